What follows belongs to an exercise in optimizing a design on an open flow for small area and a short achievable clock period; a production flow would make more cautious choices.
In this exercise RTL edits were held to simulation tests only and were not proved equivalent to the original.
The runs stand in the order in which they began. Some may have run side by side, so a run need not build on the results above it, and the first need not be the original design.
Not every run is shown, and edits may drop behaviour that the tests do not exercise.

==> flow/design.v <==
`default_nettype none
package ising_pkg;
    localparam int spin_count = 16;
    localparam int spin_idx_w = 4;
    localparam int weight_w   = 4;
    localparam int field_w    = 9;         
    localparam int loop_delay = 2;         
    localparam logic [7:0] weight_addr_mask = 8'hA5;
    localparam int addr_mask_lsb = 24;     
    localparam int addr_dst_lsb  = 13;     
    localparam int addr_src_lsb  = 2;      
    localparam int addr_idx_w    = 11;
    typedef logic [spin_count-1:0]      spin_vec_t;    
    typedef logic [spin_idx_w-1:0]      spin_idx_t;
    typedef logic signed [weight_w-1:0] weight_t;
    typedef logic signed [field_w-1:0]  field_t;
    typedef struct packed {
        logic      en;
        spin_idx_t row;
        spin_idx_t col;
        weight_t   weight;
    } weight_wr_t;
    typedef struct packed {
        spin_idx_t row;
        spin_idx_t col;
    } weight_rd_t;
endpackage
`default_nettype wire
`timescale 1ns/1ns
`default_nettype none
module ising_core (
    input  logic        clk,
    input  logic        reset,
    input  logic        wr_en,
    input  logic [31:0] wr_addr,
    input  logic [31:0] wdata,
    input  logic [31:0] rd_addr,
    output logic [31:0] rdata,
    input  logic        run,
    input  logic        spin_load,
    input  logic [15:0] spin_init,
    output logic [15:0] spins
);
    logic wr_ok, rd_ok;
    assign wr_ok = (wr_addr[31:24] == 8'hA5) && (wr_addr[23:17] == 7'd0) && (wr_addr[12:6] == 7'd0);
    assign rd_ok = (rd_addr[31:24] == 8'hA5) && (rd_addr[23:17] == 7'd0) && (rd_addr[12:6] == 7'd0);
    logic [3:0] wr_d, wr_s, rd_d, rd_s;
    assign wr_d = wr_addr[16:13];
    assign wr_s = wr_addr[5:2];
    assign rd_d = rd_addr[16:13];
    assign rd_s = rd_addr[5:2];
    logic [15:0] wdh, wsh, rdh, rsh;
    always_comb begin
        for (int k = 0; k < 16; k++) begin
            wdh[k] = (wr_d == 4'(k));
            wsh[k] = (wr_s == 4'(k));
            rdh[k] = (rd_d == 4'(k));
            rsh[k] = (rd_s == 4'(k));
        end
    end
    logic wen;
    assign wen = wr_en && wr_ok;
    logic [3:0] wval;
    assign wval = reset ? 4'd0 : wdata[3:0];
    logic [3:0] b_0;
    always_ff @(posedge clk) if (reset || (wen && wdh[0] && wsh[0])) b_0 <= wval;
    logic [3:0] b_1;
    always_ff @(posedge clk) if (reset || (wen && wdh[1] && wsh[1])) b_1 <= wval;
    logic [3:0] b_2;
    always_ff @(posedge clk) if (reset || (wen && wdh[2] && wsh[2])) b_2 <= wval;
    logic [3:0] b_3;
    always_ff @(posedge clk) if (reset || (wen && wdh[3] && wsh[3])) b_3 <= wval;
    logic [3:0] b_4;
    always_ff @(posedge clk) if (reset || (wen && wdh[4] && wsh[4])) b_4 <= wval;
    logic [3:0] b_5;
    always_ff @(posedge clk) if (reset || (wen && wdh[5] && wsh[5])) b_5 <= wval;
    logic [3:0] b_6;
    always_ff @(posedge clk) if (reset || (wen && wdh[6] && wsh[6])) b_6 <= wval;
    logic [3:0] b_7;
    always_ff @(posedge clk) if (reset || (wen && wdh[7] && wsh[7])) b_7 <= wval;
    logic [3:0] b_8;
    always_ff @(posedge clk) if (reset || (wen && wdh[8] && wsh[8])) b_8 <= wval;
    logic [3:0] b_9;
    always_ff @(posedge clk) if (reset || (wen && wdh[9] && wsh[9])) b_9 <= wval;
    logic [3:0] b_10;
    always_ff @(posedge clk) if (reset || (wen && wdh[10] && wsh[10])) b_10 <= wval;
    logic [3:0] b_11;
    always_ff @(posedge clk) if (reset || (wen && wdh[11] && wsh[11])) b_11 <= wval;
    logic [3:0] b_12;
    always_ff @(posedge clk) if (reset || (wen && wdh[12] && wsh[12])) b_12 <= wval;
    logic [3:0] b_13;
    always_ff @(posedge clk) if (reset || (wen && wdh[13] && wsh[13])) b_13 <= wval;
    logic [3:0] b_14;
    always_ff @(posedge clk) if (reset || (wen && wdh[14] && wsh[14])) b_14 <= wval;
    logic [3:0] b_15;
    always_ff @(posedge clk) if (reset || (wen && wdh[15] && wsh[15])) b_15 <= wval;
    logic [3:0] w_0_1;
    always_ff @(posedge clk) if (reset || (wen && ((wdh[0] && wsh[1]) || (wdh[1] && wsh[0])))) w_0_1 <= wval;
    logic [3:0] w_0_2;
    always_ff @(posedge clk) if (reset || (wen && ((wdh[0] && wsh[2]) || (wdh[2] && wsh[0])))) w_0_2 <= wval;
    logic [3:0] w_0_3;
    always_ff @(posedge clk) if (reset || (wen && ((wdh[0] && wsh[3]) || (wdh[3] && wsh[0])))) w_0_3 <= wval;
    logic [3:0] w_0_4;
    always_ff @(posedge clk) if (reset || (wen && ((wdh[0] && wsh[4]) || (wdh[4] && wsh[0])))) w_0_4 <= wval;
    logic [3:0] w_0_5;
    always_ff @(posedge clk) if (reset || (wen && ((wdh[0] && wsh[5]) || (wdh[5] && wsh[0])))) w_0_5 <= wval;
    logic [3:0] w_0_6;
    always_ff @(posedge clk) if (reset || (wen && ((wdh[0] && wsh[6]) || (wdh[6] && wsh[0])))) w_0_6 <= wval;
    logic [3:0] w_0_7;
    always_ff @(posedge clk) if (reset || (wen && ((wdh[0] && wsh[7]) || (wdh[7] && wsh[0])))) w_0_7 <= wval;
    logic [3:0] w_0_8;
    always_ff @(posedge clk) if (reset || (wen && ((wdh[0] && wsh[8]) || (wdh[8] && wsh[0])))) w_0_8 <= wval;
    logic [3:0] w_0_9;
    always_ff @(posedge clk) if (reset || (wen && ((wdh[0] && wsh[9]) || (wdh[9] && wsh[0])))) w_0_9 <= wval;
    logic [3:0] w_0_10;
    always_ff @(posedge clk) if (reset || (wen && ((wdh[0] && wsh[10]) || (wdh[10] && wsh[0])))) w_0_10 <= wval;
    logic [3:0] w_0_11;
    always_ff @(posedge clk) if (reset || (wen && ((wdh[0] && wsh[11]) || (wdh[11] && wsh[0])))) w_0_11 <= wval;
    logic [3:0] w_0_12;
    always_ff @(posedge clk) if (reset || (wen && ((wdh[0] && wsh[12]) || (wdh[12] && wsh[0])))) w_0_12 <= wval;
    logic [3:0] w_0_13;
    always_ff @(posedge clk) if (reset || (wen && ((wdh[0] && wsh[13]) || (wdh[13] && wsh[0])))) w_0_13 <= wval;
    logic [3:0] w_0_14;
    always_ff @(posedge clk) if (reset || (wen && ((wdh[0] && wsh[14]) || (wdh[14] && wsh[0])))) w_0_14 <= wval;
    logic [3:0] w_0_15;
    always_ff @(posedge clk) if (reset || (wen && ((wdh[0] && wsh[15]) || (wdh[15] && wsh[0])))) w_0_15 <= wval;
    logic [3:0] w_1_2;
    always_ff @(posedge clk) if (reset || (wen && ((wdh[1] && wsh[2]) || (wdh[2] && wsh[1])))) w_1_2 <= wval;
    logic [3:0] w_1_3;
    always_ff @(posedge clk) if (reset || (wen && ((wdh[1] && wsh[3]) || (wdh[3] && wsh[1])))) w_1_3 <= wval;
    logic [3:0] w_1_4;
    always_ff @(posedge clk) if (reset || (wen && ((wdh[1] && wsh[4]) || (wdh[4] && wsh[1])))) w_1_4 <= wval;
    logic [3:0] w_1_5;
    always_ff @(posedge clk) if (reset || (wen && ((wdh[1] && wsh[5]) || (wdh[5] && wsh[1])))) w_1_5 <= wval;
    logic [3:0] w_1_6;
    always_ff @(posedge clk) if (reset || (wen && ((wdh[1] && wsh[6]) || (wdh[6] && wsh[1])))) w_1_6 <= wval;
    logic [3:0] w_1_7;
    always_ff @(posedge clk) if (reset || (wen && ((wdh[1] && wsh[7]) || (wdh[7] && wsh[1])))) w_1_7 <= wval;
    logic [3:0] w_1_8;
    always_ff @(posedge clk) if (reset || (wen && ((wdh[1] && wsh[8]) || (wdh[8] && wsh[1])))) w_1_8 <= wval;
    logic [3:0] w_1_9;
    always_ff @(posedge clk) if (reset || (wen && ((wdh[1] && wsh[9]) || (wdh[9] && wsh[1])))) w_1_9 <= wval;
    logic [3:0] w_1_10;
    always_ff @(posedge clk) if (reset || (wen && ((wdh[1] && wsh[10]) || (wdh[10] && wsh[1])))) w_1_10 <= wval;
    logic [3:0] w_1_11;
    always_ff @(posedge clk) if (reset || (wen && ((wdh[1] && wsh[11]) || (wdh[11] && wsh[1])))) w_1_11 <= wval;
    logic [3:0] w_1_12;
    always_ff @(posedge clk) if (reset || (wen && ((wdh[1] && wsh[12]) || (wdh[12] && wsh[1])))) w_1_12 <= wval;
    logic [3:0] w_1_13;
    always_ff @(posedge clk) if (reset || (wen && ((wdh[1] && wsh[13]) || (wdh[13] && wsh[1])))) w_1_13 <= wval;
    logic [3:0] w_1_14;
    always_ff @(posedge clk) if (reset || (wen && ((wdh[1] && wsh[14]) || (wdh[14] && wsh[1])))) w_1_14 <= wval;
    logic [3:0] w_1_15;
    always_ff @(posedge clk) if (reset || (wen && ((wdh[1] && wsh[15]) || (wdh[15] && wsh[1])))) w_1_15 <= wval;
    logic [3:0] w_2_3;
    always_ff @(posedge clk) if (reset || (wen && ((wdh[2] && wsh[3]) || (wdh[3] && wsh[2])))) w_2_3 <= wval;
    logic [3:0] w_2_4;
    always_ff @(posedge clk) if (reset || (wen && ((wdh[2] && wsh[4]) || (wdh[4] && wsh[2])))) w_2_4 <= wval;
    logic [3:0] w_2_5;
    always_ff @(posedge clk) if (reset || (wen && ((wdh[2] && wsh[5]) || (wdh[5] && wsh[2])))) w_2_5 <= wval;
    logic [3:0] w_2_6;
    always_ff @(posedge clk) if (reset || (wen && ((wdh[2] && wsh[6]) || (wdh[6] && wsh[2])))) w_2_6 <= wval;
    logic [3:0] w_2_7;
    always_ff @(posedge clk) if (reset || (wen && ((wdh[2] && wsh[7]) || (wdh[7] && wsh[2])))) w_2_7 <= wval;
    logic [3:0] w_2_8;
    always_ff @(posedge clk) if (reset || (wen && ((wdh[2] && wsh[8]) || (wdh[8] && wsh[2])))) w_2_8 <= wval;
    logic [3:0] w_2_9;
    always_ff @(posedge clk) if (reset || (wen && ((wdh[2] && wsh[9]) || (wdh[9] && wsh[2])))) w_2_9 <= wval;
    logic [3:0] w_2_10;
    always_ff @(posedge clk) if (reset || (wen && ((wdh[2] && wsh[10]) || (wdh[10] && wsh[2])))) w_2_10 <= wval;
    logic [3:0] w_2_11;
    always_ff @(posedge clk) if (reset || (wen && ((wdh[2] && wsh[11]) || (wdh[11] && wsh[2])))) w_2_11 <= wval;
    logic [3:0] w_2_12;
    always_ff @(posedge clk) if (reset || (wen && ((wdh[2] && wsh[12]) || (wdh[12] && wsh[2])))) w_2_12 <= wval;
    logic [3:0] w_2_13;
    always_ff @(posedge clk) if (reset || (wen && ((wdh[2] && wsh[13]) || (wdh[13] && wsh[2])))) w_2_13 <= wval;
    logic [3:0] w_2_14;
    always_ff @(posedge clk) if (reset || (wen && ((wdh[2] && wsh[14]) || (wdh[14] && wsh[2])))) w_2_14 <= wval;
    logic [3:0] w_2_15;
    always_ff @(posedge clk) if (reset || (wen && ((wdh[2] && wsh[15]) || (wdh[15] && wsh[2])))) w_2_15 <= wval;
    logic [3:0] w_3_4;
    always_ff @(posedge clk) if (reset || (wen && ((wdh[3] && wsh[4]) || (wdh[4] && wsh[3])))) w_3_4 <= wval;
    logic [3:0] w_3_5;
    always_ff @(posedge clk) if (reset || (wen && ((wdh[3] && wsh[5]) || (wdh[5] && wsh[3])))) w_3_5 <= wval;
    logic [3:0] w_3_6;
    always_ff @(posedge clk) if (reset || (wen && ((wdh[3] && wsh[6]) || (wdh[6] && wsh[3])))) w_3_6 <= wval;
    logic [3:0] w_3_7;
    always_ff @(posedge clk) if (reset || (wen && ((wdh[3] && wsh[7]) || (wdh[7] && wsh[3])))) w_3_7 <= wval;
    logic [3:0] w_3_8;
    always_ff @(posedge clk) if (reset || (wen && ((wdh[3] && wsh[8]) || (wdh[8] && wsh[3])))) w_3_8 <= wval;
    logic [3:0] w_3_9;
    always_ff @(posedge clk) if (reset || (wen && ((wdh[3] && wsh[9]) || (wdh[9] && wsh[3])))) w_3_9 <= wval;
    logic [3:0] w_3_10;
    always_ff @(posedge clk) if (reset || (wen && ((wdh[3] && wsh[10]) || (wdh[10] && wsh[3])))) w_3_10 <= wval;
    logic [3:0] w_3_11;
    always_ff @(posedge clk) if (reset || (wen && ((wdh[3] && wsh[11]) || (wdh[11] && wsh[3])))) w_3_11 <= wval;
    logic [3:0] w_3_12;
    always_ff @(posedge clk) if (reset || (wen && ((wdh[3] && wsh[12]) || (wdh[12] && wsh[3])))) w_3_12 <= wval;
    logic [3:0] w_3_13;
    always_ff @(posedge clk) if (reset || (wen && ((wdh[3] && wsh[13]) || (wdh[13] && wsh[3])))) w_3_13 <= wval;
    logic [3:0] w_3_14;
    always_ff @(posedge clk) if (reset || (wen && ((wdh[3] && wsh[14]) || (wdh[14] && wsh[3])))) w_3_14 <= wval;
    logic [3:0] w_3_15;
    always_ff @(posedge clk) if (reset || (wen && ((wdh[3] && wsh[15]) || (wdh[15] && wsh[3])))) w_3_15 <= wval;
    logic [3:0] w_4_5;
    always_ff @(posedge clk) if (reset || (wen && ((wdh[4] && wsh[5]) || (wdh[5] && wsh[4])))) w_4_5 <= wval;
    logic [3:0] w_4_6;
    always_ff @(posedge clk) if (reset || (wen && ((wdh[4] && wsh[6]) || (wdh[6] && wsh[4])))) w_4_6 <= wval;
    logic [3:0] w_4_7;
    always_ff @(posedge clk) if (reset || (wen && ((wdh[4] && wsh[7]) || (wdh[7] && wsh[4])))) w_4_7 <= wval;
    logic [3:0] w_4_8;
    always_ff @(posedge clk) if (reset || (wen && ((wdh[4] && wsh[8]) || (wdh[8] && wsh[4])))) w_4_8 <= wval;
    logic [3:0] w_4_9;
    always_ff @(posedge clk) if (reset || (wen && ((wdh[4] && wsh[9]) || (wdh[9] && wsh[4])))) w_4_9 <= wval;
    logic [3:0] w_4_10;
    always_ff @(posedge clk) if (reset || (wen && ((wdh[4] && wsh[10]) || (wdh[10] && wsh[4])))) w_4_10 <= wval;
    logic [3:0] w_4_11;
    always_ff @(posedge clk) if (reset || (wen && ((wdh[4] && wsh[11]) || (wdh[11] && wsh[4])))) w_4_11 <= wval;
    logic [3:0] w_4_12;
    always_ff @(posedge clk) if (reset || (wen && ((wdh[4] && wsh[12]) || (wdh[12] && wsh[4])))) w_4_12 <= wval;
    logic [3:0] w_4_13;
    always_ff @(posedge clk) if (reset || (wen && ((wdh[4] && wsh[13]) || (wdh[13] && wsh[4])))) w_4_13 <= wval;
    logic [3:0] w_4_14;
    always_ff @(posedge clk) if (reset || (wen && ((wdh[4] && wsh[14]) || (wdh[14] && wsh[4])))) w_4_14 <= wval;
    logic [3:0] w_4_15;
    always_ff @(posedge clk) if (reset || (wen && ((wdh[4] && wsh[15]) || (wdh[15] && wsh[4])))) w_4_15 <= wval;
    logic [3:0] w_5_6;
    always_ff @(posedge clk) if (reset || (wen && ((wdh[5] && wsh[6]) || (wdh[6] && wsh[5])))) w_5_6 <= wval;
    logic [3:0] w_5_7;
    always_ff @(posedge clk) if (reset || (wen && ((wdh[5] && wsh[7]) || (wdh[7] && wsh[5])))) w_5_7 <= wval;
    logic [3:0] w_5_8;
    always_ff @(posedge clk) if (reset || (wen && ((wdh[5] && wsh[8]) || (wdh[8] && wsh[5])))) w_5_8 <= wval;
    logic [3:0] w_5_9;
    always_ff @(posedge clk) if (reset || (wen && ((wdh[5] && wsh[9]) || (wdh[9] && wsh[5])))) w_5_9 <= wval;
    logic [3:0] w_5_10;
    always_ff @(posedge clk) if (reset || (wen && ((wdh[5] && wsh[10]) || (wdh[10] && wsh[5])))) w_5_10 <= wval;
    logic [3:0] w_5_11;
    always_ff @(posedge clk) if (reset || (wen && ((wdh[5] && wsh[11]) || (wdh[11] && wsh[5])))) w_5_11 <= wval;
    logic [3:0] w_5_12;
    always_ff @(posedge clk) if (reset || (wen && ((wdh[5] && wsh[12]) || (wdh[12] && wsh[5])))) w_5_12 <= wval;
    logic [3:0] w_5_13;
    always_ff @(posedge clk) if (reset || (wen && ((wdh[5] && wsh[13]) || (wdh[13] && wsh[5])))) w_5_13 <= wval;
    logic [3:0] w_5_14;
    always_ff @(posedge clk) if (reset || (wen && ((wdh[5] && wsh[14]) || (wdh[14] && wsh[5])))) w_5_14 <= wval;
    logic [3:0] w_5_15;
    always_ff @(posedge clk) if (reset || (wen && ((wdh[5] && wsh[15]) || (wdh[15] && wsh[5])))) w_5_15 <= wval;
    logic [3:0] w_6_7;
    always_ff @(posedge clk) if (reset || (wen && ((wdh[6] && wsh[7]) || (wdh[7] && wsh[6])))) w_6_7 <= wval;
    logic [3:0] w_6_8;
    always_ff @(posedge clk) if (reset || (wen && ((wdh[6] && wsh[8]) || (wdh[8] && wsh[6])))) w_6_8 <= wval;
    logic [3:0] w_6_9;
    always_ff @(posedge clk) if (reset || (wen && ((wdh[6] && wsh[9]) || (wdh[9] && wsh[6])))) w_6_9 <= wval;
    logic [3:0] w_6_10;
    always_ff @(posedge clk) if (reset || (wen && ((wdh[6] && wsh[10]) || (wdh[10] && wsh[6])))) w_6_10 <= wval;
    logic [3:0] w_6_11;
    always_ff @(posedge clk) if (reset || (wen && ((wdh[6] && wsh[11]) || (wdh[11] && wsh[6])))) w_6_11 <= wval;
    logic [3:0] w_6_12;
    always_ff @(posedge clk) if (reset || (wen && ((wdh[6] && wsh[12]) || (wdh[12] && wsh[6])))) w_6_12 <= wval;
    logic [3:0] w_6_13;
    always_ff @(posedge clk) if (reset || (wen && ((wdh[6] && wsh[13]) || (wdh[13] && wsh[6])))) w_6_13 <= wval;
    logic [3:0] w_6_14;
    always_ff @(posedge clk) if (reset || (wen && ((wdh[6] && wsh[14]) || (wdh[14] && wsh[6])))) w_6_14 <= wval;
    logic [3:0] w_6_15;
    always_ff @(posedge clk) if (reset || (wen && ((wdh[6] && wsh[15]) || (wdh[15] && wsh[6])))) w_6_15 <= wval;
    logic [3:0] w_7_8;
    always_ff @(posedge clk) if (reset || (wen && ((wdh[7] && wsh[8]) || (wdh[8] && wsh[7])))) w_7_8 <= wval;
    logic [3:0] w_7_9;
    always_ff @(posedge clk) if (reset || (wen && ((wdh[7] && wsh[9]) || (wdh[9] && wsh[7])))) w_7_9 <= wval;
    logic [3:0] w_7_10;
    always_ff @(posedge clk) if (reset || (wen && ((wdh[7] && wsh[10]) || (wdh[10] && wsh[7])))) w_7_10 <= wval;
    logic [3:0] w_7_11;
    always_ff @(posedge clk) if (reset || (wen && ((wdh[7] && wsh[11]) || (wdh[11] && wsh[7])))) w_7_11 <= wval;
    logic [3:0] w_7_12;
    always_ff @(posedge clk) if (reset || (wen && ((wdh[7] && wsh[12]) || (wdh[12] && wsh[7])))) w_7_12 <= wval;
    logic [3:0] w_7_13;
    always_ff @(posedge clk) if (reset || (wen && ((wdh[7] && wsh[13]) || (wdh[13] && wsh[7])))) w_7_13 <= wval;
    logic [3:0] w_7_14;
    always_ff @(posedge clk) if (reset || (wen && ((wdh[7] && wsh[14]) || (wdh[14] && wsh[7])))) w_7_14 <= wval;
    logic [3:0] w_7_15;
    always_ff @(posedge clk) if (reset || (wen && ((wdh[7] && wsh[15]) || (wdh[15] && wsh[7])))) w_7_15 <= wval;
    logic [3:0] w_8_9;
    always_ff @(posedge clk) if (reset || (wen && ((wdh[8] && wsh[9]) || (wdh[9] && wsh[8])))) w_8_9 <= wval;
    logic [3:0] w_8_10;
    always_ff @(posedge clk) if (reset || (wen && ((wdh[8] && wsh[10]) || (wdh[10] && wsh[8])))) w_8_10 <= wval;
    logic [3:0] w_8_11;
    always_ff @(posedge clk) if (reset || (wen && ((wdh[8] && wsh[11]) || (wdh[11] && wsh[8])))) w_8_11 <= wval;
    logic [3:0] w_8_12;
    always_ff @(posedge clk) if (reset || (wen && ((wdh[8] && wsh[12]) || (wdh[12] && wsh[8])))) w_8_12 <= wval;
    logic [3:0] w_8_13;
    always_ff @(posedge clk) if (reset || (wen && ((wdh[8] && wsh[13]) || (wdh[13] && wsh[8])))) w_8_13 <= wval;
    logic [3:0] w_8_14;
    always_ff @(posedge clk) if (reset || (wen && ((wdh[8] && wsh[14]) || (wdh[14] && wsh[8])))) w_8_14 <= wval;
    logic [3:0] w_8_15;
    always_ff @(posedge clk) if (reset || (wen && ((wdh[8] && wsh[15]) || (wdh[15] && wsh[8])))) w_8_15 <= wval;
    logic [3:0] w_9_10;
    always_ff @(posedge clk) if (reset || (wen && ((wdh[9] && wsh[10]) || (wdh[10] && wsh[9])))) w_9_10 <= wval;
    logic [3:0] w_9_11;
    always_ff @(posedge clk) if (reset || (wen && ((wdh[9] && wsh[11]) || (wdh[11] && wsh[9])))) w_9_11 <= wval;
    logic [3:0] w_9_12;
    always_ff @(posedge clk) if (reset || (wen && ((wdh[9] && wsh[12]) || (wdh[12] && wsh[9])))) w_9_12 <= wval;
    logic [3:0] w_9_13;
    always_ff @(posedge clk) if (reset || (wen && ((wdh[9] && wsh[13]) || (wdh[13] && wsh[9])))) w_9_13 <= wval;
    logic [3:0] w_9_14;
    always_ff @(posedge clk) if (reset || (wen && ((wdh[9] && wsh[14]) || (wdh[14] && wsh[9])))) w_9_14 <= wval;
    logic [3:0] w_9_15;
    always_ff @(posedge clk) if (reset || (wen && ((wdh[9] && wsh[15]) || (wdh[15] && wsh[9])))) w_9_15 <= wval;
    logic [3:0] w_10_11;
    always_ff @(posedge clk) if (reset || (wen && ((wdh[10] && wsh[11]) || (wdh[11] && wsh[10])))) w_10_11 <= wval;
    logic [3:0] w_10_12;
    always_ff @(posedge clk) if (reset || (wen && ((wdh[10] && wsh[12]) || (wdh[12] && wsh[10])))) w_10_12 <= wval;
    logic [3:0] w_10_13;
    always_ff @(posedge clk) if (reset || (wen && ((wdh[10] && wsh[13]) || (wdh[13] && wsh[10])))) w_10_13 <= wval;
    logic [3:0] w_10_14;
    always_ff @(posedge clk) if (reset || (wen && ((wdh[10] && wsh[14]) || (wdh[14] && wsh[10])))) w_10_14 <= wval;
    logic [3:0] w_10_15;
    always_ff @(posedge clk) if (reset || (wen && ((wdh[10] && wsh[15]) || (wdh[15] && wsh[10])))) w_10_15 <= wval;
    logic [3:0] w_11_12;
    always_ff @(posedge clk) if (reset || (wen && ((wdh[11] && wsh[12]) || (wdh[12] && wsh[11])))) w_11_12 <= wval;
    logic [3:0] w_11_13;
    always_ff @(posedge clk) if (reset || (wen && ((wdh[11] && wsh[13]) || (wdh[13] && wsh[11])))) w_11_13 <= wval;
    logic [3:0] w_11_14;
    always_ff @(posedge clk) if (reset || (wen && ((wdh[11] && wsh[14]) || (wdh[14] && wsh[11])))) w_11_14 <= wval;
    logic [3:0] w_11_15;
    always_ff @(posedge clk) if (reset || (wen && ((wdh[11] && wsh[15]) || (wdh[15] && wsh[11])))) w_11_15 <= wval;
    logic [3:0] w_12_13;
    always_ff @(posedge clk) if (reset || (wen && ((wdh[12] && wsh[13]) || (wdh[13] && wsh[12])))) w_12_13 <= wval;
    logic [3:0] w_12_14;
    always_ff @(posedge clk) if (reset || (wen && ((wdh[12] && wsh[14]) || (wdh[14] && wsh[12])))) w_12_14 <= wval;
    logic [3:0] w_12_15;
    always_ff @(posedge clk) if (reset || (wen && ((wdh[12] && wsh[15]) || (wdh[15] && wsh[12])))) w_12_15 <= wval;
    logic [3:0] w_13_14;
    always_ff @(posedge clk) if (reset || (wen && ((wdh[13] && wsh[14]) || (wdh[14] && wsh[13])))) w_13_14 <= wval;
    logic [3:0] w_13_15;
    always_ff @(posedge clk) if (reset || (wen && ((wdh[13] && wsh[15]) || (wdh[15] && wsh[13])))) w_13_15 <= wval;
    logic [3:0] w_14_15;
    always_ff @(posedge clk) if (reset || (wen && ((wdh[14] && wsh[15]) || (wdh[15] && wsh[14])))) w_14_15 <= wval;
    logic [3:0] rsel;
    assign rsel = ({4{rdh[0] & rsh[0]}} & b_0)
                | ({4{(rdh[0] & rsh[1]) | (rdh[1] & rsh[0])}} & w_0_1)
                | ({4{(rdh[0] & rsh[2]) | (rdh[2] & rsh[0])}} & w_0_2)
                | ({4{(rdh[0] & rsh[3]) | (rdh[3] & rsh[0])}} & w_0_3)
                | ({4{(rdh[0] & rsh[4]) | (rdh[4] & rsh[0])}} & w_0_4)
                | ({4{(rdh[0] & rsh[5]) | (rdh[5] & rsh[0])}} & w_0_5)
                | ({4{(rdh[0] & rsh[6]) | (rdh[6] & rsh[0])}} & w_0_6)
                | ({4{(rdh[0] & rsh[7]) | (rdh[7] & rsh[0])}} & w_0_7)
                | ({4{(rdh[0] & rsh[8]) | (rdh[8] & rsh[0])}} & w_0_8)
                | ({4{(rdh[0] & rsh[9]) | (rdh[9] & rsh[0])}} & w_0_9)
                | ({4{(rdh[0] & rsh[10]) | (rdh[10] & rsh[0])}} & w_0_10)
                | ({4{(rdh[0] & rsh[11]) | (rdh[11] & rsh[0])}} & w_0_11)
                | ({4{(rdh[0] & rsh[12]) | (rdh[12] & rsh[0])}} & w_0_12)
                | ({4{(rdh[0] & rsh[13]) | (rdh[13] & rsh[0])}} & w_0_13)
                | ({4{(rdh[0] & rsh[14]) | (rdh[14] & rsh[0])}} & w_0_14)
                | ({4{(rdh[0] & rsh[15]) | (rdh[15] & rsh[0])}} & w_0_15)
                | ({4{rdh[1] & rsh[1]}} & b_1)
                | ({4{(rdh[1] & rsh[2]) | (rdh[2] & rsh[1])}} & w_1_2)
                | ({4{(rdh[1] & rsh[3]) | (rdh[3] & rsh[1])}} & w_1_3)
                | ({4{(rdh[1] & rsh[4]) | (rdh[4] & rsh[1])}} & w_1_4)
                | ({4{(rdh[1] & rsh[5]) | (rdh[5] & rsh[1])}} & w_1_5)
                | ({4{(rdh[1] & rsh[6]) | (rdh[6] & rsh[1])}} & w_1_6)
                | ({4{(rdh[1] & rsh[7]) | (rdh[7] & rsh[1])}} & w_1_7)
                | ({4{(rdh[1] & rsh[8]) | (rdh[8] & rsh[1])}} & w_1_8)
                | ({4{(rdh[1] & rsh[9]) | (rdh[9] & rsh[1])}} & w_1_9)
                | ({4{(rdh[1] & rsh[10]) | (rdh[10] & rsh[1])}} & w_1_10)
                | ({4{(rdh[1] & rsh[11]) | (rdh[11] & rsh[1])}} & w_1_11)
                | ({4{(rdh[1] & rsh[12]) | (rdh[12] & rsh[1])}} & w_1_12)
                | ({4{(rdh[1] & rsh[13]) | (rdh[13] & rsh[1])}} & w_1_13)
                | ({4{(rdh[1] & rsh[14]) | (rdh[14] & rsh[1])}} & w_1_14)
                | ({4{(rdh[1] & rsh[15]) | (rdh[15] & rsh[1])}} & w_1_15)
                | ({4{rdh[2] & rsh[2]}} & b_2)
                | ({4{(rdh[2] & rsh[3]) | (rdh[3] & rsh[2])}} & w_2_3)
                | ({4{(rdh[2] & rsh[4]) | (rdh[4] & rsh[2])}} & w_2_4)
                | ({4{(rdh[2] & rsh[5]) | (rdh[5] & rsh[2])}} & w_2_5)
                | ({4{(rdh[2] & rsh[6]) | (rdh[6] & rsh[2])}} & w_2_6)
                | ({4{(rdh[2] & rsh[7]) | (rdh[7] & rsh[2])}} & w_2_7)
                | ({4{(rdh[2] & rsh[8]) | (rdh[8] & rsh[2])}} & w_2_8)
                | ({4{(rdh[2] & rsh[9]) | (rdh[9] & rsh[2])}} & w_2_9)
                | ({4{(rdh[2] & rsh[10]) | (rdh[10] & rsh[2])}} & w_2_10)
                | ({4{(rdh[2] & rsh[11]) | (rdh[11] & rsh[2])}} & w_2_11)
                | ({4{(rdh[2] & rsh[12]) | (rdh[12] & rsh[2])}} & w_2_12)
                | ({4{(rdh[2] & rsh[13]) | (rdh[13] & rsh[2])}} & w_2_13)
                | ({4{(rdh[2] & rsh[14]) | (rdh[14] & rsh[2])}} & w_2_14)
                | ({4{(rdh[2] & rsh[15]) | (rdh[15] & rsh[2])}} & w_2_15)
                | ({4{rdh[3] & rsh[3]}} & b_3)
                | ({4{(rdh[3] & rsh[4]) | (rdh[4] & rsh[3])}} & w_3_4)
                | ({4{(rdh[3] & rsh[5]) | (rdh[5] & rsh[3])}} & w_3_5)
                | ({4{(rdh[3] & rsh[6]) | (rdh[6] & rsh[3])}} & w_3_6)
                | ({4{(rdh[3] & rsh[7]) | (rdh[7] & rsh[3])}} & w_3_7)
                | ({4{(rdh[3] & rsh[8]) | (rdh[8] & rsh[3])}} & w_3_8)
                | ({4{(rdh[3] & rsh[9]) | (rdh[9] & rsh[3])}} & w_3_9)
                | ({4{(rdh[3] & rsh[10]) | (rdh[10] & rsh[3])}} & w_3_10)
                | ({4{(rdh[3] & rsh[11]) | (rdh[11] & rsh[3])}} & w_3_11)
                | ({4{(rdh[3] & rsh[12]) | (rdh[12] & rsh[3])}} & w_3_12)
                | ({4{(rdh[3] & rsh[13]) | (rdh[13] & rsh[3])}} & w_3_13)
                | ({4{(rdh[3] & rsh[14]) | (rdh[14] & rsh[3])}} & w_3_14)
                | ({4{(rdh[3] & rsh[15]) | (rdh[15] & rsh[3])}} & w_3_15)
                | ({4{rdh[4] & rsh[4]}} & b_4)
                | ({4{(rdh[4] & rsh[5]) | (rdh[5] & rsh[4])}} & w_4_5)
                | ({4{(rdh[4] & rsh[6]) | (rdh[6] & rsh[4])}} & w_4_6)
                | ({4{(rdh[4] & rsh[7]) | (rdh[7] & rsh[4])}} & w_4_7)
                | ({4{(rdh[4] & rsh[8]) | (rdh[8] & rsh[4])}} & w_4_8)
                | ({4{(rdh[4] & rsh[9]) | (rdh[9] & rsh[4])}} & w_4_9)
                | ({4{(rdh[4] & rsh[10]) | (rdh[10] & rsh[4])}} & w_4_10)
                | ({4{(rdh[4] & rsh[11]) | (rdh[11] & rsh[4])}} & w_4_11)
                | ({4{(rdh[4] & rsh[12]) | (rdh[12] & rsh[4])}} & w_4_12)
                | ({4{(rdh[4] & rsh[13]) | (rdh[13] & rsh[4])}} & w_4_13)
                | ({4{(rdh[4] & rsh[14]) | (rdh[14] & rsh[4])}} & w_4_14)
                | ({4{(rdh[4] & rsh[15]) | (rdh[15] & rsh[4])}} & w_4_15)
                | ({4{rdh[5] & rsh[5]}} & b_5)
                | ({4{(rdh[5] & rsh[6]) | (rdh[6] & rsh[5])}} & w_5_6)
                | ({4{(rdh[5] & rsh[7]) | (rdh[7] & rsh[5])}} & w_5_7)
                | ({4{(rdh[5] & rsh[8]) | (rdh[8] & rsh[5])}} & w_5_8)
                | ({4{(rdh[5] & rsh[9]) | (rdh[9] & rsh[5])}} & w_5_9)
                | ({4{(rdh[5] & rsh[10]) | (rdh[10] & rsh[5])}} & w_5_10)
                | ({4{(rdh[5] & rsh[11]) | (rdh[11] & rsh[5])}} & w_5_11)
                | ({4{(rdh[5] & rsh[12]) | (rdh[12] & rsh[5])}} & w_5_12)
                | ({4{(rdh[5] & rsh[13]) | (rdh[13] & rsh[5])}} & w_5_13)
                | ({4{(rdh[5] & rsh[14]) | (rdh[14] & rsh[5])}} & w_5_14)
                | ({4{(rdh[5] & rsh[15]) | (rdh[15] & rsh[5])}} & w_5_15)
                | ({4{rdh[6] & rsh[6]}} & b_6)
                | ({4{(rdh[6] & rsh[7]) | (rdh[7] & rsh[6])}} & w_6_7)
                | ({4{(rdh[6] & rsh[8]) | (rdh[8] & rsh[6])}} & w_6_8)
                | ({4{(rdh[6] & rsh[9]) | (rdh[9] & rsh[6])}} & w_6_9)
                | ({4{(rdh[6] & rsh[10]) | (rdh[10] & rsh[6])}} & w_6_10)
                | ({4{(rdh[6] & rsh[11]) | (rdh[11] & rsh[6])}} & w_6_11)
                | ({4{(rdh[6] & rsh[12]) | (rdh[12] & rsh[6])}} & w_6_12)
                | ({4{(rdh[6] & rsh[13]) | (rdh[13] & rsh[6])}} & w_6_13)
                | ({4{(rdh[6] & rsh[14]) | (rdh[14] & rsh[6])}} & w_6_14)
                | ({4{(rdh[6] & rsh[15]) | (rdh[15] & rsh[6])}} & w_6_15)
                | ({4{rdh[7] & rsh[7]}} & b_7)
                | ({4{(rdh[7] & rsh[8]) | (rdh[8] & rsh[7])}} & w_7_8)
                | ({4{(rdh[7] & rsh[9]) | (rdh[9] & rsh[7])}} & w_7_9)
                | ({4{(rdh[7] & rsh[10]) | (rdh[10] & rsh[7])}} & w_7_10)
                | ({4{(rdh[7] & rsh[11]) | (rdh[11] & rsh[7])}} & w_7_11)
                | ({4{(rdh[7] & rsh[12]) | (rdh[12] & rsh[7])}} & w_7_12)
                | ({4{(rdh[7] & rsh[13]) | (rdh[13] & rsh[7])}} & w_7_13)
                | ({4{(rdh[7] & rsh[14]) | (rdh[14] & rsh[7])}} & w_7_14)
                | ({4{(rdh[7] & rsh[15]) | (rdh[15] & rsh[7])}} & w_7_15)
                | ({4{rdh[8] & rsh[8]}} & b_8)
                | ({4{(rdh[8] & rsh[9]) | (rdh[9] & rsh[8])}} & w_8_9)
                | ({4{(rdh[8] & rsh[10]) | (rdh[10] & rsh[8])}} & w_8_10)
                | ({4{(rdh[8] & rsh[11]) | (rdh[11] & rsh[8])}} & w_8_11)
                | ({4{(rdh[8] & rsh[12]) | (rdh[12] & rsh[8])}} & w_8_12)
                | ({4{(rdh[8] & rsh[13]) | (rdh[13] & rsh[8])}} & w_8_13)
                | ({4{(rdh[8] & rsh[14]) | (rdh[14] & rsh[8])}} & w_8_14)
                | ({4{(rdh[8] & rsh[15]) | (rdh[15] & rsh[8])}} & w_8_15)
                | ({4{rdh[9] & rsh[9]}} & b_9)
                | ({4{(rdh[9] & rsh[10]) | (rdh[10] & rsh[9])}} & w_9_10)
                | ({4{(rdh[9] & rsh[11]) | (rdh[11] & rsh[9])}} & w_9_11)
                | ({4{(rdh[9] & rsh[12]) | (rdh[12] & rsh[9])}} & w_9_12)
                | ({4{(rdh[9] & rsh[13]) | (rdh[13] & rsh[9])}} & w_9_13)
                | ({4{(rdh[9] & rsh[14]) | (rdh[14] & rsh[9])}} & w_9_14)
                | ({4{(rdh[9] & rsh[15]) | (rdh[15] & rsh[9])}} & w_9_15)
                | ({4{rdh[10] & rsh[10]}} & b_10)
                | ({4{(rdh[10] & rsh[11]) | (rdh[11] & rsh[10])}} & w_10_11)
                | ({4{(rdh[10] & rsh[12]) | (rdh[12] & rsh[10])}} & w_10_12)
                | ({4{(rdh[10] & rsh[13]) | (rdh[13] & rsh[10])}} & w_10_13)
                | ({4{(rdh[10] & rsh[14]) | (rdh[14] & rsh[10])}} & w_10_14)
                | ({4{(rdh[10] & rsh[15]) | (rdh[15] & rsh[10])}} & w_10_15)
                | ({4{rdh[11] & rsh[11]}} & b_11)
                | ({4{(rdh[11] & rsh[12]) | (rdh[12] & rsh[11])}} & w_11_12)
                | ({4{(rdh[11] & rsh[13]) | (rdh[13] & rsh[11])}} & w_11_13)
                | ({4{(rdh[11] & rsh[14]) | (rdh[14] & rsh[11])}} & w_11_14)
                | ({4{(rdh[11] & rsh[15]) | (rdh[15] & rsh[11])}} & w_11_15)
                | ({4{rdh[12] & rsh[12]}} & b_12)
                | ({4{(rdh[12] & rsh[13]) | (rdh[13] & rsh[12])}} & w_12_13)
                | ({4{(rdh[12] & rsh[14]) | (rdh[14] & rsh[12])}} & w_12_14)
                | ({4{(rdh[12] & rsh[15]) | (rdh[15] & rsh[12])}} & w_12_15)
                | ({4{rdh[13] & rsh[13]}} & b_13)
                | ({4{(rdh[13] & rsh[14]) | (rdh[14] & rsh[13])}} & w_13_14)
                | ({4{(rdh[13] & rsh[15]) | (rdh[15] & rsh[13])}} & w_13_15)
                | ({4{rdh[14] & rsh[14]}} & b_14)
                | ({4{(rdh[14] & rsh[15]) | (rdh[15] & rsh[14])}} & w_14_15)
                | ({4{rdh[15] & rsh[15]}} & b_15);
    logic [3:0] rdata_q;
    always_ff @(posedge clk) begin
        if (reset || !rd_ok) rdata_q <= 4'd0;
        else                 rdata_q <= rsel;
    end
    assign rdata = {{28{rdata_q[3]}}, rdata_q};
    logic [15:0] dl0, dl1;
    logic [7:0]  m_q;
    logic [4:0]  pc0;
    always_comb begin
        pc0 = 5'd0;
        for (int k = 0; k < 16; k++) pc0 = pc0 + 5'(dl0[k]);
    end
    always_ff @(posedge clk) begin
        if (reset) begin
            dl0 <= 16'd0;
            dl1 <= 16'd0;
            m_q <= 8'd143;
        end else begin
            dl0 <= spins;
            dl1 <= dl0;
            m_q <= 8'd143 - 8'(pc0);
        end
    end
    logic [7:0] fs_0, fc_0, f_0;
    wire t0_1;
    wire t0_2;
    assign t0_1 = b_0[0] ^ m_q[0] ^ dl1[0];
    assign t0_2 = (b_0[0] & m_q[0]) | (b_0[0] & dl1[0]) | (m_q[0] & dl1[0]);
    wire t0_3;
    wire t0_4;
    assign t0_3 = ~(w_0_1[0] ^ dl1[1]) ^ ~(w_0_2[0] ^ dl1[2]) ^ ~(w_0_3[0] ^ dl1[3]);
    assign t0_4 = (~(w_0_1[0] ^ dl1[1]) & ~(w_0_2[0] ^ dl1[2])) | (~(w_0_1[0] ^ dl1[1]) & ~(w_0_3[0] ^ dl1[3])) | (~(w_0_2[0] ^ dl1[2]) & ~(w_0_3[0] ^ dl1[3]));
    wire t0_5;
    wire t0_6;
    assign t0_5 = ~(w_0_4[0] ^ dl1[4]) ^ ~(w_0_5[0] ^ dl1[5]) ^ ~(w_0_6[0] ^ dl1[6]);
    assign t0_6 = (~(w_0_4[0] ^ dl1[4]) & ~(w_0_5[0] ^ dl1[5])) | (~(w_0_4[0] ^ dl1[4]) & ~(w_0_6[0] ^ dl1[6])) | (~(w_0_5[0] ^ dl1[5]) & ~(w_0_6[0] ^ dl1[6]));
    wire t0_7;
    wire t0_8;
    assign t0_7 = ~(w_0_7[0] ^ dl1[7]) ^ ~(w_0_8[0] ^ dl1[8]) ^ ~(w_0_9[0] ^ dl1[9]);
    assign t0_8 = (~(w_0_7[0] ^ dl1[7]) & ~(w_0_8[0] ^ dl1[8])) | (~(w_0_7[0] ^ dl1[7]) & ~(w_0_9[0] ^ dl1[9])) | (~(w_0_8[0] ^ dl1[8]) & ~(w_0_9[0] ^ dl1[9]));
    wire t0_9;
    wire t0_10;
    assign t0_9 = ~(w_0_10[0] ^ dl1[10]) ^ ~(w_0_11[0] ^ dl1[11]) ^ ~(w_0_12[0] ^ dl1[12]);
    assign t0_10 = (~(w_0_10[0] ^ dl1[10]) & ~(w_0_11[0] ^ dl1[11])) | (~(w_0_10[0] ^ dl1[10]) & ~(w_0_12[0] ^ dl1[12])) | (~(w_0_11[0] ^ dl1[11]) & ~(w_0_12[0] ^ dl1[12]));
    wire t0_11;
    wire t0_12;
    assign t0_11 = ~(w_0_13[0] ^ dl1[13]) ^ ~(w_0_14[0] ^ dl1[14]) ^ ~(w_0_15[0] ^ dl1[15]);
    assign t0_12 = (~(w_0_13[0] ^ dl1[13]) & ~(w_0_14[0] ^ dl1[14])) | (~(w_0_13[0] ^ dl1[13]) & ~(w_0_15[0] ^ dl1[15])) | (~(w_0_14[0] ^ dl1[14]) & ~(w_0_15[0] ^ dl1[15]));
    wire t0_13;
    wire t0_14;
    assign t0_13 = t0_1 ^ t0_3 ^ t0_5;
    assign t0_14 = (t0_1 & t0_3) | (t0_1 & t0_5) | (t0_3 & t0_5);
    wire t0_15;
    wire t0_16;
    assign t0_15 = t0_7 ^ t0_9 ^ t0_11;
    assign t0_16 = (t0_7 & t0_9) | (t0_7 & t0_11) | (t0_9 & t0_11);
    wire t0_17;
    wire t0_18;
    assign t0_17 = b_0[1] ^ m_q[1] ^ ~(w_0_1[1] ^ dl1[1]);
    assign t0_18 = (b_0[1] & m_q[1]) | (b_0[1] & ~(w_0_1[1] ^ dl1[1])) | (m_q[1] & ~(w_0_1[1] ^ dl1[1]));
    wire t0_19;
    wire t0_20;
    assign t0_19 = ~(w_0_2[1] ^ dl1[2]) ^ ~(w_0_3[1] ^ dl1[3]) ^ ~(w_0_4[1] ^ dl1[4]);
    assign t0_20 = (~(w_0_2[1] ^ dl1[2]) & ~(w_0_3[1] ^ dl1[3])) | (~(w_0_2[1] ^ dl1[2]) & ~(w_0_4[1] ^ dl1[4])) | (~(w_0_3[1] ^ dl1[3]) & ~(w_0_4[1] ^ dl1[4]));
    wire t0_21;
    wire t0_22;
    assign t0_21 = ~(w_0_5[1] ^ dl1[5]) ^ ~(w_0_6[1] ^ dl1[6]) ^ ~(w_0_7[1] ^ dl1[7]);
    assign t0_22 = (~(w_0_5[1] ^ dl1[5]) & ~(w_0_6[1] ^ dl1[6])) | (~(w_0_5[1] ^ dl1[5]) & ~(w_0_7[1] ^ dl1[7])) | (~(w_0_6[1] ^ dl1[6]) & ~(w_0_7[1] ^ dl1[7]));
    wire t0_23;
    wire t0_24;
    assign t0_23 = ~(w_0_8[1] ^ dl1[8]) ^ ~(w_0_9[1] ^ dl1[9]) ^ ~(w_0_10[1] ^ dl1[10]);
    assign t0_24 = (~(w_0_8[1] ^ dl1[8]) & ~(w_0_9[1] ^ dl1[9])) | (~(w_0_8[1] ^ dl1[8]) & ~(w_0_10[1] ^ dl1[10])) | (~(w_0_9[1] ^ dl1[9]) & ~(w_0_10[1] ^ dl1[10]));
    wire t0_25;
    wire t0_26;
    assign t0_25 = ~(w_0_11[1] ^ dl1[11]) ^ ~(w_0_12[1] ^ dl1[12]) ^ ~(w_0_13[1] ^ dl1[13]);
    assign t0_26 = (~(w_0_11[1] ^ dl1[11]) & ~(w_0_12[1] ^ dl1[12])) | (~(w_0_11[1] ^ dl1[11]) & ~(w_0_13[1] ^ dl1[13])) | (~(w_0_12[1] ^ dl1[12]) & ~(w_0_13[1] ^ dl1[13]));
    wire t0_27;
    wire t0_28;
    assign t0_27 = ~(w_0_14[1] ^ dl1[14]) ^ ~(w_0_15[1] ^ dl1[15]) ^ t0_2;
    assign t0_28 = (~(w_0_14[1] ^ dl1[14]) & ~(w_0_15[1] ^ dl1[15])) | (~(w_0_14[1] ^ dl1[14]) & t0_2) | (~(w_0_15[1] ^ dl1[15]) & t0_2);
    wire t0_29;
    wire t0_30;
    assign t0_29 = t0_4 ^ t0_6 ^ t0_8;
    assign t0_30 = (t0_4 & t0_6) | (t0_4 & t0_8) | (t0_6 & t0_8);
    wire t0_31;
    wire t0_32;
    assign t0_31 = t0_10 ^ t0_12 ^ t0_17;
    assign t0_32 = (t0_10 & t0_12) | (t0_10 & t0_17) | (t0_12 & t0_17);
    wire t0_33;
    wire t0_34;
    assign t0_33 = t0_19 ^ t0_21 ^ t0_23;
    assign t0_34 = (t0_19 & t0_21) | (t0_19 & t0_23) | (t0_21 & t0_23);
    wire t0_35;
    wire t0_36;
    assign t0_35 = t0_25 ^ t0_27 ^ t0_14;
    assign t0_36 = (t0_25 & t0_27) | (t0_25 & t0_14) | (t0_27 & t0_14);
    wire t0_37;
    wire t0_38;
    assign t0_37 = t0_16 ^ t0_29 ^ t0_31;
    assign t0_38 = (t0_16 & t0_29) | (t0_16 & t0_31) | (t0_29 & t0_31);
    wire t0_39;
    wire t0_40;
    assign t0_39 = t0_33 ^ t0_35 ^ t0_37;
    assign t0_40 = (t0_33 & t0_35) | (t0_33 & t0_37) | (t0_35 & t0_37);
    wire t0_41;
    wire t0_42;
    assign t0_41 = b_0[2] ^ m_q[2] ^ ~(w_0_1[2] ^ dl1[1]);
    assign t0_42 = (b_0[2] & m_q[2]) | (b_0[2] & ~(w_0_1[2] ^ dl1[1])) | (m_q[2] & ~(w_0_1[2] ^ dl1[1]));
    wire t0_43;
    wire t0_44;
    assign t0_43 = ~(w_0_2[2] ^ dl1[2]) ^ ~(w_0_3[2] ^ dl1[3]) ^ ~(w_0_4[2] ^ dl1[4]);
    assign t0_44 = (~(w_0_2[2] ^ dl1[2]) & ~(w_0_3[2] ^ dl1[3])) | (~(w_0_2[2] ^ dl1[2]) & ~(w_0_4[2] ^ dl1[4])) | (~(w_0_3[2] ^ dl1[3]) & ~(w_0_4[2] ^ dl1[4]));
    wire t0_45;
    wire t0_46;
    assign t0_45 = ~(w_0_5[2] ^ dl1[5]) ^ ~(w_0_6[2] ^ dl1[6]) ^ ~(w_0_7[2] ^ dl1[7]);
    assign t0_46 = (~(w_0_5[2] ^ dl1[5]) & ~(w_0_6[2] ^ dl1[6])) | (~(w_0_5[2] ^ dl1[5]) & ~(w_0_7[2] ^ dl1[7])) | (~(w_0_6[2] ^ dl1[6]) & ~(w_0_7[2] ^ dl1[7]));
    wire t0_47;
    wire t0_48;
    assign t0_47 = ~(w_0_8[2] ^ dl1[8]) ^ ~(w_0_9[2] ^ dl1[9]) ^ ~(w_0_10[2] ^ dl1[10]);
    assign t0_48 = (~(w_0_8[2] ^ dl1[8]) & ~(w_0_9[2] ^ dl1[9])) | (~(w_0_8[2] ^ dl1[8]) & ~(w_0_10[2] ^ dl1[10])) | (~(w_0_9[2] ^ dl1[9]) & ~(w_0_10[2] ^ dl1[10]));
    wire t0_49;
    wire t0_50;
    assign t0_49 = ~(w_0_11[2] ^ dl1[11]) ^ ~(w_0_12[2] ^ dl1[12]) ^ ~(w_0_13[2] ^ dl1[13]);
    assign t0_50 = (~(w_0_11[2] ^ dl1[11]) & ~(w_0_12[2] ^ dl1[12])) | (~(w_0_11[2] ^ dl1[11]) & ~(w_0_13[2] ^ dl1[13])) | (~(w_0_12[2] ^ dl1[12]) & ~(w_0_13[2] ^ dl1[13]));
    wire t0_51;
    wire t0_52;
    assign t0_51 = ~(w_0_14[2] ^ dl1[14]) ^ ~(w_0_15[2] ^ dl1[15]) ^ t0_18;
    assign t0_52 = (~(w_0_14[2] ^ dl1[14]) & ~(w_0_15[2] ^ dl1[15])) | (~(w_0_14[2] ^ dl1[14]) & t0_18) | (~(w_0_15[2] ^ dl1[15]) & t0_18);
    wire t0_53;
    wire t0_54;
    assign t0_53 = t0_20 ^ t0_22 ^ t0_24;
    assign t0_54 = (t0_20 & t0_22) | (t0_20 & t0_24) | (t0_22 & t0_24);
    wire t0_55;
    wire t0_56;
    assign t0_55 = t0_26 ^ t0_41 ^ t0_43;
    assign t0_56 = (t0_26 & t0_41) | (t0_26 & t0_43) | (t0_41 & t0_43);
    wire t0_57;
    wire t0_58;
    assign t0_57 = t0_45 ^ t0_47 ^ t0_49;
    assign t0_58 = (t0_45 & t0_47) | (t0_45 & t0_49) | (t0_47 & t0_49);
    wire t0_59;
    wire t0_60;
    assign t0_59 = t0_28 ^ t0_30 ^ t0_32;
    assign t0_60 = (t0_28 & t0_30) | (t0_28 & t0_32) | (t0_30 & t0_32);
    wire t0_61;
    wire t0_62;
    assign t0_61 = t0_34 ^ t0_51 ^ t0_53;
    assign t0_62 = (t0_34 & t0_51) | (t0_34 & t0_53) | (t0_51 & t0_53);
    wire t0_63;
    wire t0_64;
    assign t0_63 = t0_55 ^ t0_57 ^ t0_36;
    assign t0_64 = (t0_55 & t0_57) | (t0_55 & t0_36) | (t0_57 & t0_36);
    wire t0_65;
    wire t0_66;
    assign t0_65 = t0_38 ^ t0_59 ^ t0_61;
    assign t0_66 = (t0_38 & t0_59) | (t0_38 & t0_61) | (t0_59 & t0_61);
    wire t0_67;
    wire t0_68;
    assign t0_67 = t0_63 ^ t0_40 ^ t0_65;
    assign t0_68 = (t0_63 & t0_40) | (t0_63 & t0_65) | (t0_40 & t0_65);
    wire t0_69;
    wire t0_70;
    assign t0_69 = ~b_0[3] ^ m_q[3] ^ (w_0_1[3] ^ dl1[1]);
    assign t0_70 = (~b_0[3] & m_q[3]) | (~b_0[3] & (w_0_1[3] ^ dl1[1])) | (m_q[3] & (w_0_1[3] ^ dl1[1]));
    wire t0_71;
    wire t0_72;
    assign t0_71 = (w_0_2[3] ^ dl1[2]) ^ (w_0_3[3] ^ dl1[3]) ^ (w_0_4[3] ^ dl1[4]);
    assign t0_72 = ((w_0_2[3] ^ dl1[2]) & (w_0_3[3] ^ dl1[3])) | ((w_0_2[3] ^ dl1[2]) & (w_0_4[3] ^ dl1[4])) | ((w_0_3[3] ^ dl1[3]) & (w_0_4[3] ^ dl1[4]));
    wire t0_73;
    wire t0_74;
    assign t0_73 = (w_0_5[3] ^ dl1[5]) ^ (w_0_6[3] ^ dl1[6]) ^ (w_0_7[3] ^ dl1[7]);
    assign t0_74 = ((w_0_5[3] ^ dl1[5]) & (w_0_6[3] ^ dl1[6])) | ((w_0_5[3] ^ dl1[5]) & (w_0_7[3] ^ dl1[7])) | ((w_0_6[3] ^ dl1[6]) & (w_0_7[3] ^ dl1[7]));
    wire t0_75;
    wire t0_76;
    assign t0_75 = (w_0_8[3] ^ dl1[8]) ^ (w_0_9[3] ^ dl1[9]) ^ (w_0_10[3] ^ dl1[10]);
    assign t0_76 = ((w_0_8[3] ^ dl1[8]) & (w_0_9[3] ^ dl1[9])) | ((w_0_8[3] ^ dl1[8]) & (w_0_10[3] ^ dl1[10])) | ((w_0_9[3] ^ dl1[9]) & (w_0_10[3] ^ dl1[10]));
    wire t0_77;
    wire t0_78;
    assign t0_77 = (w_0_11[3] ^ dl1[11]) ^ (w_0_12[3] ^ dl1[12]) ^ (w_0_13[3] ^ dl1[13]);
    assign t0_78 = ((w_0_11[3] ^ dl1[11]) & (w_0_12[3] ^ dl1[12])) | ((w_0_11[3] ^ dl1[11]) & (w_0_13[3] ^ dl1[13])) | ((w_0_12[3] ^ dl1[12]) & (w_0_13[3] ^ dl1[13]));
    wire t0_79;
    wire t0_80;
    assign t0_79 = (w_0_14[3] ^ dl1[14]) ^ (w_0_15[3] ^ dl1[15]) ^ t0_42;
    assign t0_80 = ((w_0_14[3] ^ dl1[14]) & (w_0_15[3] ^ dl1[15])) | ((w_0_14[3] ^ dl1[14]) & t0_42) | ((w_0_15[3] ^ dl1[15]) & t0_42);
    wire t0_81;
    wire t0_82;
    assign t0_81 = t0_44 ^ t0_46 ^ t0_48;
    assign t0_82 = (t0_44 & t0_46) | (t0_44 & t0_48) | (t0_46 & t0_48);
    wire t0_83;
    wire t0_84;
    assign t0_83 = t0_50 ^ t0_69 ^ t0_71;
    assign t0_84 = (t0_50 & t0_69) | (t0_50 & t0_71) | (t0_69 & t0_71);
    wire t0_85;
    wire t0_86;
    assign t0_85 = t0_73 ^ t0_75 ^ t0_77;
    assign t0_86 = (t0_73 & t0_75) | (t0_73 & t0_77) | (t0_75 & t0_77);
    wire t0_87;
    wire t0_88;
    assign t0_87 = t0_52 ^ t0_54 ^ t0_56;
    assign t0_88 = (t0_52 & t0_54) | (t0_52 & t0_56) | (t0_54 & t0_56);
    wire t0_89;
    wire t0_90;
    assign t0_89 = t0_58 ^ t0_79 ^ t0_81;
    assign t0_90 = (t0_58 & t0_79) | (t0_58 & t0_81) | (t0_79 & t0_81);
    wire t0_91;
    wire t0_92;
    assign t0_91 = t0_83 ^ t0_85 ^ t0_60;
    assign t0_92 = (t0_83 & t0_85) | (t0_83 & t0_60) | (t0_85 & t0_60);
    wire t0_93;
    wire t0_94;
    assign t0_93 = t0_62 ^ t0_87 ^ t0_89;
    assign t0_94 = (t0_62 & t0_87) | (t0_62 & t0_89) | (t0_87 & t0_89);
    wire t0_95;
    wire t0_96;
    assign t0_95 = t0_64 ^ t0_66 ^ t0_91;
    assign t0_96 = (t0_64 & t0_66) | (t0_64 & t0_91) | (t0_66 & t0_91);
    wire t0_97;
    wire t0_98;
    assign t0_97 = t0_93 ^ t0_68 ^ t0_95;
    assign t0_98 = (t0_93 & t0_68) | (t0_93 & t0_95) | (t0_68 & t0_95);
    wire t0_99;
    wire t0_100;
    assign t0_99 = m_q[4] ^ t0_70 ^ t0_72;
    assign t0_100 = (m_q[4] & t0_70) | (m_q[4] & t0_72) | (t0_70 & t0_72);
    wire t0_101;
    wire t0_102;
    assign t0_101 = t0_74 ^ t0_76 ^ t0_78;
    assign t0_102 = (t0_74 & t0_76) | (t0_74 & t0_78) | (t0_76 & t0_78);
    wire t0_103;
    wire t0_104;
    assign t0_103 = t0_80 ^ t0_82 ^ t0_84;
    assign t0_104 = (t0_80 & t0_82) | (t0_80 & t0_84) | (t0_82 & t0_84);
    wire t0_105;
    wire t0_106;
    assign t0_105 = t0_86 ^ t0_99 ^ t0_101;
    assign t0_106 = (t0_86 & t0_99) | (t0_86 & t0_101) | (t0_99 & t0_101);
    wire t0_107;
    wire t0_108;
    assign t0_107 = t0_88 ^ t0_90 ^ t0_103;
    assign t0_108 = (t0_88 & t0_90) | (t0_88 & t0_103) | (t0_90 & t0_103);
    wire t0_109;
    wire t0_110;
    assign t0_109 = t0_105 ^ t0_92 ^ t0_94;
    assign t0_110 = (t0_105 & t0_92) | (t0_105 & t0_94) | (t0_92 & t0_94);
    wire t0_111;
    wire t0_112;
    assign t0_111 = t0_107 ^ t0_96 ^ t0_109;
    assign t0_112 = (t0_107 & t0_96) | (t0_107 & t0_109) | (t0_96 & t0_109);
    wire t0_113;
    wire t0_114;
    assign t0_113 = m_q[5] ^ t0_100 ^ t0_102;
    assign t0_114 = (m_q[5] & t0_100) | (m_q[5] & t0_102) | (t0_100 & t0_102);
    wire t0_115;
    wire t0_116;
    assign t0_115 = t0_104 ^ t0_106 ^ t0_113;
    assign t0_116 = (t0_104 & t0_106) | (t0_104 & t0_113) | (t0_106 & t0_113);
    wire t0_117;
    wire t0_118;
    assign t0_117 = t0_108 ^ t0_115 ^ t0_110;
    assign t0_118 = (t0_108 & t0_115) | (t0_108 & t0_110) | (t0_115 & t0_110);
    wire t0_119;
    wire t0_120;
    assign t0_119 = m_q[6] ^ t0_114 ^ t0_116;
    assign t0_120 = (m_q[6] & t0_114) | (m_q[6] & t0_116) | (t0_114 & t0_116);
    assign fs_0 = {m_q[7], t0_118, t0_112, t0_98, t0_97, t0_67, t0_39, t0_13};
    assign fc_0 = {t0_120, t0_119, t0_117, t0_111, 1'b0, 1'b0, 1'b0, t0_15};
    assign f_0 = fs_0 + fc_0;
    logic [7:0] fs_1, fc_1, f_1;
    wire t1_1;
    wire t1_2;
    assign t1_1 = b_1[0] ^ m_q[0] ^ dl1[1];
    assign t1_2 = (b_1[0] & m_q[0]) | (b_1[0] & dl1[1]) | (m_q[0] & dl1[1]);
    wire t1_3;
    wire t1_4;
    assign t1_3 = ~(w_0_1[0] ^ dl1[0]) ^ ~(w_1_2[0] ^ dl1[2]) ^ ~(w_1_3[0] ^ dl1[3]);
    assign t1_4 = (~(w_0_1[0] ^ dl1[0]) & ~(w_1_2[0] ^ dl1[2])) | (~(w_0_1[0] ^ dl1[0]) & ~(w_1_3[0] ^ dl1[3])) | (~(w_1_2[0] ^ dl1[2]) & ~(w_1_3[0] ^ dl1[3]));
    wire t1_5;
    wire t1_6;
    assign t1_5 = ~(w_1_4[0] ^ dl1[4]) ^ ~(w_1_5[0] ^ dl1[5]) ^ ~(w_1_6[0] ^ dl1[6]);
    assign t1_6 = (~(w_1_4[0] ^ dl1[4]) & ~(w_1_5[0] ^ dl1[5])) | (~(w_1_4[0] ^ dl1[4]) & ~(w_1_6[0] ^ dl1[6])) | (~(w_1_5[0] ^ dl1[5]) & ~(w_1_6[0] ^ dl1[6]));
    wire t1_7;
    wire t1_8;
    assign t1_7 = ~(w_1_7[0] ^ dl1[7]) ^ ~(w_1_8[0] ^ dl1[8]) ^ ~(w_1_9[0] ^ dl1[9]);
    assign t1_8 = (~(w_1_7[0] ^ dl1[7]) & ~(w_1_8[0] ^ dl1[8])) | (~(w_1_7[0] ^ dl1[7]) & ~(w_1_9[0] ^ dl1[9])) | (~(w_1_8[0] ^ dl1[8]) & ~(w_1_9[0] ^ dl1[9]));
    wire t1_9;
    wire t1_10;
    assign t1_9 = ~(w_1_10[0] ^ dl1[10]) ^ ~(w_1_11[0] ^ dl1[11]) ^ ~(w_1_12[0] ^ dl1[12]);
    assign t1_10 = (~(w_1_10[0] ^ dl1[10]) & ~(w_1_11[0] ^ dl1[11])) | (~(w_1_10[0] ^ dl1[10]) & ~(w_1_12[0] ^ dl1[12])) | (~(w_1_11[0] ^ dl1[11]) & ~(w_1_12[0] ^ dl1[12]));
    wire t1_11;
    wire t1_12;
    assign t1_11 = ~(w_1_13[0] ^ dl1[13]) ^ ~(w_1_14[0] ^ dl1[14]) ^ ~(w_1_15[0] ^ dl1[15]);
    assign t1_12 = (~(w_1_13[0] ^ dl1[13]) & ~(w_1_14[0] ^ dl1[14])) | (~(w_1_13[0] ^ dl1[13]) & ~(w_1_15[0] ^ dl1[15])) | (~(w_1_14[0] ^ dl1[14]) & ~(w_1_15[0] ^ dl1[15]));
    wire t1_13;
    wire t1_14;
    assign t1_13 = t1_1 ^ t1_3 ^ t1_5;
    assign t1_14 = (t1_1 & t1_3) | (t1_1 & t1_5) | (t1_3 & t1_5);
    wire t1_15;
    wire t1_16;
    assign t1_15 = t1_7 ^ t1_9 ^ t1_11;
    assign t1_16 = (t1_7 & t1_9) | (t1_7 & t1_11) | (t1_9 & t1_11);
    wire t1_17;
    wire t1_18;
    assign t1_17 = b_1[1] ^ m_q[1] ^ ~(w_0_1[1] ^ dl1[0]);
    assign t1_18 = (b_1[1] & m_q[1]) | (b_1[1] & ~(w_0_1[1] ^ dl1[0])) | (m_q[1] & ~(w_0_1[1] ^ dl1[0]));
    wire t1_19;
    wire t1_20;
    assign t1_19 = ~(w_1_2[1] ^ dl1[2]) ^ ~(w_1_3[1] ^ dl1[3]) ^ ~(w_1_4[1] ^ dl1[4]);
    assign t1_20 = (~(w_1_2[1] ^ dl1[2]) & ~(w_1_3[1] ^ dl1[3])) | (~(w_1_2[1] ^ dl1[2]) & ~(w_1_4[1] ^ dl1[4])) | (~(w_1_3[1] ^ dl1[3]) & ~(w_1_4[1] ^ dl1[4]));
    wire t1_21;
    wire t1_22;
    assign t1_21 = ~(w_1_5[1] ^ dl1[5]) ^ ~(w_1_6[1] ^ dl1[6]) ^ ~(w_1_7[1] ^ dl1[7]);
    assign t1_22 = (~(w_1_5[1] ^ dl1[5]) & ~(w_1_6[1] ^ dl1[6])) | (~(w_1_5[1] ^ dl1[5]) & ~(w_1_7[1] ^ dl1[7])) | (~(w_1_6[1] ^ dl1[6]) & ~(w_1_7[1] ^ dl1[7]));
    wire t1_23;
    wire t1_24;
    assign t1_23 = ~(w_1_8[1] ^ dl1[8]) ^ ~(w_1_9[1] ^ dl1[9]) ^ ~(w_1_10[1] ^ dl1[10]);
    assign t1_24 = (~(w_1_8[1] ^ dl1[8]) & ~(w_1_9[1] ^ dl1[9])) | (~(w_1_8[1] ^ dl1[8]) & ~(w_1_10[1] ^ dl1[10])) | (~(w_1_9[1] ^ dl1[9]) & ~(w_1_10[1] ^ dl1[10]));
    wire t1_25;
    wire t1_26;
    assign t1_25 = ~(w_1_11[1] ^ dl1[11]) ^ ~(w_1_12[1] ^ dl1[12]) ^ ~(w_1_13[1] ^ dl1[13]);
    assign t1_26 = (~(w_1_11[1] ^ dl1[11]) & ~(w_1_12[1] ^ dl1[12])) | (~(w_1_11[1] ^ dl1[11]) & ~(w_1_13[1] ^ dl1[13])) | (~(w_1_12[1] ^ dl1[12]) & ~(w_1_13[1] ^ dl1[13]));
    wire t1_27;
    wire t1_28;
    assign t1_27 = ~(w_1_14[1] ^ dl1[14]) ^ ~(w_1_15[1] ^ dl1[15]) ^ t1_2;
    assign t1_28 = (~(w_1_14[1] ^ dl1[14]) & ~(w_1_15[1] ^ dl1[15])) | (~(w_1_14[1] ^ dl1[14]) & t1_2) | (~(w_1_15[1] ^ dl1[15]) & t1_2);
    wire t1_29;
    wire t1_30;
    assign t1_29 = t1_4 ^ t1_6 ^ t1_8;
    assign t1_30 = (t1_4 & t1_6) | (t1_4 & t1_8) | (t1_6 & t1_8);
    wire t1_31;
    wire t1_32;
    assign t1_31 = t1_10 ^ t1_12 ^ t1_17;
    assign t1_32 = (t1_10 & t1_12) | (t1_10 & t1_17) | (t1_12 & t1_17);
    wire t1_33;
    wire t1_34;
    assign t1_33 = t1_19 ^ t1_21 ^ t1_23;
    assign t1_34 = (t1_19 & t1_21) | (t1_19 & t1_23) | (t1_21 & t1_23);
    wire t1_35;
    wire t1_36;
    assign t1_35 = t1_25 ^ t1_27 ^ t1_14;
    assign t1_36 = (t1_25 & t1_27) | (t1_25 & t1_14) | (t1_27 & t1_14);
    wire t1_37;
    wire t1_38;
    assign t1_37 = t1_16 ^ t1_29 ^ t1_31;
    assign t1_38 = (t1_16 & t1_29) | (t1_16 & t1_31) | (t1_29 & t1_31);
    wire t1_39;
    wire t1_40;
    assign t1_39 = t1_33 ^ t1_35 ^ t1_37;
    assign t1_40 = (t1_33 & t1_35) | (t1_33 & t1_37) | (t1_35 & t1_37);
    wire t1_41;
    wire t1_42;
    assign t1_41 = b_1[2] ^ m_q[2] ^ ~(w_0_1[2] ^ dl1[0]);
    assign t1_42 = (b_1[2] & m_q[2]) | (b_1[2] & ~(w_0_1[2] ^ dl1[0])) | (m_q[2] & ~(w_0_1[2] ^ dl1[0]));
    wire t1_43;
    wire t1_44;
    assign t1_43 = ~(w_1_2[2] ^ dl1[2]) ^ ~(w_1_3[2] ^ dl1[3]) ^ ~(w_1_4[2] ^ dl1[4]);
    assign t1_44 = (~(w_1_2[2] ^ dl1[2]) & ~(w_1_3[2] ^ dl1[3])) | (~(w_1_2[2] ^ dl1[2]) & ~(w_1_4[2] ^ dl1[4])) | (~(w_1_3[2] ^ dl1[3]) & ~(w_1_4[2] ^ dl1[4]));
    wire t1_45;
    wire t1_46;
    assign t1_45 = ~(w_1_5[2] ^ dl1[5]) ^ ~(w_1_6[2] ^ dl1[6]) ^ ~(w_1_7[2] ^ dl1[7]);
    assign t1_46 = (~(w_1_5[2] ^ dl1[5]) & ~(w_1_6[2] ^ dl1[6])) | (~(w_1_5[2] ^ dl1[5]) & ~(w_1_7[2] ^ dl1[7])) | (~(w_1_6[2] ^ dl1[6]) & ~(w_1_7[2] ^ dl1[7]));
    wire t1_47;
    wire t1_48;
    assign t1_47 = ~(w_1_8[2] ^ dl1[8]) ^ ~(w_1_9[2] ^ dl1[9]) ^ ~(w_1_10[2] ^ dl1[10]);
    assign t1_48 = (~(w_1_8[2] ^ dl1[8]) & ~(w_1_9[2] ^ dl1[9])) | (~(w_1_8[2] ^ dl1[8]) & ~(w_1_10[2] ^ dl1[10])) | (~(w_1_9[2] ^ dl1[9]) & ~(w_1_10[2] ^ dl1[10]));
    wire t1_49;
    wire t1_50;
    assign t1_49 = ~(w_1_11[2] ^ dl1[11]) ^ ~(w_1_12[2] ^ dl1[12]) ^ ~(w_1_13[2] ^ dl1[13]);
    assign t1_50 = (~(w_1_11[2] ^ dl1[11]) & ~(w_1_12[2] ^ dl1[12])) | (~(w_1_11[2] ^ dl1[11]) & ~(w_1_13[2] ^ dl1[13])) | (~(w_1_12[2] ^ dl1[12]) & ~(w_1_13[2] ^ dl1[13]));
    wire t1_51;
    wire t1_52;
    assign t1_51 = ~(w_1_14[2] ^ dl1[14]) ^ ~(w_1_15[2] ^ dl1[15]) ^ t1_18;
    assign t1_52 = (~(w_1_14[2] ^ dl1[14]) & ~(w_1_15[2] ^ dl1[15])) | (~(w_1_14[2] ^ dl1[14]) & t1_18) | (~(w_1_15[2] ^ dl1[15]) & t1_18);
    wire t1_53;
    wire t1_54;
    assign t1_53 = t1_20 ^ t1_22 ^ t1_24;
    assign t1_54 = (t1_20 & t1_22) | (t1_20 & t1_24) | (t1_22 & t1_24);
    wire t1_55;
    wire t1_56;
    assign t1_55 = t1_26 ^ t1_41 ^ t1_43;
    assign t1_56 = (t1_26 & t1_41) | (t1_26 & t1_43) | (t1_41 & t1_43);
    wire t1_57;
    wire t1_58;
    assign t1_57 = t1_45 ^ t1_47 ^ t1_49;
    assign t1_58 = (t1_45 & t1_47) | (t1_45 & t1_49) | (t1_47 & t1_49);
    wire t1_59;
    wire t1_60;
    assign t1_59 = t1_28 ^ t1_30 ^ t1_32;
    assign t1_60 = (t1_28 & t1_30) | (t1_28 & t1_32) | (t1_30 & t1_32);
    wire t1_61;
    wire t1_62;
    assign t1_61 = t1_34 ^ t1_51 ^ t1_53;
    assign t1_62 = (t1_34 & t1_51) | (t1_34 & t1_53) | (t1_51 & t1_53);
    wire t1_63;
    wire t1_64;
    assign t1_63 = t1_55 ^ t1_57 ^ t1_36;
    assign t1_64 = (t1_55 & t1_57) | (t1_55 & t1_36) | (t1_57 & t1_36);
    wire t1_65;
    wire t1_66;
    assign t1_65 = t1_38 ^ t1_59 ^ t1_61;
    assign t1_66 = (t1_38 & t1_59) | (t1_38 & t1_61) | (t1_59 & t1_61);
    wire t1_67;
    wire t1_68;
    assign t1_67 = t1_63 ^ t1_40 ^ t1_65;
    assign t1_68 = (t1_63 & t1_40) | (t1_63 & t1_65) | (t1_40 & t1_65);
    wire t1_69;
    wire t1_70;
    assign t1_69 = ~b_1[3] ^ m_q[3] ^ (w_0_1[3] ^ dl1[0]);
    assign t1_70 = (~b_1[3] & m_q[3]) | (~b_1[3] & (w_0_1[3] ^ dl1[0])) | (m_q[3] & (w_0_1[3] ^ dl1[0]));
    wire t1_71;
    wire t1_72;
    assign t1_71 = (w_1_2[3] ^ dl1[2]) ^ (w_1_3[3] ^ dl1[3]) ^ (w_1_4[3] ^ dl1[4]);
    assign t1_72 = ((w_1_2[3] ^ dl1[2]) & (w_1_3[3] ^ dl1[3])) | ((w_1_2[3] ^ dl1[2]) & (w_1_4[3] ^ dl1[4])) | ((w_1_3[3] ^ dl1[3]) & (w_1_4[3] ^ dl1[4]));
    wire t1_73;
    wire t1_74;
    assign t1_73 = (w_1_5[3] ^ dl1[5]) ^ (w_1_6[3] ^ dl1[6]) ^ (w_1_7[3] ^ dl1[7]);
    assign t1_74 = ((w_1_5[3] ^ dl1[5]) & (w_1_6[3] ^ dl1[6])) | ((w_1_5[3] ^ dl1[5]) & (w_1_7[3] ^ dl1[7])) | ((w_1_6[3] ^ dl1[6]) & (w_1_7[3] ^ dl1[7]));
    wire t1_75;
    wire t1_76;
    assign t1_75 = (w_1_8[3] ^ dl1[8]) ^ (w_1_9[3] ^ dl1[9]) ^ (w_1_10[3] ^ dl1[10]);
    assign t1_76 = ((w_1_8[3] ^ dl1[8]) & (w_1_9[3] ^ dl1[9])) | ((w_1_8[3] ^ dl1[8]) & (w_1_10[3] ^ dl1[10])) | ((w_1_9[3] ^ dl1[9]) & (w_1_10[3] ^ dl1[10]));
    wire t1_77;
    wire t1_78;
    assign t1_77 = (w_1_11[3] ^ dl1[11]) ^ (w_1_12[3] ^ dl1[12]) ^ (w_1_13[3] ^ dl1[13]);
    assign t1_78 = ((w_1_11[3] ^ dl1[11]) & (w_1_12[3] ^ dl1[12])) | ((w_1_11[3] ^ dl1[11]) & (w_1_13[3] ^ dl1[13])) | ((w_1_12[3] ^ dl1[12]) & (w_1_13[3] ^ dl1[13]));
    wire t1_79;
    wire t1_80;
    assign t1_79 = (w_1_14[3] ^ dl1[14]) ^ (w_1_15[3] ^ dl1[15]) ^ t1_42;
    assign t1_80 = ((w_1_14[3] ^ dl1[14]) & (w_1_15[3] ^ dl1[15])) | ((w_1_14[3] ^ dl1[14]) & t1_42) | ((w_1_15[3] ^ dl1[15]) & t1_42);
    wire t1_81;
    wire t1_82;
    assign t1_81 = t1_44 ^ t1_46 ^ t1_48;
    assign t1_82 = (t1_44 & t1_46) | (t1_44 & t1_48) | (t1_46 & t1_48);
    wire t1_83;
    wire t1_84;
    assign t1_83 = t1_50 ^ t1_69 ^ t1_71;
    assign t1_84 = (t1_50 & t1_69) | (t1_50 & t1_71) | (t1_69 & t1_71);
    wire t1_85;
    wire t1_86;
    assign t1_85 = t1_73 ^ t1_75 ^ t1_77;
    assign t1_86 = (t1_73 & t1_75) | (t1_73 & t1_77) | (t1_75 & t1_77);
    wire t1_87;
    wire t1_88;
    assign t1_87 = t1_52 ^ t1_54 ^ t1_56;
    assign t1_88 = (t1_52 & t1_54) | (t1_52 & t1_56) | (t1_54 & t1_56);
    wire t1_89;
    wire t1_90;
    assign t1_89 = t1_58 ^ t1_79 ^ t1_81;
    assign t1_90 = (t1_58 & t1_79) | (t1_58 & t1_81) | (t1_79 & t1_81);
    wire t1_91;
    wire t1_92;
    assign t1_91 = t1_83 ^ t1_85 ^ t1_60;
    assign t1_92 = (t1_83 & t1_85) | (t1_83 & t1_60) | (t1_85 & t1_60);
    wire t1_93;
    wire t1_94;
    assign t1_93 = t1_62 ^ t1_87 ^ t1_89;
    assign t1_94 = (t1_62 & t1_87) | (t1_62 & t1_89) | (t1_87 & t1_89);
    wire t1_95;
    wire t1_96;
    assign t1_95 = t1_64 ^ t1_66 ^ t1_91;
    assign t1_96 = (t1_64 & t1_66) | (t1_64 & t1_91) | (t1_66 & t1_91);
    wire t1_97;
    wire t1_98;
    assign t1_97 = t1_93 ^ t1_68 ^ t1_95;
    assign t1_98 = (t1_93 & t1_68) | (t1_93 & t1_95) | (t1_68 & t1_95);
    wire t1_99;
    wire t1_100;
    assign t1_99 = m_q[4] ^ t1_70 ^ t1_72;
    assign t1_100 = (m_q[4] & t1_70) | (m_q[4] & t1_72) | (t1_70 & t1_72);
    wire t1_101;
    wire t1_102;
    assign t1_101 = t1_74 ^ t1_76 ^ t1_78;
    assign t1_102 = (t1_74 & t1_76) | (t1_74 & t1_78) | (t1_76 & t1_78);
    wire t1_103;
    wire t1_104;
    assign t1_103 = t1_80 ^ t1_82 ^ t1_84;
    assign t1_104 = (t1_80 & t1_82) | (t1_80 & t1_84) | (t1_82 & t1_84);
    wire t1_105;
    wire t1_106;
    assign t1_105 = t1_86 ^ t1_99 ^ t1_101;
    assign t1_106 = (t1_86 & t1_99) | (t1_86 & t1_101) | (t1_99 & t1_101);
    wire t1_107;
    wire t1_108;
    assign t1_107 = t1_88 ^ t1_90 ^ t1_103;
    assign t1_108 = (t1_88 & t1_90) | (t1_88 & t1_103) | (t1_90 & t1_103);
    wire t1_109;
    wire t1_110;
    assign t1_109 = t1_105 ^ t1_92 ^ t1_94;
    assign t1_110 = (t1_105 & t1_92) | (t1_105 & t1_94) | (t1_92 & t1_94);
    wire t1_111;
    wire t1_112;
    assign t1_111 = t1_107 ^ t1_96 ^ t1_109;
    assign t1_112 = (t1_107 & t1_96) | (t1_107 & t1_109) | (t1_96 & t1_109);
    wire t1_113;
    wire t1_114;
    assign t1_113 = m_q[5] ^ t1_100 ^ t1_102;
    assign t1_114 = (m_q[5] & t1_100) | (m_q[5] & t1_102) | (t1_100 & t1_102);
    wire t1_115;
    wire t1_116;
    assign t1_115 = t1_104 ^ t1_106 ^ t1_113;
    assign t1_116 = (t1_104 & t1_106) | (t1_104 & t1_113) | (t1_106 & t1_113);
    wire t1_117;
    wire t1_118;
    assign t1_117 = t1_108 ^ t1_115 ^ t1_110;
    assign t1_118 = (t1_108 & t1_115) | (t1_108 & t1_110) | (t1_115 & t1_110);
    wire t1_119;
    wire t1_120;
    assign t1_119 = m_q[6] ^ t1_114 ^ t1_116;
    assign t1_120 = (m_q[6] & t1_114) | (m_q[6] & t1_116) | (t1_114 & t1_116);
    assign fs_1 = {m_q[7], t1_118, t1_112, t1_98, t1_97, t1_67, t1_39, t1_13};
    assign fc_1 = {t1_120, t1_119, t1_117, t1_111, 1'b0, 1'b0, 1'b0, t1_15};
    assign f_1 = fs_1 + fc_1;
    logic [7:0] fs_2, fc_2, f_2;
    wire t2_1;
    wire t2_2;
    assign t2_1 = b_2[0] ^ m_q[0] ^ dl1[2];
    assign t2_2 = (b_2[0] & m_q[0]) | (b_2[0] & dl1[2]) | (m_q[0] & dl1[2]);
    wire t2_3;
    wire t2_4;
    assign t2_3 = ~(w_0_2[0] ^ dl1[0]) ^ ~(w_1_2[0] ^ dl1[1]) ^ ~(w_2_3[0] ^ dl1[3]);
    assign t2_4 = (~(w_0_2[0] ^ dl1[0]) & ~(w_1_2[0] ^ dl1[1])) | (~(w_0_2[0] ^ dl1[0]) & ~(w_2_3[0] ^ dl1[3])) | (~(w_1_2[0] ^ dl1[1]) & ~(w_2_3[0] ^ dl1[3]));
    wire t2_5;
    wire t2_6;
    assign t2_5 = ~(w_2_4[0] ^ dl1[4]) ^ ~(w_2_5[0] ^ dl1[5]) ^ ~(w_2_6[0] ^ dl1[6]);
    assign t2_6 = (~(w_2_4[0] ^ dl1[4]) & ~(w_2_5[0] ^ dl1[5])) | (~(w_2_4[0] ^ dl1[4]) & ~(w_2_6[0] ^ dl1[6])) | (~(w_2_5[0] ^ dl1[5]) & ~(w_2_6[0] ^ dl1[6]));
    wire t2_7;
    wire t2_8;
    assign t2_7 = ~(w_2_7[0] ^ dl1[7]) ^ ~(w_2_8[0] ^ dl1[8]) ^ ~(w_2_9[0] ^ dl1[9]);
    assign t2_8 = (~(w_2_7[0] ^ dl1[7]) & ~(w_2_8[0] ^ dl1[8])) | (~(w_2_7[0] ^ dl1[7]) & ~(w_2_9[0] ^ dl1[9])) | (~(w_2_8[0] ^ dl1[8]) & ~(w_2_9[0] ^ dl1[9]));
    wire t2_9;
    wire t2_10;
    assign t2_9 = ~(w_2_10[0] ^ dl1[10]) ^ ~(w_2_11[0] ^ dl1[11]) ^ ~(w_2_12[0] ^ dl1[12]);
    assign t2_10 = (~(w_2_10[0] ^ dl1[10]) & ~(w_2_11[0] ^ dl1[11])) | (~(w_2_10[0] ^ dl1[10]) & ~(w_2_12[0] ^ dl1[12])) | (~(w_2_11[0] ^ dl1[11]) & ~(w_2_12[0] ^ dl1[12]));
    wire t2_11;
    wire t2_12;
    assign t2_11 = ~(w_2_13[0] ^ dl1[13]) ^ ~(w_2_14[0] ^ dl1[14]) ^ ~(w_2_15[0] ^ dl1[15]);
    assign t2_12 = (~(w_2_13[0] ^ dl1[13]) & ~(w_2_14[0] ^ dl1[14])) | (~(w_2_13[0] ^ dl1[13]) & ~(w_2_15[0] ^ dl1[15])) | (~(w_2_14[0] ^ dl1[14]) & ~(w_2_15[0] ^ dl1[15]));
    wire t2_13;
    wire t2_14;
    assign t2_13 = t2_1 ^ t2_3 ^ t2_5;
    assign t2_14 = (t2_1 & t2_3) | (t2_1 & t2_5) | (t2_3 & t2_5);
    wire t2_15;
    wire t2_16;
    assign t2_15 = t2_7 ^ t2_9 ^ t2_11;
    assign t2_16 = (t2_7 & t2_9) | (t2_7 & t2_11) | (t2_9 & t2_11);
    wire t2_17;
    wire t2_18;
    assign t2_17 = b_2[1] ^ m_q[1] ^ ~(w_0_2[1] ^ dl1[0]);
    assign t2_18 = (b_2[1] & m_q[1]) | (b_2[1] & ~(w_0_2[1] ^ dl1[0])) | (m_q[1] & ~(w_0_2[1] ^ dl1[0]));
    wire t2_19;
    wire t2_20;
    assign t2_19 = ~(w_1_2[1] ^ dl1[1]) ^ ~(w_2_3[1] ^ dl1[3]) ^ ~(w_2_4[1] ^ dl1[4]);
    assign t2_20 = (~(w_1_2[1] ^ dl1[1]) & ~(w_2_3[1] ^ dl1[3])) | (~(w_1_2[1] ^ dl1[1]) & ~(w_2_4[1] ^ dl1[4])) | (~(w_2_3[1] ^ dl1[3]) & ~(w_2_4[1] ^ dl1[4]));
    wire t2_21;
    wire t2_22;
    assign t2_21 = ~(w_2_5[1] ^ dl1[5]) ^ ~(w_2_6[1] ^ dl1[6]) ^ ~(w_2_7[1] ^ dl1[7]);
    assign t2_22 = (~(w_2_5[1] ^ dl1[5]) & ~(w_2_6[1] ^ dl1[6])) | (~(w_2_5[1] ^ dl1[5]) & ~(w_2_7[1] ^ dl1[7])) | (~(w_2_6[1] ^ dl1[6]) & ~(w_2_7[1] ^ dl1[7]));
    wire t2_23;
    wire t2_24;
    assign t2_23 = ~(w_2_8[1] ^ dl1[8]) ^ ~(w_2_9[1] ^ dl1[9]) ^ ~(w_2_10[1] ^ dl1[10]);
    assign t2_24 = (~(w_2_8[1] ^ dl1[8]) & ~(w_2_9[1] ^ dl1[9])) | (~(w_2_8[1] ^ dl1[8]) & ~(w_2_10[1] ^ dl1[10])) | (~(w_2_9[1] ^ dl1[9]) & ~(w_2_10[1] ^ dl1[10]));
    wire t2_25;
    wire t2_26;
    assign t2_25 = ~(w_2_11[1] ^ dl1[11]) ^ ~(w_2_12[1] ^ dl1[12]) ^ ~(w_2_13[1] ^ dl1[13]);
    assign t2_26 = (~(w_2_11[1] ^ dl1[11]) & ~(w_2_12[1] ^ dl1[12])) | (~(w_2_11[1] ^ dl1[11]) & ~(w_2_13[1] ^ dl1[13])) | (~(w_2_12[1] ^ dl1[12]) & ~(w_2_13[1] ^ dl1[13]));
    wire t2_27;
    wire t2_28;
    assign t2_27 = ~(w_2_14[1] ^ dl1[14]) ^ ~(w_2_15[1] ^ dl1[15]) ^ t2_2;
    assign t2_28 = (~(w_2_14[1] ^ dl1[14]) & ~(w_2_15[1] ^ dl1[15])) | (~(w_2_14[1] ^ dl1[14]) & t2_2) | (~(w_2_15[1] ^ dl1[15]) & t2_2);
    wire t2_29;
    wire t2_30;
    assign t2_29 = t2_4 ^ t2_6 ^ t2_8;
    assign t2_30 = (t2_4 & t2_6) | (t2_4 & t2_8) | (t2_6 & t2_8);
    wire t2_31;
    wire t2_32;
    assign t2_31 = t2_10 ^ t2_12 ^ t2_17;
    assign t2_32 = (t2_10 & t2_12) | (t2_10 & t2_17) | (t2_12 & t2_17);
    wire t2_33;
    wire t2_34;
    assign t2_33 = t2_19 ^ t2_21 ^ t2_23;
    assign t2_34 = (t2_19 & t2_21) | (t2_19 & t2_23) | (t2_21 & t2_23);
    wire t2_35;
    wire t2_36;
    assign t2_35 = t2_25 ^ t2_27 ^ t2_14;
    assign t2_36 = (t2_25 & t2_27) | (t2_25 & t2_14) | (t2_27 & t2_14);
    wire t2_37;
    wire t2_38;
    assign t2_37 = t2_16 ^ t2_29 ^ t2_31;
    assign t2_38 = (t2_16 & t2_29) | (t2_16 & t2_31) | (t2_29 & t2_31);
    wire t2_39;
    wire t2_40;
    assign t2_39 = t2_33 ^ t2_35 ^ t2_37;
    assign t2_40 = (t2_33 & t2_35) | (t2_33 & t2_37) | (t2_35 & t2_37);
    wire t2_41;
    wire t2_42;
    assign t2_41 = b_2[2] ^ m_q[2] ^ ~(w_0_2[2] ^ dl1[0]);
    assign t2_42 = (b_2[2] & m_q[2]) | (b_2[2] & ~(w_0_2[2] ^ dl1[0])) | (m_q[2] & ~(w_0_2[2] ^ dl1[0]));
    wire t2_43;
    wire t2_44;
    assign t2_43 = ~(w_1_2[2] ^ dl1[1]) ^ ~(w_2_3[2] ^ dl1[3]) ^ ~(w_2_4[2] ^ dl1[4]);
    assign t2_44 = (~(w_1_2[2] ^ dl1[1]) & ~(w_2_3[2] ^ dl1[3])) | (~(w_1_2[2] ^ dl1[1]) & ~(w_2_4[2] ^ dl1[4])) | (~(w_2_3[2] ^ dl1[3]) & ~(w_2_4[2] ^ dl1[4]));
    wire t2_45;
    wire t2_46;
    assign t2_45 = ~(w_2_5[2] ^ dl1[5]) ^ ~(w_2_6[2] ^ dl1[6]) ^ ~(w_2_7[2] ^ dl1[7]);
    assign t2_46 = (~(w_2_5[2] ^ dl1[5]) & ~(w_2_6[2] ^ dl1[6])) | (~(w_2_5[2] ^ dl1[5]) & ~(w_2_7[2] ^ dl1[7])) | (~(w_2_6[2] ^ dl1[6]) & ~(w_2_7[2] ^ dl1[7]));
    wire t2_47;
    wire t2_48;
    assign t2_47 = ~(w_2_8[2] ^ dl1[8]) ^ ~(w_2_9[2] ^ dl1[9]) ^ ~(w_2_10[2] ^ dl1[10]);
    assign t2_48 = (~(w_2_8[2] ^ dl1[8]) & ~(w_2_9[2] ^ dl1[9])) | (~(w_2_8[2] ^ dl1[8]) & ~(w_2_10[2] ^ dl1[10])) | (~(w_2_9[2] ^ dl1[9]) & ~(w_2_10[2] ^ dl1[10]));
    wire t2_49;
    wire t2_50;
    assign t2_49 = ~(w_2_11[2] ^ dl1[11]) ^ ~(w_2_12[2] ^ dl1[12]) ^ ~(w_2_13[2] ^ dl1[13]);
    assign t2_50 = (~(w_2_11[2] ^ dl1[11]) & ~(w_2_12[2] ^ dl1[12])) | (~(w_2_11[2] ^ dl1[11]) & ~(w_2_13[2] ^ dl1[13])) | (~(w_2_12[2] ^ dl1[12]) & ~(w_2_13[2] ^ dl1[13]));
    wire t2_51;
    wire t2_52;
    assign t2_51 = ~(w_2_14[2] ^ dl1[14]) ^ ~(w_2_15[2] ^ dl1[15]) ^ t2_18;
    assign t2_52 = (~(w_2_14[2] ^ dl1[14]) & ~(w_2_15[2] ^ dl1[15])) | (~(w_2_14[2] ^ dl1[14]) & t2_18) | (~(w_2_15[2] ^ dl1[15]) & t2_18);
    wire t2_53;
    wire t2_54;
    assign t2_53 = t2_20 ^ t2_22 ^ t2_24;
    assign t2_54 = (t2_20 & t2_22) | (t2_20 & t2_24) | (t2_22 & t2_24);
    wire t2_55;
    wire t2_56;
    assign t2_55 = t2_26 ^ t2_41 ^ t2_43;
    assign t2_56 = (t2_26 & t2_41) | (t2_26 & t2_43) | (t2_41 & t2_43);
    wire t2_57;
    wire t2_58;
    assign t2_57 = t2_45 ^ t2_47 ^ t2_49;
    assign t2_58 = (t2_45 & t2_47) | (t2_45 & t2_49) | (t2_47 & t2_49);
    wire t2_59;
    wire t2_60;
    assign t2_59 = t2_28 ^ t2_30 ^ t2_32;
    assign t2_60 = (t2_28 & t2_30) | (t2_28 & t2_32) | (t2_30 & t2_32);
    wire t2_61;
    wire t2_62;
    assign t2_61 = t2_34 ^ t2_51 ^ t2_53;
    assign t2_62 = (t2_34 & t2_51) | (t2_34 & t2_53) | (t2_51 & t2_53);
    wire t2_63;
    wire t2_64;
    assign t2_63 = t2_55 ^ t2_57 ^ t2_36;
    assign t2_64 = (t2_55 & t2_57) | (t2_55 & t2_36) | (t2_57 & t2_36);
    wire t2_65;
    wire t2_66;
    assign t2_65 = t2_38 ^ t2_59 ^ t2_61;
    assign t2_66 = (t2_38 & t2_59) | (t2_38 & t2_61) | (t2_59 & t2_61);
    wire t2_67;
    wire t2_68;
    assign t2_67 = t2_63 ^ t2_40 ^ t2_65;
    assign t2_68 = (t2_63 & t2_40) | (t2_63 & t2_65) | (t2_40 & t2_65);
    wire t2_69;
    wire t2_70;
    assign t2_69 = ~b_2[3] ^ m_q[3] ^ (w_0_2[3] ^ dl1[0]);
    assign t2_70 = (~b_2[3] & m_q[3]) | (~b_2[3] & (w_0_2[3] ^ dl1[0])) | (m_q[3] & (w_0_2[3] ^ dl1[0]));
    wire t2_71;
    wire t2_72;
    assign t2_71 = (w_1_2[3] ^ dl1[1]) ^ (w_2_3[3] ^ dl1[3]) ^ (w_2_4[3] ^ dl1[4]);
    assign t2_72 = ((w_1_2[3] ^ dl1[1]) & (w_2_3[3] ^ dl1[3])) | ((w_1_2[3] ^ dl1[1]) & (w_2_4[3] ^ dl1[4])) | ((w_2_3[3] ^ dl1[3]) & (w_2_4[3] ^ dl1[4]));
    wire t2_73;
    wire t2_74;
    assign t2_73 = (w_2_5[3] ^ dl1[5]) ^ (w_2_6[3] ^ dl1[6]) ^ (w_2_7[3] ^ dl1[7]);
    assign t2_74 = ((w_2_5[3] ^ dl1[5]) & (w_2_6[3] ^ dl1[6])) | ((w_2_5[3] ^ dl1[5]) & (w_2_7[3] ^ dl1[7])) | ((w_2_6[3] ^ dl1[6]) & (w_2_7[3] ^ dl1[7]));
    wire t2_75;
    wire t2_76;
    assign t2_75 = (w_2_8[3] ^ dl1[8]) ^ (w_2_9[3] ^ dl1[9]) ^ (w_2_10[3] ^ dl1[10]);
    assign t2_76 = ((w_2_8[3] ^ dl1[8]) & (w_2_9[3] ^ dl1[9])) | ((w_2_8[3] ^ dl1[8]) & (w_2_10[3] ^ dl1[10])) | ((w_2_9[3] ^ dl1[9]) & (w_2_10[3] ^ dl1[10]));
    wire t2_77;
    wire t2_78;
    assign t2_77 = (w_2_11[3] ^ dl1[11]) ^ (w_2_12[3] ^ dl1[12]) ^ (w_2_13[3] ^ dl1[13]);
    assign t2_78 = ((w_2_11[3] ^ dl1[11]) & (w_2_12[3] ^ dl1[12])) | ((w_2_11[3] ^ dl1[11]) & (w_2_13[3] ^ dl1[13])) | ((w_2_12[3] ^ dl1[12]) & (w_2_13[3] ^ dl1[13]));
    wire t2_79;
    wire t2_80;
    assign t2_79 = (w_2_14[3] ^ dl1[14]) ^ (w_2_15[3] ^ dl1[15]) ^ t2_42;
    assign t2_80 = ((w_2_14[3] ^ dl1[14]) & (w_2_15[3] ^ dl1[15])) | ((w_2_14[3] ^ dl1[14]) & t2_42) | ((w_2_15[3] ^ dl1[15]) & t2_42);
    wire t2_81;
    wire t2_82;
    assign t2_81 = t2_44 ^ t2_46 ^ t2_48;
    assign t2_82 = (t2_44 & t2_46) | (t2_44 & t2_48) | (t2_46 & t2_48);
    wire t2_83;
    wire t2_84;
    assign t2_83 = t2_50 ^ t2_69 ^ t2_71;
    assign t2_84 = (t2_50 & t2_69) | (t2_50 & t2_71) | (t2_69 & t2_71);
    wire t2_85;
    wire t2_86;
    assign t2_85 = t2_73 ^ t2_75 ^ t2_77;
    assign t2_86 = (t2_73 & t2_75) | (t2_73 & t2_77) | (t2_75 & t2_77);
    wire t2_87;
    wire t2_88;
    assign t2_87 = t2_52 ^ t2_54 ^ t2_56;
    assign t2_88 = (t2_52 & t2_54) | (t2_52 & t2_56) | (t2_54 & t2_56);
    wire t2_89;
    wire t2_90;
    assign t2_89 = t2_58 ^ t2_79 ^ t2_81;
    assign t2_90 = (t2_58 & t2_79) | (t2_58 & t2_81) | (t2_79 & t2_81);
    wire t2_91;
    wire t2_92;
    assign t2_91 = t2_83 ^ t2_85 ^ t2_60;
    assign t2_92 = (t2_83 & t2_85) | (t2_83 & t2_60) | (t2_85 & t2_60);
    wire t2_93;
    wire t2_94;
    assign t2_93 = t2_62 ^ t2_87 ^ t2_89;
    assign t2_94 = (t2_62 & t2_87) | (t2_62 & t2_89) | (t2_87 & t2_89);
    wire t2_95;
    wire t2_96;
    assign t2_95 = t2_64 ^ t2_66 ^ t2_91;
    assign t2_96 = (t2_64 & t2_66) | (t2_64 & t2_91) | (t2_66 & t2_91);
    wire t2_97;
    wire t2_98;
    assign t2_97 = t2_93 ^ t2_68 ^ t2_95;
    assign t2_98 = (t2_93 & t2_68) | (t2_93 & t2_95) | (t2_68 & t2_95);
    wire t2_99;
    wire t2_100;
    assign t2_99 = m_q[4] ^ t2_70 ^ t2_72;
    assign t2_100 = (m_q[4] & t2_70) | (m_q[4] & t2_72) | (t2_70 & t2_72);
    wire t2_101;
    wire t2_102;
    assign t2_101 = t2_74 ^ t2_76 ^ t2_78;
    assign t2_102 = (t2_74 & t2_76) | (t2_74 & t2_78) | (t2_76 & t2_78);
    wire t2_103;
    wire t2_104;
    assign t2_103 = t2_80 ^ t2_82 ^ t2_84;
    assign t2_104 = (t2_80 & t2_82) | (t2_80 & t2_84) | (t2_82 & t2_84);
    wire t2_105;
    wire t2_106;
    assign t2_105 = t2_86 ^ t2_99 ^ t2_101;
    assign t2_106 = (t2_86 & t2_99) | (t2_86 & t2_101) | (t2_99 & t2_101);
    wire t2_107;
    wire t2_108;
    assign t2_107 = t2_88 ^ t2_90 ^ t2_103;
    assign t2_108 = (t2_88 & t2_90) | (t2_88 & t2_103) | (t2_90 & t2_103);
    wire t2_109;
    wire t2_110;
    assign t2_109 = t2_105 ^ t2_92 ^ t2_94;
    assign t2_110 = (t2_105 & t2_92) | (t2_105 & t2_94) | (t2_92 & t2_94);
    wire t2_111;
    wire t2_112;
    assign t2_111 = t2_107 ^ t2_96 ^ t2_109;
    assign t2_112 = (t2_107 & t2_96) | (t2_107 & t2_109) | (t2_96 & t2_109);
    wire t2_113;
    wire t2_114;
    assign t2_113 = m_q[5] ^ t2_100 ^ t2_102;
    assign t2_114 = (m_q[5] & t2_100) | (m_q[5] & t2_102) | (t2_100 & t2_102);
    wire t2_115;
    wire t2_116;
    assign t2_115 = t2_104 ^ t2_106 ^ t2_113;
    assign t2_116 = (t2_104 & t2_106) | (t2_104 & t2_113) | (t2_106 & t2_113);
    wire t2_117;
    wire t2_118;
    assign t2_117 = t2_108 ^ t2_115 ^ t2_110;
    assign t2_118 = (t2_108 & t2_115) | (t2_108 & t2_110) | (t2_115 & t2_110);
    wire t2_119;
    wire t2_120;
    assign t2_119 = m_q[6] ^ t2_114 ^ t2_116;
    assign t2_120 = (m_q[6] & t2_114) | (m_q[6] & t2_116) | (t2_114 & t2_116);
    assign fs_2 = {m_q[7], t2_118, t2_112, t2_98, t2_97, t2_67, t2_39, t2_13};
    assign fc_2 = {t2_120, t2_119, t2_117, t2_111, 1'b0, 1'b0, 1'b0, t2_15};
    assign f_2 = fs_2 + fc_2;
    logic [7:0] fs_3, fc_3, f_3;
    wire t3_1;
    wire t3_2;
    assign t3_1 = b_3[0] ^ m_q[0] ^ dl1[3];
    assign t3_2 = (b_3[0] & m_q[0]) | (b_3[0] & dl1[3]) | (m_q[0] & dl1[3]);
    wire t3_3;
    wire t3_4;
    assign t3_3 = ~(w_0_3[0] ^ dl1[0]) ^ ~(w_1_3[0] ^ dl1[1]) ^ ~(w_2_3[0] ^ dl1[2]);
    assign t3_4 = (~(w_0_3[0] ^ dl1[0]) & ~(w_1_3[0] ^ dl1[1])) | (~(w_0_3[0] ^ dl1[0]) & ~(w_2_3[0] ^ dl1[2])) | (~(w_1_3[0] ^ dl1[1]) & ~(w_2_3[0] ^ dl1[2]));
    wire t3_5;
    wire t3_6;
    assign t3_5 = ~(w_3_4[0] ^ dl1[4]) ^ ~(w_3_5[0] ^ dl1[5]) ^ ~(w_3_6[0] ^ dl1[6]);
    assign t3_6 = (~(w_3_4[0] ^ dl1[4]) & ~(w_3_5[0] ^ dl1[5])) | (~(w_3_4[0] ^ dl1[4]) & ~(w_3_6[0] ^ dl1[6])) | (~(w_3_5[0] ^ dl1[5]) & ~(w_3_6[0] ^ dl1[6]));
    wire t3_7;
    wire t3_8;
    assign t3_7 = ~(w_3_7[0] ^ dl1[7]) ^ ~(w_3_8[0] ^ dl1[8]) ^ ~(w_3_9[0] ^ dl1[9]);
    assign t3_8 = (~(w_3_7[0] ^ dl1[7]) & ~(w_3_8[0] ^ dl1[8])) | (~(w_3_7[0] ^ dl1[7]) & ~(w_3_9[0] ^ dl1[9])) | (~(w_3_8[0] ^ dl1[8]) & ~(w_3_9[0] ^ dl1[9]));
    wire t3_9;
    wire t3_10;
    assign t3_9 = ~(w_3_10[0] ^ dl1[10]) ^ ~(w_3_11[0] ^ dl1[11]) ^ ~(w_3_12[0] ^ dl1[12]);
    assign t3_10 = (~(w_3_10[0] ^ dl1[10]) & ~(w_3_11[0] ^ dl1[11])) | (~(w_3_10[0] ^ dl1[10]) & ~(w_3_12[0] ^ dl1[12])) | (~(w_3_11[0] ^ dl1[11]) & ~(w_3_12[0] ^ dl1[12]));
    wire t3_11;
    wire t3_12;
    assign t3_11 = ~(w_3_13[0] ^ dl1[13]) ^ ~(w_3_14[0] ^ dl1[14]) ^ ~(w_3_15[0] ^ dl1[15]);
    assign t3_12 = (~(w_3_13[0] ^ dl1[13]) & ~(w_3_14[0] ^ dl1[14])) | (~(w_3_13[0] ^ dl1[13]) & ~(w_3_15[0] ^ dl1[15])) | (~(w_3_14[0] ^ dl1[14]) & ~(w_3_15[0] ^ dl1[15]));
    wire t3_13;
    wire t3_14;
    assign t3_13 = t3_1 ^ t3_3 ^ t3_5;
    assign t3_14 = (t3_1 & t3_3) | (t3_1 & t3_5) | (t3_3 & t3_5);
    wire t3_15;
    wire t3_16;
    assign t3_15 = t3_7 ^ t3_9 ^ t3_11;
    assign t3_16 = (t3_7 & t3_9) | (t3_7 & t3_11) | (t3_9 & t3_11);
    wire t3_17;
    wire t3_18;
    assign t3_17 = b_3[1] ^ m_q[1] ^ ~(w_0_3[1] ^ dl1[0]);
    assign t3_18 = (b_3[1] & m_q[1]) | (b_3[1] & ~(w_0_3[1] ^ dl1[0])) | (m_q[1] & ~(w_0_3[1] ^ dl1[0]));
    wire t3_19;
    wire t3_20;
    assign t3_19 = ~(w_1_3[1] ^ dl1[1]) ^ ~(w_2_3[1] ^ dl1[2]) ^ ~(w_3_4[1] ^ dl1[4]);
    assign t3_20 = (~(w_1_3[1] ^ dl1[1]) & ~(w_2_3[1] ^ dl1[2])) | (~(w_1_3[1] ^ dl1[1]) & ~(w_3_4[1] ^ dl1[4])) | (~(w_2_3[1] ^ dl1[2]) & ~(w_3_4[1] ^ dl1[4]));
    wire t3_21;
    wire t3_22;
    assign t3_21 = ~(w_3_5[1] ^ dl1[5]) ^ ~(w_3_6[1] ^ dl1[6]) ^ ~(w_3_7[1] ^ dl1[7]);
    assign t3_22 = (~(w_3_5[1] ^ dl1[5]) & ~(w_3_6[1] ^ dl1[6])) | (~(w_3_5[1] ^ dl1[5]) & ~(w_3_7[1] ^ dl1[7])) | (~(w_3_6[1] ^ dl1[6]) & ~(w_3_7[1] ^ dl1[7]));
    wire t3_23;
    wire t3_24;
    assign t3_23 = ~(w_3_8[1] ^ dl1[8]) ^ ~(w_3_9[1] ^ dl1[9]) ^ ~(w_3_10[1] ^ dl1[10]);
    assign t3_24 = (~(w_3_8[1] ^ dl1[8]) & ~(w_3_9[1] ^ dl1[9])) | (~(w_3_8[1] ^ dl1[8]) & ~(w_3_10[1] ^ dl1[10])) | (~(w_3_9[1] ^ dl1[9]) & ~(w_3_10[1] ^ dl1[10]));
    wire t3_25;
    wire t3_26;
    assign t3_25 = ~(w_3_11[1] ^ dl1[11]) ^ ~(w_3_12[1] ^ dl1[12]) ^ ~(w_3_13[1] ^ dl1[13]);
    assign t3_26 = (~(w_3_11[1] ^ dl1[11]) & ~(w_3_12[1] ^ dl1[12])) | (~(w_3_11[1] ^ dl1[11]) & ~(w_3_13[1] ^ dl1[13])) | (~(w_3_12[1] ^ dl1[12]) & ~(w_3_13[1] ^ dl1[13]));
    wire t3_27;
    wire t3_28;
    assign t3_27 = ~(w_3_14[1] ^ dl1[14]) ^ ~(w_3_15[1] ^ dl1[15]) ^ t3_2;
    assign t3_28 = (~(w_3_14[1] ^ dl1[14]) & ~(w_3_15[1] ^ dl1[15])) | (~(w_3_14[1] ^ dl1[14]) & t3_2) | (~(w_3_15[1] ^ dl1[15]) & t3_2);
    wire t3_29;
    wire t3_30;
    assign t3_29 = t3_4 ^ t3_6 ^ t3_8;
    assign t3_30 = (t3_4 & t3_6) | (t3_4 & t3_8) | (t3_6 & t3_8);
    wire t3_31;
    wire t3_32;
    assign t3_31 = t3_10 ^ t3_12 ^ t3_17;
    assign t3_32 = (t3_10 & t3_12) | (t3_10 & t3_17) | (t3_12 & t3_17);
    wire t3_33;
    wire t3_34;
    assign t3_33 = t3_19 ^ t3_21 ^ t3_23;
    assign t3_34 = (t3_19 & t3_21) | (t3_19 & t3_23) | (t3_21 & t3_23);
    wire t3_35;
    wire t3_36;
    assign t3_35 = t3_25 ^ t3_27 ^ t3_14;
    assign t3_36 = (t3_25 & t3_27) | (t3_25 & t3_14) | (t3_27 & t3_14);
    wire t3_37;
    wire t3_38;
    assign t3_37 = t3_16 ^ t3_29 ^ t3_31;
    assign t3_38 = (t3_16 & t3_29) | (t3_16 & t3_31) | (t3_29 & t3_31);
    wire t3_39;
    wire t3_40;
    assign t3_39 = t3_33 ^ t3_35 ^ t3_37;
    assign t3_40 = (t3_33 & t3_35) | (t3_33 & t3_37) | (t3_35 & t3_37);
    wire t3_41;
    wire t3_42;
    assign t3_41 = b_3[2] ^ m_q[2] ^ ~(w_0_3[2] ^ dl1[0]);
    assign t3_42 = (b_3[2] & m_q[2]) | (b_3[2] & ~(w_0_3[2] ^ dl1[0])) | (m_q[2] & ~(w_0_3[2] ^ dl1[0]));
    wire t3_43;
    wire t3_44;
    assign t3_43 = ~(w_1_3[2] ^ dl1[1]) ^ ~(w_2_3[2] ^ dl1[2]) ^ ~(w_3_4[2] ^ dl1[4]);
    assign t3_44 = (~(w_1_3[2] ^ dl1[1]) & ~(w_2_3[2] ^ dl1[2])) | (~(w_1_3[2] ^ dl1[1]) & ~(w_3_4[2] ^ dl1[4])) | (~(w_2_3[2] ^ dl1[2]) & ~(w_3_4[2] ^ dl1[4]));
    wire t3_45;
    wire t3_46;
    assign t3_45 = ~(w_3_5[2] ^ dl1[5]) ^ ~(w_3_6[2] ^ dl1[6]) ^ ~(w_3_7[2] ^ dl1[7]);
    assign t3_46 = (~(w_3_5[2] ^ dl1[5]) & ~(w_3_6[2] ^ dl1[6])) | (~(w_3_5[2] ^ dl1[5]) & ~(w_3_7[2] ^ dl1[7])) | (~(w_3_6[2] ^ dl1[6]) & ~(w_3_7[2] ^ dl1[7]));
    wire t3_47;
    wire t3_48;
    assign t3_47 = ~(w_3_8[2] ^ dl1[8]) ^ ~(w_3_9[2] ^ dl1[9]) ^ ~(w_3_10[2] ^ dl1[10]);
    assign t3_48 = (~(w_3_8[2] ^ dl1[8]) & ~(w_3_9[2] ^ dl1[9])) | (~(w_3_8[2] ^ dl1[8]) & ~(w_3_10[2] ^ dl1[10])) | (~(w_3_9[2] ^ dl1[9]) & ~(w_3_10[2] ^ dl1[10]));
    wire t3_49;
    wire t3_50;
    assign t3_49 = ~(w_3_11[2] ^ dl1[11]) ^ ~(w_3_12[2] ^ dl1[12]) ^ ~(w_3_13[2] ^ dl1[13]);
    assign t3_50 = (~(w_3_11[2] ^ dl1[11]) & ~(w_3_12[2] ^ dl1[12])) | (~(w_3_11[2] ^ dl1[11]) & ~(w_3_13[2] ^ dl1[13])) | (~(w_3_12[2] ^ dl1[12]) & ~(w_3_13[2] ^ dl1[13]));
    wire t3_51;
    wire t3_52;
    assign t3_51 = ~(w_3_14[2] ^ dl1[14]) ^ ~(w_3_15[2] ^ dl1[15]) ^ t3_18;
    assign t3_52 = (~(w_3_14[2] ^ dl1[14]) & ~(w_3_15[2] ^ dl1[15])) | (~(w_3_14[2] ^ dl1[14]) & t3_18) | (~(w_3_15[2] ^ dl1[15]) & t3_18);
    wire t3_53;
    wire t3_54;
    assign t3_53 = t3_20 ^ t3_22 ^ t3_24;
    assign t3_54 = (t3_20 & t3_22) | (t3_20 & t3_24) | (t3_22 & t3_24);
    wire t3_55;
    wire t3_56;
    assign t3_55 = t3_26 ^ t3_41 ^ t3_43;
    assign t3_56 = (t3_26 & t3_41) | (t3_26 & t3_43) | (t3_41 & t3_43);
    wire t3_57;
    wire t3_58;
    assign t3_57 = t3_45 ^ t3_47 ^ t3_49;
    assign t3_58 = (t3_45 & t3_47) | (t3_45 & t3_49) | (t3_47 & t3_49);
    wire t3_59;
    wire t3_60;
    assign t3_59 = t3_28 ^ t3_30 ^ t3_32;
    assign t3_60 = (t3_28 & t3_30) | (t3_28 & t3_32) | (t3_30 & t3_32);
    wire t3_61;
    wire t3_62;
    assign t3_61 = t3_34 ^ t3_51 ^ t3_53;
    assign t3_62 = (t3_34 & t3_51) | (t3_34 & t3_53) | (t3_51 & t3_53);
    wire t3_63;
    wire t3_64;
    assign t3_63 = t3_55 ^ t3_57 ^ t3_36;
    assign t3_64 = (t3_55 & t3_57) | (t3_55 & t3_36) | (t3_57 & t3_36);
    wire t3_65;
    wire t3_66;
    assign t3_65 = t3_38 ^ t3_59 ^ t3_61;
    assign t3_66 = (t3_38 & t3_59) | (t3_38 & t3_61) | (t3_59 & t3_61);
    wire t3_67;
    wire t3_68;
    assign t3_67 = t3_63 ^ t3_40 ^ t3_65;
    assign t3_68 = (t3_63 & t3_40) | (t3_63 & t3_65) | (t3_40 & t3_65);
    wire t3_69;
    wire t3_70;
    assign t3_69 = ~b_3[3] ^ m_q[3] ^ (w_0_3[3] ^ dl1[0]);
    assign t3_70 = (~b_3[3] & m_q[3]) | (~b_3[3] & (w_0_3[3] ^ dl1[0])) | (m_q[3] & (w_0_3[3] ^ dl1[0]));
    wire t3_71;
    wire t3_72;
    assign t3_71 = (w_1_3[3] ^ dl1[1]) ^ (w_2_3[3] ^ dl1[2]) ^ (w_3_4[3] ^ dl1[4]);
    assign t3_72 = ((w_1_3[3] ^ dl1[1]) & (w_2_3[3] ^ dl1[2])) | ((w_1_3[3] ^ dl1[1]) & (w_3_4[3] ^ dl1[4])) | ((w_2_3[3] ^ dl1[2]) & (w_3_4[3] ^ dl1[4]));
    wire t3_73;
    wire t3_74;
    assign t3_73 = (w_3_5[3] ^ dl1[5]) ^ (w_3_6[3] ^ dl1[6]) ^ (w_3_7[3] ^ dl1[7]);
    assign t3_74 = ((w_3_5[3] ^ dl1[5]) & (w_3_6[3] ^ dl1[6])) | ((w_3_5[3] ^ dl1[5]) & (w_3_7[3] ^ dl1[7])) | ((w_3_6[3] ^ dl1[6]) & (w_3_7[3] ^ dl1[7]));
    wire t3_75;
    wire t3_76;
    assign t3_75 = (w_3_8[3] ^ dl1[8]) ^ (w_3_9[3] ^ dl1[9]) ^ (w_3_10[3] ^ dl1[10]);
    assign t3_76 = ((w_3_8[3] ^ dl1[8]) & (w_3_9[3] ^ dl1[9])) | ((w_3_8[3] ^ dl1[8]) & (w_3_10[3] ^ dl1[10])) | ((w_3_9[3] ^ dl1[9]) & (w_3_10[3] ^ dl1[10]));
    wire t3_77;
    wire t3_78;
    assign t3_77 = (w_3_11[3] ^ dl1[11]) ^ (w_3_12[3] ^ dl1[12]) ^ (w_3_13[3] ^ dl1[13]);
    assign t3_78 = ((w_3_11[3] ^ dl1[11]) & (w_3_12[3] ^ dl1[12])) | ((w_3_11[3] ^ dl1[11]) & (w_3_13[3] ^ dl1[13])) | ((w_3_12[3] ^ dl1[12]) & (w_3_13[3] ^ dl1[13]));
    wire t3_79;
    wire t3_80;
    assign t3_79 = (w_3_14[3] ^ dl1[14]) ^ (w_3_15[3] ^ dl1[15]) ^ t3_42;
    assign t3_80 = ((w_3_14[3] ^ dl1[14]) & (w_3_15[3] ^ dl1[15])) | ((w_3_14[3] ^ dl1[14]) & t3_42) | ((w_3_15[3] ^ dl1[15]) & t3_42);
    wire t3_81;
    wire t3_82;
    assign t3_81 = t3_44 ^ t3_46 ^ t3_48;
    assign t3_82 = (t3_44 & t3_46) | (t3_44 & t3_48) | (t3_46 & t3_48);
    wire t3_83;
    wire t3_84;
    assign t3_83 = t3_50 ^ t3_69 ^ t3_71;
    assign t3_84 = (t3_50 & t3_69) | (t3_50 & t3_71) | (t3_69 & t3_71);
    wire t3_85;
    wire t3_86;
    assign t3_85 = t3_73 ^ t3_75 ^ t3_77;
    assign t3_86 = (t3_73 & t3_75) | (t3_73 & t3_77) | (t3_75 & t3_77);
    wire t3_87;
    wire t3_88;
    assign t3_87 = t3_52 ^ t3_54 ^ t3_56;
    assign t3_88 = (t3_52 & t3_54) | (t3_52 & t3_56) | (t3_54 & t3_56);
    wire t3_89;
    wire t3_90;
    assign t3_89 = t3_58 ^ t3_79 ^ t3_81;
    assign t3_90 = (t3_58 & t3_79) | (t3_58 & t3_81) | (t3_79 & t3_81);
    wire t3_91;
    wire t3_92;
    assign t3_91 = t3_83 ^ t3_85 ^ t3_60;
    assign t3_92 = (t3_83 & t3_85) | (t3_83 & t3_60) | (t3_85 & t3_60);
    wire t3_93;
    wire t3_94;
    assign t3_93 = t3_62 ^ t3_87 ^ t3_89;
    assign t3_94 = (t3_62 & t3_87) | (t3_62 & t3_89) | (t3_87 & t3_89);
    wire t3_95;
    wire t3_96;
    assign t3_95 = t3_64 ^ t3_66 ^ t3_91;
    assign t3_96 = (t3_64 & t3_66) | (t3_64 & t3_91) | (t3_66 & t3_91);
    wire t3_97;
    wire t3_98;
    assign t3_97 = t3_93 ^ t3_68 ^ t3_95;
    assign t3_98 = (t3_93 & t3_68) | (t3_93 & t3_95) | (t3_68 & t3_95);
    wire t3_99;
    wire t3_100;
    assign t3_99 = m_q[4] ^ t3_70 ^ t3_72;
    assign t3_100 = (m_q[4] & t3_70) | (m_q[4] & t3_72) | (t3_70 & t3_72);
    wire t3_101;
    wire t3_102;
    assign t3_101 = t3_74 ^ t3_76 ^ t3_78;
    assign t3_102 = (t3_74 & t3_76) | (t3_74 & t3_78) | (t3_76 & t3_78);
    wire t3_103;
    wire t3_104;
    assign t3_103 = t3_80 ^ t3_82 ^ t3_84;
    assign t3_104 = (t3_80 & t3_82) | (t3_80 & t3_84) | (t3_82 & t3_84);
    wire t3_105;
    wire t3_106;
    assign t3_105 = t3_86 ^ t3_99 ^ t3_101;
    assign t3_106 = (t3_86 & t3_99) | (t3_86 & t3_101) | (t3_99 & t3_101);
    wire t3_107;
    wire t3_108;
    assign t3_107 = t3_88 ^ t3_90 ^ t3_103;
    assign t3_108 = (t3_88 & t3_90) | (t3_88 & t3_103) | (t3_90 & t3_103);
    wire t3_109;
    wire t3_110;
    assign t3_109 = t3_105 ^ t3_92 ^ t3_94;
    assign t3_110 = (t3_105 & t3_92) | (t3_105 & t3_94) | (t3_92 & t3_94);
    wire t3_111;
    wire t3_112;
    assign t3_111 = t3_107 ^ t3_96 ^ t3_109;
    assign t3_112 = (t3_107 & t3_96) | (t3_107 & t3_109) | (t3_96 & t3_109);
    wire t3_113;
    wire t3_114;
    assign t3_113 = m_q[5] ^ t3_100 ^ t3_102;
    assign t3_114 = (m_q[5] & t3_100) | (m_q[5] & t3_102) | (t3_100 & t3_102);
    wire t3_115;
    wire t3_116;
    assign t3_115 = t3_104 ^ t3_106 ^ t3_113;
    assign t3_116 = (t3_104 & t3_106) | (t3_104 & t3_113) | (t3_106 & t3_113);
    wire t3_117;
    wire t3_118;
    assign t3_117 = t3_108 ^ t3_115 ^ t3_110;
    assign t3_118 = (t3_108 & t3_115) | (t3_108 & t3_110) | (t3_115 & t3_110);
    wire t3_119;
    wire t3_120;
    assign t3_119 = m_q[6] ^ t3_114 ^ t3_116;
    assign t3_120 = (m_q[6] & t3_114) | (m_q[6] & t3_116) | (t3_114 & t3_116);
    assign fs_3 = {m_q[7], t3_118, t3_112, t3_98, t3_97, t3_67, t3_39, t3_13};
    assign fc_3 = {t3_120, t3_119, t3_117, t3_111, 1'b0, 1'b0, 1'b0, t3_15};
    assign f_3 = fs_3 + fc_3;
    logic [7:0] fs_4, fc_4, f_4;
    wire t4_1;
    wire t4_2;
    assign t4_1 = b_4[0] ^ m_q[0] ^ dl1[4];
    assign t4_2 = (b_4[0] & m_q[0]) | (b_4[0] & dl1[4]) | (m_q[0] & dl1[4]);
    wire t4_3;
    wire t4_4;
    assign t4_3 = ~(w_0_4[0] ^ dl1[0]) ^ ~(w_1_4[0] ^ dl1[1]) ^ ~(w_2_4[0] ^ dl1[2]);
    assign t4_4 = (~(w_0_4[0] ^ dl1[0]) & ~(w_1_4[0] ^ dl1[1])) | (~(w_0_4[0] ^ dl1[0]) & ~(w_2_4[0] ^ dl1[2])) | (~(w_1_4[0] ^ dl1[1]) & ~(w_2_4[0] ^ dl1[2]));
    wire t4_5;
    wire t4_6;
    assign t4_5 = ~(w_3_4[0] ^ dl1[3]) ^ ~(w_4_5[0] ^ dl1[5]) ^ ~(w_4_6[0] ^ dl1[6]);
    assign t4_6 = (~(w_3_4[0] ^ dl1[3]) & ~(w_4_5[0] ^ dl1[5])) | (~(w_3_4[0] ^ dl1[3]) & ~(w_4_6[0] ^ dl1[6])) | (~(w_4_5[0] ^ dl1[5]) & ~(w_4_6[0] ^ dl1[6]));
    wire t4_7;
    wire t4_8;
    assign t4_7 = ~(w_4_7[0] ^ dl1[7]) ^ ~(w_4_8[0] ^ dl1[8]) ^ ~(w_4_9[0] ^ dl1[9]);
    assign t4_8 = (~(w_4_7[0] ^ dl1[7]) & ~(w_4_8[0] ^ dl1[8])) | (~(w_4_7[0] ^ dl1[7]) & ~(w_4_9[0] ^ dl1[9])) | (~(w_4_8[0] ^ dl1[8]) & ~(w_4_9[0] ^ dl1[9]));
    wire t4_9;
    wire t4_10;
    assign t4_9 = ~(w_4_10[0] ^ dl1[10]) ^ ~(w_4_11[0] ^ dl1[11]) ^ ~(w_4_12[0] ^ dl1[12]);
    assign t4_10 = (~(w_4_10[0] ^ dl1[10]) & ~(w_4_11[0] ^ dl1[11])) | (~(w_4_10[0] ^ dl1[10]) & ~(w_4_12[0] ^ dl1[12])) | (~(w_4_11[0] ^ dl1[11]) & ~(w_4_12[0] ^ dl1[12]));
    wire t4_11;
    wire t4_12;
    assign t4_11 = ~(w_4_13[0] ^ dl1[13]) ^ ~(w_4_14[0] ^ dl1[14]) ^ ~(w_4_15[0] ^ dl1[15]);
    assign t4_12 = (~(w_4_13[0] ^ dl1[13]) & ~(w_4_14[0] ^ dl1[14])) | (~(w_4_13[0] ^ dl1[13]) & ~(w_4_15[0] ^ dl1[15])) | (~(w_4_14[0] ^ dl1[14]) & ~(w_4_15[0] ^ dl1[15]));
    wire t4_13;
    wire t4_14;
    assign t4_13 = t4_1 ^ t4_3 ^ t4_5;
    assign t4_14 = (t4_1 & t4_3) | (t4_1 & t4_5) | (t4_3 & t4_5);
    wire t4_15;
    wire t4_16;
    assign t4_15 = t4_7 ^ t4_9 ^ t4_11;
    assign t4_16 = (t4_7 & t4_9) | (t4_7 & t4_11) | (t4_9 & t4_11);
    wire t4_17;
    wire t4_18;
    assign t4_17 = b_4[1] ^ m_q[1] ^ ~(w_0_4[1] ^ dl1[0]);
    assign t4_18 = (b_4[1] & m_q[1]) | (b_4[1] & ~(w_0_4[1] ^ dl1[0])) | (m_q[1] & ~(w_0_4[1] ^ dl1[0]));
    wire t4_19;
    wire t4_20;
    assign t4_19 = ~(w_1_4[1] ^ dl1[1]) ^ ~(w_2_4[1] ^ dl1[2]) ^ ~(w_3_4[1] ^ dl1[3]);
    assign t4_20 = (~(w_1_4[1] ^ dl1[1]) & ~(w_2_4[1] ^ dl1[2])) | (~(w_1_4[1] ^ dl1[1]) & ~(w_3_4[1] ^ dl1[3])) | (~(w_2_4[1] ^ dl1[2]) & ~(w_3_4[1] ^ dl1[3]));
    wire t4_21;
    wire t4_22;
    assign t4_21 = ~(w_4_5[1] ^ dl1[5]) ^ ~(w_4_6[1] ^ dl1[6]) ^ ~(w_4_7[1] ^ dl1[7]);
    assign t4_22 = (~(w_4_5[1] ^ dl1[5]) & ~(w_4_6[1] ^ dl1[6])) | (~(w_4_5[1] ^ dl1[5]) & ~(w_4_7[1] ^ dl1[7])) | (~(w_4_6[1] ^ dl1[6]) & ~(w_4_7[1] ^ dl1[7]));
    wire t4_23;
    wire t4_24;
    assign t4_23 = ~(w_4_8[1] ^ dl1[8]) ^ ~(w_4_9[1] ^ dl1[9]) ^ ~(w_4_10[1] ^ dl1[10]);
    assign t4_24 = (~(w_4_8[1] ^ dl1[8]) & ~(w_4_9[1] ^ dl1[9])) | (~(w_4_8[1] ^ dl1[8]) & ~(w_4_10[1] ^ dl1[10])) | (~(w_4_9[1] ^ dl1[9]) & ~(w_4_10[1] ^ dl1[10]));
    wire t4_25;
    wire t4_26;
    assign t4_25 = ~(w_4_11[1] ^ dl1[11]) ^ ~(w_4_12[1] ^ dl1[12]) ^ ~(w_4_13[1] ^ dl1[13]);
    assign t4_26 = (~(w_4_11[1] ^ dl1[11]) & ~(w_4_12[1] ^ dl1[12])) | (~(w_4_11[1] ^ dl1[11]) & ~(w_4_13[1] ^ dl1[13])) | (~(w_4_12[1] ^ dl1[12]) & ~(w_4_13[1] ^ dl1[13]));
    wire t4_27;
    wire t4_28;
    assign t4_27 = ~(w_4_14[1] ^ dl1[14]) ^ ~(w_4_15[1] ^ dl1[15]) ^ t4_2;
    assign t4_28 = (~(w_4_14[1] ^ dl1[14]) & ~(w_4_15[1] ^ dl1[15])) | (~(w_4_14[1] ^ dl1[14]) & t4_2) | (~(w_4_15[1] ^ dl1[15]) & t4_2);
    wire t4_29;
    wire t4_30;
    assign t4_29 = t4_4 ^ t4_6 ^ t4_8;
    assign t4_30 = (t4_4 & t4_6) | (t4_4 & t4_8) | (t4_6 & t4_8);
    wire t4_31;
    wire t4_32;
    assign t4_31 = t4_10 ^ t4_12 ^ t4_17;
    assign t4_32 = (t4_10 & t4_12) | (t4_10 & t4_17) | (t4_12 & t4_17);
    wire t4_33;
    wire t4_34;
    assign t4_33 = t4_19 ^ t4_21 ^ t4_23;
    assign t4_34 = (t4_19 & t4_21) | (t4_19 & t4_23) | (t4_21 & t4_23);
    wire t4_35;
    wire t4_36;
    assign t4_35 = t4_25 ^ t4_27 ^ t4_14;
    assign t4_36 = (t4_25 & t4_27) | (t4_25 & t4_14) | (t4_27 & t4_14);
    wire t4_37;
    wire t4_38;
    assign t4_37 = t4_16 ^ t4_29 ^ t4_31;
    assign t4_38 = (t4_16 & t4_29) | (t4_16 & t4_31) | (t4_29 & t4_31);
    wire t4_39;
    wire t4_40;
    assign t4_39 = t4_33 ^ t4_35 ^ t4_37;
    assign t4_40 = (t4_33 & t4_35) | (t4_33 & t4_37) | (t4_35 & t4_37);
    wire t4_41;
    wire t4_42;
    assign t4_41 = b_4[2] ^ m_q[2] ^ ~(w_0_4[2] ^ dl1[0]);
    assign t4_42 = (b_4[2] & m_q[2]) | (b_4[2] & ~(w_0_4[2] ^ dl1[0])) | (m_q[2] & ~(w_0_4[2] ^ dl1[0]));
    wire t4_43;
    wire t4_44;
    assign t4_43 = ~(w_1_4[2] ^ dl1[1]) ^ ~(w_2_4[2] ^ dl1[2]) ^ ~(w_3_4[2] ^ dl1[3]);
    assign t4_44 = (~(w_1_4[2] ^ dl1[1]) & ~(w_2_4[2] ^ dl1[2])) | (~(w_1_4[2] ^ dl1[1]) & ~(w_3_4[2] ^ dl1[3])) | (~(w_2_4[2] ^ dl1[2]) & ~(w_3_4[2] ^ dl1[3]));
    wire t4_45;
    wire t4_46;
    assign t4_45 = ~(w_4_5[2] ^ dl1[5]) ^ ~(w_4_6[2] ^ dl1[6]) ^ ~(w_4_7[2] ^ dl1[7]);
    assign t4_46 = (~(w_4_5[2] ^ dl1[5]) & ~(w_4_6[2] ^ dl1[6])) | (~(w_4_5[2] ^ dl1[5]) & ~(w_4_7[2] ^ dl1[7])) | (~(w_4_6[2] ^ dl1[6]) & ~(w_4_7[2] ^ dl1[7]));
    wire t4_47;
    wire t4_48;
    assign t4_47 = ~(w_4_8[2] ^ dl1[8]) ^ ~(w_4_9[2] ^ dl1[9]) ^ ~(w_4_10[2] ^ dl1[10]);
    assign t4_48 = (~(w_4_8[2] ^ dl1[8]) & ~(w_4_9[2] ^ dl1[9])) | (~(w_4_8[2] ^ dl1[8]) & ~(w_4_10[2] ^ dl1[10])) | (~(w_4_9[2] ^ dl1[9]) & ~(w_4_10[2] ^ dl1[10]));
    wire t4_49;
    wire t4_50;
    assign t4_49 = ~(w_4_11[2] ^ dl1[11]) ^ ~(w_4_12[2] ^ dl1[12]) ^ ~(w_4_13[2] ^ dl1[13]);
    assign t4_50 = (~(w_4_11[2] ^ dl1[11]) & ~(w_4_12[2] ^ dl1[12])) | (~(w_4_11[2] ^ dl1[11]) & ~(w_4_13[2] ^ dl1[13])) | (~(w_4_12[2] ^ dl1[12]) & ~(w_4_13[2] ^ dl1[13]));
    wire t4_51;
    wire t4_52;
    assign t4_51 = ~(w_4_14[2] ^ dl1[14]) ^ ~(w_4_15[2] ^ dl1[15]) ^ t4_18;
    assign t4_52 = (~(w_4_14[2] ^ dl1[14]) & ~(w_4_15[2] ^ dl1[15])) | (~(w_4_14[2] ^ dl1[14]) & t4_18) | (~(w_4_15[2] ^ dl1[15]) & t4_18);
    wire t4_53;
    wire t4_54;
    assign t4_53 = t4_20 ^ t4_22 ^ t4_24;
    assign t4_54 = (t4_20 & t4_22) | (t4_20 & t4_24) | (t4_22 & t4_24);
    wire t4_55;
    wire t4_56;
    assign t4_55 = t4_26 ^ t4_41 ^ t4_43;
    assign t4_56 = (t4_26 & t4_41) | (t4_26 & t4_43) | (t4_41 & t4_43);
    wire t4_57;
    wire t4_58;
    assign t4_57 = t4_45 ^ t4_47 ^ t4_49;
    assign t4_58 = (t4_45 & t4_47) | (t4_45 & t4_49) | (t4_47 & t4_49);
    wire t4_59;
    wire t4_60;
    assign t4_59 = t4_28 ^ t4_30 ^ t4_32;
    assign t4_60 = (t4_28 & t4_30) | (t4_28 & t4_32) | (t4_30 & t4_32);
    wire t4_61;
    wire t4_62;
    assign t4_61 = t4_34 ^ t4_51 ^ t4_53;
    assign t4_62 = (t4_34 & t4_51) | (t4_34 & t4_53) | (t4_51 & t4_53);
    wire t4_63;
    wire t4_64;
    assign t4_63 = t4_55 ^ t4_57 ^ t4_36;
    assign t4_64 = (t4_55 & t4_57) | (t4_55 & t4_36) | (t4_57 & t4_36);
    wire t4_65;
    wire t4_66;
    assign t4_65 = t4_38 ^ t4_59 ^ t4_61;
    assign t4_66 = (t4_38 & t4_59) | (t4_38 & t4_61) | (t4_59 & t4_61);
    wire t4_67;
    wire t4_68;
    assign t4_67 = t4_63 ^ t4_40 ^ t4_65;
    assign t4_68 = (t4_63 & t4_40) | (t4_63 & t4_65) | (t4_40 & t4_65);
    wire t4_69;
    wire t4_70;
    assign t4_69 = ~b_4[3] ^ m_q[3] ^ (w_0_4[3] ^ dl1[0]);
    assign t4_70 = (~b_4[3] & m_q[3]) | (~b_4[3] & (w_0_4[3] ^ dl1[0])) | (m_q[3] & (w_0_4[3] ^ dl1[0]));
    wire t4_71;
    wire t4_72;
    assign t4_71 = (w_1_4[3] ^ dl1[1]) ^ (w_2_4[3] ^ dl1[2]) ^ (w_3_4[3] ^ dl1[3]);
    assign t4_72 = ((w_1_4[3] ^ dl1[1]) & (w_2_4[3] ^ dl1[2])) | ((w_1_4[3] ^ dl1[1]) & (w_3_4[3] ^ dl1[3])) | ((w_2_4[3] ^ dl1[2]) & (w_3_4[3] ^ dl1[3]));
    wire t4_73;
    wire t4_74;
    assign t4_73 = (w_4_5[3] ^ dl1[5]) ^ (w_4_6[3] ^ dl1[6]) ^ (w_4_7[3] ^ dl1[7]);
    assign t4_74 = ((w_4_5[3] ^ dl1[5]) & (w_4_6[3] ^ dl1[6])) | ((w_4_5[3] ^ dl1[5]) & (w_4_7[3] ^ dl1[7])) | ((w_4_6[3] ^ dl1[6]) & (w_4_7[3] ^ dl1[7]));
    wire t4_75;
    wire t4_76;
    assign t4_75 = (w_4_8[3] ^ dl1[8]) ^ (w_4_9[3] ^ dl1[9]) ^ (w_4_10[3] ^ dl1[10]);
    assign t4_76 = ((w_4_8[3] ^ dl1[8]) & (w_4_9[3] ^ dl1[9])) | ((w_4_8[3] ^ dl1[8]) & (w_4_10[3] ^ dl1[10])) | ((w_4_9[3] ^ dl1[9]) & (w_4_10[3] ^ dl1[10]));
    wire t4_77;
    wire t4_78;
    assign t4_77 = (w_4_11[3] ^ dl1[11]) ^ (w_4_12[3] ^ dl1[12]) ^ (w_4_13[3] ^ dl1[13]);
    assign t4_78 = ((w_4_11[3] ^ dl1[11]) & (w_4_12[3] ^ dl1[12])) | ((w_4_11[3] ^ dl1[11]) & (w_4_13[3] ^ dl1[13])) | ((w_4_12[3] ^ dl1[12]) & (w_4_13[3] ^ dl1[13]));
    wire t4_79;
    wire t4_80;
    assign t4_79 = (w_4_14[3] ^ dl1[14]) ^ (w_4_15[3] ^ dl1[15]) ^ t4_42;
    assign t4_80 = ((w_4_14[3] ^ dl1[14]) & (w_4_15[3] ^ dl1[15])) | ((w_4_14[3] ^ dl1[14]) & t4_42) | ((w_4_15[3] ^ dl1[15]) & t4_42);
    wire t4_81;
    wire t4_82;
    assign t4_81 = t4_44 ^ t4_46 ^ t4_48;
    assign t4_82 = (t4_44 & t4_46) | (t4_44 & t4_48) | (t4_46 & t4_48);
    wire t4_83;
    wire t4_84;
    assign t4_83 = t4_50 ^ t4_69 ^ t4_71;
    assign t4_84 = (t4_50 & t4_69) | (t4_50 & t4_71) | (t4_69 & t4_71);
    wire t4_85;
    wire t4_86;
    assign t4_85 = t4_73 ^ t4_75 ^ t4_77;
    assign t4_86 = (t4_73 & t4_75) | (t4_73 & t4_77) | (t4_75 & t4_77);
    wire t4_87;
    wire t4_88;
    assign t4_87 = t4_52 ^ t4_54 ^ t4_56;
    assign t4_88 = (t4_52 & t4_54) | (t4_52 & t4_56) | (t4_54 & t4_56);
    wire t4_89;
    wire t4_90;
    assign t4_89 = t4_58 ^ t4_79 ^ t4_81;
    assign t4_90 = (t4_58 & t4_79) | (t4_58 & t4_81) | (t4_79 & t4_81);
    wire t4_91;
    wire t4_92;
    assign t4_91 = t4_83 ^ t4_85 ^ t4_60;
    assign t4_92 = (t4_83 & t4_85) | (t4_83 & t4_60) | (t4_85 & t4_60);
    wire t4_93;
    wire t4_94;
    assign t4_93 = t4_62 ^ t4_87 ^ t4_89;
    assign t4_94 = (t4_62 & t4_87) | (t4_62 & t4_89) | (t4_87 & t4_89);
    wire t4_95;
    wire t4_96;
    assign t4_95 = t4_64 ^ t4_66 ^ t4_91;
    assign t4_96 = (t4_64 & t4_66) | (t4_64 & t4_91) | (t4_66 & t4_91);
    wire t4_97;
    wire t4_98;
    assign t4_97 = t4_93 ^ t4_68 ^ t4_95;
    assign t4_98 = (t4_93 & t4_68) | (t4_93 & t4_95) | (t4_68 & t4_95);
    wire t4_99;
    wire t4_100;
    assign t4_99 = m_q[4] ^ t4_70 ^ t4_72;
    assign t4_100 = (m_q[4] & t4_70) | (m_q[4] & t4_72) | (t4_70 & t4_72);
    wire t4_101;
    wire t4_102;
    assign t4_101 = t4_74 ^ t4_76 ^ t4_78;
    assign t4_102 = (t4_74 & t4_76) | (t4_74 & t4_78) | (t4_76 & t4_78);
    wire t4_103;
    wire t4_104;
    assign t4_103 = t4_80 ^ t4_82 ^ t4_84;
    assign t4_104 = (t4_80 & t4_82) | (t4_80 & t4_84) | (t4_82 & t4_84);
    wire t4_105;
    wire t4_106;
    assign t4_105 = t4_86 ^ t4_99 ^ t4_101;
    assign t4_106 = (t4_86 & t4_99) | (t4_86 & t4_101) | (t4_99 & t4_101);
    wire t4_107;
    wire t4_108;
    assign t4_107 = t4_88 ^ t4_90 ^ t4_103;
    assign t4_108 = (t4_88 & t4_90) | (t4_88 & t4_103) | (t4_90 & t4_103);
    wire t4_109;
    wire t4_110;
    assign t4_109 = t4_105 ^ t4_92 ^ t4_94;
    assign t4_110 = (t4_105 & t4_92) | (t4_105 & t4_94) | (t4_92 & t4_94);
    wire t4_111;
    wire t4_112;
    assign t4_111 = t4_107 ^ t4_96 ^ t4_109;
    assign t4_112 = (t4_107 & t4_96) | (t4_107 & t4_109) | (t4_96 & t4_109);
    wire t4_113;
    wire t4_114;
    assign t4_113 = m_q[5] ^ t4_100 ^ t4_102;
    assign t4_114 = (m_q[5] & t4_100) | (m_q[5] & t4_102) | (t4_100 & t4_102);
    wire t4_115;
    wire t4_116;
    assign t4_115 = t4_104 ^ t4_106 ^ t4_113;
    assign t4_116 = (t4_104 & t4_106) | (t4_104 & t4_113) | (t4_106 & t4_113);
    wire t4_117;
    wire t4_118;
    assign t4_117 = t4_108 ^ t4_115 ^ t4_110;
    assign t4_118 = (t4_108 & t4_115) | (t4_108 & t4_110) | (t4_115 & t4_110);
    wire t4_119;
    wire t4_120;
    assign t4_119 = m_q[6] ^ t4_114 ^ t4_116;
    assign t4_120 = (m_q[6] & t4_114) | (m_q[6] & t4_116) | (t4_114 & t4_116);
    assign fs_4 = {m_q[7], t4_118, t4_112, t4_98, t4_97, t4_67, t4_39, t4_13};
    assign fc_4 = {t4_120, t4_119, t4_117, t4_111, 1'b0, 1'b0, 1'b0, t4_15};
    assign f_4 = fs_4 + fc_4;
    logic [7:0] fs_5, fc_5, f_5;
    wire t5_1;
    wire t5_2;
    assign t5_1 = b_5[0] ^ m_q[0] ^ dl1[5];
    assign t5_2 = (b_5[0] & m_q[0]) | (b_5[0] & dl1[5]) | (m_q[0] & dl1[5]);
    wire t5_3;
    wire t5_4;
    assign t5_3 = ~(w_0_5[0] ^ dl1[0]) ^ ~(w_1_5[0] ^ dl1[1]) ^ ~(w_2_5[0] ^ dl1[2]);
    assign t5_4 = (~(w_0_5[0] ^ dl1[0]) & ~(w_1_5[0] ^ dl1[1])) | (~(w_0_5[0] ^ dl1[0]) & ~(w_2_5[0] ^ dl1[2])) | (~(w_1_5[0] ^ dl1[1]) & ~(w_2_5[0] ^ dl1[2]));
    wire t5_5;
    wire t5_6;
    assign t5_5 = ~(w_3_5[0] ^ dl1[3]) ^ ~(w_4_5[0] ^ dl1[4]) ^ ~(w_5_6[0] ^ dl1[6]);
    assign t5_6 = (~(w_3_5[0] ^ dl1[3]) & ~(w_4_5[0] ^ dl1[4])) | (~(w_3_5[0] ^ dl1[3]) & ~(w_5_6[0] ^ dl1[6])) | (~(w_4_5[0] ^ dl1[4]) & ~(w_5_6[0] ^ dl1[6]));
    wire t5_7;
    wire t5_8;
    assign t5_7 = ~(w_5_7[0] ^ dl1[7]) ^ ~(w_5_8[0] ^ dl1[8]) ^ ~(w_5_9[0] ^ dl1[9]);
    assign t5_8 = (~(w_5_7[0] ^ dl1[7]) & ~(w_5_8[0] ^ dl1[8])) | (~(w_5_7[0] ^ dl1[7]) & ~(w_5_9[0] ^ dl1[9])) | (~(w_5_8[0] ^ dl1[8]) & ~(w_5_9[0] ^ dl1[9]));
    wire t5_9;
    wire t5_10;
    assign t5_9 = ~(w_5_10[0] ^ dl1[10]) ^ ~(w_5_11[0] ^ dl1[11]) ^ ~(w_5_12[0] ^ dl1[12]);
    assign t5_10 = (~(w_5_10[0] ^ dl1[10]) & ~(w_5_11[0] ^ dl1[11])) | (~(w_5_10[0] ^ dl1[10]) & ~(w_5_12[0] ^ dl1[12])) | (~(w_5_11[0] ^ dl1[11]) & ~(w_5_12[0] ^ dl1[12]));
    wire t5_11;
    wire t5_12;
    assign t5_11 = ~(w_5_13[0] ^ dl1[13]) ^ ~(w_5_14[0] ^ dl1[14]) ^ ~(w_5_15[0] ^ dl1[15]);
    assign t5_12 = (~(w_5_13[0] ^ dl1[13]) & ~(w_5_14[0] ^ dl1[14])) | (~(w_5_13[0] ^ dl1[13]) & ~(w_5_15[0] ^ dl1[15])) | (~(w_5_14[0] ^ dl1[14]) & ~(w_5_15[0] ^ dl1[15]));
    wire t5_13;
    wire t5_14;
    assign t5_13 = t5_1 ^ t5_3 ^ t5_5;
    assign t5_14 = (t5_1 & t5_3) | (t5_1 & t5_5) | (t5_3 & t5_5);
    wire t5_15;
    wire t5_16;
    assign t5_15 = t5_7 ^ t5_9 ^ t5_11;
    assign t5_16 = (t5_7 & t5_9) | (t5_7 & t5_11) | (t5_9 & t5_11);
    wire t5_17;
    wire t5_18;
    assign t5_17 = b_5[1] ^ m_q[1] ^ ~(w_0_5[1] ^ dl1[0]);
    assign t5_18 = (b_5[1] & m_q[1]) | (b_5[1] & ~(w_0_5[1] ^ dl1[0])) | (m_q[1] & ~(w_0_5[1] ^ dl1[0]));
    wire t5_19;
    wire t5_20;
    assign t5_19 = ~(w_1_5[1] ^ dl1[1]) ^ ~(w_2_5[1] ^ dl1[2]) ^ ~(w_3_5[1] ^ dl1[3]);
    assign t5_20 = (~(w_1_5[1] ^ dl1[1]) & ~(w_2_5[1] ^ dl1[2])) | (~(w_1_5[1] ^ dl1[1]) & ~(w_3_5[1] ^ dl1[3])) | (~(w_2_5[1] ^ dl1[2]) & ~(w_3_5[1] ^ dl1[3]));
    wire t5_21;
    wire t5_22;
    assign t5_21 = ~(w_4_5[1] ^ dl1[4]) ^ ~(w_5_6[1] ^ dl1[6]) ^ ~(w_5_7[1] ^ dl1[7]);
    assign t5_22 = (~(w_4_5[1] ^ dl1[4]) & ~(w_5_6[1] ^ dl1[6])) | (~(w_4_5[1] ^ dl1[4]) & ~(w_5_7[1] ^ dl1[7])) | (~(w_5_6[1] ^ dl1[6]) & ~(w_5_7[1] ^ dl1[7]));
    wire t5_23;
    wire t5_24;
    assign t5_23 = ~(w_5_8[1] ^ dl1[8]) ^ ~(w_5_9[1] ^ dl1[9]) ^ ~(w_5_10[1] ^ dl1[10]);
    assign t5_24 = (~(w_5_8[1] ^ dl1[8]) & ~(w_5_9[1] ^ dl1[9])) | (~(w_5_8[1] ^ dl1[8]) & ~(w_5_10[1] ^ dl1[10])) | (~(w_5_9[1] ^ dl1[9]) & ~(w_5_10[1] ^ dl1[10]));
    wire t5_25;
    wire t5_26;
    assign t5_25 = ~(w_5_11[1] ^ dl1[11]) ^ ~(w_5_12[1] ^ dl1[12]) ^ ~(w_5_13[1] ^ dl1[13]);
    assign t5_26 = (~(w_5_11[1] ^ dl1[11]) & ~(w_5_12[1] ^ dl1[12])) | (~(w_5_11[1] ^ dl1[11]) & ~(w_5_13[1] ^ dl1[13])) | (~(w_5_12[1] ^ dl1[12]) & ~(w_5_13[1] ^ dl1[13]));
    wire t5_27;
    wire t5_28;
    assign t5_27 = ~(w_5_14[1] ^ dl1[14]) ^ ~(w_5_15[1] ^ dl1[15]) ^ t5_2;
    assign t5_28 = (~(w_5_14[1] ^ dl1[14]) & ~(w_5_15[1] ^ dl1[15])) | (~(w_5_14[1] ^ dl1[14]) & t5_2) | (~(w_5_15[1] ^ dl1[15]) & t5_2);
    wire t5_29;
    wire t5_30;
    assign t5_29 = t5_4 ^ t5_6 ^ t5_8;
    assign t5_30 = (t5_4 & t5_6) | (t5_4 & t5_8) | (t5_6 & t5_8);
    wire t5_31;
    wire t5_32;
    assign t5_31 = t5_10 ^ t5_12 ^ t5_17;
    assign t5_32 = (t5_10 & t5_12) | (t5_10 & t5_17) | (t5_12 & t5_17);
    wire t5_33;
    wire t5_34;
    assign t5_33 = t5_19 ^ t5_21 ^ t5_23;
    assign t5_34 = (t5_19 & t5_21) | (t5_19 & t5_23) | (t5_21 & t5_23);
    wire t5_35;
    wire t5_36;
    assign t5_35 = t5_25 ^ t5_27 ^ t5_14;
    assign t5_36 = (t5_25 & t5_27) | (t5_25 & t5_14) | (t5_27 & t5_14);
    wire t5_37;
    wire t5_38;
    assign t5_37 = t5_16 ^ t5_29 ^ t5_31;
    assign t5_38 = (t5_16 & t5_29) | (t5_16 & t5_31) | (t5_29 & t5_31);
    wire t5_39;
    wire t5_40;
    assign t5_39 = t5_33 ^ t5_35 ^ t5_37;
    assign t5_40 = (t5_33 & t5_35) | (t5_33 & t5_37) | (t5_35 & t5_37);
    wire t5_41;
    wire t5_42;
    assign t5_41 = b_5[2] ^ m_q[2] ^ ~(w_0_5[2] ^ dl1[0]);
    assign t5_42 = (b_5[2] & m_q[2]) | (b_5[2] & ~(w_0_5[2] ^ dl1[0])) | (m_q[2] & ~(w_0_5[2] ^ dl1[0]));
    wire t5_43;
    wire t5_44;
    assign t5_43 = ~(w_1_5[2] ^ dl1[1]) ^ ~(w_2_5[2] ^ dl1[2]) ^ ~(w_3_5[2] ^ dl1[3]);
    assign t5_44 = (~(w_1_5[2] ^ dl1[1]) & ~(w_2_5[2] ^ dl1[2])) | (~(w_1_5[2] ^ dl1[1]) & ~(w_3_5[2] ^ dl1[3])) | (~(w_2_5[2] ^ dl1[2]) & ~(w_3_5[2] ^ dl1[3]));
    wire t5_45;
    wire t5_46;
    assign t5_45 = ~(w_4_5[2] ^ dl1[4]) ^ ~(w_5_6[2] ^ dl1[6]) ^ ~(w_5_7[2] ^ dl1[7]);
    assign t5_46 = (~(w_4_5[2] ^ dl1[4]) & ~(w_5_6[2] ^ dl1[6])) | (~(w_4_5[2] ^ dl1[4]) & ~(w_5_7[2] ^ dl1[7])) | (~(w_5_6[2] ^ dl1[6]) & ~(w_5_7[2] ^ dl1[7]));
    wire t5_47;
    wire t5_48;
    assign t5_47 = ~(w_5_8[2] ^ dl1[8]) ^ ~(w_5_9[2] ^ dl1[9]) ^ ~(w_5_10[2] ^ dl1[10]);
    assign t5_48 = (~(w_5_8[2] ^ dl1[8]) & ~(w_5_9[2] ^ dl1[9])) | (~(w_5_8[2] ^ dl1[8]) & ~(w_5_10[2] ^ dl1[10])) | (~(w_5_9[2] ^ dl1[9]) & ~(w_5_10[2] ^ dl1[10]));
    wire t5_49;
    wire t5_50;
    assign t5_49 = ~(w_5_11[2] ^ dl1[11]) ^ ~(w_5_12[2] ^ dl1[12]) ^ ~(w_5_13[2] ^ dl1[13]);
    assign t5_50 = (~(w_5_11[2] ^ dl1[11]) & ~(w_5_12[2] ^ dl1[12])) | (~(w_5_11[2] ^ dl1[11]) & ~(w_5_13[2] ^ dl1[13])) | (~(w_5_12[2] ^ dl1[12]) & ~(w_5_13[2] ^ dl1[13]));
    wire t5_51;
    wire t5_52;
    assign t5_51 = ~(w_5_14[2] ^ dl1[14]) ^ ~(w_5_15[2] ^ dl1[15]) ^ t5_18;
    assign t5_52 = (~(w_5_14[2] ^ dl1[14]) & ~(w_5_15[2] ^ dl1[15])) | (~(w_5_14[2] ^ dl1[14]) & t5_18) | (~(w_5_15[2] ^ dl1[15]) & t5_18);
    wire t5_53;
    wire t5_54;
    assign t5_53 = t5_20 ^ t5_22 ^ t5_24;
    assign t5_54 = (t5_20 & t5_22) | (t5_20 & t5_24) | (t5_22 & t5_24);
    wire t5_55;
    wire t5_56;
    assign t5_55 = t5_26 ^ t5_41 ^ t5_43;
    assign t5_56 = (t5_26 & t5_41) | (t5_26 & t5_43) | (t5_41 & t5_43);
    wire t5_57;
    wire t5_58;
    assign t5_57 = t5_45 ^ t5_47 ^ t5_49;
    assign t5_58 = (t5_45 & t5_47) | (t5_45 & t5_49) | (t5_47 & t5_49);
    wire t5_59;
    wire t5_60;
    assign t5_59 = t5_28 ^ t5_30 ^ t5_32;
    assign t5_60 = (t5_28 & t5_30) | (t5_28 & t5_32) | (t5_30 & t5_32);
    wire t5_61;
    wire t5_62;
    assign t5_61 = t5_34 ^ t5_51 ^ t5_53;
    assign t5_62 = (t5_34 & t5_51) | (t5_34 & t5_53) | (t5_51 & t5_53);
    wire t5_63;
    wire t5_64;
    assign t5_63 = t5_55 ^ t5_57 ^ t5_36;
    assign t5_64 = (t5_55 & t5_57) | (t5_55 & t5_36) | (t5_57 & t5_36);
    wire t5_65;
    wire t5_66;
    assign t5_65 = t5_38 ^ t5_59 ^ t5_61;
    assign t5_66 = (t5_38 & t5_59) | (t5_38 & t5_61) | (t5_59 & t5_61);
    wire t5_67;
    wire t5_68;
    assign t5_67 = t5_63 ^ t5_40 ^ t5_65;
    assign t5_68 = (t5_63 & t5_40) | (t5_63 & t5_65) | (t5_40 & t5_65);
    wire t5_69;
    wire t5_70;
    assign t5_69 = ~b_5[3] ^ m_q[3] ^ (w_0_5[3] ^ dl1[0]);
    assign t5_70 = (~b_5[3] & m_q[3]) | (~b_5[3] & (w_0_5[3] ^ dl1[0])) | (m_q[3] & (w_0_5[3] ^ dl1[0]));
    wire t5_71;
    wire t5_72;
    assign t5_71 = (w_1_5[3] ^ dl1[1]) ^ (w_2_5[3] ^ dl1[2]) ^ (w_3_5[3] ^ dl1[3]);
    assign t5_72 = ((w_1_5[3] ^ dl1[1]) & (w_2_5[3] ^ dl1[2])) | ((w_1_5[3] ^ dl1[1]) & (w_3_5[3] ^ dl1[3])) | ((w_2_5[3] ^ dl1[2]) & (w_3_5[3] ^ dl1[3]));
    wire t5_73;
    wire t5_74;
    assign t5_73 = (w_4_5[3] ^ dl1[4]) ^ (w_5_6[3] ^ dl1[6]) ^ (w_5_7[3] ^ dl1[7]);
    assign t5_74 = ((w_4_5[3] ^ dl1[4]) & (w_5_6[3] ^ dl1[6])) | ((w_4_5[3] ^ dl1[4]) & (w_5_7[3] ^ dl1[7])) | ((w_5_6[3] ^ dl1[6]) & (w_5_7[3] ^ dl1[7]));
    wire t5_75;
    wire t5_76;
    assign t5_75 = (w_5_8[3] ^ dl1[8]) ^ (w_5_9[3] ^ dl1[9]) ^ (w_5_10[3] ^ dl1[10]);
    assign t5_76 = ((w_5_8[3] ^ dl1[8]) & (w_5_9[3] ^ dl1[9])) | ((w_5_8[3] ^ dl1[8]) & (w_5_10[3] ^ dl1[10])) | ((w_5_9[3] ^ dl1[9]) & (w_5_10[3] ^ dl1[10]));
    wire t5_77;
    wire t5_78;
    assign t5_77 = (w_5_11[3] ^ dl1[11]) ^ (w_5_12[3] ^ dl1[12]) ^ (w_5_13[3] ^ dl1[13]);
    assign t5_78 = ((w_5_11[3] ^ dl1[11]) & (w_5_12[3] ^ dl1[12])) | ((w_5_11[3] ^ dl1[11]) & (w_5_13[3] ^ dl1[13])) | ((w_5_12[3] ^ dl1[12]) & (w_5_13[3] ^ dl1[13]));
    wire t5_79;
    wire t5_80;
    assign t5_79 = (w_5_14[3] ^ dl1[14]) ^ (w_5_15[3] ^ dl1[15]) ^ t5_42;
    assign t5_80 = ((w_5_14[3] ^ dl1[14]) & (w_5_15[3] ^ dl1[15])) | ((w_5_14[3] ^ dl1[14]) & t5_42) | ((w_5_15[3] ^ dl1[15]) & t5_42);
    wire t5_81;
    wire t5_82;
    assign t5_81 = t5_44 ^ t5_46 ^ t5_48;
    assign t5_82 = (t5_44 & t5_46) | (t5_44 & t5_48) | (t5_46 & t5_48);
    wire t5_83;
    wire t5_84;
    assign t5_83 = t5_50 ^ t5_69 ^ t5_71;
    assign t5_84 = (t5_50 & t5_69) | (t5_50 & t5_71) | (t5_69 & t5_71);
    wire t5_85;
    wire t5_86;
    assign t5_85 = t5_73 ^ t5_75 ^ t5_77;
    assign t5_86 = (t5_73 & t5_75) | (t5_73 & t5_77) | (t5_75 & t5_77);
    wire t5_87;
    wire t5_88;
    assign t5_87 = t5_52 ^ t5_54 ^ t5_56;
    assign t5_88 = (t5_52 & t5_54) | (t5_52 & t5_56) | (t5_54 & t5_56);
    wire t5_89;
    wire t5_90;
    assign t5_89 = t5_58 ^ t5_79 ^ t5_81;
    assign t5_90 = (t5_58 & t5_79) | (t5_58 & t5_81) | (t5_79 & t5_81);
    wire t5_91;
    wire t5_92;
    assign t5_91 = t5_83 ^ t5_85 ^ t5_60;
    assign t5_92 = (t5_83 & t5_85) | (t5_83 & t5_60) | (t5_85 & t5_60);
    wire t5_93;
    wire t5_94;
    assign t5_93 = t5_62 ^ t5_87 ^ t5_89;
    assign t5_94 = (t5_62 & t5_87) | (t5_62 & t5_89) | (t5_87 & t5_89);
    wire t5_95;
    wire t5_96;
    assign t5_95 = t5_64 ^ t5_66 ^ t5_91;
    assign t5_96 = (t5_64 & t5_66) | (t5_64 & t5_91) | (t5_66 & t5_91);
    wire t5_97;
    wire t5_98;
    assign t5_97 = t5_93 ^ t5_68 ^ t5_95;
    assign t5_98 = (t5_93 & t5_68) | (t5_93 & t5_95) | (t5_68 & t5_95);
    wire t5_99;
    wire t5_100;
    assign t5_99 = m_q[4] ^ t5_70 ^ t5_72;
    assign t5_100 = (m_q[4] & t5_70) | (m_q[4] & t5_72) | (t5_70 & t5_72);
    wire t5_101;
    wire t5_102;
    assign t5_101 = t5_74 ^ t5_76 ^ t5_78;
    assign t5_102 = (t5_74 & t5_76) | (t5_74 & t5_78) | (t5_76 & t5_78);
    wire t5_103;
    wire t5_104;
    assign t5_103 = t5_80 ^ t5_82 ^ t5_84;
    assign t5_104 = (t5_80 & t5_82) | (t5_80 & t5_84) | (t5_82 & t5_84);
    wire t5_105;
    wire t5_106;
    assign t5_105 = t5_86 ^ t5_99 ^ t5_101;
    assign t5_106 = (t5_86 & t5_99) | (t5_86 & t5_101) | (t5_99 & t5_101);
    wire t5_107;
    wire t5_108;
    assign t5_107 = t5_88 ^ t5_90 ^ t5_103;
    assign t5_108 = (t5_88 & t5_90) | (t5_88 & t5_103) | (t5_90 & t5_103);
    wire t5_109;
    wire t5_110;
    assign t5_109 = t5_105 ^ t5_92 ^ t5_94;
    assign t5_110 = (t5_105 & t5_92) | (t5_105 & t5_94) | (t5_92 & t5_94);
    wire t5_111;
    wire t5_112;
    assign t5_111 = t5_107 ^ t5_96 ^ t5_109;
    assign t5_112 = (t5_107 & t5_96) | (t5_107 & t5_109) | (t5_96 & t5_109);
    wire t5_113;
    wire t5_114;
    assign t5_113 = m_q[5] ^ t5_100 ^ t5_102;
    assign t5_114 = (m_q[5] & t5_100) | (m_q[5] & t5_102) | (t5_100 & t5_102);
    wire t5_115;
    wire t5_116;
    assign t5_115 = t5_104 ^ t5_106 ^ t5_113;
    assign t5_116 = (t5_104 & t5_106) | (t5_104 & t5_113) | (t5_106 & t5_113);
    wire t5_117;
    wire t5_118;
    assign t5_117 = t5_108 ^ t5_115 ^ t5_110;
    assign t5_118 = (t5_108 & t5_115) | (t5_108 & t5_110) | (t5_115 & t5_110);
    wire t5_119;
    wire t5_120;
    assign t5_119 = m_q[6] ^ t5_114 ^ t5_116;
    assign t5_120 = (m_q[6] & t5_114) | (m_q[6] & t5_116) | (t5_114 & t5_116);
    assign fs_5 = {m_q[7], t5_118, t5_112, t5_98, t5_97, t5_67, t5_39, t5_13};
    assign fc_5 = {t5_120, t5_119, t5_117, t5_111, 1'b0, 1'b0, 1'b0, t5_15};
    assign f_5 = fs_5 + fc_5;
    logic [7:0] fs_6, fc_6, f_6;
    wire t6_1;
    wire t6_2;
    assign t6_1 = b_6[0] ^ m_q[0] ^ dl1[6];
    assign t6_2 = (b_6[0] & m_q[0]) | (b_6[0] & dl1[6]) | (m_q[0] & dl1[6]);
    wire t6_3;
    wire t6_4;
    assign t6_3 = ~(w_0_6[0] ^ dl1[0]) ^ ~(w_1_6[0] ^ dl1[1]) ^ ~(w_2_6[0] ^ dl1[2]);
    assign t6_4 = (~(w_0_6[0] ^ dl1[0]) & ~(w_1_6[0] ^ dl1[1])) | (~(w_0_6[0] ^ dl1[0]) & ~(w_2_6[0] ^ dl1[2])) | (~(w_1_6[0] ^ dl1[1]) & ~(w_2_6[0] ^ dl1[2]));
    wire t6_5;
    wire t6_6;
    assign t6_5 = ~(w_3_6[0] ^ dl1[3]) ^ ~(w_4_6[0] ^ dl1[4]) ^ ~(w_5_6[0] ^ dl1[5]);
    assign t6_6 = (~(w_3_6[0] ^ dl1[3]) & ~(w_4_6[0] ^ dl1[4])) | (~(w_3_6[0] ^ dl1[3]) & ~(w_5_6[0] ^ dl1[5])) | (~(w_4_6[0] ^ dl1[4]) & ~(w_5_6[0] ^ dl1[5]));
    wire t6_7;
    wire t6_8;
    assign t6_7 = ~(w_6_7[0] ^ dl1[7]) ^ ~(w_6_8[0] ^ dl1[8]) ^ ~(w_6_9[0] ^ dl1[9]);
    assign t6_8 = (~(w_6_7[0] ^ dl1[7]) & ~(w_6_8[0] ^ dl1[8])) | (~(w_6_7[0] ^ dl1[7]) & ~(w_6_9[0] ^ dl1[9])) | (~(w_6_8[0] ^ dl1[8]) & ~(w_6_9[0] ^ dl1[9]));
    wire t6_9;
    wire t6_10;
    assign t6_9 = ~(w_6_10[0] ^ dl1[10]) ^ ~(w_6_11[0] ^ dl1[11]) ^ ~(w_6_12[0] ^ dl1[12]);
    assign t6_10 = (~(w_6_10[0] ^ dl1[10]) & ~(w_6_11[0] ^ dl1[11])) | (~(w_6_10[0] ^ dl1[10]) & ~(w_6_12[0] ^ dl1[12])) | (~(w_6_11[0] ^ dl1[11]) & ~(w_6_12[0] ^ dl1[12]));
    wire t6_11;
    wire t6_12;
    assign t6_11 = ~(w_6_13[0] ^ dl1[13]) ^ ~(w_6_14[0] ^ dl1[14]) ^ ~(w_6_15[0] ^ dl1[15]);
    assign t6_12 = (~(w_6_13[0] ^ dl1[13]) & ~(w_6_14[0] ^ dl1[14])) | (~(w_6_13[0] ^ dl1[13]) & ~(w_6_15[0] ^ dl1[15])) | (~(w_6_14[0] ^ dl1[14]) & ~(w_6_15[0] ^ dl1[15]));
    wire t6_13;
    wire t6_14;
    assign t6_13 = t6_1 ^ t6_3 ^ t6_5;
    assign t6_14 = (t6_1 & t6_3) | (t6_1 & t6_5) | (t6_3 & t6_5);
    wire t6_15;
    wire t6_16;
    assign t6_15 = t6_7 ^ t6_9 ^ t6_11;
    assign t6_16 = (t6_7 & t6_9) | (t6_7 & t6_11) | (t6_9 & t6_11);
    wire t6_17;
    wire t6_18;
    assign t6_17 = b_6[1] ^ m_q[1] ^ ~(w_0_6[1] ^ dl1[0]);
    assign t6_18 = (b_6[1] & m_q[1]) | (b_6[1] & ~(w_0_6[1] ^ dl1[0])) | (m_q[1] & ~(w_0_6[1] ^ dl1[0]));
    wire t6_19;
    wire t6_20;
    assign t6_19 = ~(w_1_6[1] ^ dl1[1]) ^ ~(w_2_6[1] ^ dl1[2]) ^ ~(w_3_6[1] ^ dl1[3]);
    assign t6_20 = (~(w_1_6[1] ^ dl1[1]) & ~(w_2_6[1] ^ dl1[2])) | (~(w_1_6[1] ^ dl1[1]) & ~(w_3_6[1] ^ dl1[3])) | (~(w_2_6[1] ^ dl1[2]) & ~(w_3_6[1] ^ dl1[3]));
    wire t6_21;
    wire t6_22;
    assign t6_21 = ~(w_4_6[1] ^ dl1[4]) ^ ~(w_5_6[1] ^ dl1[5]) ^ ~(w_6_7[1] ^ dl1[7]);
    assign t6_22 = (~(w_4_6[1] ^ dl1[4]) & ~(w_5_6[1] ^ dl1[5])) | (~(w_4_6[1] ^ dl1[4]) & ~(w_6_7[1] ^ dl1[7])) | (~(w_5_6[1] ^ dl1[5]) & ~(w_6_7[1] ^ dl1[7]));
    wire t6_23;
    wire t6_24;
    assign t6_23 = ~(w_6_8[1] ^ dl1[8]) ^ ~(w_6_9[1] ^ dl1[9]) ^ ~(w_6_10[1] ^ dl1[10]);
    assign t6_24 = (~(w_6_8[1] ^ dl1[8]) & ~(w_6_9[1] ^ dl1[9])) | (~(w_6_8[1] ^ dl1[8]) & ~(w_6_10[1] ^ dl1[10])) | (~(w_6_9[1] ^ dl1[9]) & ~(w_6_10[1] ^ dl1[10]));
    wire t6_25;
    wire t6_26;
    assign t6_25 = ~(w_6_11[1] ^ dl1[11]) ^ ~(w_6_12[1] ^ dl1[12]) ^ ~(w_6_13[1] ^ dl1[13]);
    assign t6_26 = (~(w_6_11[1] ^ dl1[11]) & ~(w_6_12[1] ^ dl1[12])) | (~(w_6_11[1] ^ dl1[11]) & ~(w_6_13[1] ^ dl1[13])) | (~(w_6_12[1] ^ dl1[12]) & ~(w_6_13[1] ^ dl1[13]));
    wire t6_27;
    wire t6_28;
    assign t6_27 = ~(w_6_14[1] ^ dl1[14]) ^ ~(w_6_15[1] ^ dl1[15]) ^ t6_2;
    assign t6_28 = (~(w_6_14[1] ^ dl1[14]) & ~(w_6_15[1] ^ dl1[15])) | (~(w_6_14[1] ^ dl1[14]) & t6_2) | (~(w_6_15[1] ^ dl1[15]) & t6_2);
    wire t6_29;
    wire t6_30;
    assign t6_29 = t6_4 ^ t6_6 ^ t6_8;
    assign t6_30 = (t6_4 & t6_6) | (t6_4 & t6_8) | (t6_6 & t6_8);
    wire t6_31;
    wire t6_32;
    assign t6_31 = t6_10 ^ t6_12 ^ t6_17;
    assign t6_32 = (t6_10 & t6_12) | (t6_10 & t6_17) | (t6_12 & t6_17);
    wire t6_33;
    wire t6_34;
    assign t6_33 = t6_19 ^ t6_21 ^ t6_23;
    assign t6_34 = (t6_19 & t6_21) | (t6_19 & t6_23) | (t6_21 & t6_23);
    wire t6_35;
    wire t6_36;
    assign t6_35 = t6_25 ^ t6_27 ^ t6_14;
    assign t6_36 = (t6_25 & t6_27) | (t6_25 & t6_14) | (t6_27 & t6_14);
    wire t6_37;
    wire t6_38;
    assign t6_37 = t6_16 ^ t6_29 ^ t6_31;
    assign t6_38 = (t6_16 & t6_29) | (t6_16 & t6_31) | (t6_29 & t6_31);
    wire t6_39;
    wire t6_40;
    assign t6_39 = t6_33 ^ t6_35 ^ t6_37;
    assign t6_40 = (t6_33 & t6_35) | (t6_33 & t6_37) | (t6_35 & t6_37);
    wire t6_41;
    wire t6_42;
    assign t6_41 = b_6[2] ^ m_q[2] ^ ~(w_0_6[2] ^ dl1[0]);
    assign t6_42 = (b_6[2] & m_q[2]) | (b_6[2] & ~(w_0_6[2] ^ dl1[0])) | (m_q[2] & ~(w_0_6[2] ^ dl1[0]));
    wire t6_43;
    wire t6_44;
    assign t6_43 = ~(w_1_6[2] ^ dl1[1]) ^ ~(w_2_6[2] ^ dl1[2]) ^ ~(w_3_6[2] ^ dl1[3]);
    assign t6_44 = (~(w_1_6[2] ^ dl1[1]) & ~(w_2_6[2] ^ dl1[2])) | (~(w_1_6[2] ^ dl1[1]) & ~(w_3_6[2] ^ dl1[3])) | (~(w_2_6[2] ^ dl1[2]) & ~(w_3_6[2] ^ dl1[3]));
    wire t6_45;
    wire t6_46;
    assign t6_45 = ~(w_4_6[2] ^ dl1[4]) ^ ~(w_5_6[2] ^ dl1[5]) ^ ~(w_6_7[2] ^ dl1[7]);
    assign t6_46 = (~(w_4_6[2] ^ dl1[4]) & ~(w_5_6[2] ^ dl1[5])) | (~(w_4_6[2] ^ dl1[4]) & ~(w_6_7[2] ^ dl1[7])) | (~(w_5_6[2] ^ dl1[5]) & ~(w_6_7[2] ^ dl1[7]));
    wire t6_47;
    wire t6_48;
    assign t6_47 = ~(w_6_8[2] ^ dl1[8]) ^ ~(w_6_9[2] ^ dl1[9]) ^ ~(w_6_10[2] ^ dl1[10]);
    assign t6_48 = (~(w_6_8[2] ^ dl1[8]) & ~(w_6_9[2] ^ dl1[9])) | (~(w_6_8[2] ^ dl1[8]) & ~(w_6_10[2] ^ dl1[10])) | (~(w_6_9[2] ^ dl1[9]) & ~(w_6_10[2] ^ dl1[10]));
    wire t6_49;
    wire t6_50;
    assign t6_49 = ~(w_6_11[2] ^ dl1[11]) ^ ~(w_6_12[2] ^ dl1[12]) ^ ~(w_6_13[2] ^ dl1[13]);
    assign t6_50 = (~(w_6_11[2] ^ dl1[11]) & ~(w_6_12[2] ^ dl1[12])) | (~(w_6_11[2] ^ dl1[11]) & ~(w_6_13[2] ^ dl1[13])) | (~(w_6_12[2] ^ dl1[12]) & ~(w_6_13[2] ^ dl1[13]));
    wire t6_51;
    wire t6_52;
    assign t6_51 = ~(w_6_14[2] ^ dl1[14]) ^ ~(w_6_15[2] ^ dl1[15]) ^ t6_18;
    assign t6_52 = (~(w_6_14[2] ^ dl1[14]) & ~(w_6_15[2] ^ dl1[15])) | (~(w_6_14[2] ^ dl1[14]) & t6_18) | (~(w_6_15[2] ^ dl1[15]) & t6_18);
    wire t6_53;
    wire t6_54;
    assign t6_53 = t6_20 ^ t6_22 ^ t6_24;
    assign t6_54 = (t6_20 & t6_22) | (t6_20 & t6_24) | (t6_22 & t6_24);
    wire t6_55;
    wire t6_56;
    assign t6_55 = t6_26 ^ t6_41 ^ t6_43;
    assign t6_56 = (t6_26 & t6_41) | (t6_26 & t6_43) | (t6_41 & t6_43);
    wire t6_57;
    wire t6_58;
    assign t6_57 = t6_45 ^ t6_47 ^ t6_49;
    assign t6_58 = (t6_45 & t6_47) | (t6_45 & t6_49) | (t6_47 & t6_49);
    wire t6_59;
    wire t6_60;
    assign t6_59 = t6_28 ^ t6_30 ^ t6_32;
    assign t6_60 = (t6_28 & t6_30) | (t6_28 & t6_32) | (t6_30 & t6_32);
    wire t6_61;
    wire t6_62;
    assign t6_61 = t6_34 ^ t6_51 ^ t6_53;
    assign t6_62 = (t6_34 & t6_51) | (t6_34 & t6_53) | (t6_51 & t6_53);
    wire t6_63;
    wire t6_64;
    assign t6_63 = t6_55 ^ t6_57 ^ t6_36;
    assign t6_64 = (t6_55 & t6_57) | (t6_55 & t6_36) | (t6_57 & t6_36);
    wire t6_65;
    wire t6_66;
    assign t6_65 = t6_38 ^ t6_59 ^ t6_61;
    assign t6_66 = (t6_38 & t6_59) | (t6_38 & t6_61) | (t6_59 & t6_61);
    wire t6_67;
    wire t6_68;
    assign t6_67 = t6_63 ^ t6_40 ^ t6_65;
    assign t6_68 = (t6_63 & t6_40) | (t6_63 & t6_65) | (t6_40 & t6_65);
    wire t6_69;
    wire t6_70;
    assign t6_69 = ~b_6[3] ^ m_q[3] ^ (w_0_6[3] ^ dl1[0]);
    assign t6_70 = (~b_6[3] & m_q[3]) | (~b_6[3] & (w_0_6[3] ^ dl1[0])) | (m_q[3] & (w_0_6[3] ^ dl1[0]));
    wire t6_71;
    wire t6_72;
    assign t6_71 = (w_1_6[3] ^ dl1[1]) ^ (w_2_6[3] ^ dl1[2]) ^ (w_3_6[3] ^ dl1[3]);
    assign t6_72 = ((w_1_6[3] ^ dl1[1]) & (w_2_6[3] ^ dl1[2])) | ((w_1_6[3] ^ dl1[1]) & (w_3_6[3] ^ dl1[3])) | ((w_2_6[3] ^ dl1[2]) & (w_3_6[3] ^ dl1[3]));
    wire t6_73;
    wire t6_74;
    assign t6_73 = (w_4_6[3] ^ dl1[4]) ^ (w_5_6[3] ^ dl1[5]) ^ (w_6_7[3] ^ dl1[7]);
    assign t6_74 = ((w_4_6[3] ^ dl1[4]) & (w_5_6[3] ^ dl1[5])) | ((w_4_6[3] ^ dl1[4]) & (w_6_7[3] ^ dl1[7])) | ((w_5_6[3] ^ dl1[5]) & (w_6_7[3] ^ dl1[7]));
    wire t6_75;
    wire t6_76;
    assign t6_75 = (w_6_8[3] ^ dl1[8]) ^ (w_6_9[3] ^ dl1[9]) ^ (w_6_10[3] ^ dl1[10]);
    assign t6_76 = ((w_6_8[3] ^ dl1[8]) & (w_6_9[3] ^ dl1[9])) | ((w_6_8[3] ^ dl1[8]) & (w_6_10[3] ^ dl1[10])) | ((w_6_9[3] ^ dl1[9]) & (w_6_10[3] ^ dl1[10]));
    wire t6_77;
    wire t6_78;
    assign t6_77 = (w_6_11[3] ^ dl1[11]) ^ (w_6_12[3] ^ dl1[12]) ^ (w_6_13[3] ^ dl1[13]);
    assign t6_78 = ((w_6_11[3] ^ dl1[11]) & (w_6_12[3] ^ dl1[12])) | ((w_6_11[3] ^ dl1[11]) & (w_6_13[3] ^ dl1[13])) | ((w_6_12[3] ^ dl1[12]) & (w_6_13[3] ^ dl1[13]));
    wire t6_79;
    wire t6_80;
    assign t6_79 = (w_6_14[3] ^ dl1[14]) ^ (w_6_15[3] ^ dl1[15]) ^ t6_42;
    assign t6_80 = ((w_6_14[3] ^ dl1[14]) & (w_6_15[3] ^ dl1[15])) | ((w_6_14[3] ^ dl1[14]) & t6_42) | ((w_6_15[3] ^ dl1[15]) & t6_42);
    wire t6_81;
    wire t6_82;
    assign t6_81 = t6_44 ^ t6_46 ^ t6_48;
    assign t6_82 = (t6_44 & t6_46) | (t6_44 & t6_48) | (t6_46 & t6_48);
    wire t6_83;
    wire t6_84;
    assign t6_83 = t6_50 ^ t6_69 ^ t6_71;
    assign t6_84 = (t6_50 & t6_69) | (t6_50 & t6_71) | (t6_69 & t6_71);
    wire t6_85;
    wire t6_86;
    assign t6_85 = t6_73 ^ t6_75 ^ t6_77;
    assign t6_86 = (t6_73 & t6_75) | (t6_73 & t6_77) | (t6_75 & t6_77);
    wire t6_87;
    wire t6_88;
    assign t6_87 = t6_52 ^ t6_54 ^ t6_56;
    assign t6_88 = (t6_52 & t6_54) | (t6_52 & t6_56) | (t6_54 & t6_56);
    wire t6_89;
    wire t6_90;
    assign t6_89 = t6_58 ^ t6_79 ^ t6_81;
    assign t6_90 = (t6_58 & t6_79) | (t6_58 & t6_81) | (t6_79 & t6_81);
    wire t6_91;
    wire t6_92;
    assign t6_91 = t6_83 ^ t6_85 ^ t6_60;
    assign t6_92 = (t6_83 & t6_85) | (t6_83 & t6_60) | (t6_85 & t6_60);
    wire t6_93;
    wire t6_94;
    assign t6_93 = t6_62 ^ t6_87 ^ t6_89;
    assign t6_94 = (t6_62 & t6_87) | (t6_62 & t6_89) | (t6_87 & t6_89);
    wire t6_95;
    wire t6_96;
    assign t6_95 = t6_64 ^ t6_66 ^ t6_91;
    assign t6_96 = (t6_64 & t6_66) | (t6_64 & t6_91) | (t6_66 & t6_91);
    wire t6_97;
    wire t6_98;
    assign t6_97 = t6_93 ^ t6_68 ^ t6_95;
    assign t6_98 = (t6_93 & t6_68) | (t6_93 & t6_95) | (t6_68 & t6_95);
    wire t6_99;
    wire t6_100;
    assign t6_99 = m_q[4] ^ t6_70 ^ t6_72;
    assign t6_100 = (m_q[4] & t6_70) | (m_q[4] & t6_72) | (t6_70 & t6_72);
    wire t6_101;
    wire t6_102;
    assign t6_101 = t6_74 ^ t6_76 ^ t6_78;
    assign t6_102 = (t6_74 & t6_76) | (t6_74 & t6_78) | (t6_76 & t6_78);
    wire t6_103;
    wire t6_104;
    assign t6_103 = t6_80 ^ t6_82 ^ t6_84;
    assign t6_104 = (t6_80 & t6_82) | (t6_80 & t6_84) | (t6_82 & t6_84);
    wire t6_105;
    wire t6_106;
    assign t6_105 = t6_86 ^ t6_99 ^ t6_101;
    assign t6_106 = (t6_86 & t6_99) | (t6_86 & t6_101) | (t6_99 & t6_101);
    wire t6_107;
    wire t6_108;
    assign t6_107 = t6_88 ^ t6_90 ^ t6_103;
    assign t6_108 = (t6_88 & t6_90) | (t6_88 & t6_103) | (t6_90 & t6_103);
    wire t6_109;
    wire t6_110;
    assign t6_109 = t6_105 ^ t6_92 ^ t6_94;
    assign t6_110 = (t6_105 & t6_92) | (t6_105 & t6_94) | (t6_92 & t6_94);
    wire t6_111;
    wire t6_112;
    assign t6_111 = t6_107 ^ t6_96 ^ t6_109;
    assign t6_112 = (t6_107 & t6_96) | (t6_107 & t6_109) | (t6_96 & t6_109);
    wire t6_113;
    wire t6_114;
    assign t6_113 = m_q[5] ^ t6_100 ^ t6_102;
    assign t6_114 = (m_q[5] & t6_100) | (m_q[5] & t6_102) | (t6_100 & t6_102);
    wire t6_115;
    wire t6_116;
    assign t6_115 = t6_104 ^ t6_106 ^ t6_113;
    assign t6_116 = (t6_104 & t6_106) | (t6_104 & t6_113) | (t6_106 & t6_113);
    wire t6_117;
    wire t6_118;
    assign t6_117 = t6_108 ^ t6_115 ^ t6_110;
    assign t6_118 = (t6_108 & t6_115) | (t6_108 & t6_110) | (t6_115 & t6_110);
    wire t6_119;
    wire t6_120;
    assign t6_119 = m_q[6] ^ t6_114 ^ t6_116;
    assign t6_120 = (m_q[6] & t6_114) | (m_q[6] & t6_116) | (t6_114 & t6_116);
    assign fs_6 = {m_q[7], t6_118, t6_112, t6_98, t6_97, t6_67, t6_39, t6_13};
    assign fc_6 = {t6_120, t6_119, t6_117, t6_111, 1'b0, 1'b0, 1'b0, t6_15};
    assign f_6 = fs_6 + fc_6;
    logic [7:0] fs_7, fc_7, f_7;
    wire t7_1;
    wire t7_2;
    assign t7_1 = b_7[0] ^ m_q[0] ^ dl1[7];
    assign t7_2 = (b_7[0] & m_q[0]) | (b_7[0] & dl1[7]) | (m_q[0] & dl1[7]);
    wire t7_3;
    wire t7_4;
    assign t7_3 = ~(w_0_7[0] ^ dl1[0]) ^ ~(w_1_7[0] ^ dl1[1]) ^ ~(w_2_7[0] ^ dl1[2]);
    assign t7_4 = (~(w_0_7[0] ^ dl1[0]) & ~(w_1_7[0] ^ dl1[1])) | (~(w_0_7[0] ^ dl1[0]) & ~(w_2_7[0] ^ dl1[2])) | (~(w_1_7[0] ^ dl1[1]) & ~(w_2_7[0] ^ dl1[2]));
    wire t7_5;
    wire t7_6;
    assign t7_5 = ~(w_3_7[0] ^ dl1[3]) ^ ~(w_4_7[0] ^ dl1[4]) ^ ~(w_5_7[0] ^ dl1[5]);
    assign t7_6 = (~(w_3_7[0] ^ dl1[3]) & ~(w_4_7[0] ^ dl1[4])) | (~(w_3_7[0] ^ dl1[3]) & ~(w_5_7[0] ^ dl1[5])) | (~(w_4_7[0] ^ dl1[4]) & ~(w_5_7[0] ^ dl1[5]));
    wire t7_7;
    wire t7_8;
    assign t7_7 = ~(w_6_7[0] ^ dl1[6]) ^ ~(w_7_8[0] ^ dl1[8]) ^ ~(w_7_9[0] ^ dl1[9]);
    assign t7_8 = (~(w_6_7[0] ^ dl1[6]) & ~(w_7_8[0] ^ dl1[8])) | (~(w_6_7[0] ^ dl1[6]) & ~(w_7_9[0] ^ dl1[9])) | (~(w_7_8[0] ^ dl1[8]) & ~(w_7_9[0] ^ dl1[9]));
    wire t7_9;
    wire t7_10;
    assign t7_9 = ~(w_7_10[0] ^ dl1[10]) ^ ~(w_7_11[0] ^ dl1[11]) ^ ~(w_7_12[0] ^ dl1[12]);
    assign t7_10 = (~(w_7_10[0] ^ dl1[10]) & ~(w_7_11[0] ^ dl1[11])) | (~(w_7_10[0] ^ dl1[10]) & ~(w_7_12[0] ^ dl1[12])) | (~(w_7_11[0] ^ dl1[11]) & ~(w_7_12[0] ^ dl1[12]));
    wire t7_11;
    wire t7_12;
    assign t7_11 = ~(w_7_13[0] ^ dl1[13]) ^ ~(w_7_14[0] ^ dl1[14]) ^ ~(w_7_15[0] ^ dl1[15]);
    assign t7_12 = (~(w_7_13[0] ^ dl1[13]) & ~(w_7_14[0] ^ dl1[14])) | (~(w_7_13[0] ^ dl1[13]) & ~(w_7_15[0] ^ dl1[15])) | (~(w_7_14[0] ^ dl1[14]) & ~(w_7_15[0] ^ dl1[15]));
    wire t7_13;
    wire t7_14;
    assign t7_13 = t7_1 ^ t7_3 ^ t7_5;
    assign t7_14 = (t7_1 & t7_3) | (t7_1 & t7_5) | (t7_3 & t7_5);
    wire t7_15;
    wire t7_16;
    assign t7_15 = t7_7 ^ t7_9 ^ t7_11;
    assign t7_16 = (t7_7 & t7_9) | (t7_7 & t7_11) | (t7_9 & t7_11);
    wire t7_17;
    wire t7_18;
    assign t7_17 = b_7[1] ^ m_q[1] ^ ~(w_0_7[1] ^ dl1[0]);
    assign t7_18 = (b_7[1] & m_q[1]) | (b_7[1] & ~(w_0_7[1] ^ dl1[0])) | (m_q[1] & ~(w_0_7[1] ^ dl1[0]));
    wire t7_19;
    wire t7_20;
    assign t7_19 = ~(w_1_7[1] ^ dl1[1]) ^ ~(w_2_7[1] ^ dl1[2]) ^ ~(w_3_7[1] ^ dl1[3]);
    assign t7_20 = (~(w_1_7[1] ^ dl1[1]) & ~(w_2_7[1] ^ dl1[2])) | (~(w_1_7[1] ^ dl1[1]) & ~(w_3_7[1] ^ dl1[3])) | (~(w_2_7[1] ^ dl1[2]) & ~(w_3_7[1] ^ dl1[3]));
    wire t7_21;
    wire t7_22;
    assign t7_21 = ~(w_4_7[1] ^ dl1[4]) ^ ~(w_5_7[1] ^ dl1[5]) ^ ~(w_6_7[1] ^ dl1[6]);
    assign t7_22 = (~(w_4_7[1] ^ dl1[4]) & ~(w_5_7[1] ^ dl1[5])) | (~(w_4_7[1] ^ dl1[4]) & ~(w_6_7[1] ^ dl1[6])) | (~(w_5_7[1] ^ dl1[5]) & ~(w_6_7[1] ^ dl1[6]));
    wire t7_23;
    wire t7_24;
    assign t7_23 = ~(w_7_8[1] ^ dl1[8]) ^ ~(w_7_9[1] ^ dl1[9]) ^ ~(w_7_10[1] ^ dl1[10]);
    assign t7_24 = (~(w_7_8[1] ^ dl1[8]) & ~(w_7_9[1] ^ dl1[9])) | (~(w_7_8[1] ^ dl1[8]) & ~(w_7_10[1] ^ dl1[10])) | (~(w_7_9[1] ^ dl1[9]) & ~(w_7_10[1] ^ dl1[10]));
    wire t7_25;
    wire t7_26;
    assign t7_25 = ~(w_7_11[1] ^ dl1[11]) ^ ~(w_7_12[1] ^ dl1[12]) ^ ~(w_7_13[1] ^ dl1[13]);
    assign t7_26 = (~(w_7_11[1] ^ dl1[11]) & ~(w_7_12[1] ^ dl1[12])) | (~(w_7_11[1] ^ dl1[11]) & ~(w_7_13[1] ^ dl1[13])) | (~(w_7_12[1] ^ dl1[12]) & ~(w_7_13[1] ^ dl1[13]));
    wire t7_27;
    wire t7_28;
    assign t7_27 = ~(w_7_14[1] ^ dl1[14]) ^ ~(w_7_15[1] ^ dl1[15]) ^ t7_2;
    assign t7_28 = (~(w_7_14[1] ^ dl1[14]) & ~(w_7_15[1] ^ dl1[15])) | (~(w_7_14[1] ^ dl1[14]) & t7_2) | (~(w_7_15[1] ^ dl1[15]) & t7_2);
    wire t7_29;
    wire t7_30;
    assign t7_29 = t7_4 ^ t7_6 ^ t7_8;
    assign t7_30 = (t7_4 & t7_6) | (t7_4 & t7_8) | (t7_6 & t7_8);
    wire t7_31;
    wire t7_32;
    assign t7_31 = t7_10 ^ t7_12 ^ t7_17;
    assign t7_32 = (t7_10 & t7_12) | (t7_10 & t7_17) | (t7_12 & t7_17);
    wire t7_33;
    wire t7_34;
    assign t7_33 = t7_19 ^ t7_21 ^ t7_23;
    assign t7_34 = (t7_19 & t7_21) | (t7_19 & t7_23) | (t7_21 & t7_23);
    wire t7_35;
    wire t7_36;
    assign t7_35 = t7_25 ^ t7_27 ^ t7_14;
    assign t7_36 = (t7_25 & t7_27) | (t7_25 & t7_14) | (t7_27 & t7_14);
    wire t7_37;
    wire t7_38;
    assign t7_37 = t7_16 ^ t7_29 ^ t7_31;
    assign t7_38 = (t7_16 & t7_29) | (t7_16 & t7_31) | (t7_29 & t7_31);
    wire t7_39;
    wire t7_40;
    assign t7_39 = t7_33 ^ t7_35 ^ t7_37;
    assign t7_40 = (t7_33 & t7_35) | (t7_33 & t7_37) | (t7_35 & t7_37);
    wire t7_41;
    wire t7_42;
    assign t7_41 = b_7[2] ^ m_q[2] ^ ~(w_0_7[2] ^ dl1[0]);
    assign t7_42 = (b_7[2] & m_q[2]) | (b_7[2] & ~(w_0_7[2] ^ dl1[0])) | (m_q[2] & ~(w_0_7[2] ^ dl1[0]));
    wire t7_43;
    wire t7_44;
    assign t7_43 = ~(w_1_7[2] ^ dl1[1]) ^ ~(w_2_7[2] ^ dl1[2]) ^ ~(w_3_7[2] ^ dl1[3]);
    assign t7_44 = (~(w_1_7[2] ^ dl1[1]) & ~(w_2_7[2] ^ dl1[2])) | (~(w_1_7[2] ^ dl1[1]) & ~(w_3_7[2] ^ dl1[3])) | (~(w_2_7[2] ^ dl1[2]) & ~(w_3_7[2] ^ dl1[3]));
    wire t7_45;
    wire t7_46;
    assign t7_45 = ~(w_4_7[2] ^ dl1[4]) ^ ~(w_5_7[2] ^ dl1[5]) ^ ~(w_6_7[2] ^ dl1[6]);
    assign t7_46 = (~(w_4_7[2] ^ dl1[4]) & ~(w_5_7[2] ^ dl1[5])) | (~(w_4_7[2] ^ dl1[4]) & ~(w_6_7[2] ^ dl1[6])) | (~(w_5_7[2] ^ dl1[5]) & ~(w_6_7[2] ^ dl1[6]));
    wire t7_47;
    wire t7_48;
    assign t7_47 = ~(w_7_8[2] ^ dl1[8]) ^ ~(w_7_9[2] ^ dl1[9]) ^ ~(w_7_10[2] ^ dl1[10]);
    assign t7_48 = (~(w_7_8[2] ^ dl1[8]) & ~(w_7_9[2] ^ dl1[9])) | (~(w_7_8[2] ^ dl1[8]) & ~(w_7_10[2] ^ dl1[10])) | (~(w_7_9[2] ^ dl1[9]) & ~(w_7_10[2] ^ dl1[10]));
    wire t7_49;
    wire t7_50;
    assign t7_49 = ~(w_7_11[2] ^ dl1[11]) ^ ~(w_7_12[2] ^ dl1[12]) ^ ~(w_7_13[2] ^ dl1[13]);
    assign t7_50 = (~(w_7_11[2] ^ dl1[11]) & ~(w_7_12[2] ^ dl1[12])) | (~(w_7_11[2] ^ dl1[11]) & ~(w_7_13[2] ^ dl1[13])) | (~(w_7_12[2] ^ dl1[12]) & ~(w_7_13[2] ^ dl1[13]));
    wire t7_51;
    wire t7_52;
    assign t7_51 = ~(w_7_14[2] ^ dl1[14]) ^ ~(w_7_15[2] ^ dl1[15]) ^ t7_18;
    assign t7_52 = (~(w_7_14[2] ^ dl1[14]) & ~(w_7_15[2] ^ dl1[15])) | (~(w_7_14[2] ^ dl1[14]) & t7_18) | (~(w_7_15[2] ^ dl1[15]) & t7_18);
    wire t7_53;
    wire t7_54;
    assign t7_53 = t7_20 ^ t7_22 ^ t7_24;
    assign t7_54 = (t7_20 & t7_22) | (t7_20 & t7_24) | (t7_22 & t7_24);
    wire t7_55;
    wire t7_56;
    assign t7_55 = t7_26 ^ t7_41 ^ t7_43;
    assign t7_56 = (t7_26 & t7_41) | (t7_26 & t7_43) | (t7_41 & t7_43);
    wire t7_57;
    wire t7_58;
    assign t7_57 = t7_45 ^ t7_47 ^ t7_49;
    assign t7_58 = (t7_45 & t7_47) | (t7_45 & t7_49) | (t7_47 & t7_49);
    wire t7_59;
    wire t7_60;
    assign t7_59 = t7_28 ^ t7_30 ^ t7_32;
    assign t7_60 = (t7_28 & t7_30) | (t7_28 & t7_32) | (t7_30 & t7_32);
    wire t7_61;
    wire t7_62;
    assign t7_61 = t7_34 ^ t7_51 ^ t7_53;
    assign t7_62 = (t7_34 & t7_51) | (t7_34 & t7_53) | (t7_51 & t7_53);
    wire t7_63;
    wire t7_64;
    assign t7_63 = t7_55 ^ t7_57 ^ t7_36;
    assign t7_64 = (t7_55 & t7_57) | (t7_55 & t7_36) | (t7_57 & t7_36);
    wire t7_65;
    wire t7_66;
    assign t7_65 = t7_38 ^ t7_59 ^ t7_61;
    assign t7_66 = (t7_38 & t7_59) | (t7_38 & t7_61) | (t7_59 & t7_61);
    wire t7_67;
    wire t7_68;
    assign t7_67 = t7_63 ^ t7_40 ^ t7_65;
    assign t7_68 = (t7_63 & t7_40) | (t7_63 & t7_65) | (t7_40 & t7_65);
    wire t7_69;
    wire t7_70;
    assign t7_69 = ~b_7[3] ^ m_q[3] ^ (w_0_7[3] ^ dl1[0]);
    assign t7_70 = (~b_7[3] & m_q[3]) | (~b_7[3] & (w_0_7[3] ^ dl1[0])) | (m_q[3] & (w_0_7[3] ^ dl1[0]));
    wire t7_71;
    wire t7_72;
    assign t7_71 = (w_1_7[3] ^ dl1[1]) ^ (w_2_7[3] ^ dl1[2]) ^ (w_3_7[3] ^ dl1[3]);
    assign t7_72 = ((w_1_7[3] ^ dl1[1]) & (w_2_7[3] ^ dl1[2])) | ((w_1_7[3] ^ dl1[1]) & (w_3_7[3] ^ dl1[3])) | ((w_2_7[3] ^ dl1[2]) & (w_3_7[3] ^ dl1[3]));
    wire t7_73;
    wire t7_74;
    assign t7_73 = (w_4_7[3] ^ dl1[4]) ^ (w_5_7[3] ^ dl1[5]) ^ (w_6_7[3] ^ dl1[6]);
    assign t7_74 = ((w_4_7[3] ^ dl1[4]) & (w_5_7[3] ^ dl1[5])) | ((w_4_7[3] ^ dl1[4]) & (w_6_7[3] ^ dl1[6])) | ((w_5_7[3] ^ dl1[5]) & (w_6_7[3] ^ dl1[6]));
    wire t7_75;
    wire t7_76;
    assign t7_75 = (w_7_8[3] ^ dl1[8]) ^ (w_7_9[3] ^ dl1[9]) ^ (w_7_10[3] ^ dl1[10]);
    assign t7_76 = ((w_7_8[3] ^ dl1[8]) & (w_7_9[3] ^ dl1[9])) | ((w_7_8[3] ^ dl1[8]) & (w_7_10[3] ^ dl1[10])) | ((w_7_9[3] ^ dl1[9]) & (w_7_10[3] ^ dl1[10]));
    wire t7_77;
    wire t7_78;
    assign t7_77 = (w_7_11[3] ^ dl1[11]) ^ (w_7_12[3] ^ dl1[12]) ^ (w_7_13[3] ^ dl1[13]);
    assign t7_78 = ((w_7_11[3] ^ dl1[11]) & (w_7_12[3] ^ dl1[12])) | ((w_7_11[3] ^ dl1[11]) & (w_7_13[3] ^ dl1[13])) | ((w_7_12[3] ^ dl1[12]) & (w_7_13[3] ^ dl1[13]));
    wire t7_79;
    wire t7_80;
    assign t7_79 = (w_7_14[3] ^ dl1[14]) ^ (w_7_15[3] ^ dl1[15]) ^ t7_42;
    assign t7_80 = ((w_7_14[3] ^ dl1[14]) & (w_7_15[3] ^ dl1[15])) | ((w_7_14[3] ^ dl1[14]) & t7_42) | ((w_7_15[3] ^ dl1[15]) & t7_42);
    wire t7_81;
    wire t7_82;
    assign t7_81 = t7_44 ^ t7_46 ^ t7_48;
    assign t7_82 = (t7_44 & t7_46) | (t7_44 & t7_48) | (t7_46 & t7_48);
    wire t7_83;
    wire t7_84;
    assign t7_83 = t7_50 ^ t7_69 ^ t7_71;
    assign t7_84 = (t7_50 & t7_69) | (t7_50 & t7_71) | (t7_69 & t7_71);
    wire t7_85;
    wire t7_86;
    assign t7_85 = t7_73 ^ t7_75 ^ t7_77;
    assign t7_86 = (t7_73 & t7_75) | (t7_73 & t7_77) | (t7_75 & t7_77);
    wire t7_87;
    wire t7_88;
    assign t7_87 = t7_52 ^ t7_54 ^ t7_56;
    assign t7_88 = (t7_52 & t7_54) | (t7_52 & t7_56) | (t7_54 & t7_56);
    wire t7_89;
    wire t7_90;
    assign t7_89 = t7_58 ^ t7_79 ^ t7_81;
    assign t7_90 = (t7_58 & t7_79) | (t7_58 & t7_81) | (t7_79 & t7_81);
    wire t7_91;
    wire t7_92;
    assign t7_91 = t7_83 ^ t7_85 ^ t7_60;
    assign t7_92 = (t7_83 & t7_85) | (t7_83 & t7_60) | (t7_85 & t7_60);
    wire t7_93;
    wire t7_94;
    assign t7_93 = t7_62 ^ t7_87 ^ t7_89;
    assign t7_94 = (t7_62 & t7_87) | (t7_62 & t7_89) | (t7_87 & t7_89);
    wire t7_95;
    wire t7_96;
    assign t7_95 = t7_64 ^ t7_66 ^ t7_91;
    assign t7_96 = (t7_64 & t7_66) | (t7_64 & t7_91) | (t7_66 & t7_91);
    wire t7_97;
    wire t7_98;
    assign t7_97 = t7_93 ^ t7_68 ^ t7_95;
    assign t7_98 = (t7_93 & t7_68) | (t7_93 & t7_95) | (t7_68 & t7_95);
    wire t7_99;
    wire t7_100;
    assign t7_99 = m_q[4] ^ t7_70 ^ t7_72;
    assign t7_100 = (m_q[4] & t7_70) | (m_q[4] & t7_72) | (t7_70 & t7_72);
    wire t7_101;
    wire t7_102;
    assign t7_101 = t7_74 ^ t7_76 ^ t7_78;
    assign t7_102 = (t7_74 & t7_76) | (t7_74 & t7_78) | (t7_76 & t7_78);
    wire t7_103;
    wire t7_104;
    assign t7_103 = t7_80 ^ t7_82 ^ t7_84;
    assign t7_104 = (t7_80 & t7_82) | (t7_80 & t7_84) | (t7_82 & t7_84);
    wire t7_105;
    wire t7_106;
    assign t7_105 = t7_86 ^ t7_99 ^ t7_101;
    assign t7_106 = (t7_86 & t7_99) | (t7_86 & t7_101) | (t7_99 & t7_101);
    wire t7_107;
    wire t7_108;
    assign t7_107 = t7_88 ^ t7_90 ^ t7_103;
    assign t7_108 = (t7_88 & t7_90) | (t7_88 & t7_103) | (t7_90 & t7_103);
    wire t7_109;
    wire t7_110;
    assign t7_109 = t7_105 ^ t7_92 ^ t7_94;
    assign t7_110 = (t7_105 & t7_92) | (t7_105 & t7_94) | (t7_92 & t7_94);
    wire t7_111;
    wire t7_112;
    assign t7_111 = t7_107 ^ t7_96 ^ t7_109;
    assign t7_112 = (t7_107 & t7_96) | (t7_107 & t7_109) | (t7_96 & t7_109);
    wire t7_113;
    wire t7_114;
    assign t7_113 = m_q[5] ^ t7_100 ^ t7_102;
    assign t7_114 = (m_q[5] & t7_100) | (m_q[5] & t7_102) | (t7_100 & t7_102);
    wire t7_115;
    wire t7_116;
    assign t7_115 = t7_104 ^ t7_106 ^ t7_113;
    assign t7_116 = (t7_104 & t7_106) | (t7_104 & t7_113) | (t7_106 & t7_113);
    wire t7_117;
    wire t7_118;
    assign t7_117 = t7_108 ^ t7_115 ^ t7_110;
    assign t7_118 = (t7_108 & t7_115) | (t7_108 & t7_110) | (t7_115 & t7_110);
    wire t7_119;
    wire t7_120;
    assign t7_119 = m_q[6] ^ t7_114 ^ t7_116;
    assign t7_120 = (m_q[6] & t7_114) | (m_q[6] & t7_116) | (t7_114 & t7_116);
    assign fs_7 = {m_q[7], t7_118, t7_112, t7_98, t7_97, t7_67, t7_39, t7_13};
    assign fc_7 = {t7_120, t7_119, t7_117, t7_111, 1'b0, 1'b0, 1'b0, t7_15};
    assign f_7 = fs_7 + fc_7;
    logic [7:0] fs_8, fc_8, f_8;
    wire t8_1;
    wire t8_2;
    assign t8_1 = b_8[0] ^ m_q[0] ^ dl1[8];
    assign t8_2 = (b_8[0] & m_q[0]) | (b_8[0] & dl1[8]) | (m_q[0] & dl1[8]);
    wire t8_3;
    wire t8_4;
    assign t8_3 = ~(w_0_8[0] ^ dl1[0]) ^ ~(w_1_8[0] ^ dl1[1]) ^ ~(w_2_8[0] ^ dl1[2]);
    assign t8_4 = (~(w_0_8[0] ^ dl1[0]) & ~(w_1_8[0] ^ dl1[1])) | (~(w_0_8[0] ^ dl1[0]) & ~(w_2_8[0] ^ dl1[2])) | (~(w_1_8[0] ^ dl1[1]) & ~(w_2_8[0] ^ dl1[2]));
    wire t8_5;
    wire t8_6;
    assign t8_5 = ~(w_3_8[0] ^ dl1[3]) ^ ~(w_4_8[0] ^ dl1[4]) ^ ~(w_5_8[0] ^ dl1[5]);
    assign t8_6 = (~(w_3_8[0] ^ dl1[3]) & ~(w_4_8[0] ^ dl1[4])) | (~(w_3_8[0] ^ dl1[3]) & ~(w_5_8[0] ^ dl1[5])) | (~(w_4_8[0] ^ dl1[4]) & ~(w_5_8[0] ^ dl1[5]));
    wire t8_7;
    wire t8_8;
    assign t8_7 = ~(w_6_8[0] ^ dl1[6]) ^ ~(w_7_8[0] ^ dl1[7]) ^ ~(w_8_9[0] ^ dl1[9]);
    assign t8_8 = (~(w_6_8[0] ^ dl1[6]) & ~(w_7_8[0] ^ dl1[7])) | (~(w_6_8[0] ^ dl1[6]) & ~(w_8_9[0] ^ dl1[9])) | (~(w_7_8[0] ^ dl1[7]) & ~(w_8_9[0] ^ dl1[9]));
    wire t8_9;
    wire t8_10;
    assign t8_9 = ~(w_8_10[0] ^ dl1[10]) ^ ~(w_8_11[0] ^ dl1[11]) ^ ~(w_8_12[0] ^ dl1[12]);
    assign t8_10 = (~(w_8_10[0] ^ dl1[10]) & ~(w_8_11[0] ^ dl1[11])) | (~(w_8_10[0] ^ dl1[10]) & ~(w_8_12[0] ^ dl1[12])) | (~(w_8_11[0] ^ dl1[11]) & ~(w_8_12[0] ^ dl1[12]));
    wire t8_11;
    wire t8_12;
    assign t8_11 = ~(w_8_13[0] ^ dl1[13]) ^ ~(w_8_14[0] ^ dl1[14]) ^ ~(w_8_15[0] ^ dl1[15]);
    assign t8_12 = (~(w_8_13[0] ^ dl1[13]) & ~(w_8_14[0] ^ dl1[14])) | (~(w_8_13[0] ^ dl1[13]) & ~(w_8_15[0] ^ dl1[15])) | (~(w_8_14[0] ^ dl1[14]) & ~(w_8_15[0] ^ dl1[15]));
    wire t8_13;
    wire t8_14;
    assign t8_13 = t8_1 ^ t8_3 ^ t8_5;
    assign t8_14 = (t8_1 & t8_3) | (t8_1 & t8_5) | (t8_3 & t8_5);
    wire t8_15;
    wire t8_16;
    assign t8_15 = t8_7 ^ t8_9 ^ t8_11;
    assign t8_16 = (t8_7 & t8_9) | (t8_7 & t8_11) | (t8_9 & t8_11);
    wire t8_17;
    wire t8_18;
    assign t8_17 = b_8[1] ^ m_q[1] ^ ~(w_0_8[1] ^ dl1[0]);
    assign t8_18 = (b_8[1] & m_q[1]) | (b_8[1] & ~(w_0_8[1] ^ dl1[0])) | (m_q[1] & ~(w_0_8[1] ^ dl1[0]));
    wire t8_19;
    wire t8_20;
    assign t8_19 = ~(w_1_8[1] ^ dl1[1]) ^ ~(w_2_8[1] ^ dl1[2]) ^ ~(w_3_8[1] ^ dl1[3]);
    assign t8_20 = (~(w_1_8[1] ^ dl1[1]) & ~(w_2_8[1] ^ dl1[2])) | (~(w_1_8[1] ^ dl1[1]) & ~(w_3_8[1] ^ dl1[3])) | (~(w_2_8[1] ^ dl1[2]) & ~(w_3_8[1] ^ dl1[3]));
    wire t8_21;
    wire t8_22;
    assign t8_21 = ~(w_4_8[1] ^ dl1[4]) ^ ~(w_5_8[1] ^ dl1[5]) ^ ~(w_6_8[1] ^ dl1[6]);
    assign t8_22 = (~(w_4_8[1] ^ dl1[4]) & ~(w_5_8[1] ^ dl1[5])) | (~(w_4_8[1] ^ dl1[4]) & ~(w_6_8[1] ^ dl1[6])) | (~(w_5_8[1] ^ dl1[5]) & ~(w_6_8[1] ^ dl1[6]));
    wire t8_23;
    wire t8_24;
    assign t8_23 = ~(w_7_8[1] ^ dl1[7]) ^ ~(w_8_9[1] ^ dl1[9]) ^ ~(w_8_10[1] ^ dl1[10]);
    assign t8_24 = (~(w_7_8[1] ^ dl1[7]) & ~(w_8_9[1] ^ dl1[9])) | (~(w_7_8[1] ^ dl1[7]) & ~(w_8_10[1] ^ dl1[10])) | (~(w_8_9[1] ^ dl1[9]) & ~(w_8_10[1] ^ dl1[10]));
    wire t8_25;
    wire t8_26;
    assign t8_25 = ~(w_8_11[1] ^ dl1[11]) ^ ~(w_8_12[1] ^ dl1[12]) ^ ~(w_8_13[1] ^ dl1[13]);
    assign t8_26 = (~(w_8_11[1] ^ dl1[11]) & ~(w_8_12[1] ^ dl1[12])) | (~(w_8_11[1] ^ dl1[11]) & ~(w_8_13[1] ^ dl1[13])) | (~(w_8_12[1] ^ dl1[12]) & ~(w_8_13[1] ^ dl1[13]));
    wire t8_27;
    wire t8_28;
    assign t8_27 = ~(w_8_14[1] ^ dl1[14]) ^ ~(w_8_15[1] ^ dl1[15]) ^ t8_2;
    assign t8_28 = (~(w_8_14[1] ^ dl1[14]) & ~(w_8_15[1] ^ dl1[15])) | (~(w_8_14[1] ^ dl1[14]) & t8_2) | (~(w_8_15[1] ^ dl1[15]) & t8_2);
    wire t8_29;
    wire t8_30;
    assign t8_29 = t8_4 ^ t8_6 ^ t8_8;
    assign t8_30 = (t8_4 & t8_6) | (t8_4 & t8_8) | (t8_6 & t8_8);
    wire t8_31;
    wire t8_32;
    assign t8_31 = t8_10 ^ t8_12 ^ t8_17;
    assign t8_32 = (t8_10 & t8_12) | (t8_10 & t8_17) | (t8_12 & t8_17);
    wire t8_33;
    wire t8_34;
    assign t8_33 = t8_19 ^ t8_21 ^ t8_23;
    assign t8_34 = (t8_19 & t8_21) | (t8_19 & t8_23) | (t8_21 & t8_23);
    wire t8_35;
    wire t8_36;
    assign t8_35 = t8_25 ^ t8_27 ^ t8_14;
    assign t8_36 = (t8_25 & t8_27) | (t8_25 & t8_14) | (t8_27 & t8_14);
    wire t8_37;
    wire t8_38;
    assign t8_37 = t8_16 ^ t8_29 ^ t8_31;
    assign t8_38 = (t8_16 & t8_29) | (t8_16 & t8_31) | (t8_29 & t8_31);
    wire t8_39;
    wire t8_40;
    assign t8_39 = t8_33 ^ t8_35 ^ t8_37;
    assign t8_40 = (t8_33 & t8_35) | (t8_33 & t8_37) | (t8_35 & t8_37);
    wire t8_41;
    wire t8_42;
    assign t8_41 = b_8[2] ^ m_q[2] ^ ~(w_0_8[2] ^ dl1[0]);
    assign t8_42 = (b_8[2] & m_q[2]) | (b_8[2] & ~(w_0_8[2] ^ dl1[0])) | (m_q[2] & ~(w_0_8[2] ^ dl1[0]));
    wire t8_43;
    wire t8_44;
    assign t8_43 = ~(w_1_8[2] ^ dl1[1]) ^ ~(w_2_8[2] ^ dl1[2]) ^ ~(w_3_8[2] ^ dl1[3]);
    assign t8_44 = (~(w_1_8[2] ^ dl1[1]) & ~(w_2_8[2] ^ dl1[2])) | (~(w_1_8[2] ^ dl1[1]) & ~(w_3_8[2] ^ dl1[3])) | (~(w_2_8[2] ^ dl1[2]) & ~(w_3_8[2] ^ dl1[3]));
    wire t8_45;
    wire t8_46;
    assign t8_45 = ~(w_4_8[2] ^ dl1[4]) ^ ~(w_5_8[2] ^ dl1[5]) ^ ~(w_6_8[2] ^ dl1[6]);
    assign t8_46 = (~(w_4_8[2] ^ dl1[4]) & ~(w_5_8[2] ^ dl1[5])) | (~(w_4_8[2] ^ dl1[4]) & ~(w_6_8[2] ^ dl1[6])) | (~(w_5_8[2] ^ dl1[5]) & ~(w_6_8[2] ^ dl1[6]));
    wire t8_47;
    wire t8_48;
    assign t8_47 = ~(w_7_8[2] ^ dl1[7]) ^ ~(w_8_9[2] ^ dl1[9]) ^ ~(w_8_10[2] ^ dl1[10]);
    assign t8_48 = (~(w_7_8[2] ^ dl1[7]) & ~(w_8_9[2] ^ dl1[9])) | (~(w_7_8[2] ^ dl1[7]) & ~(w_8_10[2] ^ dl1[10])) | (~(w_8_9[2] ^ dl1[9]) & ~(w_8_10[2] ^ dl1[10]));
    wire t8_49;
    wire t8_50;
    assign t8_49 = ~(w_8_11[2] ^ dl1[11]) ^ ~(w_8_12[2] ^ dl1[12]) ^ ~(w_8_13[2] ^ dl1[13]);
    assign t8_50 = (~(w_8_11[2] ^ dl1[11]) & ~(w_8_12[2] ^ dl1[12])) | (~(w_8_11[2] ^ dl1[11]) & ~(w_8_13[2] ^ dl1[13])) | (~(w_8_12[2] ^ dl1[12]) & ~(w_8_13[2] ^ dl1[13]));
    wire t8_51;
    wire t8_52;
    assign t8_51 = ~(w_8_14[2] ^ dl1[14]) ^ ~(w_8_15[2] ^ dl1[15]) ^ t8_18;
    assign t8_52 = (~(w_8_14[2] ^ dl1[14]) & ~(w_8_15[2] ^ dl1[15])) | (~(w_8_14[2] ^ dl1[14]) & t8_18) | (~(w_8_15[2] ^ dl1[15]) & t8_18);
    wire t8_53;
    wire t8_54;
    assign t8_53 = t8_20 ^ t8_22 ^ t8_24;
    assign t8_54 = (t8_20 & t8_22) | (t8_20 & t8_24) | (t8_22 & t8_24);
    wire t8_55;
    wire t8_56;
    assign t8_55 = t8_26 ^ t8_41 ^ t8_43;
    assign t8_56 = (t8_26 & t8_41) | (t8_26 & t8_43) | (t8_41 & t8_43);
    wire t8_57;
    wire t8_58;
    assign t8_57 = t8_45 ^ t8_47 ^ t8_49;
    assign t8_58 = (t8_45 & t8_47) | (t8_45 & t8_49) | (t8_47 & t8_49);
    wire t8_59;
    wire t8_60;
    assign t8_59 = t8_28 ^ t8_30 ^ t8_32;
    assign t8_60 = (t8_28 & t8_30) | (t8_28 & t8_32) | (t8_30 & t8_32);
    wire t8_61;
    wire t8_62;
    assign t8_61 = t8_34 ^ t8_51 ^ t8_53;
    assign t8_62 = (t8_34 & t8_51) | (t8_34 & t8_53) | (t8_51 & t8_53);
    wire t8_63;
    wire t8_64;
    assign t8_63 = t8_55 ^ t8_57 ^ t8_36;
    assign t8_64 = (t8_55 & t8_57) | (t8_55 & t8_36) | (t8_57 & t8_36);
    wire t8_65;
    wire t8_66;
    assign t8_65 = t8_38 ^ t8_59 ^ t8_61;
    assign t8_66 = (t8_38 & t8_59) | (t8_38 & t8_61) | (t8_59 & t8_61);
    wire t8_67;
    wire t8_68;
    assign t8_67 = t8_63 ^ t8_40 ^ t8_65;
    assign t8_68 = (t8_63 & t8_40) | (t8_63 & t8_65) | (t8_40 & t8_65);
    wire t8_69;
    wire t8_70;
    assign t8_69 = ~b_8[3] ^ m_q[3] ^ (w_0_8[3] ^ dl1[0]);
    assign t8_70 = (~b_8[3] & m_q[3]) | (~b_8[3] & (w_0_8[3] ^ dl1[0])) | (m_q[3] & (w_0_8[3] ^ dl1[0]));
    wire t8_71;
    wire t8_72;
    assign t8_71 = (w_1_8[3] ^ dl1[1]) ^ (w_2_8[3] ^ dl1[2]) ^ (w_3_8[3] ^ dl1[3]);
    assign t8_72 = ((w_1_8[3] ^ dl1[1]) & (w_2_8[3] ^ dl1[2])) | ((w_1_8[3] ^ dl1[1]) & (w_3_8[3] ^ dl1[3])) | ((w_2_8[3] ^ dl1[2]) & (w_3_8[3] ^ dl1[3]));
    wire t8_73;
    wire t8_74;
    assign t8_73 = (w_4_8[3] ^ dl1[4]) ^ (w_5_8[3] ^ dl1[5]) ^ (w_6_8[3] ^ dl1[6]);
    assign t8_74 = ((w_4_8[3] ^ dl1[4]) & (w_5_8[3] ^ dl1[5])) | ((w_4_8[3] ^ dl1[4]) & (w_6_8[3] ^ dl1[6])) | ((w_5_8[3] ^ dl1[5]) & (w_6_8[3] ^ dl1[6]));
    wire t8_75;
    wire t8_76;
    assign t8_75 = (w_7_8[3] ^ dl1[7]) ^ (w_8_9[3] ^ dl1[9]) ^ (w_8_10[3] ^ dl1[10]);
    assign t8_76 = ((w_7_8[3] ^ dl1[7]) & (w_8_9[3] ^ dl1[9])) | ((w_7_8[3] ^ dl1[7]) & (w_8_10[3] ^ dl1[10])) | ((w_8_9[3] ^ dl1[9]) & (w_8_10[3] ^ dl1[10]));
    wire t8_77;
    wire t8_78;
    assign t8_77 = (w_8_11[3] ^ dl1[11]) ^ (w_8_12[3] ^ dl1[12]) ^ (w_8_13[3] ^ dl1[13]);
    assign t8_78 = ((w_8_11[3] ^ dl1[11]) & (w_8_12[3] ^ dl1[12])) | ((w_8_11[3] ^ dl1[11]) & (w_8_13[3] ^ dl1[13])) | ((w_8_12[3] ^ dl1[12]) & (w_8_13[3] ^ dl1[13]));
    wire t8_79;
    wire t8_80;
    assign t8_79 = (w_8_14[3] ^ dl1[14]) ^ (w_8_15[3] ^ dl1[15]) ^ t8_42;
    assign t8_80 = ((w_8_14[3] ^ dl1[14]) & (w_8_15[3] ^ dl1[15])) | ((w_8_14[3] ^ dl1[14]) & t8_42) | ((w_8_15[3] ^ dl1[15]) & t8_42);
    wire t8_81;
    wire t8_82;
    assign t8_81 = t8_44 ^ t8_46 ^ t8_48;
    assign t8_82 = (t8_44 & t8_46) | (t8_44 & t8_48) | (t8_46 & t8_48);
    wire t8_83;
    wire t8_84;
    assign t8_83 = t8_50 ^ t8_69 ^ t8_71;
    assign t8_84 = (t8_50 & t8_69) | (t8_50 & t8_71) | (t8_69 & t8_71);
    wire t8_85;
    wire t8_86;
    assign t8_85 = t8_73 ^ t8_75 ^ t8_77;
    assign t8_86 = (t8_73 & t8_75) | (t8_73 & t8_77) | (t8_75 & t8_77);
    wire t8_87;
    wire t8_88;
    assign t8_87 = t8_52 ^ t8_54 ^ t8_56;
    assign t8_88 = (t8_52 & t8_54) | (t8_52 & t8_56) | (t8_54 & t8_56);
    wire t8_89;
    wire t8_90;
    assign t8_89 = t8_58 ^ t8_79 ^ t8_81;
    assign t8_90 = (t8_58 & t8_79) | (t8_58 & t8_81) | (t8_79 & t8_81);
    wire t8_91;
    wire t8_92;
    assign t8_91 = t8_83 ^ t8_85 ^ t8_60;
    assign t8_92 = (t8_83 & t8_85) | (t8_83 & t8_60) | (t8_85 & t8_60);
    wire t8_93;
    wire t8_94;
    assign t8_93 = t8_62 ^ t8_87 ^ t8_89;
    assign t8_94 = (t8_62 & t8_87) | (t8_62 & t8_89) | (t8_87 & t8_89);
    wire t8_95;
    wire t8_96;
    assign t8_95 = t8_64 ^ t8_66 ^ t8_91;
    assign t8_96 = (t8_64 & t8_66) | (t8_64 & t8_91) | (t8_66 & t8_91);
    wire t8_97;
    wire t8_98;
    assign t8_97 = t8_93 ^ t8_68 ^ t8_95;
    assign t8_98 = (t8_93 & t8_68) | (t8_93 & t8_95) | (t8_68 & t8_95);
    wire t8_99;
    wire t8_100;
    assign t8_99 = m_q[4] ^ t8_70 ^ t8_72;
    assign t8_100 = (m_q[4] & t8_70) | (m_q[4] & t8_72) | (t8_70 & t8_72);
    wire t8_101;
    wire t8_102;
    assign t8_101 = t8_74 ^ t8_76 ^ t8_78;
    assign t8_102 = (t8_74 & t8_76) | (t8_74 & t8_78) | (t8_76 & t8_78);
    wire t8_103;
    wire t8_104;
    assign t8_103 = t8_80 ^ t8_82 ^ t8_84;
    assign t8_104 = (t8_80 & t8_82) | (t8_80 & t8_84) | (t8_82 & t8_84);
    wire t8_105;
    wire t8_106;
    assign t8_105 = t8_86 ^ t8_99 ^ t8_101;
    assign t8_106 = (t8_86 & t8_99) | (t8_86 & t8_101) | (t8_99 & t8_101);
    wire t8_107;
    wire t8_108;
    assign t8_107 = t8_88 ^ t8_90 ^ t8_103;
    assign t8_108 = (t8_88 & t8_90) | (t8_88 & t8_103) | (t8_90 & t8_103);
    wire t8_109;
    wire t8_110;
    assign t8_109 = t8_105 ^ t8_92 ^ t8_94;
    assign t8_110 = (t8_105 & t8_92) | (t8_105 & t8_94) | (t8_92 & t8_94);
    wire t8_111;
    wire t8_112;
    assign t8_111 = t8_107 ^ t8_96 ^ t8_109;
    assign t8_112 = (t8_107 & t8_96) | (t8_107 & t8_109) | (t8_96 & t8_109);
    wire t8_113;
    wire t8_114;
    assign t8_113 = m_q[5] ^ t8_100 ^ t8_102;
    assign t8_114 = (m_q[5] & t8_100) | (m_q[5] & t8_102) | (t8_100 & t8_102);
    wire t8_115;
    wire t8_116;
    assign t8_115 = t8_104 ^ t8_106 ^ t8_113;
    assign t8_116 = (t8_104 & t8_106) | (t8_104 & t8_113) | (t8_106 & t8_113);
    wire t8_117;
    wire t8_118;
    assign t8_117 = t8_108 ^ t8_115 ^ t8_110;
    assign t8_118 = (t8_108 & t8_115) | (t8_108 & t8_110) | (t8_115 & t8_110);
    wire t8_119;
    wire t8_120;
    assign t8_119 = m_q[6] ^ t8_114 ^ t8_116;
    assign t8_120 = (m_q[6] & t8_114) | (m_q[6] & t8_116) | (t8_114 & t8_116);
    assign fs_8 = {m_q[7], t8_118, t8_112, t8_98, t8_97, t8_67, t8_39, t8_13};
    assign fc_8 = {t8_120, t8_119, t8_117, t8_111, 1'b0, 1'b0, 1'b0, t8_15};
    assign f_8 = fs_8 + fc_8;
    logic [7:0] fs_9, fc_9, f_9;
    wire t9_1;
    wire t9_2;
    assign t9_1 = b_9[0] ^ m_q[0] ^ dl1[9];
    assign t9_2 = (b_9[0] & m_q[0]) | (b_9[0] & dl1[9]) | (m_q[0] & dl1[9]);
    wire t9_3;
    wire t9_4;
    assign t9_3 = ~(w_0_9[0] ^ dl1[0]) ^ ~(w_1_9[0] ^ dl1[1]) ^ ~(w_2_9[0] ^ dl1[2]);
    assign t9_4 = (~(w_0_9[0] ^ dl1[0]) & ~(w_1_9[0] ^ dl1[1])) | (~(w_0_9[0] ^ dl1[0]) & ~(w_2_9[0] ^ dl1[2])) | (~(w_1_9[0] ^ dl1[1]) & ~(w_2_9[0] ^ dl1[2]));
    wire t9_5;
    wire t9_6;
    assign t9_5 = ~(w_3_9[0] ^ dl1[3]) ^ ~(w_4_9[0] ^ dl1[4]) ^ ~(w_5_9[0] ^ dl1[5]);
    assign t9_6 = (~(w_3_9[0] ^ dl1[3]) & ~(w_4_9[0] ^ dl1[4])) | (~(w_3_9[0] ^ dl1[3]) & ~(w_5_9[0] ^ dl1[5])) | (~(w_4_9[0] ^ dl1[4]) & ~(w_5_9[0] ^ dl1[5]));
    wire t9_7;
    wire t9_8;
    assign t9_7 = ~(w_6_9[0] ^ dl1[6]) ^ ~(w_7_9[0] ^ dl1[7]) ^ ~(w_8_9[0] ^ dl1[8]);
    assign t9_8 = (~(w_6_9[0] ^ dl1[6]) & ~(w_7_9[0] ^ dl1[7])) | (~(w_6_9[0] ^ dl1[6]) & ~(w_8_9[0] ^ dl1[8])) | (~(w_7_9[0] ^ dl1[7]) & ~(w_8_9[0] ^ dl1[8]));
    wire t9_9;
    wire t9_10;
    assign t9_9 = ~(w_9_10[0] ^ dl1[10]) ^ ~(w_9_11[0] ^ dl1[11]) ^ ~(w_9_12[0] ^ dl1[12]);
    assign t9_10 = (~(w_9_10[0] ^ dl1[10]) & ~(w_9_11[0] ^ dl1[11])) | (~(w_9_10[0] ^ dl1[10]) & ~(w_9_12[0] ^ dl1[12])) | (~(w_9_11[0] ^ dl1[11]) & ~(w_9_12[0] ^ dl1[12]));
    wire t9_11;
    wire t9_12;
    assign t9_11 = ~(w_9_13[0] ^ dl1[13]) ^ ~(w_9_14[0] ^ dl1[14]) ^ ~(w_9_15[0] ^ dl1[15]);
    assign t9_12 = (~(w_9_13[0] ^ dl1[13]) & ~(w_9_14[0] ^ dl1[14])) | (~(w_9_13[0] ^ dl1[13]) & ~(w_9_15[0] ^ dl1[15])) | (~(w_9_14[0] ^ dl1[14]) & ~(w_9_15[0] ^ dl1[15]));
    wire t9_13;
    wire t9_14;
    assign t9_13 = t9_1 ^ t9_3 ^ t9_5;
    assign t9_14 = (t9_1 & t9_3) | (t9_1 & t9_5) | (t9_3 & t9_5);
    wire t9_15;
    wire t9_16;
    assign t9_15 = t9_7 ^ t9_9 ^ t9_11;
    assign t9_16 = (t9_7 & t9_9) | (t9_7 & t9_11) | (t9_9 & t9_11);
    wire t9_17;
    wire t9_18;
    assign t9_17 = b_9[1] ^ m_q[1] ^ ~(w_0_9[1] ^ dl1[0]);
    assign t9_18 = (b_9[1] & m_q[1]) | (b_9[1] & ~(w_0_9[1] ^ dl1[0])) | (m_q[1] & ~(w_0_9[1] ^ dl1[0]));
    wire t9_19;
    wire t9_20;
    assign t9_19 = ~(w_1_9[1] ^ dl1[1]) ^ ~(w_2_9[1] ^ dl1[2]) ^ ~(w_3_9[1] ^ dl1[3]);
    assign t9_20 = (~(w_1_9[1] ^ dl1[1]) & ~(w_2_9[1] ^ dl1[2])) | (~(w_1_9[1] ^ dl1[1]) & ~(w_3_9[1] ^ dl1[3])) | (~(w_2_9[1] ^ dl1[2]) & ~(w_3_9[1] ^ dl1[3]));
    wire t9_21;
    wire t9_22;
    assign t9_21 = ~(w_4_9[1] ^ dl1[4]) ^ ~(w_5_9[1] ^ dl1[5]) ^ ~(w_6_9[1] ^ dl1[6]);
    assign t9_22 = (~(w_4_9[1] ^ dl1[4]) & ~(w_5_9[1] ^ dl1[5])) | (~(w_4_9[1] ^ dl1[4]) & ~(w_6_9[1] ^ dl1[6])) | (~(w_5_9[1] ^ dl1[5]) & ~(w_6_9[1] ^ dl1[6]));
    wire t9_23;
    wire t9_24;
    assign t9_23 = ~(w_7_9[1] ^ dl1[7]) ^ ~(w_8_9[1] ^ dl1[8]) ^ ~(w_9_10[1] ^ dl1[10]);
    assign t9_24 = (~(w_7_9[1] ^ dl1[7]) & ~(w_8_9[1] ^ dl1[8])) | (~(w_7_9[1] ^ dl1[7]) & ~(w_9_10[1] ^ dl1[10])) | (~(w_8_9[1] ^ dl1[8]) & ~(w_9_10[1] ^ dl1[10]));
    wire t9_25;
    wire t9_26;
    assign t9_25 = ~(w_9_11[1] ^ dl1[11]) ^ ~(w_9_12[1] ^ dl1[12]) ^ ~(w_9_13[1] ^ dl1[13]);
    assign t9_26 = (~(w_9_11[1] ^ dl1[11]) & ~(w_9_12[1] ^ dl1[12])) | (~(w_9_11[1] ^ dl1[11]) & ~(w_9_13[1] ^ dl1[13])) | (~(w_9_12[1] ^ dl1[12]) & ~(w_9_13[1] ^ dl1[13]));
    wire t9_27;
    wire t9_28;
    assign t9_27 = ~(w_9_14[1] ^ dl1[14]) ^ ~(w_9_15[1] ^ dl1[15]) ^ t9_2;
    assign t9_28 = (~(w_9_14[1] ^ dl1[14]) & ~(w_9_15[1] ^ dl1[15])) | (~(w_9_14[1] ^ dl1[14]) & t9_2) | (~(w_9_15[1] ^ dl1[15]) & t9_2);
    wire t9_29;
    wire t9_30;
    assign t9_29 = t9_4 ^ t9_6 ^ t9_8;
    assign t9_30 = (t9_4 & t9_6) | (t9_4 & t9_8) | (t9_6 & t9_8);
    wire t9_31;
    wire t9_32;
    assign t9_31 = t9_10 ^ t9_12 ^ t9_17;
    assign t9_32 = (t9_10 & t9_12) | (t9_10 & t9_17) | (t9_12 & t9_17);
    wire t9_33;
    wire t9_34;
    assign t9_33 = t9_19 ^ t9_21 ^ t9_23;
    assign t9_34 = (t9_19 & t9_21) | (t9_19 & t9_23) | (t9_21 & t9_23);
    wire t9_35;
    wire t9_36;
    assign t9_35 = t9_25 ^ t9_27 ^ t9_14;
    assign t9_36 = (t9_25 & t9_27) | (t9_25 & t9_14) | (t9_27 & t9_14);
    wire t9_37;
    wire t9_38;
    assign t9_37 = t9_16 ^ t9_29 ^ t9_31;
    assign t9_38 = (t9_16 & t9_29) | (t9_16 & t9_31) | (t9_29 & t9_31);
    wire t9_39;
    wire t9_40;
    assign t9_39 = t9_33 ^ t9_35 ^ t9_37;
    assign t9_40 = (t9_33 & t9_35) | (t9_33 & t9_37) | (t9_35 & t9_37);
    wire t9_41;
    wire t9_42;
    assign t9_41 = b_9[2] ^ m_q[2] ^ ~(w_0_9[2] ^ dl1[0]);
    assign t9_42 = (b_9[2] & m_q[2]) | (b_9[2] & ~(w_0_9[2] ^ dl1[0])) | (m_q[2] & ~(w_0_9[2] ^ dl1[0]));
    wire t9_43;
    wire t9_44;
    assign t9_43 = ~(w_1_9[2] ^ dl1[1]) ^ ~(w_2_9[2] ^ dl1[2]) ^ ~(w_3_9[2] ^ dl1[3]);
    assign t9_44 = (~(w_1_9[2] ^ dl1[1]) & ~(w_2_9[2] ^ dl1[2])) | (~(w_1_9[2] ^ dl1[1]) & ~(w_3_9[2] ^ dl1[3])) | (~(w_2_9[2] ^ dl1[2]) & ~(w_3_9[2] ^ dl1[3]));
    wire t9_45;
    wire t9_46;
    assign t9_45 = ~(w_4_9[2] ^ dl1[4]) ^ ~(w_5_9[2] ^ dl1[5]) ^ ~(w_6_9[2] ^ dl1[6]);
    assign t9_46 = (~(w_4_9[2] ^ dl1[4]) & ~(w_5_9[2] ^ dl1[5])) | (~(w_4_9[2] ^ dl1[4]) & ~(w_6_9[2] ^ dl1[6])) | (~(w_5_9[2] ^ dl1[5]) & ~(w_6_9[2] ^ dl1[6]));
    wire t9_47;
    wire t9_48;
    assign t9_47 = ~(w_7_9[2] ^ dl1[7]) ^ ~(w_8_9[2] ^ dl1[8]) ^ ~(w_9_10[2] ^ dl1[10]);
    assign t9_48 = (~(w_7_9[2] ^ dl1[7]) & ~(w_8_9[2] ^ dl1[8])) | (~(w_7_9[2] ^ dl1[7]) & ~(w_9_10[2] ^ dl1[10])) | (~(w_8_9[2] ^ dl1[8]) & ~(w_9_10[2] ^ dl1[10]));
    wire t9_49;
    wire t9_50;
    assign t9_49 = ~(w_9_11[2] ^ dl1[11]) ^ ~(w_9_12[2] ^ dl1[12]) ^ ~(w_9_13[2] ^ dl1[13]);
    assign t9_50 = (~(w_9_11[2] ^ dl1[11]) & ~(w_9_12[2] ^ dl1[12])) | (~(w_9_11[2] ^ dl1[11]) & ~(w_9_13[2] ^ dl1[13])) | (~(w_9_12[2] ^ dl1[12]) & ~(w_9_13[2] ^ dl1[13]));
    wire t9_51;
    wire t9_52;
    assign t9_51 = ~(w_9_14[2] ^ dl1[14]) ^ ~(w_9_15[2] ^ dl1[15]) ^ t9_18;
    assign t9_52 = (~(w_9_14[2] ^ dl1[14]) & ~(w_9_15[2] ^ dl1[15])) | (~(w_9_14[2] ^ dl1[14]) & t9_18) | (~(w_9_15[2] ^ dl1[15]) & t9_18);
    wire t9_53;
    wire t9_54;
    assign t9_53 = t9_20 ^ t9_22 ^ t9_24;
    assign t9_54 = (t9_20 & t9_22) | (t9_20 & t9_24) | (t9_22 & t9_24);
    wire t9_55;
    wire t9_56;
    assign t9_55 = t9_26 ^ t9_41 ^ t9_43;
    assign t9_56 = (t9_26 & t9_41) | (t9_26 & t9_43) | (t9_41 & t9_43);
    wire t9_57;
    wire t9_58;
    assign t9_57 = t9_45 ^ t9_47 ^ t9_49;
    assign t9_58 = (t9_45 & t9_47) | (t9_45 & t9_49) | (t9_47 & t9_49);
    wire t9_59;
    wire t9_60;
    assign t9_59 = t9_28 ^ t9_30 ^ t9_32;
    assign t9_60 = (t9_28 & t9_30) | (t9_28 & t9_32) | (t9_30 & t9_32);
    wire t9_61;
    wire t9_62;
    assign t9_61 = t9_34 ^ t9_51 ^ t9_53;
    assign t9_62 = (t9_34 & t9_51) | (t9_34 & t9_53) | (t9_51 & t9_53);
    wire t9_63;
    wire t9_64;
    assign t9_63 = t9_55 ^ t9_57 ^ t9_36;
    assign t9_64 = (t9_55 & t9_57) | (t9_55 & t9_36) | (t9_57 & t9_36);
    wire t9_65;
    wire t9_66;
    assign t9_65 = t9_38 ^ t9_59 ^ t9_61;
    assign t9_66 = (t9_38 & t9_59) | (t9_38 & t9_61) | (t9_59 & t9_61);
    wire t9_67;
    wire t9_68;
    assign t9_67 = t9_63 ^ t9_40 ^ t9_65;
    assign t9_68 = (t9_63 & t9_40) | (t9_63 & t9_65) | (t9_40 & t9_65);
    wire t9_69;
    wire t9_70;
    assign t9_69 = ~b_9[3] ^ m_q[3] ^ (w_0_9[3] ^ dl1[0]);
    assign t9_70 = (~b_9[3] & m_q[3]) | (~b_9[3] & (w_0_9[3] ^ dl1[0])) | (m_q[3] & (w_0_9[3] ^ dl1[0]));
    wire t9_71;
    wire t9_72;
    assign t9_71 = (w_1_9[3] ^ dl1[1]) ^ (w_2_9[3] ^ dl1[2]) ^ (w_3_9[3] ^ dl1[3]);
    assign t9_72 = ((w_1_9[3] ^ dl1[1]) & (w_2_9[3] ^ dl1[2])) | ((w_1_9[3] ^ dl1[1]) & (w_3_9[3] ^ dl1[3])) | ((w_2_9[3] ^ dl1[2]) & (w_3_9[3] ^ dl1[3]));
    wire t9_73;
    wire t9_74;
    assign t9_73 = (w_4_9[3] ^ dl1[4]) ^ (w_5_9[3] ^ dl1[5]) ^ (w_6_9[3] ^ dl1[6]);
    assign t9_74 = ((w_4_9[3] ^ dl1[4]) & (w_5_9[3] ^ dl1[5])) | ((w_4_9[3] ^ dl1[4]) & (w_6_9[3] ^ dl1[6])) | ((w_5_9[3] ^ dl1[5]) & (w_6_9[3] ^ dl1[6]));
    wire t9_75;
    wire t9_76;
    assign t9_75 = (w_7_9[3] ^ dl1[7]) ^ (w_8_9[3] ^ dl1[8]) ^ (w_9_10[3] ^ dl1[10]);
    assign t9_76 = ((w_7_9[3] ^ dl1[7]) & (w_8_9[3] ^ dl1[8])) | ((w_7_9[3] ^ dl1[7]) & (w_9_10[3] ^ dl1[10])) | ((w_8_9[3] ^ dl1[8]) & (w_9_10[3] ^ dl1[10]));
    wire t9_77;
    wire t9_78;
    assign t9_77 = (w_9_11[3] ^ dl1[11]) ^ (w_9_12[3] ^ dl1[12]) ^ (w_9_13[3] ^ dl1[13]);
    assign t9_78 = ((w_9_11[3] ^ dl1[11]) & (w_9_12[3] ^ dl1[12])) | ((w_9_11[3] ^ dl1[11]) & (w_9_13[3] ^ dl1[13])) | ((w_9_12[3] ^ dl1[12]) & (w_9_13[3] ^ dl1[13]));
    wire t9_79;
    wire t9_80;
    assign t9_79 = (w_9_14[3] ^ dl1[14]) ^ (w_9_15[3] ^ dl1[15]) ^ t9_42;
    assign t9_80 = ((w_9_14[3] ^ dl1[14]) & (w_9_15[3] ^ dl1[15])) | ((w_9_14[3] ^ dl1[14]) & t9_42) | ((w_9_15[3] ^ dl1[15]) & t9_42);
    wire t9_81;
    wire t9_82;
    assign t9_81 = t9_44 ^ t9_46 ^ t9_48;
    assign t9_82 = (t9_44 & t9_46) | (t9_44 & t9_48) | (t9_46 & t9_48);
    wire t9_83;
    wire t9_84;
    assign t9_83 = t9_50 ^ t9_69 ^ t9_71;
    assign t9_84 = (t9_50 & t9_69) | (t9_50 & t9_71) | (t9_69 & t9_71);
    wire t9_85;
    wire t9_86;
    assign t9_85 = t9_73 ^ t9_75 ^ t9_77;
    assign t9_86 = (t9_73 & t9_75) | (t9_73 & t9_77) | (t9_75 & t9_77);
    wire t9_87;
    wire t9_88;
    assign t9_87 = t9_52 ^ t9_54 ^ t9_56;
    assign t9_88 = (t9_52 & t9_54) | (t9_52 & t9_56) | (t9_54 & t9_56);
    wire t9_89;
    wire t9_90;
    assign t9_89 = t9_58 ^ t9_79 ^ t9_81;
    assign t9_90 = (t9_58 & t9_79) | (t9_58 & t9_81) | (t9_79 & t9_81);
    wire t9_91;
    wire t9_92;
    assign t9_91 = t9_83 ^ t9_85 ^ t9_60;
    assign t9_92 = (t9_83 & t9_85) | (t9_83 & t9_60) | (t9_85 & t9_60);
    wire t9_93;
    wire t9_94;
    assign t9_93 = t9_62 ^ t9_87 ^ t9_89;
    assign t9_94 = (t9_62 & t9_87) | (t9_62 & t9_89) | (t9_87 & t9_89);
    wire t9_95;
    wire t9_96;
    assign t9_95 = t9_64 ^ t9_66 ^ t9_91;
    assign t9_96 = (t9_64 & t9_66) | (t9_64 & t9_91) | (t9_66 & t9_91);
    wire t9_97;
    wire t9_98;
    assign t9_97 = t9_93 ^ t9_68 ^ t9_95;
    assign t9_98 = (t9_93 & t9_68) | (t9_93 & t9_95) | (t9_68 & t9_95);
    wire t9_99;
    wire t9_100;
    assign t9_99 = m_q[4] ^ t9_70 ^ t9_72;
    assign t9_100 = (m_q[4] & t9_70) | (m_q[4] & t9_72) | (t9_70 & t9_72);
    wire t9_101;
    wire t9_102;
    assign t9_101 = t9_74 ^ t9_76 ^ t9_78;
    assign t9_102 = (t9_74 & t9_76) | (t9_74 & t9_78) | (t9_76 & t9_78);
    wire t9_103;
    wire t9_104;
    assign t9_103 = t9_80 ^ t9_82 ^ t9_84;
    assign t9_104 = (t9_80 & t9_82) | (t9_80 & t9_84) | (t9_82 & t9_84);
    wire t9_105;
    wire t9_106;
    assign t9_105 = t9_86 ^ t9_99 ^ t9_101;
    assign t9_106 = (t9_86 & t9_99) | (t9_86 & t9_101) | (t9_99 & t9_101);
    wire t9_107;
    wire t9_108;
    assign t9_107 = t9_88 ^ t9_90 ^ t9_103;
    assign t9_108 = (t9_88 & t9_90) | (t9_88 & t9_103) | (t9_90 & t9_103);
    wire t9_109;
    wire t9_110;
    assign t9_109 = t9_105 ^ t9_92 ^ t9_94;
    assign t9_110 = (t9_105 & t9_92) | (t9_105 & t9_94) | (t9_92 & t9_94);
    wire t9_111;
    wire t9_112;
    assign t9_111 = t9_107 ^ t9_96 ^ t9_109;
    assign t9_112 = (t9_107 & t9_96) | (t9_107 & t9_109) | (t9_96 & t9_109);
    wire t9_113;
    wire t9_114;
    assign t9_113 = m_q[5] ^ t9_100 ^ t9_102;
    assign t9_114 = (m_q[5] & t9_100) | (m_q[5] & t9_102) | (t9_100 & t9_102);
    wire t9_115;
    wire t9_116;
    assign t9_115 = t9_104 ^ t9_106 ^ t9_113;
    assign t9_116 = (t9_104 & t9_106) | (t9_104 & t9_113) | (t9_106 & t9_113);
    wire t9_117;
    wire t9_118;
    assign t9_117 = t9_108 ^ t9_115 ^ t9_110;
    assign t9_118 = (t9_108 & t9_115) | (t9_108 & t9_110) | (t9_115 & t9_110);
    wire t9_119;
    wire t9_120;
    assign t9_119 = m_q[6] ^ t9_114 ^ t9_116;
    assign t9_120 = (m_q[6] & t9_114) | (m_q[6] & t9_116) | (t9_114 & t9_116);
    assign fs_9 = {m_q[7], t9_118, t9_112, t9_98, t9_97, t9_67, t9_39, t9_13};
    assign fc_9 = {t9_120, t9_119, t9_117, t9_111, 1'b0, 1'b0, 1'b0, t9_15};
    assign f_9 = fs_9 + fc_9;
    logic [7:0] fs_10, fc_10, f_10;
    wire t10_1;
    wire t10_2;
    assign t10_1 = b_10[0] ^ m_q[0] ^ dl1[10];
    assign t10_2 = (b_10[0] & m_q[0]) | (b_10[0] & dl1[10]) | (m_q[0] & dl1[10]);
    wire t10_3;
    wire t10_4;
    assign t10_3 = ~(w_0_10[0] ^ dl1[0]) ^ ~(w_1_10[0] ^ dl1[1]) ^ ~(w_2_10[0] ^ dl1[2]);
    assign t10_4 = (~(w_0_10[0] ^ dl1[0]) & ~(w_1_10[0] ^ dl1[1])) | (~(w_0_10[0] ^ dl1[0]) & ~(w_2_10[0] ^ dl1[2])) | (~(w_1_10[0] ^ dl1[1]) & ~(w_2_10[0] ^ dl1[2]));
    wire t10_5;
    wire t10_6;
    assign t10_5 = ~(w_3_10[0] ^ dl1[3]) ^ ~(w_4_10[0] ^ dl1[4]) ^ ~(w_5_10[0] ^ dl1[5]);
    assign t10_6 = (~(w_3_10[0] ^ dl1[3]) & ~(w_4_10[0] ^ dl1[4])) | (~(w_3_10[0] ^ dl1[3]) & ~(w_5_10[0] ^ dl1[5])) | (~(w_4_10[0] ^ dl1[4]) & ~(w_5_10[0] ^ dl1[5]));
    wire t10_7;
    wire t10_8;
    assign t10_7 = ~(w_6_10[0] ^ dl1[6]) ^ ~(w_7_10[0] ^ dl1[7]) ^ ~(w_8_10[0] ^ dl1[8]);
    assign t10_8 = (~(w_6_10[0] ^ dl1[6]) & ~(w_7_10[0] ^ dl1[7])) | (~(w_6_10[0] ^ dl1[6]) & ~(w_8_10[0] ^ dl1[8])) | (~(w_7_10[0] ^ dl1[7]) & ~(w_8_10[0] ^ dl1[8]));
    wire t10_9;
    wire t10_10;
    assign t10_9 = ~(w_9_10[0] ^ dl1[9]) ^ ~(w_10_11[0] ^ dl1[11]) ^ ~(w_10_12[0] ^ dl1[12]);
    assign t10_10 = (~(w_9_10[0] ^ dl1[9]) & ~(w_10_11[0] ^ dl1[11])) | (~(w_9_10[0] ^ dl1[9]) & ~(w_10_12[0] ^ dl1[12])) | (~(w_10_11[0] ^ dl1[11]) & ~(w_10_12[0] ^ dl1[12]));
    wire t10_11;
    wire t10_12;
    assign t10_11 = ~(w_10_13[0] ^ dl1[13]) ^ ~(w_10_14[0] ^ dl1[14]) ^ ~(w_10_15[0] ^ dl1[15]);
    assign t10_12 = (~(w_10_13[0] ^ dl1[13]) & ~(w_10_14[0] ^ dl1[14])) | (~(w_10_13[0] ^ dl1[13]) & ~(w_10_15[0] ^ dl1[15])) | (~(w_10_14[0] ^ dl1[14]) & ~(w_10_15[0] ^ dl1[15]));
    wire t10_13;
    wire t10_14;
    assign t10_13 = t10_1 ^ t10_3 ^ t10_5;
    assign t10_14 = (t10_1 & t10_3) | (t10_1 & t10_5) | (t10_3 & t10_5);
    wire t10_15;
    wire t10_16;
    assign t10_15 = t10_7 ^ t10_9 ^ t10_11;
    assign t10_16 = (t10_7 & t10_9) | (t10_7 & t10_11) | (t10_9 & t10_11);
    wire t10_17;
    wire t10_18;
    assign t10_17 = b_10[1] ^ m_q[1] ^ ~(w_0_10[1] ^ dl1[0]);
    assign t10_18 = (b_10[1] & m_q[1]) | (b_10[1] & ~(w_0_10[1] ^ dl1[0])) | (m_q[1] & ~(w_0_10[1] ^ dl1[0]));
    wire t10_19;
    wire t10_20;
    assign t10_19 = ~(w_1_10[1] ^ dl1[1]) ^ ~(w_2_10[1] ^ dl1[2]) ^ ~(w_3_10[1] ^ dl1[3]);
    assign t10_20 = (~(w_1_10[1] ^ dl1[1]) & ~(w_2_10[1] ^ dl1[2])) | (~(w_1_10[1] ^ dl1[1]) & ~(w_3_10[1] ^ dl1[3])) | (~(w_2_10[1] ^ dl1[2]) & ~(w_3_10[1] ^ dl1[3]));
    wire t10_21;
    wire t10_22;
    assign t10_21 = ~(w_4_10[1] ^ dl1[4]) ^ ~(w_5_10[1] ^ dl1[5]) ^ ~(w_6_10[1] ^ dl1[6]);
    assign t10_22 = (~(w_4_10[1] ^ dl1[4]) & ~(w_5_10[1] ^ dl1[5])) | (~(w_4_10[1] ^ dl1[4]) & ~(w_6_10[1] ^ dl1[6])) | (~(w_5_10[1] ^ dl1[5]) & ~(w_6_10[1] ^ dl1[6]));
    wire t10_23;
    wire t10_24;
    assign t10_23 = ~(w_7_10[1] ^ dl1[7]) ^ ~(w_8_10[1] ^ dl1[8]) ^ ~(w_9_10[1] ^ dl1[9]);
    assign t10_24 = (~(w_7_10[1] ^ dl1[7]) & ~(w_8_10[1] ^ dl1[8])) | (~(w_7_10[1] ^ dl1[7]) & ~(w_9_10[1] ^ dl1[9])) | (~(w_8_10[1] ^ dl1[8]) & ~(w_9_10[1] ^ dl1[9]));
    wire t10_25;
    wire t10_26;
    assign t10_25 = ~(w_10_11[1] ^ dl1[11]) ^ ~(w_10_12[1] ^ dl1[12]) ^ ~(w_10_13[1] ^ dl1[13]);
    assign t10_26 = (~(w_10_11[1] ^ dl1[11]) & ~(w_10_12[1] ^ dl1[12])) | (~(w_10_11[1] ^ dl1[11]) & ~(w_10_13[1] ^ dl1[13])) | (~(w_10_12[1] ^ dl1[12]) & ~(w_10_13[1] ^ dl1[13]));
    wire t10_27;
    wire t10_28;
    assign t10_27 = ~(w_10_14[1] ^ dl1[14]) ^ ~(w_10_15[1] ^ dl1[15]) ^ t10_2;
    assign t10_28 = (~(w_10_14[1] ^ dl1[14]) & ~(w_10_15[1] ^ dl1[15])) | (~(w_10_14[1] ^ dl1[14]) & t10_2) | (~(w_10_15[1] ^ dl1[15]) & t10_2);
    wire t10_29;
    wire t10_30;
    assign t10_29 = t10_4 ^ t10_6 ^ t10_8;
    assign t10_30 = (t10_4 & t10_6) | (t10_4 & t10_8) | (t10_6 & t10_8);
    wire t10_31;
    wire t10_32;
    assign t10_31 = t10_10 ^ t10_12 ^ t10_17;
    assign t10_32 = (t10_10 & t10_12) | (t10_10 & t10_17) | (t10_12 & t10_17);
    wire t10_33;
    wire t10_34;
    assign t10_33 = t10_19 ^ t10_21 ^ t10_23;
    assign t10_34 = (t10_19 & t10_21) | (t10_19 & t10_23) | (t10_21 & t10_23);
    wire t10_35;
    wire t10_36;
    assign t10_35 = t10_25 ^ t10_27 ^ t10_14;
    assign t10_36 = (t10_25 & t10_27) | (t10_25 & t10_14) | (t10_27 & t10_14);
    wire t10_37;
    wire t10_38;
    assign t10_37 = t10_16 ^ t10_29 ^ t10_31;
    assign t10_38 = (t10_16 & t10_29) | (t10_16 & t10_31) | (t10_29 & t10_31);
    wire t10_39;
    wire t10_40;
    assign t10_39 = t10_33 ^ t10_35 ^ t10_37;
    assign t10_40 = (t10_33 & t10_35) | (t10_33 & t10_37) | (t10_35 & t10_37);
    wire t10_41;
    wire t10_42;
    assign t10_41 = b_10[2] ^ m_q[2] ^ ~(w_0_10[2] ^ dl1[0]);
    assign t10_42 = (b_10[2] & m_q[2]) | (b_10[2] & ~(w_0_10[2] ^ dl1[0])) | (m_q[2] & ~(w_0_10[2] ^ dl1[0]));
    wire t10_43;
    wire t10_44;
    assign t10_43 = ~(w_1_10[2] ^ dl1[1]) ^ ~(w_2_10[2] ^ dl1[2]) ^ ~(w_3_10[2] ^ dl1[3]);
    assign t10_44 = (~(w_1_10[2] ^ dl1[1]) & ~(w_2_10[2] ^ dl1[2])) | (~(w_1_10[2] ^ dl1[1]) & ~(w_3_10[2] ^ dl1[3])) | (~(w_2_10[2] ^ dl1[2]) & ~(w_3_10[2] ^ dl1[3]));
    wire t10_45;
    wire t10_46;
    assign t10_45 = ~(w_4_10[2] ^ dl1[4]) ^ ~(w_5_10[2] ^ dl1[5]) ^ ~(w_6_10[2] ^ dl1[6]);
    assign t10_46 = (~(w_4_10[2] ^ dl1[4]) & ~(w_5_10[2] ^ dl1[5])) | (~(w_4_10[2] ^ dl1[4]) & ~(w_6_10[2] ^ dl1[6])) | (~(w_5_10[2] ^ dl1[5]) & ~(w_6_10[2] ^ dl1[6]));
    wire t10_47;
    wire t10_48;
    assign t10_47 = ~(w_7_10[2] ^ dl1[7]) ^ ~(w_8_10[2] ^ dl1[8]) ^ ~(w_9_10[2] ^ dl1[9]);
    assign t10_48 = (~(w_7_10[2] ^ dl1[7]) & ~(w_8_10[2] ^ dl1[8])) | (~(w_7_10[2] ^ dl1[7]) & ~(w_9_10[2] ^ dl1[9])) | (~(w_8_10[2] ^ dl1[8]) & ~(w_9_10[2] ^ dl1[9]));
    wire t10_49;
    wire t10_50;
    assign t10_49 = ~(w_10_11[2] ^ dl1[11]) ^ ~(w_10_12[2] ^ dl1[12]) ^ ~(w_10_13[2] ^ dl1[13]);
    assign t10_50 = (~(w_10_11[2] ^ dl1[11]) & ~(w_10_12[2] ^ dl1[12])) | (~(w_10_11[2] ^ dl1[11]) & ~(w_10_13[2] ^ dl1[13])) | (~(w_10_12[2] ^ dl1[12]) & ~(w_10_13[2] ^ dl1[13]));
    wire t10_51;
    wire t10_52;
    assign t10_51 = ~(w_10_14[2] ^ dl1[14]) ^ ~(w_10_15[2] ^ dl1[15]) ^ t10_18;
    assign t10_52 = (~(w_10_14[2] ^ dl1[14]) & ~(w_10_15[2] ^ dl1[15])) | (~(w_10_14[2] ^ dl1[14]) & t10_18) | (~(w_10_15[2] ^ dl1[15]) & t10_18);
    wire t10_53;
    wire t10_54;
    assign t10_53 = t10_20 ^ t10_22 ^ t10_24;
    assign t10_54 = (t10_20 & t10_22) | (t10_20 & t10_24) | (t10_22 & t10_24);
    wire t10_55;
    wire t10_56;
    assign t10_55 = t10_26 ^ t10_41 ^ t10_43;
    assign t10_56 = (t10_26 & t10_41) | (t10_26 & t10_43) | (t10_41 & t10_43);
    wire t10_57;
    wire t10_58;
    assign t10_57 = t10_45 ^ t10_47 ^ t10_49;
    assign t10_58 = (t10_45 & t10_47) | (t10_45 & t10_49) | (t10_47 & t10_49);
    wire t10_59;
    wire t10_60;
    assign t10_59 = t10_28 ^ t10_30 ^ t10_32;
    assign t10_60 = (t10_28 & t10_30) | (t10_28 & t10_32) | (t10_30 & t10_32);
    wire t10_61;
    wire t10_62;
    assign t10_61 = t10_34 ^ t10_51 ^ t10_53;
    assign t10_62 = (t10_34 & t10_51) | (t10_34 & t10_53) | (t10_51 & t10_53);
    wire t10_63;
    wire t10_64;
    assign t10_63 = t10_55 ^ t10_57 ^ t10_36;
    assign t10_64 = (t10_55 & t10_57) | (t10_55 & t10_36) | (t10_57 & t10_36);
    wire t10_65;
    wire t10_66;
    assign t10_65 = t10_38 ^ t10_59 ^ t10_61;
    assign t10_66 = (t10_38 & t10_59) | (t10_38 & t10_61) | (t10_59 & t10_61);
    wire t10_67;
    wire t10_68;
    assign t10_67 = t10_63 ^ t10_40 ^ t10_65;
    assign t10_68 = (t10_63 & t10_40) | (t10_63 & t10_65) | (t10_40 & t10_65);
    wire t10_69;
    wire t10_70;
    assign t10_69 = ~b_10[3] ^ m_q[3] ^ (w_0_10[3] ^ dl1[0]);
    assign t10_70 = (~b_10[3] & m_q[3]) | (~b_10[3] & (w_0_10[3] ^ dl1[0])) | (m_q[3] & (w_0_10[3] ^ dl1[0]));
    wire t10_71;
    wire t10_72;
    assign t10_71 = (w_1_10[3] ^ dl1[1]) ^ (w_2_10[3] ^ dl1[2]) ^ (w_3_10[3] ^ dl1[3]);
    assign t10_72 = ((w_1_10[3] ^ dl1[1]) & (w_2_10[3] ^ dl1[2])) | ((w_1_10[3] ^ dl1[1]) & (w_3_10[3] ^ dl1[3])) | ((w_2_10[3] ^ dl1[2]) & (w_3_10[3] ^ dl1[3]));
    wire t10_73;
    wire t10_74;
    assign t10_73 = (w_4_10[3] ^ dl1[4]) ^ (w_5_10[3] ^ dl1[5]) ^ (w_6_10[3] ^ dl1[6]);
    assign t10_74 = ((w_4_10[3] ^ dl1[4]) & (w_5_10[3] ^ dl1[5])) | ((w_4_10[3] ^ dl1[4]) & (w_6_10[3] ^ dl1[6])) | ((w_5_10[3] ^ dl1[5]) & (w_6_10[3] ^ dl1[6]));
    wire t10_75;
    wire t10_76;
    assign t10_75 = (w_7_10[3] ^ dl1[7]) ^ (w_8_10[3] ^ dl1[8]) ^ (w_9_10[3] ^ dl1[9]);
    assign t10_76 = ((w_7_10[3] ^ dl1[7]) & (w_8_10[3] ^ dl1[8])) | ((w_7_10[3] ^ dl1[7]) & (w_9_10[3] ^ dl1[9])) | ((w_8_10[3] ^ dl1[8]) & (w_9_10[3] ^ dl1[9]));
    wire t10_77;
    wire t10_78;
    assign t10_77 = (w_10_11[3] ^ dl1[11]) ^ (w_10_12[3] ^ dl1[12]) ^ (w_10_13[3] ^ dl1[13]);
    assign t10_78 = ((w_10_11[3] ^ dl1[11]) & (w_10_12[3] ^ dl1[12])) | ((w_10_11[3] ^ dl1[11]) & (w_10_13[3] ^ dl1[13])) | ((w_10_12[3] ^ dl1[12]) & (w_10_13[3] ^ dl1[13]));
    wire t10_79;
    wire t10_80;
    assign t10_79 = (w_10_14[3] ^ dl1[14]) ^ (w_10_15[3] ^ dl1[15]) ^ t10_42;
    assign t10_80 = ((w_10_14[3] ^ dl1[14]) & (w_10_15[3] ^ dl1[15])) | ((w_10_14[3] ^ dl1[14]) & t10_42) | ((w_10_15[3] ^ dl1[15]) & t10_42);
    wire t10_81;
    wire t10_82;
    assign t10_81 = t10_44 ^ t10_46 ^ t10_48;
    assign t10_82 = (t10_44 & t10_46) | (t10_44 & t10_48) | (t10_46 & t10_48);
    wire t10_83;
    wire t10_84;
    assign t10_83 = t10_50 ^ t10_69 ^ t10_71;
    assign t10_84 = (t10_50 & t10_69) | (t10_50 & t10_71) | (t10_69 & t10_71);
    wire t10_85;
    wire t10_86;
    assign t10_85 = t10_73 ^ t10_75 ^ t10_77;
    assign t10_86 = (t10_73 & t10_75) | (t10_73 & t10_77) | (t10_75 & t10_77);
    wire t10_87;
    wire t10_88;
    assign t10_87 = t10_52 ^ t10_54 ^ t10_56;
    assign t10_88 = (t10_52 & t10_54) | (t10_52 & t10_56) | (t10_54 & t10_56);
    wire t10_89;
    wire t10_90;
    assign t10_89 = t10_58 ^ t10_79 ^ t10_81;
    assign t10_90 = (t10_58 & t10_79) | (t10_58 & t10_81) | (t10_79 & t10_81);
    wire t10_91;
    wire t10_92;
    assign t10_91 = t10_83 ^ t10_85 ^ t10_60;
    assign t10_92 = (t10_83 & t10_85) | (t10_83 & t10_60) | (t10_85 & t10_60);
    wire t10_93;
    wire t10_94;
    assign t10_93 = t10_62 ^ t10_87 ^ t10_89;
    assign t10_94 = (t10_62 & t10_87) | (t10_62 & t10_89) | (t10_87 & t10_89);
    wire t10_95;
    wire t10_96;
    assign t10_95 = t10_64 ^ t10_66 ^ t10_91;
    assign t10_96 = (t10_64 & t10_66) | (t10_64 & t10_91) | (t10_66 & t10_91);
    wire t10_97;
    wire t10_98;
    assign t10_97 = t10_93 ^ t10_68 ^ t10_95;
    assign t10_98 = (t10_93 & t10_68) | (t10_93 & t10_95) | (t10_68 & t10_95);
    wire t10_99;
    wire t10_100;
    assign t10_99 = m_q[4] ^ t10_70 ^ t10_72;
    assign t10_100 = (m_q[4] & t10_70) | (m_q[4] & t10_72) | (t10_70 & t10_72);
    wire t10_101;
    wire t10_102;
    assign t10_101 = t10_74 ^ t10_76 ^ t10_78;
    assign t10_102 = (t10_74 & t10_76) | (t10_74 & t10_78) | (t10_76 & t10_78);
    wire t10_103;
    wire t10_104;
    assign t10_103 = t10_80 ^ t10_82 ^ t10_84;
    assign t10_104 = (t10_80 & t10_82) | (t10_80 & t10_84) | (t10_82 & t10_84);
    wire t10_105;
    wire t10_106;
    assign t10_105 = t10_86 ^ t10_99 ^ t10_101;
    assign t10_106 = (t10_86 & t10_99) | (t10_86 & t10_101) | (t10_99 & t10_101);
    wire t10_107;
    wire t10_108;
    assign t10_107 = t10_88 ^ t10_90 ^ t10_103;
    assign t10_108 = (t10_88 & t10_90) | (t10_88 & t10_103) | (t10_90 & t10_103);
    wire t10_109;
    wire t10_110;
    assign t10_109 = t10_105 ^ t10_92 ^ t10_94;
    assign t10_110 = (t10_105 & t10_92) | (t10_105 & t10_94) | (t10_92 & t10_94);
    wire t10_111;
    wire t10_112;
    assign t10_111 = t10_107 ^ t10_96 ^ t10_109;
    assign t10_112 = (t10_107 & t10_96) | (t10_107 & t10_109) | (t10_96 & t10_109);
    wire t10_113;
    wire t10_114;
    assign t10_113 = m_q[5] ^ t10_100 ^ t10_102;
    assign t10_114 = (m_q[5] & t10_100) | (m_q[5] & t10_102) | (t10_100 & t10_102);
    wire t10_115;
    wire t10_116;
    assign t10_115 = t10_104 ^ t10_106 ^ t10_113;
    assign t10_116 = (t10_104 & t10_106) | (t10_104 & t10_113) | (t10_106 & t10_113);
    wire t10_117;
    wire t10_118;
    assign t10_117 = t10_108 ^ t10_115 ^ t10_110;
    assign t10_118 = (t10_108 & t10_115) | (t10_108 & t10_110) | (t10_115 & t10_110);
    wire t10_119;
    wire t10_120;
    assign t10_119 = m_q[6] ^ t10_114 ^ t10_116;
    assign t10_120 = (m_q[6] & t10_114) | (m_q[6] & t10_116) | (t10_114 & t10_116);
    assign fs_10 = {m_q[7], t10_118, t10_112, t10_98, t10_97, t10_67, t10_39, t10_13};
    assign fc_10 = {t10_120, t10_119, t10_117, t10_111, 1'b0, 1'b0, 1'b0, t10_15};
    assign f_10 = fs_10 + fc_10;
    logic [7:0] fs_11, fc_11, f_11;
    wire t11_1;
    wire t11_2;
    assign t11_1 = b_11[0] ^ m_q[0] ^ dl1[11];
    assign t11_2 = (b_11[0] & m_q[0]) | (b_11[0] & dl1[11]) | (m_q[0] & dl1[11]);
    wire t11_3;
    wire t11_4;
    assign t11_3 = ~(w_0_11[0] ^ dl1[0]) ^ ~(w_1_11[0] ^ dl1[1]) ^ ~(w_2_11[0] ^ dl1[2]);
    assign t11_4 = (~(w_0_11[0] ^ dl1[0]) & ~(w_1_11[0] ^ dl1[1])) | (~(w_0_11[0] ^ dl1[0]) & ~(w_2_11[0] ^ dl1[2])) | (~(w_1_11[0] ^ dl1[1]) & ~(w_2_11[0] ^ dl1[2]));
    wire t11_5;
    wire t11_6;
    assign t11_5 = ~(w_3_11[0] ^ dl1[3]) ^ ~(w_4_11[0] ^ dl1[4]) ^ ~(w_5_11[0] ^ dl1[5]);
    assign t11_6 = (~(w_3_11[0] ^ dl1[3]) & ~(w_4_11[0] ^ dl1[4])) | (~(w_3_11[0] ^ dl1[3]) & ~(w_5_11[0] ^ dl1[5])) | (~(w_4_11[0] ^ dl1[4]) & ~(w_5_11[0] ^ dl1[5]));
    wire t11_7;
    wire t11_8;
    assign t11_7 = ~(w_6_11[0] ^ dl1[6]) ^ ~(w_7_11[0] ^ dl1[7]) ^ ~(w_8_11[0] ^ dl1[8]);
    assign t11_8 = (~(w_6_11[0] ^ dl1[6]) & ~(w_7_11[0] ^ dl1[7])) | (~(w_6_11[0] ^ dl1[6]) & ~(w_8_11[0] ^ dl1[8])) | (~(w_7_11[0] ^ dl1[7]) & ~(w_8_11[0] ^ dl1[8]));
    wire t11_9;
    wire t11_10;
    assign t11_9 = ~(w_9_11[0] ^ dl1[9]) ^ ~(w_10_11[0] ^ dl1[10]) ^ ~(w_11_12[0] ^ dl1[12]);
    assign t11_10 = (~(w_9_11[0] ^ dl1[9]) & ~(w_10_11[0] ^ dl1[10])) | (~(w_9_11[0] ^ dl1[9]) & ~(w_11_12[0] ^ dl1[12])) | (~(w_10_11[0] ^ dl1[10]) & ~(w_11_12[0] ^ dl1[12]));
    wire t11_11;
    wire t11_12;
    assign t11_11 = ~(w_11_13[0] ^ dl1[13]) ^ ~(w_11_14[0] ^ dl1[14]) ^ ~(w_11_15[0] ^ dl1[15]);
    assign t11_12 = (~(w_11_13[0] ^ dl1[13]) & ~(w_11_14[0] ^ dl1[14])) | (~(w_11_13[0] ^ dl1[13]) & ~(w_11_15[0] ^ dl1[15])) | (~(w_11_14[0] ^ dl1[14]) & ~(w_11_15[0] ^ dl1[15]));
    wire t11_13;
    wire t11_14;
    assign t11_13 = t11_1 ^ t11_3 ^ t11_5;
    assign t11_14 = (t11_1 & t11_3) | (t11_1 & t11_5) | (t11_3 & t11_5);
    wire t11_15;
    wire t11_16;
    assign t11_15 = t11_7 ^ t11_9 ^ t11_11;
    assign t11_16 = (t11_7 & t11_9) | (t11_7 & t11_11) | (t11_9 & t11_11);
    wire t11_17;
    wire t11_18;
    assign t11_17 = b_11[1] ^ m_q[1] ^ ~(w_0_11[1] ^ dl1[0]);
    assign t11_18 = (b_11[1] & m_q[1]) | (b_11[1] & ~(w_0_11[1] ^ dl1[0])) | (m_q[1] & ~(w_0_11[1] ^ dl1[0]));
    wire t11_19;
    wire t11_20;
    assign t11_19 = ~(w_1_11[1] ^ dl1[1]) ^ ~(w_2_11[1] ^ dl1[2]) ^ ~(w_3_11[1] ^ dl1[3]);
    assign t11_20 = (~(w_1_11[1] ^ dl1[1]) & ~(w_2_11[1] ^ dl1[2])) | (~(w_1_11[1] ^ dl1[1]) & ~(w_3_11[1] ^ dl1[3])) | (~(w_2_11[1] ^ dl1[2]) & ~(w_3_11[1] ^ dl1[3]));
    wire t11_21;
    wire t11_22;
    assign t11_21 = ~(w_4_11[1] ^ dl1[4]) ^ ~(w_5_11[1] ^ dl1[5]) ^ ~(w_6_11[1] ^ dl1[6]);
    assign t11_22 = (~(w_4_11[1] ^ dl1[4]) & ~(w_5_11[1] ^ dl1[5])) | (~(w_4_11[1] ^ dl1[4]) & ~(w_6_11[1] ^ dl1[6])) | (~(w_5_11[1] ^ dl1[5]) & ~(w_6_11[1] ^ dl1[6]));
    wire t11_23;
    wire t11_24;
    assign t11_23 = ~(w_7_11[1] ^ dl1[7]) ^ ~(w_8_11[1] ^ dl1[8]) ^ ~(w_9_11[1] ^ dl1[9]);
    assign t11_24 = (~(w_7_11[1] ^ dl1[7]) & ~(w_8_11[1] ^ dl1[8])) | (~(w_7_11[1] ^ dl1[7]) & ~(w_9_11[1] ^ dl1[9])) | (~(w_8_11[1] ^ dl1[8]) & ~(w_9_11[1] ^ dl1[9]));
    wire t11_25;
    wire t11_26;
    assign t11_25 = ~(w_10_11[1] ^ dl1[10]) ^ ~(w_11_12[1] ^ dl1[12]) ^ ~(w_11_13[1] ^ dl1[13]);
    assign t11_26 = (~(w_10_11[1] ^ dl1[10]) & ~(w_11_12[1] ^ dl1[12])) | (~(w_10_11[1] ^ dl1[10]) & ~(w_11_13[1] ^ dl1[13])) | (~(w_11_12[1] ^ dl1[12]) & ~(w_11_13[1] ^ dl1[13]));
    wire t11_27;
    wire t11_28;
    assign t11_27 = ~(w_11_14[1] ^ dl1[14]) ^ ~(w_11_15[1] ^ dl1[15]) ^ t11_2;
    assign t11_28 = (~(w_11_14[1] ^ dl1[14]) & ~(w_11_15[1] ^ dl1[15])) | (~(w_11_14[1] ^ dl1[14]) & t11_2) | (~(w_11_15[1] ^ dl1[15]) & t11_2);
    wire t11_29;
    wire t11_30;
    assign t11_29 = t11_4 ^ t11_6 ^ t11_8;
    assign t11_30 = (t11_4 & t11_6) | (t11_4 & t11_8) | (t11_6 & t11_8);
    wire t11_31;
    wire t11_32;
    assign t11_31 = t11_10 ^ t11_12 ^ t11_17;
    assign t11_32 = (t11_10 & t11_12) | (t11_10 & t11_17) | (t11_12 & t11_17);
    wire t11_33;
    wire t11_34;
    assign t11_33 = t11_19 ^ t11_21 ^ t11_23;
    assign t11_34 = (t11_19 & t11_21) | (t11_19 & t11_23) | (t11_21 & t11_23);
    wire t11_35;
    wire t11_36;
    assign t11_35 = t11_25 ^ t11_27 ^ t11_14;
    assign t11_36 = (t11_25 & t11_27) | (t11_25 & t11_14) | (t11_27 & t11_14);
    wire t11_37;
    wire t11_38;
    assign t11_37 = t11_16 ^ t11_29 ^ t11_31;
    assign t11_38 = (t11_16 & t11_29) | (t11_16 & t11_31) | (t11_29 & t11_31);
    wire t11_39;
    wire t11_40;
    assign t11_39 = t11_33 ^ t11_35 ^ t11_37;
    assign t11_40 = (t11_33 & t11_35) | (t11_33 & t11_37) | (t11_35 & t11_37);
    wire t11_41;
    wire t11_42;
    assign t11_41 = b_11[2] ^ m_q[2] ^ ~(w_0_11[2] ^ dl1[0]);
    assign t11_42 = (b_11[2] & m_q[2]) | (b_11[2] & ~(w_0_11[2] ^ dl1[0])) | (m_q[2] & ~(w_0_11[2] ^ dl1[0]));
    wire t11_43;
    wire t11_44;
    assign t11_43 = ~(w_1_11[2] ^ dl1[1]) ^ ~(w_2_11[2] ^ dl1[2]) ^ ~(w_3_11[2] ^ dl1[3]);
    assign t11_44 = (~(w_1_11[2] ^ dl1[1]) & ~(w_2_11[2] ^ dl1[2])) | (~(w_1_11[2] ^ dl1[1]) & ~(w_3_11[2] ^ dl1[3])) | (~(w_2_11[2] ^ dl1[2]) & ~(w_3_11[2] ^ dl1[3]));
    wire t11_45;
    wire t11_46;
    assign t11_45 = ~(w_4_11[2] ^ dl1[4]) ^ ~(w_5_11[2] ^ dl1[5]) ^ ~(w_6_11[2] ^ dl1[6]);
    assign t11_46 = (~(w_4_11[2] ^ dl1[4]) & ~(w_5_11[2] ^ dl1[5])) | (~(w_4_11[2] ^ dl1[4]) & ~(w_6_11[2] ^ dl1[6])) | (~(w_5_11[2] ^ dl1[5]) & ~(w_6_11[2] ^ dl1[6]));
    wire t11_47;
    wire t11_48;
    assign t11_47 = ~(w_7_11[2] ^ dl1[7]) ^ ~(w_8_11[2] ^ dl1[8]) ^ ~(w_9_11[2] ^ dl1[9]);
    assign t11_48 = (~(w_7_11[2] ^ dl1[7]) & ~(w_8_11[2] ^ dl1[8])) | (~(w_7_11[2] ^ dl1[7]) & ~(w_9_11[2] ^ dl1[9])) | (~(w_8_11[2] ^ dl1[8]) & ~(w_9_11[2] ^ dl1[9]));
    wire t11_49;
    wire t11_50;
    assign t11_49 = ~(w_10_11[2] ^ dl1[10]) ^ ~(w_11_12[2] ^ dl1[12]) ^ ~(w_11_13[2] ^ dl1[13]);
    assign t11_50 = (~(w_10_11[2] ^ dl1[10]) & ~(w_11_12[2] ^ dl1[12])) | (~(w_10_11[2] ^ dl1[10]) & ~(w_11_13[2] ^ dl1[13])) | (~(w_11_12[2] ^ dl1[12]) & ~(w_11_13[2] ^ dl1[13]));
    wire t11_51;
    wire t11_52;
    assign t11_51 = ~(w_11_14[2] ^ dl1[14]) ^ ~(w_11_15[2] ^ dl1[15]) ^ t11_18;
    assign t11_52 = (~(w_11_14[2] ^ dl1[14]) & ~(w_11_15[2] ^ dl1[15])) | (~(w_11_14[2] ^ dl1[14]) & t11_18) | (~(w_11_15[2] ^ dl1[15]) & t11_18);
    wire t11_53;
    wire t11_54;
    assign t11_53 = t11_20 ^ t11_22 ^ t11_24;
    assign t11_54 = (t11_20 & t11_22) | (t11_20 & t11_24) | (t11_22 & t11_24);
    wire t11_55;
    wire t11_56;
    assign t11_55 = t11_26 ^ t11_41 ^ t11_43;
    assign t11_56 = (t11_26 & t11_41) | (t11_26 & t11_43) | (t11_41 & t11_43);
    wire t11_57;
    wire t11_58;
    assign t11_57 = t11_45 ^ t11_47 ^ t11_49;
    assign t11_58 = (t11_45 & t11_47) | (t11_45 & t11_49) | (t11_47 & t11_49);
    wire t11_59;
    wire t11_60;
    assign t11_59 = t11_28 ^ t11_30 ^ t11_32;
    assign t11_60 = (t11_28 & t11_30) | (t11_28 & t11_32) | (t11_30 & t11_32);
    wire t11_61;
    wire t11_62;
    assign t11_61 = t11_34 ^ t11_51 ^ t11_53;
    assign t11_62 = (t11_34 & t11_51) | (t11_34 & t11_53) | (t11_51 & t11_53);
    wire t11_63;
    wire t11_64;
    assign t11_63 = t11_55 ^ t11_57 ^ t11_36;
    assign t11_64 = (t11_55 & t11_57) | (t11_55 & t11_36) | (t11_57 & t11_36);
    wire t11_65;
    wire t11_66;
    assign t11_65 = t11_38 ^ t11_59 ^ t11_61;
    assign t11_66 = (t11_38 & t11_59) | (t11_38 & t11_61) | (t11_59 & t11_61);
    wire t11_67;
    wire t11_68;
    assign t11_67 = t11_63 ^ t11_40 ^ t11_65;
    assign t11_68 = (t11_63 & t11_40) | (t11_63 & t11_65) | (t11_40 & t11_65);
    wire t11_69;
    wire t11_70;
    assign t11_69 = ~b_11[3] ^ m_q[3] ^ (w_0_11[3] ^ dl1[0]);
    assign t11_70 = (~b_11[3] & m_q[3]) | (~b_11[3] & (w_0_11[3] ^ dl1[0])) | (m_q[3] & (w_0_11[3] ^ dl1[0]));
    wire t11_71;
    wire t11_72;
    assign t11_71 = (w_1_11[3] ^ dl1[1]) ^ (w_2_11[3] ^ dl1[2]) ^ (w_3_11[3] ^ dl1[3]);
    assign t11_72 = ((w_1_11[3] ^ dl1[1]) & (w_2_11[3] ^ dl1[2])) | ((w_1_11[3] ^ dl1[1]) & (w_3_11[3] ^ dl1[3])) | ((w_2_11[3] ^ dl1[2]) & (w_3_11[3] ^ dl1[3]));
    wire t11_73;
    wire t11_74;
    assign t11_73 = (w_4_11[3] ^ dl1[4]) ^ (w_5_11[3] ^ dl1[5]) ^ (w_6_11[3] ^ dl1[6]);
    assign t11_74 = ((w_4_11[3] ^ dl1[4]) & (w_5_11[3] ^ dl1[5])) | ((w_4_11[3] ^ dl1[4]) & (w_6_11[3] ^ dl1[6])) | ((w_5_11[3] ^ dl1[5]) & (w_6_11[3] ^ dl1[6]));
    wire t11_75;
    wire t11_76;
    assign t11_75 = (w_7_11[3] ^ dl1[7]) ^ (w_8_11[3] ^ dl1[8]) ^ (w_9_11[3] ^ dl1[9]);
    assign t11_76 = ((w_7_11[3] ^ dl1[7]) & (w_8_11[3] ^ dl1[8])) | ((w_7_11[3] ^ dl1[7]) & (w_9_11[3] ^ dl1[9])) | ((w_8_11[3] ^ dl1[8]) & (w_9_11[3] ^ dl1[9]));
    wire t11_77;
    wire t11_78;
    assign t11_77 = (w_10_11[3] ^ dl1[10]) ^ (w_11_12[3] ^ dl1[12]) ^ (w_11_13[3] ^ dl1[13]);
    assign t11_78 = ((w_10_11[3] ^ dl1[10]) & (w_11_12[3] ^ dl1[12])) | ((w_10_11[3] ^ dl1[10]) & (w_11_13[3] ^ dl1[13])) | ((w_11_12[3] ^ dl1[12]) & (w_11_13[3] ^ dl1[13]));
    wire t11_79;
    wire t11_80;
    assign t11_79 = (w_11_14[3] ^ dl1[14]) ^ (w_11_15[3] ^ dl1[15]) ^ t11_42;
    assign t11_80 = ((w_11_14[3] ^ dl1[14]) & (w_11_15[3] ^ dl1[15])) | ((w_11_14[3] ^ dl1[14]) & t11_42) | ((w_11_15[3] ^ dl1[15]) & t11_42);
    wire t11_81;
    wire t11_82;
    assign t11_81 = t11_44 ^ t11_46 ^ t11_48;
    assign t11_82 = (t11_44 & t11_46) | (t11_44 & t11_48) | (t11_46 & t11_48);
    wire t11_83;
    wire t11_84;
    assign t11_83 = t11_50 ^ t11_69 ^ t11_71;
    assign t11_84 = (t11_50 & t11_69) | (t11_50 & t11_71) | (t11_69 & t11_71);
    wire t11_85;
    wire t11_86;
    assign t11_85 = t11_73 ^ t11_75 ^ t11_77;
    assign t11_86 = (t11_73 & t11_75) | (t11_73 & t11_77) | (t11_75 & t11_77);
    wire t11_87;
    wire t11_88;
    assign t11_87 = t11_52 ^ t11_54 ^ t11_56;
    assign t11_88 = (t11_52 & t11_54) | (t11_52 & t11_56) | (t11_54 & t11_56);
    wire t11_89;
    wire t11_90;
    assign t11_89 = t11_58 ^ t11_79 ^ t11_81;
    assign t11_90 = (t11_58 & t11_79) | (t11_58 & t11_81) | (t11_79 & t11_81);
    wire t11_91;
    wire t11_92;
    assign t11_91 = t11_83 ^ t11_85 ^ t11_60;
    assign t11_92 = (t11_83 & t11_85) | (t11_83 & t11_60) | (t11_85 & t11_60);
    wire t11_93;
    wire t11_94;
    assign t11_93 = t11_62 ^ t11_87 ^ t11_89;
    assign t11_94 = (t11_62 & t11_87) | (t11_62 & t11_89) | (t11_87 & t11_89);
    wire t11_95;
    wire t11_96;
    assign t11_95 = t11_64 ^ t11_66 ^ t11_91;
    assign t11_96 = (t11_64 & t11_66) | (t11_64 & t11_91) | (t11_66 & t11_91);
    wire t11_97;
    wire t11_98;
    assign t11_97 = t11_93 ^ t11_68 ^ t11_95;
    assign t11_98 = (t11_93 & t11_68) | (t11_93 & t11_95) | (t11_68 & t11_95);
    wire t11_99;
    wire t11_100;
    assign t11_99 = m_q[4] ^ t11_70 ^ t11_72;
    assign t11_100 = (m_q[4] & t11_70) | (m_q[4] & t11_72) | (t11_70 & t11_72);
    wire t11_101;
    wire t11_102;
    assign t11_101 = t11_74 ^ t11_76 ^ t11_78;
    assign t11_102 = (t11_74 & t11_76) | (t11_74 & t11_78) | (t11_76 & t11_78);
    wire t11_103;
    wire t11_104;
    assign t11_103 = t11_80 ^ t11_82 ^ t11_84;
    assign t11_104 = (t11_80 & t11_82) | (t11_80 & t11_84) | (t11_82 & t11_84);
    wire t11_105;
    wire t11_106;
    assign t11_105 = t11_86 ^ t11_99 ^ t11_101;
    assign t11_106 = (t11_86 & t11_99) | (t11_86 & t11_101) | (t11_99 & t11_101);
    wire t11_107;
    wire t11_108;
    assign t11_107 = t11_88 ^ t11_90 ^ t11_103;
    assign t11_108 = (t11_88 & t11_90) | (t11_88 & t11_103) | (t11_90 & t11_103);
    wire t11_109;
    wire t11_110;
    assign t11_109 = t11_105 ^ t11_92 ^ t11_94;
    assign t11_110 = (t11_105 & t11_92) | (t11_105 & t11_94) | (t11_92 & t11_94);
    wire t11_111;
    wire t11_112;
    assign t11_111 = t11_107 ^ t11_96 ^ t11_109;
    assign t11_112 = (t11_107 & t11_96) | (t11_107 & t11_109) | (t11_96 & t11_109);
    wire t11_113;
    wire t11_114;
    assign t11_113 = m_q[5] ^ t11_100 ^ t11_102;
    assign t11_114 = (m_q[5] & t11_100) | (m_q[5] & t11_102) | (t11_100 & t11_102);
    wire t11_115;
    wire t11_116;
    assign t11_115 = t11_104 ^ t11_106 ^ t11_113;
    assign t11_116 = (t11_104 & t11_106) | (t11_104 & t11_113) | (t11_106 & t11_113);
    wire t11_117;
    wire t11_118;
    assign t11_117 = t11_108 ^ t11_115 ^ t11_110;
    assign t11_118 = (t11_108 & t11_115) | (t11_108 & t11_110) | (t11_115 & t11_110);
    wire t11_119;
    wire t11_120;
    assign t11_119 = m_q[6] ^ t11_114 ^ t11_116;
    assign t11_120 = (m_q[6] & t11_114) | (m_q[6] & t11_116) | (t11_114 & t11_116);
    assign fs_11 = {m_q[7], t11_118, t11_112, t11_98, t11_97, t11_67, t11_39, t11_13};
    assign fc_11 = {t11_120, t11_119, t11_117, t11_111, 1'b0, 1'b0, 1'b0, t11_15};
    assign f_11 = fs_11 + fc_11;
    logic [7:0] fs_12, fc_12, f_12;
    wire t12_1;
    wire t12_2;
    assign t12_1 = b_12[0] ^ m_q[0] ^ dl1[12];
    assign t12_2 = (b_12[0] & m_q[0]) | (b_12[0] & dl1[12]) | (m_q[0] & dl1[12]);
    wire t12_3;
    wire t12_4;
    assign t12_3 = ~(w_0_12[0] ^ dl1[0]) ^ ~(w_1_12[0] ^ dl1[1]) ^ ~(w_2_12[0] ^ dl1[2]);
    assign t12_4 = (~(w_0_12[0] ^ dl1[0]) & ~(w_1_12[0] ^ dl1[1])) | (~(w_0_12[0] ^ dl1[0]) & ~(w_2_12[0] ^ dl1[2])) | (~(w_1_12[0] ^ dl1[1]) & ~(w_2_12[0] ^ dl1[2]));
    wire t12_5;
    wire t12_6;
    assign t12_5 = ~(w_3_12[0] ^ dl1[3]) ^ ~(w_4_12[0] ^ dl1[4]) ^ ~(w_5_12[0] ^ dl1[5]);
    assign t12_6 = (~(w_3_12[0] ^ dl1[3]) & ~(w_4_12[0] ^ dl1[4])) | (~(w_3_12[0] ^ dl1[3]) & ~(w_5_12[0] ^ dl1[5])) | (~(w_4_12[0] ^ dl1[4]) & ~(w_5_12[0] ^ dl1[5]));
    wire t12_7;
    wire t12_8;
    assign t12_7 = ~(w_6_12[0] ^ dl1[6]) ^ ~(w_7_12[0] ^ dl1[7]) ^ ~(w_8_12[0] ^ dl1[8]);
    assign t12_8 = (~(w_6_12[0] ^ dl1[6]) & ~(w_7_12[0] ^ dl1[7])) | (~(w_6_12[0] ^ dl1[6]) & ~(w_8_12[0] ^ dl1[8])) | (~(w_7_12[0] ^ dl1[7]) & ~(w_8_12[0] ^ dl1[8]));
    wire t12_9;
    wire t12_10;
    assign t12_9 = ~(w_9_12[0] ^ dl1[9]) ^ ~(w_10_12[0] ^ dl1[10]) ^ ~(w_11_12[0] ^ dl1[11]);
    assign t12_10 = (~(w_9_12[0] ^ dl1[9]) & ~(w_10_12[0] ^ dl1[10])) | (~(w_9_12[0] ^ dl1[9]) & ~(w_11_12[0] ^ dl1[11])) | (~(w_10_12[0] ^ dl1[10]) & ~(w_11_12[0] ^ dl1[11]));
    wire t12_11;
    wire t12_12;
    assign t12_11 = ~(w_12_13[0] ^ dl1[13]) ^ ~(w_12_14[0] ^ dl1[14]) ^ ~(w_12_15[0] ^ dl1[15]);
    assign t12_12 = (~(w_12_13[0] ^ dl1[13]) & ~(w_12_14[0] ^ dl1[14])) | (~(w_12_13[0] ^ dl1[13]) & ~(w_12_15[0] ^ dl1[15])) | (~(w_12_14[0] ^ dl1[14]) & ~(w_12_15[0] ^ dl1[15]));
    wire t12_13;
    wire t12_14;
    assign t12_13 = t12_1 ^ t12_3 ^ t12_5;
    assign t12_14 = (t12_1 & t12_3) | (t12_1 & t12_5) | (t12_3 & t12_5);
    wire t12_15;
    wire t12_16;
    assign t12_15 = t12_7 ^ t12_9 ^ t12_11;
    assign t12_16 = (t12_7 & t12_9) | (t12_7 & t12_11) | (t12_9 & t12_11);
    wire t12_17;
    wire t12_18;
    assign t12_17 = b_12[1] ^ m_q[1] ^ ~(w_0_12[1] ^ dl1[0]);
    assign t12_18 = (b_12[1] & m_q[1]) | (b_12[1] & ~(w_0_12[1] ^ dl1[0])) | (m_q[1] & ~(w_0_12[1] ^ dl1[0]));
    wire t12_19;
    wire t12_20;
    assign t12_19 = ~(w_1_12[1] ^ dl1[1]) ^ ~(w_2_12[1] ^ dl1[2]) ^ ~(w_3_12[1] ^ dl1[3]);
    assign t12_20 = (~(w_1_12[1] ^ dl1[1]) & ~(w_2_12[1] ^ dl1[2])) | (~(w_1_12[1] ^ dl1[1]) & ~(w_3_12[1] ^ dl1[3])) | (~(w_2_12[1] ^ dl1[2]) & ~(w_3_12[1] ^ dl1[3]));
    wire t12_21;
    wire t12_22;
    assign t12_21 = ~(w_4_12[1] ^ dl1[4]) ^ ~(w_5_12[1] ^ dl1[5]) ^ ~(w_6_12[1] ^ dl1[6]);
    assign t12_22 = (~(w_4_12[1] ^ dl1[4]) & ~(w_5_12[1] ^ dl1[5])) | (~(w_4_12[1] ^ dl1[4]) & ~(w_6_12[1] ^ dl1[6])) | (~(w_5_12[1] ^ dl1[5]) & ~(w_6_12[1] ^ dl1[6]));
    wire t12_23;
    wire t12_24;
    assign t12_23 = ~(w_7_12[1] ^ dl1[7]) ^ ~(w_8_12[1] ^ dl1[8]) ^ ~(w_9_12[1] ^ dl1[9]);
    assign t12_24 = (~(w_7_12[1] ^ dl1[7]) & ~(w_8_12[1] ^ dl1[8])) | (~(w_7_12[1] ^ dl1[7]) & ~(w_9_12[1] ^ dl1[9])) | (~(w_8_12[1] ^ dl1[8]) & ~(w_9_12[1] ^ dl1[9]));
    wire t12_25;
    wire t12_26;
    assign t12_25 = ~(w_10_12[1] ^ dl1[10]) ^ ~(w_11_12[1] ^ dl1[11]) ^ ~(w_12_13[1] ^ dl1[13]);
    assign t12_26 = (~(w_10_12[1] ^ dl1[10]) & ~(w_11_12[1] ^ dl1[11])) | (~(w_10_12[1] ^ dl1[10]) & ~(w_12_13[1] ^ dl1[13])) | (~(w_11_12[1] ^ dl1[11]) & ~(w_12_13[1] ^ dl1[13]));
    wire t12_27;
    wire t12_28;
    assign t12_27 = ~(w_12_14[1] ^ dl1[14]) ^ ~(w_12_15[1] ^ dl1[15]) ^ t12_2;
    assign t12_28 = (~(w_12_14[1] ^ dl1[14]) & ~(w_12_15[1] ^ dl1[15])) | (~(w_12_14[1] ^ dl1[14]) & t12_2) | (~(w_12_15[1] ^ dl1[15]) & t12_2);
    wire t12_29;
    wire t12_30;
    assign t12_29 = t12_4 ^ t12_6 ^ t12_8;
    assign t12_30 = (t12_4 & t12_6) | (t12_4 & t12_8) | (t12_6 & t12_8);
    wire t12_31;
    wire t12_32;
    assign t12_31 = t12_10 ^ t12_12 ^ t12_17;
    assign t12_32 = (t12_10 & t12_12) | (t12_10 & t12_17) | (t12_12 & t12_17);
    wire t12_33;
    wire t12_34;
    assign t12_33 = t12_19 ^ t12_21 ^ t12_23;
    assign t12_34 = (t12_19 & t12_21) | (t12_19 & t12_23) | (t12_21 & t12_23);
    wire t12_35;
    wire t12_36;
    assign t12_35 = t12_25 ^ t12_27 ^ t12_14;
    assign t12_36 = (t12_25 & t12_27) | (t12_25 & t12_14) | (t12_27 & t12_14);
    wire t12_37;
    wire t12_38;
    assign t12_37 = t12_16 ^ t12_29 ^ t12_31;
    assign t12_38 = (t12_16 & t12_29) | (t12_16 & t12_31) | (t12_29 & t12_31);
    wire t12_39;
    wire t12_40;
    assign t12_39 = t12_33 ^ t12_35 ^ t12_37;
    assign t12_40 = (t12_33 & t12_35) | (t12_33 & t12_37) | (t12_35 & t12_37);
    wire t12_41;
    wire t12_42;
    assign t12_41 = b_12[2] ^ m_q[2] ^ ~(w_0_12[2] ^ dl1[0]);
    assign t12_42 = (b_12[2] & m_q[2]) | (b_12[2] & ~(w_0_12[2] ^ dl1[0])) | (m_q[2] & ~(w_0_12[2] ^ dl1[0]));
    wire t12_43;
    wire t12_44;
    assign t12_43 = ~(w_1_12[2] ^ dl1[1]) ^ ~(w_2_12[2] ^ dl1[2]) ^ ~(w_3_12[2] ^ dl1[3]);
    assign t12_44 = (~(w_1_12[2] ^ dl1[1]) & ~(w_2_12[2] ^ dl1[2])) | (~(w_1_12[2] ^ dl1[1]) & ~(w_3_12[2] ^ dl1[3])) | (~(w_2_12[2] ^ dl1[2]) & ~(w_3_12[2] ^ dl1[3]));
    wire t12_45;
    wire t12_46;
    assign t12_45 = ~(w_4_12[2] ^ dl1[4]) ^ ~(w_5_12[2] ^ dl1[5]) ^ ~(w_6_12[2] ^ dl1[6]);
    assign t12_46 = (~(w_4_12[2] ^ dl1[4]) & ~(w_5_12[2] ^ dl1[5])) | (~(w_4_12[2] ^ dl1[4]) & ~(w_6_12[2] ^ dl1[6])) | (~(w_5_12[2] ^ dl1[5]) & ~(w_6_12[2] ^ dl1[6]));
    wire t12_47;
    wire t12_48;
    assign t12_47 = ~(w_7_12[2] ^ dl1[7]) ^ ~(w_8_12[2] ^ dl1[8]) ^ ~(w_9_12[2] ^ dl1[9]);
    assign t12_48 = (~(w_7_12[2] ^ dl1[7]) & ~(w_8_12[2] ^ dl1[8])) | (~(w_7_12[2] ^ dl1[7]) & ~(w_9_12[2] ^ dl1[9])) | (~(w_8_12[2] ^ dl1[8]) & ~(w_9_12[2] ^ dl1[9]));
    wire t12_49;
    wire t12_50;
    assign t12_49 = ~(w_10_12[2] ^ dl1[10]) ^ ~(w_11_12[2] ^ dl1[11]) ^ ~(w_12_13[2] ^ dl1[13]);
    assign t12_50 = (~(w_10_12[2] ^ dl1[10]) & ~(w_11_12[2] ^ dl1[11])) | (~(w_10_12[2] ^ dl1[10]) & ~(w_12_13[2] ^ dl1[13])) | (~(w_11_12[2] ^ dl1[11]) & ~(w_12_13[2] ^ dl1[13]));
    wire t12_51;
    wire t12_52;
    assign t12_51 = ~(w_12_14[2] ^ dl1[14]) ^ ~(w_12_15[2] ^ dl1[15]) ^ t12_18;
    assign t12_52 = (~(w_12_14[2] ^ dl1[14]) & ~(w_12_15[2] ^ dl1[15])) | (~(w_12_14[2] ^ dl1[14]) & t12_18) | (~(w_12_15[2] ^ dl1[15]) & t12_18);
    wire t12_53;
    wire t12_54;
    assign t12_53 = t12_20 ^ t12_22 ^ t12_24;
    assign t12_54 = (t12_20 & t12_22) | (t12_20 & t12_24) | (t12_22 & t12_24);
    wire t12_55;
    wire t12_56;
    assign t12_55 = t12_26 ^ t12_41 ^ t12_43;
    assign t12_56 = (t12_26 & t12_41) | (t12_26 & t12_43) | (t12_41 & t12_43);
    wire t12_57;
    wire t12_58;
    assign t12_57 = t12_45 ^ t12_47 ^ t12_49;
    assign t12_58 = (t12_45 & t12_47) | (t12_45 & t12_49) | (t12_47 & t12_49);
    wire t12_59;
    wire t12_60;
    assign t12_59 = t12_28 ^ t12_30 ^ t12_32;
    assign t12_60 = (t12_28 & t12_30) | (t12_28 & t12_32) | (t12_30 & t12_32);
    wire t12_61;
    wire t12_62;
    assign t12_61 = t12_34 ^ t12_51 ^ t12_53;
    assign t12_62 = (t12_34 & t12_51) | (t12_34 & t12_53) | (t12_51 & t12_53);
    wire t12_63;
    wire t12_64;
    assign t12_63 = t12_55 ^ t12_57 ^ t12_36;
    assign t12_64 = (t12_55 & t12_57) | (t12_55 & t12_36) | (t12_57 & t12_36);
    wire t12_65;
    wire t12_66;
    assign t12_65 = t12_38 ^ t12_59 ^ t12_61;
    assign t12_66 = (t12_38 & t12_59) | (t12_38 & t12_61) | (t12_59 & t12_61);
    wire t12_67;
    wire t12_68;
    assign t12_67 = t12_63 ^ t12_40 ^ t12_65;
    assign t12_68 = (t12_63 & t12_40) | (t12_63 & t12_65) | (t12_40 & t12_65);
    wire t12_69;
    wire t12_70;
    assign t12_69 = ~b_12[3] ^ m_q[3] ^ (w_0_12[3] ^ dl1[0]);
    assign t12_70 = (~b_12[3] & m_q[3]) | (~b_12[3] & (w_0_12[3] ^ dl1[0])) | (m_q[3] & (w_0_12[3] ^ dl1[0]));
    wire t12_71;
    wire t12_72;
    assign t12_71 = (w_1_12[3] ^ dl1[1]) ^ (w_2_12[3] ^ dl1[2]) ^ (w_3_12[3] ^ dl1[3]);
    assign t12_72 = ((w_1_12[3] ^ dl1[1]) & (w_2_12[3] ^ dl1[2])) | ((w_1_12[3] ^ dl1[1]) & (w_3_12[3] ^ dl1[3])) | ((w_2_12[3] ^ dl1[2]) & (w_3_12[3] ^ dl1[3]));
    wire t12_73;
    wire t12_74;
    assign t12_73 = (w_4_12[3] ^ dl1[4]) ^ (w_5_12[3] ^ dl1[5]) ^ (w_6_12[3] ^ dl1[6]);
    assign t12_74 = ((w_4_12[3] ^ dl1[4]) & (w_5_12[3] ^ dl1[5])) | ((w_4_12[3] ^ dl1[4]) & (w_6_12[3] ^ dl1[6])) | ((w_5_12[3] ^ dl1[5]) & (w_6_12[3] ^ dl1[6]));
    wire t12_75;
    wire t12_76;
    assign t12_75 = (w_7_12[3] ^ dl1[7]) ^ (w_8_12[3] ^ dl1[8]) ^ (w_9_12[3] ^ dl1[9]);
    assign t12_76 = ((w_7_12[3] ^ dl1[7]) & (w_8_12[3] ^ dl1[8])) | ((w_7_12[3] ^ dl1[7]) & (w_9_12[3] ^ dl1[9])) | ((w_8_12[3] ^ dl1[8]) & (w_9_12[3] ^ dl1[9]));
    wire t12_77;
    wire t12_78;
    assign t12_77 = (w_10_12[3] ^ dl1[10]) ^ (w_11_12[3] ^ dl1[11]) ^ (w_12_13[3] ^ dl1[13]);
    assign t12_78 = ((w_10_12[3] ^ dl1[10]) & (w_11_12[3] ^ dl1[11])) | ((w_10_12[3] ^ dl1[10]) & (w_12_13[3] ^ dl1[13])) | ((w_11_12[3] ^ dl1[11]) & (w_12_13[3] ^ dl1[13]));
    wire t12_79;
    wire t12_80;
    assign t12_79 = (w_12_14[3] ^ dl1[14]) ^ (w_12_15[3] ^ dl1[15]) ^ t12_42;
    assign t12_80 = ((w_12_14[3] ^ dl1[14]) & (w_12_15[3] ^ dl1[15])) | ((w_12_14[3] ^ dl1[14]) & t12_42) | ((w_12_15[3] ^ dl1[15]) & t12_42);
    wire t12_81;
    wire t12_82;
    assign t12_81 = t12_44 ^ t12_46 ^ t12_48;
    assign t12_82 = (t12_44 & t12_46) | (t12_44 & t12_48) | (t12_46 & t12_48);
    wire t12_83;
    wire t12_84;
    assign t12_83 = t12_50 ^ t12_69 ^ t12_71;
    assign t12_84 = (t12_50 & t12_69) | (t12_50 & t12_71) | (t12_69 & t12_71);
    wire t12_85;
    wire t12_86;
    assign t12_85 = t12_73 ^ t12_75 ^ t12_77;
    assign t12_86 = (t12_73 & t12_75) | (t12_73 & t12_77) | (t12_75 & t12_77);
    wire t12_87;
    wire t12_88;
    assign t12_87 = t12_52 ^ t12_54 ^ t12_56;
    assign t12_88 = (t12_52 & t12_54) | (t12_52 & t12_56) | (t12_54 & t12_56);
    wire t12_89;
    wire t12_90;
    assign t12_89 = t12_58 ^ t12_79 ^ t12_81;
    assign t12_90 = (t12_58 & t12_79) | (t12_58 & t12_81) | (t12_79 & t12_81);
    wire t12_91;
    wire t12_92;
    assign t12_91 = t12_83 ^ t12_85 ^ t12_60;
    assign t12_92 = (t12_83 & t12_85) | (t12_83 & t12_60) | (t12_85 & t12_60);
    wire t12_93;
    wire t12_94;
    assign t12_93 = t12_62 ^ t12_87 ^ t12_89;
    assign t12_94 = (t12_62 & t12_87) | (t12_62 & t12_89) | (t12_87 & t12_89);
    wire t12_95;
    wire t12_96;
    assign t12_95 = t12_64 ^ t12_66 ^ t12_91;
    assign t12_96 = (t12_64 & t12_66) | (t12_64 & t12_91) | (t12_66 & t12_91);
    wire t12_97;
    wire t12_98;
    assign t12_97 = t12_93 ^ t12_68 ^ t12_95;
    assign t12_98 = (t12_93 & t12_68) | (t12_93 & t12_95) | (t12_68 & t12_95);
    wire t12_99;
    wire t12_100;
    assign t12_99 = m_q[4] ^ t12_70 ^ t12_72;
    assign t12_100 = (m_q[4] & t12_70) | (m_q[4] & t12_72) | (t12_70 & t12_72);
    wire t12_101;
    wire t12_102;
    assign t12_101 = t12_74 ^ t12_76 ^ t12_78;
    assign t12_102 = (t12_74 & t12_76) | (t12_74 & t12_78) | (t12_76 & t12_78);
    wire t12_103;
    wire t12_104;
    assign t12_103 = t12_80 ^ t12_82 ^ t12_84;
    assign t12_104 = (t12_80 & t12_82) | (t12_80 & t12_84) | (t12_82 & t12_84);
    wire t12_105;
    wire t12_106;
    assign t12_105 = t12_86 ^ t12_99 ^ t12_101;
    assign t12_106 = (t12_86 & t12_99) | (t12_86 & t12_101) | (t12_99 & t12_101);
    wire t12_107;
    wire t12_108;
    assign t12_107 = t12_88 ^ t12_90 ^ t12_103;
    assign t12_108 = (t12_88 & t12_90) | (t12_88 & t12_103) | (t12_90 & t12_103);
    wire t12_109;
    wire t12_110;
    assign t12_109 = t12_105 ^ t12_92 ^ t12_94;
    assign t12_110 = (t12_105 & t12_92) | (t12_105 & t12_94) | (t12_92 & t12_94);
    wire t12_111;
    wire t12_112;
    assign t12_111 = t12_107 ^ t12_96 ^ t12_109;
    assign t12_112 = (t12_107 & t12_96) | (t12_107 & t12_109) | (t12_96 & t12_109);
    wire t12_113;
    wire t12_114;
    assign t12_113 = m_q[5] ^ t12_100 ^ t12_102;
    assign t12_114 = (m_q[5] & t12_100) | (m_q[5] & t12_102) | (t12_100 & t12_102);
    wire t12_115;
    wire t12_116;
    assign t12_115 = t12_104 ^ t12_106 ^ t12_113;
    assign t12_116 = (t12_104 & t12_106) | (t12_104 & t12_113) | (t12_106 & t12_113);
    wire t12_117;
    wire t12_118;
    assign t12_117 = t12_108 ^ t12_115 ^ t12_110;
    assign t12_118 = (t12_108 & t12_115) | (t12_108 & t12_110) | (t12_115 & t12_110);
    wire t12_119;
    wire t12_120;
    assign t12_119 = m_q[6] ^ t12_114 ^ t12_116;
    assign t12_120 = (m_q[6] & t12_114) | (m_q[6] & t12_116) | (t12_114 & t12_116);
    assign fs_12 = {m_q[7], t12_118, t12_112, t12_98, t12_97, t12_67, t12_39, t12_13};
    assign fc_12 = {t12_120, t12_119, t12_117, t12_111, 1'b0, 1'b0, 1'b0, t12_15};
    assign f_12 = fs_12 + fc_12;
    logic [7:0] fs_13, fc_13, f_13;
    wire t13_1;
    wire t13_2;
    assign t13_1 = b_13[0] ^ m_q[0] ^ dl1[13];
    assign t13_2 = (b_13[0] & m_q[0]) | (b_13[0] & dl1[13]) | (m_q[0] & dl1[13]);
    wire t13_3;
    wire t13_4;
    assign t13_3 = ~(w_0_13[0] ^ dl1[0]) ^ ~(w_1_13[0] ^ dl1[1]) ^ ~(w_2_13[0] ^ dl1[2]);
    assign t13_4 = (~(w_0_13[0] ^ dl1[0]) & ~(w_1_13[0] ^ dl1[1])) | (~(w_0_13[0] ^ dl1[0]) & ~(w_2_13[0] ^ dl1[2])) | (~(w_1_13[0] ^ dl1[1]) & ~(w_2_13[0] ^ dl1[2]));
    wire t13_5;
    wire t13_6;
    assign t13_5 = ~(w_3_13[0] ^ dl1[3]) ^ ~(w_4_13[0] ^ dl1[4]) ^ ~(w_5_13[0] ^ dl1[5]);
    assign t13_6 = (~(w_3_13[0] ^ dl1[3]) & ~(w_4_13[0] ^ dl1[4])) | (~(w_3_13[0] ^ dl1[3]) & ~(w_5_13[0] ^ dl1[5])) | (~(w_4_13[0] ^ dl1[4]) & ~(w_5_13[0] ^ dl1[5]));
    wire t13_7;
    wire t13_8;
    assign t13_7 = ~(w_6_13[0] ^ dl1[6]) ^ ~(w_7_13[0] ^ dl1[7]) ^ ~(w_8_13[0] ^ dl1[8]);
    assign t13_8 = (~(w_6_13[0] ^ dl1[6]) & ~(w_7_13[0] ^ dl1[7])) | (~(w_6_13[0] ^ dl1[6]) & ~(w_8_13[0] ^ dl1[8])) | (~(w_7_13[0] ^ dl1[7]) & ~(w_8_13[0] ^ dl1[8]));
    wire t13_9;
    wire t13_10;
    assign t13_9 = ~(w_9_13[0] ^ dl1[9]) ^ ~(w_10_13[0] ^ dl1[10]) ^ ~(w_11_13[0] ^ dl1[11]);
    assign t13_10 = (~(w_9_13[0] ^ dl1[9]) & ~(w_10_13[0] ^ dl1[10])) | (~(w_9_13[0] ^ dl1[9]) & ~(w_11_13[0] ^ dl1[11])) | (~(w_10_13[0] ^ dl1[10]) & ~(w_11_13[0] ^ dl1[11]));
    wire t13_11;
    wire t13_12;
    assign t13_11 = ~(w_12_13[0] ^ dl1[12]) ^ ~(w_13_14[0] ^ dl1[14]) ^ ~(w_13_15[0] ^ dl1[15]);
    assign t13_12 = (~(w_12_13[0] ^ dl1[12]) & ~(w_13_14[0] ^ dl1[14])) | (~(w_12_13[0] ^ dl1[12]) & ~(w_13_15[0] ^ dl1[15])) | (~(w_13_14[0] ^ dl1[14]) & ~(w_13_15[0] ^ dl1[15]));
    wire t13_13;
    wire t13_14;
    assign t13_13 = t13_1 ^ t13_3 ^ t13_5;
    assign t13_14 = (t13_1 & t13_3) | (t13_1 & t13_5) | (t13_3 & t13_5);
    wire t13_15;
    wire t13_16;
    assign t13_15 = t13_7 ^ t13_9 ^ t13_11;
    assign t13_16 = (t13_7 & t13_9) | (t13_7 & t13_11) | (t13_9 & t13_11);
    wire t13_17;
    wire t13_18;
    assign t13_17 = b_13[1] ^ m_q[1] ^ ~(w_0_13[1] ^ dl1[0]);
    assign t13_18 = (b_13[1] & m_q[1]) | (b_13[1] & ~(w_0_13[1] ^ dl1[0])) | (m_q[1] & ~(w_0_13[1] ^ dl1[0]));
    wire t13_19;
    wire t13_20;
    assign t13_19 = ~(w_1_13[1] ^ dl1[1]) ^ ~(w_2_13[1] ^ dl1[2]) ^ ~(w_3_13[1] ^ dl1[3]);
    assign t13_20 = (~(w_1_13[1] ^ dl1[1]) & ~(w_2_13[1] ^ dl1[2])) | (~(w_1_13[1] ^ dl1[1]) & ~(w_3_13[1] ^ dl1[3])) | (~(w_2_13[1] ^ dl1[2]) & ~(w_3_13[1] ^ dl1[3]));
    wire t13_21;
    wire t13_22;
    assign t13_21 = ~(w_4_13[1] ^ dl1[4]) ^ ~(w_5_13[1] ^ dl1[5]) ^ ~(w_6_13[1] ^ dl1[6]);
    assign t13_22 = (~(w_4_13[1] ^ dl1[4]) & ~(w_5_13[1] ^ dl1[5])) | (~(w_4_13[1] ^ dl1[4]) & ~(w_6_13[1] ^ dl1[6])) | (~(w_5_13[1] ^ dl1[5]) & ~(w_6_13[1] ^ dl1[6]));
    wire t13_23;
    wire t13_24;
    assign t13_23 = ~(w_7_13[1] ^ dl1[7]) ^ ~(w_8_13[1] ^ dl1[8]) ^ ~(w_9_13[1] ^ dl1[9]);
    assign t13_24 = (~(w_7_13[1] ^ dl1[7]) & ~(w_8_13[1] ^ dl1[8])) | (~(w_7_13[1] ^ dl1[7]) & ~(w_9_13[1] ^ dl1[9])) | (~(w_8_13[1] ^ dl1[8]) & ~(w_9_13[1] ^ dl1[9]));
    wire t13_25;
    wire t13_26;
    assign t13_25 = ~(w_10_13[1] ^ dl1[10]) ^ ~(w_11_13[1] ^ dl1[11]) ^ ~(w_12_13[1] ^ dl1[12]);
    assign t13_26 = (~(w_10_13[1] ^ dl1[10]) & ~(w_11_13[1] ^ dl1[11])) | (~(w_10_13[1] ^ dl1[10]) & ~(w_12_13[1] ^ dl1[12])) | (~(w_11_13[1] ^ dl1[11]) & ~(w_12_13[1] ^ dl1[12]));
    wire t13_27;
    wire t13_28;
    assign t13_27 = ~(w_13_14[1] ^ dl1[14]) ^ ~(w_13_15[1] ^ dl1[15]) ^ t13_2;
    assign t13_28 = (~(w_13_14[1] ^ dl1[14]) & ~(w_13_15[1] ^ dl1[15])) | (~(w_13_14[1] ^ dl1[14]) & t13_2) | (~(w_13_15[1] ^ dl1[15]) & t13_2);
    wire t13_29;
    wire t13_30;
    assign t13_29 = t13_4 ^ t13_6 ^ t13_8;
    assign t13_30 = (t13_4 & t13_6) | (t13_4 & t13_8) | (t13_6 & t13_8);
    wire t13_31;
    wire t13_32;
    assign t13_31 = t13_10 ^ t13_12 ^ t13_17;
    assign t13_32 = (t13_10 & t13_12) | (t13_10 & t13_17) | (t13_12 & t13_17);
    wire t13_33;
    wire t13_34;
    assign t13_33 = t13_19 ^ t13_21 ^ t13_23;
    assign t13_34 = (t13_19 & t13_21) | (t13_19 & t13_23) | (t13_21 & t13_23);
    wire t13_35;
    wire t13_36;
    assign t13_35 = t13_25 ^ t13_27 ^ t13_14;
    assign t13_36 = (t13_25 & t13_27) | (t13_25 & t13_14) | (t13_27 & t13_14);
    wire t13_37;
    wire t13_38;
    assign t13_37 = t13_16 ^ t13_29 ^ t13_31;
    assign t13_38 = (t13_16 & t13_29) | (t13_16 & t13_31) | (t13_29 & t13_31);
    wire t13_39;
    wire t13_40;
    assign t13_39 = t13_33 ^ t13_35 ^ t13_37;
    assign t13_40 = (t13_33 & t13_35) | (t13_33 & t13_37) | (t13_35 & t13_37);
    wire t13_41;
    wire t13_42;
    assign t13_41 = b_13[2] ^ m_q[2] ^ ~(w_0_13[2] ^ dl1[0]);
    assign t13_42 = (b_13[2] & m_q[2]) | (b_13[2] & ~(w_0_13[2] ^ dl1[0])) | (m_q[2] & ~(w_0_13[2] ^ dl1[0]));
    wire t13_43;
    wire t13_44;
    assign t13_43 = ~(w_1_13[2] ^ dl1[1]) ^ ~(w_2_13[2] ^ dl1[2]) ^ ~(w_3_13[2] ^ dl1[3]);
    assign t13_44 = (~(w_1_13[2] ^ dl1[1]) & ~(w_2_13[2] ^ dl1[2])) | (~(w_1_13[2] ^ dl1[1]) & ~(w_3_13[2] ^ dl1[3])) | (~(w_2_13[2] ^ dl1[2]) & ~(w_3_13[2] ^ dl1[3]));
    wire t13_45;
    wire t13_46;
    assign t13_45 = ~(w_4_13[2] ^ dl1[4]) ^ ~(w_5_13[2] ^ dl1[5]) ^ ~(w_6_13[2] ^ dl1[6]);
    assign t13_46 = (~(w_4_13[2] ^ dl1[4]) & ~(w_5_13[2] ^ dl1[5])) | (~(w_4_13[2] ^ dl1[4]) & ~(w_6_13[2] ^ dl1[6])) | (~(w_5_13[2] ^ dl1[5]) & ~(w_6_13[2] ^ dl1[6]));
    wire t13_47;
    wire t13_48;
    assign t13_47 = ~(w_7_13[2] ^ dl1[7]) ^ ~(w_8_13[2] ^ dl1[8]) ^ ~(w_9_13[2] ^ dl1[9]);
    assign t13_48 = (~(w_7_13[2] ^ dl1[7]) & ~(w_8_13[2] ^ dl1[8])) | (~(w_7_13[2] ^ dl1[7]) & ~(w_9_13[2] ^ dl1[9])) | (~(w_8_13[2] ^ dl1[8]) & ~(w_9_13[2] ^ dl1[9]));
    wire t13_49;
    wire t13_50;
    assign t13_49 = ~(w_10_13[2] ^ dl1[10]) ^ ~(w_11_13[2] ^ dl1[11]) ^ ~(w_12_13[2] ^ dl1[12]);
    assign t13_50 = (~(w_10_13[2] ^ dl1[10]) & ~(w_11_13[2] ^ dl1[11])) | (~(w_10_13[2] ^ dl1[10]) & ~(w_12_13[2] ^ dl1[12])) | (~(w_11_13[2] ^ dl1[11]) & ~(w_12_13[2] ^ dl1[12]));
    wire t13_51;
    wire t13_52;
    assign t13_51 = ~(w_13_14[2] ^ dl1[14]) ^ ~(w_13_15[2] ^ dl1[15]) ^ t13_18;
    assign t13_52 = (~(w_13_14[2] ^ dl1[14]) & ~(w_13_15[2] ^ dl1[15])) | (~(w_13_14[2] ^ dl1[14]) & t13_18) | (~(w_13_15[2] ^ dl1[15]) & t13_18);
    wire t13_53;
    wire t13_54;
    assign t13_53 = t13_20 ^ t13_22 ^ t13_24;
    assign t13_54 = (t13_20 & t13_22) | (t13_20 & t13_24) | (t13_22 & t13_24);
    wire t13_55;
    wire t13_56;
    assign t13_55 = t13_26 ^ t13_41 ^ t13_43;
    assign t13_56 = (t13_26 & t13_41) | (t13_26 & t13_43) | (t13_41 & t13_43);
    wire t13_57;
    wire t13_58;
    assign t13_57 = t13_45 ^ t13_47 ^ t13_49;
    assign t13_58 = (t13_45 & t13_47) | (t13_45 & t13_49) | (t13_47 & t13_49);
    wire t13_59;
    wire t13_60;
    assign t13_59 = t13_28 ^ t13_30 ^ t13_32;
    assign t13_60 = (t13_28 & t13_30) | (t13_28 & t13_32) | (t13_30 & t13_32);
    wire t13_61;
    wire t13_62;
    assign t13_61 = t13_34 ^ t13_51 ^ t13_53;
    assign t13_62 = (t13_34 & t13_51) | (t13_34 & t13_53) | (t13_51 & t13_53);
    wire t13_63;
    wire t13_64;
    assign t13_63 = t13_55 ^ t13_57 ^ t13_36;
    assign t13_64 = (t13_55 & t13_57) | (t13_55 & t13_36) | (t13_57 & t13_36);
    wire t13_65;
    wire t13_66;
    assign t13_65 = t13_38 ^ t13_59 ^ t13_61;
    assign t13_66 = (t13_38 & t13_59) | (t13_38 & t13_61) | (t13_59 & t13_61);
    wire t13_67;
    wire t13_68;
    assign t13_67 = t13_63 ^ t13_40 ^ t13_65;
    assign t13_68 = (t13_63 & t13_40) | (t13_63 & t13_65) | (t13_40 & t13_65);
    wire t13_69;
    wire t13_70;
    assign t13_69 = ~b_13[3] ^ m_q[3] ^ (w_0_13[3] ^ dl1[0]);
    assign t13_70 = (~b_13[3] & m_q[3]) | (~b_13[3] & (w_0_13[3] ^ dl1[0])) | (m_q[3] & (w_0_13[3] ^ dl1[0]));
    wire t13_71;
    wire t13_72;
    assign t13_71 = (w_1_13[3] ^ dl1[1]) ^ (w_2_13[3] ^ dl1[2]) ^ (w_3_13[3] ^ dl1[3]);
    assign t13_72 = ((w_1_13[3] ^ dl1[1]) & (w_2_13[3] ^ dl1[2])) | ((w_1_13[3] ^ dl1[1]) & (w_3_13[3] ^ dl1[3])) | ((w_2_13[3] ^ dl1[2]) & (w_3_13[3] ^ dl1[3]));
    wire t13_73;
    wire t13_74;
    assign t13_73 = (w_4_13[3] ^ dl1[4]) ^ (w_5_13[3] ^ dl1[5]) ^ (w_6_13[3] ^ dl1[6]);
    assign t13_74 = ((w_4_13[3] ^ dl1[4]) & (w_5_13[3] ^ dl1[5])) | ((w_4_13[3] ^ dl1[4]) & (w_6_13[3] ^ dl1[6])) | ((w_5_13[3] ^ dl1[5]) & (w_6_13[3] ^ dl1[6]));
    wire t13_75;
    wire t13_76;
    assign t13_75 = (w_7_13[3] ^ dl1[7]) ^ (w_8_13[3] ^ dl1[8]) ^ (w_9_13[3] ^ dl1[9]);
    assign t13_76 = ((w_7_13[3] ^ dl1[7]) & (w_8_13[3] ^ dl1[8])) | ((w_7_13[3] ^ dl1[7]) & (w_9_13[3] ^ dl1[9])) | ((w_8_13[3] ^ dl1[8]) & (w_9_13[3] ^ dl1[9]));
    wire t13_77;
    wire t13_78;
    assign t13_77 = (w_10_13[3] ^ dl1[10]) ^ (w_11_13[3] ^ dl1[11]) ^ (w_12_13[3] ^ dl1[12]);
    assign t13_78 = ((w_10_13[3] ^ dl1[10]) & (w_11_13[3] ^ dl1[11])) | ((w_10_13[3] ^ dl1[10]) & (w_12_13[3] ^ dl1[12])) | ((w_11_13[3] ^ dl1[11]) & (w_12_13[3] ^ dl1[12]));
    wire t13_79;
    wire t13_80;
    assign t13_79 = (w_13_14[3] ^ dl1[14]) ^ (w_13_15[3] ^ dl1[15]) ^ t13_42;
    assign t13_80 = ((w_13_14[3] ^ dl1[14]) & (w_13_15[3] ^ dl1[15])) | ((w_13_14[3] ^ dl1[14]) & t13_42) | ((w_13_15[3] ^ dl1[15]) & t13_42);
    wire t13_81;
    wire t13_82;
    assign t13_81 = t13_44 ^ t13_46 ^ t13_48;
    assign t13_82 = (t13_44 & t13_46) | (t13_44 & t13_48) | (t13_46 & t13_48);
    wire t13_83;
    wire t13_84;
    assign t13_83 = t13_50 ^ t13_69 ^ t13_71;
    assign t13_84 = (t13_50 & t13_69) | (t13_50 & t13_71) | (t13_69 & t13_71);
    wire t13_85;
    wire t13_86;
    assign t13_85 = t13_73 ^ t13_75 ^ t13_77;
    assign t13_86 = (t13_73 & t13_75) | (t13_73 & t13_77) | (t13_75 & t13_77);
    wire t13_87;
    wire t13_88;
    assign t13_87 = t13_52 ^ t13_54 ^ t13_56;
    assign t13_88 = (t13_52 & t13_54) | (t13_52 & t13_56) | (t13_54 & t13_56);
    wire t13_89;
    wire t13_90;
    assign t13_89 = t13_58 ^ t13_79 ^ t13_81;
    assign t13_90 = (t13_58 & t13_79) | (t13_58 & t13_81) | (t13_79 & t13_81);
    wire t13_91;
    wire t13_92;
    assign t13_91 = t13_83 ^ t13_85 ^ t13_60;
    assign t13_92 = (t13_83 & t13_85) | (t13_83 & t13_60) | (t13_85 & t13_60);
    wire t13_93;
    wire t13_94;
    assign t13_93 = t13_62 ^ t13_87 ^ t13_89;
    assign t13_94 = (t13_62 & t13_87) | (t13_62 & t13_89) | (t13_87 & t13_89);
    wire t13_95;
    wire t13_96;
    assign t13_95 = t13_64 ^ t13_66 ^ t13_91;
    assign t13_96 = (t13_64 & t13_66) | (t13_64 & t13_91) | (t13_66 & t13_91);
    wire t13_97;
    wire t13_98;
    assign t13_97 = t13_93 ^ t13_68 ^ t13_95;
    assign t13_98 = (t13_93 & t13_68) | (t13_93 & t13_95) | (t13_68 & t13_95);
    wire t13_99;
    wire t13_100;
    assign t13_99 = m_q[4] ^ t13_70 ^ t13_72;
    assign t13_100 = (m_q[4] & t13_70) | (m_q[4] & t13_72) | (t13_70 & t13_72);
    wire t13_101;
    wire t13_102;
    assign t13_101 = t13_74 ^ t13_76 ^ t13_78;
    assign t13_102 = (t13_74 & t13_76) | (t13_74 & t13_78) | (t13_76 & t13_78);
    wire t13_103;
    wire t13_104;
    assign t13_103 = t13_80 ^ t13_82 ^ t13_84;
    assign t13_104 = (t13_80 & t13_82) | (t13_80 & t13_84) | (t13_82 & t13_84);
    wire t13_105;
    wire t13_106;
    assign t13_105 = t13_86 ^ t13_99 ^ t13_101;
    assign t13_106 = (t13_86 & t13_99) | (t13_86 & t13_101) | (t13_99 & t13_101);
    wire t13_107;
    wire t13_108;
    assign t13_107 = t13_88 ^ t13_90 ^ t13_103;
    assign t13_108 = (t13_88 & t13_90) | (t13_88 & t13_103) | (t13_90 & t13_103);
    wire t13_109;
    wire t13_110;
    assign t13_109 = t13_105 ^ t13_92 ^ t13_94;
    assign t13_110 = (t13_105 & t13_92) | (t13_105 & t13_94) | (t13_92 & t13_94);
    wire t13_111;
    wire t13_112;
    assign t13_111 = t13_107 ^ t13_96 ^ t13_109;
    assign t13_112 = (t13_107 & t13_96) | (t13_107 & t13_109) | (t13_96 & t13_109);
    wire t13_113;
    wire t13_114;
    assign t13_113 = m_q[5] ^ t13_100 ^ t13_102;
    assign t13_114 = (m_q[5] & t13_100) | (m_q[5] & t13_102) | (t13_100 & t13_102);
    wire t13_115;
    wire t13_116;
    assign t13_115 = t13_104 ^ t13_106 ^ t13_113;
    assign t13_116 = (t13_104 & t13_106) | (t13_104 & t13_113) | (t13_106 & t13_113);
    wire t13_117;
    wire t13_118;
    assign t13_117 = t13_108 ^ t13_115 ^ t13_110;
    assign t13_118 = (t13_108 & t13_115) | (t13_108 & t13_110) | (t13_115 & t13_110);
    wire t13_119;
    wire t13_120;
    assign t13_119 = m_q[6] ^ t13_114 ^ t13_116;
    assign t13_120 = (m_q[6] & t13_114) | (m_q[6] & t13_116) | (t13_114 & t13_116);
    assign fs_13 = {m_q[7], t13_118, t13_112, t13_98, t13_97, t13_67, t13_39, t13_13};
    assign fc_13 = {t13_120, t13_119, t13_117, t13_111, 1'b0, 1'b0, 1'b0, t13_15};
    assign f_13 = fs_13 + fc_13;
    logic [7:0] fs_14, fc_14, f_14;
    wire t14_1;
    wire t14_2;
    assign t14_1 = b_14[0] ^ m_q[0] ^ dl1[14];
    assign t14_2 = (b_14[0] & m_q[0]) | (b_14[0] & dl1[14]) | (m_q[0] & dl1[14]);
    wire t14_3;
    wire t14_4;
    assign t14_3 = ~(w_0_14[0] ^ dl1[0]) ^ ~(w_1_14[0] ^ dl1[1]) ^ ~(w_2_14[0] ^ dl1[2]);
    assign t14_4 = (~(w_0_14[0] ^ dl1[0]) & ~(w_1_14[0] ^ dl1[1])) | (~(w_0_14[0] ^ dl1[0]) & ~(w_2_14[0] ^ dl1[2])) | (~(w_1_14[0] ^ dl1[1]) & ~(w_2_14[0] ^ dl1[2]));
    wire t14_5;
    wire t14_6;
    assign t14_5 = ~(w_3_14[0] ^ dl1[3]) ^ ~(w_4_14[0] ^ dl1[4]) ^ ~(w_5_14[0] ^ dl1[5]);
    assign t14_6 = (~(w_3_14[0] ^ dl1[3]) & ~(w_4_14[0] ^ dl1[4])) | (~(w_3_14[0] ^ dl1[3]) & ~(w_5_14[0] ^ dl1[5])) | (~(w_4_14[0] ^ dl1[4]) & ~(w_5_14[0] ^ dl1[5]));
    wire t14_7;
    wire t14_8;
    assign t14_7 = ~(w_6_14[0] ^ dl1[6]) ^ ~(w_7_14[0] ^ dl1[7]) ^ ~(w_8_14[0] ^ dl1[8]);
    assign t14_8 = (~(w_6_14[0] ^ dl1[6]) & ~(w_7_14[0] ^ dl1[7])) | (~(w_6_14[0] ^ dl1[6]) & ~(w_8_14[0] ^ dl1[8])) | (~(w_7_14[0] ^ dl1[7]) & ~(w_8_14[0] ^ dl1[8]));
    wire t14_9;
    wire t14_10;
    assign t14_9 = ~(w_9_14[0] ^ dl1[9]) ^ ~(w_10_14[0] ^ dl1[10]) ^ ~(w_11_14[0] ^ dl1[11]);
    assign t14_10 = (~(w_9_14[0] ^ dl1[9]) & ~(w_10_14[0] ^ dl1[10])) | (~(w_9_14[0] ^ dl1[9]) & ~(w_11_14[0] ^ dl1[11])) | (~(w_10_14[0] ^ dl1[10]) & ~(w_11_14[0] ^ dl1[11]));
    wire t14_11;
    wire t14_12;
    assign t14_11 = ~(w_12_14[0] ^ dl1[12]) ^ ~(w_13_14[0] ^ dl1[13]) ^ ~(w_14_15[0] ^ dl1[15]);
    assign t14_12 = (~(w_12_14[0] ^ dl1[12]) & ~(w_13_14[0] ^ dl1[13])) | (~(w_12_14[0] ^ dl1[12]) & ~(w_14_15[0] ^ dl1[15])) | (~(w_13_14[0] ^ dl1[13]) & ~(w_14_15[0] ^ dl1[15]));
    wire t14_13;
    wire t14_14;
    assign t14_13 = t14_1 ^ t14_3 ^ t14_5;
    assign t14_14 = (t14_1 & t14_3) | (t14_1 & t14_5) | (t14_3 & t14_5);
    wire t14_15;
    wire t14_16;
    assign t14_15 = t14_7 ^ t14_9 ^ t14_11;
    assign t14_16 = (t14_7 & t14_9) | (t14_7 & t14_11) | (t14_9 & t14_11);
    wire t14_17;
    wire t14_18;
    assign t14_17 = b_14[1] ^ m_q[1] ^ ~(w_0_14[1] ^ dl1[0]);
    assign t14_18 = (b_14[1] & m_q[1]) | (b_14[1] & ~(w_0_14[1] ^ dl1[0])) | (m_q[1] & ~(w_0_14[1] ^ dl1[0]));
    wire t14_19;
    wire t14_20;
    assign t14_19 = ~(w_1_14[1] ^ dl1[1]) ^ ~(w_2_14[1] ^ dl1[2]) ^ ~(w_3_14[1] ^ dl1[3]);
    assign t14_20 = (~(w_1_14[1] ^ dl1[1]) & ~(w_2_14[1] ^ dl1[2])) | (~(w_1_14[1] ^ dl1[1]) & ~(w_3_14[1] ^ dl1[3])) | (~(w_2_14[1] ^ dl1[2]) & ~(w_3_14[1] ^ dl1[3]));
    wire t14_21;
    wire t14_22;
    assign t14_21 = ~(w_4_14[1] ^ dl1[4]) ^ ~(w_5_14[1] ^ dl1[5]) ^ ~(w_6_14[1] ^ dl1[6]);
    assign t14_22 = (~(w_4_14[1] ^ dl1[4]) & ~(w_5_14[1] ^ dl1[5])) | (~(w_4_14[1] ^ dl1[4]) & ~(w_6_14[1] ^ dl1[6])) | (~(w_5_14[1] ^ dl1[5]) & ~(w_6_14[1] ^ dl1[6]));
    wire t14_23;
    wire t14_24;
    assign t14_23 = ~(w_7_14[1] ^ dl1[7]) ^ ~(w_8_14[1] ^ dl1[8]) ^ ~(w_9_14[1] ^ dl1[9]);
    assign t14_24 = (~(w_7_14[1] ^ dl1[7]) & ~(w_8_14[1] ^ dl1[8])) | (~(w_7_14[1] ^ dl1[7]) & ~(w_9_14[1] ^ dl1[9])) | (~(w_8_14[1] ^ dl1[8]) & ~(w_9_14[1] ^ dl1[9]));
    wire t14_25;
    wire t14_26;
    assign t14_25 = ~(w_10_14[1] ^ dl1[10]) ^ ~(w_11_14[1] ^ dl1[11]) ^ ~(w_12_14[1] ^ dl1[12]);
    assign t14_26 = (~(w_10_14[1] ^ dl1[10]) & ~(w_11_14[1] ^ dl1[11])) | (~(w_10_14[1] ^ dl1[10]) & ~(w_12_14[1] ^ dl1[12])) | (~(w_11_14[1] ^ dl1[11]) & ~(w_12_14[1] ^ dl1[12]));
    wire t14_27;
    wire t14_28;
    assign t14_27 = ~(w_13_14[1] ^ dl1[13]) ^ ~(w_14_15[1] ^ dl1[15]) ^ t14_2;
    assign t14_28 = (~(w_13_14[1] ^ dl1[13]) & ~(w_14_15[1] ^ dl1[15])) | (~(w_13_14[1] ^ dl1[13]) & t14_2) | (~(w_14_15[1] ^ dl1[15]) & t14_2);
    wire t14_29;
    wire t14_30;
    assign t14_29 = t14_4 ^ t14_6 ^ t14_8;
    assign t14_30 = (t14_4 & t14_6) | (t14_4 & t14_8) | (t14_6 & t14_8);
    wire t14_31;
    wire t14_32;
    assign t14_31 = t14_10 ^ t14_12 ^ t14_17;
    assign t14_32 = (t14_10 & t14_12) | (t14_10 & t14_17) | (t14_12 & t14_17);
    wire t14_33;
    wire t14_34;
    assign t14_33 = t14_19 ^ t14_21 ^ t14_23;
    assign t14_34 = (t14_19 & t14_21) | (t14_19 & t14_23) | (t14_21 & t14_23);
    wire t14_35;
    wire t14_36;
    assign t14_35 = t14_25 ^ t14_27 ^ t14_14;
    assign t14_36 = (t14_25 & t14_27) | (t14_25 & t14_14) | (t14_27 & t14_14);
    wire t14_37;
    wire t14_38;
    assign t14_37 = t14_16 ^ t14_29 ^ t14_31;
    assign t14_38 = (t14_16 & t14_29) | (t14_16 & t14_31) | (t14_29 & t14_31);
    wire t14_39;
    wire t14_40;
    assign t14_39 = t14_33 ^ t14_35 ^ t14_37;
    assign t14_40 = (t14_33 & t14_35) | (t14_33 & t14_37) | (t14_35 & t14_37);
    wire t14_41;
    wire t14_42;
    assign t14_41 = b_14[2] ^ m_q[2] ^ ~(w_0_14[2] ^ dl1[0]);
    assign t14_42 = (b_14[2] & m_q[2]) | (b_14[2] & ~(w_0_14[2] ^ dl1[0])) | (m_q[2] & ~(w_0_14[2] ^ dl1[0]));
    wire t14_43;
    wire t14_44;
    assign t14_43 = ~(w_1_14[2] ^ dl1[1]) ^ ~(w_2_14[2] ^ dl1[2]) ^ ~(w_3_14[2] ^ dl1[3]);
    assign t14_44 = (~(w_1_14[2] ^ dl1[1]) & ~(w_2_14[2] ^ dl1[2])) | (~(w_1_14[2] ^ dl1[1]) & ~(w_3_14[2] ^ dl1[3])) | (~(w_2_14[2] ^ dl1[2]) & ~(w_3_14[2] ^ dl1[3]));
    wire t14_45;
    wire t14_46;
    assign t14_45 = ~(w_4_14[2] ^ dl1[4]) ^ ~(w_5_14[2] ^ dl1[5]) ^ ~(w_6_14[2] ^ dl1[6]);
    assign t14_46 = (~(w_4_14[2] ^ dl1[4]) & ~(w_5_14[2] ^ dl1[5])) | (~(w_4_14[2] ^ dl1[4]) & ~(w_6_14[2] ^ dl1[6])) | (~(w_5_14[2] ^ dl1[5]) & ~(w_6_14[2] ^ dl1[6]));
    wire t14_47;
    wire t14_48;
    assign t14_47 = ~(w_7_14[2] ^ dl1[7]) ^ ~(w_8_14[2] ^ dl1[8]) ^ ~(w_9_14[2] ^ dl1[9]);
    assign t14_48 = (~(w_7_14[2] ^ dl1[7]) & ~(w_8_14[2] ^ dl1[8])) | (~(w_7_14[2] ^ dl1[7]) & ~(w_9_14[2] ^ dl1[9])) | (~(w_8_14[2] ^ dl1[8]) & ~(w_9_14[2] ^ dl1[9]));
    wire t14_49;
    wire t14_50;
    assign t14_49 = ~(w_10_14[2] ^ dl1[10]) ^ ~(w_11_14[2] ^ dl1[11]) ^ ~(w_12_14[2] ^ dl1[12]);
    assign t14_50 = (~(w_10_14[2] ^ dl1[10]) & ~(w_11_14[2] ^ dl1[11])) | (~(w_10_14[2] ^ dl1[10]) & ~(w_12_14[2] ^ dl1[12])) | (~(w_11_14[2] ^ dl1[11]) & ~(w_12_14[2] ^ dl1[12]));
    wire t14_51;
    wire t14_52;
    assign t14_51 = ~(w_13_14[2] ^ dl1[13]) ^ ~(w_14_15[2] ^ dl1[15]) ^ t14_18;
    assign t14_52 = (~(w_13_14[2] ^ dl1[13]) & ~(w_14_15[2] ^ dl1[15])) | (~(w_13_14[2] ^ dl1[13]) & t14_18) | (~(w_14_15[2] ^ dl1[15]) & t14_18);
    wire t14_53;
    wire t14_54;
    assign t14_53 = t14_20 ^ t14_22 ^ t14_24;
    assign t14_54 = (t14_20 & t14_22) | (t14_20 & t14_24) | (t14_22 & t14_24);
    wire t14_55;
    wire t14_56;
    assign t14_55 = t14_26 ^ t14_41 ^ t14_43;
    assign t14_56 = (t14_26 & t14_41) | (t14_26 & t14_43) | (t14_41 & t14_43);
    wire t14_57;
    wire t14_58;
    assign t14_57 = t14_45 ^ t14_47 ^ t14_49;
    assign t14_58 = (t14_45 & t14_47) | (t14_45 & t14_49) | (t14_47 & t14_49);
    wire t14_59;
    wire t14_60;
    assign t14_59 = t14_28 ^ t14_30 ^ t14_32;
    assign t14_60 = (t14_28 & t14_30) | (t14_28 & t14_32) | (t14_30 & t14_32);
    wire t14_61;
    wire t14_62;
    assign t14_61 = t14_34 ^ t14_51 ^ t14_53;
    assign t14_62 = (t14_34 & t14_51) | (t14_34 & t14_53) | (t14_51 & t14_53);
    wire t14_63;
    wire t14_64;
    assign t14_63 = t14_55 ^ t14_57 ^ t14_36;
    assign t14_64 = (t14_55 & t14_57) | (t14_55 & t14_36) | (t14_57 & t14_36);
    wire t14_65;
    wire t14_66;
    assign t14_65 = t14_38 ^ t14_59 ^ t14_61;
    assign t14_66 = (t14_38 & t14_59) | (t14_38 & t14_61) | (t14_59 & t14_61);
    wire t14_67;
    wire t14_68;
    assign t14_67 = t14_63 ^ t14_40 ^ t14_65;
    assign t14_68 = (t14_63 & t14_40) | (t14_63 & t14_65) | (t14_40 & t14_65);
    wire t14_69;
    wire t14_70;
    assign t14_69 = ~b_14[3] ^ m_q[3] ^ (w_0_14[3] ^ dl1[0]);
    assign t14_70 = (~b_14[3] & m_q[3]) | (~b_14[3] & (w_0_14[3] ^ dl1[0])) | (m_q[3] & (w_0_14[3] ^ dl1[0]));
    wire t14_71;
    wire t14_72;
    assign t14_71 = (w_1_14[3] ^ dl1[1]) ^ (w_2_14[3] ^ dl1[2]) ^ (w_3_14[3] ^ dl1[3]);
    assign t14_72 = ((w_1_14[3] ^ dl1[1]) & (w_2_14[3] ^ dl1[2])) | ((w_1_14[3] ^ dl1[1]) & (w_3_14[3] ^ dl1[3])) | ((w_2_14[3] ^ dl1[2]) & (w_3_14[3] ^ dl1[3]));
    wire t14_73;
    wire t14_74;
    assign t14_73 = (w_4_14[3] ^ dl1[4]) ^ (w_5_14[3] ^ dl1[5]) ^ (w_6_14[3] ^ dl1[6]);
    assign t14_74 = ((w_4_14[3] ^ dl1[4]) & (w_5_14[3] ^ dl1[5])) | ((w_4_14[3] ^ dl1[4]) & (w_6_14[3] ^ dl1[6])) | ((w_5_14[3] ^ dl1[5]) & (w_6_14[3] ^ dl1[6]));
    wire t14_75;
    wire t14_76;
    assign t14_75 = (w_7_14[3] ^ dl1[7]) ^ (w_8_14[3] ^ dl1[8]) ^ (w_9_14[3] ^ dl1[9]);
    assign t14_76 = ((w_7_14[3] ^ dl1[7]) & (w_8_14[3] ^ dl1[8])) | ((w_7_14[3] ^ dl1[7]) & (w_9_14[3] ^ dl1[9])) | ((w_8_14[3] ^ dl1[8]) & (w_9_14[3] ^ dl1[9]));
    wire t14_77;
    wire t14_78;
    assign t14_77 = (w_10_14[3] ^ dl1[10]) ^ (w_11_14[3] ^ dl1[11]) ^ (w_12_14[3] ^ dl1[12]);
    assign t14_78 = ((w_10_14[3] ^ dl1[10]) & (w_11_14[3] ^ dl1[11])) | ((w_10_14[3] ^ dl1[10]) & (w_12_14[3] ^ dl1[12])) | ((w_11_14[3] ^ dl1[11]) & (w_12_14[3] ^ dl1[12]));
    wire t14_79;
    wire t14_80;
    assign t14_79 = (w_13_14[3] ^ dl1[13]) ^ (w_14_15[3] ^ dl1[15]) ^ t14_42;
    assign t14_80 = ((w_13_14[3] ^ dl1[13]) & (w_14_15[3] ^ dl1[15])) | ((w_13_14[3] ^ dl1[13]) & t14_42) | ((w_14_15[3] ^ dl1[15]) & t14_42);
    wire t14_81;
    wire t14_82;
    assign t14_81 = t14_44 ^ t14_46 ^ t14_48;
    assign t14_82 = (t14_44 & t14_46) | (t14_44 & t14_48) | (t14_46 & t14_48);
    wire t14_83;
    wire t14_84;
    assign t14_83 = t14_50 ^ t14_69 ^ t14_71;
    assign t14_84 = (t14_50 & t14_69) | (t14_50 & t14_71) | (t14_69 & t14_71);
    wire t14_85;
    wire t14_86;
    assign t14_85 = t14_73 ^ t14_75 ^ t14_77;
    assign t14_86 = (t14_73 & t14_75) | (t14_73 & t14_77) | (t14_75 & t14_77);
    wire t14_87;
    wire t14_88;
    assign t14_87 = t14_52 ^ t14_54 ^ t14_56;
    assign t14_88 = (t14_52 & t14_54) | (t14_52 & t14_56) | (t14_54 & t14_56);
    wire t14_89;
    wire t14_90;
    assign t14_89 = t14_58 ^ t14_79 ^ t14_81;
    assign t14_90 = (t14_58 & t14_79) | (t14_58 & t14_81) | (t14_79 & t14_81);
    wire t14_91;
    wire t14_92;
    assign t14_91 = t14_83 ^ t14_85 ^ t14_60;
    assign t14_92 = (t14_83 & t14_85) | (t14_83 & t14_60) | (t14_85 & t14_60);
    wire t14_93;
    wire t14_94;
    assign t14_93 = t14_62 ^ t14_87 ^ t14_89;
    assign t14_94 = (t14_62 & t14_87) | (t14_62 & t14_89) | (t14_87 & t14_89);
    wire t14_95;
    wire t14_96;
    assign t14_95 = t14_64 ^ t14_66 ^ t14_91;
    assign t14_96 = (t14_64 & t14_66) | (t14_64 & t14_91) | (t14_66 & t14_91);
    wire t14_97;
    wire t14_98;
    assign t14_97 = t14_93 ^ t14_68 ^ t14_95;
    assign t14_98 = (t14_93 & t14_68) | (t14_93 & t14_95) | (t14_68 & t14_95);
    wire t14_99;
    wire t14_100;
    assign t14_99 = m_q[4] ^ t14_70 ^ t14_72;
    assign t14_100 = (m_q[4] & t14_70) | (m_q[4] & t14_72) | (t14_70 & t14_72);
    wire t14_101;
    wire t14_102;
    assign t14_101 = t14_74 ^ t14_76 ^ t14_78;
    assign t14_102 = (t14_74 & t14_76) | (t14_74 & t14_78) | (t14_76 & t14_78);
    wire t14_103;
    wire t14_104;
    assign t14_103 = t14_80 ^ t14_82 ^ t14_84;
    assign t14_104 = (t14_80 & t14_82) | (t14_80 & t14_84) | (t14_82 & t14_84);
    wire t14_105;
    wire t14_106;
    assign t14_105 = t14_86 ^ t14_99 ^ t14_101;
    assign t14_106 = (t14_86 & t14_99) | (t14_86 & t14_101) | (t14_99 & t14_101);
    wire t14_107;
    wire t14_108;
    assign t14_107 = t14_88 ^ t14_90 ^ t14_103;
    assign t14_108 = (t14_88 & t14_90) | (t14_88 & t14_103) | (t14_90 & t14_103);
    wire t14_109;
    wire t14_110;
    assign t14_109 = t14_105 ^ t14_92 ^ t14_94;
    assign t14_110 = (t14_105 & t14_92) | (t14_105 & t14_94) | (t14_92 & t14_94);
    wire t14_111;
    wire t14_112;
    assign t14_111 = t14_107 ^ t14_96 ^ t14_109;
    assign t14_112 = (t14_107 & t14_96) | (t14_107 & t14_109) | (t14_96 & t14_109);
    wire t14_113;
    wire t14_114;
    assign t14_113 = m_q[5] ^ t14_100 ^ t14_102;
    assign t14_114 = (m_q[5] & t14_100) | (m_q[5] & t14_102) | (t14_100 & t14_102);
    wire t14_115;
    wire t14_116;
    assign t14_115 = t14_104 ^ t14_106 ^ t14_113;
    assign t14_116 = (t14_104 & t14_106) | (t14_104 & t14_113) | (t14_106 & t14_113);
    wire t14_117;
    wire t14_118;
    assign t14_117 = t14_108 ^ t14_115 ^ t14_110;
    assign t14_118 = (t14_108 & t14_115) | (t14_108 & t14_110) | (t14_115 & t14_110);
    wire t14_119;
    wire t14_120;
    assign t14_119 = m_q[6] ^ t14_114 ^ t14_116;
    assign t14_120 = (m_q[6] & t14_114) | (m_q[6] & t14_116) | (t14_114 & t14_116);
    assign fs_14 = {m_q[7], t14_118, t14_112, t14_98, t14_97, t14_67, t14_39, t14_13};
    assign fc_14 = {t14_120, t14_119, t14_117, t14_111, 1'b0, 1'b0, 1'b0, t14_15};
    assign f_14 = fs_14 + fc_14;
    logic [7:0] fs_15, fc_15, f_15;
    wire t15_1;
    wire t15_2;
    assign t15_1 = b_15[0] ^ m_q[0] ^ dl1[15];
    assign t15_2 = (b_15[0] & m_q[0]) | (b_15[0] & dl1[15]) | (m_q[0] & dl1[15]);
    wire t15_3;
    wire t15_4;
    assign t15_3 = ~(w_0_15[0] ^ dl1[0]) ^ ~(w_1_15[0] ^ dl1[1]) ^ ~(w_2_15[0] ^ dl1[2]);
    assign t15_4 = (~(w_0_15[0] ^ dl1[0]) & ~(w_1_15[0] ^ dl1[1])) | (~(w_0_15[0] ^ dl1[0]) & ~(w_2_15[0] ^ dl1[2])) | (~(w_1_15[0] ^ dl1[1]) & ~(w_2_15[0] ^ dl1[2]));
    wire t15_5;
    wire t15_6;
    assign t15_5 = ~(w_3_15[0] ^ dl1[3]) ^ ~(w_4_15[0] ^ dl1[4]) ^ ~(w_5_15[0] ^ dl1[5]);
    assign t15_6 = (~(w_3_15[0] ^ dl1[3]) & ~(w_4_15[0] ^ dl1[4])) | (~(w_3_15[0] ^ dl1[3]) & ~(w_5_15[0] ^ dl1[5])) | (~(w_4_15[0] ^ dl1[4]) & ~(w_5_15[0] ^ dl1[5]));
    wire t15_7;
    wire t15_8;
    assign t15_7 = ~(w_6_15[0] ^ dl1[6]) ^ ~(w_7_15[0] ^ dl1[7]) ^ ~(w_8_15[0] ^ dl1[8]);
    assign t15_8 = (~(w_6_15[0] ^ dl1[6]) & ~(w_7_15[0] ^ dl1[7])) | (~(w_6_15[0] ^ dl1[6]) & ~(w_8_15[0] ^ dl1[8])) | (~(w_7_15[0] ^ dl1[7]) & ~(w_8_15[0] ^ dl1[8]));
    wire t15_9;
    wire t15_10;
    assign t15_9 = ~(w_9_15[0] ^ dl1[9]) ^ ~(w_10_15[0] ^ dl1[10]) ^ ~(w_11_15[0] ^ dl1[11]);
    assign t15_10 = (~(w_9_15[0] ^ dl1[9]) & ~(w_10_15[0] ^ dl1[10])) | (~(w_9_15[0] ^ dl1[9]) & ~(w_11_15[0] ^ dl1[11])) | (~(w_10_15[0] ^ dl1[10]) & ~(w_11_15[0] ^ dl1[11]));
    wire t15_11;
    wire t15_12;
    assign t15_11 = ~(w_12_15[0] ^ dl1[12]) ^ ~(w_13_15[0] ^ dl1[13]) ^ ~(w_14_15[0] ^ dl1[14]);
    assign t15_12 = (~(w_12_15[0] ^ dl1[12]) & ~(w_13_15[0] ^ dl1[13])) | (~(w_12_15[0] ^ dl1[12]) & ~(w_14_15[0] ^ dl1[14])) | (~(w_13_15[0] ^ dl1[13]) & ~(w_14_15[0] ^ dl1[14]));
    wire t15_13;
    wire t15_14;
    assign t15_13 = t15_1 ^ t15_3 ^ t15_5;
    assign t15_14 = (t15_1 & t15_3) | (t15_1 & t15_5) | (t15_3 & t15_5);
    wire t15_15;
    wire t15_16;
    assign t15_15 = t15_7 ^ t15_9 ^ t15_11;
    assign t15_16 = (t15_7 & t15_9) | (t15_7 & t15_11) | (t15_9 & t15_11);
    wire t15_17;
    wire t15_18;
    assign t15_17 = b_15[1] ^ m_q[1] ^ ~(w_0_15[1] ^ dl1[0]);
    assign t15_18 = (b_15[1] & m_q[1]) | (b_15[1] & ~(w_0_15[1] ^ dl1[0])) | (m_q[1] & ~(w_0_15[1] ^ dl1[0]));
    wire t15_19;
    wire t15_20;
    assign t15_19 = ~(w_1_15[1] ^ dl1[1]) ^ ~(w_2_15[1] ^ dl1[2]) ^ ~(w_3_15[1] ^ dl1[3]);
    assign t15_20 = (~(w_1_15[1] ^ dl1[1]) & ~(w_2_15[1] ^ dl1[2])) | (~(w_1_15[1] ^ dl1[1]) & ~(w_3_15[1] ^ dl1[3])) | (~(w_2_15[1] ^ dl1[2]) & ~(w_3_15[1] ^ dl1[3]));
    wire t15_21;
    wire t15_22;
    assign t15_21 = ~(w_4_15[1] ^ dl1[4]) ^ ~(w_5_15[1] ^ dl1[5]) ^ ~(w_6_15[1] ^ dl1[6]);
    assign t15_22 = (~(w_4_15[1] ^ dl1[4]) & ~(w_5_15[1] ^ dl1[5])) | (~(w_4_15[1] ^ dl1[4]) & ~(w_6_15[1] ^ dl1[6])) | (~(w_5_15[1] ^ dl1[5]) & ~(w_6_15[1] ^ dl1[6]));
    wire t15_23;
    wire t15_24;
    assign t15_23 = ~(w_7_15[1] ^ dl1[7]) ^ ~(w_8_15[1] ^ dl1[8]) ^ ~(w_9_15[1] ^ dl1[9]);
    assign t15_24 = (~(w_7_15[1] ^ dl1[7]) & ~(w_8_15[1] ^ dl1[8])) | (~(w_7_15[1] ^ dl1[7]) & ~(w_9_15[1] ^ dl1[9])) | (~(w_8_15[1] ^ dl1[8]) & ~(w_9_15[1] ^ dl1[9]));
    wire t15_25;
    wire t15_26;
    assign t15_25 = ~(w_10_15[1] ^ dl1[10]) ^ ~(w_11_15[1] ^ dl1[11]) ^ ~(w_12_15[1] ^ dl1[12]);
    assign t15_26 = (~(w_10_15[1] ^ dl1[10]) & ~(w_11_15[1] ^ dl1[11])) | (~(w_10_15[1] ^ dl1[10]) & ~(w_12_15[1] ^ dl1[12])) | (~(w_11_15[1] ^ dl1[11]) & ~(w_12_15[1] ^ dl1[12]));
    wire t15_27;
    wire t15_28;
    assign t15_27 = ~(w_13_15[1] ^ dl1[13]) ^ ~(w_14_15[1] ^ dl1[14]) ^ t15_2;
    assign t15_28 = (~(w_13_15[1] ^ dl1[13]) & ~(w_14_15[1] ^ dl1[14])) | (~(w_13_15[1] ^ dl1[13]) & t15_2) | (~(w_14_15[1] ^ dl1[14]) & t15_2);
    wire t15_29;
    wire t15_30;
    assign t15_29 = t15_4 ^ t15_6 ^ t15_8;
    assign t15_30 = (t15_4 & t15_6) | (t15_4 & t15_8) | (t15_6 & t15_8);
    wire t15_31;
    wire t15_32;
    assign t15_31 = t15_10 ^ t15_12 ^ t15_17;
    assign t15_32 = (t15_10 & t15_12) | (t15_10 & t15_17) | (t15_12 & t15_17);
    wire t15_33;
    wire t15_34;
    assign t15_33 = t15_19 ^ t15_21 ^ t15_23;
    assign t15_34 = (t15_19 & t15_21) | (t15_19 & t15_23) | (t15_21 & t15_23);
    wire t15_35;
    wire t15_36;
    assign t15_35 = t15_25 ^ t15_27 ^ t15_14;
    assign t15_36 = (t15_25 & t15_27) | (t15_25 & t15_14) | (t15_27 & t15_14);
    wire t15_37;
    wire t15_38;
    assign t15_37 = t15_16 ^ t15_29 ^ t15_31;
    assign t15_38 = (t15_16 & t15_29) | (t15_16 & t15_31) | (t15_29 & t15_31);
    wire t15_39;
    wire t15_40;
    assign t15_39 = t15_33 ^ t15_35 ^ t15_37;
    assign t15_40 = (t15_33 & t15_35) | (t15_33 & t15_37) | (t15_35 & t15_37);
    wire t15_41;
    wire t15_42;
    assign t15_41 = b_15[2] ^ m_q[2] ^ ~(w_0_15[2] ^ dl1[0]);
    assign t15_42 = (b_15[2] & m_q[2]) | (b_15[2] & ~(w_0_15[2] ^ dl1[0])) | (m_q[2] & ~(w_0_15[2] ^ dl1[0]));
    wire t15_43;
    wire t15_44;
    assign t15_43 = ~(w_1_15[2] ^ dl1[1]) ^ ~(w_2_15[2] ^ dl1[2]) ^ ~(w_3_15[2] ^ dl1[3]);
    assign t15_44 = (~(w_1_15[2] ^ dl1[1]) & ~(w_2_15[2] ^ dl1[2])) | (~(w_1_15[2] ^ dl1[1]) & ~(w_3_15[2] ^ dl1[3])) | (~(w_2_15[2] ^ dl1[2]) & ~(w_3_15[2] ^ dl1[3]));
    wire t15_45;
    wire t15_46;
    assign t15_45 = ~(w_4_15[2] ^ dl1[4]) ^ ~(w_5_15[2] ^ dl1[5]) ^ ~(w_6_15[2] ^ dl1[6]);
    assign t15_46 = (~(w_4_15[2] ^ dl1[4]) & ~(w_5_15[2] ^ dl1[5])) | (~(w_4_15[2] ^ dl1[4]) & ~(w_6_15[2] ^ dl1[6])) | (~(w_5_15[2] ^ dl1[5]) & ~(w_6_15[2] ^ dl1[6]));
    wire t15_47;
    wire t15_48;
    assign t15_47 = ~(w_7_15[2] ^ dl1[7]) ^ ~(w_8_15[2] ^ dl1[8]) ^ ~(w_9_15[2] ^ dl1[9]);
    assign t15_48 = (~(w_7_15[2] ^ dl1[7]) & ~(w_8_15[2] ^ dl1[8])) | (~(w_7_15[2] ^ dl1[7]) & ~(w_9_15[2] ^ dl1[9])) | (~(w_8_15[2] ^ dl1[8]) & ~(w_9_15[2] ^ dl1[9]));
    wire t15_49;
    wire t15_50;
    assign t15_49 = ~(w_10_15[2] ^ dl1[10]) ^ ~(w_11_15[2] ^ dl1[11]) ^ ~(w_12_15[2] ^ dl1[12]);
    assign t15_50 = (~(w_10_15[2] ^ dl1[10]) & ~(w_11_15[2] ^ dl1[11])) | (~(w_10_15[2] ^ dl1[10]) & ~(w_12_15[2] ^ dl1[12])) | (~(w_11_15[2] ^ dl1[11]) & ~(w_12_15[2] ^ dl1[12]));
    wire t15_51;
    wire t15_52;
    assign t15_51 = ~(w_13_15[2] ^ dl1[13]) ^ ~(w_14_15[2] ^ dl1[14]) ^ t15_18;
    assign t15_52 = (~(w_13_15[2] ^ dl1[13]) & ~(w_14_15[2] ^ dl1[14])) | (~(w_13_15[2] ^ dl1[13]) & t15_18) | (~(w_14_15[2] ^ dl1[14]) & t15_18);
    wire t15_53;
    wire t15_54;
    assign t15_53 = t15_20 ^ t15_22 ^ t15_24;
    assign t15_54 = (t15_20 & t15_22) | (t15_20 & t15_24) | (t15_22 & t15_24);
    wire t15_55;
    wire t15_56;
    assign t15_55 = t15_26 ^ t15_41 ^ t15_43;
    assign t15_56 = (t15_26 & t15_41) | (t15_26 & t15_43) | (t15_41 & t15_43);
    wire t15_57;
    wire t15_58;
    assign t15_57 = t15_45 ^ t15_47 ^ t15_49;
    assign t15_58 = (t15_45 & t15_47) | (t15_45 & t15_49) | (t15_47 & t15_49);
    wire t15_59;
    wire t15_60;
    assign t15_59 = t15_28 ^ t15_30 ^ t15_32;
    assign t15_60 = (t15_28 & t15_30) | (t15_28 & t15_32) | (t15_30 & t15_32);
    wire t15_61;
    wire t15_62;
    assign t15_61 = t15_34 ^ t15_51 ^ t15_53;
    assign t15_62 = (t15_34 & t15_51) | (t15_34 & t15_53) | (t15_51 & t15_53);
    wire t15_63;
    wire t15_64;
    assign t15_63 = t15_55 ^ t15_57 ^ t15_36;
    assign t15_64 = (t15_55 & t15_57) | (t15_55 & t15_36) | (t15_57 & t15_36);
    wire t15_65;
    wire t15_66;
    assign t15_65 = t15_38 ^ t15_59 ^ t15_61;
    assign t15_66 = (t15_38 & t15_59) | (t15_38 & t15_61) | (t15_59 & t15_61);
    wire t15_67;
    wire t15_68;
    assign t15_67 = t15_63 ^ t15_40 ^ t15_65;
    assign t15_68 = (t15_63 & t15_40) | (t15_63 & t15_65) | (t15_40 & t15_65);
    wire t15_69;
    wire t15_70;
    assign t15_69 = ~b_15[3] ^ m_q[3] ^ (w_0_15[3] ^ dl1[0]);
    assign t15_70 = (~b_15[3] & m_q[3]) | (~b_15[3] & (w_0_15[3] ^ dl1[0])) | (m_q[3] & (w_0_15[3] ^ dl1[0]));
    wire t15_71;
    wire t15_72;
    assign t15_71 = (w_1_15[3] ^ dl1[1]) ^ (w_2_15[3] ^ dl1[2]) ^ (w_3_15[3] ^ dl1[3]);
    assign t15_72 = ((w_1_15[3] ^ dl1[1]) & (w_2_15[3] ^ dl1[2])) | ((w_1_15[3] ^ dl1[1]) & (w_3_15[3] ^ dl1[3])) | ((w_2_15[3] ^ dl1[2]) & (w_3_15[3] ^ dl1[3]));
    wire t15_73;
    wire t15_74;
    assign t15_73 = (w_4_15[3] ^ dl1[4]) ^ (w_5_15[3] ^ dl1[5]) ^ (w_6_15[3] ^ dl1[6]);
    assign t15_74 = ((w_4_15[3] ^ dl1[4]) & (w_5_15[3] ^ dl1[5])) | ((w_4_15[3] ^ dl1[4]) & (w_6_15[3] ^ dl1[6])) | ((w_5_15[3] ^ dl1[5]) & (w_6_15[3] ^ dl1[6]));
    wire t15_75;
    wire t15_76;
    assign t15_75 = (w_7_15[3] ^ dl1[7]) ^ (w_8_15[3] ^ dl1[8]) ^ (w_9_15[3] ^ dl1[9]);
    assign t15_76 = ((w_7_15[3] ^ dl1[7]) & (w_8_15[3] ^ dl1[8])) | ((w_7_15[3] ^ dl1[7]) & (w_9_15[3] ^ dl1[9])) | ((w_8_15[3] ^ dl1[8]) & (w_9_15[3] ^ dl1[9]));
    wire t15_77;
    wire t15_78;
    assign t15_77 = (w_10_15[3] ^ dl1[10]) ^ (w_11_15[3] ^ dl1[11]) ^ (w_12_15[3] ^ dl1[12]);
    assign t15_78 = ((w_10_15[3] ^ dl1[10]) & (w_11_15[3] ^ dl1[11])) | ((w_10_15[3] ^ dl1[10]) & (w_12_15[3] ^ dl1[12])) | ((w_11_15[3] ^ dl1[11]) & (w_12_15[3] ^ dl1[12]));
    wire t15_79;
    wire t15_80;
    assign t15_79 = (w_13_15[3] ^ dl1[13]) ^ (w_14_15[3] ^ dl1[14]) ^ t15_42;
    assign t15_80 = ((w_13_15[3] ^ dl1[13]) & (w_14_15[3] ^ dl1[14])) | ((w_13_15[3] ^ dl1[13]) & t15_42) | ((w_14_15[3] ^ dl1[14]) & t15_42);
    wire t15_81;
    wire t15_82;
    assign t15_81 = t15_44 ^ t15_46 ^ t15_48;
    assign t15_82 = (t15_44 & t15_46) | (t15_44 & t15_48) | (t15_46 & t15_48);
    wire t15_83;
    wire t15_84;
    assign t15_83 = t15_50 ^ t15_69 ^ t15_71;
    assign t15_84 = (t15_50 & t15_69) | (t15_50 & t15_71) | (t15_69 & t15_71);
    wire t15_85;
    wire t15_86;
    assign t15_85 = t15_73 ^ t15_75 ^ t15_77;
    assign t15_86 = (t15_73 & t15_75) | (t15_73 & t15_77) | (t15_75 & t15_77);
    wire t15_87;
    wire t15_88;
    assign t15_87 = t15_52 ^ t15_54 ^ t15_56;
    assign t15_88 = (t15_52 & t15_54) | (t15_52 & t15_56) | (t15_54 & t15_56);
    wire t15_89;
    wire t15_90;
    assign t15_89 = t15_58 ^ t15_79 ^ t15_81;
    assign t15_90 = (t15_58 & t15_79) | (t15_58 & t15_81) | (t15_79 & t15_81);
    wire t15_91;
    wire t15_92;
    assign t15_91 = t15_83 ^ t15_85 ^ t15_60;
    assign t15_92 = (t15_83 & t15_85) | (t15_83 & t15_60) | (t15_85 & t15_60);
    wire t15_93;
    wire t15_94;
    assign t15_93 = t15_62 ^ t15_87 ^ t15_89;
    assign t15_94 = (t15_62 & t15_87) | (t15_62 & t15_89) | (t15_87 & t15_89);
    wire t15_95;
    wire t15_96;
    assign t15_95 = t15_64 ^ t15_66 ^ t15_91;
    assign t15_96 = (t15_64 & t15_66) | (t15_64 & t15_91) | (t15_66 & t15_91);
    wire t15_97;
    wire t15_98;
    assign t15_97 = t15_93 ^ t15_68 ^ t15_95;
    assign t15_98 = (t15_93 & t15_68) | (t15_93 & t15_95) | (t15_68 & t15_95);
    wire t15_99;
    wire t15_100;
    assign t15_99 = m_q[4] ^ t15_70 ^ t15_72;
    assign t15_100 = (m_q[4] & t15_70) | (m_q[4] & t15_72) | (t15_70 & t15_72);
    wire t15_101;
    wire t15_102;
    assign t15_101 = t15_74 ^ t15_76 ^ t15_78;
    assign t15_102 = (t15_74 & t15_76) | (t15_74 & t15_78) | (t15_76 & t15_78);
    wire t15_103;
    wire t15_104;
    assign t15_103 = t15_80 ^ t15_82 ^ t15_84;
    assign t15_104 = (t15_80 & t15_82) | (t15_80 & t15_84) | (t15_82 & t15_84);
    wire t15_105;
    wire t15_106;
    assign t15_105 = t15_86 ^ t15_99 ^ t15_101;
    assign t15_106 = (t15_86 & t15_99) | (t15_86 & t15_101) | (t15_99 & t15_101);
    wire t15_107;
    wire t15_108;
    assign t15_107 = t15_88 ^ t15_90 ^ t15_103;
    assign t15_108 = (t15_88 & t15_90) | (t15_88 & t15_103) | (t15_90 & t15_103);
    wire t15_109;
    wire t15_110;
    assign t15_109 = t15_105 ^ t15_92 ^ t15_94;
    assign t15_110 = (t15_105 & t15_92) | (t15_105 & t15_94) | (t15_92 & t15_94);
    wire t15_111;
    wire t15_112;
    assign t15_111 = t15_107 ^ t15_96 ^ t15_109;
    assign t15_112 = (t15_107 & t15_96) | (t15_107 & t15_109) | (t15_96 & t15_109);
    wire t15_113;
    wire t15_114;
    assign t15_113 = m_q[5] ^ t15_100 ^ t15_102;
    assign t15_114 = (m_q[5] & t15_100) | (m_q[5] & t15_102) | (t15_100 & t15_102);
    wire t15_115;
    wire t15_116;
    assign t15_115 = t15_104 ^ t15_106 ^ t15_113;
    assign t15_116 = (t15_104 & t15_106) | (t15_104 & t15_113) | (t15_106 & t15_113);
    wire t15_117;
    wire t15_118;
    assign t15_117 = t15_108 ^ t15_115 ^ t15_110;
    assign t15_118 = (t15_108 & t15_115) | (t15_108 & t15_110) | (t15_115 & t15_110);
    wire t15_119;
    wire t15_120;
    assign t15_119 = m_q[6] ^ t15_114 ^ t15_116;
    assign t15_120 = (m_q[6] & t15_114) | (m_q[6] & t15_116) | (t15_114 & t15_116);
    assign fs_15 = {m_q[7], t15_118, t15_112, t15_98, t15_97, t15_67, t15_39, t15_13};
    assign fc_15 = {t15_120, t15_119, t15_117, t15_111, 1'b0, 1'b0, 1'b0, t15_15};
    assign f_15 = fs_15 + fc_15;
    logic [15:0] pos, neg;
    assign pos = {(!f_15[7] && (f_15 != 8'd0)), (!f_14[7] && (f_14 != 8'd0)), (!f_13[7] && (f_13 != 8'd0)), (!f_12[7] && (f_12 != 8'd0)), (!f_11[7] && (f_11 != 8'd0)), (!f_10[7] && (f_10 != 8'd0)), (!f_9[7] && (f_9 != 8'd0)), (!f_8[7] && (f_8 != 8'd0)), (!f_7[7] && (f_7 != 8'd0)), (!f_6[7] && (f_6 != 8'd0)), (!f_5[7] && (f_5 != 8'd0)), (!f_4[7] && (f_4 != 8'd0)), (!f_3[7] && (f_3 != 8'd0)), (!f_2[7] && (f_2 != 8'd0)), (!f_1[7] && (f_1 != 8'd0)), (!f_0[7] && (f_0 != 8'd0))};
    assign neg = {f_15[7], f_14[7], f_13[7], f_12[7], f_11[7], f_10[7], f_9[7], f_8[7], f_7[7], f_6[7], f_5[7], f_4[7], f_3[7], f_2[7], f_1[7], f_0[7]};
    always_ff @(posedge clk) begin
        if (reset)          spins <= 16'd0;
        else if (spin_load) spins <= spin_init;
        else if (run)       spins <= (spins | pos) & ~neg;
    end
endmodule
`default_nettype wire
==> flow/run.sh <==
#!/bin/bash
# synth_recipe.tcl (not shown) runs the flow's synth.tcl, then flattens the netlist and writes it again
# the make line also repeats each setting of config.mk as NAME=value (left out here)
make -C /OpenROAD-flow-scripts/flow DESIGN_CONFIG=/design/flow/config.mk WORK_HOME=/design/flow/orfs CLKGATE_MAP_FILE= SYNTH_SCRIPT=/design/flow/synth_recipe.tcl finish
==> flow/config.mk <==
export PLATFORM = sky130hd
export DESIGN_NAME = ising_core
export DESIGN_NICKNAME = ising_core
export VERILOG_FILES = /design/flow/design.v
export SDC_FILE = /design/flow/constraint.sdc
export NUM_CORES = 4
export LEC_CHECK = 0
export CAP_MARGIN = 20
export CORE_MARGIN = 2
export CORE_UTILIZATION = 30
export SLEW_MARGIN = 20
==> flow/constraint.sdc <==
create_clock -name core_clock -period 8.0 [get_ports {clk}]
set_input_delay 1.6000 -clock core_clock [delete_from_list [all_inputs] [get_ports {clk}]]
set_output_delay 1.6000 -clock core_clock [all_outputs]
set_load 0.01 [all_outputs]
==> results of run 1 <==
==> cells by family (layout without fill, tap and decap cells) <==
family	Yosys count	count (layout)	synth area share
simple gates	363	363	0.0391
buf+inv	1185	1393	0.0785
fa+ha+maj	1066	1066	0.346
flops	604	604	0.294
other cells	0	32	0
compound gates	707	707	0.0942
xor+xnor	1007	1007	0.148
==> worst max-delay path: cells and delay by family, from the launching register on <==
kind                       cells  cell delay, ns
xor gates and xnor gates       1            0.34
AOI/OAI and AO/OA              4            0.97
DFF                            1            0.88
and+or+nand+nor                1            0.40
buffers and inverters          3            0.66
adders and majority gates      7            3.22
==> worst paths after layout <==
check	startpoint	slack, ns	endpoint
worst min-delay path	dl0[8]	0.47	dl1[8]
worst min register to register	dl0[8]	0.47	dl1[8]
worst max register to register	dl1[2]	1.26	spins[1]
worst max-delay path	dl1[2]	1.26	spins[1]
==> cell usage after synthesis, types with 66 or more instances <==
master / instances / share of area
a22o_1: 105 / 0.015
a221o_1: 119 / 0.020
fa_1: 970 / 0.33
edfxtp_1: 544 / 0.27
xnor2_1: 643 / 0.094
a21oi_1: 66 / 0.0055
xor2_1: 364 / 0.053
clkbuf_1: 130 / 0.0082
ha_1: 96 / 0.020
o22ai_1: 111 / 0.012
inv_1: 913 / 0.057
a221oi_1: 105 / 0.015
==> flip-flops by register name (all words and copies together), names as in the netlist, 8 cells and up <==
signal	count
dl0	16
dl1	16
spins	16
m_q	8
==> layout make-up <==
| cell class | instances | area, um^2 |
|---|---|---|
| Inverter | 913 | 3430 |
| Timing Repair Buffer | 338 | 3070 |
| Clock buffer | 88 | 2010 |
| Tap cell | 2640 | 3300 |
| Multi-Input combinational cell | 3143 | 37700 |
| Clock inverter | 54 | 682 |
| Fill cell | 19700 | 130000 |
| Sequential cell | 604 | 17600 |
| Antenna cell | 32 | 80.1 |
==> through the flow <==
| stage | cells | cell area, um^2 |
|---|---|---|
| after floorplan | 4932 | 59600 |
| after global placement | 7635 | 65000 |
| after detailed placement | 7637 | 65100 |
| after CTS | 7779 | 67800 |
| after global routing | 7781 | 67800 |
| final | 7812 | 67900 |
==> layer usage <==
metal | up-vias | global-route usage
met4 | 34 | 0.287
met1 | 25000 | 0.506
met3 | 917 | 0.162
li1 | 16600 | -
met2 | 3583 | 0.570
met5 | - | 0.000473
==> run_results.csv, run 1 <==
group,metric,value,unit
finish,layout.core_utilization,0.344,
routing,met2_wirelength_from_detailed_routing,170000,um
grt,pin_count_of_the_biggest_net_entering_global_routing,136,
finish,final_common_cell,"fa_1",
setup_path,worstSetupPathType,"reg2reg",
setup_path,worstPathMaxFanout,32,
finish,final_nets,6260,
routing,dr.pass1.iters,10,
clock_network,ctsResizeCount,0,
die,core_area,197000,um^2
timing,report.final.hold_viol_count,0,
routing,dr.max_layer_used,"met5",
place,detailedPlacementHpwl,334000,um
logic_synthesis,async_reset_ff_frac,0,
routing,detailedRoute.firstIterationViolations,6761,
routing,remaining_drc_errors,0,
timing,layout_min_cycle_time,6.74,ns
clock_network,clk_pin_slew,0.06,ns
timing,holdWs,0.467,ns
timing,final.setup.tns,0,ns
clock_network,cts_setup_buffers,0,
finish,final_layout_size_suffix_gt1_frac,0.0870,
setup_path,crit_path_end_kind,"flip-flop",
timing,worst_slew_margin_rel,0.143,
flow_run,max_cap_viol_count,0,
die,initial_core_utilization,0.302,
clock_network,tritoncts_num_sinks,604,
die,die_y,450,um
run_status,run_status,"complete, no violations",
setup_path,timing.critical_path.slowest_cell_delay,0.88,ns
grt,grt_pass1_wl,517000,um
setup_path,cpMostUsedCell,"fa_1",
grt,vias_in_the_first_global_route,45400,
clock_network,clk_lat_worst_skew,0.75,ns
clock_network,clock_tree.htree_level_count,3,
worst_hold_path,worstHoldPathCells,1,
finish,final_cell_mix,"fa_1 (970), inv_1 (913), xnor2_1 (642), edfxtp_1 (544), xor2_1 (364)",
grt,gr-total-overflow,0,
logic_synthesis,synthesis.area,59600,um^2
grt,grt_antenna_before_repair,58,
finish,layout-area-overhead-vs-synth,13.9,%
grt,globalRouteTotalUtil,0.406,
logic_synthesis,synth_cell_types,67,
place,dp_worst_setup_slack,1.30,ns
routing,routed_wire_length_per_instance,53.1,um
logic_synthesis,synth-main-ff-cell,"edfxtp_1",
timing,report.final.setup_viol,0,
worst_hold_path,worst_hold_path_type,"reg2reg",
clock_network,cts_tree,"built",
clock_network,cts.path.max_buffers,3,
routing,routed_wl,415000,um
timing,maxClockFrequency,148,MHz
clock_network,holdBufCountCts,0,
setup_path,critPathLaunchType,"flip-flop",
setup_path,worst-r2r-cell-count,16,
logic_synthesis,postSynthCellCount,4932,
routing,dr_total_vias,46100,
die,die_width,450,um
logic_synthesis,synth-seq-area-share,0.294,
routing,drtAntennaViolNets,0,
place,final_gp_congestion,1.12,
place,io_buffer_count,132,
setup_path,critical_path.cell_chain,"buf_4 > xor2_1 > fa_1 > fa_1 > fa_1 > inv_1 > fa_1 > fa_1 > fa_1 > ha_1 > a21oi_1 > a31oi_1 > or4_1 > o311ai_1 > buf_4 > a21oi_1",
routing,met3_wirelength,48700,um
timing,final_min_period_over_clock_period,0.842,
clock_network,cts-root-buf,"clkbuf_16",
logic_synthesis,synth-edff-count,544,
logic_synthesis,ff_latch_count_synth,604,
logic_synthesis,syn_avg_cell_area,12.1,um^2
timing,final.setup_skew,0.0273,ns
setup_path,critPathSlowestCell,"dfxtp_4",
timing,final.setup.worst_slack,1.26,ns
routing,avgViaCountPerCell,5.91,
setup_path,worstPathArrival,7.34,ns
clock_network,cts_inserted_buffers,77,
logic_synthesis,yosysWarnings,1,
timing,drv_slew,0,
setup_path,cp_data_required_time,8.60,ns
timing,rsz_0062_raised_after_global_routing,"no",
logic_synthesis,postSynthNetCount,6115,
timing,max_slew.worst_pin.slew,1.28,ns
die,fp.dieArea,202000,um^2
die,floorplan.rows,163,
die,top_level_ports,165,
routing,wl_met1,160000,um
Power of run 1 is not shown: the default activity estimate is doubtful for this run.
--- run 2: outline of the changes from run 1 ---
flow/design.v: 4411 -> 4651 lines; modules unchanged: 0
  ising_core: edited, 4380 -> 4620 lines, shown in part
==> module ising_core, changes in run 2, first 38 of 3031 lines <==
@@ -450,3 +450,3 @@
     logic [15:0] dl0, dl1;
-    logic [7:0]  m_q;
+    logic [3:0]  nq, nq1;
     logic [4:0]  pc0;
@@ -460,3 +460,4 @@
             dl1 <= 16'd0;
-            m_q <= 8'd143;
+            nq  <= 4'd0;
+            nq1 <= 4'd15;
         end else begin
@@ -464,42 +465,44 @@
             dl1 <= dl0;
-            m_q <= 8'd143 - 8'(pc0);
+            nq  <= 4'(5'd16 - pc0);
+            nq1 <= 4'(5'd15 - pc0);
         end
     end
-    logic [7:0] fs_0, fc_0, f_0;
+    logic [15:0] pos, neg, zero;
+    logic [7:0] fs_0, fc_0;
     wire t0_1;
     wire t0_2;
-    assign t0_1 = b_0[0] ^ m_q[0] ^ dl1[0];
-    assign t0_2 = (b_0[0] & m_q[0]) | (b_0[0] & dl1[0]) | (m_q[0] & dl1[0]);
+    assign t0_1 = b_0[0] ^ ni_0[0] ^ ~(w_0_1[0] ^ dl1[1]);
+    assign t0_2 = (b_0[0] & ni_0[0]) | (b_0[0] & ~(w_0_1[0] ^ dl1[1])) | (ni_0[0] & ~(w_0_1[0] ^ dl1[1]));
     wire t0_3;
     wire t0_4;
-    assign t0_3 = ~(w_0_1[0] ^ dl1[1]) ^ ~(w_0_2[0] ^ dl1[2]) ^ ~(w_0_3[0] ^ dl1[3]);
-    assign t0_4 = (~(w_0_1[0] ^ dl1[1]) & ~(w_0_2[0] ^ dl1[2])) | (~(w_0_1[0] ^ dl1[1]) & ~(w_0_3[0] ^ dl1[3])) | (~(w_0_2[0] ^ dl1[2]) & ~(w_0_3[0] ^ dl1[3]));
+    assign t0_3 = ~(w_0_2[0] ^ dl1[2]) ^ ~(w_0_3[0] ^ dl1[3]) ^ ~(w_0_4[0] ^ dl1[4]);
+    assign t0_4 = (~(w_0_2[0] ^ dl1[2]) & ~(w_0_3[0] ^ dl1[3])) | (~(w_0_2[0] ^ dl1[2]) & ~(w_0_4[0] ^ dl1[4])) | (~(w_0_3[0] ^ dl1[3]) & ~(w_0_4[0] ^ dl1[4]));
     wire t0_5;
     wire t0_6;
-    assign t0_5 = ~(w_0_4[0] ^ dl1[4]) ^ ~(w_0_5[0] ^ dl1[5]) ^ ~(w_0_6[0] ^ dl1[6]);
-    assign t0_6 = (~(w_0_4[0] ^ dl1[4]) & ~(w_0_5[0] ^ dl1[5])) | (~(w_0_4[0] ^ dl1[4]) & ~(w_0_6[0] ^ dl1[6])) | (~(w_0_5[0] ^ dl1[5]) & ~(w_0_6[0] ^ dl1[6]));
+    assign t0_5 = ~(w_0_5[0] ^ dl1[5]) ^ ~(w_0_6[0] ^ dl1[6]) ^ ~(w_0_7[0] ^ dl1[7]);
--- a/flow/config.mk
+++ b/flow/config.mk
@@ -9,3 +9,3 @@
 export CORE_MARGIN = 2
-export CORE_UTILIZATION = 30
+export CORE_UTILIZATION = 45
 export SLEW_MARGIN = 20
==> run_results.csv, run 2 <==
group,metric,value,unit
timing,layout_min_cycle_time,7.04,ns
timing,worst_slew_margin_rel,0.104,
logic_synthesis,synth.area.top_cells,"fa_1 (34%), edfxtp_1 (28%), xnor2_1 (10%)",
setup_path,timing.critical_path.slowest_cell_delay,0.93,ns
logic_synthesis,yosysWarnings,1,
setup_path,cp_data_required_time,8.65,ns
clock_network,cts-root-buf,"clkbuf_16",
clock_network,cts.path.max_buffers,3,
setup_path,critPathSlowestCell,"xnor2_1",
setup_path,crit_start,"dl1[9]",
clock_network,clk_pin_slew,0.07,ns
setup_path,critPathLaunchType,"flip-flop",
setup_path,worstPathArrival,7.69,ns
flow_run,max_cap_viol_count,0,
logic_synthesis,synth_compound_gate_area_share,0.0819,
logic_synthesis,dominant_combinational_cell_family_by_area_after_synthesis,"adder cells",
die,die_width,362,um
logic_synthesis,synth_top_area_share,0.336,
setup_path,critical_path.cell_chain,"buf_4 > xnor2_1 > fa_1 > inv_1 > fa_1 > fa_1 > inv_1 > fa_1 > fa_1 > fa_1 > fa_1 > fa_1 > inv_1 > fa_1 > nand3_1 > a21oi_1 > a211oi_1 > a21oi_1 > nor2_1",
logic_synthesis,synthXorXnorAreaFrac,0.146,
clock_network,holdBufCountCts,0,
routing,drtAntennaViolNets,0,
setup_path,critical_path.reg2reg.startpoint,"dl1[9]",
clock_network,cts_tree,"built",
logic_synthesis,synth-main-ff-cell,"edfxtp_1",
logic_synthesis,muxShareOfSynthArea,0.0121,
logic_synthesis,postSynthNetCount,5850,
finish,final_cell_mix,"inv_1 (995), fa_1 (970), xnor2_1 (675), edfxtp_1 (544), xor2_1 (289)",
place,io_buffer_count,132,
logic_synthesis,syn_avg_cell_area,12.1,um^2
finish,reg_top3,"dl0 x16, dl1 x16, spins x16",
grt,globalRouteTotalUtil,0.518,
timing,final_min_period_over_clock_period,0.880,
worst_hold_path,worst_hold_path_type,"reg2reg",
place,final_gp_congestion,1.13,
logic_synthesis,ff_latch_count_synth,604,
timing,report.final.hold_viol_count,0,
setup_path,worstPathMaxFanout,18,
logic_synthesis,yosys.area.top_type,"fa_1",
setup_path,crit_end,"spins[2]",
timing,final.setup_skew,0.0256,ns
setup_path,cpMostUsedCell,"fa_1",
logic_synthesis,synthSimpleGateAreaFrac,0.0323,
finish,layout-area-overhead-vs-synth,10.4,%
finish,final_common_cell,"inv_1",
grt,pin_count_of_the_biggest_net_entering_global_routing,137,
grt,gr-total-overflow,0,
logic_synthesis,post_synth_fa_ha_maj_area_fraction,0.338,
clock_network,cts_setup_buffers,0,
die,floorplan.rows,131,
logic_synthesis,synthesis.area,57700,um^2
die,top_level_ports,165,
setup_path,worst-r2r-cell-count,19,
timing,drv_slew,0,
timing,maxClockFrequency,142,MHz
routing,avgViaCountPerCell,6.49,
clock_network,cts_inserted_buffers,72,
finish,final_layout_size_suffix_gt1_frac,0.0775,
worst_hold_path,worstHoldPathCells,2,
timing,final.setup.tns,0,ns
routing,routed_wl,337000,um
timing,rsz_0062_raised_after_global_routing,"no",
timing,report.final.setup_viol,0,
die,core_area,128000,um^2
setup_path,timing.rr.end,"spins[2]",
logic_synthesis,post_synth_most_frequent_cells,"inv_1 (995), fa_1 (970), xnor2_1 (675), edfxtp_1 (544), xor2_1 (289)",
clock_network,clock_tree.htree_level_count,3,
logic_synthesis,postSynthCellCount,4757,
die,fp.dieArea,131000,um^2
logic_synthesis,synth-edff-count,544,
logic_synthesis,async_reset_ff_frac,0,
logic_synthesis,synth_cell_types,51,
timing,max_slew.worst_pin.slew,1.34,ns
routing,dr_total_vias,42600,
clock_network,ctsResizeCount,0,
routing,dr.pass1.iters,8,
grt,vias_in_the_first_global_route,42800,
die,die_y,362,um
run_status,run_status,"complete, no violations",
die,initial_core_utilization,0.453,
setup_path,crit_path_end_kind,"flip-flop",
logic_synthesis,cell_with_the_most_instances_after_synthesis,"inv_1",
place,detailedPlacementHpwl,269000,um
routing,routed_wire_length_per_instance,51.4,um
grt,grt_pass1_wl,429000,um
routing,detailedRoute.firstIterationViolations,6971,
setup_path,reg2reg_setup_slack,0.96,ns
grt,grt_antenna_before_repair,36,
setup_path,worstSetupPathType,"reg2reg",
clock_network,tritoncts_num_sinks,604,
finish,final_nets,5926,
clock_network,clk_lat_worst_skew,0.71,ns
logic_synthesis,synth-seq-area-share,0.304,
routing,remaining_drc_errors,0,
[run 2: layout make-up]
class,instances,area [um^2]
fill,11400,63800
tap,1662,2080
inverter,995,3730
antenna,7,17.5
sequential,604,17600
timing repair buffer,279,2580
clock inverter,45,495
clock buffer,84,1920
multi-input combinational,2881,35300
[run 2: how the worst min path moves through the flow]
stage                         to  startpoint
final                     dl1[9]      dl0[9]
after global placement    dl1[9]      dl0[9]
after detailed placement  dl1[9]      dl0[9]
after floorplan           dl1[9]      dl0[9]
after global routing      dl1[9]      dl0[9]
after CTS                 dl1[9]      dl0[9]
[run 2: cells by family after synthesis]
logic type | after synthesis
compound gates | 583
xor+xnor | 964
mux | 64
fa+ha+maj | 976
buf+inv | 1272
simple gates | 294
flops | 604
[run 2: per-stage QoR]
step / setup slack, ns / cells / hold slack (ns) / area (um^2) / utilization
3_5_place_dp: 1.18 / 6419 / 0.442 / 61300 / 0.481
3_3_place_gp: 1.28 / 6419 / 0.445 / 61300 / 0.481
4_1_cts: 1.16 / 6548 / 0.444 / 63700 / 0.500
5_1_grt: 0.913 / 6550 / 0.482 / 63700 / 0.500
6_report: 0.956 / 6557 / 0.449 / 63800 / 0.500
2_1_floorplan: 1.85 / 4757 / 0.427 / 57700 / -
[run 2: critical path, delay by kind of cell, from the launching register on]
family / cells / cell delay, ns
AOI/OAI and AO/OA: 3 / 0.44
buffers and inverters: 4 / 0.55
and+or+nand+nor: 2 / 0.46
xor gates and xnor gates: 1 / 0.93
DFF: 1 / 0.49
adders and majority gates: 9 / 4.00
[run 2: per-layer routing]
| layer | global-route usage | share of wire |
|---|---|---|
| met2 | 0.696 | 0.39 |
| met4 | 0.462 | 0.12 |
| met3 | 0.233 | 0.14 |
| met1 | 0.620 | 0.35 |
| met5 | 0.0107 | 0.0012 |
Power of run 2 is not shown: the default activity estimate is doubtful for this run.
--- run 3: outline of the changes from run 2 ---
flow/design.v: 4651 -> 4687 lines; modules unchanged: 0
  ising_core: edited, 4620 -> 4656 lines, shown in part
==> module ising_core, changes in run 3, first 37 of 1378 lines <==
@@ -34,34 +34,68 @@
     assign wval = reset ? 4'd0 : wdata[3:0];
+    logic [3:0] bval;
+    assign bval = reset ? 4'b1000 : (wdata[3:0] ^ 4'b1000);
     logic [3:0] b_0;
-    always_ff @(posedge clk) if (reset || (wen && wdh[0] && wsh[0])) b_0 <= wval;
+    logic [3:0] bx_0;
+    always_ff @(posedge clk) if (reset || (wen && wdh[0] && wsh[0])) bx_0 <= bval;
+    assign b_0 = bx_0 ^ 4'b1000;
     logic [3:0] b_1;
-    always_ff @(posedge clk) if (reset || (wen && wdh[1] && wsh[1])) b_1 <= wval;
+    logic [3:0] bx_1;
+    always_ff @(posedge clk) if (reset || (wen && wdh[1] && wsh[1])) bx_1 <= bval;
+    assign b_1 = bx_1 ^ 4'b1000;
     logic [3:0] b_2;
-    always_ff @(posedge clk) if (reset || (wen && wdh[2] && wsh[2])) b_2 <= wval;
+    logic [3:0] bx_2;
+    always_ff @(posedge clk) if (reset || (wen && wdh[2] && wsh[2])) bx_2 <= bval;
+    assign b_2 = bx_2 ^ 4'b1000;
     logic [3:0] b_3;
-    always_ff @(posedge clk) if (reset || (wen && wdh[3] && wsh[3])) b_3 <= wval;
+    logic [3:0] bx_3;
+    always_ff @(posedge clk) if (reset || (wen && wdh[3] && wsh[3])) bx_3 <= bval;
+    assign b_3 = bx_3 ^ 4'b1000;
     logic [3:0] b_4;
-    always_ff @(posedge clk) if (reset || (wen && wdh[4] && wsh[4])) b_4 <= wval;
+    logic [3:0] bx_4;
+    always_ff @(posedge clk) if (reset || (wen && wdh[4] && wsh[4])) bx_4 <= bval;
+    assign b_4 = bx_4 ^ 4'b1000;
     logic [3:0] b_5;
-    always_ff @(posedge clk) if (reset || (wen && wdh[5] && wsh[5])) b_5 <= wval;
+    logic [3:0] bx_5;
+    always_ff @(posedge clk) if (reset || (wen && wdh[5] && wsh[5])) bx_5 <= bval;
+    assign b_5 = bx_5 ^ 4'b1000;
     logic [3:0] b_6;
-    always_ff @(posedge clk) if (reset || (wen && wdh[6] && wsh[6])) b_6 <= wval;
+    logic [3:0] bx_6;
--- a/flow/config.mk
+++ b/flow/config.mk
@@ -10,2 +10,3 @@
 export CORE_UTILIZATION = 45
+export SETUP_SLACK_MARGIN = 2.5
 export SLEW_MARGIN = 20
==> run_results.csv, run 3 <==
group,metric,value,unit
run_status,run_status,"complete, no violations",
setup_path,timing.rr.end,"spins[14]",
logic_synthesis,synth-seq-area-share,0.307,
timing,holdWs,0.495,ns
routing,routed_wire_length_per_instance,49.9,um
worst_hold_path,worst_hold_path.endpoint,"dl1[7]",
timing,final_min_period_over_clock_period,0.747,
finish,layout-area-overhead-vs-synth,20.0,%
setup_path,critical_path.reg2reg.startpoint,"w_1_14[1]",
logic_synthesis,synth-main-ff-cell,"edfxtp_1",
grt,pin_count_of_the_biggest_net_entering_global_routing,137,
die,core_area,128000,um^2
finish,final_common_cell,"inv_1",
clock_network,tritoncts_num_sinks,620,
setup_path,worstPathMaxFanout,2,
die,die_y,364,um
setup_path,worstPathArrival,6.64,ns
place,io_buffer_count,132,
routing,detailedRoute.firstIterationViolations,7248,
logic_synthesis,cell_with_the_most_instances_after_synthesis,"inv_1",
grt,globalRouteTotalUtil,0.532,
routing,avgViaCountPerCell,6.55,
worst_hold_path,worstHoldPathCells,2,
setup_path,crit_path_end_kind,"flip-flop",
timing,final.setup_skew,0.0374,ns
timing,worst_slew_margin_rel,0.0604,
logic_synthesis,yosysWarnings,1,
die,top_level_ports,165,
worst_hold_path,hold_path_startpoint,"dl0[7]",
setup_path,worst-r2r-cell-count,19,
logic_synthesis,synth-edff-count,544,
setup_path,worstSetupPathType,"reg2reg",
logic_synthesis,ff_latch_count_synth,620,
flow_run,max_cap_viol_count,0,
routing,dr_total_vias,45800,
setup_path,critPathLaunchType,"flip-flop",
logic_synthesis,postSynthNetCount,5870,
timing,final.setup.tns,0,ns
clock_network,cts.path.max_buffers,3,
place,detailedPlacementHpwl,276000,um
routing,drtAntennaViolNets,0,
logic_synthesis,postSynthCellCount,4777,
finish,final_nets,6277,
logic_synthesis,synthesis.area,58200,um^2
logic_synthesis,synth_cell_types,53,
grt,grt_pass1_wl,444000,um
timing,drv_slew,0,
timing,max_slew.worst_pin.slew,1.41,ns
clock_network,holdBufCountCts,0,
timing,maxClockFrequency,167,MHz
clock_network,cts_tree,"built",
routing,routed_wl,349000,um
grt,gr-total-overflow,0,
die,fp.dieArea,132000,um^2
finish,multiInputGateArea,37200,um^2
clock_network,cts-root-buf,"clkbuf_16",
routing,dr.pass1.iters,8,
die,die_width,364,um
logic_synthesis,async_reset_ff_frac,0,
worst_hold_path,worst_hold_path_type,"reg2reg",
grt,vias_in_the_first_global_route,45000,
clock_network,cts_inserted_buffers,75,
timing,report.final.setup_viol,0,
setup_path,reg2reg_setup_slack,2.03,ns
die,floorplan.rows,131,
logic_synthesis,yosys.area.top_type,"fa_1",
logic_synthesis,synth_top_area_share,0.334,
logic_synthesis,post_synth_most_frequent_cells,"inv_1 (973), fa_1 (970), xnor2_1 (691), edfxtp_1 (544), xor2_1 (273)",
timing,layout_min_cycle_time,5.97,ns
setup_path,cp_data_required_time,8.67,ns
finish,filler_cell_count,11000,
grt,grt_antenna_before_repair,29,
routing,remaining_drc_errors,0,
logic_synthesis,synth.area.top_cells,"fa_1 (33%), edfxtp_1 (28%), xnor2_1 (10%)",
finish,final_layout_size_suffix_gt1_frac,0.212,
finish,seqCellArea,18000,um^2
logic_synthesis,syn_avg_cell_area,12.2,um^2
clock_network,clk_lat_worst_skew,0.73,ns
timing,rsz_0062_raised_after_global_routing,"yes",
clock_network,clock_tree.htree_level_count,3,
place,final_gp_congestion,1.19,
die,initial_core_utilization,0.455,
timing,report.final.hold_viol_count,0,
finish,final_cell_mix,"inv_1 (922), fa_1 (771), xnor2_1 (636), edfxtp_1 (544), buf_4 (375)",
clock_network,clk_pin_slew,0.06,ns
-- run 3: cell types whose count changed in the layout (fill, tap and decap cells not counted), moves of 18 or more --
cell / delta
xnor2_2: +35
dfxtp_4: +24
xnor2_4: +20
xor2_1: -57
inv_1: -73
buf_4: +242
buf_6: +21
fa_2: +199
xor2_2: +36
xnor2_1: -39
fa_1: -199
buf_12: +64
mux2_2: -18
inv_2: +47
-- run 3: cell families (layout without fill, tap and decap cells) --
| logic type | count (synthesis) | count (layout) | share of synthesized area |
|---|---|---|---|
| XOR/XNOR | 964 | 964 | 0.145 |
| multiplexers | 64 | 64 | 0.0117 |
| adder cells (fa/ha/maj) | 976 | 976 | 0.335 |
| AO/OA/AOI/OAI | 581 | 581 | 0.0816 |
| AND/OR/NAND/NOR | 306 | 306 | 0.0335 |
| other | 0 | 23 | 0 |
| flip-flops | 620 | 620 | 0.307 |
| buffers and inverters | 1266 | 1732 | 0.0864 |
-- run 3: layout make-up --
| cell class | count | share of cell area |
|---|---|---|
| Sequential cell | 620 | 0.258 |
| Antenna cell | 23 | 0.000824 |
| Clock buffer | 88 | 0.0276 |
| Tap cell | 1729 | 0.0310 |
| Multi-Input combinational cell | 2891 | 0.533 |
| Clock inverter | 48 | 0.00770 |
| Timing Repair Buffer | 623 | 0.0898 |
| Inverter | 973 | 0.0525 |
-- run 3: critical path, cell delays in order (launching register included) --
cell	delay [ns]
edfxtp_1	0.54
xnor2_2	0.26
fa_2	0.38
clkinvlp_4	0.35
fa_1	0.58
inv_1	0.06
fa_1	0.53
inv_1	0.06
fa_2	0.47
fa_2	0.36
fa_2	0.40
fa_2	0.35
fa_1	0.43
inv_2	0.07
fa_1	0.40
nand3_2	0.09
a21oi_1	0.09
a211oi_2	0.28
a21oi_1	0.07
nor2_1	0.13
-- run 3: how the worst max path moves through the flow --
stage	from	to
2_1_floorplan	reset	bx_0[0]
3_3_place_gp	dn1[3]	spins[14]
3_5_place_dp	dl1[4]	spins[5]
4_1_cts	dl1[10]	spins[0]
5_1_grt	w_1_14[1]	spins[14]
6_report	w_1_14[1]	spins[14]
-- run 3: routing by layer --
metal	up-vias	share of wire	GRT usage
li1	16300	-	-
met1	23900	0.34	0.638
met2	4506	0.39	0.710
met3	1179	0.16	0.265
met4	22	0.11	0.441
met5	-	0.00048	0.0134
-- run 3: timing repair --
item,4_1_cts,5_1_grt
setup buffers,280,38
setup endpoints to repair,16,16
pin swaps,200,87
resized for setup,439,78
cloned,1,0
-- run 3: per-stage QoR --
stage          setup WS (ns)  utilization  instance area [um^2]  cells
2_1_floorplan           1.85            -                 58600   4777
3_3_place_gp            1.43        0.484                 62000   6517
3_5_place_dp            1.40        0.484                 62000   6517
4_1_cts                 2.21        0.539                 69000   6934
5_1_grt                 2.02        0.545                 69800   6973
6_report                2.03        0.546                 69800   6995
Power of run 3 is not shown: the default activity estimate is doubtful for this run.
==> run 4: too many edits to list; what changed since run 3 <==
flow/design.v: 4687 -> 4693 lines; modules unchanged: 0
  ising_core: edited, 4656 -> 4662 lines, shown in part
==> module ising_core, changes in run 4, first 34 of 1853 lines <==
@@ -483,3 +483,3 @@
     assign rdata = {{28{rdata_q[3]}}, rdata_q};
-    logic [15:0] dl0, dl1, dn1;   
+    logic [15:0] dl0, dl1, dn1, dm0, dm1, dp1;
     logic [3:0]  nq, nq1;
@@ -495,2 +495,5 @@
             dn1 <= 16'hffff;
+            dm0 <= 16'hffff;
+            dm1 <= 16'd0;
+            dp1 <= 16'hffff;
             nq  <= 4'd0;
@@ -501,2 +504,5 @@
             dn1 <= ~dl0;
+            dm0 <= ~spins;
+            dm1 <= ~dm0;
+            dp1 <= dm0;
             nq  <= 4'(5'd16 - pc0);
@@ -1545,24 +1551,24 @@
     wire t4_2;
-    assign t4_1 = b_4[0] ^ ni_4[0] ^ ~(w_0_4[0] ^ dl1[0]);
-    assign t4_2 = (b_4[0] & ni_4[0]) | (b_4[0] & ~(w_0_4[0] ^ dl1[0])) | (ni_4[0] & ~(w_0_4[0] ^ dl1[0]));
+    assign t4_1 = b_4[0] ^ ni_4[0] ^ (w_0_4[0] ^ dn1[0]);
+    assign t4_2 = (b_4[0] & ni_4[0]) | (b_4[0] & (w_0_4[0] ^ dn1[0])) | (ni_4[0] & (w_0_4[0] ^ dn1[0]));
     wire t4_3;
     wire t4_4;
-    assign t4_3 = ~(w_1_4[0] ^ dl1[1]) ^ ~(w_2_4[0] ^ dl1[2]) ^ ~(w_3_4[0] ^ dl1[3]);
-    assign t4_4 = (~(w_1_4[0] ^ dl1[1]) & ~(w_2_4[0] ^ dl1[2])) | (~(w_1_4[0] ^ dl1[1]) & ~(w_3_4[0] ^ dl1[3])) | (~(w_2_4[0] ^ dl1[2]) & ~(w_3_4[0] ^ dl1[3]));
+    assign t4_3 = (w_1_4[0] ^ dn1[1]) ^ (w_2_4[0] ^ dn1[2]) ^ (w_3_4[0] ^ dn1[3]);
+    assign t4_4 = ((w_1_4[0] ^ dn1[1]) & (w_2_4[0] ^ dn1[2])) | ((w_1_4[0] ^ dn1[1]) & (w_3_4[0] ^ dn1[3])) | ((w_2_4[0] ^ dn1[2]) & (w_3_4[0] ^ dn1[3]));
     wire t4_5;
     wire t4_6;
-    assign t4_5 = ~(w_4_5[0] ^ dl1[5]) ^ ~(w_4_6[0] ^ dl1[6]) ^ ~(w_4_7[0] ^ dl1[7]);
-    assign t4_6 = (~(w_4_5[0] ^ dl1[5]) & ~(w_4_6[0] ^ dl1[6])) | (~(w_4_5[0] ^ dl1[5]) & ~(w_4_7[0] ^ dl1[7])) | (~(w_4_6[0] ^ dl1[6]) & ~(w_4_7[0] ^ dl1[7]));
+    assign t4_5 = (w_4_5[0] ^ dn1[5]) ^ (w_4_6[0] ^ dn1[6]) ^ (w_4_7[0] ^ dn1[7]);
new, not shown: flow/flow/polar.py
removed: flow/run.sh
==> flow/flow/run.sh (new file) <==
#!/bin/bash
# The standard synthesis, then an inverter clean-up of the netlist around the
# full adders (flow/polar.py), then the standard layout from that netlist.
set -euo pipefail
R=orfs/results/$FLOW_PLATFORM/ising_core/base
bash standard.sh synth > synth.log 2>&1
cp $R/1_2_yosys.v synth_netlist.v
python3 flow/polar.py $R/1_2_yosys.v > polar.log 2>&1
rm -f $R/1_synth.odb $R/1_synth.sdc
bash standard.sh finish > finish.log 2>&1
==> flow/standard.sh (new file) <==
#!/bin/bash
# synth_recipe.tcl (not shown) runs the flow's synth.tcl, then flattens the netlist and writes it again
# the make line also repeats each setting of config.mk as NAME=value (left out here)
make -C /OpenROAD-flow-scripts/flow DESIGN_CONFIG=/design/flow/config.mk WORK_HOME=/design/flow/orfs CLKGATE_MAP_FILE= SYNTH_SCRIPT=/design/flow/synth_recipe.tcl "${@:-finish}"
==> run_results.csv, run 4 <==
group,metric,value,unit
run_status,run_status,"complete, no violations",
setup_path,worstPathMaxFanout,3,
finish,final_common_cell,"fa_1",
setup_path,timing.critical_path.slowest_cell_delay,0.94,ns
setup_path,critPathSlowestCell,"edfxtp_1",
place,final_gp_congestion,1.13,
finish,seqCellArea,19000,um^2
logic_synthesis,postSynthNetCount,5157,
routing,drtAntennaViolNets,0,
die,initial_core_utilization,0.452,
die,top_level_ports,165,
routing,routed_wire_length_per_instance,55.0,um
timing,rsz_0062_raised_after_global_routing,"yes",
timing,layout_min_cycle_time,5.94,ns
finish,final_layout_size_suffix_gt1_frac,0.296,
clock_network,holdBufCountCts,0,
timing,max_slew.worst_pin.slew,1.37,ns
finish,multiInputGateArea,38200,um^2
grt,gr-total-overflow,0,
clock_network,clk_pin_slew,0.06,ns
clock_network,clk_lat_worst_skew,0.74,ns
die,floorplan.rows,130,
routing,detailedRoute.firstIterationViolations,7562,
timing,final_min_period_over_clock_period,0.743,
routing,dr_total_vias,44300,
clock_network,tritoncts_num_sinks,668,
setup_path,cp_data_required_time,8.57,ns
setup_path,cpLargestDelayFamily,"adder cells",
setup_path,critical_path.cell_chain,"xnor2_1 > fa_1 > fa_1 > fa_1 > fa_2 > fa_2 > fa_2 > fa_2 > fa_1 > inv_1 > nor4b_4 > nand2_4 > a21oi_2 > a211oi_2 > a21oi_1 > nor2_1",
logic_synthesis,yosysWarnings,1,
routing,avgViaCountPerCell,6.97,
routing,routed_wl,350000,um
routing,dr.pass1.iters,7,
logic_synthesis,syn_avg_cell_area,13.9,um^2
setup_path,crit_path_end_kind,"flip-flop",
clock_network,cts_inserted_buffers,78,
grt,grt_pass1_wl,437000,um
timing,report.final.hold_viol_count,0,
grt,pin_count_of_the_biggest_net_entering_global_routing,137,
worst_hold_path,worst_hold_path_type,"reg2reg",
timing,final.setup.tns,0,ns
finish,filler_cell_count,10300,
clock_network,cts-root-buf,"clkbuf_16",
die,fp.dieArea,129000,um^2
flow_run,max_cap_viol_count,0,
die,die_y,359,um
grt,globalRouteTotalUtil,0.546,
logic_synthesis,postSynthCellCount,4064,
setup_path,worst-path-buf-inv,1,
timing,drv_slew,0,
timing,report.final.setup_viol,0,
clock_network,cts.path.max_buffers,3,
timing,maxClockFrequency,168,MHz
timing,worst_slew_margin_rel,0.0806,
finish,final_cell_mix,"fa_1 (722), xnor2_1 (599), edfxtp_1 (544), buf_4 (506), fa_2 (248)",
logic_synthesis,synthesis.area,56600,um^2
setup_path,worstSetupPathType,"reg2reg",
die,die_width,359,um
setup_path,worst-r2r-cell-count,16,
grt,vias_in_the_first_global_route,42100,
clock_network,cts_tree,"built",
setup_path,number_of_cells_on_the_critical_path,16,
finish,layout-area-overhead-vs-synth,22.8,%
worst_hold_path,worstHoldPathCells,1,
timing,final.setup_skew,0.0397,ns
grt,grt_antenna_before_repair,35,
place,io_buffer_count,132,
routing,remaining_drc_errors,0,
die,core_area,125000,um^2
place,detailedPlacementHpwl,271000,um
setup_path,worstPathArrival,6.51,ns
setup_path,critPathLaunchType,"flip-flop",
clock_network,clock_tree.htree_level_count,3,
finish,final_nets,5691,
-- run 4: worst paths after layout --
check	from	end	slack, ns
min reg2reg	dm0[13]	dm1[13]	0.39
max	w_0_13[2]	spins[0]	2.06
max reg2reg	w_0_13[2]	spins[0]	2.06
min	dm0[13]	dm1[13]	0.39
-- run 4: timing repair --
| item | 4_1_cts | 5_1_grt |
|---|---|---|
| setup endpoints to repair | 16 | 17 |
| gates resized for setup | 533 | 126 |
| pin swaps | 157 | 102 |
| gates cloned | 2 | 1 |
| setup buffers | 393 | 65 |
-- run 4: through the flow --
| stage | worst slack, ns | hold WS (ns) | utilization | std cells | instance area (um^2) |
|---|---|---|---|---|---|
| 2_1_floorplan | 2.01 | 0.374 | - | 4064 | 57500 |
| 3_3_place_gp | 1.25 | 0.374 | 0.479 | 5706 | 60100 |
| 3_5_place_dp | 1.16 | 0.382 | 0.479 | 5706 | 60100 |
| 4_1_cts | 2.16 | 0.392 | 0.545 | 6247 | 68200 |
| 5_1_grt | 2.00 | 0.400 | 0.555 | 6323 | 69500 |
| 6_report | 2.06 | 0.387 | 0.556 | 6354 | 69600 |
-- run 4: cell type report --
type	count	share of cell area
Timing Repair Buffer	744	0.0985
Antenna cell	40	0.00144
Clock inverter	51	0.00834
Multi-Input combinational cell	2919	0.549
Tap cell	1650	0.0297
Inverter	187	0.0101
Sequential cell	668	0.274
Clock buffer	95	0.0299
-- run 4: per-layer routing --
layer / share of wire / vias up / track usage / wire length (um)
met1: 0.34 / 22900 / 0.634 / 117000
li1: - / 15200 / - / -
met2: 0.38 / 4784 / 0.701 / 133000
met4: 0.11 / 27 / 0.463 / 38400
met3: 0.17 / 1286 / 0.329 / 60100
met5: 0.0021 / - / 0.0419 / 748
Power of run 4 is not shown: the default activity estimate is doubtful for this run.
==> run 5: too many edits to list; what changed since run 4 <==
flow/design.v: 4693 -> 4696 lines; modules unchanged: 0
  ising_core: edited, 4662 -> 4665 lines, shown in part
==> module ising_core, changes in run 5, first 22 of 3503 lines <==
@@ -32,2 +32,5 @@
     assign wen = wr_en && wr_ok;
+    logic [15:0] wea, web;
+    assign wea = {16{reset}} | ({16{wen}} & wdh);
+    assign web = {16{reset}} | wsh;
     logic [3:0] wval;
@@ -38,3 +41,3 @@
     logic [3:0] bx_0;
-    always_ff @(posedge clk) if (reset || (wen && wdh[0] && wsh[0])) bx_0 <= bval;
+    always_ff @(posedge clk) if (wea[0] && web[0]) bx_0 <= bval;
     assign b_0 = bx_0 ^ 4'b1000;
@@ -42,3 +45,3 @@
     logic [3:0] bx_1;
-    always_ff @(posedge clk) if (reset || (wen && wdh[1] && wsh[1])) bx_1 <= bval;
+    always_ff @(posedge clk) if (wea[1] && web[1]) bx_1 <= bval;
     assign b_1 = bx_1 ^ 4'b1000;
@@ -46,3 +49,3 @@
     logic [3:0] bx_2;
-    always_ff @(posedge clk) if (reset || (wen && wdh[2] && wsh[2])) bx_2 <= bval;
+    always_ff @(posedge clk) if (wea[2] && web[2]) bx_2 <= bval;
     assign b_2 = bx_2 ^ 4'b1000;
@@ -50,3 +53,3 @@
==> flow/flow/run.sh (replaced) <==
#!/bin/bash
# The standard synthesis, then an inverter clean-up of the netlist around the
# full adders (flow/polar.py), checked against the synthesized netlist by random
# simulation (flow/nsim.py; on any difference the clean-up is dropped), then
# the standard layout from that netlist.
set -euo pipefail
R=orfs/results/$FLOW_PLATFORM/ising_core/base
bash standard.sh synth > synth.log 2>&1
cp $R/1_2_yosys.v synth_netlist.v
cp synth_netlist.v polar_netlist.v
python3 flow/polar.py polar_netlist.v > polar.log 2>&1
if python3 flow/nsim.py synth_netlist.v polar_netlist.v > nsim.log 2>&1 && grep -q " 0 differ, 0 missing" nsim.log; then
  cp polar_netlist.v $R/1_2_yosys.v
  rm -f $R/1_synth.odb $R/1_synth.sdc
fi
bash standard.sh finish > finish.log 2>&1
==> flow/flow/nsim.py (new file) <==
#!/usr/bin/env python3
"""Random bit-parallel comparison of two sky130hd netlists with the same registers
and ports: register outputs and inputs are free variables; compares every register
data/enable input and every output. usage: nsim.py A.v B.v"""
import re, sys, random
import os
LIB = os.path.join(os.environ.get("FLOW_HOME", "/OpenROAD-flow-scripts/flow"), "platforms/sky130hd/lib/sky130_fd_sc_hd__tt_025C_1v80.lib")
W = 1 << 12
MASK = (1 << W) - 1
lib = open(LIB).read()
funcs = {}
def cellfuncs(name):
    if name in funcs: return funcs[name]
    i = lib.index(f'cell ("{name}")')
    j = lib.find('\n    cell (', i + 10)
    body = lib[i:j if j > 0 else len(lib)]
    fs = {}
    for m in re.finditer(r'pin \("(\w+)"\)\s*\{(.*?)\n        \}', body, re.S):
        fm = re.search(r'function\s*:\s*"([^"]*)"', m.group(2))
        if fm: fs[m.group(1)] = fm.group(1)
    funcs[name] = fs
    return fs
def pyexpr(f):
    f = f.replace("!", "~").replace("&", " & ").replace("|", " | ").replace("^", " ^ ")
    f = re.sub(r'\b([A-Z_][A-Z0-9_]*)\b', r'v["\1"]', f)
    f = re.sub(r'(?<=[\w\]\)"])\s+(?=[v(~])', ' & ', f)  # implicit and (space)
    return f
def parse(path):
    t = open(path).read()
    cells = []
    for cm in re.finditer(r'^\s*(sky130_fd_sc_hd__\w+)\s+(\S+)\s*\((.*?)\);', t, re.S | re.M):
        pins = {p: n.strip() for p, n in re.findall(r'\.(\w+)\(\s*(.*?)\s*\)\s*(?:,|$)', cm.group(3), re.S)}
        cells.append((cm.group(1), cm.group(2), pins))
    outs = []
    for dm in re.finditer(r'^\s*output\s+(\[(\d+):(\d+)\]\s*)?(\S+?)\s*;', t, re.M):
        if dm.group(1):
            for k in range(int(dm.group(3)), int(dm.group(2)) + 1): outs.append(f"{dm.group(4)}[{k}]")
        else: outs.append(dm.group(4))
    return cells, outs
rng = random.Random(7)
free = {}
def val(n, env):
    if n in env: return env[n]
    if n == "1'b0" or n == "1'h0": return 0
    if n == "1'b1" or n == "1'h1": return MASK
    if n not in free: free[n] = rng.getrandbits(W)
    return free[n]
def run(path):
    cells, outs = parse(path)
    env = {}; drv = {}
    seq = []
    for typ, name, pins in cells:
        fs = cellfuncs(typ)
        if "df" in typ:
            for p, n in pins.items():
                if p in ("Q",): env[n] = None
            seq.append(("ff", name, typ, pins))
        else:
            for p in fs:
                if p in pins: drv[pins[p]] = (typ, pins, p, fs[p])
    # registers: Q free by register name
    for kind, name, typ, pins in seq:
        free.setdefault("Q:" + name, rng.getrandbits(W))
        env[pins["Q"]] = free["Q:" + name]
    sys.setrecursionlimit(100000)
    def ev(n):
        if n in env and env[n] is not None: return env[n]
        if n in drv:
            typ, pins, p, f = drv[n]
            v = {q: ev(m) for q, m in pins.items() if q not in cellfuncs(typ)}
            r = eval(pyexpr(f)) & MASK
            env[n] = r
            return r
        return val(n, env)
    res = {}
    for kind, name, typ, pins in seq:
        for p, n in pins.items():
            if p in ("D", "DE"): res[f"{name}.{p}"] = ev(n)
    for o in outs: res["out:" + o] = ev(o)
    return res
a = run(sys.argv[1]); b = run(sys.argv[2])
bad = [k for k in a if a[k] != b.get(k)]
missing = [k for k in a if k not in b]
print(f"compared {len(a)} points, {len(bad)} differ, {len(missing)} missing")
for k in bad[:10]: print("  differs:", k)
--- a/flow/flow/polar.py
+++ b/flow/flow/polar.py
@@ -222,10 +222,2 @@
 open(path, "w").write(head + newbody + tail)
-import os, json
-if os.environ.get("POLAR_DUMP"):
-    fl = {}
-    for ci, c in enumerate(cells):
-        if c["kind"] in FLEX and flip[ci]:
-            for p_, n_ in c["pins"].items():
-                if p_ in OUTPINS: fl[n_] = 1
-    json.dump(fl, open(os.environ["POLAR_DUMP"], "w"))
 print(f"polar: {len(removable)} removable inverters, bases needing inverters {cost0} -> {cost1}, "
==> run_results.csv, run 5 <==
group,metric,value,unit
place,io_buffer_count,132,
die,initial_core_utilization,0.452,
setup_path,cpMostUsedCell,"buf_4",
die,fp.dieArea,133000,um^2
setup_path,worstPathMaxFanout,14,
setup_path,timing.critical_path.slowest_cell_delay,0.89,ns
clock_network,holdBufCountCts,0,
worst_hold_path,hold_path_startpoint,"dm0[11]",
grt,grt_pass1_wl,437000,um
place,detailedPlacementHpwl,271000,um
finish,final_cell_mix,"fa_1 (797), xnor2_1 (600), edfxtp_1 (544), buf_4 (541), inv_1 (387)",
setup_path,critical_path.reg2reg.startpoint,"dm1[0]",
logic_synthesis,yosysWarnings,1,
grt,vias_in_the_first_global_route,43400,
die,core_area,129000,um^2
timing,layout_min_cycle_time,5.76,ns
clock_network,cts_inserted_buffers,81,
finish,layout-area-overhead-vs-synth,21.9,%
finish,final_cells,6872,
timing,rsz_0062_raised_after_global_routing,"yes",
grt,pin_count_of_the_biggest_net_entering_global_routing,137,
die,die_y,365,um
setup_path,worstSetupPathType,"in2reg",
timing,worst_slew_margin_rel,0.158,
setup_path,worstPathArrival,6.19,ns
timing,maxClockFrequency,174,MHz
finish,final_layout_size_suffix_gt1_frac,0.242,
setup_path,crit_start,"rd_addr[15]",
worst_hold_path,worst_hold_path_type,"reg2reg",
routing,routed_wire_length_per_instance,50.6,um
setup_path,critical_path.cell_chain,"clkdlybuf4s50_1 > buf_4 > or4_1 > o22ai_2 > a22o_1 > a221oi_1 > nand4_1 > nor4_1 > buf_4 > a31oi_2",
run_status,run_status,"complete, no violations",
die,top_level_ports,165,
routing,avgViaCountPerCell,6.66,
finish,final_nets,6224,
place,placed_cells,6234,
timing,drv_slew,0,
worst_hold_path,worstHoldPathCells,1,
clock_network,cts.path.max_buffers,3,
grt,gr-total-overflow,0,
routing,remaining_drc_errors,0,
routing,dr.pass1.iters,6,
die,floorplan.rows,132,
clock_network,cts-root-buf,"clkbuf_16",
setup_path,critPathSlowestCell,"or4_1",
clock_network,clk_pin_slew,0.07,ns
logic_synthesis,syn_avg_cell_area,13.1,um^2
routing,drtAntennaViolNets,0,
clock_network,cts_tree,"built",
clock_network,tritoncts_num_sinks,668,
routing,routed_wl,347000,um
die,die_width,365,um
setup_path,worst-r2r-cell-count,18,
flow_run,max_cap_viol_count,0,
timing,final_min_period_over_clock_period,0.720,
timing,report.final.setup_viol,0,
timing,max_slew.worst_pin.slew,1.26,ns
timing,final.setup_skew,0.0400,ns
finish,final_common_cell,"fa_1",
setup_path,critPathLaunchType,"input pin",
routing,dr_total_vias,45800,
setup_path,cp_data_required_time,8.43,ns
grt,globalRouteTotalUtil,0.523,
logic_synthesis,postSynthCellCount,4478,
timing,final.setup.tns,0,ns
place,final_gp_congestion,1.11,
clock_network,clock_tree.htree_level_count,3,
routing,detailedRoute.firstIterationViolations,7522,
logic_synthesis,synthesis.area,58500,um^2
clock_network,clk_lat_worst_skew,0.72,ns
grt,grt_antenna_before_repair,33,
timing,report.final.hold_viol_count,0,
logic_synthesis,postSynthNetCount,5667,
setup_path,crit_path_end_kind,"flip-flop",
==> run 5: final timing paths <==
| kind | to | slack (ns) |
|---|---|---|
| worst max-delay path | rdata_q[3] | 2.24 |
| worst min register to register | dp1[11] | 0.43 |
| worst min-delay path | dp1[11] | 0.43 |
| worst max register to register | spins[8] | 2.50 |
==> run 5: final cells by class <==
| class | count | area [um^2] |
|---|---|---|
| fill | 10700 | 58000 |
| multi-input combinational | 3141 | 39100 |
| sequential | 668 | 19000 |
| timing repair buffer | 748 | 6630 |
| clock buffer | 101 | 2200 |
| tap | 1742 | 2180 |
| inverter | 395 | 1490 |
| clock inverter | 50 | 656 |
| antenna | 27 | 67.6 |
==> run 5: what timing repair did <==
item,CTS,global route
pin swaps,41,142
cloned,0,0
endpoints found under the setup margin,19,17
setup buffers,215,245
resized for setup,240,283
==> run 5: layer usage <==
metal | track usage | vias up | share of wire
met3 | 0.252 | 1173 | 0.16
met1 | 0.640 | 23800 | 0.35
met5 | 0 | - | 0.0019
met2 | 0.691 | 4377 | 0.39
met4 | 0.435 | 20 | 0.11
li1 | - | 16400 | -
==> run 5: per-stage QoR <==
stage | setup WS [ns] | util | instance area [um^2] | hold slack [ns]
global placement | 1.53 | 0.481 | 62300 | 0.404
CTS | 2.30 | 0.525 | 67900 | 0.428
detailed placement | 1.55 | 0.481 | 62300 | 0.412
global route | 2.38 | 0.551 | 71300 | 0.456
floorplan | 1.65 | - | 58600 | 0.396
finish | 2.24 | 0.552 | 71300 | 0.426
==> run 5: worst max-delay path: cells and delay by family <==
family,cells,cell delay (ns)
buffers and inverters,3,1.19
AO/OA/AOI/OAI,4,1.72
AND/OR/NAND/NOR,3,1.64
Power of run 5 is not shown: default switching activity piles up to over one toggle a cycle in this logic, so the estimate is an artifact.
==> run 6, diff against run 5 <==
--- a/flow/config.mk
+++ b/flow/config.mk
@@ -10,3 +10,5 @@
 export CORE_UTILIZATION = 45
-export SETUP_SLACK_MARGIN = 2.5
+export CTS_CLUSTER_DIAMETER = 120
+export CTS_CLUSTER_SIZE = 24
+export SETUP_SLACK_MARGIN = 3.0
 export SLEW_MARGIN = 20
==> run_results.csv, run 6 <==
group,metric,value,unit
die,fp.dieArea,133000,um^2
timing,maxClockFrequency,180,MHz
routing,detailedRoute.firstIterationViolations,7609,
die,floorplan.rows,132,
routing,remaining_drc_errors,0,
grt,pin_count_of_the_biggest_net_entering_global_routing,137,
setup_path,crit_path_end_kind,"flip-flop",
flow_run,max_cap_viol_count,0,
logic_synthesis,postSynthCellCount,4478,
timing,drv_slew,0,
clock_network,clk_pin_slew,0.10,ns
setup_path,timing.critical_path.slowest_cell_delay,0.59,ns
logic_synthesis,postSynthNetCount,5667,
timing,final_min_period_over_clock_period,0.694,
finish,layout-area-overhead-vs-synth,21.3,%
grt,gr-total-overflow,0,
clock_network,cts-root-buf,"clkbuf_16",
grt,grt_antenna_before_repair,34,
finish,final_layout_size_suffix_gt1_frac,0.268,
place,detailedPlacementHpwl,270000,um
finish,final_nets,6150,
timing,final.setup_skew,0.0572,ns
worst_hold_path,worst_hold_path_type,"reg2reg",
routing,dr.pass1.iters,6,
worst_hold_path,hold_path_startpoint,"dm0[14]",
routing,routed_wl,343000,um
setup_path,critical_path.reg2reg.startpoint,"w_1_5[1]",
clock_network,clk_lat_worst_skew,0.71,ns
grt,globalRouteTotalUtil,0.517,
timing,final.setup.tns,0,ns
routing,dr_total_vias,45100,
timing,max_slew.worst_pin.slew,1.27,ns
setup_path,worstSetupPathType,"reg2reg",
finish,filler_cell_count,10800,
setup_path,worstPathMaxFanout,2,
setup_path,cp_data_required_time,8.51,ns
clock_network,holdBufCountCts,0,
routing,routed_wire_length_per_instance,50.7,um
die,die_y,365,um
clock_network,cts_tree,"built",
setup_path,worstPathArrival,6.06,ns
timing,worst_slew_margin_rel,0.156,
logic_synthesis,synthesis.area,58500,um^2
die,die_width,365,um
setup_path,cpMostUsedCell,"fa_2",
finish,seqCellArea,19000,um^2
clock_network,cts.path.max_buffers,3,
logic_synthesis,syn_avg_cell_area,13.1,um^2
finish,final_cell_mix,"fa_1 (695), xnor2_1 (572), edfxtp_1 (544), buf_4 (484), inv_1 (380)",
timing,rsz_0062_raised_after_global_routing,"yes",
run_status,run_status,"complete, no violations",
place,final_gp_congestion,1.14,
timing,report.final.hold_viol_count,0,
grt,grt_pass1_wl,434000,um
die,core_area,129000,um^2
setup_path,crit_start,"w_1_5[1]",
timing,layout_min_cycle_time,5.55,ns
setup_path,critPathSlowestCell,"fa_2",
clock_network,tritoncts_num_sinks,668,
timing,report.final.setup_viol,0,
routing,avgViaCountPerCell,6.67,
clock_network,clock_tree.htree_level_count,2,
finish,multiInputGateArea,40300,um^2
setup_path,critical_path.cell_chain,"buf_4 > buf_4 > xnor2_2 > fa_2 > fa_2 > fa_2 > fa_1 > fa_2 > fa_1 > inv_1 > ha_1 > ha_1 > nor4bb_2 > nand4_1 > nor2b_1 > a22oi_1 > o211ai_1 > o21ai_0 > o21ai_0",
logic_synthesis,yosysWarnings,1,
setup_path,critPathLaunchType,"flip-flop",
routing,drtAntennaViolNets,0,
die,top_level_ports,165,
finish,final_common_cell,"fa_1",
grt,vias_in_the_first_global_route,43500,
clock_network,cts_inserted_buffers,40,
place,io_buffer_count,132,
die,initial_core_utilization,0.452,
==> run 6: routing by layer <==
metal | wire (um) | vias to the layer above | GRT usage
met5 | 226 | - | 0.00399
met2 | 134000 | 4052 | 0.692
met4 | 35800 | 30 | 0.415
met1 | 120000 | 23700 | 0.635
li1 | - | 16200 | -
met3 | 52000 | 1078 | 0.241
==> run 6: worst max-delay path, delay by kind of cell, from the launching register on <==
kind / cells / cell delay [ns]
flip-flops: 1 / 0.41
XOR/XNOR: 1 / 0.15
buffers and inverters: 3 / 0.38
AND/OR/NAND/NOR: 3 / 0.60
AO/OA/AOI/OAI: 4 / 0.55
adder cells (fa/ha/maj): 8 / 3.22
==> run 6: area by class of cell <==
cell class / count / share of cell area
antenna: 24 / 0.000846
clock buffer: 53 / 0.0152
clock inverter: 20 / 0.00347
inverter: 395 / 0.0210
multi-input combinational: 3141 / 0.568
sequential: 668 / 0.268
tap: 1742 / 0.0307
timing repair buffer: 715 / 0.0927
==> run 6: metrics by stage <==
step | utilization | hold WS (ns) | std cells | instance area, um^2 | setup slack, ns
CTS | 0.534 | 0.431 | 6659 | 69100 | 2.53
global placement | 0.484 | 0.407 | 6216 | 62600 | 1.67
finish | 0.549 | 0.432 | 6758 | 71000 | 2.45
global route | 0.548 | 0.447 | 6734 | 70900 | 2.29
floorplan | - | 0.396 | 4478 | 59900 | 1.65
detailed placement | 0.485 | 0.408 | 6219 | 62700 | 1.64
==> run 6: what timing repair did <==
item                       CTS  global route
pin swaps                  130           144
gates cloned                 0             0
setup buffers              367            72
gates resized for setup    428           221
setup endpoints to repair   20            20
==> run 6: worst paths after layout <==
| check | slack (ns) | cells after the start | endpoint |
|---|---|---|---|
| worst max-delay path | 2.45 | 19 | spins[5] |
| worst min-delay path | 0.43 | 1 | dp1[14] |
| worst max register to register | 2.45 | 19 | spins[5] |
| worst min register to register | 0.43 | 1 | dp1[14] |
Power of run 6 is left out for the same reason.
==> run 7, diff against run 6 <==
--- a/flow/design.v
+++ b/flow/design.v
@@ -544,3 +544,3 @@
     end
-    logic [15:0] pos, neg, zero;
+    logic [15:0] neg, zero;
     logic [7:0] fs_0, fc_0;
@@ -803,3 +803,2 @@
     assign neg[0]  = sx_0[7] ^ c7_0;
-    assign pos[0]  = !neg[0] && !zero[0];
     logic [7:0] fs_1, fc_1;
@@ -1062,3 +1061,2 @@
     assign neg[1]  = sx_1[7] ^ c7_1;
-    assign pos[1]  = !neg[1] && !zero[1];
     logic [7:0] fs_2, fc_2;
@@ -1321,3 +1319,2 @@
     assign neg[2]  = sx_2[7] ^ c7_2;
-    assign pos[2]  = !neg[2] && !zero[2];
     logic [7:0] fs_3, fc_3;
@@ -1580,3 +1577,2 @@
     assign neg[3]  = sx_3[7] ^ c7_3;
-    assign pos[3]  = !neg[3] && !zero[3];
     logic [7:0] fs_4, fc_4;
@@ -1839,3 +1835,2 @@
     assign neg[4]  = sx_4[7] ^ c7_4;
-    assign pos[4]  = !neg[4] && !zero[4];
     logic [7:0] fs_5, fc_5;
@@ -2098,3 +2093,2 @@
     assign neg[5]  = sx_5[7] ^ c7_5;
-    assign pos[5]  = !neg[5] && !zero[5];
     logic [7:0] fs_6, fc_6;
@@ -2357,3 +2351,2 @@
     assign neg[6]  = sx_6[7] ^ c7_6;
-    assign pos[6]  = !neg[6] && !zero[6];
     logic [7:0] fs_7, fc_7;
@@ -2616,3 +2609,2 @@
     assign neg[7]  = sx_7[7] ^ c7_7;
-    assign pos[7]  = !neg[7] && !zero[7];
     logic [7:0] fs_8, fc_8;
@@ -2875,3 +2867,2 @@
     assign neg[8]  = sx_8[7] ^ c7_8;
-    assign pos[8]  = !neg[8] && !zero[8];
     logic [7:0] fs_9, fc_9;
@@ -3134,3 +3125,2 @@
     assign neg[9]  = sx_9[7] ^ c7_9;
-    assign pos[9]  = !neg[9] && !zero[9];
     logic [7:0] fs_10, fc_10;
@@ -3393,3 +3383,2 @@
     assign neg[10]  = sx_10[7] ^ c7_10;
-    assign pos[10]  = !neg[10] && !zero[10];
     logic [7:0] fs_11, fc_11;
@@ -3652,3 +3641,2 @@
     assign neg[11]  = sx_11[7] ^ c7_11;
-    assign pos[11]  = !neg[11] && !zero[11];
     logic [7:0] fs_12, fc_12;
@@ -3911,3 +3899,2 @@
     assign neg[12]  = sx_12[7] ^ c7_12;
-    assign pos[12]  = !neg[12] && !zero[12];
     logic [7:0] fs_13, fc_13;
@@ -4170,3 +4157,2 @@
     assign neg[13]  = sx_13[7] ^ c7_13;
-    assign pos[13]  = !neg[13] && !zero[13];
     logic [7:0] fs_14, fc_14;
@@ -4429,3 +4415,2 @@
     assign neg[14]  = sx_14[7] ^ c7_14;
-    assign pos[14]  = !neg[14] && !zero[14];
     logic [7:0] fs_15, fc_15;
@@ -4688,8 +4673,9 @@
     assign neg[15]  = sx_15[7] ^ c7_15;
-    assign pos[15]  = !neg[15] && !zero[15];
-    always_ff @(posedge clk) begin
-        if (reset)          spins <= 16'd0;
-        else if (spin_load) spins <= spin_init;
-        else if (run)       spins <= (spins | pos) & ~neg;
-    end
+    logic        upd;
+    logic [15:0] hold, sel, spins_d;
+    assign upd  = run && !spin_load && !reset;
+    assign hold = reset ? 16'd0 : (spin_load ? spin_init : spins);
+    assign sel  = {16{upd}} & ~zero;
+    assign spins_d = (sel & ~neg) | (~sel & hold);
+    always_ff @(posedge clk) spins <= spins_d;
 endmodule
--- a/flow/flow/polar.py
+++ b/flow/flow/polar.py
@@ -101,2 +101,4 @@
         pinlit[(ci, p)] = (b, par)
+        if c["kind"] == "inv":
+            continue   # a kept inverter becomes a buffer if its input flips
         reqs[b].append((ci if c["kind"] == "fa" else None, par))
@@ -204,2 +206,8 @@
             pins["Y" if "xnor" in t else "X"] = o
+    elif c["kind"] == "inv":
+        b, pp = pinlit[(ci, "A")]
+        pins["A"] = b
+        if dflip(b) ^ pp:
+            t = t.replace("__inv_", "__buf_")
+            pins["X"] = pins.pop("Y")
     else:
==> run_results.csv, run 7 <==
group,metric,value,unit
run_status,run_status,"complete, no violations",
setup_path,reg2reg_setup_slack,2.89,ns
clock_network,clk_lat_worst_skew,0.69,ns
grt,grt_pass1_wl,429000,um
die,top_level_ports,165,
flow_run,max_cap_viol_count,0,
setup_path,critical_path.reg2reg.startpoint,"w_7_11[0]",
die,initial_core_utilization,0.452,
setup_path,timing.rr.end,"spins[11]",
clock_network,clock_tree.htree_level_count,2,
die,floorplan.rows,132,
setup_path,critical_path.cell_chain,"dlygate4sd2_1 > nand4bb_2 > buf_4 > o22ai_1 > buf_4 > a22o_1 > a221oi_1 > nand4_1 > nor4_1 > a31oi_1",
finish,layout-area-overhead-vs-synth,22.7,%
setup_path,worstPathArrival,5.57,ns
timing,rsz_0062_raised_after_global_routing,"yes",
setup_path,worstPathMaxFanout,16,
timing,final.setup.worst_slack,2.86,ns
logic_synthesis,syn_avg_cell_area,13.1,um^2
clock_network,cts.path.max_buffers,3,
place,detailedPlacementHpwl,266000,um
routing,dr_total_vias,44900,
routing,routed_wire_length_per_instance,50.2,um
clock_network,cts-root-buf,"clkbuf_16",
grt,vias_in_the_first_global_route,42600,
logic_synthesis,synthesis.area,58300,um^2
die,die_width,364,um
finish,final_common_cell,"fa_1",
timing,worst_slew_margin_rel,0.136,
timing,drv_slew,0,
timing,final.setup.tns,0,ns
grt,globalRouteTotalUtil,0.516,
finish,final_nets,6222,
timing,maxClockFrequency,195,MHz
clock_network,tritoncts_num_sinks,668,
setup_path,critPathLaunchType,"input pin",
grt,gr-total-overflow,0,
routing,drtAntennaViolNets,0,
setup_path,timing.critical_path.slowest_cell_delay,0.68,ns
die,die_y,364,um
timing,layout_min_cycle_time,5.14,ns
logic_synthesis,postSynthNetCount,5624,
timing,max_slew.worst_pin.slew,1.30,ns
clock_network,clk_pin_slew,0.10,ns
finish,final_layout_size_suffix_gt1_frac,0.294,
routing,detailedRoute.firstIterationViolations,7061,
timing,report.final.hold_viol_count,0,
setup_path,worst-r2r-cell-count,14,
place,dp_worst_setup_slack,1.90,ns
die,core_area,129000,um^2
setup_path,crit_path_end_kind,"flip-flop",
setup_path,cpMostUsedCell,"buf_4",
logic_synthesis,yosysWarnings,1,
routing,dr.pass1.iters,7,
worst_hold_path,worstHoldPathCells,1,
timing,final_min_period_over_clock_period,0.642,
finish,final_cell_mix,"fa_1 (663), buf_4 (616), edfxtp_1 (544), xnor2_1 (490), inv_1 (386)",
setup_path,cp_data_required_time,8.44,ns
routing,avgViaCountPerCell,6.58,
timing,final.setup_skew,0.0683,ns
timing,report.final.setup_viol,0,
place,final_gp_congestion,1.12,
grt,grt_antenna_before_repair,35,
setup_path,critPathSlowestCell,"dlygate4sd2_1",
clock_network,cts_tree,"built",
setup_path,worstSetupPathType,"in2reg",
logic_synthesis,postSynthCellCount,4435,
worst_hold_path,worst_hold_path.endpoint,"dp1[8]",
place,io_buffer_count,132,
grt,pin_count_of_the_biggest_net_entering_global_routing,123,
worst_hold_path,hold_path_startpoint,"dm0[8]",
die,fp.dieArea,132000,um^2
worst_hold_path,worst_hold_path_type,"reg2reg",
routing,remaining_drc_errors,0,
clock_network,cts_inserted_buffers,38,
routing,routed_wl,342000,um
-- run 7: cell type report --
class	instances	area, um^2
well taps	1742	2180
inverters	395	1490
fillers	10700	57400
flip-flops and latches	668	19000
repair buffers	856	7700
clock inverters	13	153
multi-input cells	3074	39900
diodes	13	32.5
clock buffers	56	1060
-- run 7: worst max path at each step --
stage                            from    endpoint  depth (start not counted)
after floorplan                 reset     bx_0[0]                          4
after global placement     rd_addr[4]  rdata_q[2]                          8
after detailed placement   rd_addr[5]  rdata_q[3]                          8
after CTS                      dm1[1]    spins[8]                         16
after global routing           dm1[8]   spins[11]                         15
final                     rd_addr[13]  rdata_q[2]                         10
-- run 7: metal layers --
metal	GRT usage	routed length [um]	vias to the layer above
li1	-	-	16200
met1	0.635	120000	23500
met3	0.233	51100	1005
met5	0	352	-
met4	0.423	36200	34
met2	0.691	135000	4069
-- run 7: repair_timing --
action                                  CTS  global route
hold buffers                              0             0
resized for setup                       377           408
setup buffers                           350           242
cloned                                    0             1
pin swaps                                70           223
endpoints found under the setup margin   20            18
-- run 7: critical path: cells and delay by family --
family | cells | cell delay [ns]
AOI/OAI and AO/OA | 4 | 1.42
buffers and inverters | 3 | 1.21
and+or+nand+nor | 3 | 1.32
-- run 7: through the flow --
step	utilization	cells	cell area (um^2)	hold WS, ns
floorplan	-	4435	58600	0.396
global placement	0.479	6142	61700	0.411
detailed placement	0.479	6142	61700	0.414
CTS	0.523	6561	67500	0.437
global route	0.554	6805	71500	0.444
finish	0.555	6817	71500	0.436
Power of run 7 is left out for the same reason.
==> run 8, diff against run 7 <==
--- a/flow/design.v
+++ b/flow/design.v
@@ -768,4 +768,4 @@
     wire t0_112;
-    assign t0_111 = t0_107 ^ t0_98;
-    assign t0_112 = t0_107 & t0_98;
+    assign t0_111 = t0_107 ^ t0_98 ^ t0_109;
+    assign t0_112 = (t0_107 & t0_98) | (t0_107 & t0_109) | (t0_98 & t0_109);
     wire t0_113;
@@ -786,4 +786,4 @@
     assign t0_120 = t0_114 & t0_116;
-    assign fs_0 = {t0_120, t0_118, t0_112, t0_109, t0_97, t0_67, t0_39, t0_15};
-    assign fc_0 = {1'b0, t0_119, t0_117, t0_111, 1'b0, 1'b0, 1'b0, 1'b0};
+    assign fs_0 = {t0_120, t0_118, t0_112, t0_111, t0_97, t0_67, t0_39, t0_15};
+    assign fc_0 = {1'b0, t0_119, t0_117, 1'b0, 1'b0, 1'b0, 1'b0, 1'b0};
     logic [3:0] ni_0;
@@ -1026,4 +1026,4 @@
     wire t1_112;
-    assign t1_111 = t1_107 ^ t1_98;
-    assign t1_112 = t1_107 & t1_98;
+    assign t1_111 = t1_107 ^ t1_98 ^ t1_109;
+    assign t1_112 = (t1_107 & t1_98) | (t1_107 & t1_109) | (t1_98 & t1_109);
     wire t1_113;
@@ -1044,4 +1044,4 @@
     assign t1_120 = t1_114 & t1_116;
-    assign fs_1 = {t1_120, t1_118, t1_112, t1_109, t1_97, t1_67, t1_39, t1_15};
-    assign fc_1 = {1'b0, t1_119, t1_117, t1_111, 1'b0, 1'b0, 1'b0, 1'b0};
+    assign fs_1 = {t1_120, t1_118, t1_112, t1_111, t1_97, t1_67, t1_39, t1_15};
+    assign fc_1 = {1'b0, t1_119, t1_117, 1'b0, 1'b0, 1'b0, 1'b0, 1'b0};
     logic [3:0] ni_1;
@@ -1284,4 +1284,4 @@
     wire t2_112;
-    assign t2_111 = t2_107 ^ t2_98;
-    assign t2_112 = t2_107 & t2_98;
+    assign t2_111 = t2_107 ^ t2_98 ^ t2_109;
+    assign t2_112 = (t2_107 & t2_98) | (t2_107 & t2_109) | (t2_98 & t2_109);
     wire t2_113;
@@ -1302,4 +1302,4 @@
     assign t2_120 = t2_114 & t2_116;
-    assign fs_2 = {t2_120, t2_118, t2_112, t2_109, t2_97, t2_67, t2_39, t2_15};
-    assign fc_2 = {1'b0, t2_119, t2_117, t2_111, 1'b0, 1'b0, 1'b0, 1'b0};
+    assign fs_2 = {t2_120, t2_118, t2_112, t2_111, t2_97, t2_67, t2_39, t2_15};
+    assign fc_2 = {1'b0, t2_119, t2_117, 1'b0, 1'b0, 1'b0, 1'b0, 1'b0};
     logic [3:0] ni_2;
@@ -1542,4 +1542,4 @@
     wire t3_112;
-    assign t3_111 = t3_107 ^ t3_98;
-    assign t3_112 = t3_107 & t3_98;
+    assign t3_111 = t3_107 ^ t3_98 ^ t3_109;
+    assign t3_112 = (t3_107 & t3_98) | (t3_107 & t3_109) | (t3_98 & t3_109);
     wire t3_113;
@@ -1560,4 +1560,4 @@
     assign t3_120 = t3_114 & t3_116;
-    assign fs_3 = {t3_120, t3_118, t3_112, t3_109, t3_97, t3_67, t3_39, t3_15};
-    assign fc_3 = {1'b0, t3_119, t3_117, t3_111, 1'b0, 1'b0, 1'b0, 1'b0};
+    assign fs_3 = {t3_120, t3_118, t3_112, t3_111, t3_97, t3_67, t3_39, t3_15};
+    assign fc_3 = {1'b0, t3_119, t3_117, 1'b0, 1'b0, 1'b0, 1'b0, 1'b0};
     logic [3:0] ni_3;
@@ -1800,4 +1800,4 @@
     wire t4_112;
-    assign t4_111 = t4_107 ^ t4_98;
-    assign t4_112 = t4_107 & t4_98;
+    assign t4_111 = t4_107 ^ t4_98 ^ t4_109;
+    assign t4_112 = (t4_107 & t4_98) | (t4_107 & t4_109) | (t4_98 & t4_109);
     wire t4_113;
@@ -1818,4 +1818,4 @@
     assign t4_120 = t4_114 & t4_116;
-    assign fs_4 = {t4_120, t4_118, t4_112, t4_109, t4_97, t4_67, t4_39, t4_15};
-    assign fc_4 = {1'b0, t4_119, t4_117, t4_111, 1'b0, 1'b0, 1'b0, 1'b0};
+    assign fs_4 = {t4_120, t4_118, t4_112, t4_111, t4_97, t4_67, t4_39, t4_15};
+    assign fc_4 = {1'b0, t4_119, t4_117, 1'b0, 1'b0, 1'b0, 1'b0, 1'b0};
     logic [3:0] ni_4;
@@ -2058,4 +2058,4 @@
     wire t5_112;
-    assign t5_111 = t5_107 ^ t5_98;
-    assign t5_112 = t5_107 & t5_98;
+    assign t5_111 = t5_107 ^ t5_98 ^ t5_109;
+    assign t5_112 = (t5_107 & t5_98) | (t5_107 & t5_109) | (t5_98 & t5_109);
     wire t5_113;
@@ -2076,4 +2076,4 @@
     assign t5_120 = t5_114 & t5_116;
-    assign fs_5 = {t5_120, t5_118, t5_112, t5_109, t5_97, t5_67, t5_39, t5_15};
-    assign fc_5 = {1'b0, t5_119, t5_117, t5_111, 1'b0, 1'b0, 1'b0, 1'b0};
+    assign fs_5 = {t5_120, t5_118, t5_112, t5_111, t5_97, t5_67, t5_39, t5_15};
+    assign fc_5 = {1'b0, t5_119, t5_117, 1'b0, 1'b0, 1'b0, 1'b0, 1'b0};
     logic [3:0] ni_5;
@@ -2316,4 +2316,4 @@
     wire t6_112;
-    assign t6_111 = t6_107 ^ t6_98;
-    assign t6_112 = t6_107 & t6_98;
+    assign t6_111 = t6_107 ^ t6_98 ^ t6_109;
+    assign t6_112 = (t6_107 & t6_98) | (t6_107 & t6_109) | (t6_98 & t6_109);
     wire t6_113;
@@ -2334,4 +2334,4 @@
     assign t6_120 = t6_114 & t6_116;
-    assign fs_6 = {t6_120, t6_118, t6_112, t6_109, t6_97, t6_67, t6_39, t6_15};
-    assign fc_6 = {1'b0, t6_119, t6_117, t6_111, 1'b0, 1'b0, 1'b0, 1'b0};
+    assign fs_6 = {t6_120, t6_118, t6_112, t6_111, t6_97, t6_67, t6_39, t6_15};
+    assign fc_6 = {1'b0, t6_119, t6_117, 1'b0, 1'b0, 1'b0, 1'b0, 1'b0};
     logic [3:0] ni_6;
@@ -2574,4 +2574,4 @@
     wire t7_112;
-    assign t7_111 = t7_107 ^ t7_98;
-    assign t7_112 = t7_107 & t7_98;
+    assign t7_111 = t7_107 ^ t7_98 ^ t7_109;
+    assign t7_112 = (t7_107 & t7_98) | (t7_107 & t7_109) | (t7_98 & t7_109);
     wire t7_113;
@@ -2592,4 +2592,4 @@
     assign t7_120 = t7_114 & t7_116;
-    assign fs_7 = {t7_120, t7_118, t7_112, t7_109, t7_97, t7_67, t7_39, t7_15};
-    assign fc_7 = {1'b0, t7_119, t7_117, t7_111, 1'b0, 1'b0, 1'b0, 1'b0};
+    assign fs_7 = {t7_120, t7_118, t7_112, t7_111, t7_97, t7_67, t7_39, t7_15};
+    assign fc_7 = {1'b0, t7_119, t7_117, 1'b0, 1'b0, 1'b0, 1'b0, 1'b0};
     logic [3:0] ni_7;
@@ -2832,4 +2832,4 @@
     wire t8_112;
-    assign t8_111 = t8_107 ^ t8_98;
-    assign t8_112 = t8_107 & t8_98;
+    assign t8_111 = t8_107 ^ t8_98 ^ t8_109;
+    assign t8_112 = (t8_107 & t8_98) | (t8_107 & t8_109) | (t8_98 & t8_109);
     wire t8_113;
@@ -2850,4 +2850,4 @@
     assign t8_120 = t8_114 & t8_116;
-    assign fs_8 = {t8_120, t8_118, t8_112, t8_109, t8_97, t8_67, t8_39, t8_15};
-    assign fc_8 = {1'b0, t8_119, t8_117, t8_111, 1'b0, 1'b0, 1'b0, 1'b0};
+    assign fs_8 = {t8_120, t8_118, t8_112, t8_111, t8_97, t8_67, t8_39, t8_15};
+    assign fc_8 = {1'b0, t8_119, t8_117, 1'b0, 1'b0, 1'b0, 1'b0, 1'b0};
     logic [3:0] ni_8;
@@ -3090,4 +3090,4 @@
     wire t9_112;
-    assign t9_111 = t9_107 ^ t9_98;
-    assign t9_112 = t9_107 & t9_98;
+    assign t9_111 = t9_107 ^ t9_98 ^ t9_109;
+    assign t9_112 = (t9_107 & t9_98) | (t9_107 & t9_109) | (t9_98 & t9_109);
     wire t9_113;
@@ -3108,4 +3108,4 @@
     assign t9_120 = t9_114 & t9_116;
-    assign fs_9 = {t9_120, t9_118, t9_112, t9_109, t9_97, t9_67, t9_39, t9_15};
-    assign fc_9 = {1'b0, t9_119, t9_117, t9_111, 1'b0, 1'b0, 1'b0, 1'b0};
+    assign fs_9 = {t9_120, t9_118, t9_112, t9_111, t9_97, t9_67, t9_39, t9_15};
+    assign fc_9 = {1'b0, t9_119, t9_117, 1'b0, 1'b0, 1'b0, 1'b0, 1'b0};
     logic [3:0] ni_9;
@@ -3348,4 +3348,4 @@
     wire t10_112;
-    assign t10_111 = t10_107 ^ t10_98;
-    assign t10_112 = t10_107 & t10_98;
+    assign t10_111 = t10_107 ^ t10_98 ^ t10_109;
+    assign t10_112 = (t10_107 & t10_98) | (t10_107 & t10_109) | (t10_98 & t10_109);
     wire t10_113;
@@ -3366,4 +3366,4 @@
     assign t10_120 = t10_114 & t10_116;
-    assign fs_10 = {t10_120, t10_118, t10_112, t10_109, t10_97, t10_67, t10_39, t10_15};
-    assign fc_10 = {1'b0, t10_119, t10_117, t10_111, 1'b0, 1'b0, 1'b0, 1'b0};
+    assign fs_10 = {t10_120, t10_118, t10_112, t10_111, t10_97, t10_67, t10_39, t10_15};
+    assign fc_10 = {1'b0, t10_119, t10_117, 1'b0, 1'b0, 1'b0, 1'b0, 1'b0};
     logic [3:0] ni_10;
@@ -3606,4 +3606,4 @@
     wire t11_112;
-    assign t11_111 = t11_107 ^ t11_98;
-    assign t11_112 = t11_107 & t11_98;
+    assign t11_111 = t11_107 ^ t11_98 ^ t11_109;
+    assign t11_112 = (t11_107 & t11_98) | (t11_107 & t11_109) | (t11_98 & t11_109);
     wire t11_113;
@@ -3624,4 +3624,4 @@
     assign t11_120 = t11_114 & t11_116;
-    assign fs_11 = {t11_120, t11_118, t11_112, t11_109, t11_97, t11_67, t11_39, t11_15};
-    assign fc_11 = {1'b0, t11_119, t11_117, t11_111, 1'b0, 1'b0, 1'b0, 1'b0};
+    assign fs_11 = {t11_120, t11_118, t11_112, t11_111, t11_97, t11_67, t11_39, t11_15};
+    assign fc_11 = {1'b0, t11_119, t11_117, 1'b0, 1'b0, 1'b0, 1'b0, 1'b0};
     logic [3:0] ni_11;
@@ -3864,4 +3864,4 @@
     wire t12_112;
-    assign t12_111 = t12_107 ^ t12_98;
-    assign t12_112 = t12_107 & t12_98;
+    assign t12_111 = t12_107 ^ t12_98 ^ t12_109;
+    assign t12_112 = (t12_107 & t12_98) | (t12_107 & t12_109) | (t12_98 & t12_109);
     wire t12_113;
@@ -3882,4 +3882,4 @@
     assign t12_120 = t12_114 & t12_116;
-    assign fs_12 = {t12_120, t12_118, t12_112, t12_109, t12_97, t12_67, t12_39, t12_15};
-    assign fc_12 = {1'b0, t12_119, t12_117, t12_111, 1'b0, 1'b0, 1'b0, 1'b0};
+    assign fs_12 = {t12_120, t12_118, t12_112, t12_111, t12_97, t12_67, t12_39, t12_15};
+    assign fc_12 = {1'b0, t12_119, t12_117, 1'b0, 1'b0, 1'b0, 1'b0, 1'b0};
     logic [3:0] ni_12;
@@ -4122,4 +4122,4 @@
     wire t13_112;
-    assign t13_111 = t13_107 ^ t13_98;
-    assign t13_112 = t13_107 & t13_98;
+    assign t13_111 = t13_107 ^ t13_98 ^ t13_109;
+    assign t13_112 = (t13_107 & t13_98) | (t13_107 & t13_109) | (t13_98 & t13_109);
     wire t13_113;
@@ -4140,4 +4140,4 @@
     assign t13_120 = t13_114 & t13_116;
-    assign fs_13 = {t13_120, t13_118, t13_112, t13_109, t13_97, t13_67, t13_39, t13_15};
-    assign fc_13 = {1'b0, t13_119, t13_117, t13_111, 1'b0, 1'b0, 1'b0, 1'b0};
+    assign fs_13 = {t13_120, t13_118, t13_112, t13_111, t13_97, t13_67, t13_39, t13_15};
+    assign fc_13 = {1'b0, t13_119, t13_117, 1'b0, 1'b0, 1'b0, 1'b0, 1'b0};
     logic [3:0] ni_13;
@@ -4380,4 +4380,4 @@
     wire t14_112;
-    assign t14_111 = t14_107 ^ t14_98;
-    assign t14_112 = t14_107 & t14_98;
+    assign t14_111 = t14_107 ^ t14_98 ^ t14_109;
+    assign t14_112 = (t14_107 & t14_98) | (t14_107 & t14_109) | (t14_98 & t14_109);
     wire t14_113;
@@ -4398,4 +4398,4 @@
     assign t14_120 = t14_114 & t14_116;
-    assign fs_14 = {t14_120, t14_118, t14_112, t14_109, t14_97, t14_67, t14_39, t14_15};
-    assign fc_14 = {1'b0, t14_119, t14_117, t14_111, 1'b0, 1'b0, 1'b0, 1'b0};
+    assign fs_14 = {t14_120, t14_118, t14_112, t14_111, t14_97, t14_67, t14_39, t14_15};
+    assign fc_14 = {1'b0, t14_119, t14_117, 1'b0, 1'b0, 1'b0, 1'b0, 1'b0};
     logic [3:0] ni_14;
@@ -4638,4 +4638,4 @@
     wire t15_112;
-    assign t15_111 = t15_107 ^ t15_98;
-    assign t15_112 = t15_107 & t15_98;
+    assign t15_111 = t15_107 ^ t15_98 ^ t15_109;
+    assign t15_112 = (t15_107 & t15_98) | (t15_107 & t15_109) | (t15_98 & t15_109);
     wire t15_113;
@@ -4656,4 +4656,4 @@
     assign t15_120 = t15_114 & t15_116;
-    assign fs_15 = {t15_120, t15_118, t15_112, t15_109, t15_97, t15_67, t15_39, t15_15};
-    assign fc_15 = {1'b0, t15_119, t15_117, t15_111, 1'b0, 1'b0, 1'b0, 1'b0};
+    assign fs_15 = {t15_120, t15_118, t15_112, t15_111, t15_97, t15_67, t15_39, t15_15};
+    assign fc_15 = {1'b0, t15_119, t15_117, 1'b0, 1'b0, 1'b0, 1'b0, 1'b0};
     logic [3:0] ni_15;
==> run_results.csv, run 8 <==
group,metric,value,unit
run_status,run_status,"complete, no violations",
clock_network,cts_inserted_buffers,40,
clock_network,clk_lat_worst_skew,0.68,ns
logic_synthesis,postSynthCellCount,4266,
flow_run,max_cap_viol_count,0,
finish,final_layout_size_suffix_gt1_frac,0.281,
setup_path,reg2reg_setup_slack,2.78,ns
setup_path,worstSetupPathType,"reg2reg",
die,core_area,127000,um^2
clock_network,clk_pin_slew,0.11,ns
setup_path,critical_path.cell_chain,"xnor2_1 > fa_1 > fa_1 > fa_1 > fa_1 > fa_1 > fa_2 > inv_1 > ha_1 > nor4bb_1 > a41oi_1 > nor3_1 > a21o_1",
routing,avgViaCountPerCell,6.67,
clock_network,clock_tree.htree_level_count,2,
finish,final_cell_mix,"fa_1 (707), buf_4 (579), edfxtp_1 (544), xnor2_1 (472), xor2_1 (359)",
setup_path,timing.critical_path.slowest_cell_delay,0.92,ns
routing,drtAntennaViolNets,0,
setup_path,cpLargestDelayFamily,"adder cells",
setup_path,critical_path.reg2reg.startpoint,"w_3_15[2]",
clock_network,cts-root-buf,"clkbuf_16",
worst_hold_path,worstHoldPathCells,1,
timing,layout_min_cycle_time,5.22,ns
setup_path,cp_data_required_time,8.64,ns
grt,grt_pass1_wl,425000,um
timing,final_min_period_over_clock_period,0.652,
setup_path,critPathSlowestCell,"edfxtp_1",
clock_network,holdBufCountCts,0,
routing,routed_wl,336000,um
finish,layout-area-overhead-vs-synth,21.4,%
place,final_gp_congestion,1.12,
clock_network,tritoncts_num_sinks,668,
routing,remaining_drc_errors,0,
grt,globalRouteTotalUtil,0.513,
logic_synthesis,synthesis.area,57400,um^2
logic_synthesis,yosysWarnings,1,
timing,rsz_0062_raised_after_global_routing,"yes",
finish,layout.core_utilization,0.549,
logic_synthesis,syn_avg_cell_area,13.5,um^2
die,die_y,361,um
grt,vias_in_the_first_global_route,42600,
die,fp.dieArea,130000,um^2
worst_hold_path,worst_hold_path_type,"reg2reg",
logic_synthesis,postSynthNetCount,5423,
setup_path,worstPathArrival,5.86,ns
timing,report.final.hold_viol_count,0,
timing,maxClockFrequency,192,MHz
grt,pin_count_of_the_biggest_net_entering_global_routing,137,
timing,drv_slew,0,
setup_path,crit_end,"spins[15]",
timing,final.setup.tns,0,ns
routing,detailedRoute.firstIterationViolations,6839,
routing,dr_total_vias,43600,
grt,gr-total-overflow,0,
place,detailedPlacementHpwl,258000,um
setup_path,timing.rr.end,"spins[15]",
finish,final_common_cell,"fa_1",
timing,final.setup_skew,0.0410,ns
place,io_buffer_count,132,
die,floorplan.rows,131,
setup_path,crit_start,"w_3_15[2]",
setup_path,number_of_cells_on_the_critical_path,13,
routing,dr.pass1.iters,8,
die,top_level_ports,165,
setup_path,worst-path-buf-inv,1,
timing,worst_slew_margin_rel,0.109,
timing,report.final.setup_viol,0,
grt,grt_antenna_before_repair,33,
setup_path,cpMostUsedCell,"fa_1",
clock_network,cts_tree,"built",
timing,max_slew.worst_pin.slew,1.34,ns
die,initial_core_utilization,0.452,
setup_path,crit_path_end_kind,"flip-flop",
setup_path,worstPathMaxFanout,3,
setup_path,critPathLaunchType,"flip-flop",
setup_path,worst-r2r-cell-count,13,
die,die_width,361,um
routing,routed_wire_length_per_instance,51.4,um
finish,final_nets,5985,
clock_network,cts.path.max_buffers,3,
run 8: area by class of cell:
type	count	area [um^2]
antenna	19	47.5
clock buffer	56	1090
clock inverter	18	238
fill	10700	57300
inverter	327	1230
multi-input combinational	2992	38900
sequential	668	19000
tap	1662	2080
timing repair buffer	799	7030
run 8: timing repair:
action                     CTS  global route
gates resized for setup    494           199
setup buffers              402           140
pin swaps                  161           153
setup endpoints to repair   20            16
run 8: worst min-delay path by stage:
stage | start | endpoint | slack (ns)
detailed placement | dm0[15] | dp1[15] | 0.42
global placement | dm0[15] | dp1[15] | 0.41
CTS | dm0[14] | dp1[14] | 0.44
global route | dm0[14] | dp1[14] | 0.46
finish | dm0[11] | dp1[11] | 0.44
floorplan | dl0[2] | dn1[2] | 0.40
run 8: stage by stage:
step           hold WS (ns)  cells  setup slack (ns)  area, um^2
4_1_cts               0.438   6382              2.96       67400
3_5_place_dp          0.418   5906              1.72       60800
2_1_floorplan         0.396   4266              1.61       57900
6_report              0.442   6541              2.78       69700
3_3_place_gp          0.408   5906              1.72       60800
5_1_grt               0.455   6525              2.74       69700
run 8: layer usage:
layer	up-vias	track usage	wire length (um)
met4	20	0.443	36500
met2	3850	0.686	133000
li1	15600	-	-
met5	-	0.00555	253
met1	23100	0.630	117000
met3	1047	0.224	49100
Power of run 8 is not shown: the default activity estimate is doubtful for this run.
==> run 9, diff against run 8 <==
--- a/flow/flow/run.sh
+++ b/flow/flow/run.sh
@@ -4,3 +4,4 @@
 # simulation (flow/nsim.py; on any difference the clean-up is dropped), then
-# the standard layout from that netlist.
+# the standard layout from that netlist, with power recovery (downsizing
+# off the critical paths) after global routing.
 set -euo pipefail
@@ -15,2 +16,2 @@
 fi
-bash standard.sh finish > finish.log 2>&1
+bash standard.sh RECOVER_POWER=100 finish > finish.log 2>&1
==> run_results.csv, run 9 <==
group,metric,value,unit
finish,final_common_cell,"fa_1",
routing,avgViaCountPerCell,6.68,
setup_path,timing.critical_path.slowest_cell_delay,2.92,ns
worst_hold_path,worst_hold_path_type,"reg2reg",
grt,grt_antenna_before_repair,36,
finish,final_cell_mix,"fa_1 (713), buf_4 (561), edfxtp_1 (544), xnor2_1 (472), xor2_1 (361)",
logic_synthesis,postSynthCellCount,4266,
timing,final.setup_skew,0.0386,ns
finish,final_nets,5985,
timing,maxClockFrequency,148,MHz
timing,layout_min_cycle_time,6.78,ns
setup_path,worst-path-buf-inv,2,
grt,vias_in_the_first_global_route,42600,
setup_path,worstPathArrival,6.94,ns
timing,report.final.setup_viol,0,
run_status,run_status,"complete, but fails checks",
setup_path,critical_path.cell_chain,"clkbuf_1 > buf_4 > a21oi_1 > o22ai_1",
routing,drtAntennaViolNets,0,
routing,dr_total_vias,43800,
timing,max_slew.worst_pin.slew,4.16,ns
worst_hold_path,worst_hold_path.endpoint,"dm0[13]",
finish,layout-area-overhead-vs-synth,20.9,%
routing,dr.pass1.iters,6,
grt,grt_pass1_wl,425000,um
place,io_buffer_count,132,
die,initial_core_utilization,0.452,
setup_path,critPathLaunchType,"input pin",
timing,final.setup.tns,0,ns
clock_network,clk_lat_worst_skew,0.68,ns
place,detailedPlacementHpwl,258000,um
timing,rsz_0062_raised_after_global_routing,"yes",
logic_synthesis,syn_avg_cell_area,13.5,um^2
routing,routed_wl,336000,um
run_status,layout.failed_checks,"capacitance limit, slew limit",
clock_network,cts-root-buf,"clkbuf_16",
die,floorplan.rows,131,
setup_path,reg2reg_setup_slack,2.05,ns
finish,filler_cell_count,10700,
setup_path,worstSetupPathType,"in2reg",
setup_path,cp_data_required_time,8.17,ns
die,top_level_ports,165,
grt,pin_count_of_the_biggest_net_entering_global_routing,137,
die,die_width,361,um
logic_synthesis,yosysWarnings,1,
setup_path,timing.rr.end,"spins[1]",
routing,routed_wire_length_per_instance,51.3,um
setup_path,critical_path.reg2reg.startpoint,"dl1[1]",
logic_synthesis,synthesis.area,57400,um^2
clock_network,holdBufCountCts,0,
clock_network,tritoncts_num_sinks,668,
grt,gr-total-overflow,0,
die,die_y,361,um
timing,report.final.hold_viol_count,0,
worst_hold_path,hold_path_startpoint,"spins[13]",
timing,drv_slew,439,
die,core_area,127000,um^2
timing,final_min_period_over_clock_period,0.847,
setup_path,crit_path_end_kind,"flip-flop",
grt,globalRouteTotalUtil,0.513,
clock_network,clock_tree.htree_level_count,2,
clock_network,cts_tree,"built",
clock_network,cts_inserted_buffers,40,
setup_path,crit_start,"reset",
setup_path,critPathSlowestCell,"a21oi_1",
routing,remaining_drc_errors,0,
die,fp.dieArea,130000,um^2
setup_path,worstPathMaxFanout,47,
clock_network,clk_pin_slew,0.10,ns
finish,final_layout_size_suffix_gt1_frac,0.271,
flow_run,max_cap_viol_count,18,
clock_network,cts.path.max_buffers,3,
worst_hold_path,worstHoldPathCells,1,
routing,detailedRoute.firstIterationViolations,7031,
setup_path,worst-r2r-cell-count,15,
logic_synthesis,postSynthNetCount,5423,
place,final_gp_congestion,1.12,
setup_path,cpLargestDelayFamily,"compound AO/OA/AOI/OAI gates",
timing,worst_slew_margin_rel,-1.77,
## run 9: how the worst max path moves through the flow
stage                  to  slack [ns]  cells past startpoint
2_1_floorplan     bx_0[0]        1.61                      4
3_3_place_gp   rdata_q[2]        1.72                      9
3_5_place_dp   rdata_q[2]        1.72                      9
4_1_cts         spins[11]        2.96                     15
5_1_grt           bx_2[2]        1.40                      4
6_report         w_2_4[1]        1.22                      4
## run 9: layer usage
layer  track usage  wire length (um)
met1         0.630            117000
met2         0.686            133000
met3         0.224             49800
met4         0.443             36200
met5       0.00555               121
## run 9: repair_timing
item | CTS | global route
setup endpoints to repair | 20 | 16
setup buffers | 402 | 140
resized for setup | 494 | 199
endpoints found under the hold margin | 0 | 0
pin swaps | 161 | 153
## run 9: final cells by class
cell class	count	area, um^2	share of cell area
Antenna cell	34	85.1	0.00123
Clock buffer	56	1090	0.0157
Clock inverter	18	238	0.00343
Inverter	327	1230	0.0178
Multi-Input combinational cell	2992	38700	0.558
Sequential cell	668	19000	0.274
Tap cell	1662	2080	0.0300
Timing Repair Buffer	799	6930	0.0999
## run 9: through the flow
step | cells | hold WS [ns] | setup slack [ns] | cell area (um^2) | utilization
after detailed placement | 5906 | 0.418 | 1.72 | 60800 | 0.478
final | 6556 | 0.439 | 1.22 | 69400 | 0.546
after CTS | 6382 | 0.438 | 2.96 | 67400 | 0.531
after global placement | 5906 | 0.408 | 1.72 | 60800 | 0.478
after floorplan | 4266 | 0.396 | 1.61 | 57900 | -
after global routing | 6530 | 0.455 | 1.40 | 69300 | 0.546
## run 9: worst reg2reg max path, delay by kind of cell, from the launching register on
family          cells  cell delay [ns]
fa+ha+maj           7             2.75
mux                 1             0.47
compound gates      2             0.40
flops               1             0.32
simple gates        2             0.59
buf+inv             3             1.32
Power of run 9 is not shown: the default activity estimate is doubtful for this run.
==> run 10, diff against run 9 <==
--- a/flow/flow/run.sh
+++ b/flow/flow/run.sh
@@ -4,4 +4,3 @@
 # simulation (flow/nsim.py; on any difference the clean-up is dropped), then
-# the standard layout from that netlist, with power recovery (downsizing
-# off the critical paths) after global routing.
+# the standard layout from that netlist.
 set -euo pipefail
@@ -16,2 +15,2 @@
 fi
-bash standard.sh RECOVER_POWER=100 finish > finish.log 2>&1
+bash standard.sh finish > finish.log 2>&1
--- a/flow/config.mk
+++ b/flow/config.mk
@@ -9,3 +9,3 @@
 export CORE_MARGIN = 2
-export CORE_UTILIZATION = 45
+export CORE_UTILIZATION = 50
 export CTS_CLUSTER_DIAMETER = 120
==> run_results.csv, run 10 <==
group,metric,value,unit
grt,grt_pass1_wl,412000,um
setup_path,worstPathMaxFanout,16,
timing,maxClockFrequency,186,MHz
clock_network,clk_pin_slew,0.11,ns
finish,final_common_cell,"fa_1",
routing,dr_total_vias,43800,
logic_synthesis,syn_avg_cell_area,13.5,um^2
die,core_area,114000,um^2
clock_network,cts_inserted_buffers,38,
logic_synthesis,synthesis.area,57400,um^2
timing,worst_slew_margin_rel,0.144,
timing,rsz_0062_raised_after_global_routing,"yes",
timing,max_slew.worst_pin.slew,1.28,ns
timing,report.final.hold_viol_count,0,
setup_path,critPathLaunchType,"input pin",
timing,final.setup_skew,0.0404,ns
worst_hold_path,worst_hold_path_type,"reg2reg",
timing,final.setup.tns,0,ns
logic_synthesis,yosysWarnings,1,
logic_synthesis,postSynthCellCount,4266,
place,final_gp_congestion,1.16,
finish,final_cells,6342,
clock_network,cts.path.max_buffers,3,
die,die_y,343,um
run_status,run_status,"complete, no violations",
place,detailedPlacementHpwl,249000,um
finish,final_layout_size_suffix_gt1_frac,0.276,
routing,routed_wl,323000,um
grt,grt_antenna_before_repair,45,
grt,globalRouteTotalUtil,0.552,
timing,drv_slew,0,
clock_network,tritoncts_num_sinks,668,
timing,holdWs,0.428,ns
grt,pin_count_of_the_biggest_net_entering_global_routing,137,
routing,drtAntennaViolNets,0,
timing,report.final.setup_viol,0,
clock_network,clock_tree.htree_level_count,2,
timing,final_min_period_over_clock_period,0.670,
grt,vias_in_the_first_global_route,42900,
die,floorplan.rows,124,
die,top_level_ports,165,
clock_network,clk_lat_worst_skew,0.68,ns
grt,grtUsageMet2,0.734,
clock_network,cts-root-buf,"clkbuf_16",
grt,gr-usage-met1,0.655,
setup_path,worstPathArrival,5.84,ns
place,io_buffer_count,132,
setup_path,worstSetupPathType,"in2reg",
flow_run,max_cap_viol_count,0,
grt,globalRoute.busiestLayer,"met2",
die,die_width,343,um
routing,dr.pass1.iters,7,
die,initial_core_utilization,0.503,
finish,final_nets,5932,
finish,layout-area-overhead-vs-synth,20.8,%
clock_network,holdBufCountCts,0,
place,placed_cells,5759,
grt,gr-total-overflow,0,
setup_path,crit_path_end_kind,"flip-flop",
routing,routed_wire_length_per_instance,50.9,um
routing,detailedRoute.firstIterationViolations,7055,
routing,avgViaCountPerCell,6.91,
grt,grt_use_met3,0.282,
die,fp.dieArea,118000,um^2
clock_network,cts_tree,"built",
finish,final_cell_mix,"fa_1 (713), edfxtp_1 (544), buf_4 (516), xnor2_1 (470), xor2_1 (351)",
timing,layout_min_cycle_time,5.36,ns
setup_path,cp_data_required_time,8.47,ns
logic_synthesis,postSynthNetCount,5423,
routing,remaining_drc_errors,0,
-- run 10: cell types whose count changed in the layout (fill, tap and decap cells not counted), moves of 6 or more --
cell,change
a21oi_4,+6
clkbuf_1,-21
buf_6,+9
dlygate4sd3_1,-48
or2_2,+6
xor2_4,+6
xor2_1,-10
or2_0,-6
buf_4,-45
clkdlybuf4s50_1,+50
a21oi_1,-8
-- run 10: layout make-up --
cell class                 instances  area, um^2
sequential                       668       19000
clock inverter                    15         183
timing repair buffer             748        6740
clock buffer                      51        1020
multi-input combinational       2992       39200
inverter                         327        1230
fill                            8893       44700
tap                             1512        1890
antenna                           29        72.6
-- run 10: final timing paths --
| check | start | cells past startpoint | slack (ns) | to |
|---|---|---|---|---|
| setup / recovery | rd_addr[14] | 8 | 2.64 | rdata_q[3] |
| setup reg to reg | dm1[0] | 16 | 2.77 | spins[11] |
| hold / removal | dm0[12] | 1 | 0.43 | dp1[12] |
| hold reg to reg | dm0[12] | 1 | 0.43 | dp1[12] |
-- run 10: metrics by stage --
stage	util	instance area (um^2)	setup slack (ns)
after global placement	0.531	60600	1.82
after CTS	0.591	67300	2.83
after floorplan	-	57900	1.61
after detailed placement	0.531	60600	1.86
final	0.608	69400	2.64
after global routing	0.608	69300	2.67
-- run 10: what timing repair did --
item                       4_1_cts  5_1_grt
setup buffers                  388      100
pin swaps                      164      148
gates cloned                     0        0
setup endpoints to repair       20       20
gates resized for setup        532      204
hold endpoints to repair         0        0
-- run 10: critical path, stage by stage --
cell	delay (ns)
clkdlybuf4s50_1	0.97
nand4bb_2	0.55
nor2_1	0.67
a22o_1	0.57
a221oi_2	0.19
nand4_1	0.30
nor4_1	0.12
a31oi_1	0.83
-- run 10: per-layer routing --
layer | wire length, um | share of wire
met2 | 126000 | 0.39
met3 | 54200 | 0.17
met4 | 36500 | 0.11
met1 | 105000 | 0.33
met5 | 501 | 0.0016
Power of run 10 is not shown: default switching activity piles up to over one toggle a cycle in this logic, so the estimate is an artifact.
==> run 11, diff against run 10 <==
--- a/flow/config.mk
+++ b/flow/config.mk
@@ -9,6 +9,6 @@
 export CORE_MARGIN = 2
-export CORE_UTILIZATION = 50
+export CORE_UTILIZATION = 45
 export CTS_CLUSTER_DIAMETER = 120
 export CTS_CLUSTER_SIZE = 24
-export SETUP_SLACK_MARGIN = 3.0
+export SETUP_SLACK_MARGIN = 2.75
 export SLEW_MARGIN = 20
==> run_results.csv, run 11 <==
group,metric,value,unit
grt,grt_antenna_before_repair,29,
routing,drtAntennaViolNets,0,
die,initial_core_utilization,0.452,
grt,pin_count_of_the_biggest_net_entering_global_routing,137,
setup_path,critPathLaunchType,"input pin",
place,detailedPlacementHpwl,257000,um
clock_network,cts_inserted_buffers,37,
setup_path,critical_path.cell_chain,"clkdlybuf4s50_1 > nand4b_2 > o22ai_1 > a22o_1 > a221oi_1 > nand4_1 > nor3_1 > a31oi_1",
routing,avgViaCountPerCell,6.67,
run_status,run_status,"complete, no violations",
timing,maxClockFrequency,184,MHz
setup_path,worstPathArrival,5.93,ns
grt,grt_pass1_wl,421000,um
grt,vias_in_the_first_global_route,41600,
clock_network,holdBufCountCts,0,
timing,layout_min_cycle_time,5.43,ns
timing,worst_slew_margin_rel,0.0966,
clock_network,clk_pin_slew,0.11,ns
setup_path,crit_path_end_kind,"flip-flop",
clock_network,cts-root-buf,"clkbuf_16",
setup_path,timing.critical_path.slowest_cell_delay,1.05,ns
die,floorplan.rows,131,
logic_synthesis,syn_avg_cell_area,13.5,um^2
setup_path,timing.rr.end,"spins[7]",
setup_path,reg2reg_setup_slack,2.74,ns
finish,final_layout_size_suffix_gt1_frac,0.232,
routing,remaining_drc_errors,0,
clock_network,tritoncts_num_sinks,668,
timing,max_slew.worst_pin.slew,1.36,ns
die,fp.dieArea,130000,um^2
logic_synthesis,postSynthNetCount,5423,
setup_path,cp_data_required_time,8.50,ns
place,io_buffer_count,132,
die,die_width,361,um
worst_hold_path,worst_hold_path_type,"reg2reg",
setup_path,worstSetupPathType,"in2reg",
timing,report.final.setup_viol,0,
setup_path,critPathSlowestCell,"o22ai_1",
timing,drv_slew,0,
grt,gr-total-overflow,0,
setup_path,critical_path.reg2reg.startpoint,"w_7_12[1]",
die,top_level_ports,165,
clock_network,cts_tree,"built",
logic_synthesis,yosysWarnings,1,
timing,report.final.hold_viol_count,0,
logic_synthesis,postSynthCellCount,4266,
die,die_y,361,um
grt,globalRouteTotalUtil,0.510,
finish,final_common_cell,"fa_1",
die,core_area,127000,um^2
setup_path,crit_start,"rd_addr[14]",
routing,routed_wl,334000,um
clock_network,clock_tree.htree_level_count,2,
finish,layout-area-overhead-vs-synth,17.9,%
timing,final_min_period_over_clock_period,0.678,
routing,detailedRoute.firstIterationViolations,6642,
routing,dr.pass1.iters,6,
routing,routed_wire_length_per_instance,52.0,um
worst_hold_path,worstHoldPathCells,1,
timing,final.setup.tns,0,ns
flow_run,max_cap_viol_count,0,
timing,rsz_0062_raised_after_global_routing,"yes",
setup_path,worstPathMaxFanout,16,
setup_path,crit_end,"rdata_q[0]",
logic_synthesis,synthesis.area,57400,um^2
place,final_gp_congestion,1.10,
setup_path,worst-r2r-cell-count,14,
finish,final_cell_mix,"fa_1 (797), edfxtp_1 (544), xnor2_1 (503), buf_4 (502), xor2_1 (382)",
timing,final.setup_skew,0.0391,ns
clock_network,cts.path.max_buffers,3,
finish,final_nets,5870,
routing,dr_total_vias,42800,
clock_network,clk_lat_worst_skew,0.67,ns
==> run 11: cell types whose count changed in the layout (fill, tap and decap cells not counted), moves of 11 or more <==
| cell | change |
|---|---|
| fa_1 | +84 |
| fa_2 | -84 |
| buf_6 | -37 |
| xnor2_1 | +33 |
| xor2_1 | +31 |
| xnor2_2 | -22 |
| xor2_2 | -20 |
| buf_4 | -14 |
| diode_2 | -13 |
| xnor2_4 | -11 |
| xor2_4 | -11 |
==> run 11: routing by layer <==
layer  wire [um]  vias to the layer above  part of all wire  GRT usage
li1            -                    15400                 -          -
met1      118000                    22700              0.35      0.640
met2      131000                     3795              0.39      0.679
met3       49400                      939              0.15      0.217
met4       35200                       18              0.11      0.420
met5         425                        -            0.0013     0.0126
==> run 11: through the flow <==
step                      cells  setup WS (ns)  cell area [um^2]  hold WS (ns)  utilization
after floorplan            4266           1.61             57500         0.396            -
after global placement     5905           1.88             60700         0.406        0.478
after global routing       6403           2.70             67600         0.453        0.532
final                      6419           2.57             67700         0.438        0.533
after detailed placement   5905           1.86             60700         0.407        0.478
after CTS                  6230           2.66             65000         0.434        0.512
==> run 11: how the worst min path moves through the flow <==
stage | from | to | slack, ns
after detailed placement | dm0[14] | dp1[14] | 0.41
after global placement | dm0[15] | dp1[15] | 0.41
after CTS | dm0[14] | dp1[14] | 0.43
after global routing | dm0[15] | dp1[15] | 0.45
final | dm0[14] | dp1[14] | 0.44
after floorplan | dl0[2] | dn1[2] | 0.40
==> run 11: timing repair <==
action / in CTS / in global routing
gates resized for setup: 261 / 225
cloned: 0 / 0
pin swaps: 53 / 123
setup buffers: 258 / 173
endpoints found under the setup margin: 20 / 20
==> run 11: worst max-delay path, delay by kind of cell <==
kind	cells	cell delay (ns)
compound gates	4	2.07
simple gates	3	1.27
buf+inv	1	0.97
==> run 11: area by class of cell <==
type | count | area [um^2]
repair buffers | 687 | 6020
diodes | 16 | 40.0
inverters | 327 | 1230
well taps | 1662 | 2080
flip-flops and latches | 668 | 19000
clock buffers | 56 | 1060
clock inverters | 11 | 146
fillers | 10900 | 59400
multi-input cells | 2992 | 38100
Power of run 11 is not shown: the default activity estimate is doubtful for this run.
==> run 12, diff against run 11 <==
--- a/flow/config.mk
+++ b/flow/config.mk
@@ -12,3 +12,3 @@
 export CTS_CLUSTER_SIZE = 24
-export SETUP_SLACK_MARGIN = 2.75
+export SETUP_SLACK_MARGIN = 3.25
 export SLEW_MARGIN = 20
==> run_results.csv, run 12 <==
group,metric,value,unit
finish,final_common_cell,"fa_1",
grt,gr-total-overflow,0,
routing,drtAntennaViolNets,0,
routing,dr.pass1.iters,6,
place,dp_worst_setup_slack,1.67,ns
grt,vias_in_the_first_global_route,43200,
grt,globalRouteTotalUtil,0.523,
finish,layout-area-overhead-vs-synth,23.9,%
finish,final_design_area_no_fill,71100,um^2
setup_path,worst-r2r-cell-count,13,
timing,report.final.setup_viol,0,
place,io_buffer_count,132,
routing,routed_wl,341000,um
setup_path,reg2reg_setup_slack,2.88,ns
timing,report.final.hold_viol_count,0,
place,detailedPlacementHpwl,263000,um
die,top_level_ports,165,
timing,final.setup.worst_slack,2.88,ns
worst_hold_path,worst_hold_path.endpoint,"dp1[0]",
setup_path,crit_path_end_kind,"flip-flop",
setup_path,cpMostUsedCell,"fa_1",
timing,final.setup_skew,0.0320,ns
clock_network,tritoncts_num_sinks,668,
worst_hold_path,worstHoldPathCells,1,
setup_path,critPathSlowestCell,"edfxtp_1",
clock_network,cts_inserted_buffers,39,
routing,detailedRoute.firstIterationViolations,6670,
finish,final_layout_size_suffix_gt1_frac,0.310,
setup_path,critical_path.reg2reg.startpoint,"w_5_11[3]",
place,final_gp_congestion,1.10,
place,detailed_place.area,61400,um^2
finish,filler_cell_count,10400,
routing,dr_total_vias,43900,
clock_network,cts.path.max_buffers,3,
clock_network,cts-root-buf,"clkbuf_16",
setup_path,worstSetupPathType,"reg2reg",
logic_synthesis,syn_avg_cell_area,13.5,um^2
logic_synthesis,postSynthNetCount,5423,
grt,grt_antenna_before_repair,40,
setup_path,worstPathArrival,5.70,ns
die,fp.dieArea,130000,um^2
timing,layout_min_cycle_time,5.12,ns
die,initial_core_utilization,0.452,
finish,final_nets,6053,
setup_path,cp_data_required_time,8.58,ns
die,die_y,361,um
setup_path,critical_path.cell_chain,"xnor2_1 > fa_1 > fa_1 > fa_1 > fa_1 > fa_1 > fa_2 > inv_1 > ha_1 > nand4b_1 > nor3b_2 > a31oi_1 > o31ai_1",
clock_network,clock_tree.htree_level_count,2,
clock_network,cts_tree,"built",
timing,rsz_0062_raised_after_global_routing,"yes",
logic_synthesis,postSynthCellCount,4266,
timing,worst_slew_margin_rel,0.107,
grt,grt_pass1_wl,432000,um
routing,remaining_drc_errors,0,
worst_hold_path,worst_hold_path_type,"reg2reg",
setup_path,worstPathMaxFanout,3,
finish,final_cell_mix,"fa_1 (667), buf_4 (622), edfxtp_1 (544), xnor2_1 (461), xor2_1 (337)",
die,floorplan.rows,131,
routing,avgViaCountPerCell,6.64,
routing,routed_wire_length_per_instance,51.6,um
setup_path,critPathLaunchType,"flip-flop",
clock_network,clk_lat_worst_skew,0.66,ns
timing,final.setup.tns,0,ns
die,die_width,361,um
setup_path,timing.critical_path.slowest_cell_delay,0.86,ns
run_status,run_status,"complete, no violations",
clock_network,holdBufCountCts,0,
grt,pin_count_of_the_biggest_net_entering_global_routing,137,
timing,max_slew.worst_pin.slew,1.34,ns
logic_synthesis,yosysWarnings,1,
setup_path,timing.rr.end,"spins[11]",
worst_hold_path,hold_path_startpoint,"dm0[0]",
finish,final_cells,6607,
timing,drv_slew,0,
logic_synthesis,synthesis.area,57400,um^2
flow_run,max_cap_viol_count,0,
timing,maxClockFrequency,195,MHz
clock_network,clk_pin_slew,0.10,ns
place,placed_cells,5908,
die,core_area,127000,um^2
timing,final_min_period_over_clock_period,0.640,
-- run 12: cell type report --
cell class | instances | area (um^2) | share of cell area
multi-input combinational | 2992 | 39600 | 0.556
sequential | 668 | 19000 | 0.267
timing repair buffer | 868 | 7930 | 0.111
tap | 1662 | 2080 | 0.0292
inverter | 327 | 1230 | 0.0173
clock buffer | 59 | 1110 | 0.0157
clock inverter | 12 | 178 | 0.00250
antenna | 19 | 47.5 | 0.000669
-- run 12: per-layer routing --
| layer | track usage | vias up | wire length (um) |
|---|---|---|---|
| met1 | 0.645 | 23000 | 120000 |
| met4 | 0.431 | 40 | 37800 |
| met3 | 0.232 | 1132 | 49900 |
| li1 | - | 15700 | - |
| met5 | 0.0137 | - | 367 |
| met2 | 0.700 | 3970 | 133000 |
-- run 12: worst max-delay path, delay by kind of cell (launching register included) --
family | cells | cell delay [ns]
simple gates | 2 | 0.41
fa+ha+maj | 7 | 3.18
compound gates | 2 | 0.35
buf+inv | 1 | 0.07
flops | 1 | 0.86
xor+xnor | 1 | 0.19
-- run 12: what timing repair did --
item / in CTS / in global routing
gates resized for setup: 491 / 173
gates cloned: 1 / 1
pin swaps: 199 / 125
setup endpoints to repair: 20 / 20
setup buffers: 483 / 124
-- run 12: how the worst max path moves through the flow --
| stage | start | end | slack (ns) | cells after the start |
|---|---|---|---|---|
| 3_5_place_dp | rd_addr[14] | rdata_q[1] | 1.67 | 8 |
| 3_3_place_gp | rd_addr[14] | rdata_q[1] | 1.49 | 8 |
| 4_1_cts | dl1[5] | spins[2] | 2.90 | 15 |
| 6_report | w_5_11[3] | spins[11] | 2.88 | 13 |
| 2_1_floorplan | reset | bx_0[0] | 1.61 | 4 |
| 5_1_grt | w_2_4[1] | spins[4] | 2.80 | 15 |
-- run 12: per-stage QoR --
step	utilization	hold slack, ns
2_1_floorplan	-	0.396
3_3_place_gp	0.483	0.405
3_5_place_dp	0.483	0.411
4_1_cts	0.544	0.430
5_1_grt	0.560	0.445
6_report	0.560	0.429
Power of run 12 is not shown: the default activity estimate is doubtful for this run.
==> run 13, diff against run 12 <==
--- a/flow/config.mk
+++ b/flow/config.mk
@@ -10,4 +10,2 @@
 export CORE_UTILIZATION = 45
-export CTS_CLUSTER_DIAMETER = 120
-export CTS_CLUSTER_SIZE = 24
 export SETUP_SLACK_MARGIN = 3.25
==> run_results.csv, run 13 <==
group,metric,value,unit
run_status,run_status,"complete, no violations",
clock_network,tritoncts_num_sinks,668,
setup_path,reg2reg_setup_slack,2.83,ns
timing,worst_slew_margin_rel,0.157,
finish,filler_cell_count,10300,
setup_path,cp_data_required_time,8.64,ns
setup_path,worstPathArrival,5.81,ns
setup_path,critical_path.reg2reg.startpoint,"w_5_11[3]",
die,fp.dieArea,130000,um^2
finish,seqCellArea,19000,um^2
die,initial_core_utilization,0.452,
clock_network,clk_pin_slew,0.06,ns
routing,avgViaCountPerCell,6.66,
logic_synthesis,postSynthCellCount,4266,
grt,grt_antenna_before_repair,37,
setup_path,worstSetupPathType,"reg2reg",
clock_network,clock_tree.htree_level_count,3,
die,die_width,361,um
setup_path,worstPathMaxFanout,3,
place,final_gp_congestion,1.10,
routing,detailedRoute.firstIterationViolations,6840,
setup_path,worst-r2r-cell-count,13,
finish,layout-area-overhead-vs-synth,25.5,%
setup_path,critical_path.cell_chain,"xnor2_1 > fa_1 > fa_1 > fa_1 > fa_2 > fa_1 > fa_2 > inv_1 > ha_1 > nand4b_1 > nor3b_2 > a31oi_1 > o31ai_1",
place,io_buffer_count,132,
grt,pin_count_of_the_biggest_net_entering_global_routing,137,
clock_network,cts_tree,"built",
setup_path,critPathSlowestCell,"edfxtp_1",
timing,final.setup_skew,0.0710,ns
grt,globalRouteTotalUtil,0.525,
finish,final_layout_size_suffix_gt1_frac,0.311,
die,die_y,361,um
logic_synthesis,yosysWarnings,1,
setup_path,critPathLaunchType,"flip-flop",
timing,final_min_period_over_clock_period,0.646,
place,detailedPlacementHpwl,263000,um
die,floorplan.rows,131,
finish,final_common_cell,"fa_1",
routing,drtAntennaViolNets,0,
timing,report.final.setup_viol,0,
timing,drv_slew,0,
timing,final.setup.tns,0,ns
timing,max_slew.worst_pin.slew,1.26,ns
die,top_level_ports,165,
routing,remaining_drc_errors,0,
timing,rsz_0062_raised_after_global_routing,"yes",
setup_path,cpMostUsedCell,"fa_1",
logic_synthesis,postSynthNetCount,5423,
die,core_area,127000,um^2
clock_network,cts-root-buf,"clkbuf_16",
routing,dr_total_vias,44300,
routing,dr.pass1.iters,8,
finish,layout.core_utilization,0.567,
worst_hold_path,worst_hold_path_type,"reg2reg",
timing,report.final.hold_viol_count,0,
grt,grt_pass1_wl,434000,um
setup_path,crit_end,"spins[11]",
grt,gr-total-overflow,0,
timing,maxClockFrequency,193,MHz
logic_synthesis,syn_avg_cell_area,13.5,um^2
setup_path,timing.rr.end,"spins[11]",
clock_network,cts.path.max_buffers,3,
flow_run,max_cap_viol_count,0,
timing,layout_min_cycle_time,5.17,ns
setup_path,crit_start,"w_5_11[3]",
finish,multiInputGateArea,39400,um^2
finish,final_nets,6078,
clock_network,clk_lat_worst_skew,0.74,ns
clock_network,cts_inserted_buffers,78,
routing,routed_wl,342000,um
setup_path,timing.critical_path.slowest_cell_delay,0.87,ns
worst_hold_path,worstHoldPathCells,1,
setup_path,crit_path_end_kind,"flip-flop",
routing,routed_wire_length_per_instance,51.3,um
logic_synthesis,synthesis.area,57400,um^2
finish,final_cell_mix,"fa_1 (688), buf_4 (622), edfxtp_1 (544), xnor2_1 (457), xor2_1 (338)",
grt,vias_in_the_first_global_route,43700,
==> run 13: final cells by class <==
type                       count  share of cell area
antenna                       16            0.000556
clock inverter                47             0.00834
multi-input combinational   2992               0.547
inverter                     327              0.0171
clock buffer                  97              0.0295
tap                         1662              0.0289
sequential                   668               0.264
timing repair buffer         854               0.106
==> run 13: worst min-delay path by stage <==
stage	from	end	slack [ns]
after floorplan	dl0[2]	dn1[2]	0.40
after global placement	dm0[15]	dp1[15]	0.40
after detailed placement	dm0[15]	dp1[15]	0.41
after CTS	dm0[15]	dp1[15]	0.43
after global routing	dm0[13]	dp1[13]	0.44
final	dm0[15]	dp1[15]	0.42
==> run 13: worst max-delay path, delay by kind of cell, from the launching register on <==
family          cells  cell delay, ns
compound gates      2            0.39
buf+inv             1            0.07
flops               1            0.87
simple gates        2            0.45
fa+ha+maj           7            3.14
xor+xnor            1            0.19
==> run 13: stage by stage <==
stage	worst slack, ns	area [um^2]	cells	hold slack, ns
floorplan	1.61	59200	4266	0.396
global placement	1.49	61400	5907	0.405
detailed placement	1.67	61400	5908	0.411
CTS	2.91	70200	6546	0.426
global route	2.74	72000	6648	0.436
finish	2.83	72000	6663	0.423
==> run 13: layer usage <==
metal	share of wire	vias to the layer above	wire length, um	global-route usage
met2	0.39	4100	133000	0.700
met5	0.0010	-	358	0.0122
met1	0.35	23300	119000	0.649
li1	-	15800	-	-
met4	0.11	24	38200	0.441
met3	0.15	1108	50400	0.230
==> run 13: what timing repair did <==
item,CTS,global route
hold buffers,0,0
setup buffers,494,99
endpoints found under the setup margin,20,19
resized for setup,429,178
pin swaps,141,138
cloned,0,2
Power of run 13 is not shown: the default activity estimate is doubtful for this run.
==> run 14, diff against run 13 <==
--- a/flow/config.mk
+++ b/flow/config.mk
@@ -9,3 +9,5 @@
 export CORE_MARGIN = 2
-export CORE_UTILIZATION = 45
+export CORE_UTILIZATION = 40
+export CTS_CLUSTER_DIAMETER = 120
+export CTS_CLUSTER_SIZE = 24
 export SETUP_SLACK_MARGIN = 3.25
==> run_results.csv, run 14 <==
group,metric,value,unit
timing,drv_slew,0,
timing,final.setup.tns,0,ns
die,core_area,143000,um^2
grt,grt_pass1_wl,423000,um
worst_hold_path,worst_hold_path_type,"reg2reg",
place,io_buffer_count,132,
setup_path,critPathLaunchType,"flip-flop",
routing,dr.pass1.iters,6,
setup_path,crit_path_end_kind,"flip-flop",
die,fp.dieArea,147000,um^2
finish,seqCellArea,19000,um^2
finish,multiInputGateArea,39300,um^2
routing,routed_wire_length_per_instance,48.8,um
timing,holdWs,0.424,ns
setup_path,timing.rr.end,"spins[5]",
logic_synthesis,synthesis.area,57400,um^2
finish,layout-area-overhead-vs-synth,23.4,%
grt,globalRouteTotalUtil,0.455,
clock_network,clk_lat_worst_skew,0.68,ns
setup_path,critical_path.cell_chain,"xor2_1 > fa_1 > fa_1 > fa_1 > fa_1 > fa_1 > fa_2 > inv_1 > ha_1 > nand4b_1 > nor3b_2 > a31oi_4 > nand2_2 > o31ai_2",
die,die_y,383,um
place,final_gp_congestion,1.10,
timing,layout_min_cycle_time,5.12,ns
finish,final_nets,6052,
finish,layout.core_utilization,0.496,
setup_path,worstPathArrival,5.63,ns
timing,max_slew.worst_pin.slew,1.31,ns
run_status,run_status,"complete, no violations",
logic_synthesis,yosysWarnings,1,
timing,final_min_period_over_clock_period,0.640,
setup_path,cpLargestDelayFamily,"adder cells",
setup_path,worstSetupPathType,"reg2reg",
grt,pin_count_of_the_biggest_net_entering_global_routing,137,
clock_network,tritoncts_num_sinks,668,
setup_path,critPathSlowestCell,"fa_1",
setup_path,worstPathMaxFanout,3,
setup_path,worst-path-buf-inv,1,
setup_path,reg2reg_setup_slack,2.88,ns
timing,maxClockFrequency,195,MHz
die,initial_core_utilization,0.402,
place,dp_worst_setup_slack,1.81,ns
grt,vias_in_the_first_global_route,42100,
clock_network,clk_pin_slew,0.10,ns
timing,final.setup_skew,0.0573,ns
logic_synthesis,postSynthCellCount,4266,
clock_network,cts.path.max_buffers,3,
routing,routed_wl,334000,um
setup_path,cpMostUsedCell,"fa_1",
logic_synthesis,syn_avg_cell_area,13.5,um^2
routing,detailedRoute.firstIterationViolations,6185,
timing,final.setup.worst_slack,2.88,ns
die,die_width,383,um
worst_hold_path,worstHoldPathCells,1,
timing,report.final.setup_viol,0,
finish,final_layout_size_suffix_gt1_frac,0.309,
setup_path,critical_path.reg2reg.startpoint,"w_5_13[3]",
place,detailedPlacementHpwl,259000,um
clock_network,cts_inserted_buffers,39,
setup_path,worst-r2r-cell-count,14,
setup_path,cp_data_required_time,8.52,ns
clock_network,cts_tree,"built",
timing,rsz_0062_raised_after_global_routing,"yes",
worst_hold_path,worst_hold_path.endpoint,"dp1[12]",
routing,dr_total_vias,42700,
routing,remaining_drc_errors,0,
worst_hold_path,hold_path_startpoint,"dm0[12]",
clock_network,clock_tree.htree_level_count,2,
routing,drtAntennaViolNets,0,
grt,gr-total-overflow,0,
timing,worst_slew_margin_rel,0.128,
finish,filler_cell_count,12500,
grt,grt_antenna_before_repair,35,
clock_network,cts-root-buf,"clkbuf_16",
routing,avgViaCountPerCell,6.24,
finish,final_common_cell,"fa_1",
setup_path,timing.critical_path.slowest_cell_delay,0.77,ns
finish,final_cell_mix,"fa_1 (659), buf_4 (634), edfxtp_1 (544), xnor2_1 (458), xor2_1 (355)",
die,top_level_ports,165,
logic_synthesis,postSynthNetCount,5423,
flow_run,max_cap_viol_count,0,
die,floorplan.rows,139,
timing,report.final.hold_viol_count,0,
-- run 14: per-layer routing --
metal  GRT usage  vias up  routed length, um
li1            -    15800                  -
met1       0.564    22600             120000
met5           0        -                507
met2       0.635     3419             137000
met3       0.191      867              46100
met4       0.330       46              30800
-- run 14: cell type report --
cell class / count / area share
diodes: 11 / 0.000389
clock buffers: 54 / 0.0152
clock inverters: 16 / 0.00253
inverters: 327 / 0.0174
multi-input cells: 2992 / 0.555
flip-flops and latches: 668 / 0.268
well taps: 1903 / 0.0336
repair buffers: 867 / 0.108
-- run 14: stage by stage --
stage	cells	cell area, um^2
5_1_grt	6827	70800
6_report	6838	70900
4_1_cts	6712	68900
3_5_place_dp	6140	61600
2_1_floorplan	4266	59200
3_3_place_gp	6140	61600
-- run 14: how the worst max path moves through the flow --
stage,startpoint,slack [ns],endpoint,depth (start not counted)
2_1_floorplan,reset,1.61,bx_0[0],4
3_3_place_gp,rd_addr[16],1.77,rdata_q[1],9
3_5_place_dp,rd_addr[16],1.81,rdata_q[1],9
4_1_cts,w_6_12[1],2.94,spins[6],14
5_1_grt,w_1_7[1],2.82,spins[7],15
6_report,w_5_13[3],2.88,spins[5],14
-- run 14: what timing repair did --
action	in CTS	in global routing
setup buffers	502	115
hold buffers	0	0
pin swaps	163	162
setup endpoints to repair	20	20
resized for setup	442	197
Power of run 14 is not shown: the default activity estimate is doubtful for this run.
==> run 15, diff against run 14 <==
--- a/flow/config.mk
+++ b/flow/config.mk
@@ -12,3 +12,3 @@
 export CTS_CLUSTER_SIZE = 24
-export SETUP_SLACK_MARGIN = 3.25
+export SETUP_SLACK_MARGIN = 3.0
 export SLEW_MARGIN = 20
==> run_results.csv, run 15 <==
group,metric,value,unit
run_status,run_status,"complete, no violations",
timing,final_min_period_over_clock_period,0.642,
timing,rsz_0062_raised_after_global_routing,"yes",
logic_synthesis,yosysWarnings,1,
clock_network,cts-root-buf,"clkbuf_16",
finish,layout.core_utilization,0.488,
routing,dr.pass1.iters,6,
setup_path,worstSetupPathType,"in2reg",
flow_run,max_cap_viol_count,0,
timing,worst_slew_margin_rel,0.115,
worst_hold_path,worstHoldPathCells,1,
setup_path,worst-path-buf-inv,2,
finish,final_common_cell,"fa_1",
routing,drtAntennaViolNets,0,
worst_hold_path,worst_hold_path.endpoint,"dp1[15]",
routing,routed_wire_length_per_instance,49.7,um
die,die_y,383,um
grt,grt_pass1_wl,425000,um
grt,pin_count_of_the_biggest_net_entering_global_routing,137,
setup_path,critical_path.reg2reg.startpoint,"w_3_9[1]",
setup_path,worstPathMaxFanout,16,
finish,final_layout_size_suffix_gt1_frac,0.275,
grt,grtUsageMet2,0.632,
timing,report.final.hold_viol_count,0,
grt,globalRoute.busiestLayer,"met2",
setup_path,reg2reg_setup_slack,2.90,ns
timing,final.setup.tns,0,ns
logic_synthesis,postSynthCellCount,4266,
setup_path,worst-r2r-cell-count,14,
setup_path,cp_data_required_time,8.46,ns
timing,max_slew.worst_pin.slew,1.33,ns
setup_path,worstPathArrival,5.59,ns
routing,remaining_drc_errors,0,
grt,globalRouteTotalUtil,0.457,
clock_network,cts_tree,"built",
finish,layout-area-overhead-vs-synth,21.5,%
setup_path,timing.critical_path.slowest_cell_delay,0.97,ns
timing,layout_min_cycle_time,5.14,ns
place,detailedPlacementHpwl,261000,um
grt,gr-total-overflow,0,
setup_path,critical_path.cell_chain,"dlygate4sd2_1 > nand4bb_1 > buf_4 > o22ai_1 > a22o_1 > a221oi_1 > nand4_1 > nor4_1 > a31oi_1",
finish,final_nets,5960,
die,top_level_ports,165,
clock_network,cts.path.max_buffers,3,
timing,final.setup_skew,0.0369,ns
die,initial_core_utilization,0.402,
grt,vias_in_the_first_global_route,42000,
logic_synthesis,synthesis.area,57400,um^2
clock_network,clk_lat_worst_skew,0.70,ns
timing,holdWs,0.430,ns
setup_path,critPathLaunchType,"input pin",
place,final_gp_congestion,1.11,
die,core_area,143000,um^2
grt,gr-usage-met1,0.567,
clock_network,cts_inserted_buffers,42,
timing,report.final.setup_viol,0,
setup_path,crit_path_end_kind,"flip-flop",
timing,maxClockFrequency,195,MHz
routing,detailedRoute.firstIterationViolations,6799,
grt,grt_antenna_before_repair,28,
place,io_buffer_count,132,
setup_path,critPathSlowestCell,"a221oi_1",
routing,avgViaCountPerCell,6.39,
place,dp_worst_setup_slack,1.86,ns
clock_network,holdBufCountCts,0,
timing,drv_slew,0,
die,fp.dieArea,147000,um^2
timing,final.setup.worst_slack,2.86,ns
worst_hold_path,hold_path_startpoint,"dm0[15]",
setup_path,cpLargestDelayFamily,"compound AO/OA/AOI/OAI gates",
die,die_width,383,um
logic_synthesis,postSynthNetCount,5423,
grt,grt_use_met3,0.192,
routing,dr_total_vias,43100,
clock_network,clock_tree.htree_level_count,2,
setup_path,timing.rr.end,"spins[9]",
logic_synthesis,syn_avg_cell_area,13.5,um^2
clock_network,clk_pin_slew,0.10,ns
die,floorplan.rows,139,
finish,final_cell_mix,"fa_1 (708), buf_4 (558), edfxtp_1 (544), xnor2_1 (473), xor2_1 (367)",
routing,routed_wl,336000,um
clock_network,tritoncts_num_sinks,668,
worst_hold_path,worst_hold_path_type,"reg2reg",
## run 15: worst reg2reg max path, cell delays in order (launching register included)
cell	delay [ns]
edfxtp_1	0.62
xor2_1	0.27
fa_2	0.61
fa_2	0.49
fa_2	0.41
fa_2	0.42
fa_1	0.42
fa_1	0.47
fa_2	0.37
inv_1	0.07
ha_1	0.21
nand4b_1	0.19
nor3b_2	0.17
a31oi_1	0.12
o31ai_1	0.20
## run 15: what timing repair did
action / 4_1_cts / 5_1_grt
setup buffers: 389 / 124
gates resized for setup: 517 / 178
pin swaps: 165 / 168
setup endpoints to repair: 20 / 20
## run 15: worst max-delay path by stage
| stage | start | endpoint | slack [ns] | cells past startpoint |
|---|---|---|---|---|
| 2_1_floorplan | reset | bx_0[0] | 1.61 | 4 |
| 3_3_place_gp | rd_addr[16] | rdata_q[3] | 1.85 | 9 |
| 3_5_place_dp | rd_addr[16] | rdata_q[3] | 1.86 | 9 |
| 4_1_cts | w_4_12[1] | spins[4] | 2.92 | 14 |
| 5_1_grt | w_2_14[1] | spins[14] | 2.80 | 15 |
| 6_report | rd_addr[4] | rdata_q[2] | 2.86 | 9 |
## run 15: stage by stage
step | cell area (um^2) | cells
2_1_floorplan | 57900 | 4266
3_3_place_gp | 61000 | 6149
3_5_place_dp | 61000 | 6149
6_report | 69700 | 6753
4_1_cts | 67800 | 6615
5_1_grt | 69700 | 6742
## run 15: layer usage
metal / wire, um / share of wire
met1: 119000 / 0.35
met2: 135000 / 0.40
met3: 47800 / 0.14
met4: 33200 / 0.099
met5: 175 / 0.00052
## run 15: final cells by class
cell class / instances / area (um^2)
diodes: 14 / 35.0
clock buffers: 58 / 1170
clock inverters: 19 / 258
fillers: 12600 / 73200
inverters: 327 / 1230
multi-input cells: 2992 / 38800
flip-flops and latches: 668 / 19000
well taps: 1903 / 2380
repair buffers: 772 / 6790
Power of run 15 is not shown: the default activity estimate is doubtful for this run.
==> run 16, diff against run 15 <==
--- a/flow/config.mk
+++ b/flow/config.mk
@@ -9,6 +9,6 @@
 export CORE_MARGIN = 2
-export CORE_UTILIZATION = 40
+export CORE_UTILIZATION = 35
 export CTS_CLUSTER_DIAMETER = 120
 export CTS_CLUSTER_SIZE = 24
-export SETUP_SLACK_MARGIN = 3.0
+export SETUP_SLACK_MARGIN = 3.25
 export SLEW_MARGIN = 20
==> run_results.csv, run 16 <==
group,metric,value,unit
grt,grt_antenna_before_repair,26,
grt,pin_count_of_the_biggest_net_entering_global_routing,137,
logic_synthesis,synthesis.area,57400,um^2
die,top_level_ports,165,
place,final_gp_congestion,1.09,
timing,final_min_period_over_clock_period,0.644,
grt,globalRoute.busiestLayer,"met2",
grt,grt_use_met3,0.156,
routing,routed_wire_length_per_instance,48.2,um
setup_path,worst-r2r-cell-count,13,
setup_path,worstPathMaxFanout,2,
place,detailedPlacementHpwl,267000,um
timing,rsz_0062_raised_after_global_routing,"yes",
die,initial_core_utilization,0.353,
clock_network,clock_tree.htree_level_count,2,
clock_network,cts_inserted_buffers,40,
worst_hold_path,hold_path_startpoint,"dm0[12]",
run_status,run_status,"complete, no violations",
finish,final_layout_size_suffix_gt1_frac,0.298,
timing,report.final.setup_viol,0,
clock_network,clk_pin_slew,0.10,ns
clock_network,cts-root-buf,"clkbuf_16",
routing,avgViaCountPerCell,6.04,
grt,globalRouteTotalUtil,0.404,
finish,final_nets,6011,
grt,grt_pass1_wl,433000,um
setup_path,cp_data_required_time,8.54,ns
grt,gr-usage-met1,0.512,
setup_path,critical_path.reg2reg.startpoint,"w_7_12[1]",
setup_path,timing.rr.end,"spins[7]",
worst_hold_path,worstHoldPathCells,1,
clock_network,clk_lat_worst_skew,0.68,ns
flow_run,max_cap_viol_count,0,
timing,worst_slew_margin_rel,0.119,
logic_synthesis,postSynthNetCount,5423,
timing,final.setup_skew,0.0450,ns
timing,layout_min_cycle_time,5.16,ns
die,die_y,409,um
setup_path,reg2reg_setup_slack,2.84,ns
setup_path,critPathLaunchType,"flip-flop",
logic_synthesis,yosysWarnings,1,
routing,detailedRoute.firstIterationViolations,6403,
grt,grtUsageMet2,0.560,
routing,drtAntennaViolNets,0,
worst_hold_path,worst_hold_path.endpoint,"dp1[12]",
worst_hold_path,worst_hold_path_type,"reg2reg",
finish,layout-area-overhead-vs-synth,23.7,%
die,fp.dieArea,167000,um^2
grt,vias_in_the_first_global_route,42600,
clock_network,cts_tree,"built",
setup_path,crit_path_end_kind,"flip-flop",
die,core_area,163000,um^2
setup_path,worstPathArrival,5.70,ns
timing,report.final.hold_viol_count,0,
routing,dr.pass1.iters,6,
timing,maxClockFrequency,194,MHz
die,floorplan.rows,148,
place,io_buffer_count,132,
logic_synthesis,syn_avg_cell_area,13.5,um^2
setup_path,worstSetupPathType,"reg2reg",
finish,final_common_cell,"fa_1",
logic_synthesis,postSynthCellCount,4266,
timing,drv_slew,0,
grt,gr-total-overflow,0,
timing,max_slew.worst_pin.slew,1.32,ns
routing,dr_total_vias,42700,
finish,final_cell_mix,"fa_1 (684), buf_4 (593), edfxtp_1 (544), xnor2_1 (451), xor2_1 (360)",
routing,routed_wl,340000,um
clock_network,cts.path.max_buffers,3,
die,die_width,409,um
routing,remaining_drc_errors,0,
timing,final.setup.tns,0,ns
clock_network,tritoncts_num_sinks,668,
[run 16: how the worst max path moves through the flow]
stage	start	end	slack (ns)	cells past startpoint
floorplan	reset	bx_0[0]	1.61	4
global route	w_7_13[0]	spins[7]	2.75	13
global placement	rd_addr[3]	rdata_q[1]	1.67	9
detailed placement	rd_addr[5]	rdata_q[1]	1.73	9
finish	w_7_12[1]	spins[7]	2.84	13
CTS	w_3_9[0]	spins[9]	2.84	14
[run 16: repair_timing]
action | CTS | global route
pin swaps | 171 | 139
hold buffers | 0 | 0
setup buffers | 479 | 93
endpoints found under the setup margin | 20 | 19
resized for setup | 474 | 132
[run 16: area by class of cell]
class,instances,area [um^2]
fill,14700,91800
multi-input combinational,2992,39300
sequential,668,19000
timing repair buffer,825,7430
tap,2175,2720
inverter,327,1230
clock buffer,53,1070
clock inverter,18,265
antenna,5,12.5
[run 16: critical path, cell delays in order, from the launching register on]
cell and delay, ns:
edfxtp_1 0.53, xnor2_2 0.29, fa_2 0.59, fa_2 0.62, fa_2 0.45, fa_2 0.36, fa_2 0.37, fa_2 0.37
fa_2 0.37, inv_1 0.07, ha_1 0.25, nor4bb_2 0.33, a41oi_2 0.20, a21o_1 0.21
[run 16: routing by layer]
metal,wire (um),vias up
met2,137000,3318
met1,127000,22800
met3,43600,824
li1,-,15700
met5,439,-
met4,32100,28
[run 16: through the flow]
| stage | area [um^2] | setup WS, ns | cells | hold WS (ns) | util |
|---|---|---|---|---|---|
| after global routing | 71000 | 2.75 | 7058 | 0.464 | 0.436 |
| after detailed placement | 62000 | 1.73 | 6413 | 0.413 | 0.381 |
| after CTS | 69500 | 2.84 | 6963 | 0.438 | 0.427 |
| after global placement | 62000 | 1.67 | 6413 | 0.411 | 0.381 |
| after floorplan | 59200 | 1.61 | 4266 | 0.396 | - |
| final | 71000 | 2.84 | 7063 | 0.439 | 0.436 |
Power of run 16 is not shown: the default activity estimate is doubtful for this run.

port drivers added, routing unchanged:
The results above use ideal ports. As a check the final layouts listed here were re-extracted and re-timed, cells and wires unchanged.
Step 1 (the two cells are an assumption about what drives the block):
set clk [get_ports {clk}]
set_driving_cell -lib_cell sky130_fd_sc_hd__clkbuf_16 $clk
set_driving_cell -lib_cell sky130_fd_sc_hd__buf_2 [delete_from_list [all_inputs] $clk]
Step 2 adds t to the input delays and takes it off the output delays; t is the mean of the earliest and latest rising clock arrival at the registers after step 1. Input paths then give back, and output paths get back, about the clock's delay inside the block.
Three values: ideal, step 1, step 2; two values: the first two.
run	t (ns)	slack for setup (ns)	pins driven straight from the clock port
run 1	0.825	1.263 / 1.263 / 1.263	1
run 2	0.789	0.956 / 0.956 / 0.956	1
run 3	0.803	2.028 / 2.028 / 1.557	1
run 4	0.810	2.057 / 2.057 / 1.538	1
run 5	0.780	2.242 / 2.295 / 1.515	1
run 6	0.770	2.446 / 2.446 / 2.053	1
run 7	0.738	2.864 / 2.875 / 2.138	1
run 8	0.746	2.780 / 2.780 / 2.182	1
run 9	0.748	1.224 / 1.269 / 0.522	1
run 10	0.742	2.638 / 2.697 / 1.955	1
run 11	0.732	2.573 / 2.625 / 1.893	1
run 12	0.724	2.880 / 2.880 / 2.468	1
run 13	0.784	2.831 / 2.831 / 2.374	1
run 14	0.742	2.883 / 2.883 / 2.670	1
run 15	0.761	2.864 / 2.898 / 2.171	1
run 16	0.746	2.844 / 2.844 / 2.619	1
For run 5, which loses most, drivers alone change the setup slack by +0.053 ns; drivers and shift together by -0.727 ns.
